Context: an optimization exercise on an open-source flow, tuned for small area, a short achievable clock period and few clock cycles per item. The choices shown serve that exercise and are no tape-out recipe. RTL that was checked went through simulation tests only; none was proved equivalent to the original. The runs stand in the order in which they began. Some may have run side by side, so a run need not build on the results above it, and the first need not be the original design. Not every run is shown, and edits may drop behaviour that the tests do not exercise. Only the layout flow was run in runs 4 to 8; the RTL was not checked for function there. Power figures rest on the tool's default switching activity, not on a simulated workload.

==> flow/design.v <==
package aslc_pkg;
    localparam int LEN_W      = 32;
    localparam int VAL_W      = 48;
    localparam int FAC_W      = 16;
    localparam int EPS_W      = 47;
    localparam int STREAK_W   = 9;
    localparam int ITER_W     = 16;
    localparam int CFG_IDX_W  = 3;
    localparam int CFG_DATA_W = 47;
    localparam int S_TDATA_W  = 120;
    localparam int M_TDATA_W  = 144;
    localparam int CMP_W      = VAL_W + 2;
    localparam int PROD_W     = LEN_W + FAC_W + 1;
    localparam logic OP_START = 1'b0;
    localparam logic OP_EVAL  = 1'b1;
    localparam logic [1:0] RANGE_LOOSE        = 2'd0;
    localparam logic [1:0] RANGE_STRICT_STEP  = 2'd1;
    localparam logic [1:0] RANGE_STRICT_TOTAL = 2'd2;
    localparam logic [1:0] RANGE_RESERVED     = 2'd3;
    localparam logic signed [STREAK_W-1:0] STREAK_NONE = -9'sd1;
    localparam logic signed [STREAK_W-1:0] STREAK_MAX  = 9'sd255;
    localparam logic [LEN_W-1:0]    RST_MIN_LENGTH  = 32'd0;
    localparam logic [LEN_W-1:0]    RST_MAX_LENGTH  = 32'd65536;
    localparam logic [FAC_W-1:0]    RST_RISE_FACTOR = 16'd4506;
    localparam logic [FAC_W-1:0]    RST_DROP_FACTOR = 16'd2048;
    localparam logic [EPS_W-1:0]    RST_EPSILON     = '0;
    localparam logic [LEN_W-1:0]    RST_CHANGE_THR  = '0;
    localparam logic [ITER_W-1:0]   RST_MAX_ITER    = 16'd20;
    typedef enum logic [CFG_IDX_W-1:0] {
        REG_MIN_LENGTH     = 3'd0,
        REG_MAX_LENGTH     = 3'd1,
        REG_RISE_FACTOR    = 3'd2,
        REG_DROP_FACTOR    = 3'd3,
        REG_EPSILON        = 3'd4,
        REG_CHANGE_THR     = 3'd5,
        REG_MAX_REJ_STREAK = 3'd6,
        REG_MAX_ITER       = 3'd7
    } cfg_index_t;
    typedef struct packed {
        logic [LEN_W-1:0]           len_floor;
        logic [LEN_W-1:0]           len_ceil;
        logic [FAC_W-1:0]           rise_factor;
        logic [FAC_W-1:0]           drop_factor;
        logic [EPS_W-1:0]           epsilon;
        logic [LEN_W-1:0]           change_threshold;
        logic signed [STREAK_W-1:0] max_rejected_streak;
        logic [ITER_W-1:0]          max_iterations;
    } cfg_t;
    typedef struct packed {
        logic                    op;
        logic signed [VAL_W-1:0] objective_value;
        logic [LEN_W-1:0]        change;
        logic [LEN_W-1:0]        previous_length;
        logic                    reuse_previous;
        logic                    descent;
        logic [1:0]              range_mode;
    } item_t;
    typedef struct packed {
        logic active;
        logic descent;
        logic strict;
        logic total;
    } flags_t;
    typedef struct packed {
        logic [LEN_W-1:0]           step_length;
        logic [LEN_W-1:0]           accepted_total;
        logic signed [VAL_W-1:0]    accepted_value;
        logic signed [STREAK_W-1:0] reject_streak;
        logic [ITER_W-1:0]          iteration_count;
        flags_t                     flags;
    } state_t;
    typedef struct packed {
        logic [LEN_W-1:0]        retreat_length;
        logic [LEN_W-1:0]        advance_length;
        logic                    finished;
        logic signed [VAL_W-1:0] best_value;
        logic [LEN_W-1:0]        total_length;
    } result_t;
endpackage
import aslc_pkg::*;
module aslc_eval (
    input  aslc_pkg::cfg_t    cfg,
    input  aslc_pkg::state_t  state,
    input  aslc_pkg::item_t   item,
    output aslc_pkg::state_t  state_next,
    output aslc_pkg::result_t result
);
    function automatic logic [LEN_W-1:0] scale_len(input logic [LEN_W-1:0] len,
                                                  input logic [FAC_W-1:0] factor);
        logic [PROD_W-1:0] prod;
        logic [PROD_W-13:0] shifted;
        prod = PROD_W'(len) * PROD_W'(factor) + PROD_W'(2048);
        shifted = prod[PROD_W-1:12];
        if (shifted[PROD_W-13:LEN_W] != '0) begin
            scale_len = {LEN_W{1'b1}};
        end else begin
            scale_len = shifted[LEN_W-1:0];
        end
    endfunction
    logic [LEN_W-1:0]        rise_len;
    logic [LEN_W-1:0]        drop_len;
    logic [LEN_W:0]          total_sum;
    logic [LEN_W-1:0]        total_sat;
    logic signed [CMP_W-1:0] val_x;
    logic signed [CMP_W-1:0] acc_x;
    logic signed [CMP_W-1:0] eps_x;
    logic                    better;
    logic [ITER_W-1:0]       iter_inc;
    logic                    start_strict;
    logic [LEN_W-1:0]        start_len;
    logic [LEN_W-1:0]        alpha;
    logic [LEN_W-1:0]        retreat;
    logic                    done;
    assign rise_len  = scale_len(state.step_length, cfg.rise_factor);
    assign drop_len  = scale_len(state.step_length, cfg.drop_factor);
    assign total_sum = {1'b0, state.accepted_total} + {1'b0, state.step_length};
    assign total_sat = total_sum[LEN_W] ? '1 : total_sum[LEN_W-1:0];
    assign val_x     = CMP_W'(item.objective_value);
    assign acc_x     = CMP_W'(state.accepted_value);
    assign eps_x     = $signed({{(CMP_W-EPS_W){1'b0}}, cfg.epsilon});
    assign better    = state.flags.descent ? (val_x < acc_x - eps_x)
                                           : (val_x > acc_x + eps_x);
    assign iter_inc  = (state.iteration_count != '1) ? state.iteration_count + 1'b1
                                                     : state.iteration_count;
    assign start_strict = (item.range_mode != RANGE_LOOSE) ||
                          (cfg.len_floor == cfg.len_ceil);
    always_comb begin
        start_len = (item.reuse_previous && item.previous_length != '0)
                    ? item.previous_length : cfg.len_ceil;
        if (start_strict) begin
            if (start_len > cfg.len_ceil) begin
                start_len = cfg.len_ceil;
            end else if (start_len < cfg.len_floor) begin
                start_len = cfg.len_floor;
            end
        end
    end
    always_comb begin
        state_next = state;
        result     = '0;
        alpha      = state.step_length;
        retreat    = '0;
        done       = 1'b0;
        if (item.op == OP_START) begin
            state_next.accepted_total  = '0;
            state_next.accepted_value  = item.objective_value;
            state_next.reject_streak   = STREAK_NONE;
            state_next.iteration_count = '0;
            state_next.step_length     = start_len;
            if (cfg.max_iterations == '0) begin
                state_next.flags = '0;
                result.finished  = 1'b1;
            end else begin
                state_next.flags.active  = 1'b1;
                state_next.flags.descent = item.descent;
                state_next.flags.strict  = start_strict;
                state_next.flags.total   = (item.range_mode == RANGE_STRICT_TOTAL);
                result.advance_length    = start_len;
            end
        end else if (!state.flags.active) begin
            result.finished = 1'b1;
        end else begin
            state_next.iteration_count = iter_inc;
            if (item.change <= cfg.change_threshold) begin
                retreat = alpha;
                done    = 1'b1;
            end else if (better) begin
                state_next.accepted_value = item.objective_value;
                state_next.accepted_total = total_sat;
                if (state.flags.strict || alpha < cfg.len_ceil) begin
                    alpha = (rise_len > cfg.len_ceil) ? cfg.len_ceil : rise_len;
                    if (state.flags.total &&
                        ({1'b0, total_sat} + {1'b0, alpha}) > {1'b0, cfg.len_ceil}) begin
                        if (total_sat >= cfg.len_ceil) begin
                            alpha = '0;
                            done  = 1'b1;
                        end else begin
                            alpha = cfg.len_ceil - total_sat;
                        end
                    end
                end
                state_next.reject_streak = '0;
            end else begin
                retreat = alpha;
                if (state.reject_streak != STREAK_NONE) begin
                    if (!cfg.max_rejected_streak[STREAK_W-1] &&
                        state.reject_streak >= cfg.max_rejected_streak) begin
                        done = 1'b1;
                    end
                    if (state.reject_streak < STREAK_MAX) begin
                        state_next.reject_streak = state.reject_streak + 9'sd1;
                    end
                end
                if (!done) begin
                    if (alpha == cfg.len_floor) begin
                        done = 1'b1;
                    end else if (alpha > cfg.len_ceil) begin
                        alpha = cfg.len_ceil;
                    end else begin
                        alpha = (drop_len < cfg.len_floor) ? cfg.len_floor : drop_len;
                    end
                end
            end
            if (!done && iter_inc >= cfg.max_iterations) begin
                done = 1'b1;
            end
            state_next.step_length = alpha;
            result.retreat_length  = retreat;
            if (done) begin
                state_next.flags = '0;
                result.finished  = 1'b1;
            end else begin
                result.advance_length = alpha;
            end
        end
        result.best_value   = state_next.accepted_value;
        result.total_length = state_next.accepted_total;
    end
endmodule
import aslc_pkg::*;
module adaptive_step_length_controller (
    input  logic                             aclk,
    input  logic                             aresetn,
    input  logic                             s_tvalid,
    output logic                             s_tready,
    input  logic [aslc_pkg::S_TDATA_W-1:0]   s_tdata,
    input  logic                             s_tuser,
    output logic                             m_tvalid,
    input  logic                             m_tready,
    output logic [aslc_pkg::M_TDATA_W-1:0]   m_tdata,
    output logic                             m_tlast,
    input  logic                             cfg_valid,
    output logic                             cfg_ready,
    input  logic [aslc_pkg::CFG_IDX_W-1:0]   cfg_index,
    input  logic [aslc_pkg::CFG_DATA_W-1:0]  cfg_data
);
    aslc_pkg::cfg_t    cfg_reg;
    aslc_pkg::state_t  state_reg;
    aslc_pkg::state_t  state_next;
    aslc_pkg::item_t   item_reg;
    aslc_pkg::item_t   item_in;
    logic    in_valid_reg;
    aslc_pkg::result_t result;
    aslc_pkg::result_t out_reg;
    logic    out_valid_reg;
    logic    fire;
    assign cfg_ready = 1'b1;
    assign fire      = in_valid_reg && (!out_valid_reg || m_tready);
    assign s_tready  = !in_valid_reg || fire;
    assign item_in.op              = s_tuser;
    assign item_in.objective_value = $signed(s_tdata[47:0]);
    assign item_in.change          = s_tdata[79:48];
    assign item_in.previous_length = s_tdata[111:80];
    assign item_in.reuse_previous  = s_tdata[112];
    assign item_in.descent         = s_tdata[113];
    assign item_in.range_mode      = s_tdata[115:114];
    always_ff @(posedge aclk) begin
        if (!aresetn) begin
            cfg_reg.len_floor           <= RST_MIN_LENGTH;
            cfg_reg.len_ceil            <= RST_MAX_LENGTH;
            cfg_reg.rise_factor         <= RST_RISE_FACTOR;
            cfg_reg.drop_factor         <= RST_DROP_FACTOR;
            cfg_reg.epsilon             <= RST_EPSILON;
            cfg_reg.change_threshold    <= RST_CHANGE_THR;
            cfg_reg.max_rejected_streak <= STREAK_NONE;
            cfg_reg.max_iterations      <= RST_MAX_ITER;
        end else if (cfg_valid && cfg_ready) begin
            case (cfg_index)
                REG_MIN_LENGTH:     cfg_reg.len_floor   <= cfg_data[LEN_W-1:0];
                REG_MAX_LENGTH:     cfg_reg.len_ceil    <= cfg_data[LEN_W-1:0];
                REG_RISE_FACTOR:    cfg_reg.rise_factor <= cfg_data[FAC_W-1:0];
                REG_DROP_FACTOR:    cfg_reg.drop_factor <= cfg_data[FAC_W-1:0];
                REG_EPSILON:        cfg_reg.epsilon     <= cfg_data[EPS_W-1:0];
                REG_CHANGE_THR:     cfg_reg.change_threshold <= cfg_data[LEN_W-1:0];
                REG_MAX_REJ_STREAK: cfg_reg.max_rejected_streak <=
                                        $signed(cfg_data[STREAK_W-1:0]);
                REG_MAX_ITER:       cfg_reg.max_iterations <= cfg_data[ITER_W-1:0];
            endcase
        end
    end
    aslc_eval u_eval (
        .cfg        (cfg_reg),
        .state      (state_reg),
        .item       (item_reg),
        .state_next (state_next),
        .result     (result)
    );
    always_ff @(posedge aclk) begin
        if (!aresetn) begin
            state_reg.step_length     <= '0;
            state_reg.accepted_total  <= '0;
            state_reg.accepted_value  <= '0;
            state_reg.reject_streak   <= STREAK_NONE;
            state_reg.iteration_count <= '0;
            state_reg.flags           <= '0;
            in_valid_reg              <= 1'b0;
            out_valid_reg             <= 1'b0;
        end else begin
            if (fire) begin
                state_reg <= state_next;
            end
            if (s_tvalid && s_tready) begin
                in_valid_reg <= 1'b1;
            end else if (fire) begin
                in_valid_reg <= 1'b0;
            end
            if (fire) begin
                out_valid_reg <= 1'b1;
            end else if (m_tready) begin
                out_valid_reg <= 1'b0;
            end
        end
    end
    always_ff @(posedge aclk) begin
        if (s_tvalid && s_tready) begin
            item_reg <= item_in;
        end
        if (fire) begin
            out_reg <= result;
        end
    end
    assign m_tvalid = out_valid_reg;
    assign m_tlast  = out_reg.finished;
    assign m_tdata  = {out_reg.total_length, out_reg.best_value,
                       out_reg.advance_length, out_reg.retreat_length};
endmodule
==> flow/run.sh <==
#!/bin/bash
# synth_recipe.tcl (not shown) runs the flow's synth.tcl, then flattens the netlist and writes it again
# the make line also repeats each setting of config.mk as NAME=value (left out here)
make -C /OpenROAD-flow-scripts/flow DESIGN_CONFIG=/design/flow/config.mk WORK_HOME=/design/flow/orfs CLKGATE_MAP_FILE= SYNTH_SCRIPT=/design/flow/synth_recipe.tcl finish
==> flow/config.mk <==
export PLATFORM = sky130hd
export DESIGN_NAME = adaptive_step_length_controller
export DESIGN_NICKNAME = adaptive_step_length_controller
export VERILOG_FILES = /design/flow/design.v
export SDC_FILE = /design/flow/constraint.sdc
export NUM_CORES = 4
export LEC_CHECK = 0
export CAP_MARGIN = 20
export CORE_MARGIN = 2
export CORE_UTILIZATION = 40
export SLEW_MARGIN = 20
==> flow/constraint.sdc <==
create_clock -name core_clock -period 18.0 [get_ports {aclk}]
set_input_delay 3.6000 -clock core_clock [delete_from_list [all_inputs] [get_ports {aclk}]]
set_output_delay 3.6000 -clock core_clock [all_outputs]
set_load 0.01 [all_outputs]
==> results of run 1 <==
[cells by family (layout without fill, tap and decap cells)]
logic type | after synthesis | after routing
and+or+nand+nor | 3054 | 3054
DFF | 605 | 605
buffers and inverters | 1667 | 2084
AOI/OAI and AO/OA | 1771 | 1771
adders and majority gates | 1612 | 1612
muxes | 101 | 101
other | 1 | 8
xor gates and xnor gates | 366 | 366
[per-layer routing]
metal	routed length, um	vias to the layer above
met1	128000	34500
met5	50	-
met4	20500	8
met2	138000	3038
li1	-	31300
met3	26800	709
[tightest hold or removal path, stage by stage (launching register included)]
cell     delay (ns)
dfxtp_1        0.31
nand2_1        0.05
a21oi_1        0.05
[through the flow]
stage               power [W]  std cells  hold slack (ns)
floorplan             0.00382       9177            0.432
global placement      0.00540      12000            0.442
detailed placement    0.00544      12000            0.448
CTS                   0.00709      12100            0.456
global route          0.00757      12100            0.470
finish                0.00720      12100            0.455
[where the power goes]
group / internal, W / total (W) / leakage [nW] / switching (W)
clock network: 0.000897 / 0.00162 / 1.26 / 0.000718
registers: 0.00150 / 0.00157 / 5.33 / 0.0000739
logic: 0.00160 / 0.00401 / 32.1 / 0.00241
[placed cells by master (no fill, tap or decap), drive strengths merged, types with 18 or more instances in the layout]
master         count
nand2           1484
inv             1149
fa               839
ha               773
a21oi            630
buf              483
and2             425
nor2             378
dfxtp            343
o21ai            319
clkdlybuf4s50    314
edfxtp           262
xnor2            211
a21o             176
xor2             155
nand4            128
nor3             125
nand3            124
clkbuf            99
o21a              89
mux2              88
nor2b             84
nand2b            71
a31oi             66
nor4              65
a211oi            55
o211ai            51
o22ai             47
or3               39
o21bai            39
and3              39
clkinv            29
a22oi             25
o31ai             25
a22o              23
a221o             22
and4              21
a21boi            18
[worst paths after layout]
kind	cells past startpoint	endpoint	slack, ns
worst max-delay path	80	state_reg[135]	0.60
worst min-delay path	2	cfg_reg[26]	0.45
worst min register to register	2	cfg_reg[26]	0.45
worst max register to register	80	state_reg[135]	0.60
[cell type report]
class                      instances  area, um2  area share, %
antenna                            7       17.5         0.0197
clock buffer                      97       2080           2.34
clock inverter                    47        520          0.586
inverter                        1141       4300           4.84
multi-input combinational       6905      56900           64.0
sequential                       605      14800           16.6
tap                             2526       3160           3.56
timing repair buffer             799       7100           7.99
[timing repair]
item                                    CTS  global route
hold buffers                              0             0
endpoints found under the setup margin    0            69
setup buffers                             0             7
resized for setup                         0            70
==> out/metrics.cfg, run 1 <==
[timing]
fin_crit_ns=17.40
setup_viol=0
slew_violations=0
fin_setup_tns_ns=0
skew_ns=0.0542
worstMarginPinSlew_ns=1.22
relSlewSlack_pct=18.4
setup_ws_ns=0.601
finalCritPeriodShare_pct=96.7
finalHoldViolations=0
rsz0062_at_grt=no
fmax_mhz=57.5

[grt]
top_usage_layer=met2
grt_use_met3_pct=6.40
grt_pass1_vias=70600
grt_max_degree=94
grt.total_usage_pct=31.3
use_met1_pct=40.3
met2_usage_pct=49.4
grt_overflow_total=0
antenna_found_initial=22
grt_pass1_wl_mm=458

[logic_synthesis]
synth-edff-count=262
yosysTopAreaCellShare_pct=21.6
synth_area_leaders=fa_1, ha_1, edfxtp_1
synthAdderAreaFrac_pct=34.1
netlist_top_cells_count=nand2_1, inv_1, fa_1
yosysUniqueCellTypes=111
synth_top_cell_by_area=fa_1
ys.flop_type=dfxtp_1
syn_inst=9177
synth-simple-area-share_pct=18.6
synth_area_per_cell_um2=8.45
syn_area_um2=77600
syn-num-nets=11000
ys_seq_area_share_pct=19.0
synth_comb_area_leader=adder cells
yosysMostFrequentCell=nand2_1
synth_compound_area_share_pct=14.5
synthXorXnorAreaFrac_pct=4.14
muxShareOfSynthArea_pct=1.46
ys_seq_elements=605
async_flop_share_pct=0
yosys_warnings=2

[clock_network]
clock_latency_ns=0.75
htreeDepth=3
numCtsBuffers=78
cts.sinks=605
cts_tree=built
cts.path.max_buffers=3
root_buffer=clkbuf_16
clk_pin_slew_ns=0.07

[routing]
drt-initial-drc-count=6210
drt-pass1-iter-count=6
drcViolationCount=0
vias=69500
wl_per_cell_um=25.8
drt-total-wl_mm=313
final_antenna_net_count=0
vias_per_cell=5.73

[critical_path]
critPathLaunch=state_reg[128]
startpoint_type=flip-flop
reg2reg_from=state_reg[128]
critPathRequiredTime_ns=18.59
worstPathArrival_ns=17.99
worst_path_max_delay_cell=dfxtp_2
worstSetupEndpointType=flip-flop
worst-path-max-fanout=12
critPathKind=reg2reg
critical_path.most_common_cell=buf_4
critPathBufInv=16
critical_path.top_delay_family=compound AO/OA/AOI/OAI gates
slowest_delay_ns=0.75

[cells_and_area]
largest_reg_flops=200
fin_util_pct=46.1
fin_nets=11300
design_area_um2=88900
area_growth_pct=14.5
nFillCells=18800
drive_above_1_share_pct=8.95

[job]
cap_violations=0

[placed_design]
numPortBuffers=318
post-place-ws_ns=0.169
post_dp_cell_area_um2=85900
hpwl_mm=243
gp_congestion=1.03

[die]
core-area_um2=193000
die_h_um=444
io_pins=324
placementRows=161
die-area_um2=198000
die_width_um=444
start_util_pct=40.3

[min_path]
holdCritStartpoint=cfg_reg[26]
hold_path.class=reg2reg

[power]
pwr_density_cell_nw_per_um2=81.0
p_leak_nw=38.6
power.ir.vdd_worst_mv=0.0730

[outcome]
status=timing/DRC/antenna clean

Testbench counts, summed over its fixed seeds: cycles 8,582, items 8,246.
==> run 2: changes to the inputs <==
==> flow/design.v (replaced) <==
package aslc_pkg;
    localparam int LEN_W      = 32;
    localparam int VAL_W      = 48;
    localparam int FAC_W      = 16;
    localparam int EPS_W      = 47;
    localparam int STREAK_W   = 9;
    localparam int ITER_W     = 16;
    localparam int CFG_IDX_W  = 3;
    localparam int CFG_DATA_W = 47;
    localparam int S_TDATA_W  = 120;
    localparam int M_TDATA_W  = 144;
    localparam int CMP_W      = VAL_W + 2;
    localparam int PROD_W     = LEN_W + FAC_W + 1;
    localparam logic OP_START = 1'b0;
    localparam logic OP_EVAL  = 1'b1;
    localparam logic [1:0] RANGE_LOOSE        = 2'd0;
    localparam logic [1:0] RANGE_STRICT_STEP  = 2'd1;
    localparam logic [1:0] RANGE_STRICT_TOTAL = 2'd2;
    localparam logic [1:0] RANGE_RESERVED     = 2'd3;
    localparam logic signed [STREAK_W-1:0] STREAK_NONE = -9'sd1;
    localparam logic signed [STREAK_W-1:0] STREAK_MAX  = 9'sd255;
    localparam logic [LEN_W-1:0]    RST_MIN_LENGTH  = 32'd0;
    localparam logic [LEN_W-1:0]    RST_MAX_LENGTH  = 32'd65536;
    localparam logic [FAC_W-1:0]    RST_RISE_FACTOR = 16'd4506;
    localparam logic [FAC_W-1:0]    RST_DROP_FACTOR = 16'd2048;
    localparam logic [EPS_W-1:0]    RST_EPSILON     = '0;
    localparam logic [LEN_W-1:0]    RST_CHANGE_THR  = '0;
    localparam logic [ITER_W-1:0]   RST_MAX_ITER    = 16'd20;
    typedef enum logic [CFG_IDX_W-1:0] {
        REG_MIN_LENGTH     = 3'd0,
        REG_MAX_LENGTH     = 3'd1,
        REG_RISE_FACTOR    = 3'd2,
        REG_DROP_FACTOR    = 3'd3,
        REG_EPSILON        = 3'd4,
        REG_CHANGE_THR     = 3'd5,
        REG_MAX_REJ_STREAK = 3'd6,
        REG_MAX_ITER       = 3'd7
    } cfg_index_t;
    typedef struct packed {
        logic [LEN_W-1:0]           len_floor;
        logic [LEN_W-1:0]           len_ceil;
        logic [FAC_W-1:0]           rise_factor;
        logic [FAC_W-1:0]           drop_factor;
        logic [EPS_W-1:0]           epsilon;
        logic [LEN_W-1:0]           change_threshold;
        logic signed [STREAK_W-1:0] max_rejected_streak;
        logic [ITER_W-1:0]          max_iterations;
    } cfg_t;
    typedef struct packed {
        logic                    op;
        logic signed [VAL_W-1:0] objective_value;
        logic [LEN_W-1:0]        change;
        logic [LEN_W-1:0]        previous_length;
        logic                    reuse_previous;
        logic                    descent;
        logic [1:0]              range_mode;
    } item_t;
    typedef struct packed {
        logic active;
        logic descent;
        logic strict;
        logic total;
    } flags_t;
    typedef struct packed {
        logic [LEN_W-1:0]           step_length;
        logic [LEN_W-1:0]           accepted_total;
        logic signed [VAL_W-1:0]    accepted_value;
        logic signed [STREAK_W-1:0] reject_streak;
        logic [ITER_W-1:0]          iteration_count;
        flags_t                     flags;
    } state_t;
    typedef struct packed {
        logic [LEN_W-1:0]        retreat_length;
        logic [LEN_W-1:0]        advance_length;
        logic                    finished;
        logic signed [VAL_W-1:0] best_value;
        logic [LEN_W-1:0]        total_length;
    } result_t;
endpackage
module aslc_mul (
    input  logic [31:0] x,
    input  logic [7:0]  neg,
    input  logic [7:0]  one,
    input  logic [7:0]  two,
    input  logic        y15,
    input  logic [36:0] r,
    input  logic        r12x,
    output logic [47:0] p,
    output logic        ge
);
    wire pp0_0 = ((one[0] & x[0])) ^ neg[0];
    wire pp0_1 = ((one[0] & x[1]) | (two[0] & x[0])) ^ neg[0];
    wire pp0_2 = ((one[0] & x[2]) | (two[0] & x[1])) ^ neg[0];
    wire pp0_3 = ((one[0] & x[3]) | (two[0] & x[2])) ^ neg[0];
    wire pp0_4 = ((one[0] & x[4]) | (two[0] & x[3])) ^ neg[0];
    wire pp0_5 = ((one[0] & x[5]) | (two[0] & x[4])) ^ neg[0];
    wire pp0_6 = ((one[0] & x[6]) | (two[0] & x[5])) ^ neg[0];
    wire pp0_7 = ((one[0] & x[7]) | (two[0] & x[6])) ^ neg[0];
    wire pp0_8 = ((one[0] & x[8]) | (two[0] & x[7])) ^ neg[0];
    wire pp0_9 = ((one[0] & x[9]) | (two[0] & x[8])) ^ neg[0];
    wire pp0_10 = ((one[0] & x[10]) | (two[0] & x[9])) ^ neg[0];
    wire pp0_11 = ((one[0] & x[11]) | (two[0] & x[10])) ^ neg[0];
    wire pp0_12 = ((one[0] & x[12]) | (two[0] & x[11])) ^ neg[0];
    wire pp0_13 = ((one[0] & x[13]) | (two[0] & x[12])) ^ neg[0];
    wire pp0_14 = ((one[0] & x[14]) | (two[0] & x[13])) ^ neg[0];
    wire pp0_15 = ((one[0] & x[15]) | (two[0] & x[14])) ^ neg[0];
    wire pp0_16 = ((one[0] & x[16]) | (two[0] & x[15])) ^ neg[0];
    wire pp0_17 = ((one[0] & x[17]) | (two[0] & x[16])) ^ neg[0];
    wire pp0_18 = ((one[0] & x[18]) | (two[0] & x[17])) ^ neg[0];
    wire pp0_19 = ((one[0] & x[19]) | (two[0] & x[18])) ^ neg[0];
    wire pp0_20 = ((one[0] & x[20]) | (two[0] & x[19])) ^ neg[0];
    wire pp0_21 = ((one[0] & x[21]) | (two[0] & x[20])) ^ neg[0];
    wire pp0_22 = ((one[0] & x[22]) | (two[0] & x[21])) ^ neg[0];
    wire pp0_23 = ((one[0] & x[23]) | (two[0] & x[22])) ^ neg[0];
    wire pp0_24 = ((one[0] & x[24]) | (two[0] & x[23])) ^ neg[0];
    wire pp0_25 = ((one[0] & x[25]) | (two[0] & x[24])) ^ neg[0];
    wire pp0_26 = ((one[0] & x[26]) | (two[0] & x[25])) ^ neg[0];
    wire pp0_27 = ((one[0] & x[27]) | (two[0] & x[26])) ^ neg[0];
    wire pp0_28 = ((one[0] & x[28]) | (two[0] & x[27])) ^ neg[0];
    wire pp0_29 = ((one[0] & x[29]) | (two[0] & x[28])) ^ neg[0];
    wire pp0_30 = ((one[0] & x[30]) | (two[0] & x[29])) ^ neg[0];
    wire pp0_31 = ((one[0] & x[31]) | (two[0] & x[30])) ^ neg[0];
    wire pp0_32 = ((two[0] & x[31])) ^ neg[0];
    wire ns0 = ~neg[0];
    wire pp1_0 = ((one[1] & x[0])) ^ neg[1];
    wire pp1_1 = ((one[1] & x[1]) | (two[1] & x[0])) ^ neg[1];
    wire pp1_2 = ((one[1] & x[2]) | (two[1] & x[1])) ^ neg[1];
    wire pp1_3 = ((one[1] & x[3]) | (two[1] & x[2])) ^ neg[1];
    wire pp1_4 = ((one[1] & x[4]) | (two[1] & x[3])) ^ neg[1];
    wire pp1_5 = ((one[1] & x[5]) | (two[1] & x[4])) ^ neg[1];
    wire pp1_6 = ((one[1] & x[6]) | (two[1] & x[5])) ^ neg[1];
    wire pp1_7 = ((one[1] & x[7]) | (two[1] & x[6])) ^ neg[1];
    wire pp1_8 = ((one[1] & x[8]) | (two[1] & x[7])) ^ neg[1];
    wire pp1_9 = ((one[1] & x[9]) | (two[1] & x[8])) ^ neg[1];
    wire pp1_10 = ((one[1] & x[10]) | (two[1] & x[9])) ^ neg[1];
    wire pp1_11 = ((one[1] & x[11]) | (two[1] & x[10])) ^ neg[1];
    wire pp1_12 = ((one[1] & x[12]) | (two[1] & x[11])) ^ neg[1];
    wire pp1_13 = ((one[1] & x[13]) | (two[1] & x[12])) ^ neg[1];
    wire pp1_14 = ((one[1] & x[14]) | (two[1] & x[13])) ^ neg[1];
    wire pp1_15 = ((one[1] & x[15]) | (two[1] & x[14])) ^ neg[1];
    wire pp1_16 = ((one[1] & x[16]) | (two[1] & x[15])) ^ neg[1];
    wire pp1_17 = ((one[1] & x[17]) | (two[1] & x[16])) ^ neg[1];
    wire pp1_18 = ((one[1] & x[18]) | (two[1] & x[17])) ^ neg[1];
    wire pp1_19 = ((one[1] & x[19]) | (two[1] & x[18])) ^ neg[1];
    wire pp1_20 = ((one[1] & x[20]) | (two[1] & x[19])) ^ neg[1];
    wire pp1_21 = ((one[1] & x[21]) | (two[1] & x[20])) ^ neg[1];
    wire pp1_22 = ((one[1] & x[22]) | (two[1] & x[21])) ^ neg[1];
    wire pp1_23 = ((one[1] & x[23]) | (two[1] & x[22])) ^ neg[1];
    wire pp1_24 = ((one[1] & x[24]) | (two[1] & x[23])) ^ neg[1];
    wire pp1_25 = ((one[1] & x[25]) | (two[1] & x[24])) ^ neg[1];
    wire pp1_26 = ((one[1] & x[26]) | (two[1] & x[25])) ^ neg[1];
    wire pp1_27 = ((one[1] & x[27]) | (two[1] & x[26])) ^ neg[1];
    wire pp1_28 = ((one[1] & x[28]) | (two[1] & x[27])) ^ neg[1];
    wire pp1_29 = ((one[1] & x[29]) | (two[1] & x[28])) ^ neg[1];
    wire pp1_30 = ((one[1] & x[30]) | (two[1] & x[29])) ^ neg[1];
    wire pp1_31 = ((one[1] & x[31]) | (two[1] & x[30])) ^ neg[1];
    wire pp1_32 = ((two[1] & x[31])) ^ neg[1];
    wire ns1 = ~neg[1];
    wire pp2_0 = ((one[2] & x[0])) ^ neg[2];
    wire pp2_1 = ((one[2] & x[1]) | (two[2] & x[0])) ^ neg[2];
    wire pp2_2 = ((one[2] & x[2]) | (two[2] & x[1])) ^ neg[2];
    wire pp2_3 = ((one[2] & x[3]) | (two[2] & x[2])) ^ neg[2];
    wire pp2_4 = ((one[2] & x[4]) | (two[2] & x[3])) ^ neg[2];
    wire pp2_5 = ((one[2] & x[5]) | (two[2] & x[4])) ^ neg[2];
    wire pp2_6 = ((one[2] & x[6]) | (two[2] & x[5])) ^ neg[2];
    wire pp2_7 = ((one[2] & x[7]) | (two[2] & x[6])) ^ neg[2];
    wire pp2_8 = ((one[2] & x[8]) | (two[2] & x[7])) ^ neg[2];
    wire pp2_9 = ((one[2] & x[9]) | (two[2] & x[8])) ^ neg[2];
    wire pp2_10 = ((one[2] & x[10]) | (two[2] & x[9])) ^ neg[2];
    wire pp2_11 = ((one[2] & x[11]) | (two[2] & x[10])) ^ neg[2];
    wire pp2_12 = ((one[2] & x[12]) | (two[2] & x[11])) ^ neg[2];
    wire pp2_13 = ((one[2] & x[13]) | (two[2] & x[12])) ^ neg[2];
    wire pp2_14 = ((one[2] & x[14]) | (two[2] & x[13])) ^ neg[2];
    wire pp2_15 = ((one[2] & x[15]) | (two[2] & x[14])) ^ neg[2];
    wire pp2_16 = ((one[2] & x[16]) | (two[2] & x[15])) ^ neg[2];
    wire pp2_17 = ((one[2] & x[17]) | (two[2] & x[16])) ^ neg[2];
    wire pp2_18 = ((one[2] & x[18]) | (two[2] & x[17])) ^ neg[2];
    wire pp2_19 = ((one[2] & x[19]) | (two[2] & x[18])) ^ neg[2];
    wire pp2_20 = ((one[2] & x[20]) | (two[2] & x[19])) ^ neg[2];
    wire pp2_21 = ((one[2] & x[21]) | (two[2] & x[20])) ^ neg[2];
    wire pp2_22 = ((one[2] & x[22]) | (two[2] & x[21])) ^ neg[2];
    wire pp2_23 = ((one[2] & x[23]) | (two[2] & x[22])) ^ neg[2];
    wire pp2_24 = ((one[2] & x[24]) | (two[2] & x[23])) ^ neg[2];
    wire pp2_25 = ((one[2] & x[25]) | (two[2] & x[24])) ^ neg[2];
    wire pp2_26 = ((one[2] & x[26]) | (two[2] & x[25])) ^ neg[2];
    wire pp2_27 = ((one[2] & x[27]) | (two[2] & x[26])) ^ neg[2];
    wire pp2_28 = ((one[2] & x[28]) | (two[2] & x[27])) ^ neg[2];
    wire pp2_29 = ((one[2] & x[29]) | (two[2] & x[28])) ^ neg[2];
    wire pp2_30 = ((one[2] & x[30]) | (two[2] & x[29])) ^ neg[2];
    wire pp2_31 = ((one[2] & x[31]) | (two[2] & x[30])) ^ neg[2];
    wire pp2_32 = ((two[2] & x[31])) ^ neg[2];
    wire ns2 = ~neg[2];
    wire pp3_0 = ((one[3] & x[0])) ^ neg[3];
    wire pp3_1 = ((one[3] & x[1]) | (two[3] & x[0])) ^ neg[3];
    wire pp3_2 = ((one[3] & x[2]) | (two[3] & x[1])) ^ neg[3];
    wire pp3_3 = ((one[3] & x[3]) | (two[3] & x[2])) ^ neg[3];
    wire pp3_4 = ((one[3] & x[4]) | (two[3] & x[3])) ^ neg[3];
    wire pp3_5 = ((one[3] & x[5]) | (two[3] & x[4])) ^ neg[3];
    wire pp3_6 = ((one[3] & x[6]) | (two[3] & x[5])) ^ neg[3];
    wire pp3_7 = ((one[3] & x[7]) | (two[3] & x[6])) ^ neg[3];
    wire pp3_8 = ((one[3] & x[8]) | (two[3] & x[7])) ^ neg[3];
    wire pp3_9 = ((one[3] & x[9]) | (two[3] & x[8])) ^ neg[3];
    wire pp3_10 = ((one[3] & x[10]) | (two[3] & x[9])) ^ neg[3];
    wire pp3_11 = ((one[3] & x[11]) | (two[3] & x[10])) ^ neg[3];
    wire pp3_12 = ((one[3] & x[12]) | (two[3] & x[11])) ^ neg[3];
    wire pp3_13 = ((one[3] & x[13]) | (two[3] & x[12])) ^ neg[3];
    wire pp3_14 = ((one[3] & x[14]) | (two[3] & x[13])) ^ neg[3];
    wire pp3_15 = ((one[3] & x[15]) | (two[3] & x[14])) ^ neg[3];
    wire pp3_16 = ((one[3] & x[16]) | (two[3] & x[15])) ^ neg[3];
    wire pp3_17 = ((one[3] & x[17]) | (two[3] & x[16])) ^ neg[3];
    wire pp3_18 = ((one[3] & x[18]) | (two[3] & x[17])) ^ neg[3];
    wire pp3_19 = ((one[3] & x[19]) | (two[3] & x[18])) ^ neg[3];
    wire pp3_20 = ((one[3] & x[20]) | (two[3] & x[19])) ^ neg[3];
    wire pp3_21 = ((one[3] & x[21]) | (two[3] & x[20])) ^ neg[3];
    wire pp3_22 = ((one[3] & x[22]) | (two[3] & x[21])) ^ neg[3];
    wire pp3_23 = ((one[3] & x[23]) | (two[3] & x[22])) ^ neg[3];
    wire pp3_24 = ((one[3] & x[24]) | (two[3] & x[23])) ^ neg[3];
    wire pp3_25 = ((one[3] & x[25]) | (two[3] & x[24])) ^ neg[3];
    wire pp3_26 = ((one[3] & x[26]) | (two[3] & x[25])) ^ neg[3];
    wire pp3_27 = ((one[3] & x[27]) | (two[3] & x[26])) ^ neg[3];
    wire pp3_28 = ((one[3] & x[28]) | (two[3] & x[27])) ^ neg[3];
    wire pp3_29 = ((one[3] & x[29]) | (two[3] & x[28])) ^ neg[3];
    wire pp3_30 = ((one[3] & x[30]) | (two[3] & x[29])) ^ neg[3];
    wire pp3_31 = ((one[3] & x[31]) | (two[3] & x[30])) ^ neg[3];
    wire pp3_32 = ((two[3] & x[31])) ^ neg[3];
    wire ns3 = ~neg[3];
    wire pp4_0 = ((one[4] & x[0])) ^ neg[4];
    wire pp4_1 = ((one[4] & x[1]) | (two[4] & x[0])) ^ neg[4];
    wire pp4_2 = ((one[4] & x[2]) | (two[4] & x[1])) ^ neg[4];
    wire pp4_3 = ((one[4] & x[3]) | (two[4] & x[2])) ^ neg[4];
    wire pp4_4 = ((one[4] & x[4]) | (two[4] & x[3])) ^ neg[4];
    wire pp4_5 = ((one[4] & x[5]) | (two[4] & x[4])) ^ neg[4];
    wire pp4_6 = ((one[4] & x[6]) | (two[4] & x[5])) ^ neg[4];
    wire pp4_7 = ((one[4] & x[7]) | (two[4] & x[6])) ^ neg[4];
    wire pp4_8 = ((one[4] & x[8]) | (two[4] & x[7])) ^ neg[4];
    wire pp4_9 = ((one[4] & x[9]) | (two[4] & x[8])) ^ neg[4];
    wire pp4_10 = ((one[4] & x[10]) | (two[4] & x[9])) ^ neg[4];
    wire pp4_11 = ((one[4] & x[11]) | (two[4] & x[10])) ^ neg[4];
    wire pp4_12 = ((one[4] & x[12]) | (two[4] & x[11])) ^ neg[4];
    wire pp4_13 = ((one[4] & x[13]) | (two[4] & x[12])) ^ neg[4];
    wire pp4_14 = ((one[4] & x[14]) | (two[4] & x[13])) ^ neg[4];
    wire pp4_15 = ((one[4] & x[15]) | (two[4] & x[14])) ^ neg[4];
    wire pp4_16 = ((one[4] & x[16]) | (two[4] & x[15])) ^ neg[4];
    wire pp4_17 = ((one[4] & x[17]) | (two[4] & x[16])) ^ neg[4];
    wire pp4_18 = ((one[4] & x[18]) | (two[4] & x[17])) ^ neg[4];
    wire pp4_19 = ((one[4] & x[19]) | (two[4] & x[18])) ^ neg[4];
    wire pp4_20 = ((one[4] & x[20]) | (two[4] & x[19])) ^ neg[4];
    wire pp4_21 = ((one[4] & x[21]) | (two[4] & x[20])) ^ neg[4];
    wire pp4_22 = ((one[4] & x[22]) | (two[4] & x[21])) ^ neg[4];
    wire pp4_23 = ((one[4] & x[23]) | (two[4] & x[22])) ^ neg[4];
    wire pp4_24 = ((one[4] & x[24]) | (two[4] & x[23])) ^ neg[4];
    wire pp4_25 = ((one[4] & x[25]) | (two[4] & x[24])) ^ neg[4];
    wire pp4_26 = ((one[4] & x[26]) | (two[4] & x[25])) ^ neg[4];
    wire pp4_27 = ((one[4] & x[27]) | (two[4] & x[26])) ^ neg[4];
    wire pp4_28 = ((one[4] & x[28]) | (two[4] & x[27])) ^ neg[4];
    wire pp4_29 = ((one[4] & x[29]) | (two[4] & x[28])) ^ neg[4];
    wire pp4_30 = ((one[4] & x[30]) | (two[4] & x[29])) ^ neg[4];
    wire pp4_31 = ((one[4] & x[31]) | (two[4] & x[30])) ^ neg[4];
    wire pp4_32 = ((two[4] & x[31])) ^ neg[4];
    wire ns4 = ~neg[4];
    wire pp5_0 = ((one[5] & x[0])) ^ neg[5];
    wire pp5_1 = ((one[5] & x[1]) | (two[5] & x[0])) ^ neg[5];
    wire pp5_2 = ((one[5] & x[2]) | (two[5] & x[1])) ^ neg[5];
    wire pp5_3 = ((one[5] & x[3]) | (two[5] & x[2])) ^ neg[5];
    wire pp5_4 = ((one[5] & x[4]) | (two[5] & x[3])) ^ neg[5];
    wire pp5_5 = ((one[5] & x[5]) | (two[5] & x[4])) ^ neg[5];
    wire pp5_6 = ((one[5] & x[6]) | (two[5] & x[5])) ^ neg[5];
    wire pp5_7 = ((one[5] & x[7]) | (two[5] & x[6])) ^ neg[5];
    wire pp5_8 = ((one[5] & x[8]) | (two[5] & x[7])) ^ neg[5];
    wire pp5_9 = ((one[5] & x[9]) | (two[5] & x[8])) ^ neg[5];
    wire pp5_10 = ((one[5] & x[10]) | (two[5] & x[9])) ^ neg[5];
    wire pp5_11 = ((one[5] & x[11]) | (two[5] & x[10])) ^ neg[5];
    wire pp5_12 = ((one[5] & x[12]) | (two[5] & x[11])) ^ neg[5];
    wire pp5_13 = ((one[5] & x[13]) | (two[5] & x[12])) ^ neg[5];
    wire pp5_14 = ((one[5] & x[14]) | (two[5] & x[13])) ^ neg[5];
    wire pp5_15 = ((one[5] & x[15]) | (two[5] & x[14])) ^ neg[5];
    wire pp5_16 = ((one[5] & x[16]) | (two[5] & x[15])) ^ neg[5];
    wire pp5_17 = ((one[5] & x[17]) | (two[5] & x[16])) ^ neg[5];
    wire pp5_18 = ((one[5] & x[18]) | (two[5] & x[17])) ^ neg[5];
    wire pp5_19 = ((one[5] & x[19]) | (two[5] & x[18])) ^ neg[5];
    wire pp5_20 = ((one[5] & x[20]) | (two[5] & x[19])) ^ neg[5];
    wire pp5_21 = ((one[5] & x[21]) | (two[5] & x[20])) ^ neg[5];
    wire pp5_22 = ((one[5] & x[22]) | (two[5] & x[21])) ^ neg[5];
    wire pp5_23 = ((one[5] & x[23]) | (two[5] & x[22])) ^ neg[5];
    wire pp5_24 = ((one[5] & x[24]) | (two[5] & x[23])) ^ neg[5];
    wire pp5_25 = ((one[5] & x[25]) | (two[5] & x[24])) ^ neg[5];
    wire pp5_26 = ((one[5] & x[26]) | (two[5] & x[25])) ^ neg[5];
    wire pp5_27 = ((one[5] & x[27]) | (two[5] & x[26])) ^ neg[5];
    wire pp5_28 = ((one[5] & x[28]) | (two[5] & x[27])) ^ neg[5];
    wire pp5_29 = ((one[5] & x[29]) | (two[5] & x[28])) ^ neg[5];
    wire pp5_30 = ((one[5] & x[30]) | (two[5] & x[29])) ^ neg[5];
    wire pp5_31 = ((one[5] & x[31]) | (two[5] & x[30])) ^ neg[5];
    wire pp5_32 = ((two[5] & x[31])) ^ neg[5];
    wire ns5 = ~neg[5];
    wire pp6_0 = ((one[6] & x[0])) ^ neg[6];
    wire pp6_1 = ((one[6] & x[1]) | (two[6] & x[0])) ^ neg[6];
    wire pp6_2 = ((one[6] & x[2]) | (two[6] & x[1])) ^ neg[6];
    wire pp6_3 = ((one[6] & x[3]) | (two[6] & x[2])) ^ neg[6];
    wire pp6_4 = ((one[6] & x[4]) | (two[6] & x[3])) ^ neg[6];
    wire pp6_5 = ((one[6] & x[5]) | (two[6] & x[4])) ^ neg[6];
    wire pp6_6 = ((one[6] & x[6]) | (two[6] & x[5])) ^ neg[6];
    wire pp6_7 = ((one[6] & x[7]) | (two[6] & x[6])) ^ neg[6];
    wire pp6_8 = ((one[6] & x[8]) | (two[6] & x[7])) ^ neg[6];
    wire pp6_9 = ((one[6] & x[9]) | (two[6] & x[8])) ^ neg[6];
    wire pp6_10 = ((one[6] & x[10]) | (two[6] & x[9])) ^ neg[6];
    wire pp6_11 = ((one[6] & x[11]) | (two[6] & x[10])) ^ neg[6];
    wire pp6_12 = ((one[6] & x[12]) | (two[6] & x[11])) ^ neg[6];
    wire pp6_13 = ((one[6] & x[13]) | (two[6] & x[12])) ^ neg[6];
    wire pp6_14 = ((one[6] & x[14]) | (two[6] & x[13])) ^ neg[6];
    wire pp6_15 = ((one[6] & x[15]) | (two[6] & x[14])) ^ neg[6];
    wire pp6_16 = ((one[6] & x[16]) | (two[6] & x[15])) ^ neg[6];
    wire pp6_17 = ((one[6] & x[17]) | (two[6] & x[16])) ^ neg[6];
    wire pp6_18 = ((one[6] & x[18]) | (two[6] & x[17])) ^ neg[6];
    wire pp6_19 = ((one[6] & x[19]) | (two[6] & x[18])) ^ neg[6];
    wire pp6_20 = ((one[6] & x[20]) | (two[6] & x[19])) ^ neg[6];
    wire pp6_21 = ((one[6] & x[21]) | (two[6] & x[20])) ^ neg[6];
    wire pp6_22 = ((one[6] & x[22]) | (two[6] & x[21])) ^ neg[6];
    wire pp6_23 = ((one[6] & x[23]) | (two[6] & x[22])) ^ neg[6];
    wire pp6_24 = ((one[6] & x[24]) | (two[6] & x[23])) ^ neg[6];
    wire pp6_25 = ((one[6] & x[25]) | (two[6] & x[24])) ^ neg[6];
    wire pp6_26 = ((one[6] & x[26]) | (two[6] & x[25])) ^ neg[6];
    wire pp6_27 = ((one[6] & x[27]) | (two[6] & x[26])) ^ neg[6];
    wire pp6_28 = ((one[6] & x[28]) | (two[6] & x[27])) ^ neg[6];
    wire pp6_29 = ((one[6] & x[29]) | (two[6] & x[28])) ^ neg[6];
    wire pp6_30 = ((one[6] & x[30]) | (two[6] & x[29])) ^ neg[6];
    wire pp6_31 = ((one[6] & x[31]) | (two[6] & x[30])) ^ neg[6];
    wire pp6_32 = ((two[6] & x[31])) ^ neg[6];
    wire ns6 = ~neg[6];
    wire pp7_0 = ((one[7] & x[0])) ^ neg[7];
    wire pp7_1 = ((one[7] & x[1]) | (two[7] & x[0])) ^ neg[7];
    wire pp7_2 = ((one[7] & x[2]) | (two[7] & x[1])) ^ neg[7];
    wire pp7_3 = ((one[7] & x[3]) | (two[7] & x[2])) ^ neg[7];
    wire pp7_4 = ((one[7] & x[4]) | (two[7] & x[3])) ^ neg[7];
    wire pp7_5 = ((one[7] & x[5]) | (two[7] & x[4])) ^ neg[7];
    wire pp7_6 = ((one[7] & x[6]) | (two[7] & x[5])) ^ neg[7];
    wire pp7_7 = ((one[7] & x[7]) | (two[7] & x[6])) ^ neg[7];
    wire pp7_8 = ((one[7] & x[8]) | (two[7] & x[7])) ^ neg[7];
    wire pp7_9 = ((one[7] & x[9]) | (two[7] & x[8])) ^ neg[7];
    wire pp7_10 = ((one[7] & x[10]) | (two[7] & x[9])) ^ neg[7];
    wire pp7_11 = ((one[7] & x[11]) | (two[7] & x[10])) ^ neg[7];
    wire pp7_12 = ((one[7] & x[12]) | (two[7] & x[11])) ^ neg[7];
    wire pp7_13 = ((one[7] & x[13]) | (two[7] & x[12])) ^ neg[7];
    wire pp7_14 = ((one[7] & x[14]) | (two[7] & x[13])) ^ neg[7];
    wire pp7_15 = ((one[7] & x[15]) | (two[7] & x[14])) ^ neg[7];
    wire pp7_16 = ((one[7] & x[16]) | (two[7] & x[15])) ^ neg[7];
    wire pp7_17 = ((one[7] & x[17]) | (two[7] & x[16])) ^ neg[7];
    wire pp7_18 = ((one[7] & x[18]) | (two[7] & x[17])) ^ neg[7];
    wire pp7_19 = ((one[7] & x[19]) | (two[7] & x[18])) ^ neg[7];
    wire pp7_20 = ((one[7] & x[20]) | (two[7] & x[19])) ^ neg[7];
    wire pp7_21 = ((one[7] & x[21]) | (two[7] & x[20])) ^ neg[7];
    wire pp7_22 = ((one[7] & x[22]) | (two[7] & x[21])) ^ neg[7];
    wire pp7_23 = ((one[7] & x[23]) | (two[7] & x[22])) ^ neg[7];
    wire pp7_24 = ((one[7] & x[24]) | (two[7] & x[23])) ^ neg[7];
    wire pp7_25 = ((one[7] & x[25]) | (two[7] & x[24])) ^ neg[7];
    wire pp7_26 = ((one[7] & x[26]) | (two[7] & x[25])) ^ neg[7];
    wire pp7_27 = ((one[7] & x[27]) | (two[7] & x[26])) ^ neg[7];
    wire pp7_28 = ((one[7] & x[28]) | (two[7] & x[27])) ^ neg[7];
    wire pp7_29 = ((one[7] & x[29]) | (two[7] & x[28])) ^ neg[7];
    wire pp7_30 = ((one[7] & x[30]) | (two[7] & x[29])) ^ neg[7];
    wire pp7_31 = ((one[7] & x[31]) | (two[7] & x[30])) ^ neg[7];
    wire pp7_32 = ((two[7] & x[31])) ^ neg[7];
    wire ns7 = ~neg[7];
    wire pp8_0 = y15 & x[0];
    wire pp8_1 = y15 & x[1];
    wire pp8_2 = y15 & x[2];
    wire pp8_3 = y15 & x[3];
    wire pp8_4 = y15 & x[4];
    wire pp8_5 = y15 & x[5];
    wire pp8_6 = y15 & x[6];
    wire pp8_7 = y15 & x[7];
    wire pp8_8 = y15 & x[8];
    wire pp8_9 = y15 & x[9];
    wire pp8_10 = y15 & x[10];
    wire pp8_11 = y15 & x[11];
    wire pp8_12 = y15 & x[12];
    wire pp8_13 = y15 & x[13];
    wire pp8_14 = y15 & x[14];
    wire pp8_15 = y15 & x[15];
    wire pp8_16 = y15 & x[16];
    wire pp8_17 = y15 & x[17];
    wire pp8_18 = y15 & x[18];
    wire pp8_19 = y15 & x[19];
    wire pp8_20 = y15 & x[20];
    wire pp8_21 = y15 & x[21];
    wire pp8_22 = y15 & x[22];
    wire pp8_23 = y15 & x[23];
    wire pp8_24 = y15 & x[24];
    wire pp8_25 = y15 & x[25];
    wire pp8_26 = y15 & x[26];
    wire pp8_27 = y15 & x[27];
    wire pp8_28 = y15 & x[28];
    wire pp8_29 = y15 & x[29];
    wire pp8_30 = y15 & x[30];
    wire pp8_31 = y15 & x[31];
    wire s1 = ns0 ^ pp1_31;
    wire c2 = ns0 & pp1_31;
    wire s3 = pp1_32 ^ pp2_30;
    wire c4 = pp1_32 & pp2_30;
    wire s5 = pp0_10 ^ pp1_8;
    wire c6 = pp0_10 & pp1_8;
    wire s7 = pp0_11 ^ pp1_9 ^ pp2_7;
    wire c8 = (pp0_11 & pp1_9) | (pp0_11 & pp2_7) | (pp1_9 & pp2_7);
    wire s9 = pp0_12 ^ pp1_10 ^ pp2_8;
    wire c10 = (pp0_12 & pp1_10) | (pp0_12 & pp2_8) | (pp1_10 & pp2_8);
    wire s11 = pp3_6 ^ pp4_4;
    wire c12 = pp3_6 & pp4_4;
    wire s13 = pp0_13 ^ pp1_11 ^ pp2_9;
    wire c14 = (pp0_13 & pp1_11) | (pp0_13 & pp2_9) | (pp1_11 & pp2_9);
    wire s15 = pp3_7 ^ pp4_5;
    wire c16 = pp3_7 & pp4_5;
    wire s17 = pp0_14 ^ pp1_12 ^ pp2_10;
    wire c18 = (pp0_14 & pp1_12) | (pp0_14 & pp2_10) | (pp1_12 & pp2_10);
    wire s19 = pp3_8 ^ pp4_6 ^ pp5_4;
    wire c20 = (pp3_8 & pp4_6) | (pp3_8 & pp5_4) | (pp4_6 & pp5_4);
    wire s21 = pp6_2 ^ pp7_0;
    wire c22 = pp6_2 & pp7_0;
    wire s23 = pp0_15 ^ pp1_13 ^ pp2_11;
    wire c24 = (pp0_15 & pp1_13) | (pp0_15 & pp2_11) | (pp1_13 & pp2_11);
    wire s25 = pp3_9 ^ pp4_7 ^ pp5_5;
    wire c26 = (pp3_9 & pp4_7) | (pp3_9 & pp5_5) | (pp4_7 & pp5_5);
    wire s27 = pp6_3 ^ pp7_1;
    wire c28 = pp6_3 & pp7_1;
    wire s29 = pp0_16 ^ pp1_14 ^ pp2_12;
    wire c30 = (pp0_16 & pp1_14) | (pp0_16 & pp2_12) | (pp1_14 & pp2_12);
    wire s31 = pp3_10 ^ pp4_8 ^ pp5_6;
    wire c32 = (pp3_10 & pp4_8) | (pp3_10 & pp5_6) | (pp4_8 & pp5_6);
    wire s33 = pp6_4 ^ pp7_2 ^ pp8_0;
    wire c34 = (pp6_4 & pp7_2) | (pp6_4 & pp8_0) | (pp7_2 & pp8_0);
    wire s35 = pp0_17 ^ pp1_15 ^ pp2_13;
    wire c36 = (pp0_17 & pp1_15) | (pp0_17 & pp2_13) | (pp1_15 & pp2_13);
    wire s37 = pp3_11 ^ pp4_9 ^ pp5_7;
    wire c38 = (pp3_11 & pp4_9) | (pp3_11 & pp5_7) | (pp4_9 & pp5_7);
    wire s39 = pp6_5 ^ pp7_3 ^ pp8_1;
    wire c40 = (pp6_5 & pp7_3) | (pp6_5 & pp8_1) | (pp7_3 & pp8_1);
    wire s41 = pp0_18 ^ pp1_16 ^ pp2_14;
    wire c42 = (pp0_18 & pp1_16) | (pp0_18 & pp2_14) | (pp1_16 & pp2_14);
    wire s43 = pp3_12 ^ pp4_10 ^ pp5_8;
    wire c44 = (pp3_12 & pp4_10) | (pp3_12 & pp5_8) | (pp4_10 & pp5_8);
    wire s45 = pp6_6 ^ pp7_4 ^ pp8_2;
    wire c46 = (pp6_6 & pp7_4) | (pp6_6 & pp8_2) | (pp7_4 & pp8_2);
    wire s47 = pp0_19 ^ pp1_17 ^ pp2_15;
    wire c48 = (pp0_19 & pp1_17) | (pp0_19 & pp2_15) | (pp1_17 & pp2_15);
    wire s49 = pp3_13 ^ pp4_11 ^ pp5_9;
    wire c50 = (pp3_13 & pp4_11) | (pp3_13 & pp5_9) | (pp4_11 & pp5_9);
    wire s51 = pp6_7 ^ pp7_5 ^ pp8_3;
    wire c52 = (pp6_7 & pp7_5) | (pp6_7 & pp8_3) | (pp7_5 & pp8_3);
    wire s53 = pp0_20 ^ pp1_18 ^ pp2_16;
    wire c54 = (pp0_20 & pp1_18) | (pp0_20 & pp2_16) | (pp1_18 & pp2_16);
    wire s55 = pp3_14 ^ pp4_12 ^ pp5_10;
    wire c56 = (pp3_14 & pp4_12) | (pp3_14 & pp5_10) | (pp4_12 & pp5_10);
    wire s57 = pp6_8 ^ pp7_6 ^ pp8_4;
    wire c58 = (pp6_8 & pp7_6) | (pp6_8 & pp8_4) | (pp7_6 & pp8_4);
    wire s59 = pp0_21 ^ pp1_19 ^ pp2_17;
    wire c60 = (pp0_21 & pp1_19) | (pp0_21 & pp2_17) | (pp1_19 & pp2_17);
    wire s61 = pp3_15 ^ pp4_13 ^ pp5_11;
    wire c62 = (pp3_15 & pp4_13) | (pp3_15 & pp5_11) | (pp4_13 & pp5_11);
    wire s63 = pp6_9 ^ pp7_7 ^ pp8_5;
    wire c64 = (pp6_9 & pp7_7) | (pp6_9 & pp8_5) | (pp7_7 & pp8_5);
    wire s65 = pp0_22 ^ pp1_20 ^ pp2_18;
    wire c66 = (pp0_22 & pp1_20) | (pp0_22 & pp2_18) | (pp1_20 & pp2_18);
    wire s67 = pp3_16 ^ pp4_14 ^ pp5_12;
    wire c68 = (pp3_16 & pp4_14) | (pp3_16 & pp5_12) | (pp4_14 & pp5_12);
    wire s69 = pp6_10 ^ pp7_8 ^ pp8_6;
    wire c70 = (pp6_10 & pp7_8) | (pp6_10 & pp8_6) | (pp7_8 & pp8_6);
    wire s71 = pp0_23 ^ pp1_21 ^ pp2_19;
    wire c72 = (pp0_23 & pp1_21) | (pp0_23 & pp2_19) | (pp1_21 & pp2_19);
    wire s73 = pp3_17 ^ pp4_15 ^ pp5_13;
    wire c74 = (pp3_17 & pp4_15) | (pp3_17 & pp5_13) | (pp4_15 & pp5_13);
    wire s75 = pp6_11 ^ pp7_9 ^ pp8_7;
    wire c76 = (pp6_11 & pp7_9) | (pp6_11 & pp8_7) | (pp7_9 & pp8_7);
    wire s77 = pp0_24 ^ pp1_22 ^ pp2_20;
    wire c78 = (pp0_24 & pp1_22) | (pp0_24 & pp2_20) | (pp1_22 & pp2_20);
    wire s79 = pp3_18 ^ pp4_16 ^ pp5_14;
    wire c80 = (pp3_18 & pp4_16) | (pp3_18 & pp5_14) | (pp4_16 & pp5_14);
    wire s81 = pp6_12 ^ pp7_10 ^ pp8_8;
    wire c82 = (pp6_12 & pp7_10) | (pp6_12 & pp8_8) | (pp7_10 & pp8_8);
    wire s83 = pp0_25 ^ pp1_23 ^ pp2_21;
    wire c84 = (pp0_25 & pp1_23) | (pp0_25 & pp2_21) | (pp1_23 & pp2_21);
    wire s85 = pp3_19 ^ pp4_17 ^ pp5_15;
    wire c86 = (pp3_19 & pp4_17) | (pp3_19 & pp5_15) | (pp4_17 & pp5_15);
    wire s87 = pp6_13 ^ pp7_11 ^ pp8_9;
    wire c88 = (pp6_13 & pp7_11) | (pp6_13 & pp8_9) | (pp7_11 & pp8_9);
    wire s89 = pp0_26 ^ pp1_24 ^ pp2_22;
    wire c90 = (pp0_26 & pp1_24) | (pp0_26 & pp2_22) | (pp1_24 & pp2_22);
    wire s91 = pp3_20 ^ pp4_18 ^ pp5_16;
    wire c92 = (pp3_20 & pp4_18) | (pp3_20 & pp5_16) | (pp4_18 & pp5_16);
    wire s93 = pp6_14 ^ pp7_12 ^ pp8_10;
    wire c94 = (pp6_14 & pp7_12) | (pp6_14 & pp8_10) | (pp7_12 & pp8_10);
    wire s95 = pp0_27 ^ pp1_25 ^ pp2_23;
    wire c96 = (pp0_27 & pp1_25) | (pp0_27 & pp2_23) | (pp1_25 & pp2_23);
    wire s97 = pp3_21 ^ pp4_19 ^ pp5_17;
    wire c98 = (pp3_21 & pp4_19) | (pp3_21 & pp5_17) | (pp4_19 & pp5_17);
    wire s99 = pp6_15 ^ pp7_13 ^ pp8_11;
    wire c100 = (pp6_15 & pp7_13) | (pp6_15 & pp8_11) | (pp7_13 & pp8_11);
    wire s101 = pp0_28 ^ pp1_26 ^ pp2_24;
    wire c102 = (pp0_28 & pp1_26) | (pp0_28 & pp2_24) | (pp1_26 & pp2_24);
    wire s103 = pp3_22 ^ pp4_20 ^ pp5_18;
    wire c104 = (pp3_22 & pp4_20) | (pp3_22 & pp5_18) | (pp4_20 & pp5_18);
    wire s105 = pp6_16 ^ pp7_14 ^ pp8_12;
    wire c106 = (pp6_16 & pp7_14) | (pp6_16 & pp8_12) | (pp7_14 & pp8_12);
    wire s107 = pp0_29 ^ pp1_27 ^ pp2_25;
    wire c108 = (pp0_29 & pp1_27) | (pp0_29 & pp2_25) | (pp1_27 & pp2_25);
    wire s109 = pp3_23 ^ pp4_21 ^ pp5_19;
    wire c110 = (pp3_23 & pp4_21) | (pp3_23 & pp5_19) | (pp4_21 & pp5_19);
    wire s111 = pp6_17 ^ pp7_15 ^ pp8_13;
    wire c112 = (pp6_17 & pp7_15) | (pp6_17 & pp8_13) | (pp7_15 & pp8_13);
    wire s113 = pp0_30 ^ pp1_28 ^ pp2_26;
    wire c114 = (pp0_30 & pp1_28) | (pp0_30 & pp2_26) | (pp1_28 & pp2_26);
    wire s115 = pp3_24 ^ pp4_22 ^ pp5_20;
    wire c116 = (pp3_24 & pp4_22) | (pp3_24 & pp5_20) | (pp4_22 & pp5_20);
    wire s117 = pp6_18 ^ pp7_16 ^ pp8_14;
    wire c118 = (pp6_18 & pp7_16) | (pp6_18 & pp8_14) | (pp7_16 & pp8_14);
    wire s119 = pp0_31 ^ pp1_29 ^ pp2_27;
    wire c120 = (pp0_31 & pp1_29) | (pp0_31 & pp2_27) | (pp1_29 & pp2_27);
    wire s121 = pp3_25 ^ pp4_23 ^ pp5_21;
    wire c122 = (pp3_25 & pp4_23) | (pp3_25 & pp5_21) | (pp4_23 & pp5_21);
    wire s123 = pp6_19 ^ pp7_17 ^ pp8_15;
    wire c124 = (pp6_19 & pp7_17) | (pp6_19 & pp8_15) | (pp7_17 & pp8_15);
    wire s125 = pp0_32 ^ pp1_30 ^ pp2_28;
    wire c126 = (pp0_32 & pp1_30) | (pp0_32 & pp2_28) | (pp1_30 & pp2_28);
    wire s127 = pp3_26 ^ pp4_24 ^ pp5_22;
    wire c128 = (pp3_26 & pp4_24) | (pp3_26 & pp5_22) | (pp4_24 & pp5_22);
    wire s129 = pp6_20 ^ pp7_18 ^ pp8_16;
    wire c130 = (pp6_20 & pp7_18) | (pp6_20 & pp8_16) | (pp7_18 & pp8_16);
    wire s131 = s1 ^ pp2_29 ^ pp3_27;
    wire c132 = (s1 & pp2_29) | (s1 & pp3_27) | (pp2_29 & pp3_27);
    wire s133 = pp4_25 ^ pp5_23 ^ pp6_21;
    wire c134 = (pp4_25 & pp5_23) | (pp4_25 & pp6_21) | (pp5_23 & pp6_21);
    wire s135 = pp7_19 ^ pp8_17 ^ 1'b1;
    wire c136 = (pp7_19 & pp8_17) | (pp7_19 & 1'b1) | (pp8_17 & 1'b1);
    wire s137 = s3 ^ pp3_28 ^ pp4_26;
    wire c138 = (s3 & pp3_28) | (s3 & pp4_26) | (pp3_28 & pp4_26);
    wire s139 = pp5_24 ^ pp6_22 ^ pp7_20;
    wire c140 = (pp5_24 & pp6_22) | (pp5_24 & pp7_20) | (pp6_22 & pp7_20);
    wire s141 = pp8_18 ^ 1'b1 ^ c2;
    wire c142 = (pp8_18 & 1'b1) | (pp8_18 & c2) | (1'b1 & c2);
    wire s143 = ns1 ^ pp2_31 ^ pp3_29;
    wire c144 = (ns1 & pp2_31) | (ns1 & pp3_29) | (pp2_31 & pp3_29);
    wire s145 = pp4_27 ^ pp5_25 ^ pp6_23;
    wire c146 = (pp4_27 & pp5_25) | (pp4_27 & pp6_23) | (pp5_25 & pp6_23);
    wire s147 = pp7_21 ^ pp8_19 ^ c4;
    wire c148 = (pp7_21 & pp8_19) | (pp7_21 & c4) | (pp8_19 & c4);
    wire s149 = pp2_32 ^ pp3_30 ^ pp4_28;
    wire c150 = (pp2_32 & pp3_30) | (pp2_32 & pp4_28) | (pp3_30 & pp4_28);
    wire s151 = pp5_26 ^ pp6_24 ^ pp7_22;
    wire c152 = (pp5_26 & pp6_24) | (pp5_26 & pp7_22) | (pp6_24 & pp7_22);
    wire s153 = pp8_20 ^ 1'b1;
    wire c154 = pp8_20 & 1'b1;
    wire s155 = ns2 ^ pp3_31 ^ pp4_29;
    wire c156 = (ns2 & pp3_31) | (ns2 & pp4_29) | (pp3_31 & pp4_29);
    wire s157 = pp5_27 ^ pp6_25 ^ pp7_23;
    wire c158 = (pp5_27 & pp6_25) | (pp5_27 & pp7_23) | (pp6_25 & pp7_23);
    wire s159 = pp3_32 ^ pp4_30 ^ pp5_28;
    wire c160 = (pp3_32 & pp4_30) | (pp3_32 & pp5_28) | (pp4_30 & pp5_28);
    wire s161 = pp6_26 ^ pp7_24;
    wire c162 = pp6_26 & pp7_24;
    wire s163 = ns3 ^ pp4_31 ^ pp5_29;
    wire c164 = (ns3 & pp4_31) | (ns3 & pp5_29) | (pp4_31 & pp5_29);
    wire s165 = pp4_32 ^ pp5_30;
    wire c166 = pp4_32 & pp5_30;
    wire s167 = pp0_6 ^ pp1_4;
    wire c168 = pp0_6 & pp1_4;
    wire s169 = pp0_7 ^ pp1_5;
    wire c170 = pp0_7 & pp1_5;
    wire s171 = pp0_8 ^ pp1_6 ^ pp2_4;
    wire c172 = (pp0_8 & pp1_6) | (pp0_8 & pp2_4) | (pp1_6 & pp2_4);
    wire s173 = pp3_2 ^ pp4_0;
    wire c174 = pp3_2 & pp4_0;
    wire s175 = pp0_9 ^ pp1_7 ^ pp2_5;
    wire c176 = (pp0_9 & pp1_7) | (pp0_9 & pp2_5) | (pp1_7 & pp2_5);
    wire s177 = pp3_3 ^ pp4_1;
    wire c178 = pp3_3 & pp4_1;
    wire s179 = s5 ^ pp2_6 ^ pp3_4;
    wire c180 = (s5 & pp2_6) | (s5 & pp3_4) | (pp2_6 & pp3_4);
    wire s181 = pp4_2 ^ pp5_0 ^ neg[5];
    wire c182 = (pp4_2 & pp5_0) | (pp4_2 & neg[5]) | (pp5_0 & neg[5]);
    wire s183 = s7 ^ pp3_5 ^ pp4_3;
    wire c184 = (s7 & pp3_5) | (s7 & pp4_3) | (pp3_5 & pp4_3);
    wire s185 = pp5_1 ^ 1'b1 ^ c6;
    wire c186 = (pp5_1 & 1'b1) | (pp5_1 & c6) | (1'b1 & c6);
    wire s187 = s9 ^ s11 ^ pp5_2;
    wire c188 = (s9 & s11) | (s9 & pp5_2) | (s11 & pp5_2);
    wire s189 = pp6_0 ^ neg[6] ^ c8;
    wire c190 = (pp6_0 & neg[6]) | (pp6_0 & c8) | (neg[6] & c8);
    wire s191 = s13 ^ s15 ^ pp5_3;
    wire c192 = (s13 & s15) | (s13 & pp5_3) | (s15 & pp5_3);
    wire s193 = pp6_1 ^ c10 ^ c12;
    wire c194 = (pp6_1 & c10) | (pp6_1 & c12) | (c10 & c12);
    wire s195 = s17 ^ s19 ^ s21;
    wire c196 = (s17 & s19) | (s17 & s21) | (s19 & s21);
    wire s197 = neg[7] ^ c14 ^ c16;
    wire c198 = (neg[7] & c14) | (neg[7] & c16) | (c14 & c16);
    wire s199 = s23 ^ s25 ^ s27;
    wire c200 = (s23 & s25) | (s23 & s27) | (s25 & s27);
    wire s201 = c18 ^ c20 ^ c22;
    wire c202 = (c18 & c20) | (c18 & c22) | (c20 & c22);
    wire s203 = s29 ^ s31 ^ s33;
    wire c204 = (s29 & s31) | (s29 & s33) | (s31 & s33);
    wire s205 = c24 ^ c26 ^ c28;
    wire c206 = (c24 & c26) | (c24 & c28) | (c26 & c28);
    wire s207 = s35 ^ s37 ^ s39;
    wire c208 = (s35 & s37) | (s35 & s39) | (s37 & s39);
    wire s209 = c30 ^ c32 ^ c34;
    wire c210 = (c30 & c32) | (c30 & c34) | (c32 & c34);
    wire s211 = s41 ^ s43 ^ s45;
    wire c212 = (s41 & s43) | (s41 & s45) | (s43 & s45);
    wire s213 = c36 ^ c38 ^ c40;
    wire c214 = (c36 & c38) | (c36 & c40) | (c38 & c40);
    wire s215 = s47 ^ s49 ^ s51;
    wire c216 = (s47 & s49) | (s47 & s51) | (s49 & s51);
    wire s217 = c42 ^ c44 ^ c46;
    wire c218 = (c42 & c44) | (c42 & c46) | (c44 & c46);
    wire s219 = s53 ^ s55 ^ s57;
    wire c220 = (s53 & s55) | (s53 & s57) | (s55 & s57);
    wire s221 = c48 ^ c50 ^ c52;
    wire c222 = (c48 & c50) | (c48 & c52) | (c50 & c52);
    wire s223 = s59 ^ s61 ^ s63;
    wire c224 = (s59 & s61) | (s59 & s63) | (s61 & s63);
    wire s225 = c54 ^ c56 ^ c58;
    wire c226 = (c54 & c56) | (c54 & c58) | (c56 & c58);
    wire s227 = s65 ^ s67 ^ s69;
    wire c228 = (s65 & s67) | (s65 & s69) | (s67 & s69);
    wire s229 = c60 ^ c62 ^ c64;
    wire c230 = (c60 & c62) | (c60 & c64) | (c62 & c64);
    wire s231 = s71 ^ s73 ^ s75;
    wire c232 = (s71 & s73) | (s71 & s75) | (s73 & s75);
    wire s233 = c66 ^ c68 ^ c70;
    wire c234 = (c66 & c68) | (c66 & c70) | (c68 & c70);
    wire s235 = s77 ^ s79 ^ s81;
    wire c236 = (s77 & s79) | (s77 & s81) | (s79 & s81);
    wire s237 = c72 ^ c74 ^ c76;
    wire c238 = (c72 & c74) | (c72 & c76) | (c74 & c76);
    wire s239 = s83 ^ s85 ^ s87;
    wire c240 = (s83 & s85) | (s83 & s87) | (s85 & s87);
    wire s241 = c78 ^ c80 ^ c82;
    wire c242 = (c78 & c80) | (c78 & c82) | (c80 & c82);
    wire s243 = s89 ^ s91 ^ s93;
    wire c244 = (s89 & s91) | (s89 & s93) | (s91 & s93);
    wire s245 = c84 ^ c86 ^ c88;
    wire c246 = (c84 & c86) | (c84 & c88) | (c86 & c88);
    wire s247 = s95 ^ s97 ^ s99;
    wire c248 = (s95 & s97) | (s95 & s99) | (s97 & s99);
    wire s249 = c90 ^ c92 ^ c94;
    wire c250 = (c90 & c92) | (c90 & c94) | (c92 & c94);
    wire s251 = s101 ^ s103 ^ s105;
    wire c252 = (s101 & s103) | (s101 & s105) | (s103 & s105);
    wire s253 = c96 ^ c98 ^ c100;
    wire c254 = (c96 & c98) | (c96 & c100) | (c98 & c100);
    wire s255 = s107 ^ s109 ^ s111;
    wire c256 = (s107 & s109) | (s107 & s111) | (s109 & s111);
    wire s257 = c102 ^ c104 ^ c106;
    wire c258 = (c102 & c104) | (c102 & c106) | (c104 & c106);
    wire s259 = s113 ^ s115 ^ s117;
    wire c260 = (s113 & s115) | (s113 & s117) | (s115 & s117);
    wire s261 = c108 ^ c110 ^ c112;
    wire c262 = (c108 & c110) | (c108 & c112) | (c110 & c112);
    wire s263 = s119 ^ s121 ^ s123;
    wire c264 = (s119 & s121) | (s119 & s123) | (s121 & s123);
    wire s265 = c114 ^ c116 ^ c118;
    wire c266 = (c114 & c116) | (c114 & c118) | (c116 & c118);
    wire s267 = s125 ^ s127 ^ s129;
    wire c268 = (s125 & s127) | (s125 & s129) | (s127 & s129);
    wire s269 = c120 ^ c122 ^ c124;
    wire c270 = (c120 & c122) | (c120 & c124) | (c122 & c124);
    wire s271 = s131 ^ s133 ^ s135;
    wire c272 = (s131 & s133) | (s131 & s135) | (s133 & s135);
    wire s273 = c126 ^ c128 ^ c130;
    wire c274 = (c126 & c128) | (c126 & c130) | (c128 & c130);
    wire s275 = s137 ^ s139 ^ s141;
    wire c276 = (s137 & s139) | (s137 & s141) | (s139 & s141);
    wire s277 = c132 ^ c134 ^ c136;
    wire c278 = (c132 & c134) | (c132 & c136) | (c134 & c136);
    wire s279 = s143 ^ s145 ^ s147;
    wire c280 = (s143 & s145) | (s143 & s147) | (s145 & s147);
    wire s281 = c138 ^ c140 ^ c142;
    wire c282 = (c138 & c140) | (c138 & c142) | (c140 & c142);
    wire s283 = s149 ^ s151 ^ s153;
    wire c284 = (s149 & s151) | (s149 & s153) | (s151 & s153);
    wire s285 = c144 ^ c146 ^ c148;
    wire c286 = (c144 & c146) | (c144 & c148) | (c146 & c148);
    wire s287 = s155 ^ s157 ^ pp8_21;
    wire c288 = (s155 & s157) | (s155 & pp8_21) | (s157 & pp8_21);
    wire s289 = c150 ^ c152 ^ c154;
    wire c290 = (c150 & c152) | (c150 & c154) | (c152 & c154);
    wire s291 = s159 ^ s161 ^ pp8_22;
    wire c292 = (s159 & s161) | (s159 & pp8_22) | (s161 & pp8_22);
    wire s293 = 1'b1 ^ c156 ^ c158;
    wire c294 = (1'b1 & c156) | (1'b1 & c158) | (c156 & c158);
    wire s295 = s163 ^ pp6_27 ^ pp7_25;
    wire c296 = (s163 & pp6_27) | (s163 & pp7_25) | (pp6_27 & pp7_25);
    wire s297 = pp8_23 ^ c160 ^ c162;
    wire c298 = (pp8_23 & c160) | (pp8_23 & c162) | (c160 & c162);
    wire s299 = s165 ^ pp6_28 ^ pp7_26;
    wire c300 = (s165 & pp6_28) | (s165 & pp7_26) | (pp6_28 & pp7_26);
    wire s301 = pp8_24 ^ 1'b1 ^ c164;
    wire c302 = (pp8_24 & 1'b1) | (pp8_24 & c164) | (1'b1 & c164);
    wire s303 = ns4 ^ pp5_31 ^ pp6_29;
    wire c304 = (ns4 & pp5_31) | (ns4 & pp6_29) | (pp5_31 & pp6_29);
    wire s305 = pp7_27 ^ pp8_25 ^ c166;
    wire c306 = (pp7_27 & pp8_25) | (pp7_27 & c166) | (pp8_25 & c166);
    wire s307 = pp5_32 ^ pp6_30 ^ pp7_28;
    wire c308 = (pp5_32 & pp6_30) | (pp5_32 & pp7_28) | (pp6_30 & pp7_28);
    wire s309 = pp8_26 ^ 1'b1;
    wire c310 = pp8_26 & 1'b1;
    wire s311 = ns5 ^ pp6_31 ^ pp7_29;
    wire c312 = (ns5 & pp6_31) | (ns5 & pp7_29) | (pp6_31 & pp7_29);
    wire s313 = pp6_32 ^ pp7_30;
    wire c314 = pp6_32 & pp7_30;
    wire s315 = pp0_4 ^ pp1_2;
    wire c316 = pp0_4 & pp1_2;
    wire s317 = pp0_5 ^ pp1_3;
    wire c318 = pp0_5 & pp1_3;
    wire s319 = s167 ^ pp2_2 ^ pp3_0;
    wire c320 = (s167 & pp2_2) | (s167 & pp3_0) | (pp2_2 & pp3_0);
    wire s321 = s169 ^ pp2_3 ^ pp3_1;
    wire c322 = (s169 & pp2_3) | (s169 & pp3_1) | (pp2_3 & pp3_1);
    wire s323 = s171 ^ s173 ^ neg[4];
    wire c324 = (s171 & s173) | (s171 & neg[4]) | (s173 & neg[4]);
    wire s325 = s175 ^ s177 ^ c172;
    wire c326 = (s175 & s177) | (s175 & c172) | (s177 & c172);
    wire s327 = s179 ^ s181 ^ c176;
    wire c328 = (s179 & s181) | (s179 & c176) | (s181 & c176);
    wire s329 = s183 ^ s185 ^ c180;
    wire c330 = (s183 & s185) | (s183 & c180) | (s185 & c180);
    wire s331 = s187 ^ s189 ^ c184;
    wire c332 = (s187 & s189) | (s187 & c184) | (s189 & c184);
    wire s333 = s191 ^ s193 ^ c188;
    wire c334 = (s191 & s193) | (s191 & c188) | (s193 & c188);
    wire s335 = s195 ^ s197 ^ c192;
    wire c336 = (s195 & s197) | (s195 & c192) | (s197 & c192);
    wire s337 = s199 ^ s201 ^ c196;
    wire c338 = (s199 & s201) | (s199 & c196) | (s201 & c196);
    wire s339 = s203 ^ s205 ^ c200;
    wire c340 = (s203 & s205) | (s203 & c200) | (s205 & c200);
    wire s341 = s207 ^ s209 ^ c204;
    wire c342 = (s207 & s209) | (s207 & c204) | (s209 & c204);
    wire s343 = s211 ^ s213 ^ c208;
    wire c344 = (s211 & s213) | (s211 & c208) | (s213 & c208);
    wire s345 = s215 ^ s217 ^ c212;
    wire c346 = (s215 & s217) | (s215 & c212) | (s217 & c212);
    wire s347 = s219 ^ s221 ^ c216;
    wire c348 = (s219 & s221) | (s219 & c216) | (s221 & c216);
    wire s349 = s223 ^ s225 ^ c220;
    wire c350 = (s223 & s225) | (s223 & c220) | (s225 & c220);
    wire s351 = s227 ^ s229 ^ c224;
    wire c352 = (s227 & s229) | (s227 & c224) | (s229 & c224);
    wire s353 = s231 ^ s233 ^ c228;
    wire c354 = (s231 & s233) | (s231 & c228) | (s233 & c228);
    wire s355 = s235 ^ s237 ^ c232;
    wire c356 = (s235 & s237) | (s235 & c232) | (s237 & c232);
    wire s357 = s239 ^ s241 ^ c236;
    wire c358 = (s239 & s241) | (s239 & c236) | (s241 & c236);
    wire s359 = s243 ^ s245 ^ c240;
    wire c360 = (s243 & s245) | (s243 & c240) | (s245 & c240);
    wire s361 = s247 ^ s249 ^ c244;
    wire c362 = (s247 & s249) | (s247 & c244) | (s249 & c244);
    wire s363 = s251 ^ s253 ^ c248;
    wire c364 = (s251 & s253) | (s251 & c248) | (s253 & c248);
    wire s365 = s255 ^ s257 ^ c252;
    wire c366 = (s255 & s257) | (s255 & c252) | (s257 & c252);
    wire s367 = s259 ^ s261 ^ c256;
    wire c368 = (s259 & s261) | (s259 & c256) | (s261 & c256);
    wire s369 = s263 ^ s265 ^ c260;
    wire c370 = (s263 & s265) | (s263 & c260) | (s265 & c260);
    wire s371 = s267 ^ s269 ^ c264;
    wire c372 = (s267 & s269) | (s267 & c264) | (s269 & c264);
    wire s373 = s271 ^ s273 ^ c268;
    wire c374 = (s271 & s273) | (s271 & c268) | (s273 & c268);
    wire s375 = s275 ^ s277 ^ c272;
    wire c376 = (s275 & s277) | (s275 & c272) | (s277 & c272);
    wire s377 = s279 ^ s281 ^ c276;
    wire c378 = (s279 & s281) | (s279 & c276) | (s281 & c276);
    wire s379 = s283 ^ s285 ^ c280;
    wire c380 = (s283 & s285) | (s283 & c280) | (s285 & c280);
    wire s381 = s287 ^ s289 ^ c284;
    wire c382 = (s287 & s289) | (s287 & c284) | (s289 & c284);
    wire s383 = s291 ^ s293 ^ c288;
    wire c384 = (s291 & s293) | (s291 & c288) | (s293 & c288);
    wire s385 = s295 ^ s297 ^ c292;
    wire c386 = (s295 & s297) | (s295 & c292) | (s297 & c292);
    wire s387 = s299 ^ s301 ^ c296;
    wire c388 = (s299 & s301) | (s299 & c296) | (s301 & c296);
    wire s389 = s303 ^ s305 ^ c300;
    wire c390 = (s303 & s305) | (s303 & c300) | (s305 & c300);
    wire s391 = s307 ^ s309 ^ c304;
    wire c392 = (s307 & s309) | (s307 & c304) | (s309 & c304);
    wire s393 = s311 ^ pp8_27 ^ c308;
    wire c394 = (s311 & pp8_27) | (s311 & c308) | (pp8_27 & c308);
    wire s395 = s313 ^ pp8_28 ^ 1'b1;
    wire c396 = (s313 & pp8_28) | (s313 & 1'b1) | (pp8_28 & 1'b1);
    wire s397 = ns6 ^ pp7_31 ^ pp8_29;
    wire c398 = (ns6 & pp7_31) | (ns6 & pp8_29) | (pp7_31 & pp8_29);
    wire s399 = pp7_32 ^ pp8_30;
    wire c400 = pp7_32 & pp8_30;
    wire s401 = pp0_2 ^ pp1_0;
    wire c402 = pp0_2 & pp1_0;
    wire s403 = pp0_3 ^ pp1_1;
    wire c404 = pp0_3 & pp1_1;
    wire s405 = s315 ^ pp2_0 ^ neg[2];
    wire c406 = (s315 & pp2_0) | (s315 & neg[2]) | (pp2_0 & neg[2]);
    wire s407 = s317 ^ pp2_1 ^ c316;
    wire c408 = (s317 & pp2_1) | (s317 & c316) | (pp2_1 & c316);
    wire s409 = s319 ^ neg[3] ^ c318;
    wire c410 = (s319 & neg[3]) | (s319 & c318) | (neg[3] & c318);
    wire s411 = s321 ^ c168 ^ c320;
    wire c412 = (s321 & c168) | (s321 & c320) | (c168 & c320);
    wire s413 = s323 ^ c170 ^ c322;
    wire c414 = (s323 & c170) | (s323 & c322) | (c170 & c322);
    wire s415 = s325 ^ c174 ^ c324;
    wire c416 = (s325 & c174) | (s325 & c324) | (c174 & c324);
    wire s417 = s327 ^ c178 ^ c326;
    wire c418 = (s327 & c178) | (s327 & c326) | (c178 & c326);
    wire s419 = s329 ^ c182 ^ c328;
    wire c420 = (s329 & c182) | (s329 & c328) | (c182 & c328);
    wire s421 = s331 ^ c186 ^ c330;
    wire c422 = (s331 & c186) | (s331 & c330) | (c186 & c330);
    wire s423 = s333 ^ c190 ^ c332;
    wire c424 = (s333 & c190) | (s333 & c332) | (c190 & c332);
    wire s425 = s335 ^ c194 ^ c334;
    wire c426 = (s335 & c194) | (s335 & c334) | (c194 & c334);
    wire s427 = s337 ^ c198 ^ c336;
    wire c428 = (s337 & c198) | (s337 & c336) | (c198 & c336);
    wire s429 = s339 ^ c202 ^ c338;
    wire c430 = (s339 & c202) | (s339 & c338) | (c202 & c338);
    wire s431 = s341 ^ c206 ^ c340;
    wire c432 = (s341 & c206) | (s341 & c340) | (c206 & c340);
    wire s433 = s343 ^ c210 ^ c342;
    wire c434 = (s343 & c210) | (s343 & c342) | (c210 & c342);
    wire s435 = s345 ^ c214 ^ c344;
    wire c436 = (s345 & c214) | (s345 & c344) | (c214 & c344);
    wire s437 = s347 ^ c218 ^ c346;
    wire c438 = (s347 & c218) | (s347 & c346) | (c218 & c346);
    wire s439 = s349 ^ c222 ^ c348;
    wire c440 = (s349 & c222) | (s349 & c348) | (c222 & c348);
    wire s441 = s351 ^ c226 ^ c350;
    wire c442 = (s351 & c226) | (s351 & c350) | (c226 & c350);
    wire s443 = s353 ^ c230 ^ c352;
    wire c444 = (s353 & c230) | (s353 & c352) | (c230 & c352);
    wire s445 = s355 ^ c234 ^ c354;
    wire c446 = (s355 & c234) | (s355 & c354) | (c234 & c354);
    wire s447 = s357 ^ c238 ^ c356;
    wire c448 = (s357 & c238) | (s357 & c356) | (c238 & c356);
    wire s449 = s359 ^ c242 ^ c358;
    wire c450 = (s359 & c242) | (s359 & c358) | (c242 & c358);
    wire s451 = s361 ^ c246 ^ c360;
    wire c452 = (s361 & c246) | (s361 & c360) | (c246 & c360);
    wire s453 = s363 ^ c250 ^ c362;
    wire c454 = (s363 & c250) | (s363 & c362) | (c250 & c362);
    wire s455 = s365 ^ c254 ^ c364;
    wire c456 = (s365 & c254) | (s365 & c364) | (c254 & c364);
    wire s457 = s367 ^ c258 ^ c366;
    wire c458 = (s367 & c258) | (s367 & c366) | (c258 & c366);
    wire s459 = s369 ^ c262 ^ c368;
    wire c460 = (s369 & c262) | (s369 & c368) | (c262 & c368);
    wire s461 = s371 ^ c266 ^ c370;
    wire c462 = (s371 & c266) | (s371 & c370) | (c266 & c370);
    wire s463 = s373 ^ c270 ^ c372;
    wire c464 = (s373 & c270) | (s373 & c372) | (c270 & c372);
    wire s465 = s375 ^ c274 ^ c374;
    wire c466 = (s375 & c274) | (s375 & c374) | (c274 & c374);
    wire s467 = s377 ^ c278 ^ c376;
    wire c468 = (s377 & c278) | (s377 & c376) | (c278 & c376);
    wire s469 = s379 ^ c282 ^ c378;
    wire c470 = (s379 & c282) | (s379 & c378) | (c282 & c378);
    wire s471 = s381 ^ c286 ^ c380;
    wire c472 = (s381 & c286) | (s381 & c380) | (c286 & c380);
    wire s473 = s383 ^ c290 ^ c382;
    wire c474 = (s383 & c290) | (s383 & c382) | (c290 & c382);
    wire s475 = s385 ^ c294 ^ c384;
    wire c476 = (s385 & c294) | (s385 & c384) | (c294 & c384);
    wire s477 = s387 ^ c298 ^ c386;
    wire c478 = (s387 & c298) | (s387 & c386) | (c298 & c386);
    wire s479 = s389 ^ c302 ^ c388;
    wire c480 = (s389 & c302) | (s389 & c388) | (c302 & c388);
    wire s481 = s391 ^ c306 ^ c390;
    wire c482 = (s391 & c306) | (s391 & c390) | (c306 & c390);
    wire s483 = s393 ^ c310 ^ c392;
    wire c484 = (s393 & c310) | (s393 & c392) | (c310 & c392);
    wire s485 = s395 ^ c312 ^ c394;
    wire c486 = (s395 & c312) | (s395 & c394) | (c312 & c394);
    wire s487 = s397 ^ c314 ^ c396;
    wire c488 = (s397 & c314) | (s397 & c396) | (c314 & c396);
    wire s489 = s399 ^ 1'b1 ^ c398;
    wire c490 = (s399 & 1'b1) | (s399 & c398) | (1'b1 & c398);
    wire s491 = ns7 ^ pp8_31 ^ c400;
    wire c492 = (ns7 & pp8_31) | (ns7 & c400) | (pp8_31 & c400);
    wire s493 = s421 ^ c420 ^ r[0];
    wire c494 = (s421 & c420) | (s421 & r[0]) | (c420 & r[0]);
    wire s495 = s423 ^ c422 ^ r[1];
    wire c496 = (s423 & c422) | (s423 & r[1]) | (c422 & r[1]);
    wire s497 = s425 ^ c424 ^ r[2];
    wire c498 = (s425 & c424) | (s425 & r[2]) | (c424 & r[2]);
    wire s499 = s427 ^ c426 ^ r[3];
    wire c500 = (s427 & c426) | (s427 & r[3]) | (c426 & r[3]);
    wire s501 = s429 ^ c428 ^ r[4];
    wire c502 = (s429 & c428) | (s429 & r[4]) | (c428 & r[4]);
    wire s503 = s431 ^ c430 ^ r[5];
    wire c504 = (s431 & c430) | (s431 & r[5]) | (c430 & r[5]);
    wire s505 = s433 ^ c432 ^ r[6];
    wire c506 = (s433 & c432) | (s433 & r[6]) | (c432 & r[6]);
    wire s507 = s435 ^ c434 ^ r[7];
    wire c508 = (s435 & c434) | (s435 & r[7]) | (c434 & r[7]);
    wire s509 = s437 ^ c436 ^ r[8];
    wire c510 = (s437 & c436) | (s437 & r[8]) | (c436 & r[8]);
    wire s511 = s439 ^ c438 ^ r[9];
    wire c512 = (s439 & c438) | (s439 & r[9]) | (c438 & r[9]);
    wire s513 = s441 ^ c440 ^ r[10];
    wire c514 = (s441 & c440) | (s441 & r[10]) | (c440 & r[10]);
    wire s515 = s443 ^ c442 ^ r[11];
    wire c516 = (s443 & c442) | (s443 & r[11]) | (c442 & r[11]);
    wire s517 = s445 ^ c444 ^ r[12];
    wire c518 = (s445 & c444) | (s445 & r[12]) | (c444 & r[12]);
    wire s519 = s447 ^ c446 ^ r[13];
    wire c520 = (s447 & c446) | (s447 & r[13]) | (c446 & r[13]);
    wire s521 = s449 ^ c448 ^ r[14];
    wire c522 = (s449 & c448) | (s449 & r[14]) | (c448 & r[14]);
    wire s523 = s451 ^ c450 ^ r[15];
    wire c524 = (s451 & c450) | (s451 & r[15]) | (c450 & r[15]);
    wire s525 = s453 ^ c452 ^ r[16];
    wire c526 = (s453 & c452) | (s453 & r[16]) | (c452 & r[16]);
    wire s527 = s455 ^ c454 ^ r[17];
    wire c528 = (s455 & c454) | (s455 & r[17]) | (c454 & r[17]);
    wire s529 = s457 ^ c456 ^ r[18];
    wire c530 = (s457 & c456) | (s457 & r[18]) | (c456 & r[18]);
    wire s531 = s459 ^ c458 ^ r[19];
    wire c532 = (s459 & c458) | (s459 & r[19]) | (c458 & r[19]);
    wire s533 = s461 ^ c460 ^ r[20];
    wire c534 = (s461 & c460) | (s461 & r[20]) | (c460 & r[20]);
    wire s535 = s463 ^ c462 ^ r[21];
    wire c536 = (s463 & c462) | (s463 & r[21]) | (c462 & r[21]);
    wire s537 = s465 ^ c464 ^ r[22];
    wire c538 = (s465 & c464) | (s465 & r[22]) | (c464 & r[22]);
    wire s539 = s467 ^ c466 ^ r[23];
    wire c540 = (s467 & c466) | (s467 & r[23]) | (c466 & r[23]);
    wire s541 = s469 ^ c468 ^ r[24];
    wire c542 = (s469 & c468) | (s469 & r[24]) | (c468 & r[24]);
    wire s543 = s471 ^ c470 ^ r[25];
    wire c544 = (s471 & c470) | (s471 & r[25]) | (c470 & r[25]);
    wire s545 = s473 ^ c472 ^ r[26];
    wire c546 = (s473 & c472) | (s473 & r[26]) | (c472 & r[26]);
    wire s547 = s475 ^ c474 ^ r[27];
    wire c548 = (s475 & c474) | (s475 & r[27]) | (c474 & r[27]);
    wire s549 = s477 ^ c476 ^ r[28];
    wire c550 = (s477 & c476) | (s477 & r[28]) | (c476 & r[28]);
    wire s551 = s479 ^ c478 ^ r[29];
    wire c552 = (s479 & c478) | (s479 & r[29]) | (c478 & r[29]);
    wire s553 = s481 ^ c480 ^ r[30];
    wire c554 = (s481 & c480) | (s481 & r[30]) | (c480 & r[30]);
    wire s555 = s483 ^ c482 ^ r[31];
    wire c556 = (s483 & c482) | (s483 & r[31]) | (c482 & r[31]);
    wire s557 = s485 ^ c484 ^ r[32];
    wire c558 = (s485 & c484) | (s485 & r[32]) | (c484 & r[32]);
    wire s559 = s487 ^ c486 ^ r[33];
    wire c560 = (s487 & c486) | (s487 & r[33]) | (c486 & r[33]);
    wire s561 = s489 ^ c488 ^ r[34];
    wire c562 = (s489 & c488) | (s489 & r[34]) | (c488 & r[34]);
    wire s563 = s491 ^ c490 ^ r[35];
    wire c564 = (s491 & c490) | (s491 & r[35]) | (c490 & r[35]);
    wire s565 = 1'b1 ^ c492 ^ r[36];
    wire c566 = (1'b1 & c492) | (1'b1 & r[36]) | (c492 & r[36]);
    wire [48:0] ra = {1'b1, s491, s489, s487, s485, s483, s481, s479, s477, s475, s473, s471, s469, s467, s465, s463, s461, s459, s457, s455, s453, s451, s449, s447, s445, s443, s441, s439, s437, s435, s433, s431, s429, s427, s425, s423, s421, s419, s417, s415, s413, s411, s409, s407, s405, s403, s401, pp0_1, pp0_0};
    wire [48:0] rb = {c492, c490, c488, c486, c484, c482, c480, c478, c476, c474, c472, c470, c468, c466, c464, c462, c460, c458, c456, c454, c452, c450, c448, c446, c444, c442, c440, c438, c436, c434, c432, c430, c428, c426, c424, c422, c420, c418, c416, c414, c412, c410, c408, c406, c404, c402, neg[1], 1'b0, neg[0]};
    wire [48:0] qa = {s565, s563, s561, s559, s557, s555, s553, s551, s549, s547, s545, s543, s541, s539, s537, s535, s533, s531, s529, s527, s525, s523, s521, s519, s517, s515, s513, s511, s509, s507, s505, s503, s501, s499, s497, s495, s493, s419, s417, s415, s413, s411, s409, s407, s405, s403, s401, pp0_1, pp0_0};
    wire [48:0] qb = {c564, c562, c560, c558, c556, c554, c552, c550, c548, c546, c544, c542, c540, c538, c536, c534, c532, c530, c528, c526, c524, c522, c520, c518, c516, c514, c512, c510, c508, c506, c504, c502, c500, c498, c496, c494, r12x, c418, c416, c414, c412, c410, c408, c406, c404, c402, neg[1], 1'b0, neg[0]};
    assign p  = ra[47:0] + rb[47:0];
    assign ge = ~(qa[48] ^ qb[48] ^ (qa[47:0] > ~qb[47:0]));
endmodule
import aslc_pkg::*;
module adaptive_step_length_controller (
    input  logic                             aclk,
    input  logic                             aresetn,
    input  logic                             s_tvalid,
    output logic                             s_tready,
    input  logic [aslc_pkg::S_TDATA_W-1:0]   s_tdata,
    input  logic                             s_tuser,
    output logic                             m_tvalid,
    input  logic                             m_tready,
    output logic [aslc_pkg::M_TDATA_W-1:0]   m_tdata,
    output logic                             m_tlast,
    input  logic                             cfg_valid,
    output logic                             cfg_ready,
    input  logic [aslc_pkg::CFG_IDX_W-1:0]   cfg_index,
    input  logic [aslc_pkg::CFG_DATA_W-1:0]  cfg_data
);
    function automatic logic [24:0] booth(input logic [15:0] f);
        logic [17:0] e;
        e = {1'b0, f, 1'b0};
        for (int k = 0; k < 8; k++) begin
            booth[k]      = e[2*k+2];
            booth[8 + k]  = e[2*k+1] ^ e[2*k];
            booth[16 + k] = (e[2*k+2] & ~e[2*k+1] & ~e[2*k]) |
                            (~e[2*k+2] & e[2*k+1] & e[2*k]);
        end
        booth[24] = f[15];
    endfunction
    logic [31:0]       c_floor, c_ceil, c_thr;
    logic [15:0]       c_rise, c_drop, c_iter;
    logic [46:0]       c_eps;
    logic signed [8:0] c_streak;
    assign cfg_ready = 1'b1;
    always_ff @(posedge aclk) begin
        if (!aresetn) begin
            c_floor  <= RST_MIN_LENGTH;
            c_ceil   <= RST_MAX_LENGTH;
            c_rise   <= RST_RISE_FACTOR;
            c_drop   <= RST_DROP_FACTOR;
            c_eps    <= RST_EPSILON;
            c_thr    <= RST_CHANGE_THR;
            c_streak <= STREAK_NONE;
            c_iter   <= RST_MAX_ITER;
        end else if (cfg_valid) begin
            case (cfg_index)
                3'd0: c_floor  <= cfg_data[31:0];
                3'd1: c_ceil   <= cfg_data[31:0];
                3'd2: c_rise   <= cfg_data[15:0];
                3'd3: c_drop   <= cfg_data[15:0];
                3'd4: c_eps    <= cfg_data[46:0];
                3'd5: c_thr    <= cfg_data[31:0];
                3'd6: c_streak <= $signed(cfg_data[8:0]);
                3'd7: c_iter   <= cfg_data[15:0];
            endcase
        end
    end
    logic [31:0]        st_len;
    logic [31:0]        st_total;
    logic [47:0]        st_acc;
    logic signed [8:0]  st_streak;
    logic [15:0]        st_iter;
    logic               st_active, st_desc, st_strict, st_tot;
    logic [31:0]        st_retreat;
    logic               out_valid;
    logic               in_valid;
    logic               i_op;
    logic [47:0]        i_val;
    logic               i_chg_le;
    logic [31:0]        i_start_len;
    logic               i_start_strict, i_start_tot, i_desc;
    logic               i_better;
    logic [24:0]        i_booth;
    logic fire, take;
    assign fire     = in_valid && (!out_valid || m_tready);
    assign s_tready = !in_valid || fire;
    assign take     = s_tvalid && s_tready;
    logic        upd_acc;
    logic [32:0] tsum;
    logic [31:0] t_sat;
    logic [32:0] t_cmp;
    logic [31:0] t_zs, t_zc;
    logic        c_ones;
    logic        t_gt, t_eq;
    logic [31:0] nk, k_rise;
    logic        len_lt_ceil, len_eq_ceil, len_gt_ceil, grow_ok;
    logic [36:0] crow;
    logic [47:0] prod;
    logic        ge;
    logic [31:0] unsat;
    logic        psat;
    logic [31:0] rise_alpha, drop_alpha, alpha;
    logic [15:0] iter_inc;
    logic        iter_done, streak_done, floor_done;
    logic        done_early, done_rise, done;
    logic signed [8:0] streak_inc;
    assign upd_acc = !i_op || (st_active && !i_chg_le && i_better);
    assign tsum   = {1'b0, st_total} + {1'b0, st_len};
    assign t_sat  = tsum[32] ? '1 : tsum[31:0];
    assign t_zs   = st_total ^ st_len ^ ~c_ceil;
    assign t_zc   = (st_total & st_len) | (st_total & ~c_ceil) | (st_len & ~c_ceil);
    assign t_cmp  = {1'b0, t_zs} + {t_zc, 1'b0};
    assign c_ones = &c_ceil;
    assign t_gt   = tsum[32] ? !c_ones : t_cmp[32];
    assign t_eq   = tsum[32] ? c_ones : (!t_cmp[32] && (&t_cmp[31:0]));
    assign nk     = !st_tot ? ~c_ceil : ((tsum[32] || t_cmp[32]) ? '1 : t_cmp[31:0]);
    assign k_rise = ~nk;
    assign len_lt_ceil = st_len < c_ceil;
    assign len_eq_ceil = st_len == c_ceil;
    assign len_gt_ceil = !len_lt_ceil && !len_eq_ceil;
    assign grow_ok     = st_strict || len_lt_ceil;
    assign crow = i_better ? {5'h1F, nk} : {5'h1F, ~c_floor};
    aslc_mul u_mul (
        .x    (st_len),
        .neg  (i_booth[7:0]),
        .one  (i_booth[15:8]),
        .two  (i_booth[23:16]),
        .y15  (i_booth[24]),
        .r    (crow),
        .r12x (!i_better),
        .p    (prod),
        .ge   (ge)
    );
    assign unsat = prod[43:12];
    assign psat  = |prod[47:44];
    assign rise_alpha = !grow_ok ? st_len : (ge ? k_rise : unsat);
    assign drop_alpha = len_gt_ceil ? c_ceil
                      : !ge ? c_floor : (psat ? '1 : unsat);
    assign alpha      = i_better ? rise_alpha : drop_alpha;
    assign iter_inc    = (st_iter != '1) ? st_iter + 16'd1 : st_iter;
    assign iter_done   = iter_inc >= c_iter;
    assign streak_done = (st_streak != STREAK_NONE) && !c_streak[8] &&
                         (st_streak >= c_streak);
    assign streak_inc  = (st_streak != STREAK_NONE && st_streak < STREAK_MAX)
                         ? st_streak + 9'sd1 : st_streak;
    assign floor_done  = st_len == c_floor;
    assign done_early  = i_chg_le || iter_done ||
                         (!i_better && (streak_done || floor_done));
    assign done_rise   = grow_ok && st_tot && (tsum[31:0] != '0 || tsum[32]) &&
                         (t_gt || (t_eq && ge));
    assign done        = done_early || (i_better && done_rise);
    always_ff @(posedge aclk) begin
        if (!aresetn) begin
            st_len    <= '0;
            st_total  <= '0;
            st_acc    <= '0;
            st_active <= 1'b0;
            in_valid  <= 1'b0;
            out_valid <= 1'b0;
        end else begin
            if (take) begin
                in_valid <= 1'b1;
            end else if (fire) begin
                in_valid <= 1'b0;
            end
            if (fire) begin
                out_valid <= 1'b1;
            end else if (m_tready) begin
                out_valid <= 1'b0;
            end
            if (fire) begin
                if (upd_acc) begin
                    st_acc <= i_val;
                end
                if (!i_op) begin
                    st_total  <= '0;
                    st_active <= c_iter != '0;
                    st_len    <= (c_iter != '0) ? i_start_len : '0;
                end else if (st_active) begin
                    if (!i_chg_le && i_better) begin
                        st_total <= t_sat;
                    end
                    st_active <= !done;
                    st_len    <= done_early ? '0 : alpha;
                end
            end
        end
    end
    always_ff @(posedge aclk) begin
        if (fire) begin
            if (!i_op) begin
                st_streak <= STREAK_NONE;
                st_iter   <= '0;
                st_desc   <= i_desc;
                st_strict <= i_start_strict;
                st_tot    <= i_start_tot;
            end else if (st_active) begin
                st_iter <= iter_inc;
                if (!i_chg_le) begin
                    st_streak <= i_better ? 9'sd0 : streak_inc;
                end
            end
            st_retreat <= (i_op && st_active && (i_chg_le || !i_better)) ? st_len : '0;
        end
    end
    logic [47:0]        in_val;
    logic [31:0]        in_chg, in_prev;
    logic               in_reuse, in_desc;
    logic [1:0]         in_mode;
    logic [31:0]        s_len;
    logic               s_strict;
    logic [47:0]        acc_c;
    logic               desc_c;
    logic [49:0]        xa, xb, xe, xs, xc;
    logic               better_in;
    assign in_val   = s_tdata[47:0];
    assign in_chg   = s_tdata[79:48];
    assign in_prev  = s_tdata[111:80];
    assign in_reuse = s_tdata[112];
    assign in_desc  = s_tdata[113];
    assign in_mode  = s_tdata[115:114];
    assign s_strict = (in_mode != RANGE_LOOSE) || (c_floor == c_ceil);
    always_comb begin
        s_len = (in_reuse && in_prev != '0) ? in_prev : c_ceil;
        if (s_strict) begin
            if (s_len > c_ceil) begin
                s_len = c_ceil;
            end else if (s_len < c_floor) begin
                s_len = c_floor;
            end
        end
    end
    assign acc_c  = (in_valid && upd_acc) ? i_val : st_acc;
    assign desc_c = (in_valid && !i_op) ? i_desc : st_desc;
    assign xa = {{2{acc_c[47]}}, acc_c} ^ {50{!desc_c}};
    assign xb = {{2{in_val[47]}}, in_val} ^ {50{desc_c}};
    assign xe = ~{3'b0, c_eps};
    assign xs = xa ^ xb ^ xe;
    assign xc = {(xa[48:0] & xb[48:0]) | (xa[48:0] & xe[48:0]) | (xb[48:0] & xe[48:0]), 1'b1};
    assign better_in = !(xs[49] ^ xc[49] ^ (xs[48:0] > ~xc[48:0]));
    always_ff @(posedge aclk) begin
        if (take) begin
            i_op           <= s_tuser;
            i_val          <= in_val;
            i_chg_le       <= in_chg <= c_thr;
            i_start_len    <= s_len;
            i_start_strict <= s_strict;
            i_start_tot    <= in_mode == RANGE_STRICT_TOTAL;
            i_desc         <= in_desc;
            i_better       <= better_in;
            i_booth        <= better_in ? booth(c_rise) : booth(c_drop);
        end
    end
    assign m_tvalid = out_valid;
    assign m_tlast  = !st_active;
    assign m_tdata  = {st_total, st_acc, st_len, st_retreat};
endmodule
==> out/metrics.cfg, run 2 <==
[critical_path]
worst_path_max_delay_cell=nor4_1
worst-path-max-fanout=34  ; +22
critical_path.top_delay_family=simple AND/OR/NAND/NOR gates
worstPathArrival_ns=10.79  ; -7.20 ns
rr_worst_depth=26  ; -68%
worst_r2r_endpoint=st_len[28]
slowest_delay_ns=0.96  ; +0.21 ns
critPathKind=in2reg
startpoint_type=input pin
reg2reg_from=c_ceil[10]
critPathBufInv=4  ; -12
crit_cells=17  ; -79%
cp_cell_sequence=clkdlybuf4s50_1 > nor4_1 > nand4_1 > o21ai_4 > buf_4 > mux2i_1 > inv_1 > ha_1 > nand4_1 > nor4_1 > nand3_1 > nor3b_1 > a22o_1 > buf_4 > nor2_1 > a21bo_2 > a22oi_1
worstSetupEndpointType=flip-flop
r2r_slack_ns=7.76  ; +7.16 ns
critPathRequiredTime_ns=18.34  ; -0.25 ns

[min_path]
holdPathEnd=st_strict
hold_path.class=reg2reg
holdCritStartpoint=i_start_strict
whs_path_depth=0  ; -2

[logic_synthesis]
synth_top_cell_by_area=fa_1
yosys_warnings=1  ; -1
synth_area_leaders=fa_1, dfxtp_1, edfxtp_1
yosysTopAreaCellShare_pct=13.1  ; -8.6 points
synth-edff-count=170  ; -35%
async_flop_share_pct=0  ; unchanged
yosysMostFrequentCell=nand2_1
ys.flop_type=dfxtp_1
synth_area_per_cell_um2=8.24  ; -2.5%
syn_inst=6073  ; -34%
netlist_top_cells_count=nand2_1, inv_1, a21oi_1
ys_seq_area_share_pct=22.8  ; +3.8 points
syn_area_um2=50100  ; -35%
yosysUniqueCellTypes=92  ; -17%
syn-num-nets=6954  ; -37%
ys_seq_elements=485  ; -20%

[outcome]
status=timing/DRC/antenna clean

[timing]
relSlewSlack_pct=21.6  ; +3.2 points
finalCritPeriodShare_pct=58.0  ; -39 points
fin_crit_ns=10.45  ; -6.95 ns
worstMarginPinSlew_ns=1.17  ; -0.0494 ns
rsz0062_at_grt=no
finalHoldViolations=0  ; unchanged
fin_setup_tns_ns=0  ; unchanged
setup_viol=0  ; unchanged
slew_violations=0  ; unchanged
skew_ns=0.0347  ; -0.0195 ns
fin_hold_ws_ns=0.436  ; -0.0189 ns
fmax_mhz=95.7  ; +67%

[grt]
grt_pass1_wl_mm=310  ; -32%
grt_pass1_vias=45000  ; -36%
grt.total_usage_pct=32.7  ; +1.4 points
antenna_found_initial=27  ; +23%
grt_max_degree=93  ; -1.1%
grt_overflow_total=0  ; unchanged

[placed_design]
gp_congestion=1.06  ; +3.4%
numPortBuffers=318  ; unchanged
hpwl_mm=157  ; -35%

[die]
io_pins=324  ; unchanged
start_util_pct=40.4  ; +0.10 points
placementRows=129  ; -20%
die_h_um=358  ; -19%
die_width_um=358  ; -19%
core-area_um2=124000  ; -36%
die-area_um2=128000  ; -35%

[cells_and_area]
nFillCells=12200  ; -35%
drive_above_1_share_pct=5.21  ; -3.7 points
area_growth_pct=13.8
fin_nets=7035  ; -38%
final_cell_mix=nand2_1, inv_1, a21oi_1
layout_commonest_cell=nand2_1

[routing]
wl_per_cell_um=27.4  ; +6.2%
vias_per_cell=6.01  ; +4.8%
final_antenna_net_count=0  ; unchanged
drt-initial-drc-count=5870  ; -5.5%
vias=47100  ; -32%
drcViolationCount=0  ; unchanged
drt-total-wl_mm=215  ; -31%
drt-pass1-iter-count=8  ; +2

[clock_network]
clk_pin_slew_ns=0.07  ; about the same
cts.path.max_buffers=3  ; unchanged
hold_buffers=0  ; unchanged
cts.sinks=485  ; -20%
htreeDepth=2  ; -1
root_buffer=clkbuf_16
post-cts-setup-buffers=0  ; unchanged
clock_latency_ns=0.70  ; -0.05 ns
numCtsBuffers=57  ; -27%
cts_tree=built
ctsResizeCount=0  ; unchanged

[job]
cap_violations=0  ; unchanged

-- run 2: cell types whose count changed in the layout (fill, tap and decap cells not counted), moves of 74 or more --
cell / change
a22oi_1: +274
a21oi_1: -95
edfxtp_1: -92
ha_1: -393
a21o_1: -74
nor2_1: -202
mux2_2: -81
buf_4: -291
inv_1: -489
fa_1: -512
xnor2_1: +122
nand2_1: -680
mux2i_1: +83
and2_1: -370
-- run 2: kinds of logic after synthesis --
group                      after synthesis  synth area share, %
xor gates and xnor gates               537                 9.39
AOI/OAI and AO/OA                     1558                 20.2
DFF                                    485                 22.8
and+or+nand+nor                       1572                 14.6
muxes                                  102                 2.06
adders and majority gates              705                 22.5
other                                    1              0.00749
buffers and inverters                 1113                 8.43
-- run 2: worst register-to-register path, stage by stage (launching register included) --
cell      delay (ns)
dfxtp_1         0.82
fa_1            0.54
inv_1           0.07
ha_1            0.28
a21oi_1         0.36
nand2_1         0.18
a221oi_2        0.59
a21oi_1         0.36
o211a_1         0.32
nor3_1          0.93
a31oi_1         0.37
a21oi_1         0.43
fa_1            0.46
inv_1           0.07
ha_1            0.16
nand4_1         0.17
nor4b_1         0.91
nand2_1         0.21
o32ai_1         0.41
o21ai_0         0.25
and3_1          0.22
buf_4           0.30
a31oi_1         0.39
nand3_2         0.10
buf_4           0.26
nor3_2          0.71
a311oi_1        0.19
-- run 2: how the worst max path moves through the flow --
stage	start	end
2_1_floorplan	s_tdata[105]	i_start_len[0]
3_3_place_gp	s_tdata[97]	i_start_len[3]
3_5_place_dp	s_tdata[97]	i_start_len[3]
4_1_cts	c_ceil[10]	st_len[28]
5_1_grt	c_ceil[10]	st_len[28]
6_report	s_tdata[97]	i_start_len[3]
-- run 2: per-layer routing --
metal  vias to the layer above  GRT usage, %  wire length (um)
met4                        38          14.6             10800
li1                      21200             -                 -
met5                         -             0               268
met3                       515          8.27             22400
met2                      2441          49.9             92700
met1                     23000          43.6             88800
-- run 2: layout make-up --
| class | instances | area [um2] | area share, % |
|---|---|---|---|
| clock inverters | 31 | 437 | 0.766 |
| repair buffers | 479 | 4390 | 7.71 |
| inverters | 656 | 2470 | 4.33 |
| multi-input cells | 4475 | 34600 | 60.7 |
| flip-flops and latches | 485 | 11400 | 20.0 |
| well taps | 1637 | 2050 | 3.59 |
| clock buffers | 77 | 1600 | 2.81 |
| diodes | 5 | 12.5 | 0.0220 |
-- run 2: stage by stage --
step,area (um2),cells,util (%),setup WS [ns]
2_1_floorplan,50100,6073,-,10.34
3_3_place_gp,54900,7730,44.3,7.72
3_5_place_dp,54900,7730,44.3,7.78
4_1_cts,57000,7838,45.9,8.14
5_1_grt,57000,7840,46.0,7.56
6_report,57000,7845,46.0,7.55
Testbench counts for the RTL of run 2, summed over its fixed seeds: cycles 8,582, items 8,246.
Power of run 2 is not shown: default switching activity piles up to over one toggle a cycle in this logic, so the estimate is an artifact.
==> run 3: changes to the inputs <==
--- a/flow/config.mk
+++ b/flow/config.mk
@@ -5,7 +5,7 @@
 export SDC_FILE = /design/flow/constraint.sdc
 export NUM_CORES = 4
 export LEC_CHECK = 0
-export CAP_MARGIN = 20
+export CAP_MARGIN = 60
 export CORE_MARGIN = 2
 export CORE_UTILIZATION = 40
-export SLEW_MARGIN = 20
+export SLEW_MARGIN = 60
==> out/metrics.cfg, run 3 <==
[critical_path]
crit_cells=28  ; +11
r2r_slack_ns=8.68  ; +0.92 ns
critPathBufInv=6  ; +2
critPathKind=reg2reg
worstSetupEndpoint=st_len[15]
critical_path.top_delay_family=compound AO/OA/AOI/OAI gates
worstSetupEndpointType=flip-flop
critPathRequiredTime_ns=18.53  ; +0.19 ns
reg2reg_from=st_len[24]
worst_r2r_endpoint=st_len[15]
worst-path-max-fanout=37  ; +8.8%
rr_worst_depth=28  ; +7.7%
worst_path_max_delay_cell=o41ai_1
worstPathArrival_ns=9.85  ; -0.94 ns
critPathLaunch=st_len[24]
slowest_delay_ns=0.68  ; -0.28 ns
startpoint_type=flip-flop

[routing]
wl_per_cell_um=27.4  ; -0.17%
drt-total-wl_mm=215  ; +0.11%
drcViolationCount=0  ; unchanged
vias=47300  ; +0.39%
drt-initial-drc-count=5694  ; -3.0%
drt-pass1-iter-count=8  ; unchanged
vias_per_cell=6.01  ; +0.11%
final_antenna_net_count=0  ; unchanged

[outcome]
status=timing/DRC/antenna clean

[clock_network]
numCtsBuffers=57  ; unchanged
cts_tree=built
htreeDepth=2  ; unchanged
hold_buffers=0  ; unchanged
ctsResizeCount=0  ; unchanged
clock_latency_ns=0.71  ; about the same
root_buffer=clkbuf_16
post-cts-setup-buffers=0  ; unchanged
cts.sinks=485  ; unchanged
clk_pin_slew_ns=0.06  ; about the same
cts.path.max_buffers=3  ; unchanged

[placed_design]
gp_congestion=1.06  ; unchanged
hpwl_mm=158  ; +0.38%
post_dp_cell_area_um2=55400  ; +0.82%
numPortBuffers=318  ; unchanged

[logic_synthesis]
yosysUniqueCellTypes=92  ; unchanged
syn-num-nets=6954  ; unchanged
synth_area_per_cell_um2=8.24  ; unchanged
synth_area_leaders=fa_1, dfxtp_1, edfxtp_1
async_flop_share_pct=0  ; unchanged
yosysTopAreaCellShare_pct=13.1  ; unchanged
ys_seq_area_share_pct=22.8  ; unchanged
netlist_top_cells_count=nand2_1, inv_1, a21oi_1
ys_seq_elements=485  ; unchanged
yosysMostFrequentCell=nand2_1
ys.flop_type=dfxtp_1
yosys_warnings=1  ; unchanged
syn_inst=6073  ; unchanged
synth_top_cell_by_area=fa_1
synth-edff-count=170  ; unchanged
syn_area_um2=50100  ; unchanged

[cells_and_area]
final_cell_mix=nand2_1, inv_1, a21oi_1
layout_commonest_cell=nand2_1
area_growth_pct=14.8
fin_nets=7058  ; +0.33%
drive_above_1_share_pct=6.67  ; +1.5 points
nFillCells=12200  ; +0.12%
design_area_um2=57500  ; +0.89%

[grt]
grt_max_degree=93  ; unchanged
grt_pass1_vias=45400  ; +1.0%
grt_pass1_wl_mm=311  ; +0.22%
grt.total_usage_pct=32.8  ; about the same
antenna_found_initial=22  ; -19%
grt_overflow_total=0  ; unchanged

[timing]
fin_crit_ns=9.32  ; -1.13 ns
relSlewSlack_pct=56.8  ; +35 points
rsz0062_at_grt=no
fin_hold_ws_ns=0.429  ; -0.00731 ns
finalCritPeriodShare_pct=51.8  ; -6.3 points
fin_setup_tns_ns=0  ; unchanged
skew_ns=0.0600  ; +0.0253 ns
finalHoldViolations=0  ; unchanged
fmax_mhz=107  ; +12%
setup_viol=0  ; unchanged
slew_violations=0  ; unchanged
worstMarginPinSlew_ns=0.640  ; -0.527 ns

[die]
start_util_pct=40.4  ; unchanged
die_h_um=358  ; unchanged
die_width_um=358  ; unchanged
io_pins=324  ; unchanged
core-area_um2=124000  ; unchanged
die-area_um2=128000  ; unchanged
placementRows=129  ; unchanged

[job]
cap_violations=0  ; unchanged

[min_path]
hold_path.class=reg2reg

==> run 3: cell count changes in the layout (fill, tap and decap cells not counted), sizes merged <==
cell and delta:
buf +39, clkinv +5, clkdlybuf4s50 -16, bufinv -3, inv -1, diode -1, clkbuf -1
==> run 3: logic make-up (layout without fill, tap and decap cells) <==
family                     after synthesis  after routing  share of synthesized area (%)
AOI/OAI and AO/OA                     1558           1558                           20.2
and+or+nand+nor                       1572           1572                           14.6
xor gates and xnor gates               537            537                           9.39
buffers and inverters                 1113           1266                           8.43
muxes                                  102            102                           2.06
DFF                                    485            485                           22.8
adders and majority gates              705            705                           22.5
other                                    1              5                        0.00749
==> run 3: metal layers <==
layer | vias to the layer above | routed length, um | track usage (%)
li1 | 21200 | - | -
met1 | 23000 | 88400 | 43.6
met2 | 2527 | 93500 | 50.1
met3 | 496 | 23000 | 8.56
met4 | 28 | 10200 | 13.9
met5 | - | 193 | 0
==> run 3: final cells by class <==
type	instances	area [um2]	share of cell area, %
Antenna cell	4	10.0	0.0174
Clock buffer	76	1600	2.78
Clock inverter	32	364	0.633
Inverter	656	2480	4.31
Multi-Input combinational cell	4475	35000	60.8
Sequential cell	485	11400	19.9
Tap cell	1637	2050	3.56
Timing Repair Buffer	502	4610	8.02
==> run 3: worst min-delay path by stage <==
| stage | from | endpoint | slack [ns] | cells after the start |
|---|---|---|---|---|
| final | i_start_strict | st_strict | 0.43 | 0 |
| after global routing | i_start_strict | st_strict | 0.44 | 0 |
| after CTS | i_start_strict | st_strict | 0.43 | 0 |
| after detailed placement | i_start_strict | st_strict | 0.41 | 0 |
| after global placement | i_start_strict | st_strict | 0.41 | 0 |
| after floorplan | i_start_strict | st_strict | 0.40 | 0 |
==> run 3: worst reg2reg max path, delay by kind of cell, from the launching register on <==
family	cells	cell delay, ns
AOI/OAI and AO/OA	8	3.27
and+or+nand+nor	9	2.28
adders and majority gates	4	1.69
buffers and inverters	6	1.47
DFF	1	0.30
muxes	1	0.18
==> run 3: metrics by stage <==
| step | utilization [%] | setup WS (ns) | instances |
|---|---|---|---|
| after floorplan | - | 10.34 | 6073 |
| after global placement | 44.3 | 7.72 | 7730 |
| after detailed placement | 44.7 | 8.58 | 7752 |
| after CTS | 46.2 | 8.97 | 7860 |
| after global routing | 46.4 | 8.73 | 7863 |
| final | 46.4 | 8.68 | 7867 |
Power of run 3 is left out for the same reason.
==> run 4: changes to the inputs <==
--- a/flow/design.v
+++ b/flow/design.v
@@ -83,7 +83,9 @@
     input  logic [7:0]  one,
     input  logic [7:0]  two,
     input  logic        y15,
-    input  logic [36:0] r,
+    input  logic [36:0] a,
+    input  logic [31:0] b,
+    input  logic [31:0] cc,
     input  logic        r12x,
     output logic [47:0] p,
     output logic        ge
@@ -884,84 +886,232 @@
     wire c490 = (s399 & 1'b1) | (s399 & c398) | (1'b1 & c398);
     wire s491 = ns7 ^ pp8_31 ^ c400;
     wire c492 = (ns7 & pp8_31) | (ns7 & c400) | (pp8_31 & c400);
-    wire s493 = s421 ^ c420 ^ r[0];
-    wire c494 = (s421 & c420) | (s421 & r[0]) | (c420 & r[0]);
-    wire s495 = s423 ^ c422 ^ r[1];
-    wire c496 = (s423 & c422) | (s423 & r[1]) | (c422 & r[1]);
-    wire s497 = s425 ^ c424 ^ r[2];
-    wire c498 = (s425 & c424) | (s425 & r[2]) | (c424 & r[2]);
-    wire s499 = s427 ^ c426 ^ r[3];
-    wire c500 = (s427 & c426) | (s427 & r[3]) | (c426 & r[3]);
-    wire s501 = s429 ^ c428 ^ r[4];
-    wire c502 = (s429 & c428) | (s429 & r[4]) | (c428 & r[4]);
-    wire s503 = s431 ^ c430 ^ r[5];
-    wire c504 = (s431 & c430) | (s431 & r[5]) | (c430 & r[5]);
-    wire s505 = s433 ^ c432 ^ r[6];
-    wire c506 = (s433 & c432) | (s433 & r[6]) | (c432 & r[6]);
-    wire s507 = s435 ^ c434 ^ r[7];
-    wire c508 = (s435 & c434) | (s435 & r[7]) | (c434 & r[7]);
-    wire s509 = s437 ^ c436 ^ r[8];
-    wire c510 = (s437 & c436) | (s437 & r[8]) | (c436 & r[8]);
-    wire s511 = s439 ^ c438 ^ r[9];
-    wire c512 = (s439 & c438) | (s439 & r[9]) | (c438 & r[9]);
-    wire s513 = s441 ^ c440 ^ r[10];
-    wire c514 = (s441 & c440) | (s441 & r[10]) | (c440 & r[10]);
-    wire s515 = s443 ^ c442 ^ r[11];
-    wire c516 = (s443 & c442) | (s443 & r[11]) | (c442 & r[11]);
-    wire s517 = s445 ^ c444 ^ r[12];
-    wire c518 = (s445 & c444) | (s445 & r[12]) | (c444 & r[12]);
-    wire s519 = s447 ^ c446 ^ r[13];
-    wire c520 = (s447 & c446) | (s447 & r[13]) | (c446 & r[13]);
-    wire s521 = s449 ^ c448 ^ r[14];
-    wire c522 = (s449 & c448) | (s449 & r[14]) | (c448 & r[14]);
-    wire s523 = s451 ^ c450 ^ r[15];
-    wire c524 = (s451 & c450) | (s451 & r[15]) | (c450 & r[15]);
-    wire s525 = s453 ^ c452 ^ r[16];
-    wire c526 = (s453 & c452) | (s453 & r[16]) | (c452 & r[16]);
-    wire s527 = s455 ^ c454 ^ r[17];
-    wire c528 = (s455 & c454) | (s455 & r[17]) | (c454 & r[17]);
-    wire s529 = s457 ^ c456 ^ r[18];
-    wire c530 = (s457 & c456) | (s457 & r[18]) | (c456 & r[18]);
-    wire s531 = s459 ^ c458 ^ r[19];
-    wire c532 = (s459 & c458) | (s459 & r[19]) | (c458 & r[19]);
-    wire s533 = s461 ^ c460 ^ r[20];
-    wire c534 = (s461 & c460) | (s461 & r[20]) | (c460 & r[20]);
-    wire s535 = s463 ^ c462 ^ r[21];
-    wire c536 = (s463 & c462) | (s463 & r[21]) | (c462 & r[21]);
-    wire s537 = s465 ^ c464 ^ r[22];
-    wire c538 = (s465 & c464) | (s465 & r[22]) | (c464 & r[22]);
-    wire s539 = s467 ^ c466 ^ r[23];
-    wire c540 = (s467 & c466) | (s467 & r[23]) | (c466 & r[23]);
-    wire s541 = s469 ^ c468 ^ r[24];
-    wire c542 = (s469 & c468) | (s469 & r[24]) | (c468 & r[24]);
-    wire s543 = s471 ^ c470 ^ r[25];
-    wire c544 = (s471 & c470) | (s471 & r[25]) | (c470 & r[25]);
-    wire s545 = s473 ^ c472 ^ r[26];
-    wire c546 = (s473 & c472) | (s473 & r[26]) | (c472 & r[26]);
-    wire s547 = s475 ^ c474 ^ r[27];
-    wire c548 = (s475 & c474) | (s475 & r[27]) | (c474 & r[27]);
-    wire s549 = s477 ^ c476 ^ r[28];
-    wire c550 = (s477 & c476) | (s477 & r[28]) | (c476 & r[28]);
-    wire s551 = s479 ^ c478 ^ r[29];
-    wire c552 = (s479 & c478) | (s479 & r[29]) | (c478 & r[29]);
-    wire s553 = s481 ^ c480 ^ r[30];
-    wire c554 = (s481 & c480) | (s481 & r[30]) | (c480 & r[30]);
-    wire s555 = s483 ^ c482 ^ r[31];
-    wire c556 = (s483 & c482) | (s483 & r[31]) | (c482 & r[31]);
-    wire s557 = s485 ^ c484 ^ r[32];
-    wire c558 = (s485 & c484) | (s485 & r[32]) | (c484 & r[32]);
-    wire s559 = s487 ^ c486 ^ r[33];
-    wire c560 = (s487 & c486) | (s487 & r[33]) | (c486 & r[33]);
-    wire s561 = s489 ^ c488 ^ r[34];
-    wire c562 = (s489 & c488) | (s489 & r[34]) | (c488 & r[34]);
-    wire s563 = s491 ^ c490 ^ r[35];
-    wire c564 = (s491 & c490) | (s491 & r[35]) | (c490 & r[35]);
-    wire s565 = 1'b1 ^ c492 ^ r[36];
-    wire c566 = (1'b1 & c492) | (1'b1 & r[36]) | (c492 & r[36]);
+    wire s493 = a[0] ^ b[0] ^ cc[0];
+    wire c494 = (a[0] & b[0]) | (a[0] & cc[0]) | (b[0] & cc[0]);
+    wire s495 = a[1] ^ b[1] ^ cc[1];
+    wire c496 = (a[1] & b[1]) | (a[1] & cc[1]) | (b[1] & cc[1]);
+    wire s497 = a[2] ^ b[2] ^ cc[2];
+    wire c498 = (a[2] & b[2]) | (a[2] & cc[2]) | (b[2] & cc[2]);
+    wire s499 = a[3] ^ b[3] ^ cc[3];
+    wire c500 = (a[3] & b[3]) | (a[3] & cc[3]) | (b[3] & cc[3]);
+    wire s501 = a[4] ^ b[4] ^ cc[4];
+    wire c502 = (a[4] & b[4]) | (a[4] & cc[4]) | (b[4] & cc[4]);
+    wire s503 = a[5] ^ b[5] ^ cc[5];
+    wire c504 = (a[5] & b[5]) | (a[5] & cc[5]) | (b[5] & cc[5]);
+    wire s505 = a[6] ^ b[6] ^ cc[6];
+    wire c506 = (a[6] & b[6]) | (a[6] & cc[6]) | (b[6] & cc[6]);
+    wire s507 = a[7] ^ b[7] ^ cc[7];
+    wire c508 = (a[7] & b[7]) | (a[7] & cc[7]) | (b[7] & cc[7]);
+    wire s509 = a[8] ^ b[8] ^ cc[8];
+    wire c510 = (a[8] & b[8]) | (a[8] & cc[8]) | (b[8] & cc[8]);
+    wire s511 = a[9] ^ b[9] ^ cc[9];
+    wire c512 = (a[9] & b[9]) | (a[9] & cc[9]) | (b[9] & cc[9]);
+    wire s513 = a[10] ^ b[10] ^ cc[10];
+    wire c514 = (a[10] & b[10]) | (a[10] & cc[10]) | (b[10] & cc[10]);
+    wire s515 = a[11] ^ b[11] ^ cc[11];
+    wire c516 = (a[11] & b[11]) | (a[11] & cc[11]) | (b[11] & cc[11]);
+    wire s517 = a[12] ^ b[12] ^ cc[12];
+    wire c518 = (a[12] & b[12]) | (a[12] & cc[12]) | (b[12] & cc[12]);
+    wire s519 = a[13] ^ b[13] ^ cc[13];
+    wire c520 = (a[13] & b[13]) | (a[13] & cc[13]) | (b[13] & cc[13]);
+    wire s521 = a[14] ^ b[14] ^ cc[14];
+    wire c522 = (a[14] & b[14]) | (a[14] & cc[14]) | (b[14] & cc[14]);
+    wire s523 = a[15] ^ b[15] ^ cc[15];
+    wire c524 = (a[15] & b[15]) | (a[15] & cc[15]) | (b[15] & cc[15]);
+    wire s525 = a[16] ^ b[16] ^ cc[16];
+    wire c526 = (a[16] & b[16]) | (a[16] & cc[16]) | (b[16] & cc[16]);
+    wire s527 = a[17] ^ b[17] ^ cc[17];
+    wire c528 = (a[17] & b[17]) | (a[17] & cc[17]) | (b[17] & cc[17]);
+    wire s529 = a[18] ^ b[18] ^ cc[18];
+    wire c530 = (a[18] & b[18]) | (a[18] & cc[18]) | (b[18] & cc[18]);
+    wire s531 = a[19] ^ b[19] ^ cc[19];
+    wire c532 = (a[19] & b[19]) | (a[19] & cc[19]) | (b[19] & cc[19]);
+    wire s533 = a[20] ^ b[20] ^ cc[20];
+    wire c534 = (a[20] & b[20]) | (a[20] & cc[20]) | (b[20] & cc[20]);
+    wire s535 = a[21] ^ b[21] ^ cc[21];
+    wire c536 = (a[21] & b[21]) | (a[21] & cc[21]) | (b[21] & cc[21]);
+    wire s537 = a[22] ^ b[22] ^ cc[22];
+    wire c538 = (a[22] & b[22]) | (a[22] & cc[22]) | (b[22] & cc[22]);
+    wire s539 = a[23] ^ b[23] ^ cc[23];
+    wire c540 = (a[23] & b[23]) | (a[23] & cc[23]) | (b[23] & cc[23]);
+    wire s541 = a[24] ^ b[24] ^ cc[24];
+    wire c542 = (a[24] & b[24]) | (a[24] & cc[24]) | (b[24] & cc[24]);
+    wire s543 = a[25] ^ b[25] ^ cc[25];
+    wire c544 = (a[25] & b[25]) | (a[25] & cc[25]) | (b[25] & cc[25]);
+    wire s545 = a[26] ^ b[26] ^ cc[26];
+    wire c546 = (a[26] & b[26]) | (a[26] & cc[26]) | (b[26] & cc[26]);
+    wire s547 = a[27] ^ b[27] ^ cc[27];
+    wire c548 = (a[27] & b[27]) | (a[27] & cc[27]) | (b[27] & cc[27]);
+    wire s549 = a[28] ^ b[28] ^ cc[28];
+    wire c550 = (a[28] & b[28]) | (a[28] & cc[28]) | (b[28] & cc[28]);
+    wire s551 = a[29] ^ b[29] ^ cc[29];
+    wire c552 = (a[29] & b[29]) | (a[29] & cc[29]) | (b[29] & cc[29]);
+    wire s553 = a[30] ^ b[30] ^ cc[30];
+    wire c554 = (a[30] & b[30]) | (a[30] & cc[30]) | (b[30] & cc[30]);
+    wire s555 = a[31] ^ b[31] ^ cc[31];
+    wire c556 = (a[31] & b[31]) | (a[31] & cc[31]) | (b[31] & cc[31]);
+    wire s557 = a[32] ^ 1'b0 ^ 1'b0;
+    wire c558 = (a[32] & 1'b0) | (a[32] & 1'b0) | (1'b0 & 1'b0);
+    wire s559 = a[33] ^ 1'b0 ^ 1'b0;
+    wire c560 = (a[33] & 1'b0) | (a[33] & 1'b0) | (1'b0 & 1'b0);
+    wire s561 = a[34] ^ 1'b0 ^ 1'b0;
+    wire c562 = (a[34] & 1'b0) | (a[34] & 1'b0) | (1'b0 & 1'b0);
+    wire s563 = a[35] ^ 1'b0 ^ 1'b0;
+    wire c564 = (a[35] & 1'b0) | (a[35] & 1'b0) | (1'b0 & 1'b0);
+    wire s565 = a[36] ^ 1'b0 ^ 1'b0;
+    wire c566 = (a[36] & 1'b0) | (a[36] & 1'b0) | (1'b0 & 1'b0);
+    wire s567 = s421 ^ c420 ^ s493;
+    wire c568 = (s421 & c420) | (s421 & s493) | (c420 & s493);
+    wire s569 = s423 ^ c422 ^ s495;
+    wire c570 = (s423 & c422) | (s423 & s495) | (c422 & s495);
+    wire s571 = s425 ^ c424 ^ s497;
+    wire c572 = (s425 & c424) | (s425 & s497) | (c424 & s497);
+    wire s573 = s427 ^ c426 ^ s499;
+    wire c574 = (s427 & c426) | (s427 & s499) | (c426 & s499);
+    wire s575 = s429 ^ c428 ^ s501;
+    wire c576 = (s429 & c428) | (s429 & s501) | (c428 & s501);
+    wire s577 = s431 ^ c430 ^ s503;
+    wire c578 = (s431 & c430) | (s431 & s503) | (c430 & s503);
+    wire s579 = s433 ^ c432 ^ s505;
+    wire c580 = (s433 & c432) | (s433 & s505) | (c432 & s505);
+    wire s581 = s435 ^ c434 ^ s507;
+    wire c582 = (s435 & c434) | (s435 & s507) | (c434 & s507);
+    wire s583 = s437 ^ c436 ^ s509;
+    wire c584 = (s437 & c436) | (s437 & s509) | (c436 & s509);
+    wire s585 = s439 ^ c438 ^ s511;
+    wire c586 = (s439 & c438) | (s439 & s511) | (c438 & s511);
+    wire s587 = s441 ^ c440 ^ s513;
+    wire c588 = (s441 & c440) | (s441 & s513) | (c440 & s513);
+    wire s589 = s443 ^ c442 ^ s515;
+    wire c590 = (s443 & c442) | (s443 & s515) | (c442 & s515);
+    wire s591 = s445 ^ c444 ^ s517;
+    wire c592 = (s445 & c444) | (s445 & s517) | (c444 & s517);
+    wire s593 = s447 ^ c446 ^ s519;
+    wire c594 = (s447 & c446) | (s447 & s519) | (c446 & s519);
+    wire s595 = s449 ^ c448 ^ s521;
+    wire c596 = (s449 & c448) | (s449 & s521) | (c448 & s521);
+    wire s597 = s451 ^ c450 ^ s523;
+    wire c598 = (s451 & c450) | (s451 & s523) | (c450 & s523);
+    wire s599 = s453 ^ c452 ^ s525;
+    wire c600 = (s453 & c452) | (s453 & s525) | (c452 & s525);
+    wire s601 = s455 ^ c454 ^ s527;
+    wire c602 = (s455 & c454) | (s455 & s527) | (c454 & s527);
+    wire s603 = s457 ^ c456 ^ s529;
+    wire c604 = (s457 & c456) | (s457 & s529) | (c456 & s529);
+    wire s605 = s459 ^ c458 ^ s531;
+    wire c606 = (s459 & c458) | (s459 & s531) | (c458 & s531);
+    wire s607 = s461 ^ c460 ^ s533;
+    wire c608 = (s461 & c460) | (s461 & s533) | (c460 & s533);
+    wire s609 = s463 ^ c462 ^ s535;
+    wire c610 = (s463 & c462) | (s463 & s535) | (c462 & s535);
+    wire s611 = s465 ^ c464 ^ s537;
+    wire c612 = (s465 & c464) | (s465 & s537) | (c464 & s537);
+    wire s613 = s467 ^ c466 ^ s539;
+    wire c614 = (s467 & c466) | (s467 & s539) | (c466 & s539);
+    wire s615 = s469 ^ c468 ^ s541;
+    wire c616 = (s469 & c468) | (s469 & s541) | (c468 & s541);
+    wire s617 = s471 ^ c470 ^ s543;
+    wire c618 = (s471 & c470) | (s471 & s543) | (c470 & s543);
+    wire s619 = s473 ^ c472 ^ s545;
+    wire c620 = (s473 & c472) | (s473 & s545) | (c472 & s545);
+    wire s621 = s475 ^ c474 ^ s547;
+    wire c622 = (s475 & c474) | (s475 & s547) | (c474 & s547);
+    wire s623 = s477 ^ c476 ^ s549;
+    wire c624 = (s477 & c476) | (s477 & s549) | (c476 & s549);
+    wire s625 = s479 ^ c478 ^ s551;
+    wire c626 = (s479 & c478) | (s479 & s551) | (c478 & s551);
+    wire s627 = s481 ^ c480 ^ s553;
+    wire c628 = (s481 & c480) | (s481 & s553) | (c480 & s553);
+    wire s629 = s483 ^ c482 ^ s555;
+    wire c630 = (s483 & c482) | (s483 & s555) | (c482 & s555);
+    wire s631 = s485 ^ c484 ^ s557;
+    wire c632 = (s485 & c484) | (s485 & s557) | (c484 & s557);
+    wire s633 = s487 ^ c486 ^ s559;
+    wire c634 = (s487 & c486) | (s487 & s559) | (c486 & s559);
+    wire s635 = s489 ^ c488 ^ s561;
+    wire c636 = (s489 & c488) | (s489 & s561) | (c488 & s561);
+    wire s637 = s491 ^ c490 ^ s563;
+    wire c638 = (s491 & c490) | (s491 & s563) | (c490 & s563);
+    wire s639 = 1'b1 ^ c492 ^ s565;
+    wire c640 = (1'b1 & c492) | (1'b1 & s565) | (c492 & s565);
+    wire s641 = s567 ^ 1'b0;
+    wire c642 = s567 & 1'b0;
+    wire s643 = s569 ^ c568 ^ c494;
+    wire c644 = (s569 & c568) | (s569 & c494) | (c568 & c494);
+    wire s645 = s571 ^ c570 ^ c496;
+    wire c646 = (s571 & c570) | (s571 & c496) | (c570 & c496);
+    wire s647 = s573 ^ c572 ^ c498;
+    wire c648 = (s573 & c572) | (s573 & c498) | (c572 & c498);
+    wire s649 = s575 ^ c574 ^ c500;
+    wire c650 = (s575 & c574) | (s575 & c500) | (c574 & c500);
+    wire s651 = s577 ^ c576 ^ c502;
+    wire c652 = (s577 & c576) | (s577 & c502) | (c576 & c502);
+    wire s653 = s579 ^ c578 ^ c504;
+    wire c654 = (s579 & c578) | (s579 & c504) | (c578 & c504);
+    wire s655 = s581 ^ c580 ^ c506;
+    wire c656 = (s581 & c580) | (s581 & c506) | (c580 & c506);
+    wire s657 = s583 ^ c582 ^ c508;
+    wire c658 = (s583 & c582) | (s583 & c508) | (c582 & c508);
+    wire s659 = s585 ^ c584 ^ c510;
+    wire c660 = (s585 & c584) | (s585 & c510) | (c584 & c510);
+    wire s661 = s587 ^ c586 ^ c512;
+    wire c662 = (s587 & c586) | (s587 & c512) | (c586 & c512);
+    wire s663 = s589 ^ c588 ^ c514;
+    wire c664 = (s589 & c588) | (s589 & c514) | (c588 & c514);
+    wire s665 = s591 ^ c590 ^ c516;
+    wire c666 = (s591 & c590) | (s591 & c516) | (c590 & c516);
+    wire s667 = s593 ^ c592 ^ c518;
+    wire c668 = (s593 & c592) | (s593 & c518) | (c592 & c518);
+    wire s669 = s595 ^ c594 ^ c520;
+    wire c670 = (s595 & c594) | (s595 & c520) | (c594 & c520);
+    wire s671 = s597 ^ c596 ^ c522;
+    wire c672 = (s597 & c596) | (s597 & c522) | (c596 & c522);
+    wire s673 = s599 ^ c598 ^ c524;
+    wire c674 = (s599 & c598) | (s599 & c524) | (c598 & c524);
+    wire s675 = s601 ^ c600 ^ c526;
+    wire c676 = (s601 & c600) | (s601 & c526) | (c600 & c526);
+    wire s677 = s603 ^ c602 ^ c528;
+    wire c678 = (s603 & c602) | (s603 & c528) | (c602 & c528);
+    wire s679 = s605 ^ c604 ^ c530;
+    wire c680 = (s605 & c604) | (s605 & c530) | (c604 & c530);
+    wire s681 = s607 ^ c606 ^ c532;
+    wire c682 = (s607 & c606) | (s607 & c532) | (c606 & c532);
+    wire s683 = s609 ^ c608 ^ c534;
+    wire c684 = (s609 & c608) | (s609 & c534) | (c608 & c534);
+    wire s685 = s611 ^ c610 ^ c536;
+    wire c686 = (s611 & c610) | (s611 & c536) | (c610 & c536);
+    wire s687 = s613 ^ c612 ^ c538;
+    wire c688 = (s613 & c612) | (s613 & c538) | (c612 & c538);
+    wire s689 = s615 ^ c614 ^ c540;
+    wire c690 = (s615 & c614) | (s615 & c540) | (c614 & c540);
+    wire s691 = s617 ^ c616 ^ c542;
+    wire c692 = (s617 & c616) | (s617 & c542) | (c616 & c542);
+    wire s693 = s619 ^ c618 ^ c544;
+    wire c694 = (s619 & c618) | (s619 & c544) | (c618 & c544);
+    wire s695 = s621 ^ c620 ^ c546;
+    wire c696 = (s621 & c620) | (s621 & c546) | (c620 & c546);
+    wire s697 = s623 ^ c622 ^ c548;
+    wire c698 = (s623 & c622) | (s623 & c548) | (c622 & c548);
+    wire s699 = s625 ^ c624 ^ c550;
+    wire c700 = (s625 & c624) | (s625 & c550) | (c624 & c550);
+    wire s701 = s627 ^ c626 ^ c552;
+    wire c702 = (s627 & c626) | (s627 & c552) | (c626 & c552);
+    wire s703 = s629 ^ c628 ^ c554;
+    wire c704 = (s629 & c628) | (s629 & c554) | (c628 & c554);
+    wire s705 = s631 ^ c630 ^ c556;
+    wire c706 = (s631 & c630) | (s631 & c556) | (c630 & c556);
+    wire s707 = s633 ^ c632 ^ c558;
+    wire c708 = (s633 & c632) | (s633 & c558) | (c632 & c558);
+    wire s709 = s635 ^ c634 ^ c560;
+    wire c710 = (s635 & c634) | (s635 & c560) | (c634 & c560);
+    wire s711 = s637 ^ c636 ^ c562;
+    wire c712 = (s637 & c636) | (s637 & c562) | (c636 & c562);
+    wire s713 = s639 ^ c638 ^ c564;
+    wire c714 = (s639 & c638) | (s639 & c564) | (c638 & c564);
     wire [48:0] ra = {1'b1, s491, s489, s487, s485, s483, s481, s479, s477, s475, s473, s471, s469, s467, s465, s463, s461, s459, s457, s455, s453, s451, s449, s447, s445, s443, s441, s439, s437, s435, s433, s431, s429, s427, s425, s423, s421, s419, s417, s415, s413, s411, s409, s407, s405, s403, s401, pp0_1, pp0_0};
     wire [48:0] rb = {c492, c490, c488, c486, c484, c482, c480, c478, c476, c474, c472, c470, c468, c466, c464, c462, c460, c458, c456, c454, c452, c450, c448, c446, c444, c442, c440, c438, c436, c434, c432, c430, c428, c426, c424, c422, c420, c418, c416, c414, c412, c410, c408, c406, c404, c402, neg[1], 1'b0, neg[0]};
-    wire [48:0] qa = {s565, s563, s561, s559, s557, s555, s553, s551, s549, s547, s545, s543, s541, s539, s537, s535, s533, s531, s529, s527, s525, s523, s521, s519, s517, s515, s513, s511, s509, s507, s505, s503, s501, s499, s497, s495, s493, s419, s417, s415, s413, s411, s409, s407, s405, s403, s401, pp0_1, pp0_0};
-    wire [48:0] qb = {c564, c562, c560, c558, c556, c554, c552, c550, c548, c546, c544, c542, c540, c538, c536, c534, c532, c530, c528, c526, c524, c522, c520, c518, c516, c514, c512, c510, c508, c506, c504, c502, c500, c498, c496, c494, r12x, c418, c416, c414, c412, c410, c408, c406, c404, c402, neg[1], 1'b0, neg[0]};
+    wire [48:0] qa = {s713, s711, s709, s707, s705, s703, s701, s699, s697, s695, s693, s691, s689, s687, s685, s683, s681, s679, s677, s675, s673, s671, s669, s667, s665, s663, s661, s659, s657, s655, s653, s651, s649, s647, s645, s643, s641, s419, s417, s415, s413, s411, s409, s407, s405, s403, s401, pp0_1, pp0_0};
+    wire [48:0] qb = {c712, c710, c708, c706, c704, c702, c700, c698, c696, c694, c692, c690, c688, c686, c684, c682, c680, c678, c676, c674, c672, c670, c668, c666, c664, c662, c660, c658, c656, c654, c652, c650, c648, c646, c644, c642, r12x, c418, c416, c414, c412, c410, c408, c406, c404, c402, neg[1], 1'b0, neg[0]};
     assign p  = ra[47:0] + rb[47:0];
     assign ge = ~(qa[48] ^ qb[48] ^ (qa[47:0] > ~qb[47:0]));
 endmodule
@@ -1033,8 +1183,10 @@
     logic               i_op;
     logic [47:0]        i_val;
     logic               i_chg_le;
-    logic [31:0]        i_start_len;
-    logic               i_start_strict, i_start_tot, i_desc;
+    logic [31:0]        i_prev;
+    logic               i_reuse;
+    logic [1:0]         i_mode;
+    logic               i_desc;
     logic               i_better;
     logic [24:0]        i_booth;
     logic fire, take;
@@ -1044,18 +1196,22 @@
     logic        upd_acc;
     logic [32:0] tsum;
     logic [31:0] t_sat;
-    logic [32:0] t_cmp;
-    logic [31:0] t_zs, t_zc;
-    logic        c_ones;
-    logic        t_gt, t_eq;
-    logic [31:0] nk, k_rise;
+    logic [32:0] t_left;
+    logic        t_gt;
+    logic [31:0] k_rise;
     logic        len_lt_ceil, len_eq_ceil, len_gt_ceil, grow_ok;
-    logic [36:0] crow;
+    logic        use_tot;
+    logic [36:0] crow_a;
+    logic [31:0] crow_b, crow_c;
+    logic        ovr;
+    logic [31:0] ovr_len, len_ge, len_lt;
+    logic [31:0] s_len;
+    logic        s_strict;
     logic [47:0] prod;
     logic        ge;
     logic [31:0] unsat;
     logic        psat;
-    logic [31:0] rise_alpha, drop_alpha, alpha;
+    logic [31:0] alpha;
     logic [15:0] iter_inc;
     logic        iter_done, streak_done, floor_done;
     logic        done_early, done_rise, done;
@@ -1063,36 +1219,32 @@
     assign upd_acc = !i_op || (st_active && !i_chg_le && i_better);
     assign tsum   = {1'b0, st_total} + {1'b0, st_len};
     assign t_sat  = tsum[32] ? '1 : tsum[31:0];
-    assign t_zs   = st_total ^ st_len ^ ~c_ceil;
-    assign t_zc   = (st_total & st_len) | (st_total & ~c_ceil) | (st_len & ~c_ceil);
-    assign t_cmp  = {1'b0, t_zs} + {t_zc, 1'b0};
-    assign c_ones = &c_ceil;
-    assign t_gt   = tsum[32] ? !c_ones : t_cmp[32];
-    assign t_eq   = tsum[32] ? c_ones : (!t_cmp[32] && (&t_cmp[31:0]));
-    assign nk     = !st_tot ? ~c_ceil : ((tsum[32] || t_cmp[32]) ? '1 : t_cmp[31:0]);
-    assign k_rise = ~nk;
+    assign t_left = {1'b0, c_ceil} - {1'b0, t_sat};
+    assign t_gt   = t_left[32];
+    assign k_rise = !st_tot ? c_ceil : (t_gt ? '0 : t_left[31:0]);
     assign len_lt_ceil = st_len < c_ceil;
     assign len_eq_ceil = st_len == c_ceil;
     assign len_gt_ceil = !len_lt_ceil && !len_eq_ceil;
     assign grow_ok     = st_strict || len_lt_ceil;
-    assign crow = i_better ? {5'h1F, nk} : {5'h1F, ~c_floor};
+    assign use_tot = i_better && st_tot;
+    assign crow_a  = {5'h1F, i_better ? ~c_ceil : ~c_floor};
+    assign crow_b  = use_tot ? st_total : '0;
+    assign crow_c  = use_tot ? st_len : '0;
     aslc_mul u_mul (
         .x    (st_len),
         .neg  (i_booth[7:0]),
         .one  (i_booth[15:8]),
         .two  (i_booth[23:16]),
         .y15  (i_booth[24]),
-        .r    (crow),
+        .a    (crow_a),
+        .b    (crow_b),
+        .cc   (crow_c),
         .r12x (!i_better),
         .p    (prod),
         .ge   (ge)
     );
     assign unsat = prod[43:12];
     assign psat  = |prod[47:44];
-    assign rise_alpha = !grow_ok ? st_len : (ge ? k_rise : unsat);
-    assign drop_alpha = len_gt_ceil ? c_ceil
-                      : !ge ? c_floor : (psat ? '1 : unsat);
-    assign alpha      = i_better ? rise_alpha : drop_alpha;
     assign iter_inc    = (st_iter != '1) ? st_iter + 16'd1 : st_iter;
     assign iter_done   = iter_inc >= c_iter;
     assign streak_done = (st_streak != STREAK_NONE) && !c_streak[8] &&
@@ -1102,9 +1254,42 @@
     assign floor_done  = st_len == c_floor;
     assign done_early  = i_chg_le || iter_done ||
                          (!i_better && (streak_done || floor_done));
-    assign done_rise   = grow_ok && st_tot && (tsum[31:0] != '0 || tsum[32]) &&
-                         (t_gt || (t_eq && ge));
+    assign done_rise   = grow_ok && st_tot && (tsum != '0) &&
+                         (t_gt || (t_left[31:0] == '0 && prod[47:12] != '0));
     assign done        = done_early || (i_better && done_rise);
+    always_comb begin
+        ovr     = 1'b1;
+        ovr_len = '0;
+        if (done_early) begin
+            ovr_len = '0;
+        end else if (i_better) begin
+            if (!grow_ok) begin
+                ovr_len = st_len;
+            end else if (st_tot && (t_gt || tsum[32])) begin
+                ovr_len = '0;
+            end else begin
+                ovr = 1'b0;
+            end
+        end else if (len_gt_ceil) begin
+            ovr_len = c_ceil;
+        end else begin
+            ovr = 1'b0;
+        end
+    end
+    assign len_ge = ovr ? ovr_len : i_better ? k_rise : (psat ? '1 : unsat);
+    assign len_lt = ovr ? ovr_len : i_better ? unsat : c_floor;
+    assign alpha  = ge ? len_ge : len_lt;
+    assign s_strict = (i_mode != RANGE_LOOSE) || (c_floor == c_ceil);
+    always_comb begin
+        s_len = (i_reuse && i_prev != '0) ? i_prev : c_ceil;
+        if (s_strict) begin
+            if (s_len > c_ceil) begin
+                s_len = c_ceil;
+            end else if (s_len < c_floor) begin
+                s_len = c_floor;
+            end
+        end
+    end
     always_ff @(posedge aclk) begin
         if (!aresetn) begin
             st_len    <= '0;
@@ -1131,7 +1316,7 @@
                 if (!i_op) begin
                     st_total  <= '0;
                     st_active <= c_iter != '0;
-                    st_len    <= (c_iter != '0) ? i_start_len : '0;
+                    st_len    <= (c_iter != '0) ? s_len : '0;
                 end else if (st_active) begin
                     if (!i_chg_le && i_better) begin
                         st_total <= t_sat;
@@ -1148,8 +1333,8 @@
                 st_streak <= STREAK_NONE;
                 st_iter   <= '0;
                 st_desc   <= i_desc;
-                st_strict <= i_start_strict;
-                st_tot    <= i_start_tot;
+                st_strict <= s_strict;
+                st_tot    <= i_mode == RANGE_STRICT_TOTAL;
             end else if (st_active) begin
                 st_iter <= iter_inc;
                 if (!i_chg_le) begin
@@ -1163,8 +1348,6 @@
     logic [31:0]        in_chg, in_prev;
     logic               in_reuse, in_desc;
     logic [1:0]         in_mode;
-    logic [31:0]        s_len;
-    logic               s_strict;
     logic [47:0]        acc_c;
     logic               desc_c;
     logic [49:0]        xa, xb, xe, xs, xc;
@@ -1175,17 +1358,6 @@
     assign in_reuse = s_tdata[112];
     assign in_desc  = s_tdata[113];
     assign in_mode  = s_tdata[115:114];
-    assign s_strict = (in_mode != RANGE_LOOSE) || (c_floor == c_ceil);
-    always_comb begin
-        s_len = (in_reuse && in_prev != '0) ? in_prev : c_ceil;
-        if (s_strict) begin
-            if (s_len > c_ceil) begin
-                s_len = c_ceil;
-            end else if (s_len < c_floor) begin
-                s_len = c_floor;
-            end
-        end
-    end
     assign acc_c  = (in_valid && upd_acc) ? i_val : st_acc;
     assign desc_c = (in_valid && !i_op) ? i_desc : st_desc;
     assign xa = {{2{acc_c[47]}}, acc_c} ^ {50{!desc_c}};
@@ -1199,9 +1371,9 @@
             i_op           <= s_tuser;
             i_val          <= in_val;
             i_chg_le       <= in_chg <= c_thr;
-            i_start_len    <= s_len;
-            i_start_strict <= s_strict;
-            i_start_tot    <= in_mode == RANGE_STRICT_TOTAL;
+            i_prev         <= in_prev;
+            i_reuse        <= in_reuse;
+            i_mode         <= in_mode;
             i_desc         <= in_desc;
             i_better       <= better_in;
             i_booth        <= better_in ? booth(c_rise) : booth(c_drop);
==> out/metrics.cfg, run 4 <==
[logic_synthesis]
syn-num-nets=6927  ; -0.39%
syn_inst=6011  ; -1.0%
yosysMostFrequentCell=nand2_1
ys_seq_area_share_pct=22.5  ; -0.27 points
synth_area_leaders=fa_1, dfxtp_1, edfxtp_1
synth-edff-count=171  ; +0.59%
synth_top_cell_by_area=fa_1
ys_seq_elements=486  ; +0.21%
syn_area_um2=50800  ; +1.5%
synth_area_per_cell_um2=8.45  ; +2.5%
ys.flop_type=dfxtp_1
async_flop_share_pct=0  ; unchanged
netlist_top_cells_count=nand2_1, inv_1, xnor2_1
yosysUniqueCellTypes=92  ; unchanged
yosys_warnings=1  ; unchanged
yosysTopAreaCellShare_pct=14.1  ; +1.1 points

[routing]
drt-pass1-iter-count=9  ; +1
final_antenna_net_count=0  ; unchanged
vias_per_cell=5.92  ; -1.6%
wl_per_cell_um=26.6  ; -2.8%
drt-initial-drc-count=4699  ; -17%
vias=46100  ; -2.5%
drcViolationCount=0  ; unchanged
drt-total-wl_mm=207  ; -3.7%

[placed_design]
post_dp_cell_area_um2=55800  ; +0.83%
gp_congestion=1.02  ; -4.0%
numPortBuffers=318  ; unchanged
hpwl_mm=155  ; -1.8%

[grt]
grt_pass1_wl_mm=305  ; -1.8%
antenna_found_initial=14  ; -36%
grt_overflow_total=0  ; unchanged
grt.total_usage_pct=31.3  ; -1.5 points
grt_pass1_vias=45400  ; -0.0044%
grt_max_degree=89  ; -4.3%

[cells_and_area]
regArea_um2=11500  ; +0.35%
nFillCells=12400  ; +1.7%
final_cell_mix=nand2_1, inv_1, xnor2_1
drive_above_1_share_pct=7.28  ; +0.62 points
multi_input_area_um2=36000  ; +2.9%
design_area_um2=58000  ; +0.89%
fin_nets=7004  ; -0.77%
layout_commonest_cell=nand2_1
area_growth_pct=14.2

[clock_network]
cts.sinks=486  ; +0.21%
post-cts-setup-buffers=0  ; unchanged
clk_pin_slew_ns=0.06  ; about the same
htreeDepth=2  ; unchanged
ctsResizeCount=0  ; unchanged
cts.path.max_buffers=3  ; unchanged
clock_latency_ns=0.71  ; about the same
numCtsBuffers=60  ; +5.3%
cts_tree=built
root_buffer=clkbuf_16
hold_buffers=0  ; unchanged

[timing]
relSlewSlack_pct=52.4  ; -4.4 points
fin_setup_tns_ns=0  ; unchanged
fin_crit_ns=9.05  ; -0.269 ns
rsz0062_at_grt=no
worstMarginPinSlew_ns=0.708  ; +0.0689 ns
finalHoldViolations=0  ; unchanged
skew_ns=0.0496  ; -0.0104 ns
slew_violations=0  ; unchanged
setup_viol=0  ; unchanged
fmax_mhz=110  ; +3.0%
finalCritPeriodShare_pct=50.3  ; -1.5 points

[die]
die-area_um2=130000  ; +1.4%
start_util_pct=40.4  ; about the same
io_pins=324  ; unchanged
placementRows=130  ; +0.78%
die_width_um=360  ; +0.72%
die_h_um=360  ; +0.72%
core-area_um2=126000  ; +1.6%

[critical_path]
startpoint_type=flip-flop
reg2reg_from=st_len[21]
critPathKind=reg2reg
rr_worst_depth=23  ; -18%
critPathRequiredTime_ns=18.59  ; +0.06 ns
worstSetupEndpointType=flip-flop
worst_r2r_endpoint=st_len[16]
worstPathArrival_ns=9.64  ; -0.21 ns
worst-path-max-fanout=16  ; -57%
r2r_slack_ns=8.95  ; +0.27 ns

[outcome]
status=timing/DRC/antenna clean

[min_path]
holdCritStartpoint=st_len[19]
whs_path_depth=1  ; +1
hold_path.class=reg2reg
holdPathEnd=st_len[19]

[job]
cap_violations=0  ; unchanged

[run 4: cell count changes after synthesis, moves of 63 or more]
| cell | delta |
|---|---|
| a21oi_1 | -259 |
| xor2_1 | -81 |
| a21boi_0 | +216 |
| inv_1 | -69 |
| xnor2_1 | +65 |
| nand2_1 | +63 |
[run 4: cells by family after synthesis]
logic type                 share of synthesized area, %
AOI/OAI and AO/OA                                  20.2
xor gates and xnor gates                           8.98
adders and majority gates                          23.5
buffers and inverters                              7.58
DFF                                                22.5
muxes                                              2.52
other                                           0.00738
and+or+nand+nor                                    14.7
[run 4: final cells by class]
cell class	instances	area share, %
Inverter	583	3.79
Multi-Input combinational cell	4507	62.0
Clock inverter	27	0.541
Tap cell	1650	3.56
Timing Repair Buffer	450	7.37
Sequential cell	486	19.8
Clock buffer	86	2.97
Antenna cell	5	0.0216
[run 4: how the worst max path moves through the flow]
| stage | from | end | slack, ns | depth (start not counted) |
|---|---|---|---|---|
| after detailed placement | st_len[11] | st_len[16] | 9.21 | 24 |
| after global placement | i_booth[6] | st_len[30] | 8.83 | 24 |
| after CTS | st_len[11] | st_len[16] | 9.18 | 24 |
| after global routing | st_len[21] | st_len[16] | 8.69 | 23 |
| after floorplan | m_tready | s_tready | 10.46 | 2 |
| final | st_len[21] | st_len[16] | 8.95 | 23 |
[run 4: per-stage QoR]
step	setup slack [ns]	util, %	hold slack, ns	std cells
global placement	8.83	44.0	0.444	7660
detailed placement	9.21	44.3	0.451	7672
floorplan	10.46	-	0.427	6011
global route	8.69	46.1	0.476	7789
finish	8.95	46.1	0.461	7794
CTS	9.18	46.0	0.464	7785
[run 4: worst max-delay path: stages, from the launching register on]
cell and delay, ns:
dfxtp_2 0.64, buf_4 0.45, a22oi_1 0.18, xnor2_1 0.19
fa_1 0.54, fa_1 0.54, inv_1 0.06, fa_1 0.50
fa_1 0.52, fa_1 0.55, inv_1 0.05, fa_1 0.47
ha_1 0.35, a2111oi_0 0.46, o221ai_1 0.22, o2111ai_1 0.20
a21boi_0 0.17, o22ai_1 0.50, a21oi_1 0.29, or4b_1 0.59
o31ai_2 0.41, and2_1 0.48, nand2b_1 0.19, a221o_1 0.34
[run 4: metal layers]
metal | global-route usage [%] | part of all wire (%) | vias up
li1 | - | - | 20800
met1 | 40.1 | 40 | 22500
met5 | 0 | 0.025 | -
met3 | 6.07 | 8.6 | 548
met2 | 49.9 | 45 | 2217
met4 | 16.4 | 6.1 | 8
Power of run 4 is left out for the same reason.
==> run 5: changes to the inputs <==
==> flow/design.v (replaced) <==
package aslc_pkg;
    localparam int LEN_W      = 32;
    localparam int VAL_W      = 48;
    localparam int FAC_W      = 16;
    localparam int EPS_W      = 47;
    localparam int STREAK_W   = 9;
    localparam int ITER_W     = 16;
    localparam int CFG_IDX_W  = 3;
    localparam int CFG_DATA_W = 47;
    localparam int S_TDATA_W  = 120;
    localparam int M_TDATA_W  = 144;
    localparam int CMP_W      = VAL_W + 2;
    localparam int PROD_W     = LEN_W + FAC_W + 1;
    localparam logic OP_START = 1'b0;
    localparam logic OP_EVAL  = 1'b1;
    localparam logic [1:0] RANGE_LOOSE        = 2'd0;
    localparam logic [1:0] RANGE_STRICT_STEP  = 2'd1;
    localparam logic [1:0] RANGE_STRICT_TOTAL = 2'd2;
    localparam logic [1:0] RANGE_RESERVED     = 2'd3;
    localparam logic signed [STREAK_W-1:0] STREAK_NONE = -9'sd1;
    localparam logic signed [STREAK_W-1:0] STREAK_MAX  = 9'sd255;
    localparam logic [LEN_W-1:0]    RST_MIN_LENGTH  = 32'd0;
    localparam logic [LEN_W-1:0]    RST_MAX_LENGTH  = 32'd65536;
    localparam logic [FAC_W-1:0]    RST_RISE_FACTOR = 16'd4506;
    localparam logic [FAC_W-1:0]    RST_DROP_FACTOR = 16'd2048;
    localparam logic [EPS_W-1:0]    RST_EPSILON     = '0;
    localparam logic [LEN_W-1:0]    RST_CHANGE_THR  = '0;
    localparam logic [ITER_W-1:0]   RST_MAX_ITER    = 16'd20;
    typedef enum logic [CFG_IDX_W-1:0] {
        REG_MIN_LENGTH     = 3'd0,
        REG_MAX_LENGTH     = 3'd1,
        REG_RISE_FACTOR    = 3'd2,
        REG_DROP_FACTOR    = 3'd3,
        REG_EPSILON        = 3'd4,
        REG_CHANGE_THR     = 3'd5,
        REG_MAX_REJ_STREAK = 3'd6,
        REG_MAX_ITER       = 3'd7
    } cfg_index_t;
    typedef struct packed {
        logic [LEN_W-1:0]           len_floor;
        logic [LEN_W-1:0]           len_ceil;
        logic [FAC_W-1:0]           rise_factor;
        logic [FAC_W-1:0]           drop_factor;
        logic [EPS_W-1:0]           epsilon;
        logic [LEN_W-1:0]           change_threshold;
        logic signed [STREAK_W-1:0] max_rejected_streak;
        logic [ITER_W-1:0]          max_iterations;
    } cfg_t;
    typedef struct packed {
        logic                    op;
        logic signed [VAL_W-1:0] objective_value;
        logic [LEN_W-1:0]        change;
        logic [LEN_W-1:0]        previous_length;
        logic                    reuse_previous;
        logic                    descent;
        logic [1:0]              range_mode;
    } item_t;
    typedef struct packed {
        logic active;
        logic descent;
        logic strict;
        logic total;
    } flags_t;
    typedef struct packed {
        logic [LEN_W-1:0]           step_length;
        logic [LEN_W-1:0]           accepted_total;
        logic signed [VAL_W-1:0]    accepted_value;
        logic signed [STREAK_W-1:0] reject_streak;
        logic [ITER_W-1:0]          iteration_count;
        flags_t                     flags;
    } state_t;
    typedef struct packed {
        logic [LEN_W-1:0]        retreat_length;
        logic [LEN_W-1:0]        advance_length;
        logic                    finished;
        logic signed [VAL_W-1:0] best_value;
        logic [LEN_W-1:0]        total_length;
    } result_t;
endpackage
module aslc_mul (
    input  logic [31:0] x,
    input  logic [7:0]  neg,
    input  logic [7:0]  one,
    input  logic [7:0]  two,
    input  logic        y15,
    input  logic [36:0] r,
    input  logic        r12x,
    output logic [47:0] p,
    output logic        ge
);
    wire pp0_0 = ((one[0] & x[0])) ^ neg[0];
    wire pp0_1 = ((one[0] & x[1]) | (two[0] & x[0])) ^ neg[0];
    wire pp0_2 = ((one[0] & x[2]) | (two[0] & x[1])) ^ neg[0];
    wire pp0_3 = ((one[0] & x[3]) | (two[0] & x[2])) ^ neg[0];
    wire pp0_4 = ((one[0] & x[4]) | (two[0] & x[3])) ^ neg[0];
    wire pp0_5 = ((one[0] & x[5]) | (two[0] & x[4])) ^ neg[0];
    wire pp0_6 = ((one[0] & x[6]) | (two[0] & x[5])) ^ neg[0];
    wire pp0_7 = ((one[0] & x[7]) | (two[0] & x[6])) ^ neg[0];
    wire pp0_8 = ((one[0] & x[8]) | (two[0] & x[7])) ^ neg[0];
    wire pp0_9 = ((one[0] & x[9]) | (two[0] & x[8])) ^ neg[0];
    wire pp0_10 = ((one[0] & x[10]) | (two[0] & x[9])) ^ neg[0];
    wire pp0_11 = ((one[0] & x[11]) | (two[0] & x[10])) ^ neg[0];
    wire pp0_12 = ((one[0] & x[12]) | (two[0] & x[11])) ^ neg[0];
    wire pp0_13 = ((one[0] & x[13]) | (two[0] & x[12])) ^ neg[0];
    wire pp0_14 = ((one[0] & x[14]) | (two[0] & x[13])) ^ neg[0];
    wire pp0_15 = ((one[0] & x[15]) | (two[0] & x[14])) ^ neg[0];
    wire pp0_16 = ((one[0] & x[16]) | (two[0] & x[15])) ^ neg[0];
    wire pp0_17 = ((one[0] & x[17]) | (two[0] & x[16])) ^ neg[0];
    wire pp0_18 = ((one[0] & x[18]) | (two[0] & x[17])) ^ neg[0];
    wire pp0_19 = ((one[0] & x[19]) | (two[0] & x[18])) ^ neg[0];
    wire pp0_20 = ((one[0] & x[20]) | (two[0] & x[19])) ^ neg[0];
    wire pp0_21 = ((one[0] & x[21]) | (two[0] & x[20])) ^ neg[0];
    wire pp0_22 = ((one[0] & x[22]) | (two[0] & x[21])) ^ neg[0];
    wire pp0_23 = ((one[0] & x[23]) | (two[0] & x[22])) ^ neg[0];
    wire pp0_24 = ((one[0] & x[24]) | (two[0] & x[23])) ^ neg[0];
    wire pp0_25 = ((one[0] & x[25]) | (two[0] & x[24])) ^ neg[0];
    wire pp0_26 = ((one[0] & x[26]) | (two[0] & x[25])) ^ neg[0];
    wire pp0_27 = ((one[0] & x[27]) | (two[0] & x[26])) ^ neg[0];
    wire pp0_28 = ((one[0] & x[28]) | (two[0] & x[27])) ^ neg[0];
    wire pp0_29 = ((one[0] & x[29]) | (two[0] & x[28])) ^ neg[0];
    wire pp0_30 = ((one[0] & x[30]) | (two[0] & x[29])) ^ neg[0];
    wire pp0_31 = ((one[0] & x[31]) | (two[0] & x[30])) ^ neg[0];
    wire pp0_32 = ((two[0] & x[31])) ^ neg[0];
    wire ns0 = ~neg[0];
    wire pp1_0 = ((one[1] & x[0])) ^ neg[1];
    wire pp1_1 = ((one[1] & x[1]) | (two[1] & x[0])) ^ neg[1];
    wire pp1_2 = ((one[1] & x[2]) | (two[1] & x[1])) ^ neg[1];
    wire pp1_3 = ((one[1] & x[3]) | (two[1] & x[2])) ^ neg[1];
    wire pp1_4 = ((one[1] & x[4]) | (two[1] & x[3])) ^ neg[1];
    wire pp1_5 = ((one[1] & x[5]) | (two[1] & x[4])) ^ neg[1];
    wire pp1_6 = ((one[1] & x[6]) | (two[1] & x[5])) ^ neg[1];
    wire pp1_7 = ((one[1] & x[7]) | (two[1] & x[6])) ^ neg[1];
    wire pp1_8 = ((one[1] & x[8]) | (two[1] & x[7])) ^ neg[1];
    wire pp1_9 = ((one[1] & x[9]) | (two[1] & x[8])) ^ neg[1];
    wire pp1_10 = ((one[1] & x[10]) | (two[1] & x[9])) ^ neg[1];
    wire pp1_11 = ((one[1] & x[11]) | (two[1] & x[10])) ^ neg[1];
    wire pp1_12 = ((one[1] & x[12]) | (two[1] & x[11])) ^ neg[1];
    wire pp1_13 = ((one[1] & x[13]) | (two[1] & x[12])) ^ neg[1];
    wire pp1_14 = ((one[1] & x[14]) | (two[1] & x[13])) ^ neg[1];
    wire pp1_15 = ((one[1] & x[15]) | (two[1] & x[14])) ^ neg[1];
    wire pp1_16 = ((one[1] & x[16]) | (two[1] & x[15])) ^ neg[1];
    wire pp1_17 = ((one[1] & x[17]) | (two[1] & x[16])) ^ neg[1];
    wire pp1_18 = ((one[1] & x[18]) | (two[1] & x[17])) ^ neg[1];
    wire pp1_19 = ((one[1] & x[19]) | (two[1] & x[18])) ^ neg[1];
    wire pp1_20 = ((one[1] & x[20]) | (two[1] & x[19])) ^ neg[1];
    wire pp1_21 = ((one[1] & x[21]) | (two[1] & x[20])) ^ neg[1];
    wire pp1_22 = ((one[1] & x[22]) | (two[1] & x[21])) ^ neg[1];
    wire pp1_23 = ((one[1] & x[23]) | (two[1] & x[22])) ^ neg[1];
    wire pp1_24 = ((one[1] & x[24]) | (two[1] & x[23])) ^ neg[1];
    wire pp1_25 = ((one[1] & x[25]) | (two[1] & x[24])) ^ neg[1];
    wire pp1_26 = ((one[1] & x[26]) | (two[1] & x[25])) ^ neg[1];
    wire pp1_27 = ((one[1] & x[27]) | (two[1] & x[26])) ^ neg[1];
    wire pp1_28 = ((one[1] & x[28]) | (two[1] & x[27])) ^ neg[1];
    wire pp1_29 = ((one[1] & x[29]) | (two[1] & x[28])) ^ neg[1];
    wire pp1_30 = ((one[1] & x[30]) | (two[1] & x[29])) ^ neg[1];
    wire pp1_31 = ((one[1] & x[31]) | (two[1] & x[30])) ^ neg[1];
    wire pp1_32 = ((two[1] & x[31])) ^ neg[1];
    wire ns1 = ~neg[1];
    wire pp2_0 = ((one[2] & x[0])) ^ neg[2];
    wire pp2_1 = ((one[2] & x[1]) | (two[2] & x[0])) ^ neg[2];
    wire pp2_2 = ((one[2] & x[2]) | (two[2] & x[1])) ^ neg[2];
    wire pp2_3 = ((one[2] & x[3]) | (two[2] & x[2])) ^ neg[2];
    wire pp2_4 = ((one[2] & x[4]) | (two[2] & x[3])) ^ neg[2];
    wire pp2_5 = ((one[2] & x[5]) | (two[2] & x[4])) ^ neg[2];
    wire pp2_6 = ((one[2] & x[6]) | (two[2] & x[5])) ^ neg[2];
    wire pp2_7 = ((one[2] & x[7]) | (two[2] & x[6])) ^ neg[2];
    wire pp2_8 = ((one[2] & x[8]) | (two[2] & x[7])) ^ neg[2];
    wire pp2_9 = ((one[2] & x[9]) | (two[2] & x[8])) ^ neg[2];
    wire pp2_10 = ((one[2] & x[10]) | (two[2] & x[9])) ^ neg[2];
    wire pp2_11 = ((one[2] & x[11]) | (two[2] & x[10])) ^ neg[2];
    wire pp2_12 = ((one[2] & x[12]) | (two[2] & x[11])) ^ neg[2];
    wire pp2_13 = ((one[2] & x[13]) | (two[2] & x[12])) ^ neg[2];
    wire pp2_14 = ((one[2] & x[14]) | (two[2] & x[13])) ^ neg[2];
    wire pp2_15 = ((one[2] & x[15]) | (two[2] & x[14])) ^ neg[2];
    wire pp2_16 = ((one[2] & x[16]) | (two[2] & x[15])) ^ neg[2];
    wire pp2_17 = ((one[2] & x[17]) | (two[2] & x[16])) ^ neg[2];
    wire pp2_18 = ((one[2] & x[18]) | (two[2] & x[17])) ^ neg[2];
    wire pp2_19 = ((one[2] & x[19]) | (two[2] & x[18])) ^ neg[2];
    wire pp2_20 = ((one[2] & x[20]) | (two[2] & x[19])) ^ neg[2];
    wire pp2_21 = ((one[2] & x[21]) | (two[2] & x[20])) ^ neg[2];
    wire pp2_22 = ((one[2] & x[22]) | (two[2] & x[21])) ^ neg[2];
    wire pp2_23 = ((one[2] & x[23]) | (two[2] & x[22])) ^ neg[2];
    wire pp2_24 = ((one[2] & x[24]) | (two[2] & x[23])) ^ neg[2];
    wire pp2_25 = ((one[2] & x[25]) | (two[2] & x[24])) ^ neg[2];
    wire pp2_26 = ((one[2] & x[26]) | (two[2] & x[25])) ^ neg[2];
    wire pp2_27 = ((one[2] & x[27]) | (two[2] & x[26])) ^ neg[2];
    wire pp2_28 = ((one[2] & x[28]) | (two[2] & x[27])) ^ neg[2];
    wire pp2_29 = ((one[2] & x[29]) | (two[2] & x[28])) ^ neg[2];
    wire pp2_30 = ((one[2] & x[30]) | (two[2] & x[29])) ^ neg[2];
    wire pp2_31 = ((one[2] & x[31]) | (two[2] & x[30])) ^ neg[2];
    wire pp2_32 = ((two[2] & x[31])) ^ neg[2];
    wire ns2 = ~neg[2];
    wire pp3_0 = ((one[3] & x[0])) ^ neg[3];
    wire pp3_1 = ((one[3] & x[1]) | (two[3] & x[0])) ^ neg[3];
    wire pp3_2 = ((one[3] & x[2]) | (two[3] & x[1])) ^ neg[3];
    wire pp3_3 = ((one[3] & x[3]) | (two[3] & x[2])) ^ neg[3];
    wire pp3_4 = ((one[3] & x[4]) | (two[3] & x[3])) ^ neg[3];
    wire pp3_5 = ((one[3] & x[5]) | (two[3] & x[4])) ^ neg[3];
    wire pp3_6 = ((one[3] & x[6]) | (two[3] & x[5])) ^ neg[3];
    wire pp3_7 = ((one[3] & x[7]) | (two[3] & x[6])) ^ neg[3];
    wire pp3_8 = ((one[3] & x[8]) | (two[3] & x[7])) ^ neg[3];
    wire pp3_9 = ((one[3] & x[9]) | (two[3] & x[8])) ^ neg[3];
    wire pp3_10 = ((one[3] & x[10]) | (two[3] & x[9])) ^ neg[3];
    wire pp3_11 = ((one[3] & x[11]) | (two[3] & x[10])) ^ neg[3];
    wire pp3_12 = ((one[3] & x[12]) | (two[3] & x[11])) ^ neg[3];
    wire pp3_13 = ((one[3] & x[13]) | (two[3] & x[12])) ^ neg[3];
    wire pp3_14 = ((one[3] & x[14]) | (two[3] & x[13])) ^ neg[3];
    wire pp3_15 = ((one[3] & x[15]) | (two[3] & x[14])) ^ neg[3];
    wire pp3_16 = ((one[3] & x[16]) | (two[3] & x[15])) ^ neg[3];
    wire pp3_17 = ((one[3] & x[17]) | (two[3] & x[16])) ^ neg[3];
    wire pp3_18 = ((one[3] & x[18]) | (two[3] & x[17])) ^ neg[3];
    wire pp3_19 = ((one[3] & x[19]) | (two[3] & x[18])) ^ neg[3];
    wire pp3_20 = ((one[3] & x[20]) | (two[3] & x[19])) ^ neg[3];
    wire pp3_21 = ((one[3] & x[21]) | (two[3] & x[20])) ^ neg[3];
    wire pp3_22 = ((one[3] & x[22]) | (two[3] & x[21])) ^ neg[3];
    wire pp3_23 = ((one[3] & x[23]) | (two[3] & x[22])) ^ neg[3];
    wire pp3_24 = ((one[3] & x[24]) | (two[3] & x[23])) ^ neg[3];
    wire pp3_25 = ((one[3] & x[25]) | (two[3] & x[24])) ^ neg[3];
    wire pp3_26 = ((one[3] & x[26]) | (two[3] & x[25])) ^ neg[3];
    wire pp3_27 = ((one[3] & x[27]) | (two[3] & x[26])) ^ neg[3];
    wire pp3_28 = ((one[3] & x[28]) | (two[3] & x[27])) ^ neg[3];
    wire pp3_29 = ((one[3] & x[29]) | (two[3] & x[28])) ^ neg[3];
    wire pp3_30 = ((one[3] & x[30]) | (two[3] & x[29])) ^ neg[3];
    wire pp3_31 = ((one[3] & x[31]) | (two[3] & x[30])) ^ neg[3];
    wire pp3_32 = ((two[3] & x[31])) ^ neg[3];
    wire ns3 = ~neg[3];
    wire pp4_0 = ((one[4] & x[0])) ^ neg[4];
    wire pp4_1 = ((one[4] & x[1]) | (two[4] & x[0])) ^ neg[4];
    wire pp4_2 = ((one[4] & x[2]) | (two[4] & x[1])) ^ neg[4];
    wire pp4_3 = ((one[4] & x[3]) | (two[4] & x[2])) ^ neg[4];
    wire pp4_4 = ((one[4] & x[4]) | (two[4] & x[3])) ^ neg[4];
    wire pp4_5 = ((one[4] & x[5]) | (two[4] & x[4])) ^ neg[4];
    wire pp4_6 = ((one[4] & x[6]) | (two[4] & x[5])) ^ neg[4];
    wire pp4_7 = ((one[4] & x[7]) | (two[4] & x[6])) ^ neg[4];
    wire pp4_8 = ((one[4] & x[8]) | (two[4] & x[7])) ^ neg[4];
    wire pp4_9 = ((one[4] & x[9]) | (two[4] & x[8])) ^ neg[4];
    wire pp4_10 = ((one[4] & x[10]) | (two[4] & x[9])) ^ neg[4];
    wire pp4_11 = ((one[4] & x[11]) | (two[4] & x[10])) ^ neg[4];
    wire pp4_12 = ((one[4] & x[12]) | (two[4] & x[11])) ^ neg[4];
    wire pp4_13 = ((one[4] & x[13]) | (two[4] & x[12])) ^ neg[4];
    wire pp4_14 = ((one[4] & x[14]) | (two[4] & x[13])) ^ neg[4];
    wire pp4_15 = ((one[4] & x[15]) | (two[4] & x[14])) ^ neg[4];
    wire pp4_16 = ((one[4] & x[16]) | (two[4] & x[15])) ^ neg[4];
    wire pp4_17 = ((one[4] & x[17]) | (two[4] & x[16])) ^ neg[4];
    wire pp4_18 = ((one[4] & x[18]) | (two[4] & x[17])) ^ neg[4];
    wire pp4_19 = ((one[4] & x[19]) | (two[4] & x[18])) ^ neg[4];
    wire pp4_20 = ((one[4] & x[20]) | (two[4] & x[19])) ^ neg[4];
    wire pp4_21 = ((one[4] & x[21]) | (two[4] & x[20])) ^ neg[4];
    wire pp4_22 = ((one[4] & x[22]) | (two[4] & x[21])) ^ neg[4];
    wire pp4_23 = ((one[4] & x[23]) | (two[4] & x[22])) ^ neg[4];
    wire pp4_24 = ((one[4] & x[24]) | (two[4] & x[23])) ^ neg[4];
    wire pp4_25 = ((one[4] & x[25]) | (two[4] & x[24])) ^ neg[4];
    wire pp4_26 = ((one[4] & x[26]) | (two[4] & x[25])) ^ neg[4];
    wire pp4_27 = ((one[4] & x[27]) | (two[4] & x[26])) ^ neg[4];
    wire pp4_28 = ((one[4] & x[28]) | (two[4] & x[27])) ^ neg[4];
    wire pp4_29 = ((one[4] & x[29]) | (two[4] & x[28])) ^ neg[4];
    wire pp4_30 = ((one[4] & x[30]) | (two[4] & x[29])) ^ neg[4];
    wire pp4_31 = ((one[4] & x[31]) | (two[4] & x[30])) ^ neg[4];
    wire pp4_32 = ((two[4] & x[31])) ^ neg[4];
    wire ns4 = ~neg[4];
    wire pp5_0 = ((one[5] & x[0])) ^ neg[5];
    wire pp5_1 = ((one[5] & x[1]) | (two[5] & x[0])) ^ neg[5];
    wire pp5_2 = ((one[5] & x[2]) | (two[5] & x[1])) ^ neg[5];
    wire pp5_3 = ((one[5] & x[3]) | (two[5] & x[2])) ^ neg[5];
    wire pp5_4 = ((one[5] & x[4]) | (two[5] & x[3])) ^ neg[5];
    wire pp5_5 = ((one[5] & x[5]) | (two[5] & x[4])) ^ neg[5];
    wire pp5_6 = ((one[5] & x[6]) | (two[5] & x[5])) ^ neg[5];
    wire pp5_7 = ((one[5] & x[7]) | (two[5] & x[6])) ^ neg[5];
    wire pp5_8 = ((one[5] & x[8]) | (two[5] & x[7])) ^ neg[5];
    wire pp5_9 = ((one[5] & x[9]) | (two[5] & x[8])) ^ neg[5];
    wire pp5_10 = ((one[5] & x[10]) | (two[5] & x[9])) ^ neg[5];
    wire pp5_11 = ((one[5] & x[11]) | (two[5] & x[10])) ^ neg[5];
    wire pp5_12 = ((one[5] & x[12]) | (two[5] & x[11])) ^ neg[5];
    wire pp5_13 = ((one[5] & x[13]) | (two[5] & x[12])) ^ neg[5];
    wire pp5_14 = ((one[5] & x[14]) | (two[5] & x[13])) ^ neg[5];
    wire pp5_15 = ((one[5] & x[15]) | (two[5] & x[14])) ^ neg[5];
    wire pp5_16 = ((one[5] & x[16]) | (two[5] & x[15])) ^ neg[5];
    wire pp5_17 = ((one[5] & x[17]) | (two[5] & x[16])) ^ neg[5];
    wire pp5_18 = ((one[5] & x[18]) | (two[5] & x[17])) ^ neg[5];
    wire pp5_19 = ((one[5] & x[19]) | (two[5] & x[18])) ^ neg[5];
    wire pp5_20 = ((one[5] & x[20]) | (two[5] & x[19])) ^ neg[5];
    wire pp5_21 = ((one[5] & x[21]) | (two[5] & x[20])) ^ neg[5];
    wire pp5_22 = ((one[5] & x[22]) | (two[5] & x[21])) ^ neg[5];
    wire pp5_23 = ((one[5] & x[23]) | (two[5] & x[22])) ^ neg[5];
    wire pp5_24 = ((one[5] & x[24]) | (two[5] & x[23])) ^ neg[5];
    wire pp5_25 = ((one[5] & x[25]) | (two[5] & x[24])) ^ neg[5];
    wire pp5_26 = ((one[5] & x[26]) | (two[5] & x[25])) ^ neg[5];
    wire pp5_27 = ((one[5] & x[27]) | (two[5] & x[26])) ^ neg[5];
    wire pp5_28 = ((one[5] & x[28]) | (two[5] & x[27])) ^ neg[5];
    wire pp5_29 = ((one[5] & x[29]) | (two[5] & x[28])) ^ neg[5];
    wire pp5_30 = ((one[5] & x[30]) | (two[5] & x[29])) ^ neg[5];
    wire pp5_31 = ((one[5] & x[31]) | (two[5] & x[30])) ^ neg[5];
    wire pp5_32 = ((two[5] & x[31])) ^ neg[5];
    wire ns5 = ~neg[5];
    wire pp6_0 = ((one[6] & x[0])) ^ neg[6];
    wire pp6_1 = ((one[6] & x[1]) | (two[6] & x[0])) ^ neg[6];
    wire pp6_2 = ((one[6] & x[2]) | (two[6] & x[1])) ^ neg[6];
    wire pp6_3 = ((one[6] & x[3]) | (two[6] & x[2])) ^ neg[6];
    wire pp6_4 = ((one[6] & x[4]) | (two[6] & x[3])) ^ neg[6];
    wire pp6_5 = ((one[6] & x[5]) | (two[6] & x[4])) ^ neg[6];
    wire pp6_6 = ((one[6] & x[6]) | (two[6] & x[5])) ^ neg[6];
    wire pp6_7 = ((one[6] & x[7]) | (two[6] & x[6])) ^ neg[6];
    wire pp6_8 = ((one[6] & x[8]) | (two[6] & x[7])) ^ neg[6];
    wire pp6_9 = ((one[6] & x[9]) | (two[6] & x[8])) ^ neg[6];
    wire pp6_10 = ((one[6] & x[10]) | (two[6] & x[9])) ^ neg[6];
    wire pp6_11 = ((one[6] & x[11]) | (two[6] & x[10])) ^ neg[6];
    wire pp6_12 = ((one[6] & x[12]) | (two[6] & x[11])) ^ neg[6];
    wire pp6_13 = ((one[6] & x[13]) | (two[6] & x[12])) ^ neg[6];
    wire pp6_14 = ((one[6] & x[14]) | (two[6] & x[13])) ^ neg[6];
    wire pp6_15 = ((one[6] & x[15]) | (two[6] & x[14])) ^ neg[6];
    wire pp6_16 = ((one[6] & x[16]) | (two[6] & x[15])) ^ neg[6];
    wire pp6_17 = ((one[6] & x[17]) | (two[6] & x[16])) ^ neg[6];
    wire pp6_18 = ((one[6] & x[18]) | (two[6] & x[17])) ^ neg[6];
    wire pp6_19 = ((one[6] & x[19]) | (two[6] & x[18])) ^ neg[6];
    wire pp6_20 = ((one[6] & x[20]) | (two[6] & x[19])) ^ neg[6];
    wire pp6_21 = ((one[6] & x[21]) | (two[6] & x[20])) ^ neg[6];
    wire pp6_22 = ((one[6] & x[22]) | (two[6] & x[21])) ^ neg[6];
    wire pp6_23 = ((one[6] & x[23]) | (two[6] & x[22])) ^ neg[6];
    wire pp6_24 = ((one[6] & x[24]) | (two[6] & x[23])) ^ neg[6];
    wire pp6_25 = ((one[6] & x[25]) | (two[6] & x[24])) ^ neg[6];
    wire pp6_26 = ((one[6] & x[26]) | (two[6] & x[25])) ^ neg[6];
    wire pp6_27 = ((one[6] & x[27]) | (two[6] & x[26])) ^ neg[6];
    wire pp6_28 = ((one[6] & x[28]) | (two[6] & x[27])) ^ neg[6];
    wire pp6_29 = ((one[6] & x[29]) | (two[6] & x[28])) ^ neg[6];
    wire pp6_30 = ((one[6] & x[30]) | (two[6] & x[29])) ^ neg[6];
    wire pp6_31 = ((one[6] & x[31]) | (two[6] & x[30])) ^ neg[6];
    wire pp6_32 = ((two[6] & x[31])) ^ neg[6];
    wire ns6 = ~neg[6];
    wire pp7_0 = ((one[7] & x[0])) ^ neg[7];
    wire pp7_1 = ((one[7] & x[1]) | (two[7] & x[0])) ^ neg[7];
    wire pp7_2 = ((one[7] & x[2]) | (two[7] & x[1])) ^ neg[7];
    wire pp7_3 = ((one[7] & x[3]) | (two[7] & x[2])) ^ neg[7];
    wire pp7_4 = ((one[7] & x[4]) | (two[7] & x[3])) ^ neg[7];
    wire pp7_5 = ((one[7] & x[5]) | (two[7] & x[4])) ^ neg[7];
    wire pp7_6 = ((one[7] & x[6]) | (two[7] & x[5])) ^ neg[7];
    wire pp7_7 = ((one[7] & x[7]) | (two[7] & x[6])) ^ neg[7];
    wire pp7_8 = ((one[7] & x[8]) | (two[7] & x[7])) ^ neg[7];
    wire pp7_9 = ((one[7] & x[9]) | (two[7] & x[8])) ^ neg[7];
    wire pp7_10 = ((one[7] & x[10]) | (two[7] & x[9])) ^ neg[7];
    wire pp7_11 = ((one[7] & x[11]) | (two[7] & x[10])) ^ neg[7];
    wire pp7_12 = ((one[7] & x[12]) | (two[7] & x[11])) ^ neg[7];
    wire pp7_13 = ((one[7] & x[13]) | (two[7] & x[12])) ^ neg[7];
    wire pp7_14 = ((one[7] & x[14]) | (two[7] & x[13])) ^ neg[7];
    wire pp7_15 = ((one[7] & x[15]) | (two[7] & x[14])) ^ neg[7];
    wire pp7_16 = ((one[7] & x[16]) | (two[7] & x[15])) ^ neg[7];
    wire pp7_17 = ((one[7] & x[17]) | (two[7] & x[16])) ^ neg[7];
    wire pp7_18 = ((one[7] & x[18]) | (two[7] & x[17])) ^ neg[7];
    wire pp7_19 = ((one[7] & x[19]) | (two[7] & x[18])) ^ neg[7];
    wire pp7_20 = ((one[7] & x[20]) | (two[7] & x[19])) ^ neg[7];
    wire pp7_21 = ((one[7] & x[21]) | (two[7] & x[20])) ^ neg[7];
    wire pp7_22 = ((one[7] & x[22]) | (two[7] & x[21])) ^ neg[7];
    wire pp7_23 = ((one[7] & x[23]) | (two[7] & x[22])) ^ neg[7];
    wire pp7_24 = ((one[7] & x[24]) | (two[7] & x[23])) ^ neg[7];
    wire pp7_25 = ((one[7] & x[25]) | (two[7] & x[24])) ^ neg[7];
    wire pp7_26 = ((one[7] & x[26]) | (two[7] & x[25])) ^ neg[7];
    wire pp7_27 = ((one[7] & x[27]) | (two[7] & x[26])) ^ neg[7];
    wire pp7_28 = ((one[7] & x[28]) | (two[7] & x[27])) ^ neg[7];
    wire pp7_29 = ((one[7] & x[29]) | (two[7] & x[28])) ^ neg[7];
    wire pp7_30 = ((one[7] & x[30]) | (two[7] & x[29])) ^ neg[7];
    wire pp7_31 = ((one[7] & x[31]) | (two[7] & x[30])) ^ neg[7];
    wire pp7_32 = ((two[7] & x[31])) ^ neg[7];
    wire ns7 = ~neg[7];
    wire pp8_0 = y15 & x[0];
    wire pp8_1 = y15 & x[1];
    wire pp8_2 = y15 & x[2];
    wire pp8_3 = y15 & x[3];
    wire pp8_4 = y15 & x[4];
    wire pp8_5 = y15 & x[5];
    wire pp8_6 = y15 & x[6];
    wire pp8_7 = y15 & x[7];
    wire pp8_8 = y15 & x[8];
    wire pp8_9 = y15 & x[9];
    wire pp8_10 = y15 & x[10];
    wire pp8_11 = y15 & x[11];
    wire pp8_12 = y15 & x[12];
    wire pp8_13 = y15 & x[13];
    wire pp8_14 = y15 & x[14];
    wire pp8_15 = y15 & x[15];
    wire pp8_16 = y15 & x[16];
    wire pp8_17 = y15 & x[17];
    wire pp8_18 = y15 & x[18];
    wire pp8_19 = y15 & x[19];
    wire pp8_20 = y15 & x[20];
    wire pp8_21 = y15 & x[21];
    wire pp8_22 = y15 & x[22];
    wire pp8_23 = y15 & x[23];
    wire pp8_24 = y15 & x[24];
    wire pp8_25 = y15 & x[25];
    wire pp8_26 = y15 & x[26];
    wire pp8_27 = y15 & x[27];
    wire pp8_28 = y15 & x[28];
    wire pp8_29 = y15 & x[29];
    wire pp8_30 = y15 & x[30];
    wire pp8_31 = y15 & x[31];
    wire s1 = pp0_10 ^ pp1_8;
    wire c2 = pp0_10 & pp1_8;
    wire s3 = pp0_11 ^ pp1_9 ^ pp2_7;
    wire c4 = (pp0_11 & pp1_9) | (pp0_11 & pp2_7) | (pp1_9 & pp2_7);
    wire s5 = pp0_12 ^ pp1_10 ^ pp2_8;
    wire c6 = (pp0_12 & pp1_10) | (pp0_12 & pp2_8) | (pp1_10 & pp2_8);
    wire s7 = pp3_6 ^ pp4_4;
    wire c8 = pp3_6 & pp4_4;
    wire s9 = pp0_13 ^ pp1_11 ^ pp2_9;
    wire c10 = (pp0_13 & pp1_11) | (pp0_13 & pp2_9) | (pp1_11 & pp2_9);
    wire s11 = pp3_7 ^ pp4_5;
    wire c12 = pp3_7 & pp4_5;
    wire s13 = pp0_14 ^ pp1_12 ^ pp2_10;
    wire c14 = (pp0_14 & pp1_12) | (pp0_14 & pp2_10) | (pp1_12 & pp2_10);
    wire s15 = pp3_8 ^ pp4_6 ^ pp5_4;
    wire c16 = (pp3_8 & pp4_6) | (pp3_8 & pp5_4) | (pp4_6 & pp5_4);
    wire s17 = pp6_2 ^ pp7_0;
    wire c18 = pp6_2 & pp7_0;
    wire s19 = pp0_15 ^ pp1_13 ^ pp2_11;
    wire c20 = (pp0_15 & pp1_13) | (pp0_15 & pp2_11) | (pp1_13 & pp2_11);
    wire s21 = pp3_9 ^ pp4_7 ^ pp5_5;
    wire c22 = (pp3_9 & pp4_7) | (pp3_9 & pp5_5) | (pp4_7 & pp5_5);
    wire s23 = pp6_3 ^ pp7_1;
    wire c24 = pp6_3 & pp7_1;
    wire s25 = pp0_16 ^ pp1_14 ^ pp2_12;
    wire c26 = (pp0_16 & pp1_14) | (pp0_16 & pp2_12) | (pp1_14 & pp2_12);
    wire s27 = pp3_10 ^ pp4_8 ^ pp5_6;
    wire c28 = (pp3_10 & pp4_8) | (pp3_10 & pp5_6) | (pp4_8 & pp5_6);
    wire s29 = pp6_4 ^ pp7_2 ^ pp8_0;
    wire c30 = (pp6_4 & pp7_2) | (pp6_4 & pp8_0) | (pp7_2 & pp8_0);
    wire s31 = pp0_17 ^ pp1_15 ^ pp2_13;
    wire c32 = (pp0_17 & pp1_15) | (pp0_17 & pp2_13) | (pp1_15 & pp2_13);
    wire s33 = pp3_11 ^ pp4_9 ^ pp5_7;
    wire c34 = (pp3_11 & pp4_9) | (pp3_11 & pp5_7) | (pp4_9 & pp5_7);
    wire s35 = pp6_5 ^ pp7_3 ^ pp8_1;
    wire c36 = (pp6_5 & pp7_3) | (pp6_5 & pp8_1) | (pp7_3 & pp8_1);
    wire s37 = pp0_18 ^ pp1_16 ^ pp2_14;
    wire c38 = (pp0_18 & pp1_16) | (pp0_18 & pp2_14) | (pp1_16 & pp2_14);
    wire s39 = pp3_12 ^ pp4_10 ^ pp5_8;
    wire c40 = (pp3_12 & pp4_10) | (pp3_12 & pp5_8) | (pp4_10 & pp5_8);
    wire s41 = pp6_6 ^ pp7_4 ^ pp8_2;
    wire c42 = (pp6_6 & pp7_4) | (pp6_6 & pp8_2) | (pp7_4 & pp8_2);
    wire s43 = pp0_19 ^ pp1_17 ^ pp2_15;
    wire c44 = (pp0_19 & pp1_17) | (pp0_19 & pp2_15) | (pp1_17 & pp2_15);
    wire s45 = pp3_13 ^ pp4_11 ^ pp5_9;
    wire c46 = (pp3_13 & pp4_11) | (pp3_13 & pp5_9) | (pp4_11 & pp5_9);
    wire s47 = pp6_7 ^ pp7_5 ^ pp8_3;
    wire c48 = (pp6_7 & pp7_5) | (pp6_7 & pp8_3) | (pp7_5 & pp8_3);
    wire s49 = pp0_20 ^ pp1_18 ^ pp2_16;
    wire c50 = (pp0_20 & pp1_18) | (pp0_20 & pp2_16) | (pp1_18 & pp2_16);
    wire s51 = pp3_14 ^ pp4_12 ^ pp5_10;
    wire c52 = (pp3_14 & pp4_12) | (pp3_14 & pp5_10) | (pp4_12 & pp5_10);
    wire s53 = pp6_8 ^ pp7_6 ^ pp8_4;
    wire c54 = (pp6_8 & pp7_6) | (pp6_8 & pp8_4) | (pp7_6 & pp8_4);
    wire s55 = pp0_21 ^ pp1_19 ^ pp2_17;
    wire c56 = (pp0_21 & pp1_19) | (pp0_21 & pp2_17) | (pp1_19 & pp2_17);
    wire s57 = pp3_15 ^ pp4_13 ^ pp5_11;
    wire c58 = (pp3_15 & pp4_13) | (pp3_15 & pp5_11) | (pp4_13 & pp5_11);
    wire s59 = pp6_9 ^ pp7_7 ^ pp8_5;
    wire c60 = (pp6_9 & pp7_7) | (pp6_9 & pp8_5) | (pp7_7 & pp8_5);
    wire s61 = pp0_22 ^ pp1_20 ^ pp2_18;
    wire c62 = (pp0_22 & pp1_20) | (pp0_22 & pp2_18) | (pp1_20 & pp2_18);
    wire s63 = pp3_16 ^ pp4_14 ^ pp5_12;
    wire c64 = (pp3_16 & pp4_14) | (pp3_16 & pp5_12) | (pp4_14 & pp5_12);
    wire s65 = pp6_10 ^ pp7_8 ^ pp8_6;
    wire c66 = (pp6_10 & pp7_8) | (pp6_10 & pp8_6) | (pp7_8 & pp8_6);
    wire s67 = pp0_23 ^ pp1_21 ^ pp2_19;
    wire c68 = (pp0_23 & pp1_21) | (pp0_23 & pp2_19) | (pp1_21 & pp2_19);
    wire s69 = pp3_17 ^ pp4_15 ^ pp5_13;
    wire c70 = (pp3_17 & pp4_15) | (pp3_17 & pp5_13) | (pp4_15 & pp5_13);
    wire s71 = pp6_11 ^ pp7_9 ^ pp8_7;
    wire c72 = (pp6_11 & pp7_9) | (pp6_11 & pp8_7) | (pp7_9 & pp8_7);
    wire s73 = pp0_24 ^ pp1_22 ^ pp2_20;
    wire c74 = (pp0_24 & pp1_22) | (pp0_24 & pp2_20) | (pp1_22 & pp2_20);
    wire s75 = pp3_18 ^ pp4_16 ^ pp5_14;
    wire c76 = (pp3_18 & pp4_16) | (pp3_18 & pp5_14) | (pp4_16 & pp5_14);
    wire s77 = pp6_12 ^ pp7_10 ^ pp8_8;
    wire c78 = (pp6_12 & pp7_10) | (pp6_12 & pp8_8) | (pp7_10 & pp8_8);
    wire s79 = pp0_25 ^ pp1_23 ^ pp2_21;
    wire c80 = (pp0_25 & pp1_23) | (pp0_25 & pp2_21) | (pp1_23 & pp2_21);
    wire s81 = pp3_19 ^ pp4_17 ^ pp5_15;
    wire c82 = (pp3_19 & pp4_17) | (pp3_19 & pp5_15) | (pp4_17 & pp5_15);
    wire s83 = pp6_13 ^ pp7_11 ^ pp8_9;
    wire c84 = (pp6_13 & pp7_11) | (pp6_13 & pp8_9) | (pp7_11 & pp8_9);
    wire s85 = pp0_26 ^ pp1_24 ^ pp2_22;
    wire c86 = (pp0_26 & pp1_24) | (pp0_26 & pp2_22) | (pp1_24 & pp2_22);
    wire s87 = pp3_20 ^ pp4_18 ^ pp5_16;
    wire c88 = (pp3_20 & pp4_18) | (pp3_20 & pp5_16) | (pp4_18 & pp5_16);
    wire s89 = pp6_14 ^ pp7_12 ^ pp8_10;
    wire c90 = (pp6_14 & pp7_12) | (pp6_14 & pp8_10) | (pp7_12 & pp8_10);
    wire s91 = pp0_27 ^ pp1_25 ^ pp2_23;
    wire c92 = (pp0_27 & pp1_25) | (pp0_27 & pp2_23) | (pp1_25 & pp2_23);
    wire s93 = pp3_21 ^ pp4_19 ^ pp5_17;
    wire c94 = (pp3_21 & pp4_19) | (pp3_21 & pp5_17) | (pp4_19 & pp5_17);
    wire s95 = pp6_15 ^ pp7_13 ^ pp8_11;
    wire c96 = (pp6_15 & pp7_13) | (pp6_15 & pp8_11) | (pp7_13 & pp8_11);
    wire s97 = pp0_28 ^ pp1_26 ^ pp2_24;
    wire c98 = (pp0_28 & pp1_26) | (pp0_28 & pp2_24) | (pp1_26 & pp2_24);
    wire s99 = pp3_22 ^ pp4_20 ^ pp5_18;
    wire c100 = (pp3_22 & pp4_20) | (pp3_22 & pp5_18) | (pp4_20 & pp5_18);
    wire s101 = pp6_16 ^ pp7_14 ^ pp8_12;
    wire c102 = (pp6_16 & pp7_14) | (pp6_16 & pp8_12) | (pp7_14 & pp8_12);
    wire s103 = pp0_29 ^ pp1_27 ^ pp2_25;
    wire c104 = (pp0_29 & pp1_27) | (pp0_29 & pp2_25) | (pp1_27 & pp2_25);
    wire s105 = pp3_23 ^ pp4_21 ^ pp5_19;
    wire c106 = (pp3_23 & pp4_21) | (pp3_23 & pp5_19) | (pp4_21 & pp5_19);
    wire s107 = pp6_17 ^ pp7_15 ^ pp8_13;
    wire c108 = (pp6_17 & pp7_15) | (pp6_17 & pp8_13) | (pp7_15 & pp8_13);
    wire s109 = pp0_30 ^ pp1_28 ^ pp2_26;
    wire c110 = (pp0_30 & pp1_28) | (pp0_30 & pp2_26) | (pp1_28 & pp2_26);
    wire s111 = pp3_24 ^ pp4_22 ^ pp5_20;
    wire c112 = (pp3_24 & pp4_22) | (pp3_24 & pp5_20) | (pp4_22 & pp5_20);
    wire s113 = pp6_18 ^ pp7_16 ^ pp8_14;
    wire c114 = (pp6_18 & pp7_16) | (pp6_18 & pp8_14) | (pp7_16 & pp8_14);
    wire s115 = pp0_31 ^ pp1_29 ^ pp2_27;
    wire c116 = (pp0_31 & pp1_29) | (pp0_31 & pp2_27) | (pp1_29 & pp2_27);
    wire s117 = pp3_25 ^ pp4_23 ^ pp5_21;
    wire c118 = (pp3_25 & pp4_23) | (pp3_25 & pp5_21) | (pp4_23 & pp5_21);
    wire s119 = pp6_19 ^ pp7_17 ^ pp8_15;
    wire c120 = (pp6_19 & pp7_17) | (pp6_19 & pp8_15) | (pp7_17 & pp8_15);
    wire s121 = pp0_32 ^ pp1_30 ^ pp2_28;
    wire c122 = (pp0_32 & pp1_30) | (pp0_32 & pp2_28) | (pp1_30 & pp2_28);
    wire s123 = pp3_26 ^ pp4_24 ^ pp5_22;
    wire c124 = (pp3_26 & pp4_24) | (pp3_26 & pp5_22) | (pp4_24 & pp5_22);
    wire s125 = pp6_20 ^ pp7_18 ^ pp8_16;
    wire c126 = (pp6_20 & pp7_18) | (pp6_20 & pp8_16) | (pp7_18 & pp8_16);
    wire s127 = pp1_31 ^ pp2_29 ^ pp3_27;
    wire c128 = (pp1_31 & pp2_29) | (pp1_31 & pp3_27) | (pp2_29 & pp3_27);
    wire s129 = pp4_25 ^ pp5_23 ^ pp6_21;
    wire c130 = (pp4_25 & pp5_23) | (pp4_25 & pp6_21) | (pp5_23 & pp6_21);
    wire s131 = pp7_19 ^ pp8_17 ^ neg[0];
    wire c132 = (pp7_19 & pp8_17) | (pp7_19 & neg[0]) | (pp8_17 & neg[0]);
    wire s133 = pp1_32 ^ pp2_30 ^ pp3_28;
    wire c134 = (pp1_32 & pp2_30) | (pp1_32 & pp3_28) | (pp2_30 & pp3_28);
    wire s135 = pp4_26 ^ pp5_24 ^ pp6_22;
    wire c136 = (pp4_26 & pp5_24) | (pp4_26 & pp6_22) | (pp5_24 & pp6_22);
    wire s137 = pp7_20 ^ pp8_18 ^ neg[0];
    wire c138 = (pp7_20 & pp8_18) | (pp7_20 & neg[0]) | (pp8_18 & neg[0]);
    wire s139 = ns1 ^ pp2_31 ^ pp3_29;
    wire c140 = (ns1 & pp2_31) | (ns1 & pp3_29) | (pp2_31 & pp3_29);
    wire s141 = pp4_27 ^ pp5_25 ^ pp6_23;
    wire c142 = (pp4_27 & pp5_25) | (pp4_27 & pp6_23) | (pp5_25 & pp6_23);
    wire s143 = pp7_21 ^ pp8_19 ^ ns0;
    wire c144 = (pp7_21 & pp8_19) | (pp7_21 & ns0) | (pp8_19 & ns0);
    wire s145 = pp2_32 ^ pp3_30 ^ pp4_28;
    wire c146 = (pp2_32 & pp3_30) | (pp2_32 & pp4_28) | (pp3_30 & pp4_28);
    wire s147 = pp5_26 ^ pp6_24 ^ pp7_22;
    wire c148 = (pp5_26 & pp6_24) | (pp5_26 & pp7_22) | (pp6_24 & pp7_22);
    wire s149 = pp8_20 ^ 1'b1;
    wire c150 = pp8_20 & 1'b1;
    wire s151 = ns2 ^ pp3_31 ^ pp4_29;
    wire c152 = (ns2 & pp3_31) | (ns2 & pp4_29) | (pp3_31 & pp4_29);
    wire s153 = pp5_27 ^ pp6_25 ^ pp7_23;
    wire c154 = (pp5_27 & pp6_25) | (pp5_27 & pp7_23) | (pp6_25 & pp7_23);
    wire s155 = pp3_32 ^ pp4_30 ^ pp5_28;
    wire c156 = (pp3_32 & pp4_30) | (pp3_32 & pp5_28) | (pp4_30 & pp5_28);
    wire s157 = pp6_26 ^ pp7_24;
    wire c158 = pp6_26 & pp7_24;
    wire s159 = ns3 ^ pp4_31 ^ pp5_29;
    wire c160 = (ns3 & pp4_31) | (ns3 & pp5_29) | (pp4_31 & pp5_29);
    wire s161 = pp4_32 ^ pp5_30;
    wire c162 = pp4_32 & pp5_30;
    wire s163 = pp0_6 ^ pp1_4;
    wire c164 = pp0_6 & pp1_4;
    wire s165 = pp0_7 ^ pp1_5;
    wire c166 = pp0_7 & pp1_5;
    wire s167 = pp0_8 ^ pp1_6 ^ pp2_4;
    wire c168 = (pp0_8 & pp1_6) | (pp0_8 & pp2_4) | (pp1_6 & pp2_4);
    wire s169 = pp3_2 ^ pp4_0;
    wire c170 = pp3_2 & pp4_0;
    wire s171 = pp0_9 ^ pp1_7 ^ pp2_5;
    wire c172 = (pp0_9 & pp1_7) | (pp0_9 & pp2_5) | (pp1_7 & pp2_5);
    wire s173 = pp3_3 ^ pp4_1;
    wire c174 = pp3_3 & pp4_1;
    wire s175 = s1 ^ pp2_6 ^ pp3_4;
    wire c176 = (s1 & pp2_6) | (s1 & pp3_4) | (pp2_6 & pp3_4);
    wire s177 = pp4_2 ^ pp5_0 ^ neg[5];
    wire c178 = (pp4_2 & pp5_0) | (pp4_2 & neg[5]) | (pp5_0 & neg[5]);
    wire s179 = s3 ^ pp3_5 ^ pp4_3;
    wire c180 = (s3 & pp3_5) | (s3 & pp4_3) | (pp3_5 & pp4_3);
    wire s181 = pp5_1 ^ 1'b1 ^ c2;
    wire c182 = (pp5_1 & 1'b1) | (pp5_1 & c2) | (1'b1 & c2);
    wire s183 = s5 ^ s7 ^ pp5_2;
    wire c184 = (s5 & s7) | (s5 & pp5_2) | (s7 & pp5_2);
    wire s185 = pp6_0 ^ neg[6] ^ c4;
    wire c186 = (pp6_0 & neg[6]) | (pp6_0 & c4) | (neg[6] & c4);
    wire s187 = s9 ^ s11 ^ pp5_3;
    wire c188 = (s9 & s11) | (s9 & pp5_3) | (s11 & pp5_3);
    wire s189 = pp6_1 ^ c6 ^ c8;
    wire c190 = (pp6_1 & c6) | (pp6_1 & c8) | (c6 & c8);
    wire s191 = s13 ^ s15 ^ s17;
    wire c192 = (s13 & s15) | (s13 & s17) | (s15 & s17);
    wire s193 = neg[7] ^ c10 ^ c12;
    wire c194 = (neg[7] & c10) | (neg[7] & c12) | (c10 & c12);
    wire s195 = s19 ^ s21 ^ s23;
    wire c196 = (s19 & s21) | (s19 & s23) | (s21 & s23);
    wire s197 = c14 ^ c16 ^ c18;
    wire c198 = (c14 & c16) | (c14 & c18) | (c16 & c18);
    wire s199 = s25 ^ s27 ^ s29;
    wire c200 = (s25 & s27) | (s25 & s29) | (s27 & s29);
    wire s201 = c20 ^ c22 ^ c24;
    wire c202 = (c20 & c22) | (c20 & c24) | (c22 & c24);
    wire s203 = s31 ^ s33 ^ s35;
    wire c204 = (s31 & s33) | (s31 & s35) | (s33 & s35);
    wire s205 = c26 ^ c28 ^ c30;
    wire c206 = (c26 & c28) | (c26 & c30) | (c28 & c30);
    wire s207 = s37 ^ s39 ^ s41;
    wire c208 = (s37 & s39) | (s37 & s41) | (s39 & s41);
    wire s209 = c32 ^ c34 ^ c36;
    wire c210 = (c32 & c34) | (c32 & c36) | (c34 & c36);
    wire s211 = s43 ^ s45 ^ s47;
    wire c212 = (s43 & s45) | (s43 & s47) | (s45 & s47);
    wire s213 = c38 ^ c40 ^ c42;
    wire c214 = (c38 & c40) | (c38 & c42) | (c40 & c42);
    wire s215 = s49 ^ s51 ^ s53;
    wire c216 = (s49 & s51) | (s49 & s53) | (s51 & s53);
    wire s217 = c44 ^ c46 ^ c48;
    wire c218 = (c44 & c46) | (c44 & c48) | (c46 & c48);
    wire s219 = s55 ^ s57 ^ s59;
    wire c220 = (s55 & s57) | (s55 & s59) | (s57 & s59);
    wire s221 = c50 ^ c52 ^ c54;
    wire c222 = (c50 & c52) | (c50 & c54) | (c52 & c54);
    wire s223 = s61 ^ s63 ^ s65;
    wire c224 = (s61 & s63) | (s61 & s65) | (s63 & s65);
    wire s225 = c56 ^ c58 ^ c60;
    wire c226 = (c56 & c58) | (c56 & c60) | (c58 & c60);
    wire s227 = s67 ^ s69 ^ s71;
    wire c228 = (s67 & s69) | (s67 & s71) | (s69 & s71);
    wire s229 = c62 ^ c64 ^ c66;
    wire c230 = (c62 & c64) | (c62 & c66) | (c64 & c66);
    wire s231 = s73 ^ s75 ^ s77;
    wire c232 = (s73 & s75) | (s73 & s77) | (s75 & s77);
    wire s233 = c68 ^ c70 ^ c72;
    wire c234 = (c68 & c70) | (c68 & c72) | (c70 & c72);
    wire s235 = s79 ^ s81 ^ s83;
    wire c236 = (s79 & s81) | (s79 & s83) | (s81 & s83);
    wire s237 = c74 ^ c76 ^ c78;
    wire c238 = (c74 & c76) | (c74 & c78) | (c76 & c78);
    wire s239 = s85 ^ s87 ^ s89;
    wire c240 = (s85 & s87) | (s85 & s89) | (s87 & s89);
    wire s241 = c80 ^ c82 ^ c84;
    wire c242 = (c80 & c82) | (c80 & c84) | (c82 & c84);
    wire s243 = s91 ^ s93 ^ s95;
    wire c244 = (s91 & s93) | (s91 & s95) | (s93 & s95);
    wire s245 = c86 ^ c88 ^ c90;
    wire c246 = (c86 & c88) | (c86 & c90) | (c88 & c90);
    wire s247 = s97 ^ s99 ^ s101;
    wire c248 = (s97 & s99) | (s97 & s101) | (s99 & s101);
    wire s249 = c92 ^ c94 ^ c96;
    wire c250 = (c92 & c94) | (c92 & c96) | (c94 & c96);
    wire s251 = s103 ^ s105 ^ s107;
    wire c252 = (s103 & s105) | (s103 & s107) | (s105 & s107);
    wire s253 = c98 ^ c100 ^ c102;
    wire c254 = (c98 & c100) | (c98 & c102) | (c100 & c102);
    wire s255 = s109 ^ s111 ^ s113;
    wire c256 = (s109 & s111) | (s109 & s113) | (s111 & s113);
    wire s257 = c104 ^ c106 ^ c108;
    wire c258 = (c104 & c106) | (c104 & c108) | (c106 & c108);
    wire s259 = s115 ^ s117 ^ s119;
    wire c260 = (s115 & s117) | (s115 & s119) | (s117 & s119);
    wire s261 = c110 ^ c112 ^ c114;
    wire c262 = (c110 & c112) | (c110 & c114) | (c112 & c114);
    wire s263 = s121 ^ s123 ^ s125;
    wire c264 = (s121 & s123) | (s121 & s125) | (s123 & s125);
    wire s265 = c116 ^ c118 ^ c120;
    wire c266 = (c116 & c118) | (c116 & c120) | (c118 & c120);
    wire s267 = s127 ^ s129 ^ s131;
    wire c268 = (s127 & s129) | (s127 & s131) | (s129 & s131);
    wire s269 = c122 ^ c124 ^ c126;
    wire c270 = (c122 & c124) | (c122 & c126) | (c124 & c126);
    wire s271 = s133 ^ s135 ^ s137;
    wire c272 = (s133 & s135) | (s133 & s137) | (s135 & s137);
    wire s273 = c128 ^ c130 ^ c132;
    wire c274 = (c128 & c130) | (c128 & c132) | (c130 & c132);
    wire s275 = s139 ^ s141 ^ s143;
    wire c276 = (s139 & s141) | (s139 & s143) | (s141 & s143);
    wire s277 = c134 ^ c136 ^ c138;
    wire c278 = (c134 & c136) | (c134 & c138) | (c136 & c138);
    wire s279 = s145 ^ s147 ^ s149;
    wire c280 = (s145 & s147) | (s145 & s149) | (s147 & s149);
    wire s281 = c140 ^ c142 ^ c144;
    wire c282 = (c140 & c142) | (c140 & c144) | (c142 & c144);
    wire s283 = s151 ^ s153 ^ pp8_21;
    wire c284 = (s151 & s153) | (s151 & pp8_21) | (s153 & pp8_21);
    wire s285 = c146 ^ c148 ^ c150;
    wire c286 = (c146 & c148) | (c146 & c150) | (c148 & c150);
    wire s287 = s155 ^ s157 ^ pp8_22;
    wire c288 = (s155 & s157) | (s155 & pp8_22) | (s157 & pp8_22);
    wire s289 = 1'b1 ^ c152 ^ c154;
    wire c290 = (1'b1 & c152) | (1'b1 & c154) | (c152 & c154);
    wire s291 = s159 ^ pp6_27 ^ pp7_25;
    wire c292 = (s159 & pp6_27) | (s159 & pp7_25) | (pp6_27 & pp7_25);
    wire s293 = pp8_23 ^ c156 ^ c158;
    wire c294 = (pp8_23 & c156) | (pp8_23 & c158) | (c156 & c158);
    wire s295 = s161 ^ pp6_28 ^ pp7_26;
    wire c296 = (s161 & pp6_28) | (s161 & pp7_26) | (pp6_28 & pp7_26);
    wire s297 = pp8_24 ^ 1'b1 ^ c160;
    wire c298 = (pp8_24 & 1'b1) | (pp8_24 & c160) | (1'b1 & c160);
    wire s299 = ns4 ^ pp5_31 ^ pp6_29;
    wire c300 = (ns4 & pp5_31) | (ns4 & pp6_29) | (pp5_31 & pp6_29);
    wire s301 = pp7_27 ^ pp8_25 ^ c162;
    wire c302 = (pp7_27 & pp8_25) | (pp7_27 & c162) | (pp8_25 & c162);
    wire s303 = pp5_32 ^ pp6_30 ^ pp7_28;
    wire c304 = (pp5_32 & pp6_30) | (pp5_32 & pp7_28) | (pp6_30 & pp7_28);
    wire s305 = pp8_26 ^ 1'b1;
    wire c306 = pp8_26 & 1'b1;
    wire s307 = ns5 ^ pp6_31 ^ pp7_29;
    wire c308 = (ns5 & pp6_31) | (ns5 & pp7_29) | (pp6_31 & pp7_29);
    wire s309 = pp6_32 ^ pp7_30;
    wire c310 = pp6_32 & pp7_30;
    wire s311 = pp0_4 ^ pp1_2;
    wire c312 = pp0_4 & pp1_2;
    wire s313 = pp0_5 ^ pp1_3;
    wire c314 = pp0_5 & pp1_3;
    wire s315 = s163 ^ pp2_2 ^ pp3_0;
    wire c316 = (s163 & pp2_2) | (s163 & pp3_0) | (pp2_2 & pp3_0);
    wire s317 = s165 ^ pp2_3 ^ pp3_1;
    wire c318 = (s165 & pp2_3) | (s165 & pp3_1) | (pp2_3 & pp3_1);
    wire s319 = s167 ^ s169 ^ neg[4];
    wire c320 = (s167 & s169) | (s167 & neg[4]) | (s169 & neg[4]);
    wire s321 = s171 ^ s173 ^ c168;
    wire c322 = (s171 & s173) | (s171 & c168) | (s173 & c168);
    wire s323 = s175 ^ s177 ^ c172;
    wire c324 = (s175 & s177) | (s175 & c172) | (s177 & c172);
    wire s325 = s179 ^ s181 ^ c176;
    wire c326 = (s179 & s181) | (s179 & c176) | (s181 & c176);
    wire s327 = s183 ^ s185 ^ c180;
    wire c328 = (s183 & s185) | (s183 & c180) | (s185 & c180);
    wire s329 = s187 ^ s189 ^ c184;
    wire c330 = (s187 & s189) | (s187 & c184) | (s189 & c184);
    wire s331 = s191 ^ s193 ^ c188;
    wire c332 = (s191 & s193) | (s191 & c188) | (s193 & c188);
    wire s333 = s195 ^ s197 ^ c192;
    wire c334 = (s195 & s197) | (s195 & c192) | (s197 & c192);
    wire s335 = s199 ^ s201 ^ c196;
    wire c336 = (s199 & s201) | (s199 & c196) | (s201 & c196);
    wire s337 = s203 ^ s205 ^ c200;
    wire c338 = (s203 & s205) | (s203 & c200) | (s205 & c200);
    wire s339 = s207 ^ s209 ^ c204;
    wire c340 = (s207 & s209) | (s207 & c204) | (s209 & c204);
    wire s341 = s211 ^ s213 ^ c208;
    wire c342 = (s211 & s213) | (s211 & c208) | (s213 & c208);
    wire s343 = s215 ^ s217 ^ c212;
    wire c344 = (s215 & s217) | (s215 & c212) | (s217 & c212);
    wire s345 = s219 ^ s221 ^ c216;
    wire c346 = (s219 & s221) | (s219 & c216) | (s221 & c216);
    wire s347 = s223 ^ s225 ^ c220;
    wire c348 = (s223 & s225) | (s223 & c220) | (s225 & c220);
    wire s349 = s227 ^ s229 ^ c224;
    wire c350 = (s227 & s229) | (s227 & c224) | (s229 & c224);
    wire s351 = s231 ^ s233 ^ c228;
    wire c352 = (s231 & s233) | (s231 & c228) | (s233 & c228);
    wire s353 = s235 ^ s237 ^ c232;
    wire c354 = (s235 & s237) | (s235 & c232) | (s237 & c232);
    wire s355 = s239 ^ s241 ^ c236;
    wire c356 = (s239 & s241) | (s239 & c236) | (s241 & c236);
    wire s357 = s243 ^ s245 ^ c240;
    wire c358 = (s243 & s245) | (s243 & c240) | (s245 & c240);
    wire s359 = s247 ^ s249 ^ c244;
    wire c360 = (s247 & s249) | (s247 & c244) | (s249 & c244);
    wire s361 = s251 ^ s253 ^ c248;
    wire c362 = (s251 & s253) | (s251 & c248) | (s253 & c248);
    wire s363 = s255 ^ s257 ^ c252;
    wire c364 = (s255 & s257) | (s255 & c252) | (s257 & c252);
    wire s365 = s259 ^ s261 ^ c256;
    wire c366 = (s259 & s261) | (s259 & c256) | (s261 & c256);
    wire s367 = s263 ^ s265 ^ c260;
    wire c368 = (s263 & s265) | (s263 & c260) | (s265 & c260);
    wire s369 = s267 ^ s269 ^ c264;
    wire c370 = (s267 & s269) | (s267 & c264) | (s269 & c264);
    wire s371 = s271 ^ s273 ^ c268;
    wire c372 = (s271 & s273) | (s271 & c268) | (s273 & c268);
    wire s373 = s275 ^ s277 ^ c272;
    wire c374 = (s275 & s277) | (s275 & c272) | (s277 & c272);
    wire s375 = s279 ^ s281 ^ c276;
    wire c376 = (s279 & s281) | (s279 & c276) | (s281 & c276);
    wire s377 = s283 ^ s285 ^ c280;
    wire c378 = (s283 & s285) | (s283 & c280) | (s285 & c280);
    wire s379 = s287 ^ s289 ^ c284;
    wire c380 = (s287 & s289) | (s287 & c284) | (s289 & c284);
    wire s381 = s291 ^ s293 ^ c288;
    wire c382 = (s291 & s293) | (s291 & c288) | (s293 & c288);
    wire s383 = s295 ^ s297 ^ c292;
    wire c384 = (s295 & s297) | (s295 & c292) | (s297 & c292);
    wire s385 = s299 ^ s301 ^ c296;
    wire c386 = (s299 & s301) | (s299 & c296) | (s301 & c296);
    wire s387 = s303 ^ s305 ^ c300;
    wire c388 = (s303 & s305) | (s303 & c300) | (s305 & c300);
    wire s389 = s307 ^ pp8_27 ^ c304;
    wire c390 = (s307 & pp8_27) | (s307 & c304) | (pp8_27 & c304);
    wire s391 = s309 ^ pp8_28 ^ 1'b1;
    wire c392 = (s309 & pp8_28) | (s309 & 1'b1) | (pp8_28 & 1'b1);
    wire s393 = ns6 ^ pp7_31 ^ pp8_29;
    wire c394 = (ns6 & pp7_31) | (ns6 & pp8_29) | (pp7_31 & pp8_29);
    wire s395 = pp7_32 ^ pp8_30;
    wire c396 = pp7_32 & pp8_30;
    wire s397 = pp0_2 ^ pp1_0;
    wire c398 = pp0_2 & pp1_0;
    wire s399 = pp0_3 ^ pp1_1;
    wire c400 = pp0_3 & pp1_1;
    wire s401 = s311 ^ pp2_0 ^ neg[2];
    wire c402 = (s311 & pp2_0) | (s311 & neg[2]) | (pp2_0 & neg[2]);
    wire s403 = s313 ^ pp2_1 ^ c312;
    wire c404 = (s313 & pp2_1) | (s313 & c312) | (pp2_1 & c312);
    wire s405 = s315 ^ neg[3] ^ c314;
    wire c406 = (s315 & neg[3]) | (s315 & c314) | (neg[3] & c314);
    wire s407 = s317 ^ c164 ^ c316;
    wire c408 = (s317 & c164) | (s317 & c316) | (c164 & c316);
    wire s409 = s319 ^ c166 ^ c318;
    wire c410 = (s319 & c166) | (s319 & c318) | (c166 & c318);
    wire s411 = s321 ^ c170 ^ c320;
    wire c412 = (s321 & c170) | (s321 & c320) | (c170 & c320);
    wire s413 = s323 ^ c174 ^ c322;
    wire c414 = (s323 & c174) | (s323 & c322) | (c174 & c322);
    wire s415 = s325 ^ c178 ^ c324;
    wire c416 = (s325 & c178) | (s325 & c324) | (c178 & c324);
    wire s417 = s327 ^ c182 ^ c326;
    wire c418 = (s327 & c182) | (s327 & c326) | (c182 & c326);
    wire s419 = s329 ^ c186 ^ c328;
    wire c420 = (s329 & c186) | (s329 & c328) | (c186 & c328);
    wire s421 = s331 ^ c190 ^ c330;
    wire c422 = (s331 & c190) | (s331 & c330) | (c190 & c330);
    wire s423 = s333 ^ c194 ^ c332;
    wire c424 = (s333 & c194) | (s333 & c332) | (c194 & c332);
    wire s425 = s335 ^ c198 ^ c334;
    wire c426 = (s335 & c198) | (s335 & c334) | (c198 & c334);
    wire s427 = s337 ^ c202 ^ c336;
    wire c428 = (s337 & c202) | (s337 & c336) | (c202 & c336);
    wire s429 = s339 ^ c206 ^ c338;
    wire c430 = (s339 & c206) | (s339 & c338) | (c206 & c338);
    wire s431 = s341 ^ c210 ^ c340;
    wire c432 = (s341 & c210) | (s341 & c340) | (c210 & c340);
    wire s433 = s343 ^ c214 ^ c342;
    wire c434 = (s343 & c214) | (s343 & c342) | (c214 & c342);
    wire s435 = s345 ^ c218 ^ c344;
    wire c436 = (s345 & c218) | (s345 & c344) | (c218 & c344);
    wire s437 = s347 ^ c222 ^ c346;
    wire c438 = (s347 & c222) | (s347 & c346) | (c222 & c346);
    wire s439 = s349 ^ c226 ^ c348;
    wire c440 = (s349 & c226) | (s349 & c348) | (c226 & c348);
    wire s441 = s351 ^ c230 ^ c350;
    wire c442 = (s351 & c230) | (s351 & c350) | (c230 & c350);
    wire s443 = s353 ^ c234 ^ c352;
    wire c444 = (s353 & c234) | (s353 & c352) | (c234 & c352);
    wire s445 = s355 ^ c238 ^ c354;
    wire c446 = (s355 & c238) | (s355 & c354) | (c238 & c354);
    wire s447 = s357 ^ c242 ^ c356;
    wire c448 = (s357 & c242) | (s357 & c356) | (c242 & c356);
    wire s449 = s359 ^ c246 ^ c358;
    wire c450 = (s359 & c246) | (s359 & c358) | (c246 & c358);
    wire s451 = s361 ^ c250 ^ c360;
    wire c452 = (s361 & c250) | (s361 & c360) | (c250 & c360);
    wire s453 = s363 ^ c254 ^ c362;
    wire c454 = (s363 & c254) | (s363 & c362) | (c254 & c362);
    wire s455 = s365 ^ c258 ^ c364;
    wire c456 = (s365 & c258) | (s365 & c364) | (c258 & c364);
    wire s457 = s367 ^ c262 ^ c366;
    wire c458 = (s367 & c262) | (s367 & c366) | (c262 & c366);
    wire s459 = s369 ^ c266 ^ c368;
    wire c460 = (s369 & c266) | (s369 & c368) | (c266 & c368);
    wire s461 = s371 ^ c270 ^ c370;
    wire c462 = (s371 & c270) | (s371 & c370) | (c270 & c370);
    wire s463 = s373 ^ c274 ^ c372;
    wire c464 = (s373 & c274) | (s373 & c372) | (c274 & c372);
    wire s465 = s375 ^ c278 ^ c374;
    wire c466 = (s375 & c278) | (s375 & c374) | (c278 & c374);
    wire s467 = s377 ^ c282 ^ c376;
    wire c468 = (s377 & c282) | (s377 & c376) | (c282 & c376);
    wire s469 = s379 ^ c286 ^ c378;
    wire c470 = (s379 & c286) | (s379 & c378) | (c286 & c378);
    wire s471 = s381 ^ c290 ^ c380;
    wire c472 = (s381 & c290) | (s381 & c380) | (c290 & c380);
    wire s473 = s383 ^ c294 ^ c382;
    wire c474 = (s383 & c294) | (s383 & c382) | (c294 & c382);
    wire s475 = s385 ^ c298 ^ c384;
    wire c476 = (s385 & c298) | (s385 & c384) | (c298 & c384);
    wire s477 = s387 ^ c302 ^ c386;
    wire c478 = (s387 & c302) | (s387 & c386) | (c302 & c386);
    wire s479 = s389 ^ c306 ^ c388;
    wire c480 = (s389 & c306) | (s389 & c388) | (c306 & c388);
    wire s481 = s391 ^ c308 ^ c390;
    wire c482 = (s391 & c308) | (s391 & c390) | (c308 & c390);
    wire s483 = s393 ^ c310 ^ c392;
    wire c484 = (s393 & c310) | (s393 & c392) | (c310 & c392);
    wire s485 = s395 ^ 1'b1 ^ c394;
    wire c486 = (s395 & 1'b1) | (s395 & c394) | (1'b1 & c394);
    wire s487 = ns7 ^ pp8_31 ^ c396;
    wire c488 = (ns7 & pp8_31) | (ns7 & c396) | (pp8_31 & c396);
    wire s489 = s417 ^ c416 ^ r[0];
    wire c490 = (s417 & c416) | (s417 & r[0]) | (c416 & r[0]);
    wire s491 = s419 ^ c418 ^ r[1];
    wire c492 = (s419 & c418) | (s419 & r[1]) | (c418 & r[1]);
    wire s493 = s421 ^ c420 ^ r[2];
    wire c494 = (s421 & c420) | (s421 & r[2]) | (c420 & r[2]);
    wire s495 = s423 ^ c422 ^ r[3];
    wire c496 = (s423 & c422) | (s423 & r[3]) | (c422 & r[3]);
    wire s497 = s425 ^ c424 ^ r[4];
    wire c498 = (s425 & c424) | (s425 & r[4]) | (c424 & r[4]);
    wire s499 = s427 ^ c426 ^ r[5];
    wire c500 = (s427 & c426) | (s427 & r[5]) | (c426 & r[5]);
    wire s501 = s429 ^ c428 ^ r[6];
    wire c502 = (s429 & c428) | (s429 & r[6]) | (c428 & r[6]);
    wire s503 = s431 ^ c430 ^ r[7];
    wire c504 = (s431 & c430) | (s431 & r[7]) | (c430 & r[7]);
    wire s505 = s433 ^ c432 ^ r[8];
    wire c506 = (s433 & c432) | (s433 & r[8]) | (c432 & r[8]);
    wire s507 = s435 ^ c434 ^ r[9];
    wire c508 = (s435 & c434) | (s435 & r[9]) | (c434 & r[9]);
    wire s509 = s437 ^ c436 ^ r[10];
    wire c510 = (s437 & c436) | (s437 & r[10]) | (c436 & r[10]);
    wire s511 = s439 ^ c438 ^ r[11];
    wire c512 = (s439 & c438) | (s439 & r[11]) | (c438 & r[11]);
    wire s513 = s441 ^ c440 ^ r[12];
    wire c514 = (s441 & c440) | (s441 & r[12]) | (c440 & r[12]);
    wire s515 = s443 ^ c442 ^ r[13];
    wire c516 = (s443 & c442) | (s443 & r[13]) | (c442 & r[13]);
    wire s517 = s445 ^ c444 ^ r[14];
    wire c518 = (s445 & c444) | (s445 & r[14]) | (c444 & r[14]);
    wire s519 = s447 ^ c446 ^ r[15];
    wire c520 = (s447 & c446) | (s447 & r[15]) | (c446 & r[15]);
    wire s521 = s449 ^ c448 ^ r[16];
    wire c522 = (s449 & c448) | (s449 & r[16]) | (c448 & r[16]);
    wire s523 = s451 ^ c450 ^ r[17];
    wire c524 = (s451 & c450) | (s451 & r[17]) | (c450 & r[17]);
    wire s525 = s453 ^ c452 ^ r[18];
    wire c526 = (s453 & c452) | (s453 & r[18]) | (c452 & r[18]);
    wire s527 = s455 ^ c454 ^ r[19];
    wire c528 = (s455 & c454) | (s455 & r[19]) | (c454 & r[19]);
    wire s529 = s457 ^ c456 ^ r[20];
    wire c530 = (s457 & c456) | (s457 & r[20]) | (c456 & r[20]);
    wire s531 = s459 ^ c458 ^ r[21];
    wire c532 = (s459 & c458) | (s459 & r[21]) | (c458 & r[21]);
    wire s533 = s461 ^ c460 ^ r[22];
    wire c534 = (s461 & c460) | (s461 & r[22]) | (c460 & r[22]);
    wire s535 = s463 ^ c462 ^ r[23];
    wire c536 = (s463 & c462) | (s463 & r[23]) | (c462 & r[23]);
    wire s537 = s465 ^ c464 ^ r[24];
    wire c538 = (s465 & c464) | (s465 & r[24]) | (c464 & r[24]);
    wire s539 = s467 ^ c466 ^ r[25];
    wire c540 = (s467 & c466) | (s467 & r[25]) | (c466 & r[25]);
    wire s541 = s469 ^ c468 ^ r[26];
    wire c542 = (s469 & c468) | (s469 & r[26]) | (c468 & r[26]);
    wire s543 = s471 ^ c470 ^ r[27];
    wire c544 = (s471 & c470) | (s471 & r[27]) | (c470 & r[27]);
    wire s545 = s473 ^ c472 ^ r[28];
    wire c546 = (s473 & c472) | (s473 & r[28]) | (c472 & r[28]);
    wire s547 = s475 ^ c474 ^ r[29];
    wire c548 = (s475 & c474) | (s475 & r[29]) | (c474 & r[29]);
    wire s549 = s477 ^ c476 ^ r[30];
    wire c550 = (s477 & c476) | (s477 & r[30]) | (c476 & r[30]);
    wire s551 = s479 ^ c478 ^ r[31];
    wire c552 = (s479 & c478) | (s479 & r[31]) | (c478 & r[31]);
    wire s553 = s481 ^ c480 ^ r[32];
    wire c554 = (s481 & c480) | (s481 & r[32]) | (c480 & r[32]);
    wire s555 = s483 ^ c482 ^ r[33];
    wire c556 = (s483 & c482) | (s483 & r[33]) | (c482 & r[33]);
    wire s557 = s485 ^ c484 ^ r[34];
    wire c558 = (s485 & c484) | (s485 & r[34]) | (c484 & r[34]);
    wire s559 = s487 ^ c486 ^ r[35];
    wire c560 = (s487 & c486) | (s487 & r[35]) | (c486 & r[35]);
    wire s561 = 1'b1 ^ c488 ^ r[36];
    wire c562 = (1'b1 & c488) | (1'b1 & r[36]) | (c488 & r[36]);
    wire [48:0] ra = {1'b1, s487, s485, s483, s481, s479, s477, s475, s473, s471, s469, s467, s465, s463, s461, s459, s457, s455, s453, s451, s449, s447, s445, s443, s441, s439, s437, s435, s433, s431, s429, s427, s425, s423, s421, s419, s417, s415, s413, s411, s409, s407, s405, s403, s401, s399, s397, pp0_1, pp0_0};
    wire [48:0] rb = {c488, c486, c484, c482, c480, c478, c476, c474, c472, c470, c468, c466, c464, c462, c460, c458, c456, c454, c452, c450, c448, c446, c444, c442, c440, c438, c436, c434, c432, c430, c428, c426, c424, c422, c420, c418, c416, c414, c412, c410, c408, c406, c404, c402, c400, c398, neg[1], 1'b0, neg[0]};
    wire [48:0] qa = {s561, s559, s557, s555, s553, s551, s549, s547, s545, s543, s541, s539, s537, s535, s533, s531, s529, s527, s525, s523, s521, s519, s517, s515, s513, s511, s509, s507, s505, s503, s501, s499, s497, s495, s493, s491, s489, s415, s413, s411, s409, s407, s405, s403, s401, s399, s397, pp0_1, pp0_0};
    wire [48:0] qb = {c560, c558, c556, c554, c552, c550, c548, c546, c544, c542, c540, c538, c536, c534, c532, c530, c528, c526, c524, c522, c520, c518, c516, c514, c512, c510, c508, c506, c504, c502, c500, c498, c496, c494, c492, c490, r12x, c414, c412, c410, c408, c406, c404, c402, c400, c398, neg[1], 1'b0, neg[0]};
    assign p  = ra[47:0] + rb[47:0];
    assign ge = ~(qa[48] ^ qb[48] ^ (qa[47:0] > ~qb[47:0]));
endmodule
import aslc_pkg::*;
module adaptive_step_length_controller (
    input  logic                             aclk,
    input  logic                             aresetn,
    input  logic                             s_tvalid,
    output logic                             s_tready,
    input  logic [aslc_pkg::S_TDATA_W-1:0]   s_tdata,
    input  logic                             s_tuser,
    output logic                             m_tvalid,
    input  logic                             m_tready,
    output logic [aslc_pkg::M_TDATA_W-1:0]   m_tdata,
    output logic                             m_tlast,
    input  logic                             cfg_valid,
    output logic                             cfg_ready,
    input  logic [aslc_pkg::CFG_IDX_W-1:0]   cfg_index,
    input  logic [aslc_pkg::CFG_DATA_W-1:0]  cfg_data
);
    function automatic logic [24:0] booth(input logic [15:0] f);
        logic [17:0] e;
        e = {1'b0, f, 1'b0};
        for (int k = 0; k < 8; k++) begin
            booth[k]      = e[2*k+2];
            booth[8 + k]  = e[2*k+1] ^ e[2*k];
            booth[16 + k] = (e[2*k+2] & ~e[2*k+1] & ~e[2*k]) |
                            (~e[2*k+2] & e[2*k+1] & e[2*k]);
        end
        booth[24] = f[15];
    endfunction
    logic [31:0]       c_floor, c_ceil, c_thr;
    logic [15:0]       c_rise, c_drop, c_iter;
    logic [46:0]       c_eps;
    logic signed [8:0] c_streak;
    assign cfg_ready = 1'b1;
    always_ff @(posedge aclk) begin
        if (!aresetn) begin
            c_floor  <= RST_MIN_LENGTH;
            c_ceil   <= RST_MAX_LENGTH;
            c_rise   <= RST_RISE_FACTOR;
            c_drop   <= RST_DROP_FACTOR;
            c_eps    <= RST_EPSILON;
            c_thr    <= RST_CHANGE_THR;
            c_streak <= STREAK_NONE;
            c_iter   <= RST_MAX_ITER;
        end else if (cfg_valid) begin
            case (cfg_index)
                3'd0: c_floor  <= cfg_data[31:0];
                3'd1: c_ceil   <= cfg_data[31:0];
                3'd2: c_rise   <= cfg_data[15:0];
                3'd3: c_drop   <= cfg_data[15:0];
                3'd4: c_eps    <= cfg_data[46:0];
                3'd5: c_thr    <= cfg_data[31:0];
                3'd6: c_streak <= $signed(cfg_data[8:0]);
                3'd7: c_iter   <= cfg_data[15:0];
            endcase
        end
    end
    logic [31:0]        st_len;
    logic [31:0]        st_len_n;     
    logic [31:0]        len_c;
    logic [31:0]        st_total;
    logic [47:0]        st_acc;
    logic signed [8:0]  st_streak;
    logic [15:0]        st_iter;
    logic               st_active, st_desc, st_strict, st_tot;
    logic [31:0]        st_retreat;
    logic               out_valid;
    logic               in_valid;
    logic               i_op;
    logic [47:0]        i_val;
    logic               i_chg_le;
    logic [31:0]        i_prev;
    logic               i_reuse;
    logic [1:0]         i_mode;
    logic               i_desc;
    logic               i_better;
    logic [24:0]        i_booth;
    logic fire, take;
    assign fire     = in_valid && (!out_valid || m_tready);
    assign s_tready = !in_valid || fire;
    assign take     = s_tvalid && s_tready;
    logic        upd_acc;
    logic [32:0] tsum;
    logic [31:0] t_sat;
    logic [33:0] t_left;
    logic [31:0] tl_s, tl_c;
    logic        c_ones, t_gt, t_eq;
    logic [31:0] k_rise;
    logic        len_lt_ceil, len_eq_ceil, len_gt_ceil, grow_ok;
    logic [36:0] crow;
    logic        ovr;
    logic [31:0] ovr_len, len_ge, len_lt;
    logic [31:0] s_len;
    logic        s_strict;
    logic [47:0] prod;
    logic        ge;
    logic [31:0] unsat;
    logic        psat;
    logic [31:0] alpha;
    logic [15:0] iter_inc;
    logic        iter_done, streak_done, floor_done;
    logic        done_early, done_rise, done;
    logic signed [8:0] streak_inc;
    assign upd_acc = !i_op || (st_active && !i_chg_le && i_better);
    assign len_c   = ~st_len_n;
    assign tsum    = {1'b0, st_total} + {1'b0, len_c};
    assign t_sat   = tsum[32] ? '1 : tsum[31:0];
    assign tl_s    = c_ceil ^ ~st_total ^ st_len_n;
    assign tl_c    = (c_ceil & ~st_total) | (c_ceil & st_len_n) | (~st_total & st_len_n);
    assign t_left  = {2'b0, tl_s} - ~{1'b1, tl_c, 1'b1};
    assign c_ones  = &c_ceil;
    assign t_gt    = t_left[33] && !(tsum[32] && c_ones);
    assign t_eq    = (t_left == '0) || (tsum[32] && c_ones);
    assign k_rise  = !st_tot ? c_ceil : (t_left[33] ? '0 : t_left[31:0]);
    assign len_lt_ceil = len_c < c_ceil;
    assign len_eq_ceil = len_c == c_ceil;
    assign len_gt_ceil = !len_lt_ceil && !len_eq_ceil;
    assign grow_ok     = st_strict || len_lt_ceil;
    assign crow = {5'h1F, !i_better ? ~c_floor : st_tot ? ~t_left[31:0] : ~c_ceil};
    aslc_mul u_mul (
        .x    (st_len),
        .neg  (i_booth[7:0]),
        .one  (i_booth[15:8]),
        .two  (i_booth[23:16]),
        .y15  (i_booth[24]),
        .r    (crow),
        .r12x (!i_better),
        .p    (prod),
        .ge   (ge)
    );
    assign unsat = prod[43:12];
    assign psat  = |prod[47:44];
    assign iter_inc    = (st_iter != '1) ? st_iter + 16'd1 : st_iter;
    assign iter_done   = iter_inc >= c_iter;
    assign streak_done = (st_streak != STREAK_NONE) && !c_streak[8] &&
                         (st_streak >= c_streak);
    assign streak_inc  = (st_streak != STREAK_NONE && st_streak < STREAK_MAX)
                         ? st_streak + 9'sd1 : st_streak;
    assign floor_done  = len_c == c_floor;
    assign done_early  = i_chg_le || iter_done ||
                         (!i_better && (streak_done || floor_done));
    assign done_rise   = grow_ok && st_tot && (tsum != '0) &&
                         (t_gt || (t_eq && prod[47:12] != '0));
    assign done        = done_early || (i_better && done_rise);
    always_comb begin
        ovr     = 1'b1;
        ovr_len = '0;
        if (done_early) begin
            ovr_len = '0;
        end else if (i_better) begin
            if (!grow_ok) begin
                ovr_len = len_c;
            end else if (st_tot && t_left[33]) begin
                ovr_len = '0;
            end else begin
                ovr = 1'b0;
            end
        end else if (len_gt_ceil) begin
            ovr_len = c_ceil;
        end else begin
            ovr = 1'b0;
        end
    end
    assign len_ge = ovr ? ovr_len : i_better ? k_rise : (psat ? '1 : unsat);
    assign len_lt = ovr ? ovr_len : i_better ? unsat : c_floor;
    assign alpha  = ge ? len_ge : len_lt;
    assign s_strict = (i_mode != RANGE_LOOSE) || (c_floor == c_ceil);
    always_comb begin
        s_len = (i_reuse && i_prev != '0) ? i_prev : c_ceil;
        if (s_strict) begin
            if (s_len > c_ceil) begin
                s_len = c_ceil;
            end else if (s_len < c_floor) begin
                s_len = c_floor;
            end
        end
    end
    always_ff @(posedge aclk) begin
        if (!aresetn) begin
            st_len    <= '0;
            st_len_n  <= '1;
            st_total  <= '0;
            st_acc    <= '0;
            st_active <= 1'b0;
            in_valid  <= 1'b0;
            out_valid <= 1'b0;
        end else begin
            if (take) begin
                in_valid <= 1'b1;
            end else if (fire) begin
                in_valid <= 1'b0;
            end
            if (fire) begin
                out_valid <= 1'b1;
            end else if (m_tready) begin
                out_valid <= 1'b0;
            end
            if (fire) begin
                if (upd_acc) begin
                    st_acc <= i_val;
                end
                if (!i_op) begin
                    st_total  <= '0;
                    st_active <= c_iter != '0;
                    st_len    <= (c_iter != '0) ? s_len : '0;
                    st_len_n  <= (c_iter != '0) ? ~s_len : '1;
                end else if (st_active) begin
                    if (!i_chg_le && i_better) begin
                        st_total <= t_sat;
                    end
                    st_active <= !done;
                    st_len    <= done_early ? '0 : alpha;
                    st_len_n  <= done_early ? '1 : ~alpha;
                end
            end
        end
    end
    always_ff @(posedge aclk) begin
        if (fire) begin
            if (!i_op) begin
                st_streak <= STREAK_NONE;
                st_iter   <= '0;
                st_desc   <= i_desc;
                st_strict <= s_strict;
                st_tot    <= i_mode == RANGE_STRICT_TOTAL;
            end else if (st_active) begin
                st_iter <= iter_inc;
                if (!i_chg_le) begin
                    st_streak <= i_better ? 9'sd0 : streak_inc;
                end
            end
            st_retreat <= (i_op && st_active && (i_chg_le || !i_better)) ? len_c : '0;
        end
    end
    logic [47:0]        in_val;
    logic [31:0]        in_chg, in_prev;
    logic               in_reuse, in_desc;
    logic [1:0]         in_mode;
    logic [47:0]        acc_c;
    logic               desc_c;
    logic [49:0]        xa, xb, xe, xs, xc;
    logic               better_in;
    assign in_val   = s_tdata[47:0];
    assign in_chg   = s_tdata[79:48];
    assign in_prev  = s_tdata[111:80];
    assign in_reuse = s_tdata[112];
    assign in_desc  = s_tdata[113];
    assign in_mode  = s_tdata[115:114];
    assign acc_c  = (in_valid && upd_acc) ? i_val : st_acc;
    assign desc_c = (in_valid && !i_op) ? i_desc : st_desc;
    assign xa = {{2{acc_c[47]}}, acc_c} ^ {50{!desc_c}};
    assign xb = {{2{in_val[47]}}, in_val} ^ {50{desc_c}};
    assign xe = ~{3'b0, c_eps};
    assign xs = xa ^ xb ^ xe;
    assign xc = {(xa[48:0] & xb[48:0]) | (xa[48:0] & xe[48:0]) | (xb[48:0] & xe[48:0]), 1'b1};
    assign better_in = !(xs[49] ^ xc[49] ^ (xs[48:0] > ~xc[48:0]));
    always_ff @(posedge aclk) begin
        if (take) begin
            i_op           <= s_tuser;
            i_val          <= in_val;
            i_chg_le       <= in_chg <= c_thr;
            i_prev         <= in_prev;
            i_reuse        <= in_reuse;
            i_mode         <= in_mode;
            i_desc         <= in_desc;
            i_better       <= better_in;
            i_booth        <= better_in ? booth(c_rise) : booth(c_drop);
        end
    end
    assign m_tvalid = out_valid;
    assign m_tlast  = !st_active;
    assign m_tdata  = {st_total, st_acc, st_len, st_retreat};
endmodule
==> out/metrics.cfg, run 5 <==
[outcome]
status=timing/DRC/antenna clean

[critical_path]
worst_r2r_endpoint=st_len[17]
critical_path.top_delay_family=compound AO/OA/AOI/OAI gates
reg2reg_from=c_ceil[1]
worst_path_max_delay_cell=fa_1
critPathBufInv=5  ; +2
slowest_delay_ns=0.56  ; -0.08 ns
worstSetupEndpointType=flip-flop
rr_worst_depth=29  ; +26%
r2r_slack_ns=8.57  ; -0.37 ns
critPathRequiredTime_ns=18.61  ; +0.02 ns
critPathKind=reg2reg
startpoint_type=flip-flop
worstPathArrival_ns=10.03  ; +0.39 ns
worst-path-max-fanout=27  ; +11

[min_path]
whs_path_depth=2  ; +1
holdCritStartpoint=st_len[2]
hold_path.class=reg2reg
holdPathEnd=st_len[2]

[clock_network]
htreeDepth=2  ; unchanged
hold_buffers=0  ; unchanged
cts.sinks=518  ; +6.6%
post-cts-setup-buffers=0  ; unchanged
cts.path.max_buffers=3  ; unchanged
cts_tree=built
root_buffer=clkbuf_16
numCtsBuffers=60  ; unchanged
clock_latency_ns=0.71  ; about the same
ctsResizeCount=0  ; unchanged
clk_pin_slew_ns=0.06  ; about the same

[grt]
grt_pass1_vias=45300  ; -0.35%
grt_pass1_wl_mm=296  ; -3.0%
grt_max_degree=99  ; +11%
grt.total_usage_pct=29.9  ; -1.4 points
grt_overflow_total=0  ; unchanged
antenna_found_initial=14  ; unchanged

[placed_design]
gp_congestion=1.08  ; +5.6%
numPortBuffers=318  ; unchanged
hpwl_mm=151  ; -3.0%

[logic_synthesis]
syn_area_um2=51300  ; +1.0%
yosysTopAreaCellShare_pct=13.5  ; -0.61 points
async_flop_share_pct=0  ; unchanged
syn-num-nets=7057  ; +1.9%
yosys_warnings=1  ; unchanged
ys_seq_area_share_pct=23.5  ; +1.0 points
netlist_top_cells_count=nand2_1, inv_1, a21oi_1
yosysMostFrequentCell=nand2_1
yosysUniqueCellTypes=102  ; +11%
syn_inst=6160  ; +2.5%
synth_area_leaders=dfxtp_1, fa_1, edfxtp_1
ys.flop_type=dfxtp_1
synth_area_per_cell_um2=8.33  ; -1.4%
synth_top_cell_by_area=dfxtp_1
synth-edff-count=171  ; unchanged
ys_seq_elements=518  ; +6.6%

[timing]
fmax_mhz=106  ; -4.0%
relSlewSlack_pct=56.0  ; +3.6 points
fin_setup_tns_ns=0  ; unchanged
skew_ns=0.0527  ; +0.00315 ns
setup_viol=0  ; unchanged
worstMarginPinSlew_ns=0.641  ; -0.0673 ns
rsz0062_at_grt=no
finalCritPeriodShare_pct=52.4  ; +2.1 points
finalHoldViolations=0  ; unchanged
fin_crit_ns=9.43  ; +0.374 ns
slew_violations=0  ; unchanged

[cells_and_area]
layout_commonest_cell=nand2_1
fin_nets=7166  ; +2.3%
drive_above_1_share_pct=6.88  ; -0.40 points
nFillCells=12400  ; +0.53%
regArea_um2=12100  ; +5.5%
area_growth_pct=14.6
multi_input_area_um2=35500  ; -1.1%
final_cell_mix=nand2_1, inv_1, a21oi_1

[die]
die_width_um=362  ; +0.50%
io_pins=324  ; unchanged
die-area_um2=131000  ; +1.0%
placementRows=131  ; +0.77%
start_util_pct=40.3  ; -0.059 points
core-area_um2=127000  ; +1.2%
die_h_um=362  ; +0.50%

[routing]
drt-initial-drc-count=4774  ; +1.6%
final_antenna_net_count=0  ; unchanged
vias=46700  ; +1.4%
vias_per_cell=5.85  ; -1.1%
drt-total-wl_mm=201  ; -2.8%
drcViolationCount=0  ; unchanged
wl_per_cell_um=25.2  ; -5.2%
drt-pass1-iter-count=8  ; -1

[job]
cap_violations=0  ; unchanged

==> run 5: cells by family after synthesis <==
family / count (synthesis) / share of synthesized area [%]
multiplexers: 138 / 2.80
AND/OR/NAND/NOR: 1623 / 14.4
flip-flops: 518 / 23.5
AO/OA/AOI/OAI: 1521 / 19.3
buffers and inverters: 1068 / 7.92
adder cells (fa/ha/maj): 731 / 22.4
XOR/XNOR: 560 / 9.57
other: 1 / 0.00731
==> run 5: worst max path at each step <==
stage / from / endpoint / slack, ns / depth (start not counted)
3_3_place_gp: st_len_n[1] / st_len_n[9] / 8.70 / 28
4_1_cts: st_len_n[1] / st_len[17] / 8.84 / 29
3_5_place_dp: st_len_n[1] / st_len[17] / 8.93 / 29
2_1_floorplan: m_tready / s_tready / 10.46 / 2
6_report: c_ceil[1] / st_len[17] / 8.57 / 29
5_1_grt: st_len_n[1] / st_len[17] / 8.37 / 29
==> run 5: through the flow <==
step | hold slack (ns) | cell area, um2 | utilization [%] | setup WS (ns) | instances
6_report | 0.444 | 58800 | 46.2 | 8.57 | 7987
5_1_grt | 0.471 | 58800 | 46.2 | 8.37 | 7985
4_1_cts | 0.448 | 58600 | 46.1 | 8.84 | 7976
3_5_place_dp | 0.437 | 56600 | 44.4 | 8.93 | 7862
3_3_place_gp | 0.436 | 56000 | 44.0 | 8.70 | 7838
2_1_floorplan | 0.427 | 51300 | - | 10.46 | 6160
==> run 5: layer usage <==
layer,wire length (um),up-vias,track usage (%),part of all wire (%)
li1,-,21300,-,-
met1,82400,22800,38.9,41
met5,228,-,0.666,0.11
met2,91600,2098,47.7,46
met3,18000,454,6.73,9.0
met4,9040,18,12.3,4.5
==> run 5: layout make-up <==
| type | instances | share of cell area (%) |
|---|---|---|
| clock buffer | 90 | 3.02 |
| inverter | 630 | 4.05 |
| sequential | 518 | 20.6 |
| tap | 1662 | 3.54 |
| antenna | 4 | 0.0170 |
| timing repair buffer | 485 | 7.84 |
| clock inverter | 24 | 0.532 |
| multi-input combinational | 4574 | 60.4 |
==> run 5: worst reg2reg max path, delay by kind of cell (launching register included) <==
family,cells,cell delay (ns)
xor gates and xnor gates,1,0.18
AOI/OAI and AO/OA,11,3.46
and+or+nand+nor,7,2.02
DFF,1,0.49
buffers and inverters,5,1.19
adders and majority gates,5,1.99
Power of run 5 is not shown: the default activity estimate is doubtful for this run.
==> run 6: changes to the inputs <==
--- a/flow/config.mk
+++ b/flow/config.mk
@@ -5,7 +5,7 @@
 export SDC_FILE = /design/flow/constraint.sdc
 export NUM_CORES = 4
 export LEC_CHECK = 0
-export CAP_MARGIN = 60
+export CAP_MARGIN = 80
 export CORE_MARGIN = 2
 export CORE_UTILIZATION = 40
-export SLEW_MARGIN = 60
+export SLEW_MARGIN = 80
==> out/metrics.cfg, run 6 <==
[routing]
drcViolationCount=0  ; unchanged
drt-pass1-iter-count=6  ; -2
vias_per_cell=5.83  ; -0.45%
final_antenna_net_count=0  ; unchanged
vias=47900  ; +2.4%
wl_per_cell_um=24.9  ; -1.4%
drt-initial-drc-count=4626  ; -3.1%
drt-total-wl_mm=204  ; +1.4%

[clock_network]
cts.path.max_buffers=3  ; unchanged
htreeDepth=2  ; unchanged
numCtsBuffers=61  ; +1.7%
clock_latency_ns=0.71  ; about the same
cts.sinks=518  ; unchanged
ctsResizeCount=0  ; unchanged
hold_buffers=0  ; unchanged
clk_pin_slew_ns=0.07  ; about the same
root_buffer=clkbuf_16
post-cts-setup-buffers=0  ; unchanged
cts_tree=built

[grt]
grt_overflow_total=0  ; unchanged
antenna_found_initial=12  ; -2
grt.total_usage_pct=30.4  ; +0.48 points
grt_max_degree=43  ; -57%
grt_pass1_wl_mm=302  ; +1.9%
grt_pass1_vias=46900  ; +3.5%

[logic_synthesis]
synth_area_per_cell_um2=8.33  ; unchanged
async_flop_share_pct=0  ; unchanged
ys_seq_area_share_pct=23.5  ; unchanged
synth-edff-count=171  ; unchanged
netlist_top_cells_count=nand2_1, inv_1, a21oi_1
synth_top_cell_by_area=dfxtp_1
syn-num-nets=7057  ; unchanged
syn_area_um2=51300  ; unchanged
yosysMostFrequentCell=nand2_1
ys_seq_elements=518  ; unchanged
yosysUniqueCellTypes=102  ; unchanged
synth_area_leaders=dfxtp_1, fa_1, edfxtp_1
syn_inst=6160  ; unchanged
yosysTopAreaCellShare_pct=13.5  ; unchanged
yosys_warnings=1  ; unchanged
ys.flop_type=dfxtp_1

[die]
io_pins=324  ; unchanged
placementRows=131  ; unchanged
start_util_pct=40.3  ; unchanged
die_h_um=362  ; unchanged
die_width_um=362  ; unchanged
core-area_um2=127000  ; unchanged
die-area_um2=131000  ; unchanged

[job]
cap_violations=0  ; unchanged

[placed_design]
hpwl_mm=159  ; +5.4%
gp_congestion=1.08  ; unchanged
numPortBuffers=318  ; unchanged

[timing]
setup_viol=0  ; unchanged
fmax_mhz=101  ; -5.0%
finalCritPeriodShare_pct=55.1  ; +2.8 points
rsz0062_at_grt=no
slew_violations=0  ; unchanged
skew_ns=0.0356  ; -0.0171 ns
fin_crit_ns=9.92  ; +0.496 ns
fin_setup_tns_ns=0  ; unchanged
finalHoldViolations=0  ; unchanged

[cells_and_area]
nFillCells=11900  ; -4.3%
area_growth_pct=26.0
fin_nets=7394  ; +3.2%
final_cell_mix=nand2_1, inv_1, a21oi_1
drive_above_1_share_pct=16.6  ; +9.8 points
layout_commonest_cell=nand2_1

[critical_path]
critical_path.most_common_cell=clkdlybuf4s50_1
critPathRequiredTime_ns=18.66  ; +0.05 ns
worstPathArrival_ns=10.58  ; +0.55 ns
worstSetupEndpointType=flip-flop
startpoint_type=flip-flop
critPathKind=reg2reg
worst_path_max_delay_cell=clkdlybuf4s50_1
worst-path-max-fanout=14  ; -48%
slowest_delay_ns=0.59  ; +0.03 ns

[min_path]
hold_path.class=reg2reg

[outcome]
status=timing/DRC/antenna clean

run 6: cell counts after synthesis:
Identical to the previous run, type by type.
run 6: worst paths after layout:
path | startpoint | endpoint | slack [ns] | depth (start not counted)
max | c_ceil[10] | st_len_n[27] | 8.08 | 36
min | st_len[2] | st_len[2] | 0.44 | 2
max reg2reg | c_ceil[10] | st_len_n[27] | 8.08 | 36
min reg2reg | st_len[2] | st_len[2] | 0.44 | 2
run 6: area by class of cell:
type                       instances  area [um2]  area share [%]
inverter                         630        2400            3.72
multi-input combinational       4574       38500            59.6
timing repair buffer             712        7360            11.4
clock inverter                    25         205           0.317
antenna                            6        15.0          0.0232
tap                             1662        2080            3.22
sequential                       518       12300            19.0
clock buffer                      91        1800            2.79
run 6: critical path, delay by kind of cell, from the launching register on:
kind | cells | cell delay (ns)
buf+inv | 14 | 4.12
compound gates | 11 | 2.17
fa+ha+maj | 4 | 1.71
simple gates | 6 | 1.23
flops | 1 | 0.51
xor+xnor | 1 | 0.13
run 6: cell families (layout without fill, tap and decap cells):
kind of cell | Yosys count | count (layout) | share of synthesized area (%)
compound gates | 1521 | 1521 | 19.3
xor+xnor | 560 | 560 | 9.57
fa+ha+maj | 731 | 731 | 22.4
buf+inv | 1068 | 1458 | 7.92
flops | 518 | 518 | 23.5
mux | 138 | 138 | 2.80
other cells | 1 | 7 | 0.00731
simple gates | 1623 | 1623 | 14.4
run 6: metrics by stage:
| stage | setup slack [ns] | instances | util, % | hold slack [ns] | area, um2 |
|---|---|---|---|---|---|
| 6_report | 8.08 | 8218 | 50.8 | 0.443 | 64700 |
| 5_1_grt | 7.81 | 8215 | 50.8 | 0.472 | 64700 |
| 4_1_cts | 8.40 | 8173 | 49.8 | 0.446 | 63400 |
| 3_5_place_dp | 8.46 | 8057 | 48.2 | 0.437 | 61400 |
| 3_3_place_gp | 8.70 | 7838 | 44.0 | 0.436 | 56000 |
| 2_1_floorplan | 10.46 | 6160 | - | 0.427 | 51300 |
run 6: metal layers:
layer / vias to the layer above / routed length [um] / GRT usage, %
met2: 2162 / 93100 / 48.7
met1: 23300 / 82200 / 38.9
met5: - / 85 / 0
li1: 21800 / - / -
met3: 521 / 18500 / 7.09
met4: 16 / 10400 / 13.5
Power of run 6 is not shown: default switching activity piles up to over one toggle a cycle in this logic, so the estimate is an artifact.
==> run 7: changes to the inputs <==
--- a/flow/design.v
+++ b/flow/design.v
@@ -1038,8 +1038,10 @@
     logic               i_better;
     logic [24:0]        i_booth;
     logic fire, take;
+    logic room;          
+    logic in_valid_nx, out_valid_nx;
     assign fire     = in_valid && (!out_valid || m_tready);
-    assign s_tready = !in_valid || fire;
+    assign s_tready = room || m_tready;
     assign take     = s_tvalid && s_tready;
     logic        upd_acc;
     logic [32:0] tsum;
@@ -1063,6 +1065,8 @@
     logic        iter_done, streak_done, floor_done;
     logic        done_early, done_rise, done;
     logic signed [8:0] streak_inc;
+    assign in_valid_nx  = take || (in_valid && !fire);
+    assign out_valid_nx = fire || (out_valid && !m_tready);
     assign upd_acc = !i_op || (st_active && !i_chg_le && i_better);
     assign len_c   = ~st_len_n;
     assign tsum    = {1'b0, st_total} + {1'b0, len_c};
@@ -1146,17 +1150,11 @@
             st_active <= 1'b0;
             in_valid  <= 1'b0;
             out_valid <= 1'b0;
+            room      <= 1'b1;
         end else begin
-            if (take) begin
-                in_valid <= 1'b1;
-            end else if (fire) begin
-                in_valid <= 1'b0;
-            end
-            if (fire) begin
-                out_valid <= 1'b1;
-            end else if (m_tready) begin
-                out_valid <= 1'b0;
-            end
+            in_valid  <= in_valid_nx;
+            out_valid <= out_valid_nx;
+            room      <= !in_valid_nx || !out_valid_nx;
             if (fire) begin
                 if (upd_acc) begin
                     st_acc <= i_val;
==> flow/flow/run.sh (new file) <==
#!/bin/bash
# The standard layout (standard.sh, standard synthesis included), with
# two changes: the buffers that placement puts on every input and output port
# are sky130_fd_sc_hd__buf_2 instead of the resizer's default choice, and
# timing repair aims for 10 ns of setup slack at the design's clock period.
set -euo pipefail
bash standard.sh 'BUFFER_PORTS_ARGS=-buffer_cell sky130_fd_sc_hd__buf_2' SETUP_SLACK_MARGIN=10 finish > standard_flow.log 2>&1
==> flow/standard.sh (new file) <==
#!/bin/bash
# synth_recipe.tcl (not shown) runs the flow's synth.tcl, then flattens the netlist and writes it again
# the make line also repeats each setting of config.mk as NAME=value (left out here)
make -C /OpenROAD-flow-scripts/flow DESIGN_CONFIG=/design/flow/config.mk WORK_HOME=/design/flow/orfs CLKGATE_MAP_FILE= SYNTH_SCRIPT=/design/flow/synth_recipe.tcl "${@:-finish}"
--- a/flow/config.mk
+++ b/flow/config.mk
@@ -5,7 +5,7 @@
 export SDC_FILE = /design/flow/constraint.sdc
 export NUM_CORES = 4
 export LEC_CHECK = 0
-export CAP_MARGIN = 80
+export CAP_MARGIN = 60
 export CORE_MARGIN = 2
 export CORE_UTILIZATION = 40
-export SLEW_MARGIN = 80
+export SLEW_MARGIN = 60
removed: flow/run.sh
==> out/metrics.cfg, run 7 <==
[outcome]
status=timing/DRC/antenna clean

[cells_and_area]
area_growth_pct=12.7
drive_above_1_share_pct=12.8  ; -3.8 points
layout_commonest_cell=nand2_1
design_area_um2=58300  ; -9.9%
fin_nets=7227  ; -2.3%
stdcell_count=8118  ; -1.2%
final_cell_mix=nand2_1, inv_1, a21oi_1

[die]
die_width_um=364  ; +0.40%
die-area_um2=132000  ; +0.81%
start_util_pct=40.4  ; +0.12 points
placementRows=131  ; unchanged
core-area_um2=128000  ; +0.52%
io_pins=324  ; unchanged
die_h_um=364  ; +0.40%

[placed_design]
gp_congestion=1.05  ; -2.2%
post_dp_cell_area_um2=55500  ; -9.5%
numPortBuffers=318  ; unchanged
hpwl_mm=153  ; -3.6%
dp_cells=7980  ; -0.96%

[critical_path]
slowest_delay_ns=0.60  ; about the same
worst_path_max_delay_cell=fa_1
worst_r2r_endpoint=st_len_n[8]
rr_worst_depth=29  ; -19%
reg2reg_from=c_ceil[18]
critPathLaunch=c_ceil[18]
r2r_slack_ns=10.14  ; +2.07 ns
critPathKind=reg2reg
worstSetupEndpointType=flip-flop
critPathRequiredTime_ns=18.53  ; -0.13 ns
worstPathArrival_ns=8.39  ; -2.19 ns
worst-path-max-fanout=24  ; +10
startpoint_type=flip-flop

[clock_network]
cts.sinks=519  ; +0.19%
root_buffer=clkbuf_16
cts_tree=built
clock_latency_ns=0.67  ; -0.04 ns
clk_pin_slew_ns=0.06  ; about the same
numCtsBuffers=66  ; +8.2%
cts.path.max_buffers=3  ; unchanged
htreeDepth=3  ; +1

[logic_synthesis]
yosysUniqueCellTypes=100  ; -2.0%
ys.flop_type=dfxtp_1
muxShareOfSynthArea_pct=2.57  ; -0.23 points
synth_area_per_cell_um2=8.30  ; -0.33%
ys_seq_elements=519  ; +0.19%
synthXorXnorAreaFrac_pct=9.39  ; -0.18 points
synth_area_leaders=dfxtp_1, fa_1, edfxtp_1
yosys_warnings=1  ; unchanged
netlist_top_cells_count=nand2_1, inv_1, a21oi_1
syn_area_um2=51700  ; +0.81%
yosysMostFrequentCell=nand2_1
syn_inst=6231  ; +1.2%
synth_comb_area_leader=adder cells
async_flop_share_pct=0  ; unchanged
synthAdderAreaFrac_pct=22.2  ; -0.24 points
synth_top_cell_by_area=dfxtp_1
synth-edff-count=171  ; unchanged
syn-num-nets=7128  ; +1.0%
synth-simple-area-share_pct=14.4  ; -0.015 points
ys_seq_area_share_pct=23.4  ; -0.15 points
synth_compound_area_share_pct=20.1  ; +0.77 points
yosysTopAreaCellShare_pct=13.5  ; -0.071 points

[timing]
relSlewSlack_pct=57.0
skew_ns=0.0434  ; +0.00782 ns
finalCritPeriodShare_pct=43.6  ; -11 points
setup_viol=0  ; unchanged
fin_setup_tns_ns=0  ; unchanged
fin_hold_ws_ns=0.455  ; +0.0123 ns
finalHoldViolations=0  ; unchanged
fin_crit_ns=7.86  ; -2.07 ns
fmax_mhz=127  ; +26%
rsz0062_at_grt=yes
slew_violations=0  ; unchanged
worstMarginPinSlew_ns=0.645

[routing]
drt-total-wl_mm=205  ; +0.47%
wl_per_cell_um=25.3  ; +1.7%
vias=47800  ; -0.19%
drt-pass1-iter-count=6  ; unchanged
vias_per_cell=5.89  ; +1.0%
final_antenna_net_count=0  ; unchanged
drcViolationCount=0  ; unchanged
drt-initial-drc-count=4646  ; +0.43%

[grt]
antenna_found_initial=20  ; +8
grt.total_usage_pct=30.4  ; about the same
grt_pass1_wl_mm=302  ; about the same
grt_pass1_vias=46200  ; -1.5%
grt_max_degree=91  ; +110%
grt_overflow_total=0  ; unchanged

[min_path]
hold_path.class=reg2reg
whs_path_depth=2  ; unchanged
holdCritStartpoint=c_thr[26]
holdPathEnd=c_thr[26]

[job]
cap_violations=0  ; unchanged

## run 7: how the worst max path moves through the flow
stage	slack [ns]	endpoint	depth (start not counted)
after floorplan	10.49	s_tready	1
after global placement	8.65	st_len_n[14]	27
after detailed placement	9.29	st_len_n[24]	28
after CTS	10.01	st_len[10]	28
after global routing	9.95	st_len_n[8]	30
final	10.14	st_len_n[8]	29
## run 7: critical path, delay by kind of cell, from the launching register on
kind,cells,cell delay (ns)
flip-flops,1,0.51
adder cells (fa/ha/maj),4,1.89
buffers and inverters,5,0.90
XOR/XNOR,1,0.15
AND/OR/NAND/NOR,9,2.01
AO/OA/AOI/OAI,10,2.20
## run 7: through the flow
step	worst slack, ns	utilization [%]
6_report	10.14	45.5
3_3_place_gp	8.65	42.9
4_1_cts	10.01	45.2
2_1_floorplan	10.49	-
3_5_place_dp	9.29	43.4
5_1_grt	9.95	45.5
## run 7: cell type report
type	instances	area, um2
fill	12700	69700
multi-input combinational	4627	36200
sequential	519	12200
timing repair buffer	486	3120
inverter	630	2390
tap	1729	2160
clock buffer	90	1840
clock inverter	31	409
antenna	6	15.0
## run 7: cell families after synthesis
group | after synthesis
muxes | 128
xor gates and xnor gates | 553
other | 1
adders and majority gates | 728
and+or+nand+nor | 1629
buffers and inverters | 1085
AOI/OAI and AO/OA | 1588
DFF | 519
## run 7: what timing repair did
action                     CTS  global route
hold buffers                 0             0
gates resized for setup     23            56
setup endpoints to repair   64            62
setup buffers                2             7
pin swaps                    1             5
## run 7: routing by layer
layer	GRT usage [%]	part of all wire, %	vias up	routed length, um
met5	0	0.071	-	145
met4	14.5	5.4	28	11100
met1	39.2	40	23300	82500
met3	6.52	9.0	563	18500
li1	-	-	21700	-
met2	48.4	45	2238	93000
Power of run 7 is left out for the same reason.
==> run 8: changes to the inputs <==
==> flow/flow/run.sh (replaced) <==
#!/bin/bash
# The standard layout (standard.sh, standard synthesis included), with
# one change: the buffers that placement puts on every input and output port
# are sky130_fd_sc_hd__buf_2 instead of the resizer's default choice.
set -euo pipefail
bash standard.sh 'BUFFER_PORTS_ARGS=-buffer_cell sky130_fd_sc_hd__buf_2' finish > standard_flow.log 2>&1
==> out/metrics.cfg, run 8 <==
[outcome]
status=timing/DRC/antenna clean

[die]
core-area_um2=128000  ; unchanged
start_util_pct=40.4  ; unchanged
io_pins=324  ; unchanged
die_width_um=364  ; unchanged
placementRows=131  ; unchanged
die-area_um2=132000  ; unchanged
die_h_um=364  ; unchanged

[clock_network]
cts.sinks=519  ; unchanged
post-cts-setup-buffers=0  ; -2
clock_latency_ns=0.67  ; about the same
numCtsBuffers=66  ; unchanged
cts_tree=built
root_buffer=clkbuf_16
cts.path.max_buffers=3  ; unchanged
htreeDepth=3  ; unchanged
ctsResizeCount=0  ; -100%
hold_buffers=0  ; unchanged
clk_pin_slew_ns=0.06  ; about the same

[grt]
grt_max_degree=91  ; unchanged
grt_overflow_total=0  ; unchanged
grt_pass1_wl_mm=302  ; about the same
grt_pass1_vias=46200  ; -0.041%
antenna_found_initial=21  ; +5.0%
grt.total_usage_pct=30.4  ; about the same

[timing]
fin_crit_ns=9.09  ; +1.23 ns
fmax_mhz=110  ; -14%
fin_setup_tns_ns=0  ; unchanged
slew_violations=0  ; unchanged
rsz0062_at_grt=no
finalCritPeriodShare_pct=50.5  ; +6.8 points
setup_viol=0  ; unchanged
finalHoldViolations=0  ; unchanged
worstMarginPinSlew_ns=0.626  ; -0.0187 ns
relSlewSlack_pct=58.2  ; +1.2 points
skew_ns=0.0454  ; +0.00192 ns

[min_path]
hold_path.class=reg2reg
whs_path_depth=2  ; unchanged
holdCritStartpoint=c_thr[26]

[routing]
drt-total-wl_mm=205  ; -0.10%
drt-pass1-iter-count=9  ; +3
drcViolationCount=0  ; unchanged
vias=47600  ; -0.40%
drt-initial-drc-count=4588  ; -1.2%
wl_per_cell_um=25.3  ; about the same
final_antenna_net_count=0  ; unchanged
vias_per_cell=5.87  ; -0.27%

[logic_synthesis]
ys_seq_area_share_pct=23.4  ; unchanged
synth_compound_area_share_pct=20.1  ; unchanged
syn_inst=6231  ; unchanged
syn-num-nets=7128  ; unchanged
ys_seq_elements=519  ; unchanged
yosys_warnings=1  ; unchanged
synthAdderAreaFrac_pct=22.2  ; unchanged
yosysUniqueCellTypes=100  ; unchanged
synth_top_cell_by_area=dfxtp_1
synth-simple-area-share_pct=14.4  ; unchanged
synthXorXnorAreaFrac_pct=9.39  ; unchanged
ys.flop_type=dfxtp_1
synth_area_leaders=dfxtp_1, fa_1, edfxtp_1
synth_area_per_cell_um2=8.30  ; unchanged
yosysMostFrequentCell=nand2_1
muxShareOfSynthArea_pct=2.57  ; unchanged
yosysTopAreaCellShare_pct=13.5  ; unchanged
synth_comb_area_leader=adder cells
netlist_top_cells_count=nand2_1, inv_1, a21oi_1
synth-edff-count=171  ; unchanged
async_flop_share_pct=0  ; unchanged
syn_area_um2=51700  ; unchanged

[cells_and_area]
drive_above_1_share_pct=12.0  ; -0.89 points
final_cell_mix=nand2_1, inv_1, a21oi_1
nFillCells=12700  ; +0.13%
fin_nets=7218  ; -0.12%
fin_util_pct=45.3  ; -0.24 points
area_growth_pct=12.1
layout_commonest_cell=nand2_1

[placed_design]
numPortBuffers=318  ; unchanged
hpwl_mm=153  ; unchanged
gp_congestion=1.05  ; unchanged

[critical_path]
critPathKind=reg2reg
worst-path-max-fanout=24  ; unchanged
worstSetupEndpointType=flip-flop
critPathRequiredTime_ns=18.52  ; about the same
startpoint_type=flip-flop
slowest_delay_ns=0.68  ; +0.08 ns
worst_path_max_delay_cell=dfxtp_1
rr_worst_depth=28  ; -3.4%
critPathLaunch=c_ceil[18]
worstPathArrival_ns=9.61  ; +1.22 ns
reg2reg_from=c_ceil[18]
r2r_slack_ns=8.91  ; -1.23 ns

[job]
cap_violations=0  ; unchanged

[run 8: cell counts after synthesis]
Identical to the previous run, type by type.
[run 8: cell type report]
cell class / instances / area (um2) / share of cell area, %
flip-flops and latches: 519 / 12100 / 20.9
clock buffers: 90 / 1840 / 3.18
inverters: 630 / 2380 / 4.11
repair buffers: 477 / 3020 / 5.21
clock inverters: 31 / 409 / 0.706
well taps: 1729 / 2160 / 3.73
diodes: 5 / 12.5 / 0.0216
multi-input cells: 4627 / 36000 / 62.1
[run 8: cells by family after synthesis]
kind of cell             after synthesis
AO/OA/AOI/OAI                       1588
flip-flops                           519
XOR/XNOR                             553
AND/OR/NAND/NOR                     1629
adder cells (fa/ha/maj)              728
other                                  1
buffers and inverters               1085
multiplexers                         128
[run 8: worst paths after layout]
path | end
max | st_len_n[24]
min | c_thr[26]
max reg2reg | st_len_n[24]
min reg2reg | c_thr[26]
[run 8: layer usage]
layer  vias to the layer above  global-route usage (%)  routed length (um)
li1                      21700                       -                   -
met1                     23100                    39.3               83000
met2                      2236                    48.3               92500
met3                       544                    6.40               18500
met4                        28                    14.4               10900
met5                         -                       0                 145
[run 8: critical path, delay by kind of cell (launching register included)]
family | cells | cell delay [ns]
adders and majority gates | 4 | 1.90
buffers and inverters | 4 | 1.11
DFF | 1 | 0.68
AOI/OAI and AO/OA | 12 | 3.41
xor gates and xnor gates | 2 | 0.34
and+or+nand+nor | 6 | 1.47
[run 8: per-stage QoR]
stage               hold WS (ns)  setup WS (ns)  cell area (um2)  cells
finish                     0.455           8.91            58000   8108
global placement           0.442           8.65            54900   7965
detailed placement         0.447           9.29            55500   7980
floorplan                  0.427          10.49            51700   6231
global route               0.466           8.70            58000   8107
CTS                        0.454           9.27            57800   8101
Power of run 8 is left out for the same reason.
==> run 9: changes to the inputs <==
--- a/flow/design.v
+++ b/flow/design.v
@@ -83,7 +83,9 @@
     input  logic [7:0]  one,
     input  logic [7:0]  two,
     input  logic        y15,
-    input  logic [36:0] r,
+    input  logic [36:0] a,
+    input  logic [31:0] b,
+    input  logic [31:0] cc,
     input  logic        r12x,
     output logic [47:0] p,
     output logic        ge
@@ -880,84 +882,232 @@
     wire c486 = (s395 & 1'b1) | (s395 & c394) | (1'b1 & c394);
     wire s487 = ns7 ^ pp8_31 ^ c396;
     wire c488 = (ns7 & pp8_31) | (ns7 & c396) | (pp8_31 & c396);
-    wire s489 = s417 ^ c416 ^ r[0];
-    wire c490 = (s417 & c416) | (s417 & r[0]) | (c416 & r[0]);
-    wire s491 = s419 ^ c418 ^ r[1];
-    wire c492 = (s419 & c418) | (s419 & r[1]) | (c418 & r[1]);
-    wire s493 = s421 ^ c420 ^ r[2];
-    wire c494 = (s421 & c420) | (s421 & r[2]) | (c420 & r[2]);
-    wire s495 = s423 ^ c422 ^ r[3];
-    wire c496 = (s423 & c422) | (s423 & r[3]) | (c422 & r[3]);
-    wire s497 = s425 ^ c424 ^ r[4];
-    wire c498 = (s425 & c424) | (s425 & r[4]) | (c424 & r[4]);
-    wire s499 = s427 ^ c426 ^ r[5];
-    wire c500 = (s427 & c426) | (s427 & r[5]) | (c426 & r[5]);
-    wire s501 = s429 ^ c428 ^ r[6];
-    wire c502 = (s429 & c428) | (s429 & r[6]) | (c428 & r[6]);
-    wire s503 = s431 ^ c430 ^ r[7];
-    wire c504 = (s431 & c430) | (s431 & r[7]) | (c430 & r[7]);
-    wire s505 = s433 ^ c432 ^ r[8];
-    wire c506 = (s433 & c432) | (s433 & r[8]) | (c432 & r[8]);
-    wire s507 = s435 ^ c434 ^ r[9];
-    wire c508 = (s435 & c434) | (s435 & r[9]) | (c434 & r[9]);
-    wire s509 = s437 ^ c436 ^ r[10];
-    wire c510 = (s437 & c436) | (s437 & r[10]) | (c436 & r[10]);
-    wire s511 = s439 ^ c438 ^ r[11];
-    wire c512 = (s439 & c438) | (s439 & r[11]) | (c438 & r[11]);
-    wire s513 = s441 ^ c440 ^ r[12];
-    wire c514 = (s441 & c440) | (s441 & r[12]) | (c440 & r[12]);
-    wire s515 = s443 ^ c442 ^ r[13];
-    wire c516 = (s443 & c442) | (s443 & r[13]) | (c442 & r[13]);
-    wire s517 = s445 ^ c444 ^ r[14];
-    wire c518 = (s445 & c444) | (s445 & r[14]) | (c444 & r[14]);
-    wire s519 = s447 ^ c446 ^ r[15];
-    wire c520 = (s447 & c446) | (s447 & r[15]) | (c446 & r[15]);
-    wire s521 = s449 ^ c448 ^ r[16];
-    wire c522 = (s449 & c448) | (s449 & r[16]) | (c448 & r[16]);
-    wire s523 = s451 ^ c450 ^ r[17];
-    wire c524 = (s451 & c450) | (s451 & r[17]) | (c450 & r[17]);
-    wire s525 = s453 ^ c452 ^ r[18];
-    wire c526 = (s453 & c452) | (s453 & r[18]) | (c452 & r[18]);
-    wire s527 = s455 ^ c454 ^ r[19];
-    wire c528 = (s455 & c454) | (s455 & r[19]) | (c454 & r[19]);
-    wire s529 = s457 ^ c456 ^ r[20];
-    wire c530 = (s457 & c456) | (s457 & r[20]) | (c456 & r[20]);
-    wire s531 = s459 ^ c458 ^ r[21];
-    wire c532 = (s459 & c458) | (s459 & r[21]) | (c458 & r[21]);
-    wire s533 = s461 ^ c460 ^ r[22];
-    wire c534 = (s461 & c460) | (s461 & r[22]) | (c460 & r[22]);
-    wire s535 = s463 ^ c462 ^ r[23];
-    wire c536 = (s463 & c462) | (s463 & r[23]) | (c462 & r[23]);
-    wire s537 = s465 ^ c464 ^ r[24];
-    wire c538 = (s465 & c464) | (s465 & r[24]) | (c464 & r[24]);
-    wire s539 = s467 ^ c466 ^ r[25];
-    wire c540 = (s467 & c466) | (s467 & r[25]) | (c466 & r[25]);
-    wire s541 = s469 ^ c468 ^ r[26];
-    wire c542 = (s469 & c468) | (s469 & r[26]) | (c468 & r[26]);
-    wire s543 = s471 ^ c470 ^ r[27];
-    wire c544 = (s471 & c470) | (s471 & r[27]) | (c470 & r[27]);
-    wire s545 = s473 ^ c472 ^ r[28];
-    wire c546 = (s473 & c472) | (s473 & r[28]) | (c472 & r[28]);
-    wire s547 = s475 ^ c474 ^ r[29];
-    wire c548 = (s475 & c474) | (s475 & r[29]) | (c474 & r[29]);
-    wire s549 = s477 ^ c476 ^ r[30];
-    wire c550 = (s477 & c476) | (s477 & r[30]) | (c476 & r[30]);
-    wire s551 = s479 ^ c478 ^ r[31];
-    wire c552 = (s479 & c478) | (s479 & r[31]) | (c478 & r[31]);
-    wire s553 = s481 ^ c480 ^ r[32];
-    wire c554 = (s481 & c480) | (s481 & r[32]) | (c480 & r[32]);
-    wire s555 = s483 ^ c482 ^ r[33];
-    wire c556 = (s483 & c482) | (s483 & r[33]) | (c482 & r[33]);
-    wire s557 = s485 ^ c484 ^ r[34];
-    wire c558 = (s485 & c484) | (s485 & r[34]) | (c484 & r[34]);
-    wire s559 = s487 ^ c486 ^ r[35];
-    wire c560 = (s487 & c486) | (s487 & r[35]) | (c486 & r[35]);
-    wire s561 = 1'b1 ^ c488 ^ r[36];
-    wire c562 = (1'b1 & c488) | (1'b1 & r[36]) | (c488 & r[36]);
+    wire s489 = a[0] ^ b[0] ^ cc[0];
+    wire c490 = (a[0] & b[0]) | (a[0] & cc[0]) | (b[0] & cc[0]);
+    wire s491 = a[1] ^ b[1] ^ cc[1];
+    wire c492 = (a[1] & b[1]) | (a[1] & cc[1]) | (b[1] & cc[1]);
+    wire s493 = a[2] ^ b[2] ^ cc[2];
+    wire c494 = (a[2] & b[2]) | (a[2] & cc[2]) | (b[2] & cc[2]);
+    wire s495 = a[3] ^ b[3] ^ cc[3];
+    wire c496 = (a[3] & b[3]) | (a[3] & cc[3]) | (b[3] & cc[3]);
+    wire s497 = a[4] ^ b[4] ^ cc[4];
+    wire c498 = (a[4] & b[4]) | (a[4] & cc[4]) | (b[4] & cc[4]);
+    wire s499 = a[5] ^ b[5] ^ cc[5];
+    wire c500 = (a[5] & b[5]) | (a[5] & cc[5]) | (b[5] & cc[5]);
+    wire s501 = a[6] ^ b[6] ^ cc[6];
+    wire c502 = (a[6] & b[6]) | (a[6] & cc[6]) | (b[6] & cc[6]);
+    wire s503 = a[7] ^ b[7] ^ cc[7];
+    wire c504 = (a[7] & b[7]) | (a[7] & cc[7]) | (b[7] & cc[7]);
+    wire s505 = a[8] ^ b[8] ^ cc[8];
+    wire c506 = (a[8] & b[8]) | (a[8] & cc[8]) | (b[8] & cc[8]);
+    wire s507 = a[9] ^ b[9] ^ cc[9];
+    wire c508 = (a[9] & b[9]) | (a[9] & cc[9]) | (b[9] & cc[9]);
+    wire s509 = a[10] ^ b[10] ^ cc[10];
+    wire c510 = (a[10] & b[10]) | (a[10] & cc[10]) | (b[10] & cc[10]);
+    wire s511 = a[11] ^ b[11] ^ cc[11];
+    wire c512 = (a[11] & b[11]) | (a[11] & cc[11]) | (b[11] & cc[11]);
+    wire s513 = a[12] ^ b[12] ^ cc[12];
+    wire c514 = (a[12] & b[12]) | (a[12] & cc[12]) | (b[12] & cc[12]);
+    wire s515 = a[13] ^ b[13] ^ cc[13];
+    wire c516 = (a[13] & b[13]) | (a[13] & cc[13]) | (b[13] & cc[13]);
+    wire s517 = a[14] ^ b[14] ^ cc[14];
+    wire c518 = (a[14] & b[14]) | (a[14] & cc[14]) | (b[14] & cc[14]);
+    wire s519 = a[15] ^ b[15] ^ cc[15];
+    wire c520 = (a[15] & b[15]) | (a[15] & cc[15]) | (b[15] & cc[15]);
+    wire s521 = a[16] ^ b[16] ^ cc[16];
+    wire c522 = (a[16] & b[16]) | (a[16] & cc[16]) | (b[16] & cc[16]);
+    wire s523 = a[17] ^ b[17] ^ cc[17];
+    wire c524 = (a[17] & b[17]) | (a[17] & cc[17]) | (b[17] & cc[17]);
+    wire s525 = a[18] ^ b[18] ^ cc[18];
+    wire c526 = (a[18] & b[18]) | (a[18] & cc[18]) | (b[18] & cc[18]);
+    wire s527 = a[19] ^ b[19] ^ cc[19];
+    wire c528 = (a[19] & b[19]) | (a[19] & cc[19]) | (b[19] & cc[19]);
+    wire s529 = a[20] ^ b[20] ^ cc[20];
+    wire c530 = (a[20] & b[20]) | (a[20] & cc[20]) | (b[20] & cc[20]);
+    wire s531 = a[21] ^ b[21] ^ cc[21];
+    wire c532 = (a[21] & b[21]) | (a[21] & cc[21]) | (b[21] & cc[21]);
+    wire s533 = a[22] ^ b[22] ^ cc[22];
+    wire c534 = (a[22] & b[22]) | (a[22] & cc[22]) | (b[22] & cc[22]);
+    wire s535 = a[23] ^ b[23] ^ cc[23];
+    wire c536 = (a[23] & b[23]) | (a[23] & cc[23]) | (b[23] & cc[23]);
+    wire s537 = a[24] ^ b[24] ^ cc[24];
+    wire c538 = (a[24] & b[24]) | (a[24] & cc[24]) | (b[24] & cc[24]);
+    wire s539 = a[25] ^ b[25] ^ cc[25];
+    wire c540 = (a[25] & b[25]) | (a[25] & cc[25]) | (b[25] & cc[25]);
+    wire s541 = a[26] ^ b[26] ^ cc[26];
+    wire c542 = (a[26] & b[26]) | (a[26] & cc[26]) | (b[26] & cc[26]);
+    wire s543 = a[27] ^ b[27] ^ cc[27];
+    wire c544 = (a[27] & b[27]) | (a[27] & cc[27]) | (b[27] & cc[27]);
+    wire s545 = a[28] ^ b[28] ^ cc[28];
+    wire c546 = (a[28] & b[28]) | (a[28] & cc[28]) | (b[28] & cc[28]);
+    wire s547 = a[29] ^ b[29] ^ cc[29];
+    wire c548 = (a[29] & b[29]) | (a[29] & cc[29]) | (b[29] & cc[29]);
+    wire s549 = a[30] ^ b[30] ^ cc[30];
+    wire c550 = (a[30] & b[30]) | (a[30] & cc[30]) | (b[30] & cc[30]);
+    wire s551 = a[31] ^ b[31] ^ cc[31];
+    wire c552 = (a[31] & b[31]) | (a[31] & cc[31]) | (b[31] & cc[31]);
+    wire s553 = a[32] ^ 1'b0 ^ 1'b0;
+    wire c554 = (a[32] & 1'b0) | (a[32] & 1'b0) | (1'b0 & 1'b0);
+    wire s555 = a[33] ^ 1'b0 ^ 1'b0;
+    wire c556 = (a[33] & 1'b0) | (a[33] & 1'b0) | (1'b0 & 1'b0);
+    wire s557 = a[34] ^ 1'b0 ^ 1'b0;
+    wire c558 = (a[34] & 1'b0) | (a[34] & 1'b0) | (1'b0 & 1'b0);
+    wire s559 = a[35] ^ 1'b0 ^ 1'b0;
+    wire c560 = (a[35] & 1'b0) | (a[35] & 1'b0) | (1'b0 & 1'b0);
+    wire s561 = a[36] ^ 1'b0 ^ 1'b0;
+    wire c562 = (a[36] & 1'b0) | (a[36] & 1'b0) | (1'b0 & 1'b0);
+    wire s563 = s417 ^ c416 ^ s489;
+    wire c564 = (s417 & c416) | (s417 & s489) | (c416 & s489);
+    wire s565 = s419 ^ c418 ^ s491;
+    wire c566 = (s419 & c418) | (s419 & s491) | (c418 & s491);
+    wire s567 = s421 ^ c420 ^ s493;
+    wire c568 = (s421 & c420) | (s421 & s493) | (c420 & s493);
+    wire s569 = s423 ^ c422 ^ s495;
+    wire c570 = (s423 & c422) | (s423 & s495) | (c422 & s495);
+    wire s571 = s425 ^ c424 ^ s497;
+    wire c572 = (s425 & c424) | (s425 & s497) | (c424 & s497);
+    wire s573 = s427 ^ c426 ^ s499;
+    wire c574 = (s427 & c426) | (s427 & s499) | (c426 & s499);
+    wire s575 = s429 ^ c428 ^ s501;
+    wire c576 = (s429 & c428) | (s429 & s501) | (c428 & s501);
+    wire s577 = s431 ^ c430 ^ s503;
+    wire c578 = (s431 & c430) | (s431 & s503) | (c430 & s503);
+    wire s579 = s433 ^ c432 ^ s505;
+    wire c580 = (s433 & c432) | (s433 & s505) | (c432 & s505);
+    wire s581 = s435 ^ c434 ^ s507;
+    wire c582 = (s435 & c434) | (s435 & s507) | (c434 & s507);
+    wire s583 = s437 ^ c436 ^ s509;
+    wire c584 = (s437 & c436) | (s437 & s509) | (c436 & s509);
+    wire s585 = s439 ^ c438 ^ s511;
+    wire c586 = (s439 & c438) | (s439 & s511) | (c438 & s511);
+    wire s587 = s441 ^ c440 ^ s513;
+    wire c588 = (s441 & c440) | (s441 & s513) | (c440 & s513);
+    wire s589 = s443 ^ c442 ^ s515;
+    wire c590 = (s443 & c442) | (s443 & s515) | (c442 & s515);
+    wire s591 = s445 ^ c444 ^ s517;
+    wire c592 = (s445 & c444) | (s445 & s517) | (c444 & s517);
+    wire s593 = s447 ^ c446 ^ s519;
+    wire c594 = (s447 & c446) | (s447 & s519) | (c446 & s519);
+    wire s595 = s449 ^ c448 ^ s521;
+    wire c596 = (s449 & c448) | (s449 & s521) | (c448 & s521);
+    wire s597 = s451 ^ c450 ^ s523;
+    wire c598 = (s451 & c450) | (s451 & s523) | (c450 & s523);
+    wire s599 = s453 ^ c452 ^ s525;
+    wire c600 = (s453 & c452) | (s453 & s525) | (c452 & s525);
+    wire s601 = s455 ^ c454 ^ s527;
+    wire c602 = (s455 & c454) | (s455 & s527) | (c454 & s527);
+    wire s603 = s457 ^ c456 ^ s529;
+    wire c604 = (s457 & c456) | (s457 & s529) | (c456 & s529);
+    wire s605 = s459 ^ c458 ^ s531;
+    wire c606 = (s459 & c458) | (s459 & s531) | (c458 & s531);
+    wire s607 = s461 ^ c460 ^ s533;
+    wire c608 = (s461 & c460) | (s461 & s533) | (c460 & s533);
+    wire s609 = s463 ^ c462 ^ s535;
+    wire c610 = (s463 & c462) | (s463 & s535) | (c462 & s535);
+    wire s611 = s465 ^ c464 ^ s537;
+    wire c612 = (s465 & c464) | (s465 & s537) | (c464 & s537);
+    wire s613 = s467 ^ c466 ^ s539;
+    wire c614 = (s467 & c466) | (s467 & s539) | (c466 & s539);
+    wire s615 = s469 ^ c468 ^ s541;
+    wire c616 = (s469 & c468) | (s469 & s541) | (c468 & s541);
+    wire s617 = s471 ^ c470 ^ s543;
+    wire c618 = (s471 & c470) | (s471 & s543) | (c470 & s543);
+    wire s619 = s473 ^ c472 ^ s545;
+    wire c620 = (s473 & c472) | (s473 & s545) | (c472 & s545);
+    wire s621 = s475 ^ c474 ^ s547;
+    wire c622 = (s475 & c474) | (s475 & s547) | (c474 & s547);
+    wire s623 = s477 ^ c476 ^ s549;
+    wire c624 = (s477 & c476) | (s477 & s549) | (c476 & s549);
+    wire s625 = s479 ^ c478 ^ s551;
+    wire c626 = (s479 & c478) | (s479 & s551) | (c478 & s551);
+    wire s627 = s481 ^ c480 ^ s553;
+    wire c628 = (s481 & c480) | (s481 & s553) | (c480 & s553);
+    wire s629 = s483 ^ c482 ^ s555;
+    wire c630 = (s483 & c482) | (s483 & s555) | (c482 & s555);
+    wire s631 = s485 ^ c484 ^ s557;
+    wire c632 = (s485 & c484) | (s485 & s557) | (c484 & s557);
+    wire s633 = s487 ^ c486 ^ s559;
+    wire c634 = (s487 & c486) | (s487 & s559) | (c486 & s559);
+    wire s635 = 1'b1 ^ c488 ^ s561;
+    wire c636 = (1'b1 & c488) | (1'b1 & s561) | (c488 & s561);
+    wire s637 = s563 ^ 1'b0;
+    wire c638 = s563 & 1'b0;
+    wire s639 = s565 ^ c564 ^ c490;
+    wire c640 = (s565 & c564) | (s565 & c490) | (c564 & c490);
+    wire s641 = s567 ^ c566 ^ c492;
+    wire c642 = (s567 & c566) | (s567 & c492) | (c566 & c492);
+    wire s643 = s569 ^ c568 ^ c494;
+    wire c644 = (s569 & c568) | (s569 & c494) | (c568 & c494);
+    wire s645 = s571 ^ c570 ^ c496;
+    wire c646 = (s571 & c570) | (s571 & c496) | (c570 & c496);
+    wire s647 = s573 ^ c572 ^ c498;
+    wire c648 = (s573 & c572) | (s573 & c498) | (c572 & c498);
+    wire s649 = s575 ^ c574 ^ c500;
+    wire c650 = (s575 & c574) | (s575 & c500) | (c574 & c500);
+    wire s651 = s577 ^ c576 ^ c502;
+    wire c652 = (s577 & c576) | (s577 & c502) | (c576 & c502);
+    wire s653 = s579 ^ c578 ^ c504;
+    wire c654 = (s579 & c578) | (s579 & c504) | (c578 & c504);
+    wire s655 = s581 ^ c580 ^ c506;
+    wire c656 = (s581 & c580) | (s581 & c506) | (c580 & c506);
+    wire s657 = s583 ^ c582 ^ c508;
+    wire c658 = (s583 & c582) | (s583 & c508) | (c582 & c508);
+    wire s659 = s585 ^ c584 ^ c510;
+    wire c660 = (s585 & c584) | (s585 & c510) | (c584 & c510);
+    wire s661 = s587 ^ c586 ^ c512;
+    wire c662 = (s587 & c586) | (s587 & c512) | (c586 & c512);
+    wire s663 = s589 ^ c588 ^ c514;
+    wire c664 = (s589 & c588) | (s589 & c514) | (c588 & c514);
+    wire s665 = s591 ^ c590 ^ c516;
+    wire c666 = (s591 & c590) | (s591 & c516) | (c590 & c516);
+    wire s667 = s593 ^ c592 ^ c518;
+    wire c668 = (s593 & c592) | (s593 & c518) | (c592 & c518);
+    wire s669 = s595 ^ c594 ^ c520;
+    wire c670 = (s595 & c594) | (s595 & c520) | (c594 & c520);
+    wire s671 = s597 ^ c596 ^ c522;
+    wire c672 = (s597 & c596) | (s597 & c522) | (c596 & c522);
+    wire s673 = s599 ^ c598 ^ c524;
+    wire c674 = (s599 & c598) | (s599 & c524) | (c598 & c524);
+    wire s675 = s601 ^ c600 ^ c526;
+    wire c676 = (s601 & c600) | (s601 & c526) | (c600 & c526);
+    wire s677 = s603 ^ c602 ^ c528;
+    wire c678 = (s603 & c602) | (s603 & c528) | (c602 & c528);
+    wire s679 = s605 ^ c604 ^ c530;
+    wire c680 = (s605 & c604) | (s605 & c530) | (c604 & c530);
+    wire s681 = s607 ^ c606 ^ c532;
+    wire c682 = (s607 & c606) | (s607 & c532) | (c606 & c532);
+    wire s683 = s609 ^ c608 ^ c534;
+    wire c684 = (s609 & c608) | (s609 & c534) | (c608 & c534);
+    wire s685 = s611 ^ c610 ^ c536;
+    wire c686 = (s611 & c610) | (s611 & c536) | (c610 & c536);
+    wire s687 = s613 ^ c612 ^ c538;
+    wire c688 = (s613 & c612) | (s613 & c538) | (c612 & c538);
+    wire s689 = s615 ^ c614 ^ c540;
+    wire c690 = (s615 & c614) | (s615 & c540) | (c614 & c540);
+    wire s691 = s617 ^ c616 ^ c542;
+    wire c692 = (s617 & c616) | (s617 & c542) | (c616 & c542);
+    wire s693 = s619 ^ c618 ^ c544;
+    wire c694 = (s619 & c618) | (s619 & c544) | (c618 & c544);
+    wire s695 = s621 ^ c620 ^ c546;
+    wire c696 = (s621 & c620) | (s621 & c546) | (c620 & c546);
+    wire s697 = s623 ^ c622 ^ c548;
+    wire c698 = (s623 & c622) | (s623 & c548) | (c622 & c548);
+    wire s699 = s625 ^ c624 ^ c550;
+    wire c700 = (s625 & c624) | (s625 & c550) | (c624 & c550);
+    wire s701 = s627 ^ c626 ^ c552;
+    wire c702 = (s627 & c626) | (s627 & c552) | (c626 & c552);
+    wire s703 = s629 ^ c628 ^ c554;
+    wire c704 = (s629 & c628) | (s629 & c554) | (c628 & c554);
+    wire s705 = s631 ^ c630 ^ c556;
+    wire c706 = (s631 & c630) | (s631 & c556) | (c630 & c556);
+    wire s707 = s633 ^ c632 ^ c558;
+    wire c708 = (s633 & c632) | (s633 & c558) | (c632 & c558);
+    wire s709 = s635 ^ c634 ^ c560;
+    wire c710 = (s635 & c634) | (s635 & c560) | (c634 & c560);
     wire [48:0] ra = {1'b1, s487, s485, s483, s481, s479, s477, s475, s473, s471, s469, s467, s465, s463, s461, s459, s457, s455, s453, s451, s449, s447, s445, s443, s441, s439, s437, s435, s433, s431, s429, s427, s425, s423, s421, s419, s417, s415, s413, s411, s409, s407, s405, s403, s401, s399, s397, pp0_1, pp0_0};
     wire [48:0] rb = {c488, c486, c484, c482, c480, c478, c476, c474, c472, c470, c468, c466, c464, c462, c460, c458, c456, c454, c452, c450, c448, c446, c444, c442, c440, c438, c436, c434, c432, c430, c428, c426, c424, c422, c420, c418, c416, c414, c412, c410, c408, c406, c404, c402, c400, c398, neg[1], 1'b0, neg[0]};
-    wire [48:0] qa = {s561, s559, s557, s555, s553, s551, s549, s547, s545, s543, s541, s539, s537, s535, s533, s531, s529, s527, s525, s523, s521, s519, s517, s515, s513, s511, s509, s507, s505, s503, s501, s499, s497, s495, s493, s491, s489, s415, s413, s411, s409, s407, s405, s403, s401, s399, s397, pp0_1, pp0_0};
-    wire [48:0] qb = {c560, c558, c556, c554, c552, c550, c548, c546, c544, c542, c540, c538, c536, c534, c532, c530, c528, c526, c524, c522, c520, c518, c516, c514, c512, c510, c508, c506, c504, c502, c500, c498, c496, c494, c492, c490, r12x, c414, c412, c410, c408, c406, c404, c402, c400, c398, neg[1], 1'b0, neg[0]};
+    wire [48:0] qa = {s709, s707, s705, s703, s701, s699, s697, s695, s693, s691, s689, s687, s685, s683, s681, s679, s677, s675, s673, s671, s669, s667, s665, s663, s661, s659, s657, s655, s653, s651, s649, s647, s645, s643, s641, s639, s637, s415, s413, s411, s409, s407, s405, s403, s401, s399, s397, pp0_1, pp0_0};
+    wire [48:0] qb = {c708, c706, c704, c702, c700, c698, c696, c694, c692, c690, c688, c686, c684, c682, c680, c678, c676, c674, c672, c670, c668, c666, c664, c662, c660, c658, c656, c654, c652, c650, c648, c646, c644, c642, c640, c638, r12x, c414, c412, c410, c408, c406, c404, c402, c400, c398, neg[1], 1'b0, neg[0]};
     assign p  = ra[47:0] + rb[47:0];
     assign ge = ~(qa[48] ^ qb[48] ^ (qa[47:0] > ~qb[47:0]));
 endmodule
@@ -1018,8 +1168,6 @@
         end
     end
     logic [31:0]        st_len;
-    logic [31:0]        st_len_n;     
-    logic [31:0]        len_c;
     logic [31:0]        st_total;
     logic [47:0]        st_acc;
     logic signed [8:0]  st_streak;
@@ -1046,21 +1194,22 @@
     logic        upd_acc;
     logic [32:0] tsum;
     logic [31:0] t_sat;
-    logic [33:0] t_left;
-    logic [31:0] tl_s, tl_c;
-    logic        c_ones, t_gt, t_eq;
+    logic [32:0] t_left;
+    logic        t_gt;
     logic [31:0] k_rise;
     logic        len_lt_ceil, len_eq_ceil, len_gt_ceil, grow_ok;
-    logic [36:0] crow;
+    logic        use_tot;
+    logic [36:0] crow_a;
+    logic [31:0] crow_b, crow_c;
     logic        ovr;
-    logic [31:0] ovr_len, len_ge, len_lt;
+    logic [31:0] ovr_len, len_ge, len_lt, len_keep, len_nx;
+    logic        len_sel;
     logic [31:0] s_len;
     logic        s_strict;
     logic [47:0] prod;
     logic        ge;
     logic [31:0] unsat;
     logic        psat;
-    logic [31:0] alpha;
     logic [15:0] iter_inc;
     logic        iter_done, streak_done, floor_done;
     logic        done_early, done_rise, done;
@@ -1068,28 +1217,28 @@
     assign in_valid_nx  = take || (in_valid && !fire);
     assign out_valid_nx = fire || (out_valid && !m_tready);
     assign upd_acc = !i_op || (st_active && !i_chg_le && i_better);
-    assign len_c   = ~st_len_n;
-    assign tsum    = {1'b0, st_total} + {1'b0, len_c};
-    assign t_sat   = tsum[32] ? '1 : tsum[31:0];
-    assign tl_s    = c_ceil ^ ~st_total ^ st_len_n;
-    assign tl_c    = (c_ceil & ~st_total) | (c_ceil & st_len_n) | (~st_total & st_len_n);
-    assign t_left  = {2'b0, tl_s} - ~{1'b1, tl_c, 1'b1};
-    assign c_ones  = &c_ceil;
-    assign t_gt    = t_left[33] && !(tsum[32] && c_ones);
-    assign t_eq    = (t_left == '0) || (tsum[32] && c_ones);
-    assign k_rise  = !st_tot ? c_ceil : (t_left[33] ? '0 : t_left[31:0]);
-    assign len_lt_ceil = len_c < c_ceil;
-    assign len_eq_ceil = len_c == c_ceil;
+    assign tsum   = {1'b0, st_total} + {1'b0, st_len};
+    assign t_sat  = tsum[32] ? '1 : tsum[31:0];
+    assign t_left = {1'b0, c_ceil} - {1'b0, t_sat};
+    assign t_gt   = t_left[32];
+    assign k_rise = !st_tot ? c_ceil : (t_gt ? '0 : t_left[31:0]);
+    assign len_lt_ceil = st_len < c_ceil;
+    assign len_eq_ceil = st_len == c_ceil;
     assign len_gt_ceil = !len_lt_ceil && !len_eq_ceil;
     assign grow_ok     = st_strict || len_lt_ceil;
-    assign crow = {5'h1F, !i_better ? ~c_floor : st_tot ? ~t_left[31:0] : ~c_ceil};
+    assign use_tot = i_better && st_tot;
+    assign crow_a  = {5'h1F, i_better ? ~c_ceil : ~c_floor};
+    assign crow_b  = use_tot ? st_total : '0;
+    assign crow_c  = use_tot ? st_len : '0;
     aslc_mul u_mul (
         .x    (st_len),
         .neg  (i_booth[7:0]),
         .one  (i_booth[15:8]),
         .two  (i_booth[23:16]),
         .y15  (i_booth[24]),
-        .r    (crow),
+        .a    (crow_a),
+        .b    (crow_b),
+        .cc   (crow_c),
         .r12x (!i_better),
         .p    (prod),
         .ge   (ge)
@@ -1102,11 +1251,11 @@
                          (st_streak >= c_streak);
     assign streak_inc  = (st_streak != STREAK_NONE && st_streak < STREAK_MAX)
                          ? st_streak + 9'sd1 : st_streak;
-    assign floor_done  = len_c == c_floor;
+    assign floor_done  = st_len == c_floor;
     assign done_early  = i_chg_le || iter_done ||
                          (!i_better && (streak_done || floor_done));
     assign done_rise   = grow_ok && st_tot && (tsum != '0) &&
-                         (t_gt || (t_eq && prod[47:12] != '0));
+                         (t_gt || (t_left[31:0] == '0 && prod[47:12] != '0));
     assign done        = done_early || (i_better && done_rise);
     always_comb begin
         ovr     = 1'b1;
@@ -1115,8 +1264,8 @@
             ovr_len = '0;
         end else if (i_better) begin
             if (!grow_ok) begin
-                ovr_len = len_c;
-            end else if (st_tot && t_left[33]) begin
+                ovr_len = st_len;
+            end else if (st_tot && (t_gt || tsum[32])) begin
                 ovr_len = '0;
             end else begin
                 ovr = 1'b0;
@@ -1127,9 +1276,15 @@
             ovr = 1'b0;
         end
     end
-    assign len_ge = ovr ? ovr_len : i_better ? k_rise : (psat ? '1 : unsat);
-    assign len_lt = ovr ? ovr_len : i_better ? unsat : c_floor;
-    assign alpha  = ge ? len_ge : len_lt;
+    assign len_keep = !aresetn ? '0
+                    : !fire ? st_len
+                    : !i_op ? ((c_iter != '0) ? s_len : '0)
+                    : !st_active ? st_len
+                    : ovr_len;
+    assign len_sel  = aresetn && fire && i_op && st_active && !ovr;
+    assign len_ge   = len_sel ? (i_better ? k_rise : (psat ? '1 : unsat)) : len_keep;
+    assign len_lt   = len_sel ? (i_better ? unsat : c_floor) : len_keep;
+    assign len_nx   = ge ? len_ge : len_lt;
     assign s_strict = (i_mode != RANGE_LOOSE) || (c_floor == c_ceil);
     always_comb begin
         s_len = (i_reuse && i_prev != '0) ? i_prev : c_ceil;
@@ -1143,8 +1298,6 @@
     end
     always_ff @(posedge aclk) begin
         if (!aresetn) begin
-            st_len    <= '0;
-            st_len_n  <= '1;
             st_total  <= '0;
             st_acc    <= '0;
             st_active <= 1'b0;
@@ -1162,20 +1315,19 @@
                 if (!i_op) begin
                     st_total  <= '0;
                     st_active <= c_iter != '0;
-                    st_len    <= (c_iter != '0) ? s_len : '0;
-                    st_len_n  <= (c_iter != '0) ? ~s_len : '1;
                 end else if (st_active) begin
                     if (!i_chg_le && i_better) begin
                         st_total <= t_sat;
                     end
                     st_active <= !done;
-                    st_len    <= done_early ? '0 : alpha;
-                    st_len_n  <= done_early ? '1 : ~alpha;
                 end
             end
         end
     end
     always_ff @(posedge aclk) begin
+        st_len <= len_nx;
+    end
+    always_ff @(posedge aclk) begin
         if (fire) begin
             if (!i_op) begin
                 st_streak <= STREAK_NONE;
@@ -1189,7 +1341,7 @@
                     st_streak <= i_better ? 9'sd0 : streak_inc;
                 end
             end
-            st_retreat <= (i_op && st_active && (i_chg_le || !i_better)) ? len_c : '0;
+            st_retreat <= (i_op && st_active && (i_chg_le || !i_better)) ? st_len : '0;
         end
     end
     logic [47:0]        in_val;
==> flow/flow/run.sh (replaced) <==
#!/bin/bash
# The standard layout (standard.sh, standard synthesis included), with
# two changes: the buffers that placement puts on every input and output port
# are sky130_fd_sc_hd__buf_2 instead of the resizer's default choice, and
# timing repair aims for 10 ns of setup slack at the design's clock period.
set -euo pipefail
bash standard.sh 'BUFFER_PORTS_ARGS=-buffer_cell sky130_fd_sc_hd__buf_2' SETUP_SLACK_MARGIN=10 finish > standard_flow.log 2>&1
==> out/metrics.cfg, run 9 <==
[clock_network]
clk_pin_slew_ns=0.07  ; about the same
cts.sinks=487  ; -6.2%
root_buffer=clkbuf_16
numCtsBuffers=58  ; -12%
cts_tree=built
clock_latency_ns=0.68  ; about the same
htreeDepth=2  ; -1
cts.path.max_buffers=3  ; unchanged
hold_buffers=0  ; unchanged

[logic_synthesis]
yosysUniqueCellTypes=109  ; +9.0%
yosys_warnings=1  ; unchanged
ys_seq_area_share_pct=22.4  ; -0.98 points
syn_inst=6094  ; -2.2%
async_flop_share_pct=0  ; unchanged
synthXorXnorAreaFrac_pct=9.27  ; -0.12 points
yosysMostFrequentCell=nand2_1
synth_area_per_cell_um2=8.39  ; +1.1%
synth_area_leaders=fa_1, dfxtp_1, edfxtp_1
synthAdderAreaFrac_pct=23.4  ; +1.2 points
synth_top_cell_by_area=fa_1
synth-simple-area-share_pct=14.7  ; +0.27 points
synth-edff-count=171  ; unchanged
synth_comb_area_leader=adder cells
ys.flop_type=dfxtp_1
muxShareOfSynthArea_pct=2.44  ; -0.13 points
syn_area_um2=51100  ; -1.2%
yosysTopAreaCellShare_pct=14.1  ; +0.67 points
synth_compound_area_share_pct=19.6  ; -0.42 points
netlist_top_cells_count=nand2_1, inv_1, ha_1
syn-num-nets=7008  ; -1.7%
ys_seq_elements=487  ; -6.2%

[grt]
grt_pass1_wl_mm=286  ; -5.1%
grt_max_degree=106  ; +16%
grt.total_usage_pct=28.8  ; -1.5 points
use_met1_pct=37.1  ; -2.2 points
met2_usage_pct=46.3  ; -2.0 points
top_usage_layer=met2
antenna_found_initial=30  ; +43%
grt_pass1_vias=45300  ; -1.9%
grt_overflow_total=0  ; unchanged
grt_use_met3_pct=5.65  ; -0.75 points

[die]
start_util_pct=40.2  ; -0.21 points
core-area_um2=127000  ; -0.64%
die_h_um=362  ; -0.58%
die-area_um2=131000  ; -1.2%
die_width_um=362  ; -0.58%
io_pins=324  ; unchanged
placementRows=131  ; unchanged

[routing]
drt-total-wl_mm=193  ; -6.0%
vias=45500  ; -4.5%
drt-pass1-iter-count=7  ; -2
drcViolationCount=0  ; unchanged
drt-initial-drc-count=4127  ; -10%
vias_per_cell=5.76  ; -1.9%
final_antenna_net_count=0  ; unchanged
wl_per_cell_um=24.4  ; -3.5%

[outcome]
status=timing/DRC/antenna clean

[timing]
rsz0062_at_grt=no
finalCritPeriodShare_pct=43.3  ; -7.2 points
fin_setup_tns_ns=0  ; unchanged
fin_crit_ns=7.80  ; -1.29 ns
slew_violations=0  ; unchanged
relSlewSlack_pct=53.8  ; -4.4 points
worstMarginPinSlew_ns=0.688  ; +0.0621 ns
setup_viol=0  ; unchanged
finalHoldViolations=0  ; unchanged
skew_ns=0.0536  ; +0.00825 ns
fmax_mhz=128  ; +17%

[critical_path]
worst-path-max-fanout=27  ; +13%
critPathKind=reg2reg
worst_r2r_endpoint=st_len[2]
startpoint_type=flip-flop
worstSetupEndpoint=st_len[2]
reg2reg_from=st_len[30]
worstPathArrival_ns=8.35  ; -1.26 ns
rr_worst_depth=24  ; -14%
critPathRequiredTime_ns=18.55  ; +0.03 ns
worstSetupEndpointType=flip-flop
r2r_slack_ns=10.20  ; +1.29 ns
critPathLaunch=st_len[30]

[placed_design]
numPortBuffers=318  ; unchanged
dp_cells=7773  ; -2.6%
hpwl_mm=146  ; -4.6%
gp_congestion=0.966  ; -8.4%

[cells_and_area]
fin_nets=7088  ; -1.8%
stdcell_count=7896  ; -2.6%
fin_util_pct=44.8  ; -0.46 points
area_growth_pct=11.5
final_cell_mix=nand2_1, inv_1, ha_1
layout_commonest_cell=nand2_1
drive_above_1_share_pct=11.2  ; -0.80 points

[min_path]
hold_path.class=reg2reg

[job]
cap_violations=0  ; unchanged

-- run 9: per-stage QoR --
stage	cell area (um2)	worst slack (ns)	hold WS [ns]
after floorplan	51100	10.49	0.427
after detailed placement	54600	9.57	0.456
final	57000	10.20	0.461
after global placement	54000	9.27	0.455
after global routing	57000	9.99	0.483
after CTS	56600	10.00	0.464
-- run 9: what timing repair did --
item                                    in CTS  in global routing
resized for setup                           30                 92
gates cloned                                 0                  1
pin swaps                                    0                  3
endpoints found under the setup margin      32                 32
setup buffers                                1                  1
-- run 9: kinds of logic (layout without fill, tap and decap cells) --
group,Yosys count,in the layout
AND/OR/NAND/NOR,1660,1660
AO/OA/AOI/OAI,1463,1463
buffers and inverters,1082,1210
adder cells (fa/ha/maj),738,738
XOR/XNOR,541,541
flip-flops,487,487
multiplexers,122,122
other,1,13
-- run 9: how the worst min path moves through the flow --
stage	start	to	slack (ns)	cells after the start
final	c_thr[30]	c_thr[30]	0.46	2
after global routing	c_thr[30]	c_thr[30]	0.48	2
after CTS	c_thr[23]	c_thr[23]	0.46	2
after detailed placement	c_thr[23]	c_thr[23]	0.46	2
after global placement	c_thr[1]	c_thr[1]	0.45	2
after floorplan	i_desc	st_desc	0.43	0
-- run 9: layout make-up --
class / count / area, um2
fill: 12600 / 70200
multi-input combinational: 4525 / 35900
clock buffer: 96 / 1770
antenna: 12 / 30.0
clock inverter: 12 / 161
inverter: 661 / 2490
sequential: 487 / 11500
tap: 1662 / 2080
timing repair buffer: 441 / 3080
-- run 9: routing by layer --
metal | wire length, um | part of all wire, %
met1 | 79800 | 41
met2 | 86400 | 45
met3 | 15800 | 8.2
met4 | 10400 | 5.4
met5 | 224 | 0.12
-- run 9: worst max-delay path, cell delays in order, from the launching register on --
cell and delay [ns]:
dfxtp_1 0.49, buf_8 0.24, a22oi_1 0.13, xnor2_1 0.24, fa_1 0.46, fa_1 0.55
inv_1 0.05, fa_1 0.53, fa_1 0.59, fa_1 0.53, inv_1 0.05, fa_1 0.49
ha_1 0.31, nand4_1 0.17, or3_4 0.45, or3_4 0.41, or2_2 0.32, o2111a_1 0.18
nor3_4 0.25, buf_12 0.22, nand4_2 0.10, buf_6 0.21, o32ai_1 0.30, a21oi_1 0.07
a32o_1 0.23
Testbench counts for the RTL of run 9, summed over its fixed seeds: cycles 8,582, items 8,246.
Power of run 9 is left out for the same reason.
==> run 10: changes to the inputs <==
==> flow/run.sh (new file) <==
#!/bin/bash
# synth_recipe.tcl (not shown) runs the flow's synth.tcl, then flattens the netlist and writes it again
# the make line also repeats each setting of config.mk as NAME=value (left out here)
make -C /OpenROAD-flow-scripts/flow DESIGN_CONFIG=/design/flow/config.mk WORK_HOME=/design/flow/orfs CLKGATE_MAP_FILE= SYNTH_SCRIPT=/design/flow/synth_recipe.tcl finish
removed: flow/flow/run.sh
removed: flow/standard.sh
==> out/metrics.cfg, run 10 <==
[min_path]
whs_path_depth=2  ; unchanged
holdPathEnd=c_thr[28]
hold_path.class=reg2reg
holdCritStartpoint=c_thr[28]

[logic_synthesis]
synth_top_cell_by_area=fa_1
synth_area_leaders=fa_1, dfxtp_1, edfxtp_1
ys_seq_area_share_pct=22.4  ; unchanged
netlist_top_cells_count=nand2_1, inv_1, ha_1
yosysTopAreaCellShare_pct=14.1  ; unchanged
yosys_warnings=1  ; unchanged
yosysUniqueCellTypes=109  ; unchanged
syn-num-nets=7008  ; unchanged
ys_seq_elements=487  ; unchanged
ys.flop_type=dfxtp_1
async_flop_share_pct=0  ; unchanged
yosysMostFrequentCell=nand2_1
synth-edff-count=171  ; unchanged
syn_inst=6094  ; unchanged
synth_area_per_cell_um2=8.39  ; unchanged
syn_area_um2=51100  ; unchanged

[job]
cap_violations=0  ; unchanged

[clock_network]
cts_tree=built
ctsResizeCount=0  ; -100%
hold_buffers=0  ; unchanged
htreeDepth=2  ; unchanged
cts.sinks=487  ; unchanged
post-cts-setup-buffers=0  ; -1
root_buffer=clkbuf_16
clk_pin_slew_ns=0.06  ; about the same
clock_latency_ns=0.71  ; +0.03 ns
cts.path.max_buffers=3  ; unchanged
numCtsBuffers=60  ; +3.4%

[critical_path]
cp_cell_sequence=buf_4 > xnor2_1 > fa_1 > fa_1 > inv_1 > fa_1 > fa_1 > fa_1 > inv_1 > fa_1 > ha_1 > nand4_1 > or3_4 > or3_4 > o21a_1 > mux2i_1 > o41ai_2 > nor3_4 > buf_4 > nand4_2 > buf_4 > o32ai_1 > a21oi_1 > a32o_1
critPathBufInv=5  ; unchanged
worstSetupEndpointType=flip-flop
critPathRequiredTime_ns=18.56  ; about the same
r2r_slack_ns=9.28  ; -0.92 ns
slowest_delay_ns=0.71  ; +0.12 ns
critical_path.most_common_cell=fa_1
reg2reg_from=i_booth[0]
worst_r2r_endpoint=st_len[2]
worst_path_max_delay_cell=edfxtp_1
startpoint_type=flip-flop
worst-path-max-fanout=31  ; +15%
critPathKind=reg2reg
critical_path.top_delay_family=adder cells
worstPathArrival_ns=9.28  ; +0.93 ns
critPathLaunch=i_booth[0]
rr_worst_depth=24  ; unchanged

[cells_and_area]
final_cell_mix=nand2_1, inv_1, ha_1
layout_commonest_cell=nand2_1
drive_above_1_share_pct=6.45  ; -4.7 points
area_growth_pct=14.1
fin_nets=7099  ; +0.16%

[timing]
fmax_mhz=115  ; -11%
fin_crit_ns=8.72  ; +0.923 ns
finalCritPeriodShare_pct=48.4  ; +5.1 points
skew_ns=0.0714  ; +0.0178 ns
finalHoldViolations=0  ; unchanged
setup_viol=0  ; unchanged
relSlewSlack_pct=55.2  ; +1.4 points
rsz0062_at_grt=no
worstMarginPinSlew_ns=0.667  ; -0.0213 ns
fin_setup_tns_ns=0  ; unchanged
slew_violations=0  ; unchanged

[die]
die_width_um=362  ; unchanged
start_util_pct=40.2  ; unchanged
io_pins=324  ; unchanged
placementRows=131  ; unchanged
die-area_um2=131000  ; unchanged
core-area_um2=127000  ; unchanged
die_h_um=362  ; unchanged

[grt]
grt_overflow_total=0  ; unchanged
grt_max_degree=113  ; +6.6%
grt.total_usage_pct=29.7  ; +0.91 points
grt_pass1_vias=45600  ; +0.68%
grt_pass1_wl_mm=293  ; +2.4%
antenna_found_initial=21  ; -30%

[outcome]
status=timing/DRC/antenna clean

[routing]
drt-initial-drc-count=4017  ; -2.7%
final_antenna_net_count=0  ; unchanged
drcViolationCount=0  ; unchanged
vias=45600  ; +0.35%
drt-total-wl_mm=197  ; +2.5%
wl_per_cell_um=25.0  ; +2.4%
vias_per_cell=5.77  ; +0.27%
drt-pass1-iter-count=7  ; unchanged

[placed_design]
hpwl_mm=149  ; +1.9%
numPortBuffers=318  ; unchanged
gp_congestion=0.971  ; +0.51%

[run 10: changes by cell type in the layout (fill, tap and decap cells not counted), sizes merged]
cell           delta
clkinvlp          +5
buf             -288
clkdlybuf4s50   +299
diode             -8
clkinv           +11
clkdlybuf4s18     +1
clkbuf           -18
bufinv            +4
[run 10: through the flow]
step / instance area [um2] / hold slack, ns / instances / setup slack [ns] / utilization (%)
detailed placement: 56100 / 0.458 / 7783 / 9.38 / 44.1
global route: 58300 / 0.489 / 7898 / 9.01 / 45.9
floorplan: 51100 / 0.427 / 6094 / 10.49 / -
global placement: 55700 / 0.455 / 7773 / 9.20 / 43.8
finish: 58300 / 0.464 / 7902 / 9.28 / 45.9
CTS: 58200 / 0.467 / 7896 / 9.35 / 45.8
[run 10: kinds of logic (layout without fill, tap and decap cells)]
family	after synthesis	count (layout)	synth area share [%]
muxes	122	122	2.44
DFF	487	487	22.4
other	1	5	0.00733
adders and majority gates	738	738	23.4
AOI/OAI and AO/OA	1463	1463	19.6
and+or+nand+nor	1660	1660	14.7
xor gates and xnor gates	541	541	9.27
buffers and inverters	1082	1224	8.19
[run 10: worst max-delay path by stage]
stage                 end  cells past startpoint  slack [ns]
6_report        st_len[2]                     24        9.28
5_1_grt         st_len[2]                     24        9.01
4_1_cts         st_len[2]                     24        9.35
3_5_place_dp   st_len[24]                     24        9.38
3_3_place_gp   st_len[24]                     25        9.20
2_1_floorplan    s_tready                      1       10.49
[run 10: worst register-to-register path, cell delays in order (launching register included)]
cell	delay, ns
edfxtp_1	0.71
buf_4	0.60
xnor2_1	0.24
fa_1	0.53
fa_1	0.55
inv_1	0.06
fa_1	0.51
fa_1	0.63
fa_1	0.55
inv_1	0.05
fa_1	0.48
ha_1	0.32
nand4_1	0.19
or3_4	0.47
or3_4	0.42
o21a_1	0.19
mux2i_1	0.16
o41ai_2	0.13
nor3_4	0.20
buf_4	0.46
nand4_2	0.18
buf_4	0.29
o32ai_1	0.37
a21oi_1	0.08
a32o_1	0.24
[run 10: per-layer routing]
metal | GRT usage, % | vias to the layer above | routed length [um]
met1 | 38.6 | 22200 | 82100
met5 | 0 | - | 249
met3 | 5.78 | 471 | 16300
met4 | 14.4 | 36 | 10900
met2 | 47.3 | 1996 | 87900
li1 | - | 20900 | -
[run 10: layout make-up]
| type | instances | area [um2] |
|---|---|---|
| Antenna cell | 4 | 10.0 |
| Clock buffer | 81 | 1760 |
| Clock inverter | 32 | 393 |
| Fill cell | 12500 | 68900 |
| Inverter | 661 | 2490 |
| Multi-Input combinational cell | 4525 | 35900 |
| Sequential cell | 487 | 11500 |
| Tap cell | 1662 | 2080 |
| Timing Repair Buffer | 450 | 4270 |
Power of run 10 is left out for the same reason.
==> run 11: changes to the inputs <==
==> flow/flow/run.sh (new file) <==
#!/bin/bash
# The standard layout (standard.sh, standard synthesis included), with
# two changes: the buffers that placement puts on every input and output port
# are sky130_fd_sc_hd__buf_2 instead of the resizer's default choice, and
# timing repair aims for 10 ns of setup slack at the design's clock period.
set -euo pipefail
bash standard.sh 'BUFFER_PORTS_ARGS=-buffer_cell sky130_fd_sc_hd__buf_2' SETUP_SLACK_MARGIN=10 finish > standard_flow.log 2>&1
==> flow/standard.sh (new file) <==
#!/bin/bash
# synth_recipe.tcl (not shown) runs the flow's synth.tcl, then flattens the netlist and writes it again
# the make line also repeats each setting of config.mk as NAME=value (left out here)
make -C /OpenROAD-flow-scripts/flow DESIGN_CONFIG=/design/flow/config.mk WORK_HOME=/design/flow/orfs CLKGATE_MAP_FILE= SYNTH_SCRIPT=/design/flow/synth_recipe.tcl "${@:-finish}"
--- a/flow/config.mk
+++ b/flow/config.mk
@@ -5,7 +5,7 @@
 export SDC_FILE = /design/flow/constraint.sdc
 export NUM_CORES = 4
 export LEC_CHECK = 0
-export CAP_MARGIN = 60
+export CAP_MARGIN = 20
 export CORE_MARGIN = 2
-export CORE_UTILIZATION = 40
-export SLEW_MARGIN = 60
+export CORE_UTILIZATION = 55
+export SLEW_MARGIN = 20
removed: flow/run.sh
==> out/metrics.cfg, run 11 <==
[min_path]
whs_path_depth=2  ; unchanged
holdPathEnd=c_thr[13]
hold_path.class=reg2reg
holdCritStartpoint=c_thr[13]

[die]
io_pins=324  ; unchanged
start_util_pct=55.6  ; +15 points
core-area_um2=91900  ; -28%
die_h_um=309  ; -15%
placementRows=111  ; -15%
die-area_um2=95400  ; -27%
die_width_um=309  ; -15%

[clock_network]
clock_latency_ns=0.68  ; -0.03 ns
numCtsBuffers=57  ; -5.0%
cts.path.max_buffers=3  ; unchanged
cts.sinks=487  ; unchanged
hold_buffers=0  ; unchanged
clk_pin_slew_ns=0.07  ; about the same
htreeDepth=2  ; unchanged
cts_tree=built
root_buffer=clkbuf_16

[grt]
grt_max_degree=226  ; +100%
grt_pass1_wl_mm=282  ; -3.9%
grt_overflow_total=0  ; unchanged
grt_pass1_vias=44900  ; -1.4%
antenna_found_initial=24  ; +14%
grt.total_usage_pct=39.4  ; +9.7 points

[critical_path]
worstSetupEndpointType=flip-flop
critical_path.most_common_cell=fa_1
critical_path.top_delay_family=adder cells
slowest_delay_ns=0.58  ; -0.13 ns
crit_cells=24  ; unchanged
worst_r2r_endpoint=st_len[2]
cp_cell_sequence=buf_8 > a22oi_1 > xnor2_1 > fa_1 > fa_1 > inv_1 > fa_1 > fa_1 > fa_1 > inv_1 > fa_1 > ha_1 > nand4_1 > or3_4 > or3_4 > or2_2 > o2111a_1 > nor3_4 > buf_12 > nand4_4 > buf_12 > o32ai_1 > a21oi_1 > a32o_1
rr_worst_depth=24  ; unchanged
r2r_slack_ns=10.12  ; +0.84 ns
critPathRequiredTime_ns=18.56  ; about the same
worst_path_max_delay_cell=fa_1
worst-path-max-fanout=21  ; -32%
critPathKind=reg2reg
worstPathArrival_ns=8.44  ; -0.84 ns
reg2reg_from=st_len[24]
startpoint_type=flip-flop
critPathBufInv=5  ; unchanged

[logic_synthesis]
syn-num-nets=7008  ; unchanged
yosysTopAreaCellShare_pct=14.1  ; unchanged
ys_seq_area_share_pct=22.4  ; unchanged
synth_top_cell_by_area=fa_1
synth_area_per_cell_um2=8.39  ; unchanged
yosysMostFrequentCell=nand2_1
synth_area_leaders=fa_1, dfxtp_1, edfxtp_1
syn_inst=6094  ; unchanged
yosysUniqueCellTypes=109  ; unchanged
async_flop_share_pct=0  ; unchanged
netlist_top_cells_count=nand2_1, inv_1, ha_1
yosys_warnings=1  ; unchanged
synth-edff-count=171  ; unchanged
ys.flop_type=dfxtp_1
syn_area_um2=51100  ; unchanged
ys_seq_elements=487  ; unchanged

[timing]
finalCritPeriodShare_pct=43.8  ; -4.7 points
fmax_mhz=127  ; +11%
skew_ns=0.0365  ; -0.0349 ns
relSlewSlack_pct=7.06  ; -48 points
slew_violations=0  ; unchanged
setup_viol=0  ; unchanged
setup_ws_ns=10.12  ; +0.842 ns
fin_setup_tns_ns=0  ; unchanged
finalHoldViolations=0  ; unchanged
fin_crit_ns=7.88  ; -0.842 ns
worstMarginPinSlew_ns=1.38  ; +0.713 ns
rsz0062_at_grt=yes

[routing]
final_antenna_net_count=0  ; unchanged
drt-initial-drc-count=4947  ; +23%
wl_per_cell_um=25.4  ; +1.8%
drt-total-wl_mm=190  ; -3.8%
drcViolationCount=0  ; unchanged
drt-pass1-iter-count=6  ; -1
vias=46100  ; +1.0%
vias_per_cell=6.17  ; +6.9%

[cells_and_area]
nFillCells=8418  ; -33%
fin_util_pct=61.0  ; +15 points
area_growth_pct=9.71
drive_above_1_share_pct=10.3  ; +3.9 points
final_cell_mix=nand2_1, inv_1, ha_1
layout_commonest_cell=nand2_1
fin_nets=7082  ; -0.24%

[placed_design]
gp_congestion=1.01  ; +4.1%
hpwl_mm=139  ; -6.6%
post-place-ws_ns=8.66  ; -0.720 ns
numPortBuffers=318  ; unchanged

[job]
cap_violations=0  ; unchanged

[outcome]
status=timing/DRC/antenna clean

-- run 11: cell counts after synthesis --
Identical to the previous run, type by type.
-- run 11: final cells by class --
| type | instances | area (um2) | area share [%] |
|---|---|---|---|
| Multi-Input combinational cell | 4526 | 35700 | 63.6 |
| Sequential cell | 487 | 11500 | 20.5 |
| Timing Repair Buffer | 435 | 2780 | 4.95 |
| Inverter | 661 | 2490 | 4.44 |
| Clock buffer | 76 | 1710 | 3.04 |
| Tap cell | 1243 | 1560 | 2.77 |
| Clock inverter | 32 | 412 | 0.734 |
| Antenna cell | 8 | 20.0 | 0.0357 |
-- run 11: logic make-up after synthesis --
group | share of synthesized area (%)
mux | 2.44
compound gates | 19.6
other cells | 0.00733
simple gates | 14.7
fa+ha+maj | 23.4
buf+inv | 8.19
xor+xnor | 9.27
flops | 22.4
-- run 11: worst register-to-register path, stage by stage, from the launching register on --
cell	delay, ns
dfxtp_1	0.52
buf_8	0.28
a22oi_1	0.17
xnor2_1	0.18
fa_1	0.53
fa_1	0.51
inv_1	0.05
fa_1	0.51
fa_1	0.57
fa_1	0.53
inv_1	0.06
fa_1	0.58
ha_1	0.35
nand4_1	0.14
or3_4	0.43
or3_4	0.40
or2_2	0.32
o2111a_1	0.17
nor3_4	0.25
buf_12	0.22
nand4_4	0.15
buf_12	0.20
o32ai_1	0.31
a21oi_1	0.07
a32o_1	0.23
-- run 11: through the flow --
step                std cells  instance area [um2]  hold slack (ns)
finish                   7468                56100            0.467
global route             7466                56100            0.490
floorplan                6094                51100            0.427
CTS                      7455                55900            0.469
global placement         7344                53500            0.452
detailed placement       7344                53500            0.461
-- run 11: timing repair --
item                       in CTS  in global routing
setup endpoints to repair      32                 32
pin swaps                       2                  2
setup buffers                   2                  4
gates cloned                    1                  1
gates resized for setup        43                 46
-- run 11: per-layer routing --
layer | vias up | global-route usage (%) | routed length [um]
li1 | 20900 | - | -
met1 | 22000 | 50.9 | 74800
met2 | 2525 | 60.8 | 83200
met3 | 591 | 9.87 | 20200
met4 | 34 | 21.2 | 11500
met5 | - | 0 | 207
-- run 11: worst max-delay path by stage --
stage                      from          to  slack, ns
detailed placement   i_booth[2]  st_len[28]       8.66
finish               st_len[24]   st_len[2]      10.12
floorplan              m_tready    s_tready      10.49
global route        i_booth[14]   st_len[2]       9.95
CTS                  st_len[17]   st_len[2]      10.01
global placement     i_booth[2]  st_len[28]       8.66
Power of run 11 is left out for the same reason.
==> run 12: changes to the inputs <==
--- a/flow/design.v
+++ b/flow/design.v
@@ -1139,6 +1139,32 @@
         end
         booth[24] = f[15];
     endfunction
+    function automatic logic [32:0] bk_add(input logic [31:0] a, input logic [31:0] b,
+                                           input logic cin);
+        logic [31:0] g, p, gg, pp;
+        g  = a & b;
+        p  = a ^ b;
+        gg = g;
+        pp = p;
+        gg[0] = g[0] | (p[0] & cin);
+        for (int d = 1; d < 32; d = d * 2) begin
+            for (int i = 2 * d - 1; i < 32; i = i + 2 * d) begin
+                gg[i] = gg[i] | (pp[i] & gg[i - d]);
+                pp[i] = pp[i] & pp[i - d];
+            end
+        end
+        for (int d = 8; d >= 1; d = d / 2) begin
+            for (int i = 3 * d - 1; i < 32; i = i + 2 * d) begin
+                gg[i] = gg[i] | (pp[i] & gg[i - d]);
+                pp[i] = pp[i] & pp[i - d];
+            end
+        end
+        bk_add[0]  = p[0] ^ cin;
+        for (int i = 1; i < 32; i++) begin
+            bk_add[i] = p[i] ^ gg[i - 1];
+        end
+        bk_add[32] = gg[31];
+    endfunction
     logic [31:0]       c_floor, c_ceil, c_thr;
     logic [15:0]       c_rise, c_drop, c_iter;
     logic [46:0]       c_eps;
@@ -1217,10 +1243,10 @@
     assign in_valid_nx  = take || (in_valid && !fire);
     assign out_valid_nx = fire || (out_valid && !m_tready);
     assign upd_acc = !i_op || (st_active && !i_chg_le && i_better);
-    assign tsum   = {1'b0, st_total} + {1'b0, st_len};
+    assign tsum   = bk_add(st_total, st_len, 1'b0);
     assign t_sat  = tsum[32] ? '1 : tsum[31:0];
-    assign t_left = {1'b0, c_ceil} - {1'b0, t_sat};
-    assign t_gt   = t_left[32];
+    assign t_left = bk_add(c_ceil, ~t_sat, 1'b1);
+    assign t_gt   = !t_left[32];
     assign k_rise = !st_tot ? c_ceil : (t_gt ? '0 : t_left[31:0]);
     assign len_lt_ceil = st_len < c_ceil;
     assign len_eq_ceil = st_len == c_ceil;
==> out/metrics.cfg, run 12 <==
[outcome]
status=timing/DRC/antenna clean

[clock_network]
clk_pin_slew_ns=0.06  ; about the same
clock_latency_ns=0.68  ; about the same
cts.sinks=487  ; unchanged
cts_tree=built
cts.path.max_buffers=3  ; unchanged
numCtsBuffers=58  ; +1.8%
htreeDepth=2  ; unchanged
hold_buffers=0  ; unchanged
root_buffer=clkbuf_16

[die]
die_width_um=305  ; -1.3%
die-area_um2=92900  ; -2.7%
core-area_um2=89900  ; -2.2%
start_util_pct=55.4  ; -0.25 points
io_pins=324  ; unchanged
placementRows=110  ; -0.90%
die_h_um=305  ; -1.3%

[logic_synthesis]
syn_inst=5890  ; -3.3%
synth_top_cell_by_area=fa_1
yosysMostFrequentCell=nand2_1
yosysTopAreaCellShare_pct=15.7  ; +1.6 points
netlist_top_cells_count=nand2_1, inv_1, a21oi_1
async_flop_share_pct=0  ; unchanged
synth_area_per_cell_um2=8.45  ; +0.68%
ys_seq_elements=487  ; unchanged
yosysUniqueCellTypes=92  ; -16%
syn_area_um2=49800  ; -2.7%
synth_area_leaders=fa_1, dfxtp_1, edfxtp_1
yosys_warnings=1  ; unchanged
syn-num-nets=6832  ; -2.5%
synth-edff-count=171  ; unchanged
ys_seq_area_share_pct=23.0  ; +0.62 points
ys.flop_type=dfxtp_1

[critical_path]
critical_path.top_delay_family=simple AND/OR/NAND/NOR gates
worstSetupEndpointType=primary output
startpoint_type=input pin
worstPathArrival_ns=4.22  ; -4.22 ns
critPathKind=in2out
critPathRequiredTime_ns=14.40  ; -4.16 ns
slowest_delay_ns=0.34  ; -0.24 ns
critical_path.most_common_cell=buf_2
worst_path_max_delay_cell=or2_2
worst-path-max-fanout=3  ; -86%
cp_cell_sequence=buf_2 > or2_2 > buf_2
critPathBufInv=2  ; -3

[routing]
drcViolationCount=0  ; unchanged
final_antenna_net_count=0  ; unchanged
vias=44700  ; -3.0%
drt-pass1-iter-count=6  ; unchanged
drt-initial-drc-count=4058  ; -18%
vias_per_cell=6.20  ; +0.55%
wl_per_cell_um=25.3  ; -0.50%
drt-total-wl_mm=182  ; -4.0%

[placed_design]
numPortBuffers=318  ; unchanged
hpwl_mm=134  ; -3.3%
gp_congestion=0.986  ; -2.4%
post-place-ws_ns=9.56  ; +0.898 ns

[cells_and_area]
final_cell_mix=nand2_1, inv_1, a21oi_1
area_growth_pct=9.74  ; about the same
layout_commonest_cell=nand2_1
regArea_um2=11500  ; about the same
drive_above_1_share_pct=10.6  ; +0.32 points
fin_nets=6911  ; -2.4%
nFillCells=8115  ; -3.6%
multi_input_area_um2=34400  ; -3.5%

[timing]
finalCritPeriodShare_pct=43.4  ; -0.33 points
fmax_mhz=128  ; +0.75%
relSlewSlack_pct=23.9  ; +17 points
finalHoldViolations=0  ; unchanged
rsz0062_at_grt=no
fin_hold_ws_ns=0.454  ; -0.0127 ns
fin_crit_ns=7.82  ; -0.0586 ns
skew_ns=0.0228  ; -0.0136 ns
fin_setup_tns_ns=0  ; unchanged
setup_ws_ns=10.18  ; +0.0586 ns
worstMarginPinSlew_ns=1.14  ; -0.243 ns
setup_viol=0  ; unchanged
slew_violations=0  ; unchanged

[job]
cap_violations=0  ; unchanged

[grt]
grt_pass1_vias=43800  ; -2.4%
grt.total_usage_pct=38.6  ; -0.83 points
grt_overflow_total=0  ; unchanged
grt_max_degree=91  ; -60%
antenna_found_initial=18  ; -25%
grt_pass1_wl_mm=272  ; -3.4%

[min_path]
hold_path.class=reg2reg

[run 12: cells by family (layout without fill, tap and decap cells)]
family | after synthesis | in the layout | share of synthesized area [%]
simple gates | 1495 | 1495 | 13.6
compound gates | 1418 | 1418 | 18.3
buf+inv | 1086 | 1215 | 8.25
fa+ha+maj | 767 | 767 | 25.2
xor+xnor | 507 | 507 | 8.93
flops | 487 | 487 | 23.0
mux | 129 | 129 | 2.69
other cells | 1 | 10 | 0.00754
[run 12: per-layer routing]
layer,GRT usage (%),vias to the layer above,wire length [um]
met3,6.67,580,15300
li1,-,20200,-
met2,61.8,2186,83100
met1,49.5,21700,71700
met4,21.9,20,12000
met5,0,-,111
[run 12: worst register-to-register path, delay by kind of cell (launching register included)]
family,cells,cell delay [ns]
DFF,1,0.50
AOI/OAI and AO/OA,15,3.52
adders and majority gates,3,0.98
buffers and inverters,3,0.68
and+or+nand+nor,7,1.75
xor gates and xnor gates,1,0.17
[run 12: per-stage QoR]
stage | cells | util, % | instance area [um2]
2_1_floorplan | 5890 | - | 49800
3_3_place_gp | 7080 | 58.1 | 52200
3_5_place_dp | 7080 | 58.1 | 52200
4_1_cts | 7190 | 60.4 | 54300
5_1_grt | 7198 | 60.7 | 54600
6_report | 7204 | 60.7 | 54600
[run 12: path summary, 6_finish.rpt]
kind / startpoint / end / slack (ns) / cells after the start
max: m_tready / s_tready / 10.18 / 3
min: c_thr[26] / c_thr[26] / 0.45 / 2
max reg2reg: st_len[2] / st_active / 10.22 / 29
min reg2reg: c_thr[26] / c_thr[26] / 0.45 / 2
[run 12: layout make-up]
class	count	share of cell area [%]
multi-input combinational	4317	63.0
sequential	487	21.0
inverter	667	4.61
clock inverter	26	0.525
timing repair buffer	438	4.97
tap	1176	2.70
antenna	9	0.0413
clock buffer	84	3.16
[run 12: what timing repair did]
action / in CTS / in global routing
pin swaps: 0 / 2
resized for setup: 13 / 52
setup buffers: 0 / 2
endpoints found under the setup margin: 9 / 27
endpoints found under the hold margin: 0 / 0
gates cloned: 0 / 1
Testbench counts for the RTL of run 12, summed over its fixed seeds: cycles 8,582, items 8,246.
Power of run 12 is left out for the same reason.
==> run 13: changes to the inputs <==
--- a/flow/design.v
+++ b/flow/design.v
@@ -1170,29 +1170,35 @@
     logic [46:0]       c_eps;
     logic signed [8:0] c_streak;
     assign cfg_ready = 1'b1;
-    always_ff @(posedge aclk) begin
-        if (!aresetn) begin
-            c_floor  <= RST_MIN_LENGTH;
-            c_ceil   <= RST_MAX_LENGTH;
-            c_rise   <= RST_RISE_FACTOR;
-            c_drop   <= RST_DROP_FACTOR;
-            c_eps    <= RST_EPSILON;
-            c_thr    <= RST_CHANGE_THR;
-            c_streak <= STREAK_NONE;
-            c_iter   <= RST_MAX_ITER;
-        end else if (cfg_valid) begin
-            case (cfg_index)
-                3'd0: c_floor  <= cfg_data[31:0];
-                3'd1: c_ceil   <= cfg_data[31:0];
-                3'd2: c_rise   <= cfg_data[15:0];
-                3'd3: c_drop   <= cfg_data[15:0];
-                3'd4: c_eps    <= cfg_data[46:0];
-                3'd5: c_thr    <= cfg_data[31:0];
-                3'd6: c_streak <= $signed(cfg_data[8:0]);
-                3'd7: c_iter   <= cfg_data[15:0];
-            endcase
+    localparam logic [46:0] RV_FLOOR  = 47'(RST_MIN_LENGTH);
+    localparam logic [46:0] RV_CEIL   = 47'(RST_MAX_LENGTH);
+    localparam logic [46:0] RV_RISE   = 47'(RST_RISE_FACTOR);
+    localparam logic [46:0] RV_DROP   = 47'(RST_DROP_FACTOR);
+    localparam logic [46:0] RV_STREAK = 47'(9'h1FF);
+    localparam logic [46:0] RV_ITER   = 47'(RST_MAX_ITER);
+    logic [46:0] wd0, wd1;
+    logic [7:0]  cfg_we;
+    assign wd0 = cfg_data & {47{aresetn}};       
+    assign wd1 = cfg_data | {47{!aresetn}};      
+    always_comb begin
+        for (int k = 0; k < 8; k++) begin
+            cfg_we[k] = !aresetn || (cfg_valid && cfg_index == 3'(k));
         end
     end
+    function automatic logic [46:0] wsel(input logic [46:0] rv, input logic [46:0] d0,
+                                         input logic [46:0] d1);
+        wsel = (d0 & ~rv) | (d1 & rv);
+    endfunction
+    always_ff @(posedge aclk) begin
+        if (cfg_we[0]) c_floor  <= wsel(RV_FLOOR, wd0, wd1);
+        if (cfg_we[1]) c_ceil   <= wsel(RV_CEIL, wd0, wd1);
+        if (cfg_we[2]) c_rise   <= wsel(RV_RISE, wd0, wd1);
+        if (cfg_we[3]) c_drop   <= wsel(RV_DROP, wd0, wd1);
+        if (cfg_we[4]) c_eps    <= wd0;
+        if (cfg_we[5]) c_thr    <= wd0;
+        if (cfg_we[6]) c_streak <= $signed(wsel(RV_STREAK, wd0, wd1));
+        if (cfg_we[7]) c_iter   <= wsel(RV_ITER, wd0, wd1);
+    end
     logic [31:0]        st_len;
     logic [31:0]        st_total;
     logic [47:0]        st_acc;
==> out/metrics.cfg, run 13 <==
[timing]
fmax_mhz=127  ; -0.43%
worstMarginPinSlew_ns=1.25  ; +0.112 ns
fin_setup_tns_ns=0  ; unchanged
skew_ns=0.0465  ; +0.0236 ns
finalCritPeriodShare_pct=43.6  ; +0.19 points
slew_violations=0  ; unchanged
finalHoldViolations=0  ; unchanged
relSlewSlack_pct=16.1  ; -7.8 points
setup_ws_ns=10.15  ; -0.0334 ns
rsz0062_at_grt=yes
fin_crit_ns=7.85  ; +0.0334 ns
setup_viol=0  ; unchanged

[clock_network]
cts.sinks=487  ; unchanged
root_buffer=clkbuf_16
clk_pin_slew_ns=0.07  ; about the same
htreeDepth=2  ; unchanged
numCtsBuffers=55  ; -5.2%
cts.path.max_buffers=3  ; unchanged
clock_latency_ns=0.71  ; +0.03 ns
cts_tree=built

[routing]
vias=42500  ; -4.9%
drt-initial-drc-count=5097  ; +26%
drt-pass1-iter-count=25  ; +19
wl_per_cell_um=29.2  ; +15%
drt-total-wl_mm=194  ; +6.3%
final_antenna_net_count=0  ; unchanged
drcViolationCount=0  ; unchanged
vias_per_cell=6.41  ; +3.3%

[logic_synthesis]
synth-simple-area-share_pct=11.8  ; -1.9 points
muxShareOfSynthArea_pct=2.96  ; +0.27 points
syn_area_um2=49100  ; -1.2%
yosysUniqueCellTypes=87  ; -5.4%
netlist_top_cells_count=inv_1, nand2_1, fa_1
synth_area_leaders=edfxtp_1, fa_1, ha_1
syn_inst=5240  ; -11%
synth_comb_area_leader=adder cells
ys.flop_type=edfxtp_1
synth_area_per_cell_um2=9.38  ; +11%
yosysTopAreaCellShare_pct=22.7  ; +6.9 points
synthAdderAreaFrac_pct=25.5  ; +0.29 points
async_flop_share_pct=0  ; unchanged
yosys_warnings=1  ; unchanged
ys_seq_area_share_pct=27.4  ; +4.4 points
yosysMostFrequentCell=inv_1
synth_top_cell_by_area=edfxtp_1
synth-edff-count=371  ; +120%
ys_seq_elements=487  ; unchanged
synth_compound_area_share_pct=15.8  ; -2.5 points
syn-num-nets=6182  ; -9.5%
synthXorXnorAreaFrac_pct=9.09  ; +0.16 points

[die]
die-area_um2=91800  ; -1.2%
start_util_pct=55.5  ; +0.17 points
die_width_um=303  ; -0.60%
die_h_um=303  ; -0.60%
placementRows=109  ; -0.91%
io_pins=324  ; unchanged
core-area_um2=88500  ; -1.5%

[placed_design]
post-place-ws_ns=9.14  ; -0.415 ns
gp_congestion=1.08  ; +9.4%
numPortBuffers=318  ; unchanged
hpwl_mm=145  ; +8.0%

[cells_and_area]
area_growth_pct=10.4
fin_nets=6356  ; -8.0%
nFillCells=7697  ; -5.2%
layout_commonest_cell=inv_1
final_cell_mix=inv_1, nand2_1, fa_1
fin_util_pct=61.3  ; +0.53 points
drive_above_1_share_pct=12.0  ; +1.4 points

[grt]
antenna_found_initial=19  ; +1
grt_pass1_vias=41400  ; -5.7%
grt.total_usage_pct=42.0  ; +3.4 points
grt_max_degree=82  ; -9.9%
grt_overflow_total=0  ; unchanged
grt_pass1_wl_mm=278  ; +2.1%

[critical_path]
worstPathArrival_ns=8.41  ; +4.19 ns
critPathKind=reg2reg
worst-path-max-fanout=35  ; +32
startpoint_type=flip-flop
critPathRequiredTime_ns=18.56  ; +4.16 ns
worstSetupEndpointType=flip-flop

[job]
cap_violations=0  ; unchanged

[min_path]
hold_path.class=reg2reg

[outcome]
status=timing/DRC/antenna clean

run 13: changes by cell type after synthesis, sizes merged, moves of 20 or more:
cell	previous run	this run
o221ai	22	2
o2111ai	15	35
o21ai	248	190
o22ai	28	8
a21oi	476	260
xor2	206	167
xnor2	301	343
nand2	816	455
a211oi	23	44
nor2	198	250
clkbuf	352	273
and2	56	98
edfxtp	171	371
dfxtp	316	116
run 13: timing repair:
| action | CTS | global route |
|---|---|---|
| pin swaps | 0 | 2 |
| endpoints found under the hold margin | 0 | 0 |
| resized for setup | 22 | 86 |
| setup buffers | 2 | 4 |
| endpoints found under the setup margin | 33 | 33 |
| hold buffers | 0 | 0 |
run 13: through the flow:
step	cell area (um2)	hold slack (ns)	std cells
finish	54200	0.470	6632
floorplan	49100	0.428	5240
detailed placement	52000	0.462	6516
CTS	53900	0.471	6622
global route	54200	0.490	6626
global placement	52000	0.455	6516
run 13: layer usage:
| metal | share of wire (%) | vias up | wire length [um] | GRT usage [%] |
|---|---|---|---|---|
| li1 | - | 18500 | - | - |
| met1 | 37 | 20600 | 72200 | 53.2 |
| met2 | 41 | 2745 | 80400 | 61.5 |
| met3 | 14 | 629 | 26800 | 15.3 |
| met4 | 7.4 | 24 | 14300 | 24.9 |
| met5 | 0.080 | - | 155 | 0 |
run 13: cell families (layout without fill, tap and decap cells):
family,Yosys count,in the layout
xor+xnor,510,510
other cells,1,7
fa+ha+maj,766,766
mux,139,139
flops,487,487
simple gates,1213,1213
buf+inv,984,1205
compound gates,1140,1140
run 13: final cells by class:
class	count	area [um2]	area share [%]
multi-input cells	3769	32200	59.4
well taps	1165	1460	2.69
flip-flops and latches	487	13500	24.9
clock buffers	79	1530	2.82
repair buffers	443	2760	5.08
clock inverters	25	274	0.505
diodes	6	15.0	0.0277
inverters	658	2480	4.58
run 13: final timing paths:
check,end,slack (ns),depth (start not counted),start
worst max-delay path,st_len[12],10.15,23,st_len[14]
worst max register to register,st_len[12],10.15,23,st_len[14]
worst min-delay path,st_acc[30],0.47,2,st_acc[30]
worst min register to register,st_acc[30],0.47,2,st_acc[30]
run 13: worst max-delay path, cell delays in order, from the launching register on:
cell,delay [ns]
dfxtp_2,0.53
buf_8,0.30
a22oi_1,0.16
xnor2_1,0.25
fa_1,0.49
fa_1,0.54
inv_1,0.05
fa_1,0.55
fa_1,0.67
fa_1,0.56
inv_1,0.05
fa_1,0.47
ha_1,0.33
a211oi_1,0.23
o21ai_0,0.21
a21oi_2,0.28
o2111ai_1,0.19
a2111o_1,0.32
o311a_2,0.14
buf_8,0.22
inv_4,0.25
mux2_2,0.36
a211o_1,0.29
o22ai_1,0.22
Testbench counts for the RTL of run 13, summed over its fixed seeds: cycles 8,582, items 8,246.
Power of run 13 is left out for the same reason.
==> run 14: changes to the inputs <==
==> flow/run.sh (new file) <==
#!/bin/bash
# synth_recipe.tcl (not shown) runs the flow's synth.tcl, then flattens the netlist and writes it again
# the make line also repeats each setting of config.mk as NAME=value (left out here)
make -C /OpenROAD-flow-scripts/flow DESIGN_CONFIG=/design/flow/config.mk WORK_HOME=/design/flow/orfs CLKGATE_MAP_FILE= SYNTH_SCRIPT=/design/flow/synth_recipe.tcl finish
--- a/flow/config.mk
+++ b/flow/config.mk
@@ -5,7 +5,7 @@
 export SDC_FILE = /design/flow/constraint.sdc
 export NUM_CORES = 4
 export LEC_CHECK = 0
-export CAP_MARGIN = 20
+export CAP_MARGIN = 60
 export CORE_MARGIN = 2
-export CORE_UTILIZATION = 55
-export SLEW_MARGIN = 20
+export CORE_UTILIZATION = 40
+export SLEW_MARGIN = 60
removed: flow/flow/run.sh
removed: flow/standard.sh
==> out/metrics.cfg, run 14 <==
[logic_synthesis]
syn-num-nets=6182  ; unchanged
ys_seq_area_share_pct=27.4  ; unchanged
yosys_warnings=1  ; unchanged
synth_area_per_cell_um2=9.38  ; unchanged
ys_seq_elements=487  ; unchanged
yosysTopAreaCellShare_pct=22.7  ; unchanged
yosysUniqueCellTypes=87  ; unchanged
synth_area_leaders=edfxtp_1, fa_1, ha_1
syn_inst=5240  ; unchanged
netlist_top_cells_count=inv_1, nand2_1, fa_1
yosysMostFrequentCell=inv_1
synth_top_cell_by_area=edfxtp_1
synth-edff-count=371  ; unchanged
ys.flop_type=edfxtp_1
async_flop_share_pct=0  ; unchanged
syn_area_um2=49100  ; unchanged

[timing]
fmax_mhz=117  ; -8.3%
finalHoldViolations=0  ; unchanged
skew_ns=0.0357  ; -0.0107 ns
worstMarginPinSlew_ns=0.689  ; -0.560 ns
rsz0062_at_grt=no
fin_setup_tns_ns=0  ; unchanged
relSlewSlack_pct=53.7  ; +38 points
slew_violations=0  ; unchanged
fin_crit_ns=8.57  ; +0.715 ns
setup_viol=0  ; unchanged
finalCritPeriodShare_pct=47.6  ; +4.0 points

[min_path]
holdCritStartpoint=st_acc[13]
whs_path_depth=2  ; unchanged
holdPathEnd=st_acc[13]
hold_path.class=reg2reg

[cells_and_area]
drive_above_1_share_pct=7.57  ; -4.5 points
fin_nets=6399  ; +0.68%
final_cell_mix=inv_1, nand2_1, fa_1
nFillCells=11600  ; +50%
fin_util_pct=46.8  ; -14 points
area_growth_pct=16.1
layout_commonest_cell=inv_1

[grt]
grt_pass1_vias=42400  ; +2.4%
grt_pass1_wl_mm=296  ; +6.5%
grt_overflow_total=0  ; unchanged
antenna_found_initial=24  ; +5
grt_max_degree=68  ; -17%
grt.total_usage_pct=32.3  ; -9.7 points

[routing]
drcViolationCount=0  ; unchanged
final_antenna_net_count=0  ; unchanged
drt-initial-drc-count=4386  ; -14%
vias=42600  ; +0.33%
drt-total-wl_mm=206  ; +6.5%
wl_per_cell_um=28.9  ; -1.2%
drt-pass1-iter-count=8  ; -68%
vias_per_cell=5.97  ; -6.9%

[die]
die_h_um=355  ; +17%
start_util_pct=40.3  ; -15 points
placementRows=128  ; +17%
die-area_um2=126000  ; +37%
core-area_um2=122000  ; +38%
die_width_um=355  ; +17%
io_pins=324  ; unchanged

[placed_design]
hpwl_mm=156  ; +7.6%
gp_congestion=1.04  ; -3.2%
numPortBuffers=318  ; unchanged

[clock_network]
htreeDepth=2  ; unchanged
cts.sinks=487  ; unchanged
hold_buffers=0  ; unchanged
numCtsBuffers=60  ; +9.1%
root_buffer=clkbuf_16
ctsResizeCount=0  ; -100%
clock_latency_ns=0.71  ; about the same
cts_tree=built
post-cts-setup-buffers=0  ; -2
cts.path.max_buffers=3  ; unchanged
clk_pin_slew_ns=0.06  ; about the same

[critical_path]
worstPathArrival_ns=4.97  ; -3.44 ns
r2r_slack_ns=9.45  ; -0.70 ns
critical_path.most_common_cell=clkdlybuf4s50_1
critPathRequiredTime_ns=14.40  ; -4.16 ns
worst-path-max-fanout=3  ; -91%
cp_cell_sequence=clkdlybuf4s50_1 > or2_2 > clkdlybuf4s50_1
worstSetupEndpointType=primary output
rr_worst_depth=25  ; +8.7%
worst_r2r_endpoint=st_len[14]
critPathKind=in2out
startpoint_type=input pin
worst_path_max_delay_cell=clkdlybuf4s50_1
slowest_delay_ns=0.51  ; -0.16 ns
reg2reg_from=i_booth[6]

[outcome]
status=timing/DRC/antenna clean

[job]
cap_violations=0  ; unchanged

run 14: cell counts after synthesis:
No cell type changed its count.
run 14: cell families after synthesis:
group,count (synthesis),synth area share [%]
simple gates,1213,11.8
compound gates,1140,15.8
buf+inv,984,7.54
fa+ha+maj,766,25.5
xor+xnor,510,9.09
flops,487,27.4
mux,139,2.96
other cells,1,0.00763
run 14: worst max-delay path by stage:
stage | from | slack [ns] | cells past startpoint | to
4_1_cts | i_booth[13] | 9.26 | 25 | st_len[14]
6_report | m_tready | 9.43 | 3 | s_tready
2_1_floorplan | cfg_index[0] | 10.37 | 2 | c_eps[0]
5_1_grt | i_booth[6] | 9.17 | 25 | st_len[14]
3_3_place_gp | i_booth[5] | 8.67 | 23 | st_len[14]
3_5_place_dp | i_booth[13] | 9.30 | 25 | st_len[14]
run 14: metal layers:
metal  track usage (%)  up-vias  wire length (um)
met2              49.8     2420             90500
li1                  -    18600                 -
met3              8.21      584             21500
met4              20.8       22             15500
met5                 0        -               141
met1              40.2    21000             78500
run 14: through the flow:
step,setup slack [ns],hold slack (ns),instances,area (um2)
6_report,9.43,0.475,7143,57000
5_1_grt,9.17,0.495,7134,57000
4_1_cts,9.26,0.476,7128,56900
3_5_place_dp,9.30,0.466,7015,54800
3_3_place_gp,8.67,0.456,6996,54300
2_1_floorplan,10.37,0.428,5240,49100
run 14: area by class of cell:
type | count | area (um2) | area share (%)
repair buffers | 481 | 4560 | 7.99
flip-flops and latches | 487 | 13500 | 23.6
clock buffers | 67 | 1570 | 2.75
well taps | 1625 | 2030 | 3.56
clock inverters | 46 | 556 | 0.974
multi-input cells | 3769 | 32400 | 56.7
diodes | 10 | 25.0 | 0.0439
inverters | 658 | 2480 | 4.34
run 14: worst max-delay path: cells and delay by family:
family        cells  cell delay (ns)
buf+inv           2             1.00
simple gates      1             0.36
Power of run 14 is left out for the same reason.

## separate check: timing with driven ports
In the flow no input, the clock included, has a driving cell. The finished layouts below were timed again as built, in two steps. Step 1, drivers: a clkbuf_16 drives aclk and a buf_2 each remaining input, both assumed. Step 2 adds t to the input delays and takes it off the output delays; t is the mean of the earliest and latest rising clock arrival at the registers after step 1. Input paths then give back, and output paths get back, about the clock's delay inside the block. Slacks: ideal ports / drivers / drivers and shift; pairs: ideal ports / drivers.
| run | t (ns) | setup slack, ns | worst setup path after step 2 | clock arrival spread, ns | worst data-port slew with drivers (ns) |
|---|---|---|---|---|---|
| run 1 | 0.797 | 0.601 / 0.601 / 0.601 | register to register | 0.061 / 0.061 | 0.13 |
| run 2 | 0.756 | 7.552 / 7.604 / 6.848 | input to register | 0.036 / 0.036 | 0.11 |
| run 3 | 0.754 | 8.679 / 8.679 / 8.285 | input to register | 0.060 / 0.060 | 0.10 |
| run 4 | 0.760 | 8.949 / 8.949 / 8.949 | register to register | 0.050 / 0.051 | 0.09 |
| run 5 | 0.752 | 8.574 / 8.574 / 8.574 | register to register | 0.053 / 0.053 | 0.19 |
| run 6 | 0.767 | 8.079 / 8.079 / 8.079 | register to register | 0.035 / 0.036 | 0.17 |
| run 7 | 0.712 | 10.144 / 10.144 / 10.061 | input to register | 0.044 / 0.044 | 0.09 |
| run 8 | 0.714 | 8.912 / 8.912 / 8.912 | register to register | 0.046 / 0.045 | 0.10 |
| run 9 | 0.735 | 10.203 / 10.181 / 10.181 | input to output | 0.054 / 0.054 | 0.09 |
| run 10 | 0.750 | 9.280 / 9.280 / 9.280 | register to register | 0.073 / 0.073 | 0.09 |
| run 11 | 0.735 | 10.122 / 10.122 / 10.122 | register to register | 0.040 / 0.040 | 0.09 |
| run 12 | 0.747 | 10.181 / 10.157 / 10.157 | input to output | 0.024 / 0.024 | 0.09 |
| run 13 | 0.756 | 10.148 / 10.148 / 10.148 | register to register | 0.049 / 0.050 | 0.10 |
| run 14 | 0.767 | 9.433 / 9.411 / 9.411 | input to output | 0.036 / 0.036 | 0.09 |
After both steps setup and hold are still met in every run listed. For run 2, which loses most, drivers alone change the setup slack by +0.052 ns; drivers and shift together by -0.704 ns.
